This is an optimization exercise on Yosys and OpenROAD, whose aim is small area, a short achievable clock period and few clock cycles per item, not a production implementation. RTL that was checked went through simulation tests only; none was proved equivalent to the original. Runs are listed by start time; runs that overlapped did not see each other's results, and the first one shown may already differ from the original design. The series may have gaps, and a smaller design here may also do less where the tests do not look. Only the layout flow was run in runs 2 to 4, 8 to 22, 24 to 26, 28, 29, 37, 46 and 47; the RTL was not checked for function there. The clock cells of run 48 come from the design's own scripts or RTL, not from TritonCTS. No driver is modelled on the clock port, so clock power and skew are understated where the tree is cut down; a real chip needs a root buffer or a tree.

$ cat design/flow/design.v
`timescale 1ns/10ps
`default_nettype none
module req_fifo #(
  parameter int depth_bits = 4,
  parameter int afull = 12
) (
  input  wire                           clk,
  input  wire                           rst_n,
  input  wire                           we,
  input  wire [32-1:0]  din,
  input  wire                           re,
  output logic                          valid,
  output logic [32-1:0] dout,
  output logic [5:0] count,
  output logic                          empty,
  output logic                          almost_full
);
  localparam int depth = 2 ** depth_bits;
  localparam int fill_w = 5 + 1;
  logic [32-1:0] mem [0:depth-1];
  logic [depth_bits-1:0] wr_ptr;
  logic [depth_bits-1:0] rd_ptr;
  logic wr_ok;
  logic rd_ok;
  assign wr_ok = we && (count != fill_w'(depth));
  assign rd_ok = re && !empty;
  assign empty = (count == '0);
  assign almost_full = (count >= fill_w'(afull));
  always_ff @(posedge clk) begin
    if (wr_ok) begin
      mem[wr_ptr] <= din;
    end
  end
  always_ff @(posedge clk) begin
    if (rd_ok) begin
      dout <= mem[rd_ptr];
    end
  end
  always_ff @(posedge clk or negedge rst_n) begin
    if (!rst_n) begin
      wr_ptr <= '0;
      rd_ptr <= '0;
      count <= '0;
      valid <= 1'b0;
    end else begin
      if (wr_ok) begin
        wr_ptr <= wr_ptr + 1'b1;
      end
      if (rd_ok) begin
        rd_ptr <= rd_ptr + 1'b1;
      end
      valid <= rd_ok;
      case ({wr_ok, rd_ok})
        2'b10: count <= count + fill_w'(1);
        2'b01: count <= count - fill_w'(1);
        default: begin
        end
      endcase
    end
  end
endmodule
`default_nettype wire
`timescale 1ns/10ps
`default_nettype none
module req_input_bank (
  input  wire                                        clk,
  input  wire                                        rst_n,
  input  wire [5-1:0]                    req_en,
  input  wire [5*32-1:0] req_data,
  output logic [5-1:0]                   req_avail_in,
  input  wire [5-1:0]                    rd_mask,
  output logic [5-1:0]                   burst_ready,
  output logic                                       sel_en,
  output logic [32-1:0]              sel_data
);
  localparam int dw = 32;
  localparam int fill_w = 5 + 1;
  logic [5-1:0] in_we;
  logic [5*dw-1:0] in_din;
  logic [5-1:0] rd_valid;
  logic [5*dw-1:0] rd_dout;
  logic [5*fill_w-1:0] fill;
  logic [5-1:0] fifo_empty;
  logic [5-1:0] fifo_afull;
  logic [$clog2(5)-1:0] valid_idx;
  always_ff @(posedge clk or negedge rst_n) begin
    if (!rst_n) begin
      in_we <= '0;
      req_avail_in <= '0;
    end else begin
      in_we <= req_en;
      req_avail_in <= ~fifo_afull;
    end
  end
  always_ff @(posedge clk) begin
    in_din <= req_data;
  end
  for (genvar i = 0; i < 5; i++) begin : gen_fifo
    req_fifo #(
      .depth_bits(4),
      .afull(12)
    ) u_fifo (
      .clk(clk),
      .rst_n(rst_n),
      .we(in_we[i]),
      .din(in_din[dw*i +: dw]),
      .re(rd_mask[i]),
      .valid(rd_valid[i]),
      .dout(rd_dout[dw*i +: dw]),
      .count(fill[fill_w*i +: fill_w]),
      .empty(fifo_empty[i]),
      .almost_full(fifo_afull[i])
    );
    assign burst_ready[i] = (fill[fill_w*i +: fill_w] >= fill_w'(4));
  end
  always_comb begin
    valid_idx = '0;
    for (int i = 0; i < 5; i++) begin
      if (rd_valid[i]) begin
        valid_idx = i[$clog2(5)-1:0];
      end
    end
  end
  always_ff @(posedge clk or negedge rst_n) begin
    if (!rst_n) begin
      sel_en <= 1'b0;
    end else begin
      sel_en <= |rd_valid;
      sel_data <= rd_dout[dw*valid_idx +: dw];
    end
  end
endmodule
`default_nettype wire
`timescale 1ns/10ps
`default_nettype none
module rr_arbiter (
  input  wire                       clk,
  input  wire                       rst_n,
  input  wire [5-1:0]   request,
  input  wire                       advance,
  output logic [5-1:0]  grant,
  output logic                      grant_valid
);
  localparam int iw = $clog2(5);
  localparam logic [iw-1:0] last_port = iw'(5 - 1);
  logic [iw-1:0] ptr;
  logic [iw-1:0] grant_idx;
  int idx;
  always_comb begin
    grant = '0;
    grant_valid = 1'b0;
    grant_idx = '0;
    idx = 0;
    for (int i = 0; i < 5; i++) begin
      idx = int'(ptr) + i;
      if (idx >= 5) begin
        idx = idx - 5;
      end
      if (!grant_valid && request[idx]) begin
        grant[idx] = 1'b1;
        grant_valid = 1'b1;
        grant_idx = idx[iw-1:0];
      end
    end
  end
  always_ff @(posedge clk or negedge rst_n) begin
    if (!rst_n) begin
      ptr <= '0;
    end else if (advance) begin
      if (grant_idx == last_port) begin
        ptr <= '0;
      end else begin
        ptr <= grant_idx + 1'b1;
      end
    end
  end
endmodule
`default_nettype wire
`timescale 1ns/10ps
`default_nettype none
module burst_sequencer (
  input  wire                       clk,
  input  wire                       rst_n,
  input  wire [5-1:0]   grant,
  input  wire                       grant_valid,
  output logic                      advance,
  output logic [5-1:0]  rd_mask
);
  localparam int burst_w = $clog2(4 + 1);
  localparam int gap_w = $clog2(2 + 1);
  localparam logic [burst_w-1:0] burst_last = burst_w'(4 - 1);
  localparam logic [gap_w-1:0] gap_last = gap_w'(2 - 1);
  localparam logic [1:0] IDLE = 2'd0;
  localparam logic [1:0] READ = 2'd1;
  localparam logic [1:0] GAP = 2'd2;
  logic [1:0] state;
  logic [burst_w-1:0] burst_cnt;
  logic [gap_w-1:0] gap_cnt;
  assign advance = (state == IDLE) && grant_valid;
  always_ff @(posedge clk or negedge rst_n) begin
    if (!rst_n) begin
      state <= IDLE;
      rd_mask <= '0;
      burst_cnt <= '0;
      gap_cnt <= '0;
    end else begin
      case (state)
        IDLE: begin
          if (grant_valid) begin
            rd_mask <= grant;
            burst_cnt <= '0;
            state <= READ;
          end
        end
        READ: begin
          if (burst_cnt == burst_last) begin
            rd_mask <= '0;
            gap_cnt <= '0;
            state <= GAP;
          end else begin
            burst_cnt <= burst_cnt + 1'b1;
          end
        end
        GAP: begin
          if (gap_cnt == gap_last) begin
            state <= IDLE;
          end else begin
            gap_cnt <= gap_cnt + 1'b1;
          end
        end
        default: begin
          rd_mask <= '0;
          state <= IDLE;
        end
      endcase
    end
  end
endmodule
`default_nettype wire
`timescale 1ns/10ps
`default_nettype none
module wr_req_merge_top (
  input  wire                                        clk,
  input  wire                                        rst_n,
  input  wire [5-1:0]                    req_en,
  input  wire [5*32-1:0] req_data,
  output wire [5-1:0]                    req_avail_in,
  input  wire                                        avail_out,
  output logic                                       out_en,
  output logic [32-1:0]              out_data
);
  logic [5-1:0] burst_ready;
  logic [5-1:0] arb_request;
  logic [5-1:0] grant;
  logic [5-1:0] rd_mask;
  logic grant_valid;
  logic advance;
  logic sel_en;
  logic [32-1:0] sel_data;
  logic out_re;
  logic out_valid;
  logic [32-1:0] out_dout;
  logic out_empty;
  logic out_afull;
  req_input_bank u_bank (
    .clk(clk),
    .rst_n(rst_n),
    .req_en(req_en),
    .req_data(req_data),
    .req_avail_in(req_avail_in),
    .rd_mask(rd_mask),
    .burst_ready(burst_ready),
    .sel_en(sel_en),
    .sel_data(sel_data)
  );
  assign arb_request = burst_ready & {5{!out_afull}};
  rr_arbiter u_arbiter (
    .clk(clk),
    .rst_n(rst_n),
    .request(arb_request),
    .advance(advance),
    .grant(grant),
    .grant_valid(grant_valid)
  );
  burst_sequencer u_sequencer (
    .clk(clk),
    .rst_n(rst_n),
    .grant(grant),
    .grant_valid(grant_valid),
    .advance(advance),
    .rd_mask(rd_mask)
  );
  assign out_re = avail_out && !out_empty;
  req_fifo #(
    .depth_bits(5),
    .afull(24)
  ) u_out_fifo (
    .clk(clk),
    .rst_n(rst_n),
    .we(sel_en),
    .din(sel_data),
    .re(out_re),
    .valid(out_valid),
    .dout(out_dout),
    .count( ),
    .empty(out_empty),
    .almost_full(out_afull)
  );
  always_ff @(posedge clk or negedge rst_n) begin
    if (!rst_n) begin
      out_en <= 1'b0;
    end else begin
      out_en <= out_valid;
      out_data <= out_dout;
    end
  end
endmodule
`default_nettype wire
$ cat design/flow/run.sh
#!/bin/bash
# synth_recipe.tcl (not shown) runs the flow's synth.tcl, then flattens the netlist and writes it again
# the make line also repeats each setting of config.mk as NAME=value (left out here)
make -C /OpenROAD-flow-scripts/flow DESIGN_CONFIG=/design/flow/config.mk WORK_HOME=/design/flow/orfs CLKGATE_MAP_FILE= SYNTH_SCRIPT=/design/flow/synth_recipe.tcl finish
$ cat design/flow/config.mk
export PLATFORM = sky130hd
export DESIGN_NAME = wr_req_merge_top
export DESIGN_NICKNAME = wr_req_merge_top
export VERILOG_FILES = /design/flow/design.v
export SDC_FILE = /design/flow/constraint.sdc
export NUM_CORES = 4
export LEC_CHECK = 0
export CAP_MARGIN = 20
export CORE_MARGIN = 2
export CORE_UTILIZATION = 40
export SLEW_MARGIN = 20
$ cat design/flow/constraint.sdc
create_clock -name core_clock -period 5.5 [get_ports {clk}]
set_input_delay 1.1000 -clock core_clock [delete_from_list [all_inputs] [get_ports {clk}]]
set_output_delay 1.1000 -clock core_clock [all_outputs]
set_load 0.01 [all_outputs]
==> results of run 1 <==
synthesized netlist by cell type (39+ instances only):
library cell / number
dfxtp_1: 160
dfrtp_1: 119
nor2_1: 148
inv_1: 76
and2_1: 69
buf_1: 107
mux2i_1: 39
edfxtp_1: 3840
mux2_2: 45
mux4_2: 1122
nand2_1: 130
o21ai_0: 81
a21oi_1: 100
ha_1: 98
clkbuf_1: 201
xnor2_1: 57
worst min path at each step:
| stage | from | endpoint | slack (ps) | depth (start not counted) |
|---|---|---|---|---|
| detailed placement | u_out_fifo.valid | out_en | 340 | 0 |
| finish | rst_n | u_out_fifo.rd_ptr[0] | 110 | 1 |
| global placement | u_out_fifo.valid | out_en | 340 | 0 |
| CTS | rst_n | u_out_fifo.rd_ptr[0] | 100 | 1 |
| global route | rst_n | u_out_fifo.rd_ptr[0] | 130 | 1 |
| floorplan | u_out_fifo.valid | out_en | 330 | 0 |
flip-flops by register name, summed over array words and instances, names as in the netlist, 6 cells and up:
name                           count
u_bank.gen_fifo.u_fifo.rd_ptr     20
u_bank.gen_fifo.u_fifo.mem      2560
u_out_fifo.count                   6
u_bank.in_din                    160
out_data                          32
u_bank.gen_fifo.u_fifo.count      30
u_out_fifo.mem                  1024
u_out_fifo.dout                   32
u_bank.gen_fifo.u_fifo.wr_ptr     20
u_bank.sel_data                   32
u_bank.gen_fifo.u_fifo.dout      160
metal layers:
layer  wire, um  vias up
li1           -    29600
met1     156000    38500
met2     178000     2230
met3      20000      444
met4       9080        0
met5          0        -
critical path, cell delays in order, from the launching register on:
cell and delay [ps]:
dfrtp_1 360, buf_4 370, ha_1 450, nand2b_1 300, a21oi_1 210, nor2_2 230
inv_1 140, o311a_1 420, nor3_1 220, nor3_1 100, a311o_1 370, a221oi_1 400
buf_4 190, inv_1 40, ha_1 230, a2111oi_1 490, a221oi_2 60
metrics by stage:
step | hold slack (ps) | area [um2] | setup WS [ps]
global route | 130 | 180000 | 495
floorplan | 331 | 156000 | 1140
global placement | 337 | 166000 | 866
CTS | 96.5 | 180000 | 856
finish | 112 | 180000 | 785
detailed placement | 340 | 166000 | 919
area by class of cell:
class                      count  share of cell area
timing repair buffer         442              0.0248
multi-input combinational   2225               0.185
clock inverter               248              0.0148
antenna                       10            0.000139
tap                         5197              0.0361
clock buffer                 529              0.0617
sequential                  4119               0.675
inverter                      80             0.00167
cell families after synthesis:
kind of cell	after synthesis	synth area share
compound gates	323	0.0134
simple gates	509	0.0162
fa+ha+maj	105	0.00877
mux	1206	0.168
xor+xnor	82	0.00466
buf+inv	393	0.00952
flops	4119	0.780
==> results.txt, run 1 <==
Worst R2R Setup Slack=slightly below 800 ps; CTS Buffer Depth=4; Top FF cell, synth=edfxtp_1; Crit. End Element=flip-flop; RSZ-0062 raised after global routing=no; gr busiest metal=met2; Yosys cell types=90; Post-synth EDFFs=approximately 3800; crit path launch=u_arbiter.ptr[0]; CTS Hold Bufs=0; Post-synth ARST share=0.0289; final period utilization=0.857; Rows=around 230; clock skew=about 63 ps; slew margin rel.=0.271; IO buf count=slightly above 200; Root Buffer=clkbuf_16; Inst Count DP=about 12000; setup TNS=0 ps; DR WL/cell=about 28 um; grt total ovfl=0; clock transition at the registers of the reported paths=approximately 60 ps; Final GP Congestion=0.822; final hold violation count=0; worst skew pair latency=slightly below 1000 ps; global-route wire length before repair=524000 um; fill cell count=~32000; Setup violations, final=0; Post-Layout Cell Count=about 13000; M3 GR Usage=0.0253; detailed-placement wirelength estimate=approximately 210000 um; CP startpoint kind=flip-flop; drt pass-1 iters=5; Layout Area Growth over Synthesis=15.5%; Ports=roughly 210; via count=just over 70000; area of the multi-input gates=between 30000 and 40000 um2; Setup crit end=u_arbiter.ptr[2]; crit-path max FO=32; Synth top area share=0.740; number of max-cap violations=0; most common cell after layout, fill and taps aside=edfxtp_1; Gate Count Post-Synth=around 6700; Fmax=around 0.21 GHz; post_cts resized=0; drt total wl=363000 um; worst r2r src=u_arbiter.ptr[0]; CTS sink count=approximately 4000; Worst R2R End=u_arbiter.ptr[2]; Layout Utilization=0.463; status=no timing/DRC/antenna violations; vias per cell=between 5 and 6; Syn Std Cell Area=between 150000 and 200000 um2; largest net degree at the start of global routing=132; Synth area leader=edfxtp_1; GRT met1 Usage=0.257; Net count, final=about 7600; DR DRC count=0; Reg area=between 100000 and 150000 um2; Die Width=between 600 and 700 um; die area=a little under 400000 um2; Tightest Pin Transition=roughly 1100 ps; Avg Inst Size Synth=about 23 um2; total CTS buffers=413; vias in the first global route=between 70000 and 80000; CTS tree=done; most frequent cells in the layout=edfxtp_1, mux4_2, clkbuf_16; synth top area cells=edfxtp_1, mux4_2, dfxtp_1; Tmin final=4720 ps; Global Route Usage Sum=0.181; initial drt markers=between 7000 and 8000; Net Count, Synth=between 7000 and 8000; share of layout cells above drive strength 1=0.288; post-synthesis sequential area ratio=0.780; Final Slew Violations=0; min-delay worst type=input pin to async pin; initial antenna violation count=25; Final ANT Viol Nets=0; Yosys Warn Count=6; H-tree levels=5; Die Y-Extent=628 um; required time worst endpoint=about 6300 ps; R2R depth=16; GR Layer Usage met2=0.297; core region area=between 300000 and 400000 um2; WS Path Type=flip-flop to flip-flop; number of post-CTS setup repair buffers=0; Initial Util=0.401; worst path arrival time=between 5000 and 6000 ps; #FFs+latches synth=4119
Testbench counts, summed over its fixed seeds: cycles 17,257, items 9,752.
Power of run 1 is not shown: the default activity estimate is doubtful for this run.
==> run 2, diff against run 1 <==
==> design/flow/design.v (replaced) <==
`timescale 1ns/10ps
`default_nettype none
module wr_req_merge_top (
  input  wire                                        clk,
  input  wire                                        rst_n,
  input  wire [5-1:0]                    req_en,
  input  wire [5*32-1:0] req_data,
  output logic [5-1:0]                   req_avail_in,
  input  wire                                        avail_out,
  output logic                                       out_en,
  output logic [32-1:0]              out_data
);
  localparam int P = 5;
  localparam int DW = 32;
  localparam int BL = 4;
  logic [DW-1:0] slot [0:P*BL-1];
  logic [P*BL-1:0] v;         
  logic [P*BL-1:0] wp;        
  logic [P*BL-1:0] rd;        
  logic [P-1:0] we;
  logic [P-1:0] full;
  logic av_r;
  logic active;
  logic [P-1:0] cur;
  logic [BL-1:0] widx;
  logic [P*BL-1:0] sel;       
  logic [P-1:0] nxt;
  logic nv;
  logic [P-1:0] rr;           
  logic send;
  logic last;
  logic load;
  assign send = av_r && active;
  assign last = send && widx[BL-1];
  assign load = last || !active;
  assign rd = sel & {P*BL{send}};
  for (genvar i = 0; i < P; i++) begin : gen_client
    logic [BL-1:0] wpi;
    logic [BL-1:0] wpn;
    logic [BL-1:0] fr;
    assign wpi = wp[BL*i +: BL];
    assign wpn = {wpi[BL-2:0], wpi[BL-1]};
    assign fr = ~v[BL*i +: BL] | rd[BL*i +: BL];
    assign we[i] = req_en[i] && req_avail_in[i];
    assign full[i] = &v[BL*i +: BL];
    for (genvar j = 0; j < BL; j++) begin : gen_slot
      always_ff @(posedge clk) begin
        if (wpi[j] && req_avail_in[i]) begin
          slot[BL*i+j] <= req_data[DW*i +: DW];
        end
      end
    end
    always_ff @(posedge clk or negedge rst_n) begin
      if (!rst_n) begin
        v[BL*i +: BL] <= '0;
        wp[BL*i +: BL] <= BL'(1);
        req_avail_in[i] <= 1'b0;
      end else begin
        v[BL*i +: BL] <= (v[BL*i +: BL] & ~rd[BL*i +: BL]) | (wpi & {BL{we[i]}});
        if (we[i]) begin
          wp[BL*i +: BL] <= wpn;
          req_avail_in[i] <= |(wpn & fr);
        end else begin
          req_avail_in[i] <= |(wpi & fr);
        end
      end
    end
  end
  logic [P-1:0] cand;
  logic [P-1:0] pick;
  assign cand = full & ~(cur & {P{active}}) & ~(nxt & {P{nv}});
  always_comb begin
    logic [2*P-1:0] dbl;
    logic [2*P-1:0] rq;
    logic found;
    pick = '0;
    found = 1'b0;
    for (int k = 0; k < P; k++) begin
      for (int i = 0; i < P; i++) begin
        if (rr[k] && !found && cand[(k + i) % P]) begin
          pick[(k + i) % P] = 1'b1;
          found = 1'b1;
        end
      end
    end
  end
  always_ff @(posedge clk or negedge rst_n) begin
    if (!rst_n) begin
      av_r <= 1'b0;
      active <= 1'b0;
      cur <= '0;
      widx <= BL'(1);
      sel <= '0;
      nxt <= '0;
      nv <= 1'b0;
      rr <= P'(1);
      out_en <= 1'b0;
    end else begin
      av_r <= avail_out;
      out_en <= send;
      if (load) begin
        cur <= nxt;
        active <= nv;
        widx <= BL'(1);
        for (int i = 0; i < P; i++) begin
          sel[BL*i +: BL] <= {BL{nxt[i] & nv}} & BL'(1);
        end
      end else if (send) begin
        widx <= {widx[BL-2:0], widx[BL-1]};
        for (int i = 0; i < P; i++) begin
          sel[BL*i +: BL] <= {BL{cur[i]}} & {widx[BL-2:0], widx[BL-1]};
        end
      end
      if (load || !nv) begin
        nxt <= pick;
        nv <= |cand;
        if (|cand) begin
          rr <= {pick[P-2:0], pick[P-1]};
        end
      end
    end
  end
  always_ff @(posedge clk) begin
    logic [DW-1:0] d;
    d = '0;
    for (int k = 0; k < P*BL; k++) begin
      d = d | (slot[k] & {DW{sel[k]}});
    end
    out_data <= d;
  end
endmodule
`default_nettype wire
==> results.txt, run 2 <==
number of post-CTS setup repair buffers=0 (unchanged); Fmax=0.356 GHz (+68%); total CTS buffers=76 (-82%); setup TNS=0 ps (unchanged); Die Y-Extent=266 um (-58%); DR DRC count=0 (unchanged); Crit. End Element=primary output; Final Slew Violations=0 (unchanged); final hold violation count=0 (unchanged); crit-path max FO=10 (-69%); Global Route Usage Sum=0.245 (+0.0635); die area=70600 um2 (-82%); Initial Util=0.406 (+0.00444); IO buf count=205 (unchanged); Post-synth ARST share=0.116 (+0.0869); clock skew=15.1 ps (-47.7 ps); Inst Count DP=2574 (-79%); min-delay worst type=flip-flop to flip-flop; drt total wl=87300 um (-76%); Post-Layout Cell Count=2714 (-79%); Gate Count Post-Synth=1546 (-77%); Syn Std Cell Area=27400 um2 (-82%); CTS sink count=760 (-82%); Tmin final=2810 ps (-1910 ps); Worst R2R Setup Slack=3120 ps (+2340 ps); Yosys Warn Count=2 (-4); Layout Utilization=0.488 (+0.0252); CTS tree=done; WS Path Type=flip-flop to primary output; most frequent cells in the layout=edfxtp_1, clkdlybuf4s50_1, a22o_1; initial drt markers=2266 (-68%); Net Count, Synth=1714 (-76%); Slowest Stage Delay on Critical Path=600 ps (+110 ps); slew margin rel.=0.262 (-0.00975); DR WL/cell=32.2 um (+14%); number of max-cap violations=0 (unchanged); final instance area=33000 um2 (-82%); largest net degree at the start of global routing=49 (-63%); detailed-placement wirelength estimate=47700 um (-77%); fill cell count=5589 (-82%); CTS Buffer Depth=3 (-1); Reg area=22100 um2 (-82%); dpl cell area=30500 um2 (-82%); synth top area cells=edfxtp_1, dfrtp_1, a22o_1; biggest regs=slot x640, out_data x32; slowest stage cell, crit path=clkdlybuf4s50_1; most common cell in the netlist=edfxtp_1; Tightest Pin Transition=1110 ps (+14.6 ps); core region area=67500 um2 (-83%); H-tree levels=3 (-2); Die Width=266 um (-58%); Root Buffer=clkbuf_16; most common cell after layout, fill and taps aside=edfxtp_1; Rows=95 (-59%); Top FF cell, synth=edfxtp_1; Net count, final=1947 (-74%); drt pass-1 iters=5 (unchanged); total buffers and inverters traversed by the critical path=1 (-3); Final GP Congestion=0.920 (+12%); share of layout cells above drive strength 1=0.118 (-0.170); worst path arrival time=1710 ps (-3820 ps); clock transition at the registers of the reported paths=60 ps (about the same); Biggest register=slot; worst path cell trace=clkdlybuf4s50_1; via count=16700 (-76%); post-synthesis sequential area ratio=0.806 (+0.0265); Yosys cell types=48 (-47%); RSZ-0062 raised after global routing=no; post_cts resized=0 (unchanged); grt total ovfl=0 (unchanged); CTS Hold Bufs=0 (unchanged); Synth area leader=edfxtp_1; Layout Area Growth over Synthesis=20.4%; CP top delay family=buffers and inverters; required time worst endpoint=4400 ps (-1920 ps); area of the multi-input gates=4940 um2 (-85%); Post-synth EDFFs=640 (-83%); initial antenna violation count=10 (-60%); CP startpoint kind=flip-flop; status=no timing/DRC/antenna violations; Synth top area share=0.702 (-0.0380); Final ANT Viol Nets=0 (unchanged); worst skew pair latency=610 ps (-360 ps); Setup violations, final=0 (unchanged); final period utilization=0.510 (-0.347); max FFs per register=640 (-75%); #FFs+latches synth=760 (-82%); Synth top cells by count=edfxtp_1, a22o_1, a221oi_1; vias in the first global route=16700 (-77%); vias per cell=6.16 (+12%); Avg Inst Size Synth=17.7 um2 (-23%); global-route wire length before repair=122000 um (-77%); Ports=206 (unchanged)
## run 2: tightest hold or removal path, stage by stage (launching register included)
cell	delay, ps
edfxtp_1	320
a22oi_1	60
nand4_1	60
## run 2: area by class of cell
type / instances / area share
multi-input cells: 687 / 0.150
diodes: 4 / 0.000304
well taps: 873 / 0.0331
repair buffers: 247 / 0.0717
clock buffers: 110 / 0.0656
flip-flops and latches: 760 / 0.670
clock inverters: 26 / 0.00876
inverters: 7 / 0.000797
## run 2: layer usage
layer  vias up  share of wire  global-route usage
li1       6882              -                   -
met1      8584           0.39               0.328
met2      1067           0.48               0.405
met3       164           0.10              0.0529
met4        12          0.023              0.0685
met5         -        0.00084                   0
## run 2: cell families after synthesis
group           count (synthesis)  share of synthesized area
simple gates                  277                     0.0509
compound gates                402                      0.125
buf+inv                        99                     0.0145
flops                         760                      0.806
mux                             8                    0.00324
## run 2: metrics by stage
step | setup WS, ps | hold WS, ps
after floorplan | 3760 | 440
after global placement | 3030 | 450
after detailed placement | 2940 | 459
after CTS | 2650 | 473
after global routing | 2600 | 494
final | 2690 | 466
## run 2: final timing paths
kind                            startpoint              end  cells past startpoint
hold reg to reg                slot[15][1]      out_data[1]                      2
hold / removal                 slot[15][1]      out_data[1]                      2
setup reg to reg                    active           nxt[0]                      4
max in group asynchronous            rst_n           sel[2]                      2
min in group asynchronous            rst_n            v[17]                      1
setup / recovery           req_avail_in[2]  req_avail_in[2]                      1
Power of run 2 is not shown: the default activity estimate is doubtful for this run.
==> run 3, diff against run 2 <==
--- a/design/flow/design.v
+++ b/design/flow/design.v
@@ -100,9 +100,9 @@
       out_en <= send;
       if (load) begin
-        cur <= nxt;
-        active <= nv;
+        cur <= nv ? nxt : pick;
+        active <= nv || (|cand);
         widx <= BL'(1);
         for (int i = 0; i < P; i++) begin
-          sel[BL*i +: BL] <= {BL{nxt[i] & nv}} & BL'(1);
+          sel[BL*i +: BL] <= {BL{nv ? nxt[i] : pick[i]}} & BL'(1);
         end
       end else if (send) begin
@@ -112,10 +112,12 @@
         end
       end
-      if (load || !nv) begin
+      if (load != nv) begin
         nxt <= pick;
         nv <= |cand;
-        if (|cand) begin
-          rr <= {pick[P-2:0], pick[P-1]};
-        end
+      end else if (load) begin
+        nv <= 1'b0;
+      end
+      if ((load || !nv) && (|cand)) begin
+        rr <= {pick[P-2:0], pick[P-1]};
       end
     end
--- a/design/flow/config.mk
+++ b/design/flow/config.mk
@@ -8,4 +8,6 @@
 export CAP_MARGIN = 20
 export CORE_MARGIN = 2
-export CORE_UTILIZATION = 40
+export CORE_UTILIZATION = 65
+export CTS_BUF_LIST = sky130_fd_sc_hd__clkbuf_4 sky130_fd_sc_hd__clkbuf_8
+export SETUP_SLACK_MARGIN = 3.5
 export SLEW_MARGIN = 20
==> results.txt, run 3 <==
status=no timing/DRC/antenna violations; Synth top cells by count=edfxtp_1, a22o_1, a221oi_1; share of layout cells above drive strength 1=0.196 (+0.0782); core region area=41800 um2 (-38%); total CTS buffers=112 (+47%); initial drt markers=2334 (+3.0%); Reg area=22200 um2 (+0.28%); Global Route Usage Sum=0.374 (+0.130); WS Path Type=flip-flop to primary output; post-synthesis sequential area ratio=0.806 (about the same); final instance area=32600 um2 (-1.1%); detailed-placement wirelength estimate=43300 um (-9.2%); final hold slack=427 ps (-39.0 ps); most common cell after layout, fill and taps aside=edfxtp_1; global-route wire length before repair=114000 um (-6.5%); Avg Inst Size Synth=17.7 um2 (-0.15%); final period utilization=0.427 (-0.0834); DR WL/cell=33.1 um (+2.8%); Biggest register=slot; via count=17400 (+4.3%); required time worst endpoint=4400 ps (about the same); most frequent cells in the layout=edfxtp_1, clkdlybuf4s50_1, a22o_1; Initial Util=0.656 (+0.250); crit-path max FO=4 (-6); worst path arrival time=1250 ps (-460 ps); Final GP Congestion=0.943 (+2.5%); CTS tree=done; Root Buffer=clkbuf_8; clock skew=30.3 ps (+15.2 ps); Crit. End Element=primary output; worst path cell trace=buf_6; most common cell in the netlist=edfxtp_1; Die Y-Extent=209 um (-21%); vias per cell=7.04 (+14%); Yosys cell types=59 (+23%); dpl cell area=30100 um2 (-1.4%); slew margin rel.=0.451 (+0.189); Rows=75 (-21%); vias in the first global route=17100 (+2.0%); Tmin final=2350 ps (-459 ps); clock transition at the registers of the reported paths=60 ps (about the same); DR DRC count=0 (unchanged); worst skew pair latency=700 ps (+90 ps); max FFs per register=640 (unchanged); final hold violation count=0 (unchanged); Synth area leader=edfxtp_1; min-delay worst type=input pin to async pin; H-tree levels=3 (unchanged); RSZ-0062 raised after global routing=yes; number of max-cap violations=0 (unchanged); Layout Area Growth over Synthesis=19.1%; largest net degree at the start of global routing=48 (-2.0%); CTS Hold Bufs=0 (unchanged); CTS Buffer Depth=3 (unchanged); Synth top area share=0.702 (about the same); Setup violations, final=0 (unchanged); total buffers and inverters traversed by the critical path=1 (unchanged); Net Count, Synth=1719 (+0.29%); Inst Count DP=2240 (-13%); drt total wl=81800 um (-6.2%); Slowest Stage Delay on Critical Path=430 ps (-170 ps); IO buf count=205 (unchanged); drt pass-1 iters=8 (+3); Tightest Pin Transition=824 ps (-283 ps); CP startpoint kind=flip-flop; Post-Layout Cell Count=2474 (-8.8%); fill cell count=2336 (-58%); #FFs+latches synth=760 (unchanged); area of the multi-input gates=4950 um2 (+0.28%); die area=43800 um2 (-38%); Gate Count Post-Synth=1549 (+0.19%); CTS sink count=760 (unchanged); Final ANT Viol Nets=0 (unchanged); initial antenna violation count=6 (-4); Ports=206 (unchanged); Post-synth EDFFs=640 (unchanged); Die Width=209 um (-21%); slowest stage cell, crit path=dfrtp_2; Post-synth ARST share=0.116 (unchanged); Final Slew Violations=0 (unchanged); synth top area cells=edfxtp_1, dfrtp_1, a22o_1; setup TNS=0 ps (unchanged); Fmax=0.426 GHz (+20%); Net count, final=2004 (+2.9%); grt total ovfl=0 (unchanged); CP top delay family=flip-flops; Top FF cell, synth=edfxtp_1; Syn Std Cell Area=27400 um2 (about the same); biggest regs=slot x640, out_data x32; Yosys Warn Count=2 (unchanged)
## run 3: cell count changes after synthesis, sizes merged, moves of 6 or more
cell   change
a21oi     +10
o21ai      +6
nor3       +6
nand3     -10
nand2      -6
## run 3: per-stage QoR
step	setup slack (ps)	utilization
after CTS	3120	0.777
after global placement	3060	0.720
after floorplan	3610	-
after detailed placement	3030	0.720
final	3150	0.781
after global routing	3130	0.781
## run 3: kinds of logic after synthesis
| family | Yosys count | synth area share |
|---|---|---|
| AOI/OAI and AO/OA | 412 | 0.127 |
| and+or+nand+nor | 269 | 0.0503 |
| DFF | 760 | 0.806 |
| adders and majority gates | 2 | 0.000913 |
| muxes | 4 | 0.00160 |
| buffers and inverters | 102 | 0.0150 |
## run 3: cell type report
type                       count  share of cell area
antenna                        4            0.000307
clock buffer                 171              0.0643
clock inverter                40             0.00637
inverter                      10             0.00115
multi-input combinational    687               0.152
sequential                   760               0.679
tap                          539              0.0207
timing repair buffer         263              0.0762
## run 3: path summary, 6_finish.rpt
| path | from | endpoint | slack [ps] | depth (start not counted) |
|---|---|---|---|---|
| worst max-delay path | req_avail_in[2] | req_avail_in[2] | 3150 | 1 |
| worst min-delay path | rst_n | wp[17] | 430 | 1 |
| worst max register to register | sel[14] | req_avail_in[3] | 3530 | 6 |
| worst min register to register | slot[18][14] | out_data[14] | 470 | 2 |
| max in group asynchronous | rst_n | sel[10] | 4090 | 2 |
| min in group core_clock | slot[18][14] | out_data[14] | 470 | 2 |
## run 3: worst reg2reg max path, delay by kind of cell (launching register included)
kind | cells | cell delay (ps)
flops | 1 | 610
compound gates | 1 | 380
simple gates | 3 | 320
buf+inv | 1 | 310
mux | 1 | 220
## run 3: metal layers
metal  GRT usage  part of all wire  up-vias
li1            -                 -     7020
met1       0.498              0.35     8700
met2       0.614              0.48     1439
met3      0.0780              0.13      255
met4       0.154             0.043        6
met5           0           0.00045        -
## run 3: repair_timing
item | CTS | global route
gates resized for setup | 205 | 25
cloned | 0 | 0
setup endpoints to repair | 155 | 68
setup buffers | 8 | 11
pin swaps | 3 | 1
Power of run 3 is not shown: the default activity estimate is doubtful for this run.
==> run 4, diff against run 3 <==
--- a/design/flow/config.mk
+++ b/design/flow/config.mk
@@ -8,6 +8,7 @@
 export CAP_MARGIN = 20
 export CORE_MARGIN = 2
-export CORE_UTILIZATION = 65
-export CTS_BUF_LIST = sky130_fd_sc_hd__clkbuf_4 sky130_fd_sc_hd__clkbuf_8
+export CORE_UTILIZATION = 70
+export CTS_BUF_LIST = sky130_fd_sc_hd__clkbuf_8 sky130_fd_sc_hd__clkbuf_16
+export CTS_CLUSTER_SIZE = 30
 export SETUP_SLACK_MARGIN = 3.5
 export SLEW_MARGIN = 20
==> results.txt, run 4 <==
PnR worst setup slack=3250 ps (+99.5 ps); DR WL/cell=34.6 um (+4.6%); Avg Inst Size Synth=17.7 um2 (unchanged); Initial Util=0.709 (+0.0528); Tightest Pin Transition=879 ps (+55.2 ps); worst path cell trace=buf_6; worst path arrival time=1150 ps (-100 ps); Synth top area share=0.702 (unchanged); number of max-cap violations=0 (unchanged); most frequent cells in the layout=edfxtp_1, clkdlybuf4s50_1, a22o_1; DR DRC count=0 (unchanged); status=no timing/DRC/antenna violations; RSZ-0062 raised after global routing=yes; final hold violation count=0 (unchanged); drt pass-1 iters=6 (-2); IO buf count=205 (unchanged); CTS sink count=760 (unchanged); initial antenna violation count=8 (+2); Post-Layout Cell Count=2378 (-3.9%); Yosys Warn Count=2 (unchanged); clock transition at the registers of the reported paths=60 ps (about the same); max FFs per register=640 (unchanged); most common cell after layout, fill and taps aside=edfxtp_1; WS Path Type=flip-flop to primary output; global-route wire length before repair=117000 um (+1.9%); detailed-placement wirelength estimate=43100 um (-0.62%); Synth top cells by count=edfxtp_1, a22o_1, a221oi_1; Layout Area Growth over Synthesis=19.1% (about the same); final period utilization=0.409 (-0.0181); drt total wl=82300 um (+0.55%); Fmax=0.445 GHz (+4.4%); Ports=206 (unchanged); grt total ovfl=0 (unchanged); slowest stage cell, crit path=dfrtp_2; Inst Count DP=2221 (-0.85%); Gate Count Post-Synth=1549 (unchanged); Yosys cell types=59 (unchanged); most common cell in the netlist=edfxtp_1; Syn Std Cell Area=27400 um2 (unchanged); worst r2r src=active; crit path launch=req_avail_in[0]; vias in the first global route=17400 (+2.2%); Die Width=202 um (-3.6%); post-synthesis sequential area ratio=0.806 (unchanged); Root Buffer=clkbuf_16; total CTS buffers=71 (-37%); largest net degree at the start of global routing=70 (+46%); slew margin rel.=0.414 (-0.0368); required time worst endpoint=4400 ps (about the same); H-tree levels=3 (unchanged); CP top delay family=flip-flops; fill cell count=1736 (-26%); Final GP Congestion=0.909 (-3.6%); Final ANT Viol Nets=0 (unchanged); CTS tree=done; crit-path max FO=2 (-2); total buffers and inverters traversed by the critical path=1 (unchanged); via count=17600 (+1.2%); Post-synth EDFFs=640 (unchanged); clock skew=26.5 ps (-3.85 ps); synth top area cells=edfxtp_1, dfrtp_1, a22o_1; Biggest register=slot; area of the multi-input gates=4980 um2 (+0.48%); CTS Hold Bufs=0 (unchanged); core region area=38600 um2 (-7.5%); initial drt markers=3060 (+31%); CP startpoint kind=flip-flop; Setup violations, final=0 (unchanged); Tmin final=2250 ps (-99.5 ps); die area=40700 um2 (-7.0%); min-delay worst type=input pin to async pin; Crit. End Element=primary output; vias per cell=7.41 (+5.2%); Net count, final=1968 (-1.8%); Die Y-Extent=202 um (-3.6%); share of layout cells above drive strength 1=0.160 (-0.0356); biggest regs=slot x640, out_data x32; Synth area leader=edfxtp_1; Post-synth ARST share=0.116 (unchanged); Global Route Usage Sum=0.407 (+0.0333); #FFs+latches synth=760 (unchanged); worst slack, placed=2890 ps (-136 ps); CTS Buffer Depth=3 (unchanged); Rows=72 (-4.0%); Reg area=22100 um2 (about the same); Top FF cell, synth=edfxtp_1; worst skew pair latency=600 ps (-100 ps); Slowest Stage Delay on Critical Path=430 ps (about the same); Final Slew Violations=0 (unchanged); setup TNS=0 ps (unchanged); Net Count, Synth=1719 (unchanged)
-- run 4: cell counts after synthesis --
Identical to the previous run, type by type.
-- run 4: cells by family (layout without fill, tap and decap cells) --
group	after synthesis	in the layout	synth area share
AOI/OAI and AO/OA	412	412	0.127
adders and majority gates	2	2	0.000913
buffers and inverters	102	407	0.0150
DFF	760	760	0.806
muxes	4	4	0.00160
other	0	6	0
and+or+nand+nor	269	269	0.0503
-- run 4: cell type report --
cell class              count  area share
well taps                 518      0.0199
clock inverters            45     0.00771
clock buffers              84      0.0616
repair buffers            268      0.0779
diodes                      6    0.000460
multi-input cells         687       0.153
inverters                  10     0.00127
flip-flops and latches    760       0.679
-- run 4: worst paths after layout --
path	slack, ps	cells past startpoint	endpoint
worst max-delay path	3250	1	req_avail_in[0]
worst min-delay path	380	1	wp[9]
worst max register to register	3490	6	sel[4]
worst min register to register	470	2	out_data[15]
max in group asynchronous	3890	2	sel[4]
min in group core_clock	470	2	out_data[15]
-- run 4: per-layer routing --
metal	routed length, um	GRT usage
met5	40	0
met4	4030	0.196
met3	11900	0.104
met2	38400	0.629
met1	27800	0.555
-- run 4: metrics by stage --
stage	cell area [um2]	util	hold WS [ps]
finish	32600	0.844	379
global route	32600	0.844	390
CTS	32400	0.838	367
detailed placement	30100	0.778	461
global placement	30100	0.778	450
floorplan	27400	-	440
-- run 4: what timing repair did --
action / in CTS / in global routing
gates cloned: 0 / 0
resized for setup: 213 / 41
hold endpoints to repair: 0 / 0
setup endpoints to repair: 148 / 102
setup buffers: 11 / 11
pin swaps: 2 / 3
Power of run 4 is not shown: the default activity estimate is doubtful for this run.
==> run 5, diff against run 4 <==
--- a/design/flow/design.v
+++ b/design/flow/design.v
@@ -34,17 +34,22 @@
   assign last = send && widx[BL-1];
   assign load = last || !active;
-  assign rd = sel & {P*BL{send}};
+  for (genvar i = 0; i < P; i++) begin : gen_rd
+    assign rd[BL*i +: BL] = widx & {BL{send && cur[i]}};
+  end
   for (genvar i = 0; i < P; i++) begin : gen_client
     logic [BL-1:0] wpi;
     logic [BL-1:0] wpn;
     logic [BL-1:0] fr;
+    logic [BL-1:0] vn;
+    logic le_any;
     assign wpi = wp[BL*i +: BL];
     assign wpn = {wpi[BL-2:0], wpi[BL-1]};
     assign fr = ~v[BL*i +: BL] | rd[BL*i +: BL];
-    assign we[i] = req_en[i] && req_avail_in[i];
-    assign full[i] = &v[BL*i +: BL];
+    assign le_any = |(wpi & ~v[BL*i +: BL]);
+    assign we[i] = req_en[i] && le_any;
+    assign vn = (v[BL*i +: BL] & ~rd[BL*i +: BL]) | (wpi & {BL{we[i]}});
     for (genvar j = 0; j < BL; j++) begin : gen_slot
       always_ff @(posedge clk) begin
-        if (wpi[j] && req_avail_in[i]) begin
+        if (wpi[j] && !v[BL*i+j]) begin
           slot[BL*i+j] <= req_data[DW*i +: DW];
         end
@@ -54,8 +59,10 @@
       if (!rst_n) begin
         v[BL*i +: BL] <= '0;
+        full[i] <= 1'b0;
         wp[BL*i +: BL] <= BL'(1);
         req_avail_in[i] <= 1'b0;
       end else begin
-        v[BL*i +: BL] <= (v[BL*i +: BL] & ~rd[BL*i +: BL]) | (wpi & {BL{we[i]}});
+        v[BL*i +: BL] <= vn;
+        full[i] <= &vn;
         if (we[i]) begin
           wp[BL*i +: BL] <= wpn;
--- a/design/flow/config.mk
+++ b/design/flow/config.mk
@@ -8,7 +8,7 @@
 export CAP_MARGIN = 20
 export CORE_MARGIN = 2
-export CORE_UTILIZATION = 70
+export CORE_UTILIZATION = 75
 export CTS_BUF_LIST = sky130_fd_sc_hd__clkbuf_8 sky130_fd_sc_hd__clkbuf_16
 export CTS_CLUSTER_SIZE = 30
-export SETUP_SLACK_MARGIN = 3.5
+export SETUP_SLACK_MARGIN = 4.0
 export SLEW_MARGIN = 20
==> results.txt, run 5 <==
Synth area leader=edfxtp_1; Error=[ERROR DPL-0033] detailed placement checks failed during check placement.; Die Width=196 um (-2.8%); Post-synth ARST share=0.122 (+0.00578); H-tree levels=3 (unchanged); Rows=70 (-2.8%); Synth top area share=0.694 (-0.00717); Yosys cell types=52 (-12%); Post-synth EDFFs=640 (unchanged); Root Buffer=clkbuf_16; status=aborted with a tool error; #FFs+latches synth=765 (+0.66%); total CTS buffers=71 (unchanged); post_cts resized=511 (+140%); synth top area cells=edfxtp_1, dfrtp_1, a22o_1; Top FF cell, synth=edfxtp_1; CTS sink count=765 (+0.66%); most common cell in the netlist=edfxtp_1; Failed at=clock tree synthesis (4_1_cts); IO buf count=205 (unchanged); Yosys Warn Count=2 (unchanged); detailed-placement wirelength estimate=45400 um (+5.3%); post-synthesis sequential area ratio=0.802 (-0.00371); CTS Hold Bufs=0 (unchanged); Net Count, Synth=1748 (+1.7%); Gate Count Post-Synth=1578 (+1.9%); Synth top cells by count=edfxtp_1, a22o_1, a221oi_1; Ports=206 (unchanged); Syn Std Cell Area=27700 um2 (+1.0%); number of post-CTS setup repair buffers=157 (+146); Avg Inst Size Synth=17.5 um2 (-0.82%); Final GP Congestion=0.906 (-0.33%); CTS Buffer Depth=3 (unchanged); Initial Util=0.760 (+0.0508); Die Y-Extent=196 um (-2.8%)
[run 5: cell families after synthesis]
logic type               count (synthesis)  synth area share
flip-flops                             765             0.802
buffers and inverters                  121            0.0174
AND/OR/NAND/NOR                        233            0.0436
AO/OA/AOI/OAI                          449             0.133
adder cells (fa/ha/maj)                  2          0.000904
multiplexers                             8           0.00289
[run 5: how the worst min path moves through the flow]
stage	end
floorplan	out_data[0]
global placement	out_data[8]
detailed placement	out_data[19]
[run 5: through the flow]
stage	cell area [um2]	std cells	setup slack, ps	hold WS [ps]
after detailed placement	30500	2217	3100	461
after global placement	30500	2217	3180	456
after floorplan	27900	1578	3660	440
Testbench counts for the RTL of run 5, summed over its fixed seeds: cycles 11,987, items 9,752.
==> run 6, diff against run 5 <==
--- a/design/flow/config.mk
+++ b/design/flow/config.mk
@@ -8,7 +8,7 @@
 export CAP_MARGIN = 20
 export CORE_MARGIN = 2
-export CORE_UTILIZATION = 75
+export CORE_UTILIZATION = 70
 export CTS_BUF_LIST = sky130_fd_sc_hd__clkbuf_8 sky130_fd_sc_hd__clkbuf_16
 export CTS_CLUSTER_SIZE = 30
-export SETUP_SLACK_MARGIN = 4.0
+export SETUP_SLACK_MARGIN = 3.5
 export SLEW_MARGIN = 20
==> results.txt, run 6 <==
Final ANT Viol Nets=0; slowest stage cell, crit path=dfrtp_1; Yosys Warn Count=2 (unchanged); worst r2r src=wp[9]; total CTS buffers=72 (+1.4%); clock transition at the registers of the reported paths=60 ps; Syn Std Cell Area=27700 um2 (unchanged); Die Y-Extent=203 um (+3.4%); Tightest Pin Transition=approximately 830 ps; global-route wire length before repair=~120000 um; Avg Inst Size Synth=17.5 um2 (unchanged); most common cell in the netlist=edfxtp_1; hold depth=2; number of max-cap violations=0; IO buf count=205 (unchanged); min-delay worst type=flip-flop to flip-flop; Ports=206 (unchanged); RSZ-0062 raised after global routing=yes; total buffers and inverters traversed by the critical path=1; CP startpoint kind=flip-flop; Root Buffer=clkbuf_16; core region area=about 39000 um2; Worst R2R End=slot[9][12]; crit-path max FO=1; Worst R2R Setup Slack=3490 ps; worst path arrival time=1120 ps; Fmax=0.450 GHz; die area=just over 40000 um2; max FFs per register=between 600 and 700; detailed-placement wirelength estimate=43800 um (-3.3%); post-synthesis sequential area ratio=0.802 (unchanged); Post-synth ARST share=0.122 (unchanged); Layout Utilization=0.852; vias per cell=~7.4; Slowest Stage Delay on Critical Path=about 380 ps; Biggest register=slot; Crit. End Element=primary output; H-tree levels=3 (unchanged); Initial Util=0.713 (-0.0468); Net count, final=between 2000 and 2500; setup TNS=0 ps; Synth top area share=0.694 (unchanged); slew margin rel.=0.444; #FFs+latches synth=765 (unchanged); drt total wl=about 83000 um; fill cell count=1720; share of layout cells above drive strength 1=0.150; Synth top cells by count=edfxtp_1, a22o_1, a221oi_1; Reg area=around 22000 um2; worst path cell trace=buf_2; Die Width=203 um (+3.4%); Final Slew Violations=0; R2R depth=2; Yosys cell types=52 (unchanged); status=no timing/DRC/antenna violations; worst skew pair latency=between 600 and 700 ps; most common cell after layout, fill and taps aside=edfxtp_1; Global Route Usage Sum=0.414; clock skew=approximately 22 ps; Layout Area Growth over Synthesis=19.5%; CTS Buffer Depth=3 (unchanged); DR DRC count=0; Setup violations, final=0; DR WL/cell=around 35 um; grt total ovfl=0; Post-synth EDFFs=640 (unchanged); required time worst endpoint=approximately 4400 ps; WS Path Type=flip-flop to primary output; Worst Hold Launch=slot[19][28]; CTS sink count=765 (unchanged); area of the multi-input gates=roughly 5200 um2; final period utilization=0.404; Top FF cell, synth=edfxtp_1; PnR worst setup slack=around 3300 ps; worst slack, placed=3050 ps (-52.3 ps); Hold Crit Endpoint=out_data[28]; CP top delay family=flip-flops; Gate Count Post-Synth=1578 (unchanged); largest net degree at the start of global routing=51; Rows=72 (+2.9%); Synth area leader=edfxtp_1; Net Count, Synth=1748 (unchanged); CTS tree=done; Tmin final=roughly 2200 ps; biggest regs=slot x640, out_data x32; vias in the first global route=~18000; Final GP Congestion=0.945 (+4.3%); most frequent cells in the layout=edfxtp_1, clkdlybuf4s50_1, a22o_1; final hold violation count=0; initial drt markers=approximately 2800; initial antenna violation count=7; synth top area cells=edfxtp_1, dfrtp_1, a22o_1; drt pass-1 iters=6; via count=approximately 18000
run 6: kinds of logic (layout without fill, tap and decap cells):
family,Yosys count,after routing,synth area share
AOI/OAI and AO/OA,449,450,0.133
other,0,5,0
buffers and inverters,121,436,0.0174
muxes,8,8,0.00289
adders and majority gates,2,2,0.000904
and+or+nand+nor,233,233,0.0436
DFF,765,765,0.802
run 6: final cells by class:
cell class / count / share of cell area
flip-flops and latches: 765 / 0.673
repair buffers: 259 / 0.0750
clock inverters: 54 / 0.0118
diodes: 5 / 0.000378
multi-input cells: 693 / 0.158
inverters: 46 / 0.00522
well taps: 518 / 0.0196
clock buffers: 77 / 0.0572
run 6: worst max-delay path by stage:
stage / from / endpoint / slack, ps / depth (start not counted)
after floorplan: wp[4] / full[1] / 3590 / 5
after global placement: req_en[2] / full[2] / 3180 / 5
after detailed placement: av_r / rr[0] / 3050 / 6
after CTS: req_avail_in[2] / req_avail_in[2] / 3260 / 1
after global routing: req_avail_in[2] / req_avail_in[2] / 3270 / 1
final: req_avail_in[2] / req_avail_in[2] / 3280 / 1
run 6: repair_timing:
item                                    in CTS  in global routing
gates resized for setup                    210                 38
hold buffers                                 0                  0
pin swaps                                    1                  6
setup buffers                                6                  7
endpoints found under the setup margin     135                 80
cloned                                       0                  1
run 6: layer usage:
| layer | GRT usage | part of all wire | vias up |
|---|---|---|---|
| li1 | - | - | 7031 |
| met1 | 0.559 | 0.33 | 8754 |
| met2 | 0.649 | 0.47 | 1836 |
| met3 | 0.103 | 0.15 | 311 |
| met4 | 0.194 | 0.047 | 6 |
| met5 | 0 | 0.00037 | - |
run 6: metrics by stage:
| step | cell area, um2 | hold slack [ps] | cells |
|---|---|---|---|
| 6_report | 33100 | 460 | 2417 |
| 5_1_grt | 33100 | 480 | 2414 |
| 4_1_cts | 32900 | 462 | 2404 |
| 3_5_place_dp | 30500 | 453 | 2267 |
| 3_3_place_gp | 30500 | 448 | 2267 |
| 2_1_floorplan | 27800 | 440 | 1578 |
Power of run 6 is not shown: the default activity estimate is doubtful for this run.
==> run 7, diff against run 6 <==
==> design/flow/flow/run.sh (new file) <==
#!/bin/bash
set -euo pipefail
here=$(cd "$(dirname "${BASH_SOURCE[0]}")" && pwd)
export CTS_ARGS="-sink_clustering_enable -repair_clock_nets -dont_use_dummy_load -sink_clustering_size 30 -sink_clustering_max_diameter 60 -buf_list sky130_fd_sc_hd__clkbuf_16"
export POST_CTS_TCL="$here/collapse_root.tcl"
bash standard.sh > standard_flow.log 2>&1
==> design/flow/flow/collapse_root.tcl (new file) <==
set block [ord::get_db_block]
set clk_net [[$block findBTerm clk] getNet]
set loads {}
foreach it [$clk_net getITerms] {
  if {[[$it getMTerm] getIoType] eq "INPUT"} { lappend loads $it }
}
if {[llength $loads] == 1} {
  set root [[lindex $loads 0] getInst]
  set root_net ""
  foreach it [$root getITerms] {
    if {[[$it getMTerm] getIoType] eq "OUTPUT"} { set root_net [$it getNet] }
  }
  set outs {}
  foreach it [$root_net getITerms] {
    if {[[$it getMTerm] getIoType] eq "INPUT"} { lappend outs $it }
  }
  if {[string match *clkbuf* [[$root getMaster] getName]] && [llength $outs] <= 4} {
    puts "collapse_root: [$root getName] drove [llength $outs] cells; the clock port drives them now"
    foreach it $outs {
      $it disconnect
      $it connect $clk_net
    }
    odb::dbInst_destroy $root
    odb::dbNet_destroy $root_net
  } else {
    puts "collapse_root: root [$root getName] drives [llength $outs] cells; tree kept"
  }
}
==> design/flow/standard.sh (new file) <==
#!/bin/bash
# synth_recipe.tcl (not shown) runs the flow's synth.tcl, then flattens the netlist and writes it again
# the make line also repeats each setting of config.mk as NAME=value (left out here)
make -C /OpenROAD-flow-scripts/flow DESIGN_CONFIG=/design/flow/config.mk WORK_HOME=/design/flow/orfs CLKGATE_MAP_FILE= SYNTH_SCRIPT=/design/flow/synth_recipe.tcl "${@:-finish}"
--- a/design/flow/config.mk
+++ b/design/flow/config.mk
@@ -9,6 +9,4 @@
 export CORE_MARGIN = 2
 export CORE_UTILIZATION = 70
-export CTS_BUF_LIST = sky130_fd_sc_hd__clkbuf_8 sky130_fd_sc_hd__clkbuf_16
-export CTS_CLUSTER_SIZE = 30
 export SETUP_SLACK_MARGIN = 3.5
 export SLEW_MARGIN = 20
removed: design/flow/run.sh
==> results.txt, run 7 <==
status=no timing/DRC/antenna violations; Die Width=203 um (unchanged); share of layout cells above drive strength 1=0.122 (-0.0281); Avg Inst Size Synth=17.5 um2 (unchanged); Final ANT Viol Nets=0 (unchanged); Rows=72 (unchanged); Top FF cell, synth=edfxtp_1; CTS sink count=765 (unchanged); setup TNS=0 ps (unchanged); initial drt markers=2649 (-6.5%); Final Slew Violations=0 (unchanged); post-synthesis sequential area ratio=0.802 (unchanged); required time worst endpoint=4400 ps (about the same); WS Path Type=flip-flop to primary output; number of max-cap violations=0 (unchanged); area share of and/or/nand/nor cells after synthesis=0.0436 (unchanged); worst path arrival time=930 ps (-190 ps); Net count, final=1978 (-1.4%); Setup violations, final=0 (unchanged); Biggest register=slot; max FFs per register=640 (unchanged); worst slack, placed=3050 ps (unchanged); CP top delay family=flip-flops; Die Y-Extent=203 um (unchanged); min-delay worst type=flip-flop to flip-flop; compound-cell area share of the yosys netlist=0.133 (unchanged); clock skew=62.2 ps (+40.2 ps); Global Route Usage Sum=0.390 (-0.0238); #FFs+latches synth=765 (unchanged); most frequent cells in the layout=edfxtp_1, clkdlybuf4s50_1, a22o_1; DR DRC count=0 (unchanged); biggest regs=slot x640, out_data x32; Post-synth EDFFs=640 (unchanged); Slowest Stage Delay on Critical Path=410 ps (+30 ps); CP startpoint kind=flip-flop; detailed-placement wirelength estimate=43800 um (unchanged); most common cell after layout, fill and taps aside=edfxtp_1; main combinational cell family by area after synthesis=compound AO/OA/AOI/OAI gates; total buffers and inverters traversed by the critical path=1 (unchanged); Net Count, Synth=1748 (unchanged); IO buf count=205 (unchanged); slowest stage cell, crit path=dfrtp_1; grt total ovfl=0 (unchanged); RSZ-0062 raised after global routing=yes; Synth area leader=edfxtp_1; vias in the first global route=17100 (-5.5%); Yosys cell types=52 (unchanged); worst skew pair latency=410 ps (-200 ps); DR WL/cell=34.3 um (-0.70%); Fmax=0.493 GHz (+9.5%); post-synthesis adder-cell area fraction=0.000904 (unchanged); synth top area cells=edfxtp_1, dfrtp_1, a22o_1; drt pass-1 iters=6 (unchanged); Initial Util=0.713 (unchanged); Tmin final=2030 ps (-193 ps); initial antenna violation count=10 (+3); Layout Area Growth over Synthesis=14.6%; Synth top area share=0.694 (unchanged); Syn Std Cell Area=27700 um2 (unchanged); via count=17400 (-3.0%); vias per cell=7.47 (+0.71%); crit-path max FO=1 (unchanged); Ports=206 (unchanged); PnR worst setup slack=3470 ps (+193 ps); Post-synth ARST share=0.122 (unchanged); XOR/XNOR Fraction of Synth Area=0 (unchanged); final period utilization=0.369 (-0.0350); core region area=38800 um2 (unchanged); Final GP Congestion=0.945 (unchanged); final hold violation count=0 (unchanged); worst r2r src=wp[9]; mux cell area share after synthesis=0.00289 (unchanged); die area=41100 um2 (unchanged); worst path cell trace=buf_6; largest net degree at the start of global routing=51 (unchanged); Tightest Pin Transition=811 ps (-23.5 ps); Crit. End Element=primary output; global-route wire length before repair=113000 um (-5.4%); Synth top cells by count=edfxtp_1, a22o_1, a221oi_1; drt total wl=79900 um (-4.4%); most common cell in the netlist=edfxtp_1; Yosys Warn Count=2 (unchanged); crit path launch=out_en; Worst Hold Launch=slot[14][27]; slew margin rel.=0.459 (+0.0157); Gate Count Post-Synth=1578 (unchanged); clock transition at the registers of the reported paths=100 ps (+40 ps)
## run 7: cell count changes in the layout (fill, tap and decap cells not counted), moves of 5 or more
cell       before  now
clkinv_1        9    0
buf_6          34   25
buf_4          36   47
clkbuf_16      74   37
inv_1          63   46
bufinv_16       5    0
clkinv_2       17    0
dfrtp_2         9   14
## run 7: layout make-up
class	count	area [um2]
diodes	4	10.0
clock buffers	37	926
fillers	2001	7100
inverters	46	173
multi-input cells	693	5220
flip-flops and latches	765	22200
well taps	518	648
repair buffers	265	2500
## run 7: path summary, 6_finish.rpt
check	endpoint	slack (ps)	depth (start not counted)
max	out_en	3470	1
min	out_data[27]	450	2
max reg2reg	slot[9][19]	3500	2
min reg2reg	out_data[27]	450	2
max in group asynchronous	widx[0]	3910	2
min in group asynchronous	rr[2]	710	1
## run 7: cell families (layout without fill, tap and decap cells)
logic type,Yosys count,count (layout)
simple gates,233,233
other cells,0,4
buf+inv,121,348
mux,8,8
fa+ha+maj,2,2
compound gates,449,450
flops,765,765
## run 7: layer usage
layer | vias to the layer above | track usage | routed length (um)
met2 | 1663 | 0.616 | 37400
met3 | 262 | 0.0913 | 12100
met1 | 8556 | 0.549 | 27100
met4 | 10 | 0.135 | 3200
met5 | - | 0 | 71
li1 | 6910 | - | -
## run 7: through the flow
step           instances  cell area, um2   util  hold WS (ps)
6_report            2328           31700  0.817           451
2_1_floorplan       1578           27800      -           440
3_3_place_gp        2267           30500  0.786           448
3_5_place_dp        2267           30500  0.786           453
5_1_grt             2326           31700  0.817           488
Power of run 7 is not shown: the default activity estimate is doubtful for this run.
==> run 8, diff against run 7 <==
==> design/flow/design.v (replaced) <==
`timescale 1ns/10ps
`default_nettype none
module wr_req_merge_top (
  input  wire                                        clk,
  input  wire                                        rst_n,
  input  wire [5-1:0]                    req_en,
  input  wire [5*32-1:0] req_data,
  output logic [5-1:0]                   req_avail_in,
  input  wire                                        avail_out,
  output logic                                       out_en,
  output logic [32-1:0]              out_data
);
  localparam int P = 5;
  localparam int DW = 32;
  localparam int BL = 4;
  logic [DW-1:0] slot [0:P*BL-1];
  logic [P*BL-1:0] v;         
  logic [P*BL-1:0] wp;        
  logic [P*BL-1:0] le;        
  logic [P*BL-1:0] rd;        
  logic [P-1:0] we;
  logic [P-1:0] full;
  logic av_r;
  logic active;               
  logic [P-1:0] cur;          
  logic [BL-1:0] widx;        
  logic [P*BL-1:0] sel;       
  logic [P-1:0] nxt;          
  logic nv;
  logic [P-1:0] rr;           
  logic [P-1:0] cand;
  logic [P-1:0] pick;
  logic any;
  logic send;
  logic last;
  logic load;
  assign cand = full & ~(cur & {P{active}}) & ~(nxt & {P{nv}});
  assign any = |cand;
  always_comb begin
    logic found;
    pick = '0;
    found = 1'b0;
    for (int k = 0; k < P; k++) begin
      for (int i = 0; i < P; i++) begin
        if (rr[k] && !found && cand[(k + i) % P]) begin
          pick[(k + i) % P] = 1'b1;
          found = 1'b1;
        end
      end
    end
  end
  assign send = av_r && active;
  assign last = send && widx[BL-1];
  assign load = last || !active;
  for (genvar i = 0; i < P; i++) begin : gen_sel
    assign rd[BL*i +: BL] = widx & {BL{send && cur[i]}};
  end
  always_ff @(posedge clk or negedge rst_n) begin
    if (!rst_n) begin
      av_r <= 1'b0;
      active <= 1'b0;
      cur <= '0;
      widx <= BL'(1);
      sel <= '0;
      nxt <= '0;
      nv <= 1'b0;
      rr <= P'(1);
      out_en <= 1'b0;
    end else begin
      av_r <= avail_out;
      out_en <= send;
      if (load) begin
        cur <= nv ? nxt : pick;
        active <= nv || any;
        widx <= BL'(1);
        for (int i = 0; i < P; i++) begin
          sel[BL*i +: BL] <= {BL{nv ? nxt[i] : pick[i]}} & BL'(1);
        end
      end else if (send) begin
        widx <= {widx[BL-2:0], widx[BL-1]};
        for (int i = 0; i < P; i++) begin
          sel[BL*i +: BL] <= {BL{cur[i]}} & {widx[BL-2:0], widx[BL-1]};
        end
      end
      if (load != nv) begin
        nxt <= pick;
        nv <= any;
      end else if (load) begin
        nv <= 1'b0;
      end
      if ((load || !nv) && any) begin
        rr <= {pick[P-2:0], pick[P-1]};
      end
    end
  end
  for (genvar i = 0; i < P; i++) begin : gen_client
    logic [BL-1:0] wpi;
    logic [BL-1:0] wpn;
    logic [BL-1:0] wpx;
    logic [BL-1:0] vn;
    logic [BL-1:0] fr;
    assign wpi = wp[BL*i +: BL];
    assign wpn = {wpi[BL-2:0], wpi[BL-1]};
    assign we[i] = req_en[i] && (|le[BL*i +: BL]);
    assign vn = (v[BL*i +: BL] & ~rd[BL*i +: BL]) | (wpi & {BL{we[i]}});
    assign wpx = we[i] ? wpn : wpi;
    for (genvar j = 0; j < BL; j++) begin : gen_slot
      always_ff @(posedge clk) begin
        if (le[BL*i+j]) begin
          slot[BL*i+j] <= req_data[DW*i +: DW];
        end
      end
    end
    always_ff @(posedge clk or negedge rst_n) begin
      if (!rst_n) begin
        v[BL*i +: BL] <= '0;
        le[BL*i +: BL] <= '0;
        full[i] <= 1'b0;
        wp[BL*i +: BL] <= BL'(1);
        req_avail_in[i] <= 1'b0;
      end else begin
        v[BL*i +: BL] <= vn;
        le[BL*i +: BL] <= wpx & ~vn;
        full[i] <= &vn;
        wp[BL*i +: BL] <= wpx;
        req_avail_in[i] <= |(wpx & ~vn);
      end
    end
  end
  always_ff @(posedge clk) begin
    logic [DW-1:0] d;
    d = '0;
    for (int k = 0; k < P*BL; k++) begin
      d = d | (slot[k] & {DW{sel[k]}});
    end
    out_data <= d;
  end
endmodule
`default_nettype wire
==> results.txt, run 8 <==
final hold violation count=0 (unchanged); PnR worst setup slack=3350 ps (-122 ps); R2R depth=6 (+4); most common cell after layout, fill and taps aside=edfxtp_1; Yosys Warn Count=2 (unchanged); final hold slack=464 ps (+12.8 ps); Die Y-Extent=204 um (+0.42%); most common cell in the netlist=edfxtp_1; DR WL/cell=34.8 um (+1.5%); WS Path Type=input pin to flip-flop; Worst Hold Launch=slot[0][26]; number of max-cap violations=0 (unchanged); main combinational cell family by area after synthesis=compound AO/OA/AOI/OAI gates; Post-synth EDFFs=640 (unchanged); Layout Area Growth over Synthesis=16.3%; worst path arrival time=2470 ps (+1540 ps); vias per cell=7.46 (-0.25%); Tmin final=2150 ps (+122 ps); Post-Layout Cell Count=2376 (+2.1%); Slowest Stage Delay on Critical Path=250 ps (-160 ps); most frequent cells in the layout=edfxtp_1, clkdlybuf4s50_1, a22o_1, a221oi_1, nand2_1; Rows=73 (+1.4%); Final Slew Violations=0 (unchanged); Die Width=204 um (+0.42%); die area=41500 um2 (+0.84%); worst slack, placed=2750 ps (-299 ps); core region area=39500 um2 (+1.9%); Avg Inst Size Synth=17.8 um2 (+1.2%); slew margin rel.=0.441 (-0.0186); largest net degree at the start of global routing=72 (+41%); setup TNS=0 ps (unchanged); Final GP Congestion=0.989 (+4.6%); XOR/XNOR Fraction of Synth Area=0 (unchanged); max FFs per register=640 (unchanged); Biggest register=slot; Net count, final=2020 (+2.1%); share of layout cells above drive strength 1=0.163 (+0.0411); drt pass-1 iters=6 (unchanged); area share of and/or/nand/nor cells after synthesis=0.0482 (+0.00456); Synth area leader=edfxtp_1; RSZ-0062 raised after global routing=yes; clock transition at the registers of the reported paths=110 ps (about the same); Tightest Pin Transition=839 ps (+27.9 ps); compound-cell area share of the yosys netlist=0.125 (-0.00839); hold depth=2 (unchanged); synth top area cells=edfxtp_1, dfrtp_1, a221oi_1; detailed-placement wirelength estimate=44500 um (+1.4%); clock skew=53.6 ps (-8.65 ps); worst r2r src=le[19]; status=no timing/DRC/antenna violations; Yosys cell types=53 (+1.9%); post-synthesis adder-cell area fraction=0.000897 (-0.00000766); worst skew pair latency=420 ps (about the same); min-delay worst type=flip-flop to flip-flop; IO buf count=205 (unchanged); CTS sink count=785 (+2.6%); crit-path max FO=4 (+3); Synth top cells by count=edfxtp_1, nand2_1, a221oi_1, a22o_1, dfrtp_1; biggest regs=slot x640, out_data x32; initial drt markers=2796 (+5.5%); Global Route Usage Sum=0.401 (+0.0108); Synth top area share=0.689 (-0.00588); Top FF cell, synth=edfxtp_1; Gate Count Post-Synth=1572 (-0.38%); Net Count, Synth=1742 (-0.34%); Initial Util=0.706 (-0.00703); drt total wl=82700 um (+3.6%); mux cell area share after synthesis=0.00157 (-0.00132); Fmax=0.465 GHz (-5.7%); grt total ovfl=0 (unchanged); global-route wire length before repair=117000 um (+3.2%); vias in the first global route=17500 (+2.6%); #FFs+latches synth=785 (+2.6%); Crit. End Element=flip-flop; crit path launch=req_en[0]; Setup violations, final=0 (unchanged); DR DRC count=0 (unchanged); final period utilization=0.391 (+0.0221); Ports=206 (unchanged); Top cell by count, worst path=buf_4; Inst Count DP=2270 (+0.13%); Final ANT Viol Nets=0 (unchanged); worst path cell trace=buf_6 -> o41a_1 -> nand2_1 -> buf_4 -> buf_4 -> buf_4 -> buf_4 -> buf_4 -> nand2_1 -> and4_1; Syn Std Cell Area=27900 um2 (+0.85%); via count=17700 (+1.8%); slowest stage cell, crit path=o41a_1; post-synthesis sequential area ratio=0.813 (+0.0111); CP startpoint kind=input pin; Post-synth ARST share=0.144 (+0.0224); initial antenna violation count=4 (-6); required time worst endpoint=5820 ps (+1420 ps)
[run 8: changes by cell type after synthesis, moves of 11 or more]
cell	previous run	this run
o22ai_1	19	5
o21ai_0	42	53
dfrtp_1	86	106
inv_1	46	8
nor2b_1	21	3
nand2_1	89	133
[run 8: layer usage]
| layer | global-route usage | part of all wire | up-vias |
|---|---|---|---|
| met4 | 0.160 | 0.045 | 4 |
| met2 | 0.645 | 0.48 | 1688 |
| met1 | 0.549 | 0.33 | 8760 |
| li1 | - | - | 6967 |
| met3 | 0.0836 | 0.14 | 296 |
| met5 | 0 | 0.00033 | - |
[run 8: cells by family (layout without fill, tap and decap cells)]
family                     Yosys count  count (layout)
buffers and inverters               81             356
and+or+nand+nor                    269             269
muxes                                4               4
other                                0               3
AOI/OAI and AO/OA                  431             432
DFF                                785             785
adders and majority gates            2               2
[run 8: area by class of cell]
type	count	area [um2]
well taps	525	657
flip-flops and latches	785	22800
multi-input cells	707	5120
clock buffers	38	951
inverters	8	30.0
repair buffers	310	2910
diodes	3	7.51
fillers	1986	7100
[run 8: path summary, 6_finish.rpt]
| path | to | slack [ps] |
|---|---|---|
| worst max register to register | req_avail_in[4] | 3470 |
| min in group asynchronous | rr[2] | 690 |
| max in group asynchronous | le[13] | 3760 |
| worst min register to register | out_data[26] | 460 |
| worst min-delay path | out_data[26] | 460 |
| worst max-delay path | full[0] | 3350 |
[run 8: stage by stage]
| stage | area (um2) | utilization |
|---|---|---|
| floorplan | 27900 | - |
| global placement | 30700 | 0.775 |
| detailed placement | 30700 | 0.775 |
| global route | 32500 | 0.821 |
| finish | 32500 | 0.821 |
[run 8: worst max-delay path: cells and delay by family]
| family | cells | cell delay [ps] |
|---|---|---|
| and+or+nand+nor | 3 | 380 |
| buffers and inverters | 6 | 730 |
| AOI/OAI and AO/OA | 1 | 250 |
Power of run 8 is not shown: the default activity estimate is doubtful for this run.
==> run 9, diff against run 8 <==
--- a/design/flow/flow/run.sh
+++ b/design/flow/flow/run.sh
@@ -4,3 +4,4 @@
 export CTS_ARGS="-sink_clustering_enable -repair_clock_nets -dont_use_dummy_load -sink_clustering_size 30 -sink_clustering_max_diameter 60 -buf_list sky130_fd_sc_hd__clkbuf_16"
 export POST_CTS_TCL="$here/collapse_root.tcl"
+export BUFFER_PORTS_ARGS="-buffer_cell sky130_fd_sc_hd__buf_2"
 bash standard.sh > standard_flow.log 2>&1
==> results.txt, run 9 <==
status=no timing/DRC/antenna violations; IO buf count=205 (unchanged); Tightest Pin Transition=1220 ps (+381 ps); Die Y-Extent=204 um (unchanged); global-route wire length before repair=114000 um (-2.3%); DR WL/cell=34.8 um (about the same); Post-synth ARST share=0.144 (unchanged); Inst Count DP=2251 (-0.84%); worst r2r src=le[1]; core region area=39500 um2 (unchanged); vias in the first global route=16800 (-4.1%); crit path launch=le[1]; Top FF cell, synth=edfxtp_1; number of max-cap violations=0 (unchanged); Yosys Warn Count=2 (unchanged); grt total ovfl=0 (unchanged); Slowest Stage Delay on Critical Path=520 ps (+270 ps); worst path cell trace=o41a_1 -> nand2_1 -> o21ai_0 -> and2_1 -> or4_1; Net count, final=2000 (-0.99%); most common cell after layout, fill and taps aside=edfxtp_1; crit-path max FO=5 (+1); most frequent cells in the layout=edfxtp_1, buf_2, a22o_1, a221oi_1, nand2_1; WS Path Type=flip-flop to flip-flop; Yosys cell types=53 (unchanged); slowest stage cell, crit path=o41a_1; biggest regs=slot x640, out_data x32; Setup violations, final=0 (unchanged); Net Count, Synth=1742 (unchanged); Worst Hold Launch=slot[19][1]; Crit. End Element=flip-flop; Fmax=0.476 GHz (+2.2%); synth top area cells=edfxtp_1, dfrtp_1, a221oi_1; die area=41500 um2 (unchanged); share of layout cells above drive strength 1=0.241 (+0.0778); Global Route Usage Sum=0.393 (-0.00796); final hold violation count=0 (unchanged); worst path arrival time=2350 ps (-120 ps); Die Width=204 um (unchanged); CTS sink count=785 (unchanged); Gate Count Post-Synth=1572 (unchanged); initial drt markers=2604 (-6.9%); vias per cell=7.45 (about the same); Rows=73 (unchanged); detailed-placement wirelength estimate=42700 um (-3.9%); Biggest register=slot; worst slack, placed=2970 ps (+227 ps); CP startpoint kind=flip-flop; setup TNS=0 ps (unchanged); max FFs per register=640 (unchanged); post-synthesis sequential area ratio=0.813 (unchanged); Synth top area share=0.689 (unchanged); largest net degree at the start of global routing=75 (+4.2%); Syn Std Cell Area=27900 um2 (unchanged); drt pass-1 iters=7 (+1); Final ANT Viol Nets=0 (unchanged); RSZ-0062 raised after global routing=yes; Initial Util=0.706 (unchanged); Post-Layout Cell Count=2358 (-0.76%); worst skew pair latency=410 ps (about the same); drt total wl=82000 um (-0.85%); Final GP Congestion=0.928 (-6.1%); Layout Area Growth over Synthesis=13.0%; slew margin rel.=0.187 (-0.254); #FFs+latches synth=785 (unchanged); required time worst endpoint=5750 ps (-70 ps); Synth top cells by count=edfxtp_1, nand2_1, a221oi_1, a22o_1, dfrtp_1; Post-synth EDFFs=640 (unchanged); Final Slew Violations=0 (unchanged); PnR worst setup slack=3400 ps (+47.0 ps); clock transition at the registers of the reported paths=90 ps (-20 ps); final period utilization=0.382 (-0.00854); initial antenna violation count=6 (+2); Tmin final=2100 ps (-47.0 ps); Synth area leader=edfxtp_1; min-delay worst type=flip-flop to flip-flop; via count=17600 (-0.78%); Avg Inst Size Synth=17.8 um2 (unchanged); clock skew=64.7 ps (+11.1 ps); Layout Utilization=0.797 (-0.0231); most common cell in the netlist=edfxtp_1; Ports=206 (unchanged); DR DRC count=0 (unchanged)
==> run 9: path summary, 6_finish.rpt <==
| kind | slack (ps) | to | depth (start not counted) |
|---|---|---|---|
| min in group asynchronous | 730 | widx[3] | 1 |
| setup / recovery | 3400 | req_avail_in[0] | 5 |
| setup reg to reg | 3400 | req_avail_in[0] | 5 |
| hold reg to reg | 470 | out_data[1] | 2 |
| max in group asynchronous | 3790 | active | 2 |
| hold / removal | 470 | out_data[1] | 2 |
==> run 9: layer usage <==
| metal | up-vias | GRT usage | wire length (um) |
|---|---|---|---|
| met2 | 1650 | 0.605 | 38000 |
| met5 | - | 0 | 25 |
| li1 | 6911 | - | - |
| met4 | 4 | 0.146 | 3580 |
| met3 | 255 | 0.0978 | 12000 |
| met1 | 8756 | 0.558 | 28400 |
==> run 9: cells by family (layout without fill, tap and decap cells) <==
| family | count (synthesis) | count (layout) | synth area share |
|---|---|---|---|
| other | 0 | 5 | 0 |
| buffers and inverters | 81 | 337 | 0.0114 |
| flip-flops | 785 | 785 | 0.813 |
| multiplexers | 4 | 4 | 0.00157 |
| AND/OR/NAND/NOR | 269 | 269 | 0.0482 |
| AO/OA/AOI/OAI | 431 | 431 | 0.125 |
| adder cells (fa/ha/maj) | 2 | 2 | 0.000896 |
==> run 9: final cells by class <==
cell class	instances	area, um2
clock buffer	39	976
inverter	8	30.0
sequential	785	22800
antenna	5	12.5
fill	2069	8010
timing repair buffer	290	1980
tap	525	657
multi-input combinational	706	5090
==> run 9: critical path: cells and delay by family, from the launching register on <==
kind            cells  cell delay [ps]
simple gates        3              820
compound gates      2              640
flops               1              510
==> run 9: per-stage QoR <==
| stage | hold WS (ps) | area, um2 |
|---|---|---|
| detailed placement | 464 | 29500 |
| global placement | 450 | 29500 |
| finish | 470 | 31500 |
| global route | 483 | 31500 |
| floorplan | 440 | 27900 |
Power of run 9 is not shown: the default activity estimate is doubtful for this run.
==> run 10, diff against run 9 <==
--- a/design/flow/design.v
+++ b/design/flow/design.v
@@ -20,5 +20,5 @@
   logic [P*BL-1:0] rd;        
   logic [P-1:0] we;
-  logic [P-1:0] full;
+  logic [P-1:0] full;       
   logic av_r;
   logic active;               
@@ -35,5 +35,5 @@
   logic last;
   logic load;
-  assign cand = full & ~(cur & {P{active}}) & ~(nxt & {P{nv}});
+  assign cand = full & ~(cur & {P{active}});
   assign any = |cand;
   always_comb begin
@@ -83,5 +83,5 @@
         end
       end
-      if (load != nv) begin
+      if (!load && !nv) begin
         nxt <= pick;
         nv <= any;
@@ -89,5 +89,5 @@
         nv <= 1'b0;
       end
-      if ((load || !nv) && any) begin
+      if (!nv && any) begin
         rr <= {pick[P-2:0], pick[P-1]};
       end
@@ -105,4 +105,5 @@
     assign vn = (v[BL*i +: BL] & ~rd[BL*i +: BL]) | (wpi & {BL{we[i]}});
     assign wpx = we[i] ? wpn : wpi;
+    assign full[i] = &vn;
     for (genvar j = 0; j < BL; j++) begin : gen_slot
       always_ff @(posedge clk) begin
@@ -116,5 +117,4 @@
         v[BL*i +: BL] <= '0;
         le[BL*i +: BL] <= '0;
-        full[i] <= 1'b0;
         wp[BL*i +: BL] <= BL'(1);
         req_avail_in[i] <= 1'b0;
@@ -122,5 +122,4 @@
         v[BL*i +: BL] <= vn;
         le[BL*i +: BL] <= wpx & ~vn;
-        full[i] <= &vn;
         wp[BL*i +: BL] <= wpx;
         req_avail_in[i] <= |(wpx & ~vn);
--- a/design/flow/config.mk
+++ b/design/flow/config.mk
@@ -6,4 +6,5 @@
 export NUM_CORES = 4
 export LEC_CHECK = 0
+export ABC_AREA = 1
 export CAP_MARGIN = 20
 export CORE_MARGIN = 2
==> results.txt, run 10 <==
Crit. End Element=flip-flop; Net Count, Synth=2138 (+23%); clock skew=58.4 ps (-6.27 ps); synth top area cells=edfxtp_1, dfrtp_1, nand2_1; vias in the first global route=17400 (+3.8%); CP startpoint kind=flip-flop; Rows=73 (unchanged); final hold violation count=0 (unchanged); slowest stage cell, crit path=dfrtp_4; Biggest register=slot; die area=42000 um2 (+1.1%); via count=18100 (+2.8%); Avg Inst Size Synth=14.3 um2 (-19%); Ports=206 (unchanged); Setup violations, final=0 (unchanged); Initial Util=0.711 (+0.00485); most common cell in the netlist=edfxtp_1; worst path cell trace=nor2_1 -> nand2_2 -> nand3_4 -> nand2_2 -> nand2_2 -> inv_1 -> nand2_4 -> nand2_4 -> o21ai_4 -> nand3_4 -> nor2_4 -> o21ai_2 -> nand2_2 -> nor2_4 -> buf_6 -> nand2_2 -> nand4_1 -> a21o_1 -> o21ai_2 -> nand2_1; Die Y-Extent=205 um (+0.56%); worst path arrival time=3090 ps (+740 ps); number of max-cap violations=0 (unchanged); global-route wire length before repair=102000 um (-10%); initial drt markers=2164 (-17%); Post-synth ARST share=0.138 (-0.00549); setup TNS=0 ps (unchanged); Final ANT Viol Nets=0 (unchanged); share of layout cells above drive strength 1=0.330 (+0.0889); WS Path Type=flip-flop to flip-flop; Global Route Usage Sum=0.334 (-0.0595); biggest regs=slot x640, out_data x32; Fmax=0.353 GHz (-26%); Layout Area Growth over Synthesis=20.3%; most common cell after layout, fill and taps aside=edfxtp_1; RSZ-0062 raised after global routing=yes; Die Width=205 um (+0.56%); Net count, final=2439 (+22%); largest net degree at the start of global routing=75 (unchanged); R2R depth=20 (+15); Final GP Congestion=0.900 (-3.0%); Top cell by count, worst path=nand2_2; Slowest Stage Delay on Critical Path=490 ps (-30 ps); post-synthesis sequential area ratio=0.799 (-0.0137); DR WL/cell=26.1 um (-25%); Worst R2R End=cur[4]; Top FF cell, synth=edfxtp_1; grt total ovfl=0 (unchanged); hold depth=2 (unchanged); crit-path max FO=5 (unchanged); clock transition at the registers of the reported paths=110 ps (+20 ps); Tmin final=2830 ps (+727 ps); Yosys Warn Count=2 (unchanged); Yosys cell types=41 (-23%); detailed-placement wirelength estimate=41500 um (-2.8%); core region area=39700 um2 (+0.46%); #FFs+latches synth=780 (-0.64%); CTS sink count=780 (-0.64%); min-delay worst type=flip-flop to flip-flop; final period utilization=0.515 (+0.132); worst skew pair latency=410 ps (about the same); required time worst endpoint=5760 ps (about the same); Post-synth EDFFs=640 (unchanged); Worst R2R Setup Slack=2670 ps (-730 ps); Synth top cells by count=edfxtp_1, nand2_1, nand3_1; Synth top area share=0.681 (-0.00784); status=no timing/DRC/antenna violations; DR DRC count=0 (unchanged); IO buf count=205 (unchanged); drt pass-1 iters=5 (-2); Syn Std Cell Area=28200 um2 (+1.2%); initial antenna violation count=17 (+11); vias per cell=6.43 (-14%); Synth area leader=edfxtp_1; Hold Crit Endpoint=out_data[13]; Tightest Pin Transition=713 ps (-506 ps); max FFs per register=640 (unchanged); slew margin rel.=0.524 (+0.337); Gate Count Post-Synth=1970 (+25%); Worst Hold Launch=slot[19][13]; worst r2r src=le[9]; Final Slew Violations=0 (unchanged); drt total wl=73400 um (-11%); most frequent cells in the layout=edfxtp_1, nand2_1, buf_2
-- run 10: cell count changes in the layout (fill, tap and decap cells not counted), sizes merged, moves of 41 or more --
cell | before | now
nand4 | 34 | 75
a21oi | 10 | 57
buf | 286 | 347
inv | 8 | 60
nand3 | 6 | 126
a22oi | 67 | 1
nor2 | 13 | 55
nand2 | 136 | 564
a22o | 128 | 5
-- run 10: metal layers --
metal	vias to the layer above	track usage	share of wire
li1	7776	-	-
met1	9053	0.457	0.37
met2	1052	0.569	0.51
met3	170	0.0509	0.091
met4	12	0.0916	0.031
met5	-	0	0.0011
-- run 10: cells by family (layout without fill, tap and decap cells) --
logic type / after synthesis / after routing / synth area share
AO/OA/AOI/OAI: 212 / 212 / 0.0528
buffers and inverters: 148 / 447 / 0.0202
AND/OR/NAND/NOR: 830 / 830 / 0.128
flip-flops: 780 / 780 / 0.799
other: 0 / 16 / 0
-- run 10: worst max-delay path by stage --
stage / from / end / slack, ps / depth (start not counted)
after detailed placement: le[4] / cur[4] / 2070 / 17
final: le[9] / cur[4] / 2670 / 20
after floorplan: req_en[1] / sel[16] / 2670 / 16
after global routing: le[9] / cur[4] / 2530 / 20
after global placement: le[6] / cur[0] / 2120 / 18
-- run 10: layout make-up --
class                   instances  area [um2]
clock buffers                  37         926
fillers                      1805        5770
diodes                         16        40.0
flip-flops and latches        780       22700
repair buffers                349        2670
inverters                      61         243
well taps                     525         657
multi-input cells            1042        6750
-- run 10: worst max-delay path, delay by kind of cell (launching register included) --
kind                   cells  cell delay [ps]
buffers and inverters      2              200
and+or+nand+nor           14             1360
DFF                        1              490
AOI/OAI and AO/OA          4              610
-- run 10: through the flow --
stage               std cells  instance area, um2  hold slack (ps)  utilization  setup WS [ps]
global placement         2635               29900              440        0.753           2120
finish                   2810               34000              449        0.855           2670
detailed placement       2635               29900              446        0.753           2070
floorplan                1970               28400              431            -           2670
global route             2799               33900              467        0.854           2530
Power of run 10 is not shown: the default activity estimate is doubtful for this run.
==> run 11, diff against run 10 <==
--- a/design/flow/config.mk
+++ b/design/flow/config.mk
@@ -6,5 +6,4 @@
 export NUM_CORES = 4
 export LEC_CHECK = 0
-export ABC_AREA = 1
 export CAP_MARGIN = 20
 export CORE_MARGIN = 2
==> results.txt, run 11 <==
via count=17300 (-4.1%); CP startpoint kind=input pin; worst skew pair latency=410 ps (about the same); dpl cell area=29400 um2 (-1.6%); Final Slew Violations=0 (unchanged); synth top area cells=edfxtp_1, dfrtp_1, a22o_1; clock transition at the registers of the reported paths=90 ps (-20 ps); Yosys cell types=59 (+44%); Biggest register=slot; grt total ovfl=0 (unchanged); RSZ-0062 raised after global routing=yes; Avg Inst Size Synth=17.9 um2 (+25%); Rows=73 (unchanged); worst slack, placed=2330 ps (+261 ps); Initial Util=0.706 (-0.00491); worst path cell trace=buf_8 -> o41a_1 -> a22o_1 -> and4b_4 -> buf_6 -> buf_6 -> o21bai_1 -> a31o_2 -> o211ai_1 -> nand3_1; Post-Layout Cell Count=2327 (-17%); global-route wire length before repair=116000 um (+13%); IO buf count=205 (unchanged); Final GP Congestion=0.880 (-2.2%); slew margin rel.=0.225 (-0.299); Inst Count DP=2215 (-16%); Final ANT Viol Nets=0 (unchanged); WS Path Type=input pin to flip-flop; Synth top area share=0.689 (+0.00790); Tightest Pin Transition=1160 ps (+449 ps); worst path arrival time=2850 ps (-240 ps); final period utilization=0.474 (-0.0404); initial drt markers=2585 (+19%); Fmax=0.383 GHz (+8.5%); Synth top cells by count=edfxtp_1, a22o_1, a221oi_1; share of layout cells above drive strength 1=0.251 (-0.0793); required time worst endpoint=5750 ps (about the same); post-synthesis sequential area ratio=0.809 (+0.00928); Setup violations, final=0 (unchanged); most common cell after layout, fill and taps aside=edfxtp_1; Gate Count Post-Synth=1559 (-21%); drt pass-1 iters=5 (unchanged); DR DRC count=0 (unchanged); total buffers and inverters traversed by the critical path=3 (+1); biggest regs=slot x640, out_data x32; min-delay worst type=flip-flop to flip-flop; Layout Area Growth over Synthesis=13.1%; crit-path max FO=6 (+1); PnR worst setup slack=2890 ps (+222 ps); Die Width=204 um (-0.56%); Net Count, Synth=1727 (-19%); Global Route Usage Sum=0.401 (+0.0669); Slowest Stage Delay on Critical Path=320 ps (-170 ps); Die Y-Extent=204 um (-0.56%); Ports=206 (unchanged); largest net degree at the start of global routing=70 (-6.7%); most frequent cells in the layout=edfxtp_1, buf_2, a22o_1; CTS sink count=780 (unchanged); Top FF cell, synth=edfxtp_1; Synth area leader=edfxtp_1; detailed-placement wirelength estimate=42800 um (+3.0%); Net count, final=1972 (-19%); initial antenna violation count=1 (-16); status=no timing/DRC/antenna violations; Post-synth ARST share=0.138 (unchanged); Tmin final=2610 ps (-222 ps); most common cell in the netlist=edfxtp_1; drt total wl=81900 um (+12%); Crit. End Element=flip-flop; fill cell count=2013 (+12%); Yosys Warn Count=2 (unchanged); max FFs per register=640 (unchanged); vias per cell=7.44 (+16%); core region area=39500 um2 (-0.46%); Top cell by count, worst path=buf_6; #FFs+latches synth=780 (unchanged); Syn Std Cell Area=27900 um2 (-1.1%); vias in the first global route=17200 (-1.2%); CP top delay family=compound AO/OA/AOI/OAI gates; setup TNS=0 ps (unchanged); Post-synth EDFFs=640 (unchanged); number of max-cap violations=0 (unchanged); final instance area=31600 um2 (-7.0%); final hold violation count=0 (unchanged); DR WL/cell=35.2 um (+35%); slowest stage cell, crit path=and4b_4; die area=41500 um2 (-1.1%); clock skew=52.9 ps (-5.47 ps); n_diodes=0 (-16)
run 11: changes by cell type after synthesis, sizes merged, moves of 28 or more:
cell	delta
nand2	-479
and3	+37
a221oi	+35
o21ai	-32
a21oi	-32
a22oi	+63
inv	-43
nand3	-119
nand4	-28
nor2	-46
a22o	+132
run 11: cell type report:
cell class                      instances  area (um2)  area share
Sequential cell                       780       22700       0.718
Multi-Input combinational cell        670        5140       0.163
Timing Repair Buffer                  295        2070      0.0655
Clock buffer                           38         951      0.0301
Tap cell                              525         657      0.0208
Inverter                               19        71.3     0.00226
run 11: worst reg2reg max path, delay by kind of cell, from the launching register on:
family	cells	cell delay, ps
AOI/OAI and AO/OA	5	1060
and+or+nand+nor	2	900
DFF	1	490
run 11: routing by layer:
| layer | part of all wire | vias to the layer above | wire length (um) | track usage |
|---|---|---|---|---|
| met2 | 0.47 | 1520 | 38600 | 0.631 |
| met4 | 0.051 | 2 | 4160 | 0.178 |
| met5 | 0.00013 | - | 11 | 0 |
| li1 | - | 6896 | - | - |
| met1 | 0.35 | 8655 | 28400 | 0.552 |
| met3 | 0.13 | 251 | 10900 | 0.0850 |
run 11: metrics by stage:
stage                      util  hold slack (ps)
after global routing      0.798              482
after detailed placement  0.745              467
after floorplan               -              440
final                     0.798              456
after global placement    0.745              449
run 11: path summary, 6_finish.rpt:
path,start,endpoint,slack [ps],cells past startpoint
worst min-delay path,slot[13][0],out_data[0],460,2
max in group asynchronous,rst_n,sel[8],3730,2
min in group asynchronous,rst_n,req_avail_in[0],680,1
worst min register to register,slot[13][0],out_data[0],460,2
worst max-delay path,req_en[2],cur[2],2890,10
worst max register to register,le[5],rr[3],2930,7
run 11: kinds of logic after synthesis:
logic type	synth area share
buffers and inverters	0.0158
flip-flops	0.809
AO/OA/AOI/OAI	0.125
AND/OR/NAND/NOR	0.0459
multiplexers	0.00480
Power of run 11 is not shown: the default activity estimate is doubtful for this run.
==> run 12, diff against run 11 <==
--- a/design/flow/design.v
+++ b/design/flow/design.v
@@ -20,5 +20,5 @@
   logic [P*BL-1:0] rd;        
   logic [P-1:0] we;
-  logic [P-1:0] full;       
+  logic [P-1:0] full;
   logic av_r;
   logic active;               
@@ -35,5 +35,5 @@
   logic last;
   logic load;
-  assign cand = full & ~(cur & {P{active}});
+  assign cand = full & ~(cur & {P{active}}) & ~(nxt & {P{nv}});
   assign any = |cand;
   always_comb begin
@@ -105,5 +105,4 @@
     assign vn = (v[BL*i +: BL] & ~rd[BL*i +: BL]) | (wpi & {BL{we[i]}});
     assign wpx = we[i] ? wpn : wpi;
-    assign full[i] = &vn;
     for (genvar j = 0; j < BL; j++) begin : gen_slot
       always_ff @(posedge clk) begin
@@ -117,4 +116,5 @@
         v[BL*i +: BL] <= '0;
         le[BL*i +: BL] <= '0;
+        full[i] <= 1'b0;
         wp[BL*i +: BL] <= BL'(1);
         req_avail_in[i] <= 1'b0;
@@ -122,4 +122,5 @@
         v[BL*i +: BL] <= vn;
         le[BL*i +: BL] <= wpx & ~vn;
+        full[i] <= &vn;
         wp[BL*i +: BL] <= wpx;
         req_avail_in[i] <= |(wpx & ~vn);
==> results.txt, run 12 <==
clock skew=52.2 ps (-0.775 ps); DR DRC count=0 (unchanged); grt total ovfl=0 (unchanged); Setup violations, final=0 (unchanged); crit path launch=le[18]; #FFs+latches synth=785 (+0.64%); final hold violation count=0 (unchanged); Post-synth ARST share=0.144 (+0.00549); Tightest Pin Transition=1100 ps (-57.5 ps); worst path arrival time=2360 ps (-490 ps); Layout Area Growth over Synthesis=12.7%; worst r2r src=le[18]; Slowest Stage Delay on Critical Path=660 ps (+340 ps); CP top delay family=simple AND/OR/NAND/NOR gates; slew margin rel.=0.263 (+0.0383); required time worst endpoint=5750 ps (about the same); dpl cell area=29500 um2 (+0.25%); largest net degree at the start of global routing=74 (+5.7%); crit-path max FO=18 (+12); Tmin final=2110 ps (-495 ps); worst path cell trace=o41a_1 -> nand2_1 -> o21ai_1 -> and2_4 -> or4_4; core region area=39500 um2 (unchanged); Gate Count Post-Synth=1573 (+0.90%); initial antenna violation count=4 (+3); post-synthesis sequential area ratio=0.814 (+0.00518); Crit. End Element=flip-flop; worst skew pair latency=410 ps (about the same); IO buf count=205 (unchanged); number of max-cap violations=0 (unchanged); WS Path Type=flip-flop to flip-flop; status=no timing/DRC/antenna violations; PnR worst setup slack=3390 ps (+495 ps); Reg area=22800 um2 (+0.42%); Synth area leader=edfxtp_1; Final ANT Viol Nets=0 (unchanged); Net count, final=1993 (+1.1%); detailed-placement wirelength estimate=42400 um (-0.91%); min-delay worst type=flip-flop to flip-flop; Ports=206 (unchanged); fill cell count=2067 (+2.7%); final instance area=31400 um2 (-0.48%); Worst R2R End=req_avail_in[4]; Biggest register=slot; Post-synth EDFFs=640 (unchanged); stages on the worst setup path=5 (-5); die area=41400 um2 (about the same); Initial Util=0.705 (about the same); most frequent cells in the layout=edfxtp_1, buf_2, a22o_1; max FFs per register=640 (unchanged); Synth top cells by count=edfxtp_1, a22o_1, a221oi_1; synth top area cells=edfxtp_1, dfrtp_1, a22o_1; Layout Utilization=0.795 (-0.00380); Yosys Warn Count=2 (unchanged); share of layout cells above drive strength 1=0.226 (-0.0248); Global Route Usage Sum=0.392 (-0.00872); Fmax=0.473 GHz (+23%); Die Y-Extent=204 um (about the same); slowest stage cell, crit path=dfrtp_4; biggest regs=slot x640, out_data x32; Rows=73 (unchanged); Final Slew Violations=0 (unchanged); Top FF cell, synth=edfxtp_1; most common cell in the netlist=edfxtp_1; vias in the first global route=16900 (-1.7%); Final GP Congestion=0.881 (about the same); Synth top area share=0.689 (about the same); R2R depth=5 (-2); Net Count, Synth=1741 (+0.81%); Avg Inst Size Synth=17.7 um2 (-0.97%); CTS sink count=785 (+0.64%); via count=17600 (+1.4%); drt total wl=82400 um (+0.55%); global-route wire length before repair=114000 um (-2.2%); Die Width=204 um (about the same); DR WL/cell=35.0 um (-0.52%); most common cell after layout, fill and taps aside=edfxtp_1; vias per cell=7.47 (+0.36%); Yosys cell types=48 (-19%); area of the multi-input gates=4930 um2 (-4.1%); CP startpoint kind=flip-flop; initial drt markers=2836 (+9.7%); clock transition at the registers of the reported paths=90 ps (about the same); final period utilization=0.384 (-0.0900); worst slack, placed=3030 ps (+695 ps); Setup crit end=req_avail_in[4]; Worst R2R Setup Slack=3390 ps (+460 ps); Syn Std Cell Area=27900 um2 (about the same); RSZ-0062 raised after global routing=yes; total buffers and inverters traversed by the critical path=0 (-3); drt pass-1 iters=6 (+1); setup TNS=0 ps (unchanged)
## run 12: worst reg2reg max path: cells and delay by family (launching register included)
family	cells	cell delay, ps
simple gates	3	800
flops	1	660
compound gates	2	530
## run 12: layout make-up
cell class	count	area share
Antenna cell	4	0.000318
Clock buffer	37	0.0295
Inverter	11	0.00143
Multi-Input combinational cell	699	0.157
Sequential cell	785	0.725
Tap cell	525	0.0209
Timing Repair Buffer	288	0.0653
Timing Repair inverter	3	0.000717
## run 12: how the worst min path moves through the flow
| stage | cells past startpoint | start | end |
|---|---|---|---|
| 2_1_floorplan | 2 | slot[19][0] | out_data[0] |
| 6_report | 2 | slot[17][28] | out_data[28] |
| 5_1_grt | 2 | slot[10][28] | out_data[28] |
| 3_5_place_dp | 2 | slot[17][27] | out_data[27] |
| 3_3_place_gp | 2 | slot[15][14] | out_data[14] |
## run 12: layer usage
metal / up-vias / track usage / part of all wire
li1: 6930 / - / -
met4: 4 / 0.147 / 0.045
met5: - / 0 / 0.00028
met3: 257 / 0.0858 / 0.14
met2: 1554 / 0.623 / 0.47
met1: 8828 / 0.546 / 0.34
## run 12: logic make-up (layout without fill, tap and decap cells)
kind of cell | after synthesis | after routing | share of synthesized area
flops | 785 | 785 | 0.814
buf+inv | 89 | 339 | 0.0124
compound gates | 433 | 433 | 0.124
simple gates | 266 | 266 | 0.0492
other cells | 0 | 4 | 0
## run 12: per-stage QoR
| stage | hold slack, ps | cells |
|---|---|---|
| after detailed placement | 455 | 2254 |
| after global placement | 448 | 2254 |
| final | 458 | 2352 |
| after floorplan | 440 | 1573 |
| after global routing | 485 | 2349 |
Power of run 12 is not shown: the default activity estimate is doubtful for this run.
==> run 13, diff against run 12 <==
--- a/design/flow/flow/run.sh
+++ b/design/flow/flow/run.sh
@@ -5,3 +5,4 @@
 export POST_CTS_TCL="$here/collapse_root.tcl"
 export BUFFER_PORTS_ARGS="-buffer_cell sky130_fd_sc_hd__buf_2"
+export PRE_DETAIL_PLACE_TCL="$here/io_pull.tcl"
 bash standard.sh > standard_flow.log 2>&1
==> design/flow/flow/io_pull.tcl (new file) <==
# Before detailed placement: put each output port's buffer at its pin and the
# register that drives it (when the buffer is that register's only load) right
# beside it, so the register-to-port paths carry no long wire. Detailed
# placement then makes the placement legal.
set block [ord::get_db_block]
set core [$block getCoreArea]
proc io_pull_clamp {v lo hi} { expr {$v < $lo ? $lo : ($v > $hi ? $hi : $v)} }
set moved 0
foreach bt [$block getBTerms] {
  if {[$bt getIoType] ne "OUTPUT"} continue
  set net [$bt getNet]
  set buf ""
  foreach it [$net getITerms] {
    if {[[$it getMTerm] getIoType] eq "OUTPUT"} { set buf [$it getInst] }
  }
  if {$buf eq ""} continue
  set n2 ""
  foreach it [$buf getITerms] {
    if {[[$it getMTerm] getIoType] eq "INPUT" && [[$it getMTerm] getSigType] eq "SIGNAL"} { set n2 [$it getNet] }
  }
  if {$n2 eq ""} continue
  set ff ""
  set loads 0
  foreach it [$n2 getITerms] {
    if {[[$it getMTerm] getIoType] eq "OUTPUT"} { set ff [$it getInst] } else { incr loads }
  }
  if {$ff eq "" || $loads != 1 || ![[$ff getMaster] isSequential]} continue
  set bb [$bt getBBox]
  set px [expr {([$bb xMin] + [$bb xMax]) / 2}]
  set py [expr {([$bb yMin] + [$bb yMax]) / 2}]
  set x [io_pull_clamp $px [$core xMin] [expr {[$core xMax] - [[$buf getMaster] getWidth]}]]
  set y [io_pull_clamp $py [$core yMin] [expr {[$core yMax] - [[$buf getMaster] getHeight]}]]
  $buf setLocation $x $y
  # The register goes one row further in from the pin.
  set fx [io_pull_clamp $px [$core xMin] [expr {[$core xMax] - [[$ff getMaster] getWidth]}]]
  set fy [io_pull_clamp $py [$core yMin] [expr {[$core yMax] - [[$ff getMaster] getHeight]}]]
  if {$px <= [$core xMin]} { set fx [expr {$x + [[$buf getMaster] getWidth]}] }
  if {$px >= [$core xMax]} { set fx [expr {$x - [[$ff getMaster] getWidth]}] }
  if {$py <= [$core yMin]} { set fy [expr {$y + [[$buf getMaster] getHeight]}] }
  if {$py >= [$core yMax]} { set fy [expr {$y - [[$ff getMaster] getHeight]}] }
  $ff setLocation $fx $fy
  incr moved
}
puts "io_pull: moved $moved output registers and their port buffers to the pins"
==> results.txt, run 13 <==
status=no timing/DRC/antenna violations; Crit. End Element=flip-flop; Synth top area share=0.689 (unchanged); largest net degree at the start of global routing=74 (unchanged); DR WL/cell=34.9 um (-0.40%); worst r2r src=le[5]; WS Path Type=flip-flop to flip-flop; Die Y-Extent=204 um (unchanged); post-synthesis sequential area ratio=0.814 (unchanged); Tightest Pin Transition=1180 ps (+72.0 ps); PnR worst setup slack=3410 ps (+23.0 ps); Hold Crit Endpoint=out_data[8]; initial drt markers=2766 (-2.5%); global-route wire length before repair=116000 um (+1.9%); most frequent cells in the layout=edfxtp_1, buf_2, a22o_1; Net Count, Synth=1741 (unchanged); die area=41400 um2 (unchanged); DR DRC count=0 (unchanged); clock skew=37.2 ps (-15.0 ps); Tmin final=2090 ps (-23.0 ps); Gate Count Post-Synth=1573 (unchanged); worst skew pair latency=400 ps (about the same); biggest regs=slot x640, out_data x32; Synth top cells by count=edfxtp_1, a22o_1, a221oi_1; Top FF cell, synth=edfxtp_1; final instance area=31600 um2 (+0.70%); Worst R2R Setup Slack=3410 ps (+20 ps); Synth area leader=edfxtp_1; Reg area=22800 um2 (about the same); Setup violations, final=0 (unchanged); initial antenna violation count=4 (unchanged); CTS sink count=785 (unchanged); Final GP Congestion=0.881 (unchanged); Biggest register=slot; synth top area cells=edfxtp_1, dfrtp_1, a22o_1; setup TNS=0 ps (unchanged); Rows=73 (unchanged); vias in the first global route=17100 (+0.78%); detailed-placement wirelength estimate=42300 um (about the same); slew margin rel.=0.215 (-0.0480); #FFs+latches synth=785 (unchanged); Die Width=204 um (unchanged); worst path cell trace=o41a_1 -> buf_4 -> nand2_4 -> o21ai_2 -> and2_4 -> or4_4; fill cell count=2032 (-1.7%); min-delay worst type=flip-flop to flip-flop; CP startpoint kind=flip-flop; grt total ovfl=0 (unchanged); Worst R2R End=req_avail_in[1]; drt total wl=82900 um (+0.62%); Slowest Stage Delay on Critical Path=540 ps (-120 ps); max FFs per register=640 (unchanged); vias per cell=7.41 (-0.77%); Fmax=0.479 GHz (+1.1%); total buffers and inverters traversed by the critical path=1 (+1); Post-synth EDFFs=640 (unchanged); RSZ-0062 raised after global routing=yes; required time worst endpoint=5750 ps (about the same); via count=17600 (+0.24%); clock transition at the registers of the reported paths=100 ps (about the same); Global Route Usage Sum=0.401 (+0.00853); slowest stage cell, crit path=or4_4; Yosys cell types=48 (unchanged); core region area=39500 um2 (unchanged); area of the multi-input gates=4960 um2 (+0.63%); Syn Std Cell Area=27900 um2 (unchanged); hold depth=2 (unchanged); Yosys Warn Count=2 (unchanged); IO buf count=205 (unchanged); CP top delay family=simple AND/OR/NAND/NOR gates; number of max-cap violations=0 (unchanged); share of layout cells above drive strength 1=0.240 (+0.0141); worst path arrival time=2340 ps (-20 ps); final period utilization=0.380 (-0.00419); Layout Area Growth over Synthesis=13.5%; final hold violation count=0 (unchanged); Avg Inst Size Synth=17.7 um2 (unchanged); final hold slack=474 ps (+16.5 ps); dpl cell area=29500 um2 (unchanged); Ports=206 (unchanged); Final ANT Viol Nets=0 (unchanged); R2R depth=6 (+1); Post-synth ARST share=0.144 (unchanged); Final Slew Violations=0 (unchanged); Net count, final=2019 (+1.3%); worst slack, placed=3000 ps (-32.8 ps); Worst Hold Launch=slot[14][8]; most common cell after layout, fill and taps aside=edfxtp_1; crit-path max FO=4 (-14); Initial Util=0.705 (unchanged); most common cell in the netlist=edfxtp_1; drt pass-1 iters=5 (-1)
run 13: through the flow:
stage	util	instances
floorplan	-	1573
global placement	0.746	2254
detailed placement	0.746	2254
global route	0.800	2375
finish	0.800	2376
run 13: worst reg2reg max path: cells and delay by family (launching register included):
family / cells / cell delay, ps
and+or+nand+nor: 3 / 760
AOI/OAI and AO/OA: 2 / 530
DFF: 1 / 490
buffers and inverters: 1 / 170
run 13: per-layer routing:
metal | wire length (um) | global-route usage
met5 | 27 | 0
met4 | 4140 | 0.158
met3 | 11600 | 0.0815
met2 | 39100 | 0.639
met1 | 28000 | 0.556
run 13: layout make-up:
| type | instances | share of cell area |
|---|---|---|
| well taps | 525 | 0.0208 |
| flip-flops and latches | 785 | 0.720 |
| repair inverters | 1 | 0.000237 |
| clock buffers | 37 | 0.0293 |
| repair buffers | 316 | 0.0715 |
| inverters | 11 | 0.00142 |
| diodes | 2 | 0.000158 |
| multi-input cells | 699 | 0.157 |
run 13: worst max-delay path by stage:
stage | to | slack [ps] | from | cells after the start
finish | req_avail_in[1] | 3410 | le[5] | 6
global placement | req_avail_in[2] | 3080 | le[11] | 5
global route | req_avail_in[1] | 3370 | le[5] | 6
detailed placement | req_avail_in[4] | 3000 | le[17] | 5
floorplan | req_avail_in[0] | 3340 | req_en[0] | 5
run 13: cells by family (layout without fill, tap and decap cells):
family,count (synthesis),after routing,share of synthesized area
buffers and inverters,89,365,0.0124
DFF,785,785,0.814
other,0,2,0
AOI/OAI and AO/OA,433,433,0.124
and+or+nand+nor,266,266,0.0492
Power of run 13 is not shown: the default activity estimate is doubtful for this run.
==> run 14, diff against run 13 <==
--- a/design/flow/design.v
+++ b/design/flow/design.v
@@ -54,5 +54,6 @@
   assign load = last || !active;
   for (genvar i = 0; i < P; i++) begin : gen_sel
-    assign rd[BL*i +: BL] = widx & {BL{send && cur[i]}};
+    assign sel[BL*i +: BL] = widx & {BL{cur[i]}};
+    assign rd[BL*i +: BL] = sel[BL*i +: BL] & {BL{send}};
   end
   always_ff @(posedge clk or negedge rst_n) begin
@@ -62,5 +63,4 @@
       cur <= '0;
       widx <= BL'(1);
-      sel <= '0;
       nxt <= '0;
       nv <= 1'b0;
@@ -74,12 +74,6 @@
         active <= nv || any;
         widx <= BL'(1);
-        for (int i = 0; i < P; i++) begin
-          sel[BL*i +: BL] <= {BL{nv ? nxt[i] : pick[i]}} & BL'(1);
-        end
       end else if (send) begin
         widx <= {widx[BL-2:0], widx[BL-1]};
-        for (int i = 0; i < P; i++) begin
-          sel[BL*i +: BL] <= {BL{cur[i]}} & {widx[BL-2:0], widx[BL-1]};
-        end
       end
       if (!load && !nv) begin
--- a/design/flow/flow/run.sh
+++ b/design/flow/flow/run.sh
@@ -5,4 +5,3 @@
 export POST_CTS_TCL="$here/collapse_root.tcl"
 export BUFFER_PORTS_ARGS="-buffer_cell sky130_fd_sc_hd__buf_2"
-export PRE_DETAIL_PLACE_TCL="$here/io_pull.tcl"
 bash standard.sh > standard_flow.log 2>&1
removed: design/flow/flow/io_pull.tcl
==> results.txt, run 14 <==
Rows=72 (-1.4%); slew margin rel.=0.454 (+0.238); Initial Util=0.708 (+0.00302); Yosys Warn Count=2 (unchanged); worst path arrival time=2270 ps (-70 ps); clock skew=61.9 ps (+24.7 ps); IO buf count=205 (unchanged); Setup violations, final=0 (unchanged); min-delay worst type=flip-flop to flip-flop; most frequent cells in the layout=edfxtp_1, buf_2, a22o_1; Global Route Usage Sum=0.381 (-0.0196); share of layout cells above drive strength 1=0.266 (+0.0263); Biggest register=slot; die area=40600 um2 (-2.1%); Die Y-Extent=201 um (-1.0%); final hold slack=474 ps (-0.497 ps); post-synthesis sequential area ratio=0.813 (-0.000950); Die Width=201 um (-1.0%); drt pass-1 iters=6 (+1); grt total ovfl=0 (unchanged); CTS sink count=765 (-2.5%); clock transition at the registers of the reported paths=90 ps (about the same); biggest regs=slot x640, out_data x32; crit-path max FO=4 (unchanged); drt total wl=79100 um (-4.6%); hold depth=2 (unchanged); initial drt markers=3025 (+9.4%); most common cell in the netlist=edfxtp_1; DR DRC count=0 (unchanged); Top FF cell, synth=edfxtp_1; Yosys cell types=52 (+8.3%); R2R depth=5 (-1); Synth top cells by count=edfxtp_1, a22o_1, a221oi_1; via count=16900 (-4.1%); Synth area leader=edfxtp_1; Post-synth EDFFs=640 (unchanged); max FFs per register=640 (unchanged); Final ANT Viol Nets=0 (unchanged); fill cell count=2076 (+2.2%); final hold violation count=0 (unchanged); detailed-placement wirelength estimate=40700 um (-4.0%); required time worst endpoint=5740 ps (about the same); crit path launch=req_en[3]; Fmax=0.492 GHz (+2.9%); vias in the first global route=16500 (-3.4%); setup TNS=0 ps (unchanged); Gate Count Post-Synth=1538 (-2.2%); Final Slew Violations=0 (unchanged); synth top area cells=edfxtp_1, dfrtp_1, a22o_1; Ports=206 (unchanged); Crit. End Element=flip-flop; initial antenna violation count=6 (+2); worst skew pair latency=410 ps (about the same); Tightest Pin Transition=820 ps (-357 ps); Tmin final=2030 ps (-58.5 ps); RSZ-0062 raised after global routing=yes; Layout Area Growth over Synthesis=13.0%; vias per cell=7.35 (-0.92%); largest net degree at the start of global routing=94 (+27%); Post-synth ARST share=0.122 (-0.0224); CP startpoint kind=input pin; DR WL/cell=34.4 um (-1.4%); Syn Std Cell Area=27300 um2 (-2.1%); #FFs+latches synth=765 (-2.5%); status=no timing/DRC/antenna violations; global-route wire length before repair=109000 um (-5.8%); number of max-cap violations=0 (unchanged); Worst Hold Launch=slot[3][29]; Net count, final=1945 (-3.7%); Avg Inst Size Synth=17.8 um2 (+0.14%); WS Path Type=input pin to flip-flop; Final GP Congestion=0.912 (+3.6%); core region area=38600 um2 (-2.5%); Net Count, Synth=1706 (-2.0%); final period utilization=0.369 (-0.0106); Synth top area share=0.704 (+0.0147); most common cell after layout, fill and taps aside=edfxtp_1; worst r2r src=le[2]
-- run 14: changes by cell type after synthesis, sizes merged, moves of 7 or more --
cell / before / now
dfrtp: 106 / 86
buf: 19 / 37
nand3: 22 / 5
nor2b: 8 / 0
a22oi: 67 / 74
-- run 14: cell type report --
type	instances	area (um2)	share of cell area
multi-input cells	669	4920	0.159
clock buffers	36	901	0.0292
well taps	518	648	0.0210
repair buffers	297	2060	0.0667
inverters	8	30.0	0.000973
flip-flops and latches	765	22300	0.722
diodes	7	17.5	0.000568
-- run 14: final timing paths --
| check | slack (ps) | end |
|---|---|---|
| setup / recovery | 3470 | req_avail_in[3] |
| hold / removal | 470 | out_data[29] |
| setup reg to reg | 3490 | req_avail_in[0] |
| hold reg to reg | 470 | out_data[29] |
| max in group asynchronous | 4060 | le[9] |
| min in group asynchronous | 800 | req_avail_in[4] |
-- run 14: metal layers --
layer,vias to the layer above,part of all wire,GRT usage
met5,-,0.00016,0
met4,2,0.043,0.139
met3,248,0.15,0.0782
met2,1559,0.47,0.602
met1,8347,0.34,0.539
li1,6738,-,-
-- run 14: kinds of logic (layout without fill, tap and decap cells) --
| logic type | Yosys count | after routing | synth area share |
|---|---|---|---|
| flip-flops | 765 | 765 | 0.813 |
| other | 0 | 7 | 0 |
| AND/OR/NAND/NOR | 250 | 251 | 0.0459 |
| AO/OA/AOI/OAI | 417 | 417 | 0.125 |
| multiplexers | 1 | 1 | 0.000367 |
| buffers and inverters | 105 | 341 | 0.0162 |
-- run 14: worst max-delay path, cell delays in order --
cell and delay (ps):
buf_6 70, o41a_1 300, nand2_2 120, nand2_2 110, a21oi_2 50, or4_1 510
-- run 14: stage by stage --
stage          instance area (um2)  utilization  std cells  setup WS [ps]
2_1_floorplan                27300            -       1538           3380
3_3_place_gp                 28800        0.748       2192           3070
3_5_place_dp                 28800        0.748       2192           3050
5_1_grt                      30800        0.800       2296           3450
6_report                     30900        0.800       2300           3470
Power of run 14 is not shown: the default activity estimate is doubtful for this run.
==> run 15, diff against run 14 <==
--- a/design/flow/flow/run.sh
+++ b/design/flow/flow/run.sh
@@ -5,3 +5,4 @@
 export POST_CTS_TCL="$here/collapse_root.tcl"
 export BUFFER_PORTS_ARGS="-buffer_cell sky130_fd_sc_hd__buf_2"
+export PRE_DETAIL_PLACE_TCL="$here/io_pull.tcl"
 bash standard.sh > standard_flow.log 2>&1
==> design/flow/flow/io_pull.tcl (new file) <==
# Before detailed placement: put each output port's buffer at its pin and the
# register that drives it (when the buffer is that register's only load) right
# beside it, so the register-to-port paths carry no long wire. Detailed
# placement then makes the placement legal.
set block [ord::get_db_block]
set core [$block getCoreArea]
proc io_pull_clamp {v lo hi} { expr {$v < $lo ? $lo : ($v > $hi ? $hi : $v)} }
set moved 0
foreach bt [$block getBTerms] {
  if {[$bt getIoType] ne "OUTPUT"} continue
  set net [$bt getNet]
  set buf ""
  foreach it [$net getITerms] {
    if {[[$it getMTerm] getIoType] eq "OUTPUT"} { set buf [$it getInst] }
  }
  if {$buf eq ""} continue
  set n2 ""
  foreach it [$buf getITerms] {
    if {[[$it getMTerm] getIoType] eq "INPUT" && [[$it getMTerm] getSigType] eq "SIGNAL"} { set n2 [$it getNet] }
  }
  if {$n2 eq ""} continue
  set ff ""
  set loads 0
  foreach it [$n2 getITerms] {
    if {[[$it getMTerm] getIoType] eq "OUTPUT"} { set ff [$it getInst] } else { incr loads }
  }
  if {$ff eq "" || $loads != 1 || ![[$ff getMaster] isSequential]} continue
  set bb [$bt getBBox]
  set px [expr {([$bb xMin] + [$bb xMax]) / 2}]
  set py [expr {([$bb yMin] + [$bb yMax]) / 2}]
  set x [io_pull_clamp $px [$core xMin] [expr {[$core xMax] - [[$buf getMaster] getWidth]}]]
  set y [io_pull_clamp $py [$core yMin] [expr {[$core yMax] - [[$buf getMaster] getHeight]}]]
  $buf setLocation $x $y
  # The register goes one row further in from the pin.
  set fx [io_pull_clamp $px [$core xMin] [expr {[$core xMax] - [[$ff getMaster] getWidth]}]]
  set fy [io_pull_clamp $py [$core yMin] [expr {[$core yMax] - [[$ff getMaster] getHeight]}]]
  if {$px <= [$core xMin]} { set fx [expr {$x + [[$buf getMaster] getWidth]}] }
  if {$px >= [$core xMax]} { set fx [expr {$x - [[$ff getMaster] getWidth]}] }
  if {$py <= [$core yMin]} { set fy [expr {$y + [[$buf getMaster] getHeight]}] }
  if {$py >= [$core yMax]} { set fy [expr {$y - [[$ff getMaster] getHeight]}] }
  $ff setLocation $fx $fy
  incr moved
}
puts "io_pull: moved $moved output registers and their port buffers to the pins"
==> results.txt, run 15 <==
final period utilization=0.373 (+0.00387); clock skew=45.9 ps (-16.0 ps); via count=17200 (+1.8%); DR WL/cell=35.3 um (+2.6%); Post-synth EDFFs=640 (unchanged); RSZ-0062 raised after global routing=yes; most frequent cells in the layout=edfxtp_1, buf_2, a22o_1; initial drt markers=2942 (-2.7%); Slowest Stage Delay on Critical Path=570 ps (+60 ps); worst path arrival time=2310 ps (+40 ps); Synth top cells by count=edfxtp_1, a22o_1, a221oi_1; vias in the first global route=16700 (+1.6%); compound-cell area share of the yosys netlist=0.125 (unchanged); min-delay worst type=flip-flop to flip-flop; final hold slack=488 ps (+14.0 ps); dpl cell area=28800 um2 (unchanged); initial antenna violation count=8 (+2); Top FF cell, synth=edfxtp_1; CTS sink count=765 (unchanged); Die Y-Extent=201 um (unchanged); drt total wl=82100 um (+3.8%); Global Route Usage Sum=0.391 (+0.0105); slew margin rel.=0.443 (-0.0104); post-synthesis sequential area ratio=0.813 (unchanged); Synth area leader=edfxtp_1; DR WL met3=11400 um (-1.7%); Synth top area share=0.704 (unchanged); worst slack, placed=2970 ps (-70.8 ps); core region area=38600 um2 (unchanged); Layout Area Growth over Synthesis=14.2%; slowest stage cell, crit path=or4_4; Final GP Congestion=0.912 (unchanged); Gate Count Post-Synth=1538 (unchanged); area share of and/or/nand/nor cells after synthesis=0.0459 (unchanged); vias per cell=7.39 (+0.64%); final hold violation count=0 (unchanged); status=no timing/DRC/antenna violations; IO buf count=205 (unchanged); final instance area=31200 um2 (+1.1%); Setup violations, final=0 (unchanged); Yosys Warn Count=2 (unchanged); max FFs per register=640 (unchanged); clock transition at the registers of the reported paths=100 ps (about the same); Final ANT Viol Nets=0 (unchanged); Rows=72 (unchanged); required time worst endpoint=5760 ps (+20 ps); Ports=206 (unchanged); DR DRC count=0 (unchanged); grt total ovfl=0 (unchanged); detailed-placement wirelength estimate=40600 um (about the same); Initial Util=0.708 (unchanged); mux cell area share after synthesis=0.000367 (unchanged); WS Path Type=input pin to flip-flop; Final Slew Violations=0 (unchanged); Post-synth ARST share=0.122 (unchanged); fill cell count=1994 (-3.9%); die area=40600 um2 (unchanged); synth top area cells=edfxtp_1, dfrtp_1, a22o_1; Die Width=201 um (unchanged); setup TNS=0 ps (unchanged); met1 wire length=28500 um (+4.8%); drt pass-1 iters=6 (unchanged); Top cell by count, worst path=nand2_2; Avg Inst Size Synth=17.8 um2 (unchanged); number of max-cap violations=0 (unchanged); crit-path max FO=4 (unchanged); Tightest Pin Transition=835 ps (+15.6 ps); post-synthesis adder-cell area fraction=0 (unchanged); most common cell after layout, fill and taps aside=edfxtp_1; most common cell in the netlist=edfxtp_1; Yosys cell types=52 (unchanged); Net count, final=1971 (+1.3%); Biggest register=slot; #FFs+latches synth=765 (unchanged); biggest regs=slot x640, out_data x32; PnR worst setup slack=3450 ps (-21.3 ps); worst skew pair latency=400 ps (about the same); Tmin final=2050 ps (+21.3 ps); share of layout cells above drive strength 1=0.279 (+0.0128); Crit. End Element=flip-flop; highest metal used=met5; XOR/XNOR Fraction of Synth Area=0 (unchanged); global-route wire length before repair=112000 um (+2.4%); Net Count, Synth=1706 (unchanged); metal2 WL=38500 um (+4.2%); main combinational cell family by area after synthesis=compound AO/OA/AOI/OAI gates; Syn Std Cell Area=27300 um2 (unchanged); CP startpoint kind=input pin; worst path cell trace=buf_4 -> o41a_1 -> nand2_2 -> nand2_2 -> a21oi_1 -> or4_4; Fmax=0.487 GHz (-1.0%); largest net degree at the start of global routing=94 (unchanged)
## run 15: cell type report
cell class / count / area, um2 / area share
inverters: 8 / 30.0 / 0.000963
multi-input cells: 674 / 5100 / 0.164
flip-flops and latches: 765 / 22300 / 0.714
well taps: 518 / 648 / 0.0208
repair buffers: 317 / 2200 / 0.0706
clock buffers: 37 / 926 / 0.0297
diodes: 7 / 17.5 / 0.000562
## run 15: routing by layer
metal  vias to the layer above  GRT usage
li1                       6813          -
met1                      8546      0.539
met2                      1567      0.626
met3                       264     0.0792
met4                         4      0.163
met5                         -          0
## run 15: logic make-up after synthesis
group           Yosys count
flops                   765
compound gates          417
simple gates            250
buf+inv                 105
mux                       1
## run 15: worst paths after layout
path	slack, ps	cells after the start	startpoint	to
max	3450	6	req_en[4]	req_avail_in[4]
min	490	2	slot[3][10]	out_data[10]
max reg2reg	3450	6	widx[0]	out_data[0]
min reg2reg	490	2	slot[3][10]	out_data[10]
max in group asynchronous	4070	1	rst_n	le[9]
min in group asynchronous	770	1	rst_n	req_avail_in[3]
## run 15: critical path, delay by kind of cell
| family | cells | cell delay [ps] |
|---|---|---|
| simple gates | 3 | 770 |
| compound gates | 2 | 320 |
| buf+inv | 1 | 110 |
## run 15: through the flow
step	instances	utilization
floorplan	1538	-
global placement	2192	0.748
detailed placement	2192	0.748
global route	2324	0.809
finish	2326	0.809
Power of run 15 is not shown: the default activity estimate is doubtful for this run.
==> run 16, diff against run 15 <==
--- a/design/flow/flow/run.sh
+++ b/design/flow/flow/run.sh
@@ -5,4 +5,3 @@
 export POST_CTS_TCL="$here/collapse_root.tcl"
 export BUFFER_PORTS_ARGS="-buffer_cell sky130_fd_sc_hd__buf_2"
-export PRE_DETAIL_PLACE_TCL="$here/io_pull.tcl"
 bash standard.sh > standard_flow.log 2>&1
--- a/design/flow/config.mk
+++ b/design/flow/config.mk
@@ -9,4 +9,4 @@
 export CORE_MARGIN = 2
 export CORE_UTILIZATION = 70
-export SETUP_SLACK_MARGIN = 3.5
+export SETUP_SLACK_MARGIN = 3.9
 export SLEW_MARGIN = 20
removed: design/flow/flow/io_pull.tcl
==> results.txt, run 16 <==
share of layout cells above drive strength 1=0.403 (+0.124); Post-synth ARST share=0.122 (unchanged); Worst R2R Setup Slack=3370 ps (-80 ps); required time worst endpoint=5770 ps (about the same); Biggest register=slot; Die Y-Extent=201 um (unchanged); Net count, final=2122 (+7.7%); Top FF cell, synth=edfxtp_1; die area=40600 um2 (unchanged); setup TNS=0 ps (unchanged); #FFs+latches synth=765 (unchanged); Layout Area Growth over Synthesis=25.8%; CP startpoint kind=flip-flop; number of max-cap violations=0 (unchanged); Synth top area share=0.704 (unchanged); Avg Inst Size Synth=17.8 um2 (unchanged); crit-path max FO=8 (+4); Ports=206 (unchanged); synth top area cells=edfxtp_1, dfrtp_1, a22o_1; DR DRC count=0 (unchanged); initial antenna violation count=12 (+4); detailed-placement wirelength estimate=41900 um (+3.1%); min-delay worst type=flip-flop to flip-flop; worst skew pair latency=420 ps (+20 ps); Yosys cell types=52 (unchanged); clock skew=64.2 ps (+18.3 ps); slew margin rel.=0.462 (+0.0190); slowest stage cell, crit path=dfrtp_2; Post-synth EDFFs=640 (unchanged); grt total ovfl=0 (unchanged); vias in the first global route=18700 (+12%); global-route wire length before repair=135000 um (+21%); max FFs per register=640 (unchanged); worst slack, placed=3070 ps (+99.6 ps); Slowest Stage Delay on Critical Path=470 ps (-100 ps); Fmax=0.469 GHz (-3.7%); DR WL/cell=41.6 um (+18%); IO buf count=205 (unchanged); worst path cell trace=buf_12 -> and2_4 -> buf_16 -> a22o_1 -> a221oi_2 -> and3_1 -> nand4_1; Global Route Usage Sum=0.483 (+0.0912); drt pass-1 iters=7 (+1); Gate Count Post-Synth=1538 (unchanged); Synth area leader=edfxtp_1; via count=19700 (+14%); biggest regs=slot x640, out_data x32; Final Slew Violations=0 (unchanged); Synth top cells by count=edfxtp_1, a22o_1, a221oi_1; final period utilization=0.387 (+0.0142); Tightest Pin Transition=807 ps (-28.4 ps); Die Width=201 um (unchanged); final hold violation count=0 (unchanged); initial drt markers=4194 (+43%); most frequent cells in the layout=edfxtp_1, buf_2, buf_4; Initial Util=0.708 (unchanged); CTS sink count=765 (unchanged); largest net degree at the start of global routing=65 (-31%); Syn Std Cell Area=27300 um2 (unchanged); status=no timing/DRC/antenna violations; Net Count, Synth=1706 (unchanged); vias per cell=7.94 (+7.5%); RSZ-0062 raised after global routing=yes; Yosys Warn Count=2 (unchanged); Setup violations, final=0 (unchanged); worst path arrival time=2400 ps (+90 ps); WS Path Type=flip-flop to flip-flop; clock transition at the registers of the reported paths=120 ps (+20 ps); Crit. End Element=flip-flop; Rows=72 (unchanged); core region area=38600 um2 (unchanged); most common cell after layout, fill and taps aside=edfxtp_1; most common cell in the netlist=edfxtp_1; PnR worst setup slack=3370 ps (-77.9 ps); Final ANT Viol Nets=0 (unchanged); drt total wl=103000 um (+25%); Final GP Congestion=0.877 (-3.9%); post-synthesis sequential area ratio=0.813 (unchanged); Tmin final=2130 ps (+77.9 ps)
[run 16: logic make-up after synthesis]
family / synth area share
simple gates: 0.0459
compound gates: 0.125
buf+inv: 0.0162
mux: 0.000367
flops: 0.813
[run 16: per-layer routing]
layer  track usage  wire length [um]
met5             0                72
met4         0.304              9050
met3         0.181             19100
met2         0.691             43900
met1         0.634             30800
[run 16: worst max-delay path: cells and delay by family (launching register included)]
kind,cells,cell delay (ps)
AO/OA/AOI/OAI,2,630
buffers and inverters,2,340
flip-flops,1,470
AND/OR/NAND/NOR,3,610
[run 16: worst paths after layout]
path	from	depth (start not counted)	endpoint
worst max-delay path	cur[3]	7	out_data[6]
worst min-delay path	slot[11][28]	2	out_data[28]
worst max register to register	cur[3]	7	out_data[6]
worst min register to register	slot[11][28]	2	out_data[28]
max in group asynchronous	rst_n	2	rr[0]
min in group asynchronous	rst_n	1	le[7]
[run 16: layout make-up]
| cell class | count | area, um2 |
|---|---|---|
| Multi-Input combinational cell | 677 | 5960 |
| Sequential cell | 765 | 22300 |
| Clock buffer | 38 | 951 |
| Inverter | 8 | 30.0 |
| Antenna cell | 8 | 20.0 |
| Tap cell | 518 | 648 |
| Timing Repair Buffer | 464 | 4470 |
| Fill cell | 1403 | 4200 |
[run 16: per-stage QoR]
step	area (um2)	hold slack [ps]	instances	util
floorplan	27800	444	1538	-
global placement	29000	452	2198	0.753
detailed placement	29000	457	2198	0.753
global route	34300	497	2474	0.891
finish	34400	470	2478	0.891
Power of run 16 is not shown: the default activity estimate is doubtful for this run.
==> run 17, diff against run 16 <==
--- a/design/flow/config.mk
+++ b/design/flow/config.mk
@@ -9,4 +9,4 @@
 export CORE_MARGIN = 2
 export CORE_UTILIZATION = 70
-export SETUP_SLACK_MARGIN = 3.9
+export SETUP_SLACK_MARGIN = 3.7
 export SLEW_MARGIN = 20
==> results.txt, run 17 <==
status=no timing/DRC/antenna violations; Synth top area share=0.704 (unchanged); CP startpoint kind=flip-flop; Fmax=0.480 GHz (+2.3%); final period utilization=0.379 (-0.00852); mux cell area share after synthesis=0.000367 (unchanged); DR DRC count=0 (unchanged); clock skew=61.8 ps (-2.38 ps); Synth area leader=edfxtp_1; post-synthesis sequential area ratio=0.813 (unchanged); drt pass-1 iters=8 (+1); Net count, final=2101 (-0.99%); Die Width=201 um (unchanged); post-synthesis adder-cell area fraction=0 (unchanged); CP top delay family=flip-flops; RSZ-0062 raised after global routing=yes; total buffers and inverters traversed by the critical path=1 (-1); initial antenna violation count=9 (-3); initial drt markers=3552 (-15%); CTS sink count=765 (unchanged); slowest stage cell, crit path=dfrtp_1; Rows=72 (unchanged); min-delay worst type=flip-flop to flip-flop; Biggest register=slot; setup TNS=0 ps (unchanged); Die Y-Extent=201 um (unchanged); Initial Util=0.708 (unchanged); Tightest Pin Transition=870 ps (+63.6 ps); Post-synth EDFFs=640 (unchanged); Slowest Stage Delay on Critical Path=410 ps (-60 ps); biggest regs=slot x640, out_data x32; most common cell in the netlist=edfxtp_1; vias in the first global route=17900 (-3.8%); DR WL/cell=38.9 um (-6.3%); Tmin final=2080 ps (-46.9 ps); die area=40600 um2 (unchanged); share of layout cells above drive strength 1=0.382 (-0.0215); Post-synth ARST share=0.122 (unchanged); XOR/XNOR Fraction of Synth Area=0 (unchanged); WS Path Type=flip-flop to primary output; Yosys Warn Count=2 (unchanged); worst path arrival time=980 ps (-1420 ps); Synth top cells by count=edfxtp_1, a22o_1, a221oi_1; worst path cell trace=buf_2; via count=19100 (-3.2%); Ports=206 (unchanged); main combinational cell family by area after synthesis=compound AO/OA/AOI/OAI gates; clock transition at the registers of the reported paths=110 ps (about the same); area share of and/or/nand/nor cells after synthesis=0.0459 (unchanged); Gate Count Post-Synth=1538 (unchanged); drt total wl=95800 um (-7.0%); global-route wire length before repair=127000 um (-5.5%); Final ANT Viol Nets=0 (unchanged); final hold violation count=0 (unchanged); Syn Std Cell Area=27300 um2 (unchanged); Global Route Usage Sum=0.454 (-0.0281); Avg Inst Size Synth=17.8 um2 (unchanged); most frequent cells in the layout=edfxtp_1, buf_2, buf_4; vias per cell=7.74 (-2.5%); number of max-cap violations=0 (unchanged); most common cell after layout, fill and taps aside=edfxtp_1; detailed-placement wirelength estimate=41000 um (-2.0%); Net Count, Synth=1706 (unchanged); slew margin rel.=0.420 (-0.0424); Final GP Congestion=0.937 (+6.9%); Crit. End Element=primary output; Final Slew Violations=0 (unchanged); Setup violations, final=0 (unchanged); crit-path max FO=1 (-7); grt total ovfl=0 (unchanged); required time worst endpoint=4400 ps (-1370 ps); Top FF cell, synth=edfxtp_1; core region area=38600 um2 (unchanged); worst skew pair latency=420 ps (about the same); IO buf count=205 (unchanged); Yosys cell types=52 (unchanged); synth top area cells=edfxtp_1, dfrtp_1, a22o_1; max FFs per register=640 (unchanged); #FFs+latches synth=765 (unchanged); largest net degree at the start of global routing=56 (-14%); compound-cell area share of the yosys netlist=0.125 (unchanged); Layout Area Growth over Synthesis=23.1%
==> run 17: final timing paths <==
kind	end	depth (start not counted)	from	slack, ps
min in group asynchronous	rr[2]	1	rst_n	650
max in group asynchronous	rr[0]	2	rst_n	3910
worst min register to register	out_data[12]	2	slot[6][12]	450
worst max-delay path	req_avail_in[4]	1	req_avail_in[4]	3420
worst max register to register	cur[1]	9	active	3460
worst min-delay path	out_data[12]	2	slot[6][12]	450
==> run 17: per-stage QoR <==
step                instances  hold WS, ps  setup slack, ps   util  area [um2]
floorplan                1538          444             3380      -       27300
global placement         2191          457             3110  0.748       28800
detailed placement       2191          459             3040  0.748       28800
global route             2454          482             3380  0.871       33600
finish                   2461          453             3420  0.872       33600
==> run 17: cell families after synthesis <==
family	after synthesis
mux	1
simple gates	250
flops	765
buf+inv	105
compound gates	417
==> run 17: area by class of cell <==
cell class	count	area [um2]
antenna	12	30.0
clock buffer	37	926
fill	1577	4940
inverter	8	30.0
multi-input combinational	684	5880
sequential	765	22300
tap	518	648
timing repair buffer	437	3810
==> run 17: per-layer routing <==
metal / vias to the layer above / GRT usage / part of all wire
met2: 2232 / 0.677 / 0.44
met1: 9246 / 0.612 / 0.31
met5: - / 0 / 0.00029
met4: 4 / 0.243 / 0.072
met3: 482 / 0.142 / 0.17
li1: 7089 / - / -
Power of run 17 is not shown: the default activity estimate is doubtful for this run.
==> run 18, diff against run 17 <==
--- a/design/flow/design.v
+++ b/design/flow/design.v
@@ -20,5 +20,6 @@
   logic [P*BL-1:0] rd;        
   logic [P-1:0] we;
-  logic [P-1:0] full;
+  logic [P-1:0] full;        
+  logic [P-1:0] almost;      
   logic av_r;
   logic active;               
@@ -35,5 +36,5 @@
   logic last;
   logic load;
-  assign cand = full & ~(cur & {P{active}}) & ~(nxt & {P{nv}});
+  assign cand = (full | (almost & req_en)) & ~(cur & {P{active}});
   assign any = |cand;
   always_comb begin
@@ -93,10 +94,11 @@
     logic [BL-1:0] wpx;
     logic [BL-1:0] vn;
-    logic [BL-1:0] fr;
+    logic [BL-1:0] len;
     assign wpi = wp[BL*i +: BL];
     assign wpn = {wpi[BL-2:0], wpi[BL-1]};
-    assign we[i] = req_en[i] && (|le[BL*i +: BL]);
+    assign we[i] = req_en[i];
     assign vn = (v[BL*i +: BL] & ~rd[BL*i +: BL]) | (wpi & {BL{we[i]}});
     assign wpx = we[i] ? wpn : wpi;
+    assign len = wpx & ~vn;
     for (genvar j = 0; j < BL; j++) begin : gen_slot
       always_ff @(posedge clk) begin
@@ -111,10 +113,12 @@
         le[BL*i +: BL] <= '0;
         full[i] <= 1'b0;
+        almost[i] <= 1'b0;
         wp[BL*i +: BL] <= BL'(1);
         req_avail_in[i] <= 1'b0;
       end else begin
         v[BL*i +: BL] <= vn;
-        le[BL*i +: BL] <= wpx & ~vn;
+        le[BL*i +: BL] <= len;
         full[i] <= &vn;
+        almost[i] <= (&(vn | len)) && (|len);
         wp[BL*i +: BL] <= wpx;
         req_avail_in[i] <= |(wpx & ~vn);
--- a/design/flow/config.mk
+++ b/design/flow/config.mk
@@ -9,4 +9,4 @@
 export CORE_MARGIN = 2
 export CORE_UTILIZATION = 70
-export SETUP_SLACK_MARGIN = 3.7
+export SETUP_SLACK_MARGIN = 3.5
 export SLEW_MARGIN = 20
==> results.txt, run 18 <==
via count=16500 (-13%); post-synthesis sequential area ratio=0.807 (-0.00592); Post-synth ARST share=0.127 (+0.00570); die area=41100 um2 (+1.3%); detailed-placement wirelength estimate=40600 um (-1.1%); final period utilization=0.400 (+0.0212); Yosys Warn Count=2 (unchanged); min-delay worst type=flip-flop to flip-flop; Synth top area share=0.695 (-0.00904); vias in the first global route=16600 (-7.7%); Final Slew Violations=0 (unchanged); Tmin final=2200 ps (+116 ps); PnR worst setup slack=3300 ps (-116 ps); required time worst endpoint=5780 ps (+1380 ps); compound-cell area share of the yosys netlist=0.123 (-0.00115); Tightest Pin Transition=1100 ps (+230 ps); Reg area=22400 um2 (+0.38%); Worst R2R End=out_data[4]; R2R depth=6 (-3); Post-synth EDFFs=640 (unchanged); Rows=72 (unchanged); Layout Area Growth over Synthesis=12.2%; WS Path Type=input pin to flip-flop; main combinational cell family by area after synthesis=compound AO/OA/AOI/OAI gates; Global Route Usage Sum=0.384 (-0.0709); mux cell area share after synthesis=0.00882 (+0.00845); Die Y-Extent=203 um (+0.64%); Final GP Congestion=0.896 (-4.4%); drt total wl=78100 um (-18%); CTS sink count=770 (+0.65%); Ports=206 (unchanged); fill cell count=1980 (+26%); Avg Inst Size Synth=18.4 um2 (+3.5%); Yosys cell types=57 (+9.6%); drt pass-1 iters=5 (-3); Setup violations, final=0 (unchanged); worst skew pair latency=400 ps (-20 ps); area share of and/or/nand/nor cells after synthesis=0.0413 (-0.00462); core region area=38800 um2 (+0.70%); area of the multi-input gates=5140 um2 (-13%); Die Width=203 um (+0.64%); Worst Hold Launch=slot[6][10]; Top FF cell, synth=edfxtp_1; vias per cell=7.34 (-5.2%); largest net degree at the start of global routing=57 (+1.8%); CP startpoint kind=input pin; initial antenna violation count=17 (+8); Final ANT Viol Nets=0 (unchanged); Hold Crit Endpoint=out_data[10]; worst r2r src=cur[1]; hold depth=2 (unchanged); worst slack, placed=2770 ps (-264 ps); post-synthesis adder-cell area fraction=0 (unchanged); final hold violation count=0 (unchanged); Gate Count Post-Synth=1506 (-2.1%); worst path arrival time=2480 ps (+1500 ps); DR WL/cell=34.7 um (-11%); Synth top cells by count=edfxtp_1, a22o_1, a221oi_1; DR DRC count=0 (unchanged); Crit. End Element=flip-flop; XOR/XNOR Fraction of Synth Area=0 (unchanged); max FFs per register=640 (unchanged); Syn Std Cell Area=27700 um2 (+1.3%); IO buf count=205 (unchanged); final hold slack=475 ps (+22.2 ps); crit-path max FO=8 (+7); Initial Util=0.712 (+0.00422); clock skew=61.4 ps (-0.365 ps); synth top area cells=edfxtp_1, dfrtp_1, a22o_1; clock transition at the registers of the reported paths=100 ps (about the same); share of layout cells above drive strength 1=0.262 (-0.119); most common cell after layout, fill and taps aside=edfxtp_1; initial drt markers=2616 (-26%); grt total ovfl=0 (unchanged); Synth area leader=edfxtp_1; setup TNS=0 ps (unchanged); RSZ-0062 raised after global routing=yes; global-route wire length before repair=110000 um (-13%); most frequent cells in the layout=edfxtp_1, buf_2, a22o_1; #FFs+latches synth=770 (+0.65%); Worst R2R Setup Slack=3430 ps (-30 ps); biggest regs=slot x640, out_data x32; most common cell in the netlist=edfxtp_1; Net Count, Synth=1674 (-1.9%); Biggest register=slot; number of max-cap violations=0 (unchanged); status=no timing/DRC/antenna violations; Net count, final=1889 (-10%); slew margin rel.=0.267 (-0.153); Fmax=0.455 GHz (-5.3%)
run 18: cell count changes after synthesis, sizes merged, moves of 12 or more:
cell	delta
nand4	+12
mux2	+19
a22o	+17
nand2	-92
nor2b	+16
o21ai	-23
a21oi	-19
clkbuf	-28
buf	+33
run 18: critical path, cell delays in order:
cell      delay, ps
buf_12          110
a21o_4          230
a222oi_1        320
buf_4           180
and2_4          190
a221oi_4         90
o31ai_2         250
run 18: worst max path at each step:
stage,from,end,slack (ps)
after floorplan,req_en[1],rr[3],3040
after global placement,req_en[2],rr[3],2800
after detailed placement,req_en[2],rr[1],2770
after global routing,req_en[1],nxt[4],3220
final,req_en[1],nxt[4],3300
run 18: area by class of cell:
class / instances / area share
clock buffer: 37 / 0.0298
sequential: 770 / 0.721
tap: 518 / 0.0209
antenna: 13 / 0.00105
multi-input combinational: 624 / 0.166
inverter: 12 / 0.00145
timing repair buffer: 276 / 0.0603
run 18: through the flow:
| stage | cells | area [um2] | utilization |
|---|---|---|---|
| after global placement | 2165 | 29400 | 0.756 |
| after detailed placement | 2165 | 29400 | 0.756 |
| final | 2250 | 31000 | 0.799 |
| after floorplan | 1506 | 27900 | - |
| after global routing | 2242 | 31000 | 0.799 |
run 18: logic make-up (layout without fill, tap and decap cells):
group,Yosys count,after routing
flops,770,770
compound gates,406,406
simple gates,194,196
buf+inv,114,325
mux,22,22
other cells,0,13
run 18: layer usage:
metal | vias up | routed length [um] | track usage
met3 | 216 | 11300 | 0.0961
met4 | 16 | 2940 | 0.138
met5 | - | 104 | 0
li1 | 6646 | - | -
met1 | 8328 | 27200 | 0.539
met2 | 1304 | 36600 | 0.598
Power of run 18 is not shown: the default activity estimate is doubtful for this run.
==> run 19, diff against run 18 <==
--- a/design/flow/config.mk
+++ b/design/flow/config.mk
@@ -9,4 +9,4 @@
 export CORE_MARGIN = 2
 export CORE_UTILIZATION = 70
-export SETUP_SLACK_MARGIN = 3.5
+export SETUP_SLACK_MARGIN = 3.3
 export SLEW_MARGIN = 20
==> results.txt, run 19 <==
status=no timing/DRC/antenna violations; die area=41100 um2 (unchanged); grt total ovfl=0 (unchanged); final period utilization=0.398 (-0.00152); global-route wire length before repair=109000 um (-1.3%); post-synthesis sequential area ratio=0.807 (unchanged); final hold violation count=0 (unchanged); Setup crit end=rr[1]; most common cell after layout, fill and taps aside=edfxtp_1; fill cell count=2144 (+8.3%); required time worst endpoint=5760 ps (-20 ps); dpl cell area=29300 um2 (-0.17%); Die Y-Extent=203 um (unchanged); Net count, final=1868 (-1.1%); CTS sink count=770 (unchanged); Crit. End Element=flip-flop; post-synthesis adder-cell area fraction=0 (unchanged); Tightest Pin Transition=831 ps (-270 ps); max FFs per register=640 (unchanged); Layout Area Growth over Synthesis=10.5%; compound-cell area share of the yosys netlist=0.123 (unchanged); worst skew pair latency=400 ps (about the same); crit-path max FO=6 (-2); Final Slew Violations=0 (unchanged); final instance area=30600 um2 (-1.6%); Rows=72 (unchanged); WS Path Type=input pin to flip-flop; Die Width=203 um (unchanged); R2R depth=7 (+1); Syn Std Cell Area=27700 um2 (unchanged); Yosys Warn Count=2 (unchanged); largest net degree at the start of global routing=65 (+14%); clock transition at the registers of the reported paths=100 ps (about the same); Biggest register=slot; DR WL/cell=34.7 um (-0.15%); slew margin rel.=0.446 (+0.180); M3 GR Usage=0.0957 (-0.000482); vias in the first global route=16200 (-2.2%); Ports=206 (unchanged); slowest stage cell, crit path=a222oi_1; initial antenna violation count=17 (unchanged); Initial Util=0.712 (unchanged); Worst R2R Setup Slack=3370 ps (-60 ps); initial drt markers=2666 (+1.9%); Net Count, Synth=1674 (unchanged); GR Layer Usage met2=0.588 (-0.00966); drt total wl=77400 um (-0.90%); clock skew=54.0 ps (-7.40 ps); Yosys cell types=57 (unchanged); IO buf count=205 (unchanged); area share of and/or/nand/nor cells after synthesis=0.0413 (unchanged); RSZ-0062 raised after global routing=yes; detailed-placement wirelength estimate=40400 um (-0.32%); CP startpoint kind=input pin; Fmax=0.456 GHz (+0.38%); Slowest Stage Delay on Critical Path=300 ps (-20 ps); GRT met1 Usage=0.539 (about the same); Tmin final=2190 ps (-8.38 ps); worst path arrival time=2450 ps (-30 ps); Avg Inst Size Synth=18.4 um2 (unchanged); Gate Count Post-Synth=1506 (unchanged); DR DRC count=0 (unchanged); crit path launch=req_en[1]; Worst R2R End=almost[1]; Top FF cell, synth=edfxtp_1; Setup violations, final=0 (unchanged); most frequent cells in the layout=edfxtp_1, buf_2, a22o_1; synth top area cells=edfxtp_1, dfrtp_1, a22o_1; setup TNS=0 ps (unchanged); Global Route Usage Sum=0.378 (-0.00507); mux cell area share after synthesis=0.00882 (unchanged); Post-synth EDFFs=640 (unchanged); main combinational cell family by area after synthesis=compound AO/OA/AOI/OAI gates; Synth area leader=edfxtp_1; Synth top cells by count=edfxtp_1, a22o_1, a221oi_1; drt pass-1 iters=7 (+2); Final ANT Viol Nets=0 (unchanged); biggest regs=slot x640, out_data x32; #FFs+latches synth=770 (unchanged); XOR/XNOR Fraction of Synth Area=0 (unchanged); most common cell in the netlist=edfxtp_1; worst r2r src=cur[1]; share of layout cells above drive strength 1=0.241 (-0.0215); Post-synth ARST share=0.127 (unchanged); Final GP Congestion=0.881 (-1.7%); min-delay worst type=flip-flop to flip-flop; worst path cell trace=buf_12 -> a21o_4 -> a222oi_1 -> buf_4 -> and2_4 -> a221oi_4 -> o31ai_2; via count=16300 (-1.2%); gr busiest metal=met2; vias per cell=7.31 (-0.42%); number of max-cap violations=0 (unchanged); core region area=38800 um2 (unchanged); Layout Utilization=0.787 (-0.0125); Synth top area share=0.695 (unchanged)
==> run 19: cell counts after synthesis <==
Identical to the previous run, type by type.
==> run 19: final cells by class <==
class | count | area (um2) | area share
antenna | 17 | 42.5 | 0.00139
clock buffer | 38 | 951 | 0.0311
inverter | 12 | 45.0 | 0.00147
multi-input combinational | 622 | 5010 | 0.164
sequential | 770 | 22400 | 0.732
tap | 518 | 648 | 0.0212
timing repair buffer | 256 | 1500 | 0.0489
==> run 19: kinds of logic after synthesis <==
kind of cell | count (synthesis)
buf+inv | 114
compound gates | 406
flops | 770
simple gates | 194
mux | 22
==> run 19: worst max-delay path: cells and delay by family <==
kind            cells  cell delay, ps
compound gates      4             860
buf+inv             2             290
simple gates        1             200
==> run 19: routing by layer <==
| metal | vias up | share of wire |
|---|---|---|
| met2 | 1379 | 0.47 |
| met5 | - | 0.00072 |
| met3 | 220 | 0.15 |
| met4 | 10 | 0.036 |
| li1 | 6612 | - |
| met1 | 8096 | 0.34 |
==> run 19: worst min-delay path by stage <==
stage,cells past startpoint,to,from
after global placement,2,out_data[9],slot[1][9]
after global routing,2,out_data[9],slot[1][9]
after detailed placement,2,out_data[26],slot[7][26]
final,2,out_data[9],slot[1][9]
after floorplan,2,nxt[3],nxt[3]
==> run 19: through the flow <==
step / hold slack [ps] / setup WS [ps] / instances
2_1_floorplan: 440 / 3040 / 1506
3_3_place_gp: 453 / 2760 / 2166
3_5_place_dp: 458 / 2700 / 2166
5_1_grt: 475 / 3220 / 2218
6_report: 458 / 3310 / 2233
Power of run 19 is not shown: the default activity estimate is doubtful for this run.
==> run 20, diff against run 19 <==
--- a/design/flow/design.v
+++ b/design/flow/design.v
@@ -33,22 +33,29 @@
   logic [P-1:0] pick;
   logic any;
+  logic [P-1:0] cand_idle;
+  logic [P-1:0] pick_idle;
+  logic any_idle;
   logic send;
   logic last;
   logic load;
-  assign cand = (full | (almost & req_en)) & ~(cur & {P{active}});
+  assign cand = full & ~(cur & {P{active}});
   assign any = |cand;
-  always_comb begin
+  assign cand_idle = full | (almost & req_en);
+  assign any_idle = |cand_idle;
+  function automatic logic [P-1:0] rr_pick(input logic [P-1:0] c, input logic [P-1:0] r);
     logic found;
-    pick = '0;
+    rr_pick = '0;
     found = 1'b0;
     for (int k = 0; k < P; k++) begin
       for (int i = 0; i < P; i++) begin
-        if (rr[k] && !found && cand[(k + i) % P]) begin
-          pick[(k + i) % P] = 1'b1;
+        if (r[k] && !found && c[(k + i) % P]) begin
+          rr_pick[(k + i) % P] = 1'b1;
           found = 1'b1;
         end
       end
     end
-  end
+  endfunction
+  assign pick = rr_pick(cand, rr);
+  assign pick_idle = rr_pick(cand_idle, rr);
   assign send = av_r && active;
   assign last = send && widx[BL-1];
@@ -71,5 +78,9 @@
       av_r <= avail_out;
       out_en <= send;
-      if (load) begin
+      if (!active) begin
+        cur <= pick_idle;
+        active <= any_idle;
+        widx <= BL'(1);
+      end else if (last) begin
         cur <= nv ? nxt : pick;
         active <= nv || any;
@@ -84,5 +95,9 @@
         nv <= 1'b0;
       end
-      if (!nv && any) begin
+      if (!active) begin
+        if (any_idle) begin
+          rr <= {pick_idle[P-2:0], pick_idle[P-1]};
+        end
+      end else if (!nv && any) begin
         rr <= {pick[P-2:0], pick[P-1]};
       end
--- a/design/flow/config.mk
+++ b/design/flow/config.mk
@@ -9,4 +9,4 @@
 export CORE_MARGIN = 2
 export CORE_UTILIZATION = 70
-export SETUP_SLACK_MARGIN = 3.3
+export SETUP_SLACK_MARGIN = 3.5
 export SLEW_MARGIN = 20
==> results.txt, run 20 <==
Avg Inst Size Synth=18.1 um2 (-1.4%); via count=17400 (+6.8%); DR DRC count=0 (unchanged); Post-synth EDFFs=640 (unchanged); Synth top area share=0.685 (-0.00961); min-delay worst type=flip-flop to flip-flop; R2R depth=6 (-1); IO buf count=205 (unchanged); crit path launch=req_en[2]; CTS sink count=770 (unchanged); Yosys cell types=63 (+11%); required time worst endpoint=5780 ps (+20 ps); Final GP Congestion=0.919 (+4.3%); Top FF cell, synth=edfxtp_1; crit-path max FO=7 (+1); DR WL/cell=36.0 um (+3.9%); Synth top cells by count=edfxtp_1, a22o_1, a221oi_1; Setup crit end=almost[2]; slew margin rel.=0.216 (-0.230); status=no timing/DRC/antenna violations; clock skew=59.1 ps (+5.10 ps); post-synthesis sequential area ratio=0.796 (-0.0112); WS Path Type=input pin to flip-flop; Worst R2R End=rr[0]; Worst R2R Setup Slack=3360 ps (about the same); share of layout cells above drive strength 1=0.290 (+0.0488); number of max-cap violations=0 (unchanged); drt pass-1 iters=5 (-2); drt total wl=84200 um (+8.7%); Global Route Usage Sum=0.400 (+0.0216); Layout Area Growth over Synthesis=13.7%; global-route wire length before repair=115000 um (+6.0%); worst skew pair latency=410 ps (about the same); most frequent cells in the layout=edfxtp_1, buf_2, a22o_1; RSZ-0062 raised after global routing=yes; die area=41700 um2 (+1.4%); vias in the first global route=16800 (+3.4%); Biggest register=slot; max FFs per register=640 (unchanged); clock transition at the registers of the reported paths=110 ps (about the same); setup TNS=0 ps (unchanged); synth top area cells=edfxtp_1, dfrtp_1, a22o_1; most common cell after layout, fill and taps aside=edfxtp_1; area of the multi-input gates=5590 um2 (+12%); Final ANT Viol Nets=0 (unchanged); Reg area=22400 um2 (about the same); Initial Util=0.707 (-0.00483); Crit. End Element=flip-flop; Final Slew Violations=0 (unchanged); final hold violation count=0 (unchanged); Tightest Pin Transition=1180 ps (+345 ps); vias per cell=7.46 (+2.1%); Tmin final=2160 ps (-31.3 ps); Setup violations, final=0 (unchanged); #FFs+latches synth=770 (unchanged); Ports=206 (unchanged); worst path arrival time=2440 ps (about the same); CP startpoint kind=input pin; biggest regs=slot x640, out_data x32; Die Width=204 um (+0.68%); detailed-placement wirelength estimate=43300 um (+7.0%); Fmax=0.463 GHz (+1.4%); Net Count, Synth=1717 (+2.6%); worst r2r src=rr[1]; final period utilization=0.393 (-0.00569); Synth area leader=edfxtp_1; grt total ovfl=0 (unchanged); most common cell in the netlist=edfxtp_1; Post-synth ARST share=0.127 (unchanged); Net count, final=1965 (+5.2%); core region area=39600 um2 (+2.1%); Syn Std Cell Area=28000 um2 (+1.4%); largest net degree at the start of global routing=52 (-20%); Rows=73 (+1.4%); initial drt markers=2860 (+7.3%); initial antenna violation count=21 (+4); Gate Count Post-Synth=1549 (+2.9%); Yosys Warn Count=2 (unchanged); fill cell count=2120 (-1.1%); Die Y-Extent=204 um (+0.68%)
## run 20: changes by cell type after synthesis, moves of 7 or more
cell     delta
nor2_1     +21
a21oi_1     +9
and2_1      -7
a22o_4      +8
nand3_1     +7
nand4_1    -12
a22oi_1     -9
nand2_2     +8
a22o_2      +9
a22o_1     -12
o21ai_0    +11
buf_2      -17
## run 20: area by class of cell
class                           count  area share
Antenna cell                       17     0.00133
Timing Repair Buffer              299      0.0689
Clock buffer                       39      0.0306
Inverter                           10     0.00118
Sequential cell                   770       0.702
Tap cell                          525      0.0206
Multi-Input combinational cell    677       0.175
## run 20: metal layers
metal  vias to the layer above  share of wire  GRT usage  routed length (um)
met1                      8689           0.34      0.535               28400
met3                       237           0.15      0.132               12600
met5                         -         0.0011          0                  89
met2                      1608           0.47      0.623               40000
li1                       6878              -          -                   -
met4                        16          0.037      0.151                3100
## run 20: logic make-up (layout without fill, tap and decap cells)
logic type,Yosys count,after routing,synth area share
flops,770,770,0.796
compound gates,423,423,0.127
simple gates,226,229,0.0490
buf+inv,105,348,0.0183
mux,25,25,0.00977
other cells,0,17,0
## run 20: worst max-delay path, stage by stage
cell and delay (ps):
buf_12 110, buf_4 150, mux2_4 300, nor2b_1 140, or4_4 490, nor4b_4 140
## run 20: metrics by stage
step / util / instance area, um2 / hold WS (ps) / std cells / setup slack, ps
5_1_grt: 0.804 / 31900 / 472 / 2328 / 3240
2_1_floorplan: - / 28200 / 444 / 1549 / 3070
6_report: 0.804 / 31900 / 440 / 2337 / 3340
3_5_place_dp: 0.750 / 29700 / 457 / 2225 / 2820
3_3_place_gp: 0.750 / 29700 / 455 / 2225 / 2820
## run 20: how the worst min path moves through the flow
stage / startpoint / end / slack (ps) / cells past startpoint
3_3_place_gp: slot[9][19] / out_data[19] / 450 / 2
3_5_place_dp: slot[8][25] / out_data[25] / 460 / 2
6_report: slot[4][30] / out_data[30] / 440 / 2
5_1_grt: slot[4][30] / out_data[30] / 470 / 2
2_1_floorplan: slot[5][0] / out_data[0] / 440 / 2
Power of run 20 is not shown: the default activity estimate is doubtful for this run.
==> run 21, diff against run 20 <==
--- a/design/flow/design.v
+++ b/design/flow/design.v
@@ -116,4 +116,5 @@
     assign wpx = we[i] ? wpn : wpi;
     assign len = wpx & ~vn;
+    assign le[BL*i +: BL] = wpi & ~v[BL*i +: BL];
     for (genvar j = 0; j < BL; j++) begin : gen_slot
       always_ff @(posedge clk) begin
@@ -126,5 +127,4 @@
       if (!rst_n) begin
         v[BL*i +: BL] <= '0;
-        le[BL*i +: BL] <= '0;
         full[i] <= 1'b0;
         almost[i] <= 1'b0;
@@ -133,5 +133,4 @@
       end else begin
         v[BL*i +: BL] <= vn;
-        le[BL*i +: BL] <= len;
         full[i] <= &vn;
         almost[i] <= (&(vn | len)) && (|len);
==> results.txt, run 21 <==
status=no timing/DRC/antenna violations; required time worst endpoint=5810 ps (+30 ps); Layout Area Growth over Synthesis=15.2%; Final ANT Viol Nets=0 (unchanged); Ports=206 (unchanged); DR DRC count=0 (unchanged); Gate Count Post-Synth=1577 (+1.8%); Die Y-Extent=202 um (-1.2%); Post-synth ARST share=0.104 (-0.0233); setup TNS=0 ps (unchanged); fill cell count=1954 (-7.8%); highest metal used=met5; worst path arrival time=2550 ps (+110 ps); hold depth=2 (unchanged); initial drt markers=2754 (-3.7%); Post-synth EDFFs=640 (unchanged); most common cell in the netlist=edfxtp_1; final period utilization=0.408 (+0.0148); Post-Layout Cell Count=2354 (+0.73%); met1 wire length=27700 um (-2.4%); synth top area cells=edfxtp_1, dfrtp_1, a221oi_1; Top FF cell, synth=edfxtp_1; Biggest register=slot; Synth area leader=edfxtp_1; Rows=72 (-1.4%); Die Width=202 um (-1.2%); Final GP Congestion=0.897 (-2.4%); vias in the first global route=16700 (-0.14%); clock transition at the registers of the reported paths=80 ps (-30 ps); most common cell after layout, fill and taps aside=edfxtp_1; share of layout cells above drive strength 1=0.273 (-0.0168); min-delay worst type=flip-flop to flip-flop; drt total wl=81500 um (-3.2%); CTS sink count=750 (-2.6%); Yosys Warn Count=2 (unchanged); Syn Std Cell Area=27400 um2 (-2.4%); Tightest Pin Transition=820 ps (-355 ps); area of the multi-input gates=5730 um2 (+2.4%); max FFs per register=640 (unchanged); initial antenna violation count=19 (-9.5%); Avg Inst Size Synth=17.3 um2 (-4.2%); Fmax=0.446 GHz (-3.6%); post-synthesis sequential area ratio=0.798 (+0.00165); metal2 WL=39000 um (-2.5%); number of max-cap violations=0 (unchanged); biggest regs=slot x640, out_data x32; Net Count, Synth=1745 (+1.6%); Net count, final=1991 (+1.3%); #FFs+latches synth=750 (-2.6%); crit-path max FO=7 (unchanged); Reg area=21800 um2 (-2.4%); worst skew pair latency=410 ps (about the same); Tmin final=2240 ps (+81.4 ps); vias per cell=7.43 (-0.37%); Synth top area share=0.702 (+0.0172); DR WL/cell=34.6 um (-3.9%); drt pass-1 iters=8 (+3); DR WL met3=11500 um (-8.8%); Final Slew Violations=0 (unchanged); Synth top cells by count=edfxtp_1, a221oi_1, a22o_1; CP startpoint kind=input pin; via count=17500 (+0.35%); clock skew=56.1 ps (-2.98 ps); grt total ovfl=0 (unchanged); slew margin rel.=0.453 (+0.237); Global Route Usage Sum=0.391 (-0.00934); Setup violations, final=0 (unchanged); final hold violation count=0 (unchanged); die area=40700 um2 (-2.4%); most frequent cells in the layout=edfxtp_1, buf_2, a22o_1; Initial Util=0.708 (about the same); WS Path Type=input pin to flip-flop; largest net degree at the start of global routing=79 (+52%); Yosys cell types=55 (-13%); IO buf count=205 (unchanged); core region area=38600 um2 (-2.5%); Crit. End Element=flip-flop; RSZ-0062 raised after global routing=yes; global-route wire length before repair=113000 um (-2.2%); detailed-placement wirelength estimate=42500 um (-1.7%); Inst Count DP=2239 (+0.63%); R2R depth=6 (unchanged)
==> run 21: kinds of logic (layout without fill, tap and decap cells) <==
group	count (synthesis)	count (layout)	share of synthesized area
multiplexers	14	14	0.00567
flip-flops	750	750	0.798
AO/OA/AOI/OAI	447	447	0.132
other	0	15	0
buffers and inverters	121	363	0.0174
AND/OR/NAND/NOR	245	247	0.0475
==> run 21: final timing paths <==
| check | end | startpoint | slack (ps) |
|---|---|---|---|
| setup / recovery | cur[1] | req_en[3] | 3260 |
| hold / removal | out_data[9] | slot[6][9] | 470 |
| setup reg to reg | cur[1] | active | 3340 |
| hold reg to reg | out_data[9] | slot[6][9] | 470 |
| max in group asynchronous | wp[4] | rst_n | 4210 |
| min in group asynchronous | almost[3] | rst_n | 660 |
==> run 21: cell type report <==
cell class / count / share of cell area
sequential: 750 / 0.693
multi-input combinational: 708 / 0.182
timing repair buffer: 302 / 0.0695
clock buffer: 39 / 0.0310
tap: 518 / 0.0206
inverter: 22 / 0.00262
antenna: 15 / 0.00119
==> run 21: worst max-delay path, stage by stage <==
cell and delay [ps]:
buf_12 100, a21oi_4 290, nand3_2 170, o22ai_2 250
nand3_1 120, a211oi_2 350, a221o_1 150
==> run 21: stage by stage <==
| step | setup WS [ps] | util | hold WS (ps) | instance area [um2] |
|---|---|---|---|---|
| detailed placement | 2920 | 0.756 | 463 | 29200 |
| finish | 3260 | 0.815 | 473 | 31500 |
| global placement | 2930 | 0.756 | 454 | 29200 |
| floorplan | 3280 | - | 444 | 27600 |
| global route | 3220 | 0.815 | 510 | 31500 |
==> run 21: routing by layer <==
metal / global-route usage / vias up
met4: 0.146 / 12
met5: 0 / -
met3: 0.0952 / 253
met1: 0.538 / 8689
met2: 0.619 / 1571
li1: - / 6964
Power of run 21 is not shown: the default activity estimate is doubtful for this run.
==> run 22, diff against run 21 <==
--- a/design/flow/design.v
+++ b/design/flow/design.v
@@ -15,11 +15,9 @@
   localparam int BL = 4;
   logic [DW-1:0] slot [0:P*BL-1];
-  logic [P*BL-1:0] v;         
+  logic [P*(BL+1)-1:0] cnt;   
   logic [P*BL-1:0] wp;        
   logic [P*BL-1:0] le;        
-  logic [P*BL-1:0] rd;        
   logic [P-1:0] we;
-  logic [P-1:0] full;        
-  logic [P-1:0] almost;      
+  logic [P-1:0] full;
   logic av_r;
   logic active;               
@@ -33,4 +31,5 @@
   logic [P-1:0] pick;
   logic any;
+  logic [P-1:0] almost;       
   logic [P-1:0] cand_idle;
   logic [P-1:0] pick_idle;
@@ -63,5 +62,4 @@
   for (genvar i = 0; i < P; i++) begin : gen_sel
     assign sel[BL*i +: BL] = widx & {BL{cur[i]}};
-    assign rd[BL*i +: BL] = sel[BL*i +: BL] & {BL{send}};
   end
   always_ff @(posedge clk or negedge rst_n) begin
@@ -95,9 +93,5 @@
         nv <= 1'b0;
       end
-      if (!active) begin
-        if (any_idle) begin
-          rr <= {pick_idle[P-2:0], pick_idle[P-1]};
-        end
-      end else if (!nv && any) begin
+      if (active && !nv && any) begin
         rr <= {pick[P-2:0], pick[P-1]};
       end
@@ -106,15 +100,16 @@
   for (genvar i = 0; i < P; i++) begin : gen_client
     logic [BL-1:0] wpi;
-    logic [BL-1:0] wpn;
     logic [BL-1:0] wpx;
-    logic [BL-1:0] vn;
-    logic [BL-1:0] len;
+    logic [BL:0] ci;
+    logic rdi;
+    logic fulln;
     assign wpi = wp[BL*i +: BL];
-    assign wpn = {wpi[BL-2:0], wpi[BL-1]};
+    assign ci = cnt[(BL+1)*i +: BL+1];
     assign we[i] = req_en[i];
-    assign vn = (v[BL*i +: BL] & ~rd[BL*i +: BL]) | (wpi & {BL{we[i]}});
-    assign wpx = we[i] ? wpn : wpi;
-    assign len = wpx & ~vn;
-    assign le[BL*i +: BL] = wpi & ~v[BL*i +: BL];
+    assign rdi = send && cur[i];
+    assign wpx = we[i] ? {wpi[BL-2:0], wpi[BL-1]} : wpi;
+    assign fulln = !rdi && (we[i] ? ci[BL-1] : ci[BL]);
+    assign full[i] = ci[BL];
+    assign almost[i] = ci[BL-1];
     for (genvar j = 0; j < BL; j++) begin : gen_slot
       always_ff @(posedge clk) begin
@@ -126,15 +121,17 @@
     always_ff @(posedge clk or negedge rst_n) begin
       if (!rst_n) begin
-        v[BL*i +: BL] <= '0;
-        full[i] <= 1'b0;
-        almost[i] <= 1'b0;
+        cnt[(BL+1)*i +: BL+1] <= (BL+1)'(1);
+        le[BL*i +: BL] <= '0;
         wp[BL*i +: BL] <= BL'(1);
         req_avail_in[i] <= 1'b0;
       end else begin
-        v[BL*i +: BL] <= vn;
-        full[i] <= &vn;
-        almost[i] <= (&(vn | len)) && (|len);
+        if (we[i] && !rdi) begin
+          cnt[(BL+1)*i +: BL+1] <= {ci[BL-1:0], 1'b0};
+        end else if (rdi && !we[i]) begin
+          cnt[(BL+1)*i +: BL+1] <= {1'b0, ci[BL:1]};
+        end
+        le[BL*i +: BL] <= wpx & {BL{!fulln}};
         wp[BL*i +: BL] <= wpx;
-        req_avail_in[i] <= |(wpx & ~vn);
+        req_avail_in[i] <= !fulln;
       end
     end
==> results.txt, run 22 <==
Post-Layout Cell Count=2326 (-1.2%); global-route wire length before repair=111000 um (-1.4%); grt total ovfl=0 (unchanged); initial antenna violation count=18 (-1); status=no timing/DRC/antenna violations; Synth area leader=edfxtp_1; Tightest Pin Transition=840 ps (+19.8 ps); GR Layer Usage met2=0.605 (-0.0141); Global Route Usage Sum=0.384 (-0.00679); Layout Utilization=0.781 (-0.0343); Fmax=0.452 GHz (+1.3%); most frequent cells in the layout=edfxtp_1, buf_2, a22oi_1; fill cell count=2177 (+11%); Final GP Congestion=0.890 (-0.76%); most common cell in the netlist=edfxtp_1; max FFs per register=640 (unchanged); Crit. End Element=flip-flop; Inst Count DP=2260 (+0.94%); DR DRC count=0 (unchanged); Synth top cells by count=edfxtp_1, a22oi_1, a22o_1; vias per cell=7.23 (-2.7%); via count=16800 (-3.8%); Final ANT Viol Nets=0 (unchanged); initial drt markers=2399 (-13%); most common cell after layout, fill and taps aside=edfxtp_1; Tmin final=2210 ps (-29.8 ps); Die Y-Extent=204 um (+1.0%); CTS sink count=765 (+2.0%); Layout Area Growth over Synthesis=10.6%; Gate Count Post-Synth=1600 (+1.5%); DR WL/cell=33.7 um (-2.5%); Rows=73 (+1.4%); worst path arrival time=2510 ps (-40 ps); Ports=206 (unchanged); core region area=39500 um2 (+2.3%); die area=41500 um2 (+2.0%); clock transition at the registers of the reported paths=90 ps (about the same); Yosys cell types=70 (+27%); Avg Inst Size Synth=17.5 um2 (+0.60%); Net count, final=1960 (-1.6%); final period utilization=0.402 (-0.00543); final hold violation count=0 (unchanged); WS Path Type=input pin to flip-flop; drt total wl=78500 um (-3.7%); detailed-placement wirelength estimate=41100 um (-3.3%); clock skew=48.0 ps (-8.12 ps); gr busiest metal=met2; M3 GR Usage=0.107 (+0.0120); synth top area cells=edfxtp_1, dfrtp_1, a22oi_1; CP startpoint kind=input pin; biggest regs=slot x640, out_data x32, cnt x25; Top FF cell, synth=edfxtp_1; Final Slew Violations=0 (unchanged); crit-path max FO=7 (unchanged); worst skew pair latency=400 ps (about the same); Die Width=204 um (+1.0%); Biggest register=slot; number of max-cap violations=0 (unchanged); slew margin rel.=0.440 (-0.0132); Synth top area share=0.688 (-0.0143); Setup violations, final=0 (unchanged); Syn Std Cell Area=27900 um2 (+2.1%); #FFs+latches synth=765 (+2.0%); Yosys Warn Count=2 (unchanged); required time worst endpoint=5800 ps (about the same); Net Count, Synth=1773 (+1.6%); drt pass-1 iters=5 (-3); IO buf count=205 (unchanged); post-synthesis sequential area ratio=0.795 (-0.00252); RSZ-0062 raised after global routing=yes; largest net degree at the start of global routing=50 (-37%); setup TNS=0 ps (unchanged); vias in the first global route=16800 (+0.078%); Post-synth ARST share=0.122 (+0.0176); share of layout cells above drive strength 1=0.244 (-0.0292); Initial Util=0.706 (-0.00182); Post-synth EDFFs=640 (unchanged); GRT met1 Usage=0.522 (-0.0157); min-delay worst type=flip-flop to flip-flop
run 22: cell count changes after synthesis, sizes merged, moves of 11 or more:
cell / before / now
buf: 14 / 37
clkbuf: 85 / 70
inv: 22 / 10
mux2i: 2 / 23
a21oi: 12 / 28
and3: 38 / 10
nand4: 32 / 46
a22o: 128 / 83
nor2b: 15 / 26
a221oi: 133 / 81
nand4b: 0 / 11
mux2: 12 / 23
a22oi: 75 / 158
run 22: layout make-up:
type	instances	area (um2)	share of cell area
well taps	525	657	0.0213
clock buffers	38	951	0.0308
flip-flops and latches	765	22300	0.721
diodes	16	40.0	0.00130
multi-input cells	718	5340	0.173
repair buffers	254	1600	0.0519
inverters	10	37.5	0.00122
run 22: worst max-delay path, stage by stage:
cell	delay [ps]
buf_4	150
a21o_4	240
nor2b_4	140
nand2_2	80
or4_1	410
a31oi_1	200
o221a_1	200
run 22: cells by family after synthesis:
logic type,share of synthesized area
flops,0.795
compound gates,0.120
simple gates,0.0457
buf+inv,0.0194
mux,0.0175
fa+ha+maj,0.00224
run 22: path summary, 6_finish.rpt:
| check | startpoint | endpoint | slack (ps) | depth (start not counted) |
|---|---|---|---|---|
| setup / recovery | req_en[2] | cur[1] | 3290 | 7 |
| hold / removal | slot[11][8] | out_data[8] | 460 | 2 |
| setup reg to reg | active | cur[1] | 3490 | 6 |
| hold reg to reg | slot[11][8] | out_data[8] | 460 | 2 |
| max in group asynchronous | rst_n | cnt[5] | 3890 | 2 |
| min in group asynchronous | rst_n | req_avail_in[3] | 710 | 1 |
run 22: layer usage:
layer  vias up  part of all wire
met4        16             0.035
met2      1467              0.48
met3       211              0.15
li1       6820                 -
met5         -            0.0014
met1      8309              0.34
run 22: through the flow:
step	hold slack (ps)	worst slack (ps)	cell area (um2)
after global placement	455	2830	29400
final	464	3290	30900
after floorplan	444	3050	27900
after global routing	477	3210	30900
after detailed placement	462	2770	29400
Power of run 22 is not shown: the default activity estimate is doubtful for this run.
==> run 23, diff against run 22 <==
--- a/design/flow/design.v
+++ b/design/flow/design.v
@@ -31,30 +31,22 @@
   logic [P-1:0] pick;
   logic any;
-  logic [P-1:0] almost;       
-  logic [P-1:0] cand_idle;
-  logic [P-1:0] pick_idle;
-  logic any_idle;
   logic send;
   logic last;
   logic load;
-  assign cand = full & ~(cur & {P{active}});
+  assign cand = full & ~(cur & {P{active}}) & ~(nxt & {P{nv}});
   assign any = |cand;
-  assign cand_idle = full | (almost & req_en);
-  assign any_idle = |cand_idle;
-  function automatic logic [P-1:0] rr_pick(input logic [P-1:0] c, input logic [P-1:0] r);
+  always_comb begin
     logic found;
-    rr_pick = '0;
+    pick = '0;
     found = 1'b0;
     for (int k = 0; k < P; k++) begin
       for (int i = 0; i < P; i++) begin
-        if (r[k] && !found && c[(k + i) % P]) begin
-          rr_pick[(k + i) % P] = 1'b1;
+        if (rr[k] && !found && cand[(k + i) % P]) begin
+          pick[(k + i) % P] = 1'b1;
           found = 1'b1;
         end
       end
     end
-  endfunction
-  assign pick = rr_pick(cand, rr);
-  assign pick_idle = rr_pick(cand_idle, rr);
+  end
   assign send = av_r && active;
   assign last = send && widx[BL-1];
@@ -76,9 +68,5 @@
       av_r <= avail_out;
       out_en <= send;
-      if (!active) begin
-        cur <= pick_idle;
-        active <= any_idle;
-        widx <= BL'(1);
-      end else if (last) begin
+      if (load) begin
         cur <= nv ? nxt : pick;
         active <= nv || any;
@@ -93,5 +81,5 @@
         nv <= 1'b0;
       end
-      if (active && !nv && any) begin
+      if (!nv && any) begin
         rr <= {pick[P-2:0], pick[P-1]};
       end
@@ -111,5 +99,4 @@
     assign fulln = !rdi && (we[i] ? ci[BL-1] : ci[BL]);
     assign full[i] = ci[BL];
-    assign almost[i] = ci[BL-1];
     for (genvar j = 0; j < BL; j++) begin : gen_slot
       always_ff @(posedge clk) begin
==> results.txt, run 23 <==
final period utilization=0.364 (-0.0377); Final Slew Violations=0 (unchanged); #FFs+latches synth=765 (unchanged); drt pass-1 iters=5 (unchanged); CP startpoint kind=flip-flop; required time worst endpoint=4400 ps (-1400 ps); Fmax=0.499 GHz (+10%); DR DRC count=0 (unchanged); most common cell after layout, fill and taps aside=edfxtp_1; drt total wl=74400 um (-5.1%); compound-cell area share of the yosys netlist=0.117 (-0.00271); largest net degree at the start of global routing=58 (+16%); die area=40900 um2 (-1.5%); vias in the first global route=15900 (-5.1%); Final ANT Viol Nets=0 (unchanged); PnR worst setup slack=3500 ps (+207 ps); clock transition at the registers of the reported paths=100 ps (about the same); worst skew pair latency=410 ps (about the same); Layout Utilization=0.785 (+0.00384); Synth top cells by count=edfxtp_1, a22oi_1, a221oi_1, a22o_1, dfrtp_1; Gate Count Post-Synth=1535 (-4.1%); WS Path Type=flip-flop to primary output; setup TNS=0 ps (unchanged); Slowest Stage Delay on Critical Path=370 ps (-40 ps); clock skew=71.2 ps (+23.1 ps); fill cell count=2170 (-0.32%); mux cell area share after synthesis=0.0155 (-0.00205); Setup violations, final=0 (unchanged); XOR/XNOR Fraction of Synth Area=0 (unchanged); Syn Std Cell Area=27500 um2 (-1.5%); number of max-cap violations=0 (unchanged); area share of and/or/nand/nor cells after synthesis=0.0415 (-0.00417); Synth area leader=edfxtp_1; Final GP Congestion=0.929 (+4.3%); Net count, final=1897 (-3.2%); most frequent cells in the layout=edfxtp_1, buf_2, a22oi_1; detailed-placement wirelength estimate=39300 um (-4.6%); Yosys Warn Count=2 (unchanged); worst path arrival time=900 ps (-1610 ps); Initial Util=0.710 (+0.00392); vias per cell=7.10 (-1.8%); Tightest Pin Transition=778 ps (-62.5 ps); Post-synth ARST share=0.122 (unchanged); Top FF cell, synth=edfxtp_1; core region area=38700 um2 (-2.1%); most common cell in the netlist=edfxtp_1; Global Route Usage Sum=0.367 (-0.0172); DR WL/cell=33.1 um (-2.0%); IO buf count=205 (unchanged); Post-synth EDFFs=640 (unchanged); slowest stage cell, crit path=dfrtp_1; min-delay worst type=flip-flop to flip-flop; biggest regs=slot x640, out_data x32, cnt x25; Biggest register=slot; initial antenna violation count=12 (-6); RSZ-0062 raised after global routing=yes; main combinational cell family by area after synthesis=compound AO/OA/AOI/OAI gates; share of layout cells above drive strength 1=0.235 (-0.00851); Die Width=202 um (-0.74%); synth top area cells=edfxtp_1, dfrtp_1, a22oi_1; final hold violation count=0 (unchanged); Avg Inst Size Synth=17.9 um2 (+2.7%); via count=16000 (-4.9%); global-route wire length before repair=106000 um (-4.9%); Ports=206 (unchanged); initial drt markers=2418 (+0.79%); worst path cell trace=buf_2; Net Count, Synth=1708 (-3.7%); worst slack, placed=3170 ps (+395 ps); Crit. End Element=primary output; max FFs per register=640 (unchanged); post-synthesis adder-cell area fraction=0.00227 (+0.0000343); CP top delay family=flip-flops; Yosys cell types=51 (-27%); Die Y-Extent=202 um (-0.74%); Tmin final=2000 ps (-207 ps); Synth top area share=0.699 (+0.0105); post-synthesis sequential area ratio=0.807 (+0.0122); total buffers and inverters traversed by the critical path=1 (unchanged); CTS sink count=765 (unchanged); Layout Area Growth over Synthesis=10.5% (about the same); Rows=72 (-1.4%); grt total ovfl=0 (unchanged); status=no timing/DRC/antenna violations; slew margin rel.=0.482 (+0.0416); crit-path max FO=1 (-6)
## run 23: cell count changes in the layout (fill, tap and decap cells not counted), sizes merged, moves of 6 or more
cell / previous run / this run
nor2b: 26 / 15
a22o: 83 / 95
nand2: 72 / 66
a221oi: 81 / 97
a22oi: 158 / 136
nand4b: 11 / 3
nor2: 26 / 17
and3: 10 / 20
a21oi: 28 / 11
buf: 253 / 244
## run 23: cell families (layout without fill, tap and decap cells)
family / count (synthesis) / count (layout)
multiplexers: 40 / 40
adder cells (fa/ha/maj): 5 / 5
other: 0 / 12
AND/OR/NAND/NOR: 213 / 213
AO/OA/AOI/OAI: 404 / 404
buffers and inverters: 108 / 295
flip-flops: 765 / 765
## run 23: final cells by class
class | instances | area [um2] | area share
Timing Repair Buffer | 245 | 1470 | 0.0483
Clock buffer | 39 | 976 | 0.0321
Sequential cell | 765 | 22300 | 0.732
Tap cell | 518 | 648 | 0.0213
Inverter | 11 | 41.3 | 0.00136
Multi-Input combinational cell | 662 | 4970 | 0.164
Antenna cell | 12 | 30.0 | 0.000988
## run 23: worst paths after layout
| path | slack [ps] | from | depth (start not counted) | end |
|---|---|---|---|---|
| worst max register to register | 3540 | widx[0] | 6 | out_data[12] |
| min in group asynchronous | 740 | rst_n | 1 | wp[13] |
| max in group asynchronous | 3760 | rst_n | 2 | le[7] |
| worst max-delay path | 3500 | req_avail_in[4] | 1 | req_avail_in[4] |
| worst min register to register | 460 | slot[13][17] | 2 | out_data[17] |
| worst min-delay path | 460 | slot[13][17] | 2 | out_data[17] |
## run 23: worst register-to-register path, stage by stage, from the launching register on
cell	delay, ps
dfstp_2	570
and2_4	400
buf_4	380
a22o_1	210
a221oi_1	50
and3_1	240
nand4_1	90
## run 23: per-stage QoR
| stage | hold slack, ps | cells | instance area, um2 |
|---|---|---|---|
| 6_report | 465 | 2252 | 30400 |
| 3_5_place_dp | 464 | 2192 | 29100 |
| 3_3_place_gp | 454 | 2192 | 29100 |
| 5_1_grt | 482 | 2243 | 30400 |
| 2_1_floorplan | 444 | 1535 | 27500 |
## run 23: layer usage
layer	up-vias	part of all wire	global-route usage
met1	8023	0.36	0.522
met3	152	0.14	0.0926
met4	12	0.024	0.0957
li1	6587	-	-
met5	-	0.0012	0
met2	1223	0.48	0.581
Testbench counts for the RTL of run 23, summed over its fixed seeds: cycles 11,916, items 9,752.
Power of run 23 is not shown: the default activity estimate is doubtful for this run.
==> run 24, diff against run 23 <==
--- a/design/flow/design.v
+++ b/design/flow/design.v
@@ -99,4 +99,5 @@
     assign fulln = !rdi && (we[i] ? ci[BL-1] : ci[BL]);
     assign full[i] = ci[BL];
+    assign le[BL*i +: BL] = wpi & {BL{!ci[BL]}};
     for (genvar j = 0; j < BL; j++) begin : gen_slot
       always_ff @(posedge clk) begin
@@ -109,5 +110,4 @@
       if (!rst_n) begin
         cnt[(BL+1)*i +: BL+1] <= (BL+1)'(1);
-        le[BL*i +: BL] <= '0;
         wp[BL*i +: BL] <= BL'(1);
         req_avail_in[i] <= 1'b0;
@@ -118,5 +118,4 @@
           cnt[(BL+1)*i +: BL+1] <= {1'b0, ci[BL:1]};
         end
-        le[BL*i +: BL] <= wpx & {BL{!fulln}};
         wp[BL*i +: BL] <= wpx;
         req_avail_in[i] <= !fulln;
==> results.txt, run 24 <==
status=no timing/DRC/antenna violations; RSZ-0062 raised after global routing=yes; Setup violations, final=0 (unchanged); required time worst endpoint=4400 ps (about the same); CP top delay family=flip-flops; Tmin final=2000 ps (-8.50 ps); Gate Count Post-Synth=1487 (-3.1%); grt total ovfl=0 (unchanged); biggest regs=slot x640, out_data x32, cnt x25; final hold violation count=0 (unchanged); Post-Layout Cell Count=2186 (-2.9%); most common cell in the netlist=edfxtp_1; Avg Inst Size Synth=18.2 um2 (+1.4%); Syn Std Cell Area=27000 um2 (-1.8%); Yosys cell types=50 (-2.0%); DR WL/cell=33.8 um (+2.1%); Top FF cell, synth=edfxtp_1; WS Path Type=flip-flop to primary output; Final GP Congestion=0.858 (-7.6%); min-delay worst type=flip-flop to flip-flop; post-synthesis sequential area ratio=0.803 (-0.00402); DR DRC count=0 (unchanged); drt pass-1 iters=5 (unchanged); Net count, final=1839 (-3.1%); detailed-placement wirelength estimate=38600 um (-1.6%); initial drt markers=2505 (+3.6%); Net Count, Synth=1660 (-2.8%); worst path cell trace=buf_6; Inst Count DP=2137 (-2.5%); Synth area leader=edfxtp_1; Post-synth ARST share=0.0980 (-0.0236); Die Y-Extent=200 um (-0.87%); total buffers and inverters traversed by the critical path=1 (unchanged); IO buf count=205 (unchanged); Fmax=0.501 GHz (+0.43%); CP startpoint kind=flip-flop; Layout Area Growth over Synthesis=10.2%; number of max-cap violations=0 (unchanged); most frequent cells in the layout=edfxtp_1, buf_2, a22oi_1; Die Width=200 um (-0.87%); Rows=71 (-1.4%); Slowest Stage Delay on Critical Path=390 ps (+20 ps); slew margin rel.=0.396 (-0.0855); Global Route Usage Sum=0.369 (+0.00202); #FFs+latches synth=745 (-2.6%); CTS sink count=745 (-2.6%); clock transition at the registers of the reported paths=110 ps (about the same); Final ANT Viol Nets=0 (unchanged); clock skew=52.8 ps (-18.4 ps); initial antenna violation count=6 (-6); global-route wire length before repair=106000 um (about the same); slowest stage cell, crit path=dfxtp_2; Post-synth EDFFs=640 (unchanged); Final Slew Violations=0 (unchanged); setup TNS=0 ps (unchanged); Biggest register=slot; vias per cell=7.26 (+2.3%); worst path arrival time=900 ps (about the same); Synth top area share=0.711 (+0.0126); max FFs per register=640 (unchanged); share of layout cells above drive strength 1=0.239 (+0.00399); vias in the first global route=15800 (-0.87%); final period utilization=0.363 (-0.00155); most common cell after layout, fill and taps aside=edfxtp_1; drt total wl=73800 um (-0.87%); Initial Util=0.714 (+0.00393); Ports=206 (unchanged); die area=40200 um2 (-1.7%); largest net degree at the start of global routing=74 (+28%); worst skew pair latency=400 ps (about the same); via count=15900 (-0.73%); Yosys Warn Count=2 (unchanged); core region area=37800 um2 (-2.3%); crit-path max FO=1 (unchanged); Tightest Pin Transition=906 ps (+128 ps); Crit. End Element=primary output; synth top area cells=edfxtp_1, dfrtp_1, a22o_1; Synth top cells by count=edfxtp_1, a22oi_1, a22o_1
## run 24: changes by cell type after synthesis, sizes merged, moves of 11 or more
cell	change
clkbuf	-14
dfrtp	-20
a22o	+11
buf	+13
a22oi	-27
## run 24: metal layers
metal | vias up | wire, um | GRT usage
met5 | - | 23 | 0
met4 | 4 | 2170 | 0.106
met3 | 179 | 9460 | 0.0683
met2 | 1259 | 35800 | 0.599
met1 | 8021 | 26400 | 0.526
li1 | 6417 | - | -
## run 24: area by class of cell
type	count	area, um2
antenna	11	27.5
inverter	6	22.5
multi-input combinational	640	4980
fill	2099	8070
sequential	745	21700
timing repair buffer	236	1440
tap	511	639
clock buffer	37	926
## run 24: cell families after synthesis
| kind of cell | synth area share |
|---|---|
| buffers and inverters | 0.0202 |
| AND/OR/NAND/NOR | 0.0433 |
| AO/OA/AOI/OAI | 0.115 |
| multiplexers | 0.0160 |
| adder cells (fa/ha/maj) | 0.00232 |
| flip-flops | 0.803 |
## run 24: per-stage QoR
step | util | instance area [um2] | hold WS, ps | setup slack (ps)
5_1_grt | 0.786 | 29700 | 492 | 3490
6_report | 0.787 | 29800 | 478 | 3500
2_1_floorplan | - | 27000 | 444 | 3170
3_3_place_gp | 0.754 | 28500 | 457 | 3360
3_5_place_dp | 0.754 | 28500 | 469 | 3330
## run 24: final timing paths
| path | cells past startpoint | slack, ps | endpoint | from |
|---|---|---|---|---|
| worst min register to register | 2 | 480 | out_data[0] | slot[1][0] |
| worst max register to register | 6 | 3540 | out_data[9] | widx[2] |
| worst min-delay path | 2 | 480 | out_data[0] | slot[1][0] |
| worst max-delay path | 1 | 3500 | out_data[5] | out_data[5] |
| max in group asynchronous | 2 | 3910 | cnt[19] | rst_n |
| min in group asynchronous | 2 | 910 | cnt[21] | rst_n |
Power of run 24 is not shown: the default activity estimate is doubtful for this run.
==> run 25, diff against run 24 <==
--- a/design/flow/design.v
+++ b/design/flow/design.v
@@ -16,5 +16,5 @@
   logic [DW-1:0] slot [0:P*BL-1];
   logic [P*(BL+1)-1:0] cnt;   
-  logic [P*BL-1:0] wp;        
+  logic [P*2-1:0] wp;         
   logic [P*BL-1:0] le;        
   logic [P-1:0] we;
@@ -87,17 +87,19 @@
   end
   for (genvar i = 0; i < P; i++) begin : gen_client
-    logic [BL-1:0] wpi;
-    logic [BL-1:0] wpx;
+    logic [1:0] wpi;
+    logic [1:0] wpx;
     logic [BL:0] ci;
     logic rdi;
     logic fulln;
-    assign wpi = wp[BL*i +: BL];
+    assign wpi = wp[2*i +: 2];
     assign ci = cnt[(BL+1)*i +: BL+1];
     assign we[i] = req_en[i];
     assign rdi = send && cur[i];
-    assign wpx = we[i] ? {wpi[BL-2:0], wpi[BL-1]} : wpi;
+    assign wpx = wpi + {1'b0, we[i]};
     assign fulln = !rdi && (we[i] ? ci[BL-1] : ci[BL]);
     assign full[i] = ci[BL];
-    assign le[BL*i +: BL] = wpi & {BL{!ci[BL]}};
+    for (genvar j = 0; j < BL; j++) begin : gen_le
+      assign le[BL*i+j] = (wpi == 2'(j)) && !ci[BL];
+    end
     for (genvar j = 0; j < BL; j++) begin : gen_slot
       always_ff @(posedge clk) begin
@@ -110,5 +112,5 @@
       if (!rst_n) begin
         cnt[(BL+1)*i +: BL+1] <= (BL+1)'(1);
-        wp[BL*i +: BL] <= BL'(1);
+        wp[2*i +: 2] <= '0;
         req_avail_in[i] <= 1'b0;
       end else begin
@@ -118,5 +120,5 @@
           cnt[(BL+1)*i +: BL+1] <= {1'b0, ci[BL:1]};
         end
-        wp[BL*i +: BL] <= wpx;
+        wp[2*i +: 2] <= wpx;
         req_avail_in[i] <= !fulln;
       end
==> results.txt, run 25 <==
status=no timing/DRC/antenna violations; worst path arrival time=900 ps (about the same); CTS sink count=735 (-1.3%); WS Path Type=flip-flop to primary output; Final Slew Violations=0 (unchanged); Synth top area share=0.722 (+0.0108); Top FF cell, synth=edfxtp_1; worst skew pair latency=400 ps (about the same); clock transition at the registers of the reported paths=110 ps (about the same); most common cell after layout, fill and taps aside=edfxtp_1; Die Width=199 um (-0.74%); worst path cell trace=buf_6; initial antenna violation count=16 (+10); grt total ovfl=0 (unchanged); Fmax=0.501 GHz (about the same); crit-path max FO=1 (unchanged); Post-Layout Cell Count=2176 (-0.46%); Synth area leader=edfxtp_1; clock skew=40.0 ps (-12.8 ps); Post-synth EDFFs=640 (unchanged); Tightest Pin Transition=828 ps (-78.1 ps); Global Route Usage Sum=0.373 (+0.00474); post-synthesis sequential area ratio=0.806 (+0.00260); Inst Count DP=2127 (-0.47%); Post-synth ARST share=0.0857 (-0.0123); DR DRC count=0 (unchanged); Synth top cells by count=edfxtp_1, a22oi_1, a221oi_1, a22o_1, nand2_1; Biggest register=slot; drt pass-1 iters=8 (+3); vias in the first global route=15600 (-1.3%); slowest stage cell, crit path=dfxtp_4; via count=15800 (-0.67%); Syn Std Cell Area=26600 um2 (-1.5%); slew margin rel.=0.448 (+0.0521); Avg Inst Size Synth=17.9 um2 (-1.3%); max FFs per register=640 (unchanged); largest net degree at the start of global routing=64 (-14%); #FFs+latches synth=735 (-1.3%); synth top area cells=edfxtp_1, dfrtp_1, a22oi_1; Net count, final=1836 (-0.16%); Tmin final=2000 ps (-0.300 ps); Yosys cell types=45 (-10%); setup TNS=0 ps (unchanged); Rows=71 (unchanged); share of layout cells above drive strength 1=0.219 (-0.0200); number of max-cap violations=0 (unchanged); fill cell count=2056 (-2.0%); Final GP Congestion=0.915 (+6.6%); IO buf count=205 (unchanged); vias per cell=7.25 (-0.21%); Setup violations, final=0 (unchanged); final hold violation count=0 (unchanged); Ports=206 (unchanged); Yosys Warn Count=2 (unchanged); Layout Area Growth over Synthesis=10.7%; min-delay worst type=flip-flop to flip-flop; required time worst endpoint=4400 ps (about the same); final period utilization=0.363 (about the same); most common cell in the netlist=edfxtp_1; initial drt markers=2422 (-3.3%); Final ANT Viol Nets=0 (unchanged); drt total wl=73000 um (-1.0%); most frequent cells in the layout=edfxtp_1, buf_2, a22oi_1; total buffers and inverters traversed by the critical path=1 (unchanged); RSZ-0062 raised after global routing=yes; Crit. End Element=primary output; Gate Count Post-Synth=1484 (-0.20%); biggest regs=slot x640, out_data x32, cnt x25; detailed-placement wirelength estimate=37700 um (-2.4%); DR WL/cell=33.6 um (-0.59%); Slowest Stage Delay on Critical Path=380 ps (about the same); Die Y-Extent=199 um (-0.74%); core region area=37600 um2 (-0.70%); die area=39600 um2 (-1.5%); CP startpoint kind=flip-flop; global-route wire length before repair=102000 um (-3.2%); Initial Util=0.708 (-0.00572); Net Count, Synth=1662 (+0.12%); CP top delay family=flip-flops
## run 25: area by class of cell
| type | count | area [um2] | area share |
|---|---|---|---|
| inverters | 6 | 22.5 | 0.000765 |
| diodes | 9 | 22.5 | 0.000765 |
| clock buffers | 36 | 901 | 0.0306 |
| well taps | 511 | 639 | 0.0217 |
| repair buffers | 237 | 1430 | 0.0486 |
| multi-input cells | 642 | 4950 | 0.168 |
| flip-flops and latches | 735 | 21500 | 0.729 |
## run 25: cell families (layout without fill, tap and decap cells)
group / count (synthesis) / after routing / synth area share
simple gates: 223 / 223 / 0.0463
xor+xnor: 5 / 5 / 0.00165
other cells: 0 / 9 / 0
flops: 735 / 735 / 0.806
fa+ha+maj: 10 / 10 / 0.00470
buf+inv: 107 / 279 / 0.0169
compound gates: 380 / 380 / 0.115
mux: 24 / 24 / 0.00936
## run 25: stage by stage
step | setup WS [ps] | instance area (um2) | util | hold WS, ps
2_1_floorplan | 3120 | 26800 | - | 444
3_3_place_gp | 3370 | 28300 | 0.752 | 454
3_5_place_dp | 3310 | 28300 | 0.752 | 466
5_1_grt | 3480 | 29400 | 0.783 | 502
6_report | 3500 | 29500 | 0.784 | 476
## run 25: worst min-delay path, stage by stage, from the launching register on
cell,delay [ps]
edfxtp_1,320
a22oi_1,80
nand4_1,90
## run 25: worst paths after layout
kind                               from               to  slack (ps)  cells after the start
setup / recovery            out_data[9]      out_data[9]        3500                      1
hold / removal             slot[11][11]     out_data[11]         480                      2
setup reg to reg                widx[3]     out_data[27]        3550                      6
hold reg to reg            slot[11][11]     out_data[11]         480                      2
max in group asynchronous         rst_n           cnt[9]        4000                      2
min in group asynchronous         rst_n  req_avail_in[2]         870                      2
## run 25: metal layers
layer,GRT usage,wire (um)
met3,0.0907,10600
met2,0.570,33700
met4,0.153,3100
met1,0.529,25500
met5,0,86
Power of run 25 is not shown: the default activity estimate is doubtful for this run.
==> run 26, diff against run 25 <==
--- a/design/flow/design.v
+++ b/design/flow/design.v
@@ -15,5 +15,5 @@
   localparam int BL = 4;
   logic [DW-1:0] slot [0:P*BL-1];
-  logic [P*(BL+1)-1:0] cnt;   
+  logic [P*3-1:0] cnt;        
   logic [P*2-1:0] wp;         
   logic [P*BL-1:0] le;        
@@ -89,16 +89,16 @@
     logic [1:0] wpi;
     logic [1:0] wpx;
-    logic [BL:0] ci;
+    logic [2:0] ci;
     logic rdi;
     logic fulln;
     assign wpi = wp[2*i +: 2];
-    assign ci = cnt[(BL+1)*i +: BL+1];
+    assign ci = cnt[3*i +: 3];
     assign we[i] = req_en[i];
     assign rdi = send && cur[i];
     assign wpx = wpi + {1'b0, we[i]};
-    assign fulln = !rdi && (we[i] ? ci[BL-1] : ci[BL]);
-    assign full[i] = ci[BL];
+    assign fulln = !rdi && (we[i] ? (ci == 3'd3) : ci[2]);
+    assign full[i] = ci[2];
     for (genvar j = 0; j < BL; j++) begin : gen_le
-      assign le[BL*i+j] = (wpi == 2'(j)) && !ci[BL];
+      assign le[BL*i+j] = (wpi == 2'(j)) && !ci[2];
     end
     for (genvar j = 0; j < BL; j++) begin : gen_slot
@@ -111,12 +111,12 @@
     always_ff @(posedge clk or negedge rst_n) begin
       if (!rst_n) begin
-        cnt[(BL+1)*i +: BL+1] <= (BL+1)'(1);
+        cnt[3*i +: 3] <= '0;
         wp[2*i +: 2] <= '0;
         req_avail_in[i] <= 1'b0;
       end else begin
         if (we[i] && !rdi) begin
-          cnt[(BL+1)*i +: BL+1] <= {ci[BL-1:0], 1'b0};
+          cnt[3*i +: 3] <= ci + 3'd1;
         end else if (rdi && !we[i]) begin
-          cnt[(BL+1)*i +: BL+1] <= {1'b0, ci[BL:1]};
+          cnt[3*i +: 3] <= ci - 3'd1;
         end
         wp[2*i +: 2] <= wpx;
==> results.txt, run 26 <==
Slowest Stage Delay on Critical Path=380 ps (about the same); RSZ-0062 raised after global routing=yes; Final GP Congestion=0.897 (-1.9%); via count=15400 (-2.3%); Syn Std Cell Area=26300 um2 (-1.2%); Gate Count Post-Synth=1425 (-4.0%); Net Count, Synth=1608 (-3.2%); max FFs per register=640 (unchanged); slowest stage cell, crit path=dfrtp_1; final period utilization=0.366 (+0.00316); worst path arrival time=910 ps (about the same); most common cell after layout, fill and taps aside=edfxtp_1; CTS sink count=725 (-1.4%); WS Path Type=flip-flop to primary output; Yosys cell types=59 (+31%); worst path cell trace=buf_2; largest net degree at the start of global routing=54 (-16%); Final Slew Violations=0 (unchanged); setup TNS=0 ps (unchanged); Rows=71 (unchanged); IO buf count=205 (unchanged); worst skew pair latency=410 ps (about the same); share of layout cells above drive strength 1=0.238 (+0.0185); Die Width=198 um (-0.57%); Worst R2R Setup Slack=3520 ps (-30 ps); most frequent cells in the layout=edfxtp_1, buf_2, a22oi_1; status=no timing/DRC/antenna violations; synth top area cells=edfxtp_1, dfrtp_1, a22o_1; Post-Layout Cell Count=2099 (-3.5%); Tightest Pin Transition=819 ps (-9.15 ps); Global Route Usage Sum=0.382 (+0.00826); Net count, final=1796 (-2.2%); total buffers and inverters traversed by the critical path=1 (unchanged); core region area=37300 um2 (-0.71%); DR WL met3=11000 um (+3.5%); Synth top area share=0.731 (+0.00848); drt total wl=73100 um (+0.15%); Initial Util=0.705 (-0.00322); CP startpoint kind=flip-flop; most common cell in the netlist=edfxtp_1; worst r2r src=widx[1]; crit-path max FO=1 (unchanged); required time worst endpoint=4400 ps (about the same); Post-synth ARST share=0.0731 (-0.0126); #FFs+latches synth=725 (-1.4%); global-route wire length before repair=104000 um (+1.3%); metal2 WL=34200 um (+1.6%); main combinational cell family by area after synthesis=compound AO/OA/AOI/OAI gates; Post-synth EDFFs=640 (unchanged); initial antenna violation count=20 (+4); post-synthesis adder-cell area fraction=0.00856 (+0.00386); Tmin final=2010 ps (+17.4 ps); Crit. End Element=primary output; Worst Hold Launch=slot[5][29]; vias in the first global route=15500 (-0.66%); grt total ovfl=0 (unchanged); clock skew=78.0 ps (+38.0 ps); met1 wire length=25400 um (-0.72%); Yosys Warn Count=2 (unchanged); area share of and/or/nand/nor cells after synthesis=0.0419 (-0.00445); Final ANT Viol Nets=0 (unchanged); PnR worst setup slack=3490 ps (-17.4 ps); clock transition at the registers of the reported paths=100 ps (about the same); DR DRC count=0 (unchanged); min-delay worst type=flip-flop to flip-flop; Die Y-Extent=198 um (-0.57%); mux cell area share after synthesis=0.00381 (-0.00555); biggest regs=slot x640, out_data x32, cnt x15; worst slack, placed=3040 ps (-278 ps); Worst R2R End=out_data[28]; Layout Area Growth over Synthesis=11.3%; Synth top cells by count=edfxtp_1, a22oi_1, a22o_1; Hold Crit Endpoint=out_data[29]; slew margin rel.=0.454 (+0.00610); CP top delay family=flip-flops; initial drt markers=2505 (+3.4%); R2R depth=6 (unchanged); fill cell count=2026 (-1.5%); drt pass-1 iters=5 (-3); highest metal used=met5; Avg Inst Size Synth=18.5 um2 (+2.9%); detailed-placement wirelength estimate=38400 um (+1.8%); DR WL/cell=34.8 um (+3.8%); vias per cell=7.34 (+1.3%); final hold violation count=0 (unchanged); Top FF cell, synth=edfxtp_1; Setup violations, final=0 (unchanged); Ports=206 (unchanged); Biggest register=slot; post-synthesis sequential area ratio=0.805 (about the same); compound-cell area share of the yosys netlist=0.117 (+0.00126); Synth area leader=edfxtp_1; die area=39100 um2 (-1.1%); number of max-cap violations=0 (unchanged); Fmax=0.497 GHz (-0.86%); XOR/XNOR Fraction of Synth Area=0.00666 (+0.00501); hold depth=2 (unchanged); Inst Count DP=2045 (-3.9%)
==> run 26: worst max-delay path by stage <==
stage	from	slack, ps	cells after the start	endpoint
detailed placement	nv	3040	5	nxt[4]
global placement	nv	3020	5	cur[2]
global route	av_r	3450	8	cnt[2]
floorplan	cnt[8]	3200	2	slot[10][0]
finish	req_avail_in[3]	3490	1	req_avail_in[3]
==> run 26: cell families after synthesis <==
| kind of cell | Yosys count |
|---|---|
| buf+inv | 105 |
| fa+ha+maj | 15 |
| flops | 725 |
| compound gates | 371 |
| mux | 9 |
| xor+xnor | 20 |
| simple gates | 180 |
==> run 26: area by class of cell <==
type | count | area, um2 | area share
inverters | 13 | 48.8 | 0.00167
diodes | 14 | 35.0 | 0.00120
multi-input cells | 595 | 5010 | 0.171
clock buffers | 36 | 901 | 0.0308
flip-flops and latches | 725 | 21200 | 0.725
well taps | 474 | 593 | 0.0203
repair buffers | 242 | 1480 | 0.0505
==> run 26: stage by stage <==
step / util / area [um2] / hold slack (ps)
floorplan: - / 26500 / 444
global placement: 0.752 / 28000 / 456
detailed placement: 0.752 / 28000 / 463
global route: 0.784 / 29300 / 490
finish: 0.785 / 29300 / 459
==> run 26: metal layers <==
layer,GRT usage,vias to the layer above
li1,-,6274
met2,0.593,1279
met4,0.131,22
met5,0,-
met1,0.529,7627
met3,0.112,205
Power of run 26 is not shown: the default activity estimate is doubtful for this run.
==> run 27, diff against run 26 <==
--- a/design/flow/design.v
+++ b/design/flow/design.v
@@ -31,4 +31,7 @@
   logic [P-1:0] pick;
   logic any;
+  logic [P-1:0] almost;       
+  logic [P-1:0] cand_idle;
+  logic [P-1:0] pick_idle;
   logic send;
   logic last;
@@ -36,4 +39,14 @@
   assign cand = full & ~(cur & {P{active}}) & ~(nxt & {P{nv}});
   assign any = |cand;
+  assign cand_idle = full | (almost & req_en);
+  always_comb begin
+    pick_idle = '0;
+    for (int i = P - 1; i >= 0; i--) begin
+      if (cand_idle[i]) begin
+        pick_idle = '0;
+        pick_idle[i] = 1'b1;
+      end
+    end
+  end
   always_comb begin
     logic found;
@@ -68,5 +81,9 @@
       av_r <= avail_out;
       out_en <= send;
-      if (load) begin
+      if (!active) begin
+        cur <= pick_idle;
+        active <= |cand_idle;
+        widx <= BL'(1);
+      end else if (last) begin
         cur <= nv ? nxt : pick;
         active <= nv || any;
@@ -81,5 +98,5 @@
         nv <= 1'b0;
       end
-      if (!nv && any) begin
+      if (active && !nv && any) begin
         rr <= {pick[P-2:0], pick[P-1]};
       end
@@ -99,4 +116,5 @@
     assign fulln = !rdi && (we[i] ? (ci == 3'd3) : ci[2]);
     assign full[i] = ci[2];
+    assign almost[i] = (ci == 3'd3);
     for (genvar j = 0; j < BL; j++) begin : gen_le
       assign le[BL*i+j] = (wpi == 2'(j)) && !ci[2];
==> results.txt, run 27 <==
Net Count, Synth=1635 (+1.7%); Ports=206 (unchanged); Tmin final=2010 ps (+1.60 ps); initial drt markers=2183 (-13%); crit-path max FO=1 (unchanged); vias in the first global route=15400 (-0.62%); Slowest Stage Delay on Critical Path=400 ps (+20 ps); post-synthesis sequential area ratio=0.802 (-0.00347); final hold slack=477 ps (+17.9 ps); min-delay worst type=flip-flop to flip-flop; clock transition at the registers of the reported paths=90 ps (about the same); drt pass-1 iters=5 (unchanged); worst slack, placed=2980 ps (-54.5 ps); WS Path Type=flip-flop to primary output; Synth area leader=edfxtp_1; worst path cell trace=buf_2; #FFs+latches synth=725 (unchanged); Top FF cell, synth=edfxtp_1; share of layout cells above drive strength 1=0.235 (-0.00255); CTS sink count=725 (unchanged); worst path arrival time=910 ps (about the same); status=no timing/DRC/antenna violations; highest metal used=met5; Avg Inst Size Synth=18.2 um2 (-1.4%); RSZ-0062 raised after global routing=yes; Layout Area Growth over Synthesis=11.3% (about the same); DR WL met3=9410 um (-14%); max FFs per register=640 (unchanged); Yosys Warn Count=2 (unchanged); IO buf count=205 (unchanged); slowest stage cell, crit path=dfrtp_1; R2R depth=5 (-1); Die Width=198 um (+0.21%); Final GP Congestion=0.841 (-6.2%); Worst Hold Launch=slot[1][9]; slew margin rel.=0.480 (+0.0262); most common cell after layout, fill and taps aside=edfxtp_1; most common cell in the netlist=edfxtp_1; worst r2r src=cur[1]; core region area=37400 um2 (+0.24%); Syn Std Cell Area=26400 um2 (+0.43%); global-route wire length before repair=102000 um (-1.7%); die area=39300 um2 (+0.43%); synth top area cells=edfxtp_1, dfrtp_1, a221oi_1; DR DRC count=0 (unchanged); Initial Util=0.706 (+0.00137); Biggest register=slot; Post-synth EDFFs=640 (unchanged); vias per cell=7.24 (-1.3%); largest net degree at the start of global routing=54 (unchanged); final hold violation count=0 (unchanged); number of max-cap violations=0 (unchanged); Synth top area share=0.727 (-0.00315); final period utilization=0.366 (about the same); fill cell count=2037 (+0.54%); Worst R2R Setup Slack=3530 ps (about the same); total buffers and inverters traversed by the critical path=1 (unchanged); Final ANT Viol Nets=0 (unchanged); Die Y-Extent=198 um (+0.21%); dpl cell area=28100 um2 (+0.34%); clock skew=57.9 ps (-20.2 ps); Post-synth ARST share=0.0731 (unchanged); setup TNS=0 ps (unchanged); grt total ovfl=0 (unchanged); Yosys cell types=56 (-5.1%); CP startpoint kind=flip-flop; CP top delay family=flip-flops; biggest regs=slot x640, out_data x32, cnt x15; Gate Count Post-Synth=1452 (+1.9%); drt total wl=72400 um (-1.1%); initial antenna violation count=16 (-20%); final instance area=29400 um2 (+0.42%); most frequent cells in the layout=edfxtp_1, buf_2, a22oi_1; met1 wire length=26300 um (+3.9%); required time worst endpoint=4400 ps (about the same); Worst R2R End=out_data[19]; Hold Crit Endpoint=out_data[9]; Fmax=0.496 GHz (about the same); via count=15700 (+1.8%); Rows=71 (unchanged); stages on the worst setup path=1 (unchanged); Tightest Pin Transition=779 ps (-39.3 ps); Setup violations, final=0 (unchanged); Crit. End Element=primary output; metal2 WL=34000 um (-0.66%); PnR worst setup slack=3490 ps (-1.60 ps); Global Route Usage Sum=0.374 (-0.00740); worst skew pair latency=400 ps (about the same); Synth top cells by count=edfxtp_1, a22oi_1, a221oi_1, a22o_1, clkbuf_1; Final Slew Violations=0 (unchanged); DR WL/cell=33.4 um (-4.1%); hold depth=2 (unchanged); Net count, final=1822 (+1.4%); detailed-placement wirelength estimate=38200 um (-0.43%)
[run 27: cell count changes after synthesis, moves of 7 or more]
cell      change
nand2_1       +7
nor2b_1       +7
clkbuf_1      +8
and3_1        -8
nand4_1       -7
nand3_1      +12
[run 27: worst register-to-register path, cell delays in order, from the launching register on]
cell and delay [ps]:
dfrtp_1 500, and2_2 220, buf_4 340, a22o_1 360, a221oi_1 290, nand4b_1 150
[run 27: final cells by class]
cell class              count  area, um2  area share
multi-input cells         625       5140       0.175
inverters                   9       33.8     0.00115
repair buffers            241       1410      0.0480
flip-flops and latches    725      21200       0.721
well taps                 511        639      0.0217
diodes                     18       45.0     0.00153
clock buffers              37        926      0.0315
[run 27: routing by layer]
metal | vias up | GRT usage
met4 | 8 | 0.127
met3 | 190 | 0.0860
met2 | 1230 | 0.588
met5 | - | 0
met1 | 7908 | 0.529
li1 | 6355 | -
[run 27: cell families after synthesis]
| family | after synthesis | share of synthesized area |
|---|---|---|
| AOI/OAI and AO/OA | 379 | 0.117 |
| xor gates and xnor gates | 20 | 0.00663 |
| adders and majority gates | 15 | 0.00852 |
| buffers and inverters | 102 | 0.0169 |
| DFF | 725 | 0.802 |
| muxes | 10 | 0.00403 |
| and+or+nand+nor | 201 | 0.0448 |
[run 27: worst max path at each step]
stage	startpoint	slack, ps	endpoint
detailed placement	active	2980	cnt[13]
floorplan	cnt[8]	3160	slot[10][0]
global placement	active	3030	cnt[13]
global route	nv	3420	cur[1]
finish	req_avail_in[2]	3490	req_avail_in[2]
[run 27: stage by stage]
stage,instances,utilization
detailed placement,2101,0.752
floorplan,1452,-
global route,2152,0.785
finish,2166,0.786
global placement,2101,0.752
Testbench counts for the RTL of run 27, summed over its fixed seeds: cycles 11,814, items 9,752.
Power of run 27 is not shown: the default activity estimate is doubtful for this run.
==> run 28, diff against run 27 <==
--- a/design/flow/design.v
+++ b/design/flow/design.v
@@ -15,5 +15,5 @@
   localparam int BL = 4;
   logic [DW-1:0] slot [0:P*BL-1];
-  logic [P*3-1:0] cnt;        
+  logic [P*(BL+1)-1:0] cnt;   
   logic [P*2-1:0] wp;         
   logic [P*BL-1:0] le;        
@@ -106,17 +106,17 @@
     logic [1:0] wpi;
     logic [1:0] wpx;
-    logic [2:0] ci;
+    logic [BL:0] ci;
     logic rdi;
     logic fulln;
     assign wpi = wp[2*i +: 2];
-    assign ci = cnt[3*i +: 3];
+    assign ci = cnt[(BL+1)*i +: BL+1];
     assign we[i] = req_en[i];
     assign rdi = send && cur[i];
     assign wpx = wpi + {1'b0, we[i]};
-    assign fulln = !rdi && (we[i] ? (ci == 3'd3) : ci[2]);
-    assign full[i] = ci[2];
-    assign almost[i] = (ci == 3'd3);
+    assign fulln = !rdi && (we[i] ? ci[BL-1] : ci[BL]);
+    assign full[i] = ci[BL];
+    assign almost[i] = ci[BL-1];
     for (genvar j = 0; j < BL; j++) begin : gen_le
-      assign le[BL*i+j] = (wpi == 2'(j)) && !ci[2];
+      assign le[BL*i+j] = (wpi == 2'(j)) && !ci[BL];
     end
     for (genvar j = 0; j < BL; j++) begin : gen_slot
@@ -129,12 +129,12 @@
     always_ff @(posedge clk or negedge rst_n) begin
       if (!rst_n) begin
-        cnt[3*i +: 3] <= '0;
+        cnt[(BL+1)*i +: BL+1] <= (BL+1)'(1);
         wp[2*i +: 2] <= '0;
         req_avail_in[i] <= 1'b0;
       end else begin
         if (we[i] && !rdi) begin
-          cnt[3*i +: 3] <= ci + 3'd1;
+          cnt[(BL+1)*i +: BL+1] <= {ci[BL-1:0], 1'b0};
         end else if (rdi && !we[i]) begin
-          cnt[3*i +: 3] <= ci - 3'd1;
+          cnt[(BL+1)*i +: BL+1] <= {1'b0, ci[BL:1]};
         end
         wp[2*i +: 2] <= wpx;
==> results.txt, run 28 <==
status=no timing/DRC/antenna violations; core region area=37700 um2 (+0.71%); most common cell in the netlist=edfxtp_1; final period utilization=0.362 (-0.00383); Net count, final=1864 (+2.3%); vias per cell=7.29 (+0.61%); initial antenna violation count=14 (-2); Crit. End Element=primary output; Synth top cells by count=edfxtp_1, a22oi_1, a221oi_1; Final ANT Viol Nets=0 (unchanged); worst skew pair latency=410 ps (about the same); PnR worst setup slack=3510 ps (+21.0 ps); crit path launch=out_data[25]; Yosys cell types=56 (unchanged); Worst R2R End=slot[11][28]; Post-synth ARST share=0.0857 (+0.0126); Die Y-Extent=200 um (+0.75%); Synth area leader=edfxtp_1; Global Route Usage Sum=0.375 (+0.000505); CTS sink count=735 (+1.4%); Gate Count Post-Synth=1505 (+3.7%); #FFs+latches synth=735 (+1.4%); CP top delay family=flip-flops; global-route wire length before repair=104000 um (+1.8%); share of layout cells above drive strength 1=0.218 (-0.0173); Layout Area Growth over Synthesis=10.9%; DR WL/cell=33.5 um (+0.20%); Ports=206 (unchanged); GR Layer Usage met2=0.593 (+0.00481); RSZ-0062 raised after global routing=yes; DR DRC count=0 (unchanged); largest net degree at the start of global routing=41 (-24%); Yosys Warn Count=2 (unchanged); Tightest Pin Transition=790 ps (+11.1 ps); Slowest Stage Delay on Critical Path=370 ps (-30 ps); R2R depth=2 (-3); biggest regs=slot x640, out_data x32, cnt x25; die area=39900 um2 (+1.5%); Fmax=0.502 GHz (+1.1%); min-delay worst type=flip-flop to flip-flop; slowest stage cell, crit path=dfxtp_4; grt total ovfl=0 (unchanged); Final Slew Violations=0 (unchanged); setup TNS=0 ps (unchanged); crit-path max FO=1 (unchanged); Setup violations, final=0 (unchanged); clock skew=83.3 ps (+25.5 ps); worst path arrival time=890 ps (-20 ps); detailed-placement wirelength estimate=39200 um (+2.6%); CP startpoint kind=flip-flop; final hold violation count=0 (unchanged); total buffers and inverters traversed by the critical path=1 (unchanged); initial drt markers=2305 (+5.6%); Avg Inst Size Synth=17.8 um2 (-2.0%); M3 GR Usage=0.0785 (-0.00755); Rows=71 (unchanged); hold depth=2 (unchanged); final hold slack=433 ps (-44.1 ps); Biggest register=slot; Top FF cell, synth=edfxtp_1; GRT met1 Usage=0.533 (+0.00318); vias in the first global route=15500 (+1.2%); most common cell after layout, fill and taps aside=edfxtp_1; via count=16100 (+2.8%); Synth top area share=0.716 (-0.0110); clock transition at the registers of the reported paths=110 ps (+20 ps); Final GP Congestion=0.855 (+1.6%); worst r2r src=cnt[14]; Tmin final=1990 ps (-21.0 ps); drt total wl=74100 um (+2.4%); required time worst endpoint=4400 ps (about the same); number of max-cap violations=0 (unchanged); Worst Hold Launch=slot[5][28]; Hold Crit Endpoint=out_data[28]; Worst R2R Setup Slack=3520 ps (about the same); most frequent cells in the layout=edfxtp_1, buf_2, a22oi_1; Initial Util=0.712 (+0.00576); gr busiest metal=met2; synth top area cells=edfxtp_1, dfrtp_1, a22oi_1; worst slack, placed=3180 ps (+201 ps); Net Count, Synth=1683 (+2.9%); Layout Utilization=0.790 (+0.00347); IO buf count=205 (unchanged); max FFs per register=640 (unchanged); WS Path Type=flip-flop to primary output; slew margin rel.=0.473 (-0.00743); Post-synth EDFFs=640 (unchanged); Syn Std Cell Area=26800 um2 (+1.5%); post-synthesis sequential area ratio=0.799 (-0.00256); worst path cell trace=buf_6; Die Width=200 um (+0.75%); drt pass-1 iters=6 (+1)
-- run 28: cell count changes after synthesis, sizes merged, moves of 6 or more --
cell	before	now
mux2i	5	22
xor2	14	5
nor2b	7	1
o21ai	15	32
a22o	103	95
clkbuf	56	63
a22oi	124	137
xnor2	6	0
nand3	14	6
a221oi	103	96
nand2	37	72
nor2	18	11
-- run 28: worst register-to-register path, cell delays in order (launching register included) --
cell,delay [ps]
dfrtp_1,670
and3b_2,350
buf_4,570
-- run 28: worst max path at each step --
| stage | slack [ps] | end | cells after the start |
|---|---|---|---|
| 6_report | 3510 | out_data[25] | 1 |
| 5_1_grt | 3480 | out_data[7] | 6 |
| 3_5_place_dp | 3180 | nxt[2] | 5 |
| 3_3_place_gp | 3220 | cur[4] | 6 |
| 2_1_floorplan | 3080 | slot[10][0] | 2 |
-- run 28: metal layers --
layer	up-vias	wire [um]	part of all wire
met2	1285	35000	0.47
met5	-	70	0.00094
met3	206	9780	0.13
met1	8078	26900	0.36
met4	12	2330	0.031
li1	6549	-	-
-- run 28: cell families (layout without fill, tap and decap cells) --
kind of cell	count (synthesis)	after routing	share of synthesized area
AOI/OAI and AO/OA	406	406	0.122
xor gates and xnor gates	5	5	0.00163
adders and majority gates	10	10	0.00466
buffers and inverters	108	287	0.0178
DFF	735	735	0.799
muxes	27	27	0.0103
other	0	18	0
and+or+nand+nor	214	214	0.0444
-- run 28: through the flow --
step,area [um2],cells
after floorplan,27000,1505
after global placement,28500,2149
after detailed placement,28500,2151
after global routing,29700,2199
final,29800,2213
-- run 28: layout make-up --
class | instances | area (um2)
diodes | 18 | 45.0
clock buffers | 37 | 926
fillers | 2187 | 7920
inverters | 6 | 22.5
multi-input cells | 662 | 5150
flip-flops and latches | 735 | 21500
well taps | 511 | 639
repair buffers | 244 | 1490
Power of run 28 is not shown: the default activity estimate is doubtful for this run.
==> run 29, diff against run 28 <==
--- a/design/flow/design.v
+++ b/design/flow/design.v
@@ -31,7 +31,4 @@
   logic [P-1:0] pick;
   logic any;
-  logic [P-1:0] almost;       
-  logic [P-1:0] cand_idle;
-  logic [P-1:0] pick_idle;
   logic send;
   logic last;
@@ -39,14 +36,4 @@
   assign cand = full & ~(cur & {P{active}}) & ~(nxt & {P{nv}});
   assign any = |cand;
-  assign cand_idle = full | (almost & req_en);
-  always_comb begin
-    pick_idle = '0;
-    for (int i = P - 1; i >= 0; i--) begin
-      if (cand_idle[i]) begin
-        pick_idle = '0;
-        pick_idle[i] = 1'b1;
-      end
-    end
-  end
   always_comb begin
     logic found;
@@ -81,9 +68,5 @@
       av_r <= avail_out;
       out_en <= send;
-      if (!active) begin
-        cur <= pick_idle;
-        active <= |cand_idle;
-        widx <= BL'(1);
-      end else if (last) begin
+      if (load) begin
         cur <= nv ? nxt : pick;
         active <= nv || any;
@@ -98,5 +81,5 @@
         nv <= 1'b0;
       end
-      if (active && !nv && any) begin
+      if (!nv && any) begin
         rr <= {pick[P-2:0], pick[P-1]};
       end
@@ -116,5 +99,4 @@
     assign fulln = !rdi && (we[i] ? ci[BL-1] : ci[BL]);
     assign full[i] = ci[BL];
-    assign almost[i] = ci[BL-1];
     for (genvar j = 0; j < BL; j++) begin : gen_le
       assign le[BL*i+j] = (wpi == 2'(j)) && !ci[BL];
==> design/flow/flow/run.sh (replaced) <==
#!/bin/bash
set -euo pipefail
here=$(cd "$(dirname "${BASH_SOURCE[0]}")" && pwd)
export CTS_ARGS="-sink_clustering_enable -repair_clock_nets -dont_use_dummy_load -sink_clustering_size 30 -sink_clustering_max_diameter 60 -buf_list sky130_fd_sc_hd__clkbuf_16"
export POST_CTS_TCL="$here/collapse_root.tcl"
export BUFFER_PORTS_ARGS="-buffer_cell sky130_fd_sc_hd__buf_1"
bash standard.sh > standard_flow.log 2>&1
==> results.txt, run 29 <==
Global Route Usage Sum=0.372 (-0.00262); area share of and/or/nand/nor cells after synthesis=0.0463 (+0.00190); Fmax=0.499 GHz (-0.48%); Yosys cell types=45 (-20%); #FFs+latches synth=735 (unchanged); mux cell area share after synthesis=0.00936 (-0.000953); Rows=71 (unchanged); crit-path max FO=1 (unchanged); Post-Layout Cell Count=2183 (-1.4%); post-synthesis sequential area ratio=0.806 (+0.00631); clock skew=46.5 ps (-36.9 ps); clock transition at the registers of the reported paths=80 ps (-30 ps); DR DRC count=0 (unchanged); Final Slew Violations=0 (unchanged); Crit. End Element=primary output; Die Width=199 um (-0.38%); Syn Std Cell Area=26600 um2 (-0.78%); Synth area leader=edfxtp_1; Setup violations, final=0 (unchanged); Gate Count Post-Synth=1484 (-1.4%); CTS sink count=735 (unchanged); WS Path Type=flip-flop to primary output; main combinational cell family by area after synthesis=compound AO/OA/AOI/OAI gates; worst path cell trace=clkbuf_2; biggest regs=slot x640, out_data x32, cnt x25; Post-synth EDFFs=640 (unchanged); Ports=206 (unchanged); vias in the first global route=15500 (-0.55%); die area=39600 um2 (-0.76%); Net count, final=1840 (-1.3%); synth top area cells=edfxtp_1, dfrtp_1, a22oi_1; most common cell after layout, fill and taps aside=edfxtp_1; Avg Inst Size Synth=17.9 um2 (+0.62%); required time worst endpoint=4400 ps (about the same); worst path arrival time=900 ps (about the same); Final GP Congestion=0.889 (+3.9%); Layout Area Growth over Synthesis=10.0%; final period utilization=0.364 (+0.00175); Synth top cells by count=edfxtp_1, a22oi_1, a221oi_1, a22o_1, nand2_1; detailed-placement wirelength estimate=37600 um (-4.2%); drt total wl=72400 um (-2.3%); global-route wire length before repair=102000 um (-1.6%); setup TNS=0 ps (unchanged); RSZ-0062 raised after global routing=yes; XOR/XNOR Fraction of Synth Area=0.00165 (+0.0000129); Post-synth ARST share=0.0857 (unchanged); most common cell in the netlist=edfxtp_1; core region area=37600 um2 (-0.24%); Biggest register=slot; compound-cell area share of the yosys netlist=0.115 (-0.00647); most frequent cells in the layout=edfxtp_1, buf_1, a22oi_1; Final ANT Viol Nets=0 (unchanged); Net Count, Synth=1662 (-1.2%); initial drt markers=2579 (+12%); Tmin final=2000 ps (+9.61 ps); final hold violation count=0 (unchanged); via count=15600 (-3.3%); CP top delay family=flip-flops; initial antenna violation count=13 (-1); grt total ovfl=0 (unchanged); Tightest Pin Transition=865 ps (+74.7 ps); share of layout cells above drive strength 1=0.119 (-0.0987); Inst Count DP=2127 (-1.1%); max FFs per register=640 (unchanged); post-synthesis adder-cell area fraction=0.00470 (+0.0000368); slew margin rel.=0.423 (-0.0498); largest net degree at the start of global routing=64 (+56%); Die Y-Extent=199 um (-0.38%); worst skew pair latency=400 ps (about the same); IO buf count=205 (unchanged); slowest stage cell, crit path=dfrtp_1; Yosys Warn Count=2 (unchanged); Initial Util=0.708 (-0.00391); CP startpoint kind=flip-flop; min-delay worst type=flip-flop to flip-flop; status=no timing/DRC/antenna violations; total buffers and inverters traversed by the critical path=1 (unchanged); drt pass-1 iters=5 (-1); DR WL/cell=33.2 um (-0.93%); vias per cell=7.15 (-1.9%); number of max-cap violations=0 (unchanged); Synth top area share=0.722 (+0.00566); Slowest Stage Delay on Critical Path=390 ps (+20 ps); Top FF cell, synth=edfxtp_1
run 29: cell types whose count changed after synthesis, sizes merged, moves of 3 or more:
cell	change
clkbuf	+7
nor2	+6
o211a	-3
o21ai	-5
o211ai	+3
a211oi	-3
a21oi	-3
mux2i	-5
nand2	+4
buf	-8
run 29: final cells by class:
type,instances,area [um2]
tap,511,639
sequential,735,21500
antenna,12,30.0
timing repair buffer,239,1210
fill,2076,8290
multi-input combinational,642,4960
inverter,6,22.5
clock buffer,38,951
run 29: final timing paths:
path	endpoint	from	slack (ps)	depth (start not counted)
min reg2reg	out_data[13]	slot[18][13]	480	2
max in group asynchronous	cnt[24]	rst_n	4020	2
min	out_data[13]	slot[18][13]	480	2
max	req_avail_in[0]	req_avail_in[0]	3500	1
min in group asynchronous	cnt[14]	rst_n	860	2
max reg2reg	out_data[19]	widx[2]	3530	6
run 29: layer usage:
layer  vias to the layer above  global-route usage  wire (um)
li1                       6415                   -          -
met1                      7752               0.515      25700
met2                      1231               0.579      33800
met3                       197              0.0943      10000
met4                         8               0.149       2780
met5                         -                   0         54
run 29: cells by family (layout without fill, tap and decap cells):
group	count (synthesis)	count (layout)
muxes	24	24
DFF	735	735
other	0	12
AOI/OAI and AO/OA	380	380
xor gates and xnor gates	5	5
buffers and inverters	107	283
and+or+nand+nor	223	223
adders and majority gates	10	10
run 29: per-stage QoR:
step	hold WS, ps	utilization	setup WS, ps	cell area [um2]
after floorplan	444	-	3120	26800
after global placement	456	0.745	3370	28000
after detailed placement	467	0.745	3330	28000
after global routing	510	0.779	3460	29300
final	481	0.779	3500	29300
run 29: worst register-to-register path, stage by stage, from the launching register on:
cell and delay, ps:
dfrtp_1 480, and2_2 250, buf_8 220, a22o_1 310, a221oi_1 300, and3_1 200
nand4_1 90
Power of run 29 is not shown: the default activity estimate is doubtful for this run.
==> run 30, diff against run 29 <==
==> design/flow/design.v: back to that of run 27 <==
--- a/design/flow/config.mk
+++ b/design/flow/config.mk
@@ -9,4 +9,4 @@
 export CORE_MARGIN = 2
 export CORE_UTILIZATION = 70
-export SETUP_SLACK_MARGIN = 3.5
+export SETUP_SLACK_MARGIN = 3.8
 export SLEW_MARGIN = 20
==> results.txt, run 30 <==
RSZ-0062 raised after global routing=yes; DR WL/cell=38.1 um (+15%); share of layout cells above drive strength 1=0.292 (+0.172); worst skew pair latency=410 ps (about the same); Gate Count Post-Synth=1452 (-2.2%); min-delay worst type=flip-flop to flip-flop; core region area=37400 um2 (-0.47%); Rows=71 (unchanged); crit-path max FO=1 (unchanged); worst slack, placed=3020 ps (-305 ps); Setup violations, final=0 (unchanged); final hold slack=467 ps (-13.9 ps); Slowest Stage Delay on Critical Path=380 ps (about the same); Synth area leader=edfxtp_1; fill cell count=1628 (-22%); initial drt markers=3027 (+17%); required time worst endpoint=4400 ps (about the same); Layout Area Growth over Synthesis=21.1%; Synth top cells by count=edfxtp_1, a22oi_1, a221oi_1, a22o_1, clkbuf_1; Net count, final=1986 (+7.9%); global-route wire length before repair=113000 um (+11%); most frequent cells in the layout=edfxtp_1, buf_1, buf_4; Top FF cell, synth=edfxtp_1; Crit. End Element=primary output; Die Y-Extent=198 um (-0.36%); synth top area cells=edfxtp_1, dfrtp_1, a221oi_1; hold depth=2 (unchanged); Final GP Congestion=0.861 (-3.2%); PnR worst setup slack=3500 ps (+1.63 ps); slew margin rel.=0.531 (+0.108); most common cell after layout, fill and taps aside=edfxtp_1; Tightest Pin Transition=703 ps (-162 ps); Final Slew Violations=0 (unchanged); Avg Inst Size Synth=18.2 um2 (+1.5%); status=no timing/DRC/antenna violations; final hold violation count=0 (unchanged); Net Count, Synth=1635 (-1.6%); post-synthesis sequential area ratio=0.802 (-0.00376); setup TNS=0 ps (unchanged); number of max-cap violations=0 (unchanged); Layout Utilization=0.855 (+0.0758); Global Route Usage Sum=0.423 (+0.0511); Fmax=0.500 GHz (about the same); vias in the first global route=16500 (+6.5%); Post-synth ARST share=0.0731 (-0.0126); via count=17700 (+13%); Ports=206 (unchanged); DR DRC count=0 (unchanged); worst r2r src=nv; Initial Util=0.706 (-0.00185); detailed-placement wirelength estimate=38000 um (+1.2%); Final ANT Viol Nets=0 (unchanged); slowest stage cell, crit path=dfrtp_1; Worst Hold Launch=slot[18][11]; R2R depth=9 (+3); Worst R2R End=nxt[3]; clock skew=62.3 ps (+15.9 ps); Hold Crit Endpoint=out_data[11]; most common cell in the netlist=edfxtp_1; Synth top area share=0.727 (+0.00534); grt total ovfl=0 (unchanged); max FFs per register=640 (unchanged); Yosys Warn Count=2 (unchanged); total buffers and inverters traversed by the critical path=1 (unchanged); biggest regs=slot x640, out_data x32, cnt x15; IO buf count=205 (unchanged); initial antenna violation count=11 (-2); WS Path Type=flip-flop to primary output; Worst R2R Setup Slack=3510 ps (-20 ps); largest net degree at the start of global routing=54 (-16%); worst path cell trace=clkbuf_2; CTS sink count=725 (-1.4%); Yosys cell types=56 (+24%); worst path arrival time=900 ps (about the same); CP startpoint kind=flip-flop; #FFs+latches synth=725 (-1.4%); Syn Std Cell Area=26400 um2 (-0.73%); drt total wl=88600 um (+22%); Die Width=198 um (-0.36%); vias per cell=7.59 (+6.2%); Post-synth EDFFs=640 (unchanged); clock transition at the registers of the reported paths=100 ps (+20 ps); die area=39300 um2 (-0.72%); Biggest register=slot; CP top delay family=flip-flops; Tmin final=2000 ps (-1.63 ps); drt pass-1 iters=6 (+1); final period utilization=0.364 (about the same)
run 30: tightest hold or removal path: cells and delay by family (launching register included):
kind	cells	cell delay, ps
compound gates	1	70
flops	1	320
simple gates	1	60
run 30: cells by family (layout without fill, tap and decap cells):
kind of cell / Yosys count / after routing / share of synthesized area
AO/OA/AOI/OAI: 379 / 380 / 0.117
other: 0 / 16 / 0
XOR/XNOR: 20 / 20 / 0.00663
multiplexers: 10 / 10 / 0.00403
buffers and inverters: 102 / 419 / 0.0169
AND/OR/NAND/NOR: 201 / 232 / 0.0448
flip-flops: 725 / 725 / 0.802
adder cells (fa/ha/maj): 15 / 15 / 0.00852
run 30: worst max-delay path by stage:
stage,to,slack (ps),depth (start not counted),startpoint
floorplan,cnt[1],3420,4,req_en[0]
finish,req_avail_in[1],3500,1,req_avail_in[1]
detailed placement,cnt[13],3020,6,active
global placement,cnt[13],3070,6,active
global route,nxt[3],3450,9,active
run 30: layout make-up:
cell class	count	area (um2)	share of cell area
Sequential cell	725	21200	0.664
Antenna cell	16	40.0	0.00125
Multi-Input combinational cell	657	6280	0.196
Tap cell	511	639	0.0200
Inverter	9	33.8	0.00106
Timing Repair Buffer	373	2820	0.0882
Clock buffer	37	926	0.0289
run 30: through the flow:
stage,instances,instance area [um2]
finish,2328,32000
global route,2318,32000
detailed placement,2100,27900
global placement,2100,27900
floorplan,1452,26700
run 30: layer usage:
layer,GRT usage,routed length (um),vias to the layer above
met4,0.217,5930,8
met2,0.643,39900,1866
met1,0.566,28400,8627
li1,-,-,6732
met3,0.125,14400,443
met5,0,54,-
Testbench counts for the RTL of run 30, summed over its fixed seeds: cycles 11,814, items 9,752.
Power of run 30 is not shown: the default activity estimate is doubtful for this run.
==> run 31, diff against run 30 <==
--- a/design/flow/config.mk
+++ b/design/flow/config.mk
@@ -9,4 +9,4 @@
 export CORE_MARGIN = 2
 export CORE_UTILIZATION = 70
-export SETUP_SLACK_MARGIN = 3.8
+export SETUP_SLACK_MARGIN = 3.6
 export SLEW_MARGIN = 20
==> results.txt, run 31 <==
largest net degree at the start of global routing=54 (unchanged); die area=39300 um2 (unchanged); Global Route Usage Sum=0.390 (-0.0329); DR DRC count=0 (unchanged); slowest stage cell, crit path=dfxtp_2; Biggest register=slot; Net Count, Synth=1635 (unchanged); Worst R2R End=cur[1]; Fmax=0.498 GHz (-0.23%); grt total ovfl=0 (unchanged); Final GP Congestion=0.829 (-3.7%); via count=16200 (-8.6%); Ports=206 (unchanged); WS Path Type=flip-flop to primary output; total buffers and inverters traversed by the critical path=1 (unchanged); synth top area cells=edfxtp_1, dfrtp_1, a221oi_1; Worst R2R Setup Slack=3520 ps (about the same); CP startpoint kind=flip-flop; Synth top area share=0.727 (unchanged); Die Y-Extent=198 um (unchanged); Slowest Stage Delay on Critical Path=380 ps (about the same); status=no timing/DRC/antenna violations; share of layout cells above drive strength 1=0.185 (-0.106); clock transition at the registers of the reported paths=100 ps (about the same); Rows=71 (unchanged); IO buf count=205 (unchanged); final hold violation count=0 (unchanged); post-synthesis sequential area ratio=0.802 (unchanged); crit path launch=out_data[3]; most frequent cells in the layout=edfxtp_1, buf_1, a22oi_1; Setup violations, final=0 (unchanged); Net count, final=1886 (-5.0%); initial drt markers=2191 (-28%); fill cell count=2013 (+24%); #FFs+latches synth=725 (unchanged); Yosys Warn Count=2 (unchanged); biggest regs=slot x640, out_data x32, cnt x15; initial antenna violation count=13 (+2); most common cell after layout, fill and taps aside=edfxtp_1; Post-synth EDFFs=640 (unchanged); RSZ-0062 raised after global routing=yes; vias in the first global route=15400 (-6.6%); R2R depth=6 (-3); drt pass-1 iters=6 (unchanged); Syn Std Cell Area=26400 um2 (unchanged); Die Width=198 um (unchanged); DR WL/cell=34.9 um (-8.3%); core region area=37400 um2 (unchanged); Post-synth ARST share=0.0731 (unchanged); Synth top cells by count=edfxtp_1, a22oi_1, a221oi_1, a22o_1, clkbuf_1; max FFs per register=640 (unchanged); CP top delay family=flip-flops; min-delay worst type=flip-flop to flip-flop; Tightest Pin Transition=835 ps (+132 ps); detailed-placement wirelength estimate=37200 um (-2.1%); Top FF cell, synth=edfxtp_1; Initial Util=0.706 (unchanged); Crit. End Element=primary output; final period utilization=0.365 (+0.000831); stages on the worst setup path=1 (unchanged); required time worst endpoint=4400 ps (about the same); Synth area leader=edfxtp_1; Final Slew Violations=0 (unchanged); slew margin rel.=0.443 (-0.0878); worst path cell trace=buf_6; worst path arrival time=910 ps (about the same); Setup crit end=out_data[3]; area of the multi-input gates=5440 um2 (-13%); clock skew=65.1 ps (+2.79 ps); Avg Inst Size Synth=18.2 um2 (unchanged); Final ANT Viol Nets=0 (unchanged); worst r2r src=cur[2]; crit-path max FO=1 (unchanged); Reg area=21200 um2 (about the same); global-route wire length before repair=105000 um (-7.5%); most common cell in the netlist=edfxtp_1; drt total wl=77600 um (-12%); CTS sink count=725 (unchanged); vias per cell=7.27 (-4.3%); Gate Count Post-Synth=1452 (unchanged); Tmin final=2010 ps (+4.57 ps); worst skew pair latency=420 ps (about the same); Yosys cell types=56 (unchanged); Layout Area Growth over Synthesis=13.6%; setup TNS=0 ps (unchanged); number of max-cap violations=0 (unchanged)
[run 31: cell families after synthesis]
logic type / Yosys count / synth area share
buffers and inverters: 102 / 0.0169
and+or+nand+nor: 201 / 0.0448
muxes: 10 / 0.00403
adders and majority gates: 15 / 0.00852
DFF: 725 / 0.802
AOI/OAI and AO/OA: 379 / 0.117
xor gates and xnor gates: 20 / 0.00663
[run 31: how the worst min path moves through the flow]
| stage | cells past startpoint | to | slack, ps | from |
|---|---|---|---|---|
| after global placement | 2 | out_data[11] | 460 | slot[18][11] |
| final | 2 | out_data[28] | 460 | slot[2][28] |
| after floorplan | 2 | out_data[11] | 440 | slot[18][11] |
| after global routing | 2 | out_data[28] | 480 | slot[2][28] |
| after detailed placement | 2 | out_data[21] | 470 | slot[12][21] |
[run 31: area by class of cell]
type | instances | area share
timing repair buffer | 285 | 0.0562
clock buffer | 38 | 0.0317
multi-input combinational | 644 | 0.181
sequential | 725 | 0.708
antenna | 10 | 0.000834
inverter | 9 | 0.00113
tap | 511 | 0.0213
[run 31: per-layer routing]
metal	GRT usage	routed length, um	vias to the layer above
met1	0.545	26800	7965
li1	-	-	6497
met5	0	93	-
met2	0.602	35700	1422
met4	0.167	3570	12
met3	0.0916	11400	254
[run 31: through the flow]
step / hold slack [ps] / setup slack (ps) / cell area [um2] / instances / util
final: 460 / 3490 / 30000 / 2222 / 0.802
after global routing: 480 / 3450 / 30000 / 2217 / 0.802
after detailed placement: 465 / 3000 / 27900 / 2098 / 0.745
after global placement: 458 / 3040 / 27900 / 2098 / 0.745
after floorplan: 444 / 3180 / 26700 / 1452 / -
Power of run 31 is not shown: the default activity estimate is doubtful for this run.
==> run 32, diff against run 31 <==
--- a/design/flow/config.mk
+++ b/design/flow/config.mk
@@ -9,4 +9,4 @@
 export CORE_MARGIN = 2
 export CORE_UTILIZATION = 70
-export SETUP_SLACK_MARGIN = 3.6
+export SETUP_SLACK_MARGIN = 3.5
 export SLEW_MARGIN = 20
==> results.txt, run 32 <==
worst r2r src=cur[4]; Synth top cells by count=edfxtp_1, a22oi_1, a221oi_1, a22o_1, clkbuf_1; Biggest register=slot; DR WL/cell=33.7 um (-3.4%); setup TNS=0 ps (unchanged); final period utilization=0.361 (-0.00396); CP top delay family=flip-flops; total buffers and inverters traversed by the critical path=1 (unchanged); Yosys cell types=56 (unchanged); Hold Crit Endpoint=out_data[1]; #FFs+latches synth=725 (unchanged); share of layout cells above drive strength 1=0.129 (-0.0561); worst skew pair latency=410 ps (about the same); Final Slew Violations=0 (unchanged); Worst R2R Setup Slack=3540 ps (+20 ps); post-synthesis sequential area ratio=0.802 (unchanged); Tmin final=1980 ps (-21.8 ps); Ports=206 (unchanged); GRT met1 Usage=0.537 (-0.00835); Die Width=198 um (unchanged); Rows=71 (unchanged); Synth top area share=0.727 (unchanged); core region area=37400 um2 (unchanged); vias per cell=7.29 (+0.29%); Initial Util=0.706 (unchanged); Top FF cell, synth=edfxtp_1; Layout Area Growth over Synthesis=10.3%; Worst R2R End=out_data[9]; number of max-cap violations=0 (unchanged); Yosys Warn Count=2 (unchanged); required time worst endpoint=4400 ps (about the same); most common cell in the netlist=edfxtp_1; Tightest Pin Transition=789 ps (-45.9 ps); worst path cell trace=buf_6; Net count, final=1820 (-3.5%); slew margin rel.=0.474 (+0.0306); hold depth=2 (unchanged); die area=39300 um2 (unchanged); Gate Count Post-Synth=1452 (unchanged); max FFs per register=640 (unchanged); detailed-placement wirelength estimate=38400 um (+3.1%); initial drt markers=2272 (+3.7%); worst path arrival time=880 ps (-30 ps); CTS sink count=725 (unchanged); Final GP Congestion=0.860 (+3.7%); Post-synth ARST share=0.0731 (unchanged); largest net degree at the start of global routing=54 (unchanged); drt total wl=72800 um (-6.2%); biggest regs=slot x640, out_data x32, cnt x15; Setup violations, final=0 (unchanged); Final ANT Viol Nets=0 (unchanged); synth top area cells=edfxtp_1, dfrtp_1, a221oi_1; most frequent cells in the layout=edfxtp_1, buf_1, a22oi_1; slowest stage cell, crit path=dfxtp_2; Syn Std Cell Area=26400 um2 (unchanged); most common cell after layout, fill and taps aside=edfxtp_1; R2R depth=6 (unchanged); Synth area leader=edfxtp_1; global-route wire length before repair=103000 um (-1.7%); grt total ovfl=0 (unchanged); WS Path Type=flip-flop to primary output; clock transition at the registers of the reported paths=100 ps (about the same); Slowest Stage Delay on Critical Path=380 ps (about the same); Avg Inst Size Synth=18.2 um2 (unchanged); initial antenna violation count=12 (-1); Die Y-Extent=198 um (unchanged); RSZ-0062 raised after global routing=yes; crit-path max FO=1 (unchanged); status=no timing/DRC/antenna violations; drt pass-1 iters=5 (-1); Post-synth EDFFs=640 (unchanged); stages on the worst setup path=1 (unchanged); final hold violation count=0 (unchanged); Worst Hold Launch=slot[11][1]; GR Layer Usage met2=0.597 (-0.00559); gr busiest metal=met2; final hold slack=459 ps (-0.751 ps); vias in the first global route=15500 (+0.93%); Net Count, Synth=1635 (unchanged); CP startpoint kind=flip-flop; Fmax=0.504 GHz (+1.1%); DR DRC count=0 (unchanged); M3 GR Usage=0.0749 (-0.0167); Global Route Usage Sum=0.379 (-0.0118); IO buf count=205 (unchanged); Crit. End Element=primary output; via count=15700 (-2.6%); min-delay worst type=flip-flop to flip-flop; clock skew=77.0 ps (+11.9 ps)
## run 32: cell type report
cell class	count	area, um2
flip-flops and latches	725	21200
fillers	2125	8250
well taps	511	639
repair buffers	240	1200
clock buffers	36	901
multi-input cells	625	5120
diodes	12	30.0
inverters	9	33.8
## run 32: cells by family (layout without fill, tap and decap cells)
group                    count (synthesis)  count (layout)  synth area share
flip-flops                             725             725             0.802
AO/OA/AOI/OAI                          379             379             0.117
AND/OR/NAND/NOR                        201             201            0.0448
buffers and inverters                  102             285            0.0169
XOR/XNOR                                20              20           0.00663
adder cells (fa/ha/maj)                 15              15           0.00852
multiplexers                            10              10           0.00403
other                                    0              12                 0
## run 32: per-layer routing
layer  share of wire  wire (um)
met1            0.35      25800
met2            0.47      34400
met3            0.14       9860
met4           0.037       2680
met5         0.00063         46
## run 32: worst max-delay path by stage
stage                               to  slack (ps)         start
after floorplan            slot[10][0]        3160        cnt[8]
after global placement         cnt[13]        3050        active
after detailed placement       cnt[13]        3000        active
after global routing            cur[4]        3440     req_en[1]
final                     out_data[23]        3520  out_data[23]
## run 32: worst register-to-register path, cell delays in order, from the launching register on
cell	delay [ps]
dfrtp_1	500
and2_4	250
buf_6	270
a22o_1	280
a221oi_1	230
and3_1	220
nand4_1	100
## run 32: through the flow
stage	util	setup slack (ps)	cell area (um2)	cells
after global placement	0.746	3050	27900	2102
final	0.779	3520	29100	2158
after floorplan	-	3160	26600	1452
after detailed placement	0.746	3000	27900	2102
after global routing	0.779	3440	29100	2148
Power of run 32 is not shown: the default activity estimate is doubtful for this run.
==> run 33, diff against run 32 <==
--- a/design/flow/flow/run.sh
+++ b/design/flow/flow/run.sh
@@ -5,3 +5,4 @@
 export POST_CTS_TCL="$here/collapse_root.tcl"
 export BUFFER_PORTS_ARGS="-buffer_cell sky130_fd_sc_hd__buf_1"
+export PRE_DETAIL_PLACE_TCL="$here/io_pull.tcl"
 bash standard.sh > standard_flow.log 2>&1
==> design/flow/flow/io_pull.tcl (new file) <==
# Before detailed placement: put each output port's buffer at its pin and the
# register that drives it (when the buffer is that register's only load) right
# beside it, so the register-to-port paths carry no long wire. Detailed
# placement then makes the placement legal.
set block [ord::get_db_block]
set core [$block getCoreArea]
proc io_pull_clamp {v lo hi} { expr {$v < $lo ? $lo : ($v > $hi ? $hi : $v)} }
set moved 0
foreach bt [$block getBTerms] {
  if {[$bt getIoType] ne "OUTPUT"} continue
  set net [$bt getNet]
  set buf ""
  foreach it [$net getITerms] {
    if {[[$it getMTerm] getIoType] eq "OUTPUT"} { set buf [$it getInst] }
  }
  if {$buf eq ""} continue
  set n2 ""
  foreach it [$buf getITerms] {
    if {[[$it getMTerm] getIoType] eq "INPUT" && [[$it getMTerm] getSigType] eq "SIGNAL"} { set n2 [$it getNet] }
  }
  if {$n2 eq ""} continue
  set ff ""
  set loads 0
  foreach it [$n2 getITerms] {
    if {[[$it getMTerm] getIoType] eq "OUTPUT"} { set ff [$it getInst] } else { incr loads }
  }
  if {$ff eq "" || $loads != 1 || ![[$ff getMaster] isSequential]} continue
  set bb [$bt getBBox]
  set px [expr {([$bb xMin] + [$bb xMax]) / 2}]
  set py [expr {([$bb yMin] + [$bb yMax]) / 2}]
  set x [io_pull_clamp $px [$core xMin] [expr {[$core xMax] - [[$buf getMaster] getWidth]}]]
  set y [io_pull_clamp $py [$core yMin] [expr {[$core yMax] - [[$buf getMaster] getHeight]}]]
  $buf setLocation $x $y
  # The register goes one row further in from the pin.
  set fx [io_pull_clamp $px [$core xMin] [expr {[$core xMax] - [[$ff getMaster] getWidth]}]]
  set fy [io_pull_clamp $py [$core yMin] [expr {[$core yMax] - [[$ff getMaster] getHeight]}]]
  if {$px <= [$core xMin]} { set fx [expr {$x + [[$buf getMaster] getWidth]}] }
  if {$px >= [$core xMax]} { set fx [expr {$x - [[$ff getMaster] getWidth]}] }
  if {$py <= [$core yMin]} { set fy [expr {$y + [[$buf getMaster] getHeight]}] }
  if {$py >= [$core yMax]} { set fy [expr {$y - [[$ff getMaster] getHeight]}] }
  $ff setLocation $fx $fy
  incr moved
}
puts "io_pull: moved $moved output registers and their port buffers to the pins"
==> results.txt, run 33 <==
post-synthesis sequential area ratio=0.802 (unchanged); Crit. End Element=flip-flop; DR DRC count=0 (unchanged); Ports=206 (unchanged); via count=16000 (+1.7%); Final Slew Violations=0 (unchanged); Tmin final=2040 ps (+58.2 ps); number of max-cap violations=0 (unchanged); initial drt markers=2594 (+14%); Yosys cell types=56 (unchanged); Setup violations, final=0 (unchanged); global-route wire length before repair=106000 um (+2.3%); initial antenna violation count=14 (+2); most common cell after layout, fill and taps aside=edfxtp_1; vias per cell=7.33 (+0.51%); Fmax=0.490 GHz (-2.9%); setup TNS=0 ps (unchanged); Synth area leader=edfxtp_1; vias in the first global route=15700 (+0.97%); WS Path Type=flip-flop to flip-flop; most common cell in the netlist=edfxtp_1; biggest regs=slot x640, out_data x32, cnt x15; most frequent cells in the layout=edfxtp_1, buf_1, a22oi_1; Yosys Warn Count=2 (unchanged); worst path cell trace=and2_4 -> buf_12 -> a22o_1 -> a221oi_2 -> and3_1 -> nand4_1; grt total ovfl=0 (unchanged); clock skew=64.5 ps (-12.5 ps); Initial Util=0.706 (unchanged); Net Count, Synth=1635 (unchanged); drt total wl=75900 um (+4.2%); Tightest Pin Transition=808 ps (+18.8 ps); Avg Inst Size Synth=18.2 um2 (unchanged); largest net degree at the start of global routing=54 (unchanged); Global Route Usage Sum=0.390 (+0.0115); Inst Count DP=2102 (unchanged); slew margin rel.=0.461 (-0.0125); Final GP Congestion=0.860 (unchanged); worst skew pair latency=410 ps (about the same); detailed-placement wirelength estimate=38400 um (about the same); clock transition at the registers of the reported paths=90 ps (about the same); die area=39300 um2 (unchanged); Die Y-Extent=198 um (unchanged); #FFs+latches synth=725 (unchanged); Post-Layout Cell Count=2183 (+1.2%); worst path arrival time=2210 ps (+1330 ps); max FFs per register=640 (unchanged); share of layout cells above drive strength 1=0.141 (+0.0123); core region area=37400 um2 (unchanged); Gate Count Post-Synth=1452 (unchanged); CP startpoint kind=flip-flop; final hold violation count=0 (unchanged); required time worst endpoint=5670 ps (+1270 ps); Rows=71 (unchanged); Post-synth ARST share=0.0731 (unchanged); synth top area cells=edfxtp_1, dfrtp_1, a221oi_1; Synth top cells by count=edfxtp_1, a22oi_1, a221oi_1, a22o_1, clkbuf_1; Die Width=198 um (unchanged); Final ANT Viol Nets=0 (unchanged); status=no timing/DRC/antenna violations; drt pass-1 iters=6 (+1); min-delay worst type=flip-flop to flip-flop; Synth top area share=0.727 (unchanged); Post-synth EDFFs=640 (unchanged); DR WL/cell=34.8 um (+3.0%); Top FF cell, synth=edfxtp_1; Syn Std Cell Area=26400 um2 (unchanged); Net count, final=1847 (+1.5%); CTS sink count=725 (unchanged); slowest stage cell, crit path=dfrtp_2; crit-path max FO=16 (+15); IO buf count=205 (unchanged); Slowest Stage Delay on Critical Path=460 ps (+80 ps); RSZ-0062 raised after global routing=yes; final period utilization=0.371 (+0.0106); Biggest register=slot; Layout Area Growth over Synthesis=11.1%
## run 33: cell counts after synthesis
No cell type changed its count.
## run 33: worst max-delay path, delay by kind of cell (launching register included)
kind	cells	cell delay, ps
AOI/OAI and AO/OA	2	510
buffers and inverters	1	170
DFF	1	460
and+or+nand+nor	3	680
## run 33: worst paths after layout
check                              from  slack [ps]  cells past startpoint           end
min reg2reg                slot[18][22]         460                      2  out_data[22]
min                        slot[18][22]         460                      2  out_data[22]
min in group asynchronous         rst_n         840                      2         wp[8]
max reg2reg                     widx[2]        3460                      6  out_data[30]
max                             widx[2]        3460                      6  out_data[30]
max in group asynchronous         rst_n        4070                      2        active
## run 33: layout make-up
type                            instances  area [um2]
Antenna cell                           10        25.0
Multi-Input combinational cell        634        5220
Tap cell                              511         639
Inverter                                9        33.8
Clock buffer                           36         901
Timing Repair Buffer                  258        1320
Sequential cell                       725       21200
Fill cell                            2087        8060
## run 33: kinds of logic (layout without fill, tap and decap cells)
kind of cell	count (synthesis)	after routing	share of synthesized area
AO/OA/AOI/OAI	379	379	0.117
AND/OR/NAND/NOR	201	210	0.0448
adder cells (fa/ha/maj)	15	15	0.00852
flip-flops	725	725	0.802
other	0	10	0
multiplexers	10	10	0.00403
buffers and inverters	102	303	0.0169
XOR/XNOR	20	20	0.00663
## run 33: metal layers
| layer | global-route usage | vias up | share of wire |
|---|---|---|---|
| met2 | 0.612 | 1381 | 0.47 |
| met1 | 0.551 | 8016 | 0.36 |
| met3 | 0.0826 | 191 | 0.14 |
| li1 | - | 6400 | - |
| met4 | 0.147 | 6 | 0.034 |
| met5 | 0 | - | 0.00063 |
## run 33: per-stage QoR
stage               worst slack (ps)  hold slack, ps  instance area (um2)  utilization
finish                          3460             461                29300        0.785
global route                    3480             485                29300        0.784
detailed placement              3000             469                27900        0.746
global placement                3050             458                27900        0.746
floorplan                       3160             444                26600            -
Power of run 33 is not shown: the default activity estimate is doubtful for this run.
==> run 34, diff against run 33 <==
--- a/design/flow/flow/run.sh
+++ b/design/flow/flow/run.sh
@@ -5,4 +5,3 @@
 export POST_CTS_TCL="$here/collapse_root.tcl"
 export BUFFER_PORTS_ARGS="-buffer_cell sky130_fd_sc_hd__buf_1"
-export PRE_DETAIL_PLACE_TCL="$here/io_pull.tcl"
 bash standard.sh > standard_flow.log 2>&1
--- a/design/flow/config.mk
+++ b/design/flow/config.mk
@@ -6,4 +6,5 @@
 export NUM_CORES = 4
 export LEC_CHECK = 0
+export ABC_CLOCK_PERIOD_IN_PS = 1500
 export CAP_MARGIN = 20
 export CORE_MARGIN = 2
removed: design/flow/flow/io_pull.tcl
==> results.txt, run 34 <==
setup TNS=0 ps (unchanged); Synth top cells by count=edfxtp_1, a22oi_1, a221oi_1, a22o_1, clkbuf_1; crit path launch=out_data[23]; largest net degree at the start of global routing=54 (unchanged); vias per cell=7.29 (-0.50%); Slowest Stage Delay on Critical Path=380 ps (-80 ps); final period utilization=0.361 (-0.0106); post-synthesis sequential area ratio=0.802 (unchanged); stages on the worst setup path=1 (-5); Worst R2R End=out_data[9]; PnR worst setup slack=3520 ps (+58.2 ps); Tightest Pin Transition=789 ps (-18.8 ps); worst skew pair latency=410 ps (about the same); core region area=37400 um2 (unchanged); synth top area cells=edfxtp_1, dfrtp_1, a221oi_1; Fmax=0.504 GHz (+2.9%); RSZ-0062 raised after global routing=yes; Yosys Warn Count=2 (unchanged); Gate Count Post-Synth=1452 (unchanged); WS Path Type=flip-flop to primary output; worst path cell trace=buf_6; vias in the first global route=15500 (-0.96%); clock transition at the registers of the reported paths=100 ps (about the same); worst r2r src=cur[4]; via count=15700 (-1.6%); most common cell in the netlist=edfxtp_1; DR WL/cell=33.7 um (-2.9%); Setup violations, final=0 (unchanged); required time worst endpoint=4400 ps (-1270 ps); share of layout cells above drive strength 1=0.129 (-0.0123); Synth top area share=0.727 (unchanged); initial drt markers=2272 (-12%); Final Slew Violations=0 (unchanged); slew margin rel.=0.474 (+0.0125); slowest stage cell, crit path=dfxtp_2; worst path arrival time=880 ps (-1330 ps); Post-synth ARST share=0.0731 (unchanged); Tmin final=1980 ps (-58.2 ps); grt total ovfl=0 (unchanged); total buffers and inverters traversed by the critical path=1 (unchanged); most frequent cells in the layout=edfxtp_1, buf_1, a22oi_1; drt pass-1 iters=5 (-1); Avg Inst Size Synth=18.2 um2 (unchanged); min-delay worst type=flip-flop to flip-flop; Crit. End Element=primary output; Worst R2R Setup Slack=3540 ps (+80 ps); R2R depth=6 (unchanged); Final GP Congestion=0.860 (unchanged); worst slack, placed=3000 ps (-2.87 ps); drt total wl=72800 um (-4.1%); Syn Std Cell Area=26400 um2 (unchanged); #FFs+latches synth=725 (unchanged); initial antenna violation count=12 (-2); Synth area leader=edfxtp_1; Setup crit end=out_data[23]; DR DRC count=0 (unchanged); biggest regs=slot x640, out_data x32, cnt x15; Die Y-Extent=198 um (unchanged); Global Route Usage Sum=0.379 (-0.0115); Post-synth EDFFs=640 (unchanged); Initial Util=0.706 (unchanged); number of max-cap violations=0 (unchanged); Net Count, Synth=1635 (unchanged); global-route wire length before repair=103000 um (-2.3%); IO buf count=205 (unchanged); status=no timing/DRC/antenna violations; Ports=206 (unchanged); Yosys cell types=56 (unchanged); Layout Area Growth over Synthesis=10.3%; max FFs per register=640 (unchanged); Biggest register=slot; detailed-placement wirelength estimate=38400 um (about the same); Top FF cell, synth=edfxtp_1; Net count, final=1820 (-1.5%); Die Width=198 um (unchanged); CP top delay family=flip-flops; die area=39300 um2 (unchanged); CTS sink count=725 (unchanged); Rows=71 (unchanged); most common cell after layout, fill and taps aside=edfxtp_1; crit-path max FO=1 (-15); CP startpoint kind=flip-flop; Final ANT Viol Nets=0 (unchanged); clock skew=77.0 ps (+12.5 ps); final hold violation count=0 (unchanged); fill cell count=2125 (+1.8%)
run 34: cell counts after synthesis:
No cell type changed its count.
run 34: routing by layer:
layer | GRT usage | part of all wire | wire, um
met1 | 0.537 | 0.35 | 25800
met2 | 0.597 | 0.47 | 34400
met3 | 0.0749 | 0.14 | 9860
met4 | 0.140 | 0.037 | 2680
met5 | 0 | 0.00063 | 46
run 34: worst min path at each step:
| stage | start | slack (ps) | endpoint | cells past startpoint |
|---|---|---|---|---|
| after floorplan | slot[18][11] | 440 | out_data[11] | 2 |
| after global placement | slot[12][5] | 460 | out_data[5] | 2 |
| after detailed placement | slot[18][9] | 460 | out_data[9] | 2 |
| after global routing | slot[16][1] | 490 | out_data[1] | 2 |
| final | slot[11][1] | 460 | out_data[1] | 2 |
run 34: kinds of logic (layout without fill, tap and decap cells):
| logic type | Yosys count | count (layout) | share of synthesized area |
|---|---|---|---|
| flops | 725 | 725 | 0.802 |
| compound gates | 379 | 379 | 0.117 |
| simple gates | 201 | 201 | 0.0448 |
| buf+inv | 102 | 285 | 0.0169 |
| xor+xnor | 20 | 20 | 0.00663 |
| fa+ha+maj | 15 | 15 | 0.00852 |
| mux | 10 | 10 | 0.00403 |
| other cells | 0 | 12 | 0 |
run 34: layout make-up:
cell class	count	area, um2	area share
antenna	12	30.0	0.00103
clock buffer	36	901	0.0309
inverter	9	33.8	0.00116
multi-input combinational	625	5120	0.176
sequential	725	21200	0.728
tap	511	639	0.0219
timing repair buffer	240	1200	0.0413
run 34: metrics by stage:
step	cell area (um2)	util	instances	hold WS (ps)
finish	29100	0.779	2158	459
global route	29100	0.779	2148	487
detailed placement	27900	0.746	2102	461
global placement	27900	0.746	2102	458
floorplan	26600	-	1452	444
Power of run 34 is not shown: the default activity estimate is doubtful for this run.
==> run 35, diff against run 34 <==
--- a/design/flow/config.mk
+++ b/design/flow/config.mk
@@ -6,8 +6,8 @@
 export NUM_CORES = 4
 export LEC_CHECK = 0
-export ABC_CLOCK_PERIOD_IN_PS = 1500
 export CAP_MARGIN = 20
 export CORE_MARGIN = 2
 export CORE_UTILIZATION = 70
+export GPL_ROUTABILITY_DRIVEN = 0
 export SETUP_SLACK_MARGIN = 3.5
 export SLEW_MARGIN = 20
==> results.txt, run 35 <==
Yosys Warn Count=2 (unchanged); vias in the first global route=15500 (unchanged); Crit. End Element=primary output; WS Path Type=flip-flop to primary output; Worst Hold Launch=slot[11][1]; core region area=37400 um2 (unchanged); max FFs per register=640 (unchanged); DR WL/cell=33.7 um (unchanged); most common cell after layout, fill and taps aside=edfxtp_1; Layout Area Growth over Synthesis=10.3% (unchanged); DR DRC count=0 (unchanged); clock skew=77.0 ps (unchanged); Ports=206 (unchanged); final hold violation count=0 (unchanged); most frequent cells in the layout=edfxtp_1, buf_1, a22oi_1; Synth area leader=edfxtp_1; Global Route Usage Sum=0.379 (unchanged); post-synthesis sequential area ratio=0.802 (unchanged); crit-path max FO=1 (unchanged); Hold Crit Endpoint=out_data[1]; Yosys cell types=56 (unchanged); grt total ovfl=0 (unchanged); fill cell count=2125 (unchanged); CTS sink count=725 (unchanged); worst skew pair latency=410 ps (about the same); biggest regs=slot x640, out_data x32, cnt x15; initial antenna violation count=12 (unchanged); final period utilization=0.361 (unchanged); hold depth=2 (unchanged); Initial Util=0.706 (unchanged); vias per cell=7.29 (unchanged); required time worst endpoint=4400 ps (about the same); Worst R2R Setup Slack=3540 ps (about the same); via count=15700 (unchanged); Net Count, Synth=1635 (unchanged); IO buf count=205 (unchanged); Fmax=0.504 GHz (unchanged); initial drt markers=2272 (unchanged); Slowest Stage Delay on Critical Path=380 ps (about the same); R2R depth=6 (unchanged); worst path cell trace=buf_6; slew margin rel.=0.474 (unchanged); Reg area=21200 um2 (unchanged); slowest stage cell, crit path=dfxtp_2; Die Width=198 um (unchanged); Setup violations, final=0 (unchanged); Tmin final=1980 ps (unchanged); worst path arrival time=880 ps (about the same); Die Y-Extent=198 um (unchanged); number of max-cap violations=0 (unchanged); Worst R2R End=out_data[9]; min-delay worst type=flip-flop to flip-flop; #FFs+latches synth=725 (unchanged); total buffers and inverters traversed by the critical path=1 (unchanged); largest net degree at the start of global routing=54 (unchanged); Gate Count Post-Synth=1452 (unchanged); drt pass-1 iters=5 (unchanged); area of the multi-input gates=5120 um2 (unchanged); Synth top area share=0.727 (unchanged); RSZ-0062 raised after global routing=yes; Post-synth ARST share=0.0731 (unchanged); Avg Inst Size Synth=18.2 um2 (unchanged); share of layout cells above drive strength 1=0.129 (unchanged); Syn Std Cell Area=26400 um2 (unchanged); clock transition at the registers of the reported paths=100 ps (about the same); drt total wl=72800 um (unchanged); Tightest Pin Transition=789 ps (unchanged); Final Slew Violations=0 (unchanged); synth top area cells=edfxtp_1, dfrtp_1, a221oi_1; worst r2r src=cur[4]; status=no timing/DRC/antenna violations; Net count, final=1820 (unchanged); Biggest register=slot; Rows=71 (unchanged); detailed-placement wirelength estimate=38400 um (unchanged); Synth top cells by count=edfxtp_1, a22oi_1, a221oi_1, a22o_1, clkbuf_1; CP top delay family=flip-flops; CP startpoint kind=flip-flop; Top FF cell, synth=edfxtp_1; setup TNS=0 ps (unchanged); die area=39300 um2 (unchanged); Post-synth EDFFs=640 (unchanged); global-route wire length before repair=103000 um (unchanged); Final ANT Viol Nets=0 (unchanged); most common cell in the netlist=edfxtp_1
[run 35: final cells by class]
type,count,area share
antenna,12,0.00103
clock buffer,36,0.0309
inverter,9,0.00116
multi-input combinational,625,0.176
sequential,725,0.728
tap,511,0.0219
timing repair buffer,240,0.0413
[run 35: worst max path at each step]
stage / slack (ps) / from / cells after the start / to
2_1_floorplan: 3160 / cnt[8] / 2 / slot[10][0]
3_3_place_gp: 3050 / active / 6 / cnt[13]
5_1_grt: 3440 / req_en[1] / 6 / cur[4]
6_report: 3520 / out_data[23] / 1 / out_data[23]
3_5_place_dp: 3000 / active / 6 / cnt[13]
[run 35: kinds of logic (layout without fill, tap and decap cells)]
group                    after synthesis  after routing  synth area share
flip-flops                           725            725             0.802
AO/OA/AOI/OAI                        379            379             0.117
AND/OR/NAND/NOR                      201            201            0.0448
buffers and inverters                102            285            0.0169
XOR/XNOR                              20             20           0.00663
adder cells (fa/ha/maj)               15             15           0.00852
multiplexers                          10             10           0.00403
other                                  0             12                 0
[run 35: per-layer routing]
layer,share of wire,track usage,vias to the layer above
li1,-,-,6343
met5,0.00063,0,-
met4,0.037,0.140,6
met1,0.35,0.537,7882
met2,0.47,0.597,1297
met3,0.14,0.0749,203
[run 35: stage by stage]
stage,hold slack [ps],setup WS (ps),cells,area [um2],util
floorplan,444,3160,1452,26600,-
global placement,458,3050,2102,27900,0.746
detailed placement,461,3000,2102,27900,0.746
global route,487,3440,2148,29100,0.779
finish,459,3520,2158,29100,0.779
Power of run 35 is not shown: the default activity estimate is doubtful for this run.
==> run 36, diff against run 35 <==
--- a/design/flow/config.mk
+++ b/design/flow/config.mk
@@ -9,5 +9,5 @@
 export CORE_MARGIN = 2
 export CORE_UTILIZATION = 70
-export GPL_ROUTABILITY_DRIVEN = 0
+export PLACE_DENSITY = 0.8
 export SETUP_SLACK_MARGIN = 3.5
 export SLEW_MARGIN = 20
==> results.txt, run 36 <==
Tightest Pin Transition=803 ps (+13.8 ps); main combinational cell family by area after synthesis=compound AO/OA/AOI/OAI gates; die area=39300 um2 (unchanged); R2R depth=6 (unchanged); compound-cell area share of the yosys netlist=0.117 (unchanged); M3 GR Usage=0.0928 (+0.0179); min-delay worst type=flip-flop to flip-flop; IO buf count=205 (unchanged); area share of and/or/nand/nor cells after synthesis=0.0448 (unchanged); initial antenna violation count=16 (+4); GR Layer Usage met2=0.566 (-0.0304); drt pass-1 iters=6 (+1); Global Route Usage Sum=0.373 (-0.00530); Synth area leader=edfxtp_1; Die Y-Extent=198 um (unchanged); RSZ-0062 raised after global routing=yes; initial drt markers=2516 (+11%); Yosys cell types=56 (unchanged); core region area=37400 um2 (unchanged); crit-path max FO=8 (+7); Slowest Stage Delay on Critical Path=550 ps (+170 ps); Final ANT Viol Nets=0 (unchanged); post-synthesis sequential area ratio=0.802 (unchanged); number of max-cap violations=0 (unchanged); worst path cell trace=a22oi_2 -> nand2_1 -> a41oi_1 -> o221ai_1 -> a221oi_1 -> a21oi_1; clock transition at the registers of the reported paths=90 ps (about the same); Layout Area Growth over Synthesis=10.8%; DR DRC count=0 (unchanged); DR WL/cell=33.2 um (-1.6%); most common cell in the netlist=edfxtp_1; GRT met1 Usage=0.525 (-0.0114); Net Count, Synth=1635 (unchanged); Fmax=0.503 GHz (-0.28%); vias in the first global route=15600 (+0.57%); CTS sink count=725 (unchanged); final period utilization=0.362 (+0.00100); fill cell count=2025 (-4.7%); vias per cell=7.21 (-1.0%); Net count, final=1825 (+0.27%); required time worst endpoint=5730 ps (+1330 ps); Gate Count Post-Synth=1452 (unchanged); Synth top area share=0.727 (unchanged); most frequent cells in the layout=edfxtp_1, buf_1, a22oi_1; most common cell after layout, fill and taps aside=edfxtp_1; max FFs per register=640 (unchanged); synth top area cells=edfxtp_1, dfrtp_1, a221oi_1; Crit. End Element=flip-flop; Worst R2R Setup Slack=3510 ps (-30 ps); global-route wire length before repair=102000 um (-1.2%); Die Width=198 um (unchanged); Hold Crit Endpoint=out_data[21]; Synth top cells by count=edfxtp_1, a22oi_1, a221oi_1, a22o_1, clkbuf_1; largest net degree at the start of global routing=54 (unchanged); status=no timing/DRC/antenna violations; post-synthesis adder-cell area fraction=0.00852 (unchanged); Syn Std Cell Area=26400 um2 (unchanged); setup TNS=0 ps (unchanged); via count=15600 (-0.59%); Worst Hold Launch=slot[12][21]; drt total wl=72000 um (-1.2%); worst skew pair latency=400 ps (about the same); Top FF cell, synth=edfxtp_1; Avg Inst Size Synth=18.2 um2 (unchanged); biggest regs=slot x640, out_data x32, cnt x15; Post-synth EDFFs=640 (unchanged); WS Path Type=flip-flop to flip-flop; Final GP Congestion=about 0.86; Yosys Warn Count=2 (unchanged); Ports=206 (unchanged); Setup violations, final=0 (unchanged); Tmin final=1990 ps (+5.51 ps); clock skew=59.9 ps (-17.1 ps); Biggest register=slot; worst path arrival time=2220 ps (+1340 ps); share of layout cells above drive strength 1=0.137 (+0.00753); slew margin rel.=0.465 (-0.00921); worst r2r src=active; XOR/XNOR Fraction of Synth Area=0.00663 (unchanged); grt total ovfl=0 (unchanged); mux cell area share after synthesis=0.00403 (unchanged); #FFs+latches synth=725 (unchanged); CP startpoint kind=flip-flop; Post-synth ARST share=0.0731 (unchanged); hold depth=2 (unchanged); Worst R2R End=cur[1]; Initial Util=0.706 (unchanged); slowest stage cell, crit path=dfrtp_4; detailed-placement wirelength estimate=38200 um (-0.38%); Rows=71 (unchanged); gr busiest metal=met2; Final Slew Violations=0 (unchanged); final hold violation count=0 (unchanged)
==> run 36: cell counts after synthesis <==
Identical to the previous run, type by type.
==> run 36: worst max-delay path by stage <==
stage            from           to  slack (ps)  depth (start not counted)
2_1_floorplan  cnt[8]  slot[10][0]        3160                          2
5_1_grt        active        rr[1]        3420                          6
3_5_place_dp   active      cnt[13]        2990                          6
6_report       active       cur[1]        3510                          6
3_3_place_gp   active      cnt[13]        3050                          6
==> run 36: layer usage <==
metal | share of wire | wire, um
met1 | 0.35 | 25000
met2 | 0.47 | 33700
met3 | 0.15 | 10900
met4 | 0.032 | 2330
met5 | 0.00058 | 42
==> run 36: cell families (layout without fill, tap and decap cells) <==
kind of cell,Yosys count,in the layout
compound gates,379,379
other cells,0,17
buf+inv,102,290
xor+xnor,20,20
flops,725,725
simple gates,201,201
fa+ha+maj,15,15
mux,10,10
==> run 36: worst max-delay path, delay by kind of cell (launching register included) <==
kind / cells / cell delay (ps)
AO/OA/AOI/OAI: 5 / 1070
flip-flops: 1 / 550
AND/OR/NAND/NOR: 1 / 230
==> run 36: stage by stage <==
stage                     hold slack [ps]  utilization  setup slack (ps)  instances  area [um2]
after floorplan                       444            -              3160       1452       26600
after detailed placement              469        0.746              2990       2103       27900
after global placement                454        0.746              3050       2103       27900
final                                 465        0.782              3510       2168       29300
after global routing                  476        0.782              3420       2159       29200
==> run 36: area by class of cell <==
| class | count | area (um2) | area share |
|---|---|---|---|
| sequential | 725 | 21200 | 0.725 |
| multi-input combinational | 625 | 5160 | 0.176 |
| timing repair buffer | 245 | 1270 | 0.0434 |
| clock buffer | 36 | 901 | 0.0308 |
| tap | 511 | 639 | 0.0219 |
| antenna | 17 | 42.5 | 0.00145 |
| inverter | 9 | 33.8 | 0.00115 |
Power of run 36 is not shown: the default activity estimate is doubtful for this run.
==> run 37, diff against run 36 <==
--- a/design/flow/design.v
+++ b/design/flow/design.v
@@ -20,4 +20,5 @@
   logic [P-1:0] we;
   logic [P-1:0] full;
+  logic [P-1:0] la;           
   logic av_r;
   logic active;               
@@ -109,4 +110,5 @@
     logic rdi;
     logic fulln;
+    logic lan;
     assign wpi = wp[2*i +: 2];
     assign ci = cnt[3*i +: 3];
@@ -114,9 +116,10 @@
     assign rdi = send && cur[i];
     assign wpx = wpi + {1'b0, we[i]};
-    assign fulln = !rdi && (we[i] ? (ci == 3'd3) : ci[2]);
+    assign fulln = rdi ? (we[i] && ci[2]) : (we[i] ? (ci == 3'd3) : ci[2]);
     assign full[i] = ci[2];
     assign almost[i] = (ci == 3'd3);
+    assign lan = fulln && avail_out && active && !last && cur[i];
     for (genvar j = 0; j < BL; j++) begin : gen_le
-      assign le[BL*i+j] = (wpi == 2'(j)) && !ci[2];
+      assign le[BL*i+j] = (wpi == 2'(j)) && (!ci[2] || la[i]);
     end
     for (genvar j = 0; j < BL; j++) begin : gen_slot
@@ -132,5 +135,7 @@
         wp[2*i +: 2] <= '0;
         req_avail_in[i] <= 1'b0;
+        la[i] <= 1'b0;
       end else begin
+        la[i] <= lan;
         if (we[i] && !rdi) begin
           cnt[3*i +: 3] <= ci + 3'd1;
@@ -139,5 +144,5 @@
         end
         wp[2*i +: 2] <= wpx;
-        req_avail_in[i] <= !fulln;
+        req_avail_in[i] <= !fulln || lan;
       end
     end
--- a/design/flow/config.mk
+++ b/design/flow/config.mk
@@ -9,5 +9,4 @@
 export CORE_MARGIN = 2
 export CORE_UTILIZATION = 70
-export PLACE_DENSITY = 0.8
 export SETUP_SLACK_MARGIN = 3.5
 export SLEW_MARGIN = 20
==> results.txt, run 37 <==
status=no timing/DRC/antenna violations; XOR/XNOR Fraction of Synth Area=0.00819 (+0.00156); initial drt markers=2154 (-14%); most common cell in the netlist=edfxtp_1; Die Y-Extent=199 um (+0.60%); RSZ-0062 raised after global routing=yes; Net count, final=1879 (+3.0%); initial antenna violation count=14 (-2); crit path launch=req_avail_in[3]; number of max-cap violations=0 (unchanged); WS Path Type=flip-flop to primary output; synth top area cells=edfxtp_1, dfrtp_1, a221oi_1; Synth top area share=0.719 (-0.00885); drt total wl=73200 um (+1.7%); Worst R2R End=out_data[0]; DR DRC count=0 (unchanged); Syn Std Cell Area=26700 um2 (+1.2%); max FFs per register=640 (unchanged); Top FF cell, synth=edfxtp_1; Die Width=199 um (+0.60%); Net Count, Synth=1683 (+2.9%); vias in the first global route=15800 (+1.6%); Post-synth EDFFs=640 (unchanged); clock transition at the registers of the reported paths=100 ps (about the same); DR WL/cell=33.0 um (-0.50%); min-delay worst type=flip-flop to flip-flop; IO buf count=205 (unchanged); drt pass-1 iters=5 (-1); CTS sink count=730 (+0.69%); worst skew pair latency=410 ps (about the same); CP top delay family=flip-flops; Tmin final=2020 ps (+31.7 ps); highest metal used=met5; Initial Util=0.710 (+0.00364); die area=39800 um2 (+1.2%); crit-path max FO=1 (-7); Yosys Warn Count=2 (unchanged); Setup crit end=req_avail_in[3]; Gate Count Post-Synth=1500 (+3.3%); most common cell after layout, fill and taps aside=edfxtp_1; global-route wire length before repair=103000 um (+1.1%); share of layout cells above drive strength 1=0.135 (-0.00199); slew margin rel.=0.502 (+0.0371); detailed-placement wirelength estimate=39900 um (+4.3%); Yosys cell types=58 (+3.6%); grt total ovfl=0 (unchanged); worst path arrival time=920 ps (-1300 ps); largest net degree at the start of global routing=59 (+9.3%); stages on the worst setup path=1 (-5); final period utilization=0.368 (+0.00576); Post-synth ARST share=0.0795 (+0.00635); total buffers and inverters traversed by the critical path=1 (+1); compound-cell area share of the yosys netlist=0.117 (about the same); R2R depth=5 (-1); Tightest Pin Transition=747 ps (-55.6 ps); via count=16000 (+2.2%); Synth area leader=edfxtp_1; #FFs+latches synth=730 (+0.69%); Final ANT Viol Nets=0 (unchanged); Synth top cells by count=edfxtp_1, a22oi_1, a221oi_1; worst r2r src=cur[1]; Final GP Congestion=0.872 (+1.4%); core region area=37700 um2 (+0.71%); mux cell area share after synthesis=0.00374 (-0.000283); Setup violations, final=0 (unchanged); Slowest Stage Delay on Critical Path=420 ps (-130 ps); area share of and/or/nand/nor cells after synthesis=0.0482 (+0.00348); main combinational cell family by area after synthesis=compound AO/OA/AOI/OAI gates; Avg Inst Size Synth=17.8 um2 (-2.0%); worst path cell trace=buf_6; metal2 WL=35700 um (+5.8%); setup TNS=0 ps (unchanged); most frequent cells in the layout=edfxtp_1, buf_1, a22oi_1; post-synthesis adder-cell area fraction=0.00842 (-0.000104); Crit. End Element=primary output; Final Slew Violations=0 (unchanged); met1 wire length=26100 um (+4.3%); vias per cell=7.21 (about the same); required time worst endpoint=4400 ps (-1330 ps); Layout Area Growth over Synthesis=10.9%; DR WL met3=9110 um (-16%); CP startpoint kind=flip-flop; Ports=206 (unchanged); final hold violation count=0 (unchanged); slowest stage cell, crit path=dfrtp_1; post-synthesis sequential area ratio=0.797 (-0.00508); clock skew=81.6 ps (+21.7 ps); Biggest register=slot; biggest regs=slot x640, out_data x32, cnt x15; Rows=71 (unchanged); Global Route Usage Sum=0.371 (-0.00185); Fmax=0.495 GHz (-1.6%); Worst R2R Setup Slack=3520 ps (about the same)
==> run 37: cell count changes after synthesis, moves of 7 or more <==
cell	before	now
nor2_1	18	29
nor3_1	7	16
nor2b_1	7	14
buf_2	29	14
nand4b_1	20	8
and3_1	12	26
==> run 37: metrics by stage <==
step | setup WS [ps] | instance area, um2 | hold WS (ps) | instances | utilization
after floorplan | 3120 | 27000 | 444 | 1500 | -
after global placement | 2900 | 28200 | 454 | 2154 | 0.749
after detailed placement | 2820 | 28200 | 462 | 2154 | 0.749
after global routing | 3470 | 29600 | 484 | 2212 | 0.787
final | 3480 | 29700 | 465 | 2217 | 0.787
==> run 37: cell families after synthesis <==
logic type	Yosys count
XOR/XNOR	25
AND/OR/NAND/NOR	231
buffers and inverters	102
multiplexers	9
flip-flops	730
adder cells (fa/ha/maj)	15
AO/OA/AOI/OAI	388
==> run 37: worst min path at each step <==
stage | startpoint | endpoint | slack [ps] | cells after the start
after global placement | slot[9][0] | out_data[0] | 450 | 2
after detailed placement | slot[9][16] | out_data[16] | 460 | 2
after floorplan | slot[9][0] | out_data[0] | 440 | 2
final | slot[9][23] | out_data[23] | 460 | 2
after global routing | slot[9][16] | out_data[16] | 480 | 2
==> run 37: metal layers <==
layer	track usage	up-vias
li1	-	6529
met1	0.512	8065
met2	0.601	1204
met3	0.0738	173
met4	0.138	10
met5	0	-
==> run 37: area by class of cell <==
cell class	instances	area, um2
inverter	8	30.0
antenna	12	30.0
fill	2132	8010
sequential	730	21300
multi-input combinational	668	5380
timing repair buffer	251	1320
tap	511	639
clock buffer	37	926
Power of run 37 is not shown: the default activity estimate is doubtful for this run.
==> run 38, diff against run 37 <==
--- a/design/flow/design.v
+++ b/design/flow/design.v
@@ -20,5 +20,4 @@
   logic [P-1:0] we;
   logic [P-1:0] full;
-  logic [P-1:0] la;           
   logic av_r;
   logic active;               
@@ -110,5 +109,4 @@
     logic rdi;
     logic fulln;
-    logic lan;
     assign wpi = wp[2*i +: 2];
     assign ci = cnt[3*i +: 3];
@@ -116,10 +114,9 @@
     assign rdi = send && cur[i];
     assign wpx = wpi + {1'b0, we[i]};
-    assign fulln = rdi ? (we[i] && ci[2]) : (we[i] ? (ci == 3'd3) : ci[2]);
+    assign fulln = !rdi && (we[i] ? (ci == 3'd3) : ci[2]);
     assign full[i] = ci[2];
     assign almost[i] = (ci == 3'd3);
-    assign lan = fulln && avail_out && active && !last && cur[i];
     for (genvar j = 0; j < BL; j++) begin : gen_le
-      assign le[BL*i+j] = (wpi == 2'(j)) && (!ci[2] || la[i]);
+      assign le[BL*i+j] = (wpi == 2'(j)) && !ci[2];
     end
     for (genvar j = 0; j < BL; j++) begin : gen_slot
@@ -135,7 +132,5 @@
         wp[2*i +: 2] <= '0;
         req_avail_in[i] <= 1'b0;
-        la[i] <= 1'b0;
       end else begin
-        la[i] <= lan;
         if (we[i] && !rdi) begin
           cnt[3*i +: 3] <= ci + 3'd1;
@@ -144,5 +139,5 @@
         end
         wp[2*i +: 2] <= wpx;
-        req_avail_in[i] <= !fulln || lan;
+        req_avail_in[i] <= !fulln;
       end
     end
==> design/flow/flow/run.sh (replaced) <==
#!/bin/bash
set -euo pipefail
here=$(cd "$(dirname "${BASH_SOURCE[0]}")" && pwd)
export CTS_ARGS="-sink_clustering_enable -repair_clock_nets -dont_use_dummy_load -sink_clustering_size 25 -sink_clustering_max_diameter 50 -buf_list sky130_fd_sc_hd__clkbuf_16"
export POST_CTS_TCL="$here/collapse_root.tcl"
export BUFFER_PORTS_ARGS="-buffer_cell sky130_fd_sc_hd__buf_1"
bash standard.sh > standard_flow.log 2>&1
==> results.txt, run 38 <==
post-synthesis adder-cell area fraction=0.00852 (+0.000104); Final ANT Viol Nets=0 (unchanged); Net Count, Synth=1635 (-2.9%); Gate Count Post-Synth=1452 (-3.2%); Synth top area share=0.727 (+0.00885); Rows=71 (unchanged); Tmin final=2020 ps (-4.56 ps); crit-path max FO=1 (unchanged); RSZ-0062 raised after global routing=yes; Die Width=198 um (-0.60%); Fmax=0.496 GHz (+0.23%); final period utilization=0.367 (-0.000829); fill cell count=2073 (-2.8%); CTS sink count=725 (-0.68%); drt total wl=73300 um (+0.11%); Slowest Stage Delay on Critical Path=380 ps (-40 ps); Biggest register=slot; Syn Std Cell Area=26400 um2 (-1.2%); worst path arrival time=920 ps (about the same); Crit. End Element=primary output; Final Slew Violations=0 (unchanged); clock transition at the registers of the reported paths=80 ps (-20 ps); XOR/XNOR Fraction of Synth Area=0.00663 (-0.00156); area of the multi-input gates=5130 um2 (-4.6%); final hold violation count=0 (unchanged); clock skew=74.2 ps (-7.40 ps); Top FF cell, synth=edfxtp_1; via count=15700 (-1.7%); synth top area cells=edfxtp_1, dfrtp_1, a221oi_1; Synth area leader=edfxtp_1; main combinational cell family by area after synthesis=compound AO/OA/AOI/OAI gates; detailed-placement wirelength estimate=38400 um (-3.7%); die area=39300 um2 (-1.2%); core region area=37400 um2 (-0.71%); initial drt markers=2401 (+11%); Setup violations, final=0 (unchanged); most frequent cells in the layout=edfxtp_1, buf_1, a22oi_1; compound-cell area share of the yosys netlist=0.117 (about the same); Yosys Warn Count=2 (unchanged); biggest regs=slot x640, out_data x32, cnt x15; Initial Util=0.706 (-0.00364); Global Route Usage Sum=0.380 (+0.00865); required time worst endpoint=4400 ps (about the same); worst path cell trace=clkbuf_2; status=no timing/DRC/antenna violations; setup TNS=0 ps (unchanged); Reg area=21200 um2 (-0.56%); Final GP Congestion=0.860 (-1.4%); vias in the first global route=15600 (-1.7%); largest net degree at the start of global routing=54 (-8.5%); Die Y-Extent=198 um (-0.60%); drt pass-1 iters=5 (unchanged); max FFs per register=640 (unchanged); number of max-cap violations=0 (unchanged); Post-synth ARST share=0.0731 (-0.00635); WS Path Type=flip-flop to primary output; Yosys cell types=56 (-3.4%); CP top delay family=flip-flops; Net count, final=1831 (-2.6%); Post-Layout Cell Count=2168 (-2.2%); most common cell after layout, fill and taps aside=edfxtp_1; DR WL/cell=33.8 um (+2.4%); worst skew pair latency=420 ps (about the same); Post-synth EDFFs=640 (unchanged); Synth top cells by count=edfxtp_1, a22oi_1, a221oi_1, a22o_1, clkbuf_1; most common cell in the netlist=edfxtp_1; slowest stage cell, crit path=dfrtp_1; initial antenna violation count=14 (unchanged); Inst Count DP=2102 (-2.4%); grt total ovfl=0 (unchanged); vias per cell=7.25 (+0.53%); DR DRC count=0 (unchanged); min-delay worst type=flip-flop to flip-flop; total buffers and inverters traversed by the critical path=1 (unchanged); post-synthesis sequential area ratio=0.802 (+0.00508); Tightest Pin Transition=783 ps (+35.3 ps); Ports=206 (unchanged); CP startpoint kind=flip-flop; area share of and/or/nand/nor cells after synthesis=0.0448 (-0.00348); Avg Inst Size Synth=18.2 um2 (+2.0%); slew margin rel.=0.478 (-0.0235); global-route wire length before repair=104000 um (+0.50%); #FFs+latches synth=725 (-0.68%); IO buf count=205 (unchanged); share of layout cells above drive strength 1=0.138 (+0.00332); mux cell area share after synthesis=0.00403 (+0.000283); Layout Area Growth over Synthesis=11.4%
==> run 38: metrics by stage <==
step	cell area [um2]	utilization	setup slack (ps)	hold WS [ps]
after floorplan	26600	-	3160	444
after global placement	27900	0.746	3050	458
after detailed placement	27900	0.746	3000	461
after global routing	29400	0.787	3460	503
final	29400	0.787	3480	452
==> run 38: cells by family (layout without fill, tap and decap cells) <==
logic type               after synthesis  in the layout
AO/OA/AOI/OAI                        379            379
adder cells (fa/ha/maj)               15             15
multiplexers                          10             10
other                                  0             11
buffers and inverters                102            296
flip-flops                           725            725
AND/OR/NAND/NOR                      201            201
XOR/XNOR                              20             20
==> run 38: layout make-up <==
cell class	instances	share of cell area
sequential	725	0.721
multi-input combinational	625	0.174
timing repair buffer	240	0.0411
clock buffer	47	0.0400
tap	511	0.0217
inverter	9	0.00115
antenna	11	0.000935
==> run 38: worst paths after layout <==
check	startpoint	slack, ps	end	cells past startpoint
worst max-delay path	req_avail_in[4]	3480	req_avail_in[4]	1
worst max register to register	widx[2]	3560	out_data[29]	6
min in group asynchronous	rst_n	810	req_avail_in[4]	2
worst min-delay path	slot[6][1]	450	out_data[1]	2
worst min register to register	slot[6][1]	450	out_data[1]	2
max in group asynchronous	rst_n	4070	active	2
==> run 38: layer usage <==
| metal | track usage | share of wire | routed length [um] |
|---|---|---|---|
| met1 | 0.538 | 0.36 | 26200 |
| met2 | 0.602 | 0.47 | 34800 |
| met3 | 0.0724 | 0.13 | 9370 |
| met4 | 0.143 | 0.039 | 2880 |
| met5 | 0 | 0.00079 | 58 |
Testbench counts for the RTL of run 38, summed over its fixed seeds: cycles 11,814, items 9,752.
Power of run 38 is not shown: the default activity estimate is doubtful for this run.
==> run 39, diff against run 38 <==
==> design/flow/flow/run.sh (replaced) <==
#!/bin/bash
set -euo pipefail
here=$(cd "$(dirname "${BASH_SOURCE[0]}")" && pwd)
export CTS_ARGS="-sink_clustering_enable -repair_clock_nets -dont_use_dummy_load -sink_clustering_size 30 -sink_clustering_max_diameter 60 -buf_list sky130_fd_sc_hd__clkbuf_16"
export POST_CTS_TCL="$here/collapse_root.tcl"
export BUFFER_PORTS_ARGS="-buffer_cell sky130_fd_sc_hd__buf_1"
bash standard.sh > standard_flow.log 2>&1
--- a/design/flow/config.mk
+++ b/design/flow/config.mk
@@ -9,4 +9,4 @@
 export CORE_MARGIN = 2
 export CORE_UTILIZATION = 70
-export SETUP_SLACK_MARGIN = 3.5
+export SETUP_SLACK_MARGIN = 3.45
 export SLEW_MARGIN = 20
==> results.txt, run 39 <==
Yosys Warn Count=2 (unchanged); required time worst endpoint=5510 ps (+1110 ps); worst skew pair latency=410 ps (about the same); fill cell count=2140 (+3.2%); synth top area cells=edfxtp_1, dfrtp_1, a221oi_1; die area=39300 um2 (unchanged); crit-path max FO=25 (+24); Net count, final=1822 (-0.49%); hold depth=2 (unchanged); R2R depth=2 (-4); total buffers and inverters traversed by the critical path=1 (unchanged); Setup violations, final=0 (unchanged); clock skew=71.2 ps (-3.05 ps); CTS sink count=725 (unchanged); global-route wire length before repair=101000 um (-2.5%); min-delay worst type=flip-flop to flip-flop; drt total wl=72000 um (-1.8%); Die Y-Extent=198 um (unchanged); final hold slack=459 ps (+7.58 ps); biggest regs=slot x640, out_data x32, cnt x15; Final ANT Viol Nets=0 (unchanged); worst path arrival time=2070 ps (+1150 ps); share of layout cells above drive strength 1=0.128 (-0.0102); DR WL/cell=33.3 um (-1.5%); WS Path Type=flip-flop to flip-flop; final period utilization=0.374 (+0.00750); Reg area=21200 um2 (about the same); status=no timing/DRC/antenna violations; Synth top area share=0.727 (unchanged); Post-synth EDFFs=640 (unchanged); Post-Layout Cell Count=2161 (-0.32%); detailed-placement wirelength estimate=38100 um (-0.60%); Worst Hold Launch=slot[12][29]; most frequent cells in the layout=edfxtp_1, buf_1, a22oi_1; Yosys cell types=56 (unchanged); final hold violation count=0 (unchanged); initial antenna violation count=15 (+1); CP startpoint kind=flip-flop; Avg Inst Size Synth=18.2 um2 (unchanged); Final Slew Violations=0 (unchanged); largest net degree at the start of global routing=54 (unchanged); #FFs+latches synth=725 (unchanged); grt total ovfl=0 (unchanged); Fmax=0.486 GHz (-2.0%); post-synthesis sequential area ratio=0.802 (unchanged); most common cell in the netlist=edfxtp_1; Ports=206 (unchanged); vias in the first global route=15200 (-2.4%); vias per cell=7.18 (-0.97%); RSZ-0062 raised after global routing=yes; Initial Util=0.706 (unchanged); setup TNS=0 ps (unchanged); number of max-cap violations=0 (unchanged); Net Count, Synth=1635 (unchanged); Tightest Pin Transition=783 ps (+0.606 ps); drt pass-1 iters=5 (unchanged); max FFs per register=640 (unchanged); Global Route Usage Sum=0.370 (-0.0103); Gate Count Post-Synth=1452 (unchanged); Top FF cell, synth=edfxtp_1; clock transition at the registers of the reported paths=100 ps (+20 ps); Syn Std Cell Area=26400 um2 (unchanged); Synth area leader=edfxtp_1; core region area=37400 um2 (unchanged); Crit. End Element=flip-flop; area of the multi-input gates=5100 um2 (-0.59%); Slowest Stage Delay on Critical Path=670 ps (+290 ps); Synth top cells by count=edfxtp_1, a22oi_1, a221oi_1, a22o_1, clkbuf_1; Tmin final=2060 ps (+41.2 ps); via count=15500 (-1.3%); Layout Area Growth over Synthesis=10.4%; DR DRC count=0 (unchanged); CP top delay family=simple AND/OR/NAND/NOR gates; slowest stage cell, crit path=nor3b_4; Biggest register=slot; Inst Count DP=2101 (-0.048%); worst path cell trace=nor3b_4 -> buf_6; IO buf count=205 (unchanged); Post-synth ARST share=0.0731 (unchanged); Rows=71 (unchanged); Final GP Congestion=0.862 (+0.34%); crit path launch=cnt[11]; most common cell after layout, fill and taps aside=edfxtp_1; initial drt markers=2292 (-4.5%); Die Width=198 um (unchanged); stages on the worst setup path=2 (+1); worst r2r src=cnt[11]; slew margin rel.=0.478 (about the same)
## run 39: cell counts after synthesis
No cell type changed its count.
## run 39: metal layers
| metal | share of wire | track usage | up-vias |
|---|---|---|---|
| li1 | - | - | 6355 |
| met2 | 0.46 | 0.573 | 1242 |
| met1 | 0.36 | 0.527 | 7734 |
| met5 | 0.00079 | 0 | - |
| met3 | 0.14 | 0.0893 | 169 |
| met4 | 0.033 | 0.126 | 8 |
## run 39: cell families after synthesis
kind of cell,after synthesis,share of synthesized area
buf+inv,102,0.0169
compound gates,379,0.117
mux,10,0.00403
flops,725,0.802
xor+xnor,20,0.00663
fa+ha+maj,15,0.00852
simple gates,201,0.0448
## run 39: worst paths after layout
| path | slack (ps) | endpoint |
|---|---|---|
| min in group asynchronous | 830 | cnt[12] |
| max | 3440 | slot[13][16] |
| min reg2reg | 460 | out_data[29] |
| max in group asynchronous | 4090 | active |
| min | 460 | out_data[29] |
| max reg2reg | 3440 | slot[13][16] |
## run 39: through the flow
| step | utilization | cell area (um2) | worst slack (ps) |
|---|---|---|---|
| finish | 0.780 | 29200 | 3440 |
| detailed placement | 0.746 | 27900 | 2960 |
| floorplan | - | 26600 | 3160 |
| global route | 0.780 | 29200 | 3340 |
| global placement | 0.746 | 27900 | 3050 |
## run 39: worst reg2reg max path, cell delays in order (launching register included)
cell and delay (ps):
dfrtp_1 540, nor3b_4 670, buf_6 470
## run 39: final cells by class
| type | count | area share |
|---|---|---|
| antenna | 13 | 0.00111 |
| timing repair buffer | 240 | 0.0413 |
| clock buffer | 38 | 0.0326 |
| tap | 511 | 0.0219 |
| multi-input combinational | 625 | 0.175 |
| inverter | 9 | 0.00116 |
| sequential | 725 | 0.727 |
Power of run 39 is not shown: the default activity estimate is doubtful for this run.
==> run 40, diff against run 39 <==
--- a/design/flow/config.mk
+++ b/design/flow/config.mk
@@ -9,4 +9,4 @@
 export CORE_MARGIN = 2
 export CORE_UTILIZATION = 70
-export SETUP_SLACK_MARGIN = 3.45
+export SETUP_SLACK_MARGIN = 3.55
 export SLEW_MARGIN = 20
==> results.txt, run 40 <==
Yosys cell types=56 (unchanged); synth top area cells=edfxtp_1, dfrtp_1, a221oi_1; DR DRC count=0 (unchanged); RSZ-0062 raised after global routing=yes; Hold Crit Endpoint=out_data[9]; Ports=206 (unchanged); Net Count, Synth=1635 (unchanged); share of layout cells above drive strength 1=0.145 (+0.0175); Top FF cell, synth=edfxtp_1; CP startpoint kind=flip-flop; vias in the first global route=15200 (-0.20%); R2R depth=6 (+4); slew margin rel.=0.486 (+0.00781); Slowest Stage Delay on Critical Path=380 ps (-290 ps); number of max-cap violations=0 (unchanged); final period utilization=0.360 (-0.0139); worst path cell trace=clkbuf_2; Post-synth ARST share=0.0731 (unchanged); Worst Hold Launch=slot[18][9]; most common cell after layout, fill and taps aside=edfxtp_1; Rows=71 (unchanged); Post-synth EDFFs=640 (unchanged); total buffers and inverters traversed by the critical path=1 (unchanged); post-synthesis sequential area ratio=0.802 (unchanged); Layout Area Growth over Synthesis=10.8%; Synth top area share=0.727 (unchanged); Die Y-Extent=198 um (unchanged); Global Route Usage Sum=0.369 (-0.00119); Biggest register=slot; IO buf count=205 (unchanged); DR WL/cell=32.9 um (-1.1%); Final ANT Viol Nets=0 (unchanged); status=no timing/DRC/antenna violations; Tightest Pin Transition=772 ps (-11.7 ps); clock transition at the registers of the reported paths=90 ps (about the same); setup TNS=0 ps (unchanged); Synth top cells by count=edfxtp_1, a22oi_1, a221oi_1, a22o_1, clkbuf_1; worst skew pair latency=390 ps (-20 ps); via count=15500 (-0.25%); Fmax=0.505 GHz (+3.9%); final hold violation count=0 (unchanged); Worst R2R End=cur[1]; initial antenna violation count=11 (-4); most common cell in the netlist=edfxtp_1; die area=39300 um2 (unchanged); Setup violations, final=0 (unchanged); Die Width=198 um (unchanged); Avg Inst Size Synth=18.2 um2 (unchanged); grt total ovfl=0 (unchanged); vias per cell=7.16 (-0.16%); worst path arrival time=880 ps (-1190 ps); max FFs per register=640 (unchanged); Initial Util=0.706 (unchanged); Final GP Congestion=0.827 (-4.1%); Tmin final=1980 ps (-76.5 ps); #FFs+latches synth=725 (unchanged); Syn Std Cell Area=26400 um2 (unchanged); hold depth=2 (unchanged); core region area=37400 um2 (unchanged); detailed-placement wirelength estimate=37900 um (-0.54%); Net count, final=1824 (+0.11%); worst r2r src=active; drt pass-1 iters=5 (unchanged); Final Slew Violations=0 (unchanged); WS Path Type=flip-flop to primary output; Crit. End Element=primary output; CP top delay family=flip-flops; Inst Count DP=2101 (unchanged); slowest stage cell, crit path=dfrtp_1; Post-Layout Cell Count=2159 (-0.093%); clock skew=53.5 ps (-17.7 ps); biggest regs=slot x640, out_data x32, cnt x15; crit-path max FO=1 (-96%); Synth area leader=edfxtp_1; largest net degree at the start of global routing=54 (unchanged); drt total wl=71100 um (-1.2%); initial drt markers=2205 (-3.8%); min-delay worst type=flip-flop to flip-flop; fill cell count=2101 (-1.8%); most frequent cells in the layout=edfxtp_1, buf_1, a22oi_1; CTS sink count=725 (unchanged); Yosys Warn Count=2 (unchanged); Gate Count Post-Synth=1452 (unchanged); required time worst endpoint=4400 ps (-1110 ps); global-route wire length before repair=101000 um (-0.40%); Worst R2R Setup Slack=3590 ps (+150 ps)
## run 40: cell types whose count changed in the layout (fill, tap and decap cells not counted), sizes merged
| cell | previous run | this run |
|---|---|---|
| diode | 13 | 9 |
| clkbuf | 45 | 47 |
## run 40: stage by stage
| stage | setup WS, ps | hold slack [ps] | area, um2 | utilization |
|---|---|---|---|---|
| after global placement | 3030 | 452 | 27900 | 0.746 |
| after detailed placement | 2970 | 460 | 27900 | 0.746 |
| after floorplan | 3160 | 444 | 26600 | - |
| final | 3520 | 457 | 29300 | 0.783 |
| after global routing | 3490 | 502 | 29300 | 0.782 |
## run 40: worst max path at each step
| stage | start | to | slack [ps] | cells past startpoint |
|---|---|---|---|---|
| 2_1_floorplan | cnt[8] | slot[10][0] | 3160 | 2 |
| 3_3_place_gp | active | cnt[13] | 3030 | 6 |
| 3_5_place_dp | active | cnt[13] | 2970 | 6 |
| 5_1_grt | out_en | out_en | 3490 | 1 |
| 6_report | out_en | out_en | 3520 | 1 |
## run 40: area by class of cell
class	count	area (um2)	area share
sequential	725	21200	0.725
inverter	9	33.8	0.00115
multi-input combinational	625	5180	0.177
timing repair buffer	244	1260	0.0432
antenna	9	22.5	0.000769
tap	511	639	0.0218
clock buffer	36	901	0.0308
## run 40: cell families (layout without fill, tap and decap cells)
logic type / count (synthesis) / in the layout / share of synthesized area
flip-flops: 725 / 725 / 0.802
AO/OA/AOI/OAI: 379 / 379 / 0.117
AND/OR/NAND/NOR: 201 / 201 / 0.0448
buffers and inverters: 102 / 289 / 0.0169
XOR/XNOR: 20 / 20 / 0.00663
adder cells (fa/ha/maj): 15 / 15 / 0.00852
multiplexers: 10 / 10 / 0.00403
other: 0 / 9 / 0
## run 40: routing by layer
layer | vias up | track usage | share of wire
met5 | - | 0 | 0.00072
met4 | 8 | 0.134 | 0.034
met3 | 183 | 0.0726 | 0.13
met2 | 1211 | 0.580 | 0.47
met1 | 7727 | 0.526 | 0.36
li1 | 6340 | - | -
Power of run 40 is not shown: the default activity estimate is doubtful for this run.
==> run 41, diff against run 40 <==
--- a/design/flow/flow/run.sh
+++ b/design/flow/flow/run.sh
@@ -1,3 +1,10 @@
 #!/bin/bash
+# The standard layout (standard.sh, unchanged synthesis), with three
+# changes to how the layout is made:
+# - ports are buffered with buf_1 cells (repair sizes them up where timing
+#   needs it) instead of the larger default buffer;
+# - the flow settings in config.mk.
+# Each ORFS step writes its full log under orfs/logs; make's own output goes
+# to standard_flow.log here.
 set -euo pipefail
 here=$(cd "$(dirname "${BASH_SOURCE[0]}")" && pwd)
==> results.txt, run 41 <==
post-synthesis sequential area ratio=0.802 (unchanged); vias per cell=7.16 (unchanged); worst path cell trace=clkbuf_2; Inst Count DP=2101 (unchanged); Crit. End Element=primary output; via count=15500 (unchanged); Tmin final=1980 ps (unchanged); most common cell after layout, fill and taps aside=edfxtp_1; CP startpoint kind=flip-flop; biggest regs=slot x640, out_data x32, cnt x15; Post-Layout Cell Count=2159 (unchanged); min-delay worst type=flip-flop to flip-flop; DR DRC count=0 (unchanged); slowest stage cell, crit path=dfrtp_1; Initial Util=0.706 (unchanged); worst slack, placed=2970 ps (unchanged); #FFs+latches synth=725 (unchanged); global-route wire length before repair=101000 um (unchanged); Final Slew Violations=0 (unchanged); status=no timing/DRC/antenna violations; drt total wl=71100 um (unchanged); vias in the first global route=15200 (unchanged); most common cell in the netlist=edfxtp_1; share of layout cells above drive strength 1=0.145 (unchanged); detailed-placement wirelength estimate=37900 um (unchanged); Rows=71 (unchanged); Fmax=0.505 GHz (unchanged); CTS sink count=725 (unchanged); DR WL/cell=32.9 um (unchanged); IO buf count=205 (unchanged); Tightest Pin Transition=772 ps (unchanged); total buffers and inverters traversed by the critical path=1 (unchanged); WS Path Type=flip-flop to primary output; RSZ-0062 raised after global routing=yes; CP top delay family=flip-flops; Yosys cell types=56 (unchanged); Biggest register=slot; Net count, final=1824 (unchanged); grt total ovfl=0 (unchanged); drt pass-1 iters=5 (unchanged); crit-path max FO=1 (unchanged); required time worst endpoint=4400 ps (about the same); Synth top area share=0.727 (unchanged); worst skew pair latency=390 ps (about the same); final period utilization=0.360 (unchanged); Ports=206 (unchanged); Final GP Congestion=0.827 (unchanged); clock transition at the registers of the reported paths=90 ps (about the same); core region area=37400 um2 (unchanged); slew margin rel.=0.486 (unchanged); PnR worst setup slack=3520 ps (unchanged); largest net degree at the start of global routing=54 (unchanged); Syn Std Cell Area=26400 um2 (unchanged); Die Y-Extent=198 um (unchanged); initial antenna violation count=11 (unchanged); Net Count, Synth=1635 (unchanged); Die Width=198 um (unchanged); Avg Inst Size Synth=18.2 um2 (unchanged); initial drt markers=2205 (unchanged); Post-synth ARST share=0.0731 (unchanged); Global Route Usage Sum=0.369 (unchanged); Synth top cells by count=edfxtp_1, a22oi_1, a221oi_1, a22o_1, clkbuf_1; number of max-cap violations=0 (unchanged); Setup violations, final=0 (unchanged); max FFs per register=640 (unchanged); Layout Area Growth over Synthesis=10.8% (unchanged); Yosys Warn Count=2 (unchanged); clock skew=53.5 ps (unchanged); synth top area cells=edfxtp_1, dfrtp_1, a221oi_1; fill cell count=2101 (unchanged); Final ANT Viol Nets=0 (unchanged); die area=39300 um2 (unchanged); Synth area leader=edfxtp_1; Slowest Stage Delay on Critical Path=380 ps (about the same); final hold violation count=0 (unchanged); Worst R2R Setup Slack=3590 ps (about the same); most frequent cells in the layout=edfxtp_1, buf_1, a22oi_1; Gate Count Post-Synth=1452 (unchanged); worst path arrival time=880 ps (about the same); Top FF cell, synth=edfxtp_1; Post-synth EDFFs=640 (unchanged); setup TNS=0 ps (unchanged)
[run 41: cell counts after synthesis]
No cell type changed its count.
[run 41: cell families (layout without fill, tap and decap cells)]
| kind of cell | after synthesis | after routing | share of synthesized area |
|---|---|---|---|
| muxes | 10 | 10 | 0.00403 |
| adders and majority gates | 15 | 15 | 0.00852 |
| xor gates and xnor gates | 20 | 20 | 0.00663 |
| DFF | 725 | 725 | 0.802 |
| buffers and inverters | 102 | 289 | 0.0169 |
| other | 0 | 9 | 0 |
| and+or+nand+nor | 201 | 201 | 0.0448 |
| AOI/OAI and AO/OA | 379 | 379 | 0.117 |
[run 41: layout make-up]
class | instances | area [um2] | share of cell area
antenna | 9 | 22.5 | 0.000769
tap | 511 | 639 | 0.0218
multi-input combinational | 625 | 5180 | 0.177
timing repair buffer | 244 | 1260 | 0.0432
inverter | 9 | 33.8 | 0.00115
clock buffer | 36 | 901 | 0.0308
sequential | 725 | 21200 | 0.725
[run 41: worst min-delay path: stages (launching register included)]
cell	delay [ps]
edfxtp_1	330
a22oi_1	60
nand4_1	60
[run 41: metal layers]
layer | GRT usage | vias to the layer above | part of all wire
li1 | - | 6340 | -
met1 | 0.526 | 7727 | 0.36
met2 | 0.580 | 1211 | 0.47
met3 | 0.0726 | 183 | 0.13
met4 | 0.134 | 8 | 0.034
met5 | 0 | - | 0.00072
[run 41: final timing paths]
check / cells after the start / from / to
min: 2 / slot[18][9] / out_data[9]
max reg2reg: 6 / active / cur[1]
min in group asynchronous: 2 / rst_n / wp[8]
max: 1 / out_en / out_en
max in group asynchronous: 2 / rst_n / active
min reg2reg: 2 / slot[18][9] / out_data[9]
[run 41: metrics by stage]
stage / util / hold WS, ps / instance area (um2)
finish: 0.783 / 457 / 29300
global placement: 0.746 / 452 / 27900
global route: 0.782 / 502 / 29300
detailed placement: 0.746 / 460 / 27900
floorplan: - / 444 / 26600
Power of run 41 is not shown: the default activity estimate is doubtful for this run.
==> run 42, diff against run 41 <==
==> design/flow/flow/run.sh (replaced) <==
#!/bin/bash
set -euo pipefail
here=$(cd "$(dirname "${BASH_SOURCE[0]}")" && pwd)
export CTS_ARGS="-sink_clustering_enable -repair_clock_nets -dont_use_dummy_load -sink_clustering_size 30 -sink_clustering_max_diameter 60 -buf_list sky130_fd_sc_hd__clkbuf_16"
export POST_CTS_TCL="$here/collapse_root.tcl"
export BUFFER_PORTS_ARGS="-buffer_cell sky130_fd_sc_hd__buf_1"
bash standard.sh > standard_flow.log 2>&1
--- a/design/flow/config.mk
+++ b/design/flow/config.mk
@@ -6,7 +6,7 @@
 export NUM_CORES = 4
 export LEC_CHECK = 0
-export CAP_MARGIN = 20
+export CAP_MARGIN = 5
 export CORE_MARGIN = 2
 export CORE_UTILIZATION = 70
-export SETUP_SLACK_MARGIN = 3.55
-export SLEW_MARGIN = 20
+export SETUP_SLACK_MARGIN = 3.5
+export SLEW_MARGIN = 5
==> results.txt, run 42 <==
Final ANT Viol Nets=0 (unchanged); main combinational cell family by area after synthesis=compound AO/OA/AOI/OAI gates; Yosys cell types=56 (unchanged); Gate Count Post-Synth=1452 (unchanged); Rows=71 (unchanged); Final GP Congestion=0.860 (+3.9%); required time worst endpoint=4400 ps (about the same); XOR/XNOR Fraction of Synth Area=0.00663 (unchanged); Slowest Stage Delay on Critical Path=380 ps (about the same); Syn Std Cell Area=26400 um2 (unchanged); Crit. End Element=primary output; worst skew pair latency=410 ps (+20 ps); max FFs per register=640 (unchanged); global-route wire length before repair=103000 um (+2.6%); worst path arrival time=880 ps (about the same); Avg Inst Size Synth=18.2 um2 (unchanged); final period utilization=0.361 (+0.000485); setup TNS=0 ps (unchanged); clock transition at the registers of the reported paths=100 ps (about the same); slew margin rel.=0.474 (-0.0117); Die Width=198 um (unchanged); worst path cell trace=buf_6; Global Route Usage Sum=0.379 (+0.00995); Post-synth ARST share=0.0731 (unchanged); total buffers and inverters traversed by the critical path=1 (unchanged); min-delay worst type=flip-flop to flip-flop; Tmin final=1980 ps (+2.67 ps); Fmax=0.504 GHz (-0.13%); Top FF cell, synth=edfxtp_1; post-synthesis adder-cell area fraction=0.00852 (unchanged); Tightest Pin Transition=789 ps (+17.6 ps); share of layout cells above drive strength 1=0.129 (-0.0162); number of max-cap violations=0 (unchanged); crit-path max FO=1 (unchanged); CTS sink count=725 (unchanged); most frequent cells in the layout=edfxtp_1, buf_1, a22oi_1; DR DRC count=0 (unchanged); CP startpoint kind=flip-flop; die area=39300 um2 (unchanged); WS Path Type=flip-flop to primary output; via count=15700 (+1.7%); Layout Area Growth over Synthesis=10.3%; Post-synth EDFFs=640 (unchanged); status=no timing/DRC/antenna violations; Biggest register=slot; most common cell after layout, fill and taps aside=edfxtp_1; vias in the first global route=15500 (+2.3%); detailed-placement wirelength estimate=38400 um (+1.1%); initial drt markers=2272 (+3.0%); area share of and/or/nand/nor cells after synthesis=0.0448 (unchanged); post-synthesis sequential area ratio=0.802 (unchanged); grt total ovfl=0 (unchanged); core region area=37400 um2 (unchanged); clock skew=77.0 ps (+23.5 ps); compound-cell area share of the yosys netlist=0.117 (unchanged); Net count, final=1820 (-0.22%); Initial Util=0.706 (unchanged); IO buf count=205 (unchanged); Setup violations, final=0 (unchanged); Die Y-Extent=198 um (unchanged); drt total wl=72800 um (+2.3%); Ports=206 (unchanged); drt pass-1 iters=5 (unchanged); synth top area cells=edfxtp_1, dfrtp_1, a221oi_1; Final Slew Violations=0 (unchanged); Synth top cells by count=edfxtp_1, a22oi_1, a221oi_1, a22o_1, clkbuf_1; Synth top area share=0.727 (unchanged); initial antenna violation count=12 (+1); largest net degree at the start of global routing=54 (unchanged); Synth area leader=edfxtp_1; Yosys Warn Count=2 (unchanged); RSZ-0062 raised after global routing=yes; vias per cell=7.29 (+1.7%); CP top delay family=flip-flops; most common cell in the netlist=edfxtp_1; mux cell area share after synthesis=0.00403 (unchanged); biggest regs=slot x640, out_data x32, cnt x15; Net Count, Synth=1635 (unchanged); DR WL/cell=33.7 um (+2.4%); slowest stage cell, crit path=dfxtp_2; #FFs+latches synth=725 (unchanged); final hold violation count=0 (unchanged)
## run 42: cell counts after synthesis
Identical to the previous run, type by type.
## run 42: path summary, 6_finish.rpt
kind	from	to	slack, ps	cells past startpoint
setup / recovery	out_data[23]	out_data[23]	3520	1
hold / removal	slot[11][1]	out_data[1]	460	2
setup reg to reg	cur[4]	out_data[9]	3540	6
hold reg to reg	slot[11][1]	out_data[1]	460	2
max in group asynchronous	rst_n	active	4090	2
min in group asynchronous	rst_n	wp[5]	830	2
## run 42: worst register-to-register path, stage by stage, from the launching register on
cell and delay, ps:
dfrtp_1 500, and2_4 250, buf_6 270, a22o_1 280, a221oi_1 230, and3_1 220, nand4_1 100
## run 42: metrics by stage
| step | std cells | area (um2) | worst slack (ps) | util | hold slack, ps |
|---|---|---|---|---|---|
| 5_1_grt | 2148 | 29100 | 3440 | 0.779 | 487 |
| 6_report | 2158 | 29100 | 3520 | 0.779 | 459 |
| 2_1_floorplan | 1452 | 26600 | 3160 | - | 444 |
| 3_5_place_dp | 2102 | 27900 | 3000 | 0.746 | 461 |
| 3_3_place_gp | 2102 | 27900 | 3050 | 0.746 | 458 |
## run 42: kinds of logic (layout without fill, tap and decap cells)
group | Yosys count | after routing
other | 0 | 12
flip-flops | 725 | 725
buffers and inverters | 102 | 285
adder cells (fa/ha/maj) | 15 | 15
AND/OR/NAND/NOR | 201 | 201
multiplexers | 10 | 10
XOR/XNOR | 20 | 20
AO/OA/AOI/OAI | 379 | 379
## run 42: routing by layer
layer  share of wire  wire length, um  track usage  up-vias
met5         0.00063               46            0        -
met4           0.037             2680        0.140        6
met3            0.14             9860       0.0749      203
met2            0.47            34400        0.597     1297
met1            0.35            25800        0.537     7882
li1                -                -            -     6343
## run 42: final cells by class
class / instances / area [um2]
well taps: 511 / 639
inverters: 9 / 33.8
flip-flops and latches: 725 / 21200
repair buffers: 240 / 1200
diodes: 12 / 30.0
multi-input cells: 625 / 5120
clock buffers: 36 / 901
fillers: 2125 / 8250
Power of run 42 is not shown: the default activity estimate is doubtful for this run.
==> run 43, diff against run 42 <==
--- a/design/flow/flow/run.sh
+++ b/design/flow/flow/run.sh
@@ -1,3 +1,10 @@
 #!/bin/bash
+# The standard layout (standard.sh, unchanged synthesis), with three
+# changes to how the layout is made:
+# - ports are buffered with buf_1 cells (repair sizes them up where timing
+#   needs it) instead of the larger default buffer;
+# - the flow settings in config.mk.
+# Each ORFS step writes its full log under orfs/logs; make's own output goes
+# to standard_flow.log here.
 set -euo pipefail
 here=$(cd "$(dirname "${BASH_SOURCE[0]}")" && pwd)
@@ -5,3 +12,4 @@
 export POST_CTS_TCL="$here/collapse_root.tcl"
 export BUFFER_PORTS_ARGS="-buffer_cell sky130_fd_sc_hd__buf_1"
+export PRE_DETAIL_PLACE_TCL="$here/outbuf_pull.tcl"
 bash standard.sh > standard_flow.log 2>&1
==> design/flow/flow/outbuf_pull.tcl (new file) <==
# Before detailed placement: move each output port's buffer next to the
# register that drives it, so that the strong port buffer, not the register,
# drives the wire to the pin. Detailed placement then makes the placement
# legal.
set block [ord::get_db_block]
set moved 0
foreach bt [$block getBTerms] {
  if {[$bt getIoType] ne "OUTPUT"} continue
  set buf ""
  foreach it [[$bt getNet] getITerms] {
    if {[[$it getMTerm] getIoType] eq "OUTPUT"} { set buf [$it getInst] }
  }
  if {$buf eq ""} continue
  set n2 ""
  foreach it [$buf getITerms] {
    if {[[$it getMTerm] getIoType] eq "INPUT" && [[$it getMTerm] getSigType] eq "SIGNAL"} { set n2 [$it getNet] }
  }
  if {$n2 eq ""} continue
  set ff ""
  set loads 0
  foreach it [$n2 getITerms] {
    if {[[$it getMTerm] getIoType] eq "OUTPUT"} { set ff [$it getInst] } else { incr loads }
  }
  if {$ff eq "" || $loads != 1 || ![[$ff getMaster] isSequential]} continue
  set loc [$ff getLocation]
  $buf setLocation [expr {[lindex $loc 0] + [[$ff getMaster] getWidth]}] [lindex $loc 1]
  incr moved
}
puts "outbuf_pull: moved $moved output buffers next to their registers"
--- a/design/flow/config.mk
+++ b/design/flow/config.mk
@@ -6,7 +6,7 @@
 export NUM_CORES = 4
 export LEC_CHECK = 0
-export CAP_MARGIN = 5
+export CAP_MARGIN = 20
 export CORE_MARGIN = 2
 export CORE_UTILIZATION = 70
-export SETUP_SLACK_MARGIN = 3.5
-export SLEW_MARGIN = 5
+export SETUP_SLACK_MARGIN = 3.55
+export SLEW_MARGIN = 20
==> results.txt, run 43 <==
vias in the first global route=15200 (-2.0%); Yosys Warn Count=2 (unchanged); DR WL/cell=33.1 um (-2.0%); vias per cell=7.14 (-2.1%); Post-synth ARST share=0.0731 (unchanged); compound-cell area share of the yosys netlist=0.117 (unchanged); total buffers and inverters traversed by the critical path=1 (unchanged); Synth top area share=0.727 (unchanged); Die Y-Extent=198 um (unchanged); crit-path max FO=1 (unchanged); Net Count, Synth=1635 (unchanged); Net count, final=1825 (+0.27%); biggest regs=slot x640, out_data x32, cnt x15; final instance area=29300 um2 (+0.49%); number of max-cap violations=0 (unchanged); Tmin final=1980 ps (-8.29 ps); most common cell after layout, fill and taps aside=edfxtp_1; DR DRC count=0 (unchanged); Avg Inst Size Synth=18.2 um2 (unchanged); WS Path Type=flip-flop to primary output; most frequent cells in the layout=edfxtp_1, buf_1, a22oi_1; Ports=206 (unchanged); worst path cell trace=buf_6; #FFs+latches synth=725 (unchanged); RSZ-0062 raised after global routing=yes; via count=15400 (-1.9%); final hold slack=459 ps (+0.110 ps); slew margin rel.=0.479 (+0.00492); CTS sink count=725 (unchanged); most common cell in the netlist=edfxtp_1; CP startpoint kind=flip-flop; main combinational cell family by area after synthesis=compound AO/OA/AOI/OAI gates; Slowest Stage Delay on Critical Path=390 ps (about the same); clock skew=56.2 ps (-20.8 ps); Tightest Pin Transition=782 ps (-7.38 ps); post-synthesis adder-cell area fraction=0.00852 (unchanged); Gate Count Post-Synth=1452 (unchanged); required time worst endpoint=4400 ps (about the same); die area=39300 um2 (unchanged); Die Width=198 um (unchanged); core region area=37400 um2 (unchanged); min-delay worst type=flip-flop to flip-flop; drt total wl=71500 um (-1.8%); Crit. End Element=primary output; global-route wire length before repair=100000 um (-3.0%); worst path arrival time=880 ps (about the same); Final ANT Viol Nets=0 (unchanged); detailed-placement wirelength estimate=38000 um (-0.87%); final period utilization=0.359 (-0.00151); worst slack, placed=3000 ps (-1.48 ps); mux cell area share after synthesis=0.00403 (unchanged); Yosys cell types=56 (unchanged); Initial Util=0.706 (unchanged); Synth area leader=edfxtp_1; slowest stage cell, crit path=dfrtp_1; initial antenna violation count=15 (+3); setup TNS=0 ps (unchanged); largest net degree at the start of global routing=54 (unchanged); grt total ovfl=0 (unchanged); dpl cell area=27900 um2 (about the same); PnR worst setup slack=3520 ps (+8.29 ps); Layout Area Growth over Synthesis=10.9%; IO buf count=205 (unchanged); final hold violation count=0 (unchanged); area share of and/or/nand/nor cells after synthesis=0.0448 (unchanged); Fmax=0.506 GHz (+0.42%); Final Slew Violations=0 (unchanged); post-synthesis sequential area ratio=0.802 (unchanged); Post-synth EDFFs=640 (unchanged); worst skew pair latency=400 ps (about the same); synth top area cells=edfxtp_1, dfrtp_1, a221oi_1; Synth top cells by count=edfxtp_1, a22oi_1, a221oi_1, a22o_1, clkbuf_1; fill cell count=2075 (-2.4%); Rows=71 (unchanged); Syn Std Cell Area=26400 um2 (unchanged); Top FF cell, synth=edfxtp_1; drt pass-1 iters=6 (+1); Final GP Congestion=0.827 (-3.8%); Biggest register=slot; max FFs per register=640 (unchanged); clock transition at the registers of the reported paths=100 ps (about the same); share of layout cells above drive strength 1=0.141 (+0.0124); Setup violations, final=0 (unchanged); Global Route Usage Sum=0.369 (-0.00940); CP top delay family=flip-flops; status=no timing/DRC/antenna violations; initial drt markers=2020 (-11%); XOR/XNOR Fraction of Synth Area=0.00663 (unchanged)
-- run 43: cell counts after synthesis --
No cell type changed its count.
-- run 43: through the flow --
stage	std cells	util
after floorplan	1452	-
after global placement	2101	0.746
after detailed placement	2101	0.746
after global routing	2160	0.783
final	2162	0.783
-- run 43: cell type report --
class	count	area [um2]	share of cell area
timing repair buffer	244	1270	0.0432
inverter	9	33.8	0.00115
tap	511	639	0.0218
clock buffer	37	926	0.0316
sequential	725	21200	0.724
multi-input combinational	625	5180	0.177
antenna	11	27.5	0.000940
-- run 43: path summary, 6_finish.rpt --
path / start / endpoint / slack (ps) / cells past startpoint
max in group asynchronous: rst_n / active / 4110 / 2
min in group asynchronous: rst_n / wp[8] / 800 / 2
worst max-delay path: out_en / out_en / 3520 / 1
worst min-delay path: slot[12][5] / out_data[5] / 460 / 2
worst min register to register: slot[12][5] / out_data[5] / 460 / 2
worst max register to register: cnt[8] / slot[11][12] / 3580 / 2
-- run 43: per-layer routing --
layer | track usage | share of wire
met5 | 0 | 0.00066
met4 | 0.137 | 0.034
met3 | 0.0920 | 0.13
met2 | 0.583 | 0.47
met1 | 0.508 | 0.36
-- run 43: kinds of logic after synthesis --
logic type | Yosys count
mux | 10
flops | 725
compound gates | 379
buf+inv | 102
fa+ha+maj | 15
xor+xnor | 20
simple gates | 201
Power of run 43 is not shown: the default activity estimate is doubtful for this run.
==> run 44, diff against run 43 <==
--- a/design/flow/flow/run.sh
+++ b/design/flow/flow/run.sh
@@ -4,4 +4,6 @@
 # - ports are buffered with buf_1 cells (repair sizes them up where timing
 #   needs it) instead of the larger default buffer;
+# - outbuf_pull.tcl, run before detailed placement, puts each output
+#   port's buffer next to the register that drives it;
 # - the flow settings in config.mk.
 # Each ORFS step writes its full log under orfs/logs; make's own output goes
==> results.txt, run 44 <==
status=no timing/DRC/antenna violations; worst r2r src=cnt[8]; vias per cell=7.14 (unchanged); post-synthesis sequential area ratio=0.802 (unchanged); worst skew pair latency=400 ps (about the same); hold depth=2 (unchanged); Tightest Pin Transition=782 ps (unchanged); number of max-cap violations=0 (unchanged); Die Width=198 um (unchanged); die area=39300 um2 (unchanged); Biggest register=slot; core region area=37400 um2 (unchanged); Net Count, Synth=1635 (unchanged); slowest stage cell, crit path=dfrtp_1; most common cell after layout, fill and taps aside=edfxtp_1; CP top delay family=flip-flops; Inst Count DP=2101 (unchanged); Post-synth EDFFs=640 (unchanged); crit-path max FO=1 (unchanged); initial antenna violation count=15 (unchanged); DR DRC count=0 (unchanged); global-route wire length before repair=100000 um (unchanged); Top FF cell, synth=edfxtp_1; Yosys cell types=56 (unchanged); Final GP Congestion=0.827 (unchanged); Rows=71 (unchanged); detailed-placement wirelength estimate=38000 um (unchanged); Die Y-Extent=198 um (unchanged); #FFs+latches synth=725 (unchanged); slew margin rel.=0.479 (unchanged); Post-Layout Cell Count=2162 (unchanged); Synth top area share=0.727 (unchanged); CP startpoint kind=flip-flop; Final Slew Violations=0 (unchanged); drt pass-1 iters=6 (unchanged); worst path cell trace=buf_6; WS Path Type=flip-flop to primary output; RSZ-0062 raised after global routing=yes; Final ANT Viol Nets=0 (unchanged); via count=15400 (unchanged); required time worst endpoint=4400 ps (about the same); Avg Inst Size Synth=18.2 um2 (unchanged); Layout Area Growth over Synthesis=10.9% (unchanged); drt total wl=71500 um (unchanged); Synth area leader=edfxtp_1; IO buf count=205 (unchanged); grt total ovfl=0 (unchanged); Initial Util=0.706 (unchanged); R2R depth=2 (unchanged); final hold slack=459 ps (unchanged); Yosys Warn Count=2 (unchanged); Crit. End Element=primary output; worst path arrival time=880 ps (about the same); max FFs per register=640 (unchanged); final period utilization=0.359 (unchanged); Tmin final=1980 ps (unchanged); min-delay worst type=flip-flop to flip-flop; Slowest Stage Delay on Critical Path=390 ps (about the same); biggest regs=slot x640, out_data x32, cnt x15; Synth top cells by count=edfxtp_1, a22oi_1, a221oi_1, a22o_1, clkbuf_1; Fmax=0.506 GHz (unchanged); CTS sink count=725 (unchanged); Syn Std Cell Area=26400 um2 (unchanged); Layout Utilization=0.783 (unchanged); Net count, final=1825 (unchanged); initial drt markers=2020 (unchanged); Global Route Usage Sum=0.369 (unchanged); clock transition at the registers of the reported paths=100 ps (about the same); setup TNS=0 ps (unchanged); Ports=206 (unchanged); most frequent cells in the layout=edfxtp_1, buf_1, a22oi_1; Gate Count Post-Synth=1452 (unchanged); largest net degree at the start of global routing=54 (unchanged); DR WL/cell=33.1 um (unchanged); most common cell in the netlist=edfxtp_1; Setup violations, final=0 (unchanged); clock skew=56.2 ps (unchanged); total buffers and inverters traversed by the critical path=1 (unchanged); crit path launch=out_en; final hold violation count=0 (unchanged); vias in the first global route=15200 (unchanged); synth top area cells=edfxtp_1, dfrtp_1, a221oi_1; share of layout cells above drive strength 1=0.141 (unchanged); Worst Hold Launch=slot[12][5]; Post-synth ARST share=0.0731 (unchanged); stages on the worst setup path=1 (unchanged)
-- run 44: cell counts after synthesis --
Identical to the previous run, type by type.
-- run 44: area by class of cell --
class / instances / area (um2)
timing repair buffer: 244 / 1270
multi-input combinational: 625 / 5180
sequential: 725 / 21200
antenna: 11 / 27.5
inverter: 9 / 33.8
tap: 511 / 639
clock buffer: 37 / 926
fill: 2075 / 8110
-- run 44: logic make-up (layout without fill, tap and decap cells) --
logic type | count (synthesis) | count (layout) | synth area share
xor+xnor | 20 | 20 | 0.00663
flops | 725 | 725 | 0.802
simple gates | 201 | 201 | 0.0448
other cells | 0 | 11 | 0
buf+inv | 102 | 290 | 0.0169
compound gates | 379 | 379 | 0.117
mux | 10 | 10 | 0.00403
fa+ha+maj | 15 | 15 | 0.00852
-- run 44: path summary, 6_finish.rpt --
path	end	slack (ps)
max	out_en	3520
min in group asynchronous	wp[8]	800
min	out_data[5]	460
max in group asynchronous	active	4110
max reg2reg	slot[11][12]	3580
min reg2reg	out_data[5]	460
-- run 44: layer usage --
layer  vias to the layer above  global-route usage  share of wire
li1                       6349                   -              -
met1                      7724               0.508           0.36
met2                      1179               0.583           0.47
met3                       176              0.0920           0.13
met4                         8               0.137          0.034
met5                         -                   0        0.00066
-- run 44: metrics by stage --
step	setup slack [ps]	cell area, um2
2_1_floorplan	3160	26600
3_3_place_gp	3030	27900
3_5_place_dp	3000	27900
5_1_grt	3490	29300
6_report	3520	29300
Power of run 44 is not shown: the default activity estimate is doubtful for this run.
==> run 45, diff against run 44 <==
--- a/design/flow/config.mk
+++ b/design/flow/config.mk
@@ -6,4 +6,5 @@
 export NUM_CORES = 4
 export LEC_CHECK = 0
+export ABC_AREA = 1
 export CAP_MARGIN = 20
 export CORE_MARGIN = 2
==> results.txt, run 45 <==
most frequent cells in the layout=edfxtp_1, nand2_1, buf_1; die area=40000 um2 (+1.7%); clock transition at the registers of the reported paths=90 ps (about the same); total buffers and inverters traversed by the critical path=2 (+1); grt total ovfl=0 (unchanged); CTS sink count=725 (unchanged); post-synthesis sequential area ratio=0.788 (-0.0136); Synth top area share=0.715 (-0.0123); DR WL/cell=24.5 um (-26%); drt total wl=65300 um (-8.6%); worst r2r src=cur[0]; Synth area leader=edfxtp_1; RSZ-0062 raised after global routing=yes; hold depth=2 (unchanged); Syn Std Cell Area=26900 um2 (+1.7%); Worst R2R End=out_data[7]; synth top area cells=edfxtp_1, nand2_1, dfrtp_1; Top cell by count, worst path=a21oi_2; detailed-placement wirelength estimate=38600 um (+1.6%); Ports=206 (unchanged); Yosys Warn Count=2 (unchanged); Crit. End Element=flip-flop; Net count, final=2331 (+28%); Gate Count Post-Synth=1868 (+29%); final hold violation count=0 (unchanged); Synth top cells by count=edfxtp_1, nand2_1, nand4_1; global-route wire length before repair=93700 um (-6.3%); Worst Hold Launch=slot[19][31]; #FFs+latches synth=725 (unchanged); most common cell after layout, fill and taps aside=edfxtp_1; worst path cell trace=nand2_2 -> inv_4 -> buf_12 -> a22o_1 -> a21oi_2 -> nand4_1 -> a21oi_2 -> nand4_1 -> a21oi_2 -> nand4_1 -> a21oi_2 -> nand3_1 -> a21oi_2 -> nand3_1; Die Y-Extent=200 um (+0.84%); Initial Util=0.712 (+0.00541); initial drt markers=1582 (-22%); dpl cell area=28700 um2 (+2.8%); crit path launch=cur[0]; vias per cell=6.29 (-12%); Tightest Pin Transition=764 ps (-17.6 ps); status=no timing/DRC/antenna violations; vias in the first global route=16300 (+7.2%); final instance area=31400 um2 (+7.2%); DR DRC count=0 (unchanged); Fmax=0.393 GHz (-22%); max FFs per register=640 (unchanged); CP top delay family=compound AO/OA/AOI/OAI gates; Biggest register=slot; setup TNS=0 ps (unchanged); worst skew pair latency=390 ps (about the same); Setup violations, final=0 (unchanged); Final ANT Viol Nets=0 (unchanged); Tmin final=2550 ps (+571 ps); Top FF cell, synth=edfxtp_1; required time worst endpoint=5770 ps (+1370 ps); Rows=71 (unchanged); slew margin rel.=0.488 (+0.00894); Post-synth EDFFs=640 (unchanged); Hold Crit Endpoint=out_data[31]; Die Width=200 um (+0.84%); core region area=37800 um2 (+0.95%); Worst R2R Setup Slack=2950 ps (-630 ps); Final GP Congestion=0.875 (+5.8%); Yosys cell types=51 (-8.9%); final period utilization=0.463 (+0.104); slowest stage cell, crit path=dfrtp_2; Avg Inst Size Synth=14.4 um2 (-21%); Global Route Usage Sum=0.321 (-0.0479); CP startpoint kind=flip-flop; final hold slack=437 ps (-21.8 ps); most common cell in the netlist=edfxtp_1; initial antenna violation count=15 (unchanged); WS Path Type=flip-flop to flip-flop; share of layout cells above drive strength 1=0.203 (+0.0617); Layout Area Growth over Synthesis=16.8%; Net Count, Synth=2051 (+25%); drt pass-1 iters=6 (unchanged); Final Slew Violations=0 (unchanged); R2R depth=14 (+12); number of max-cap violations=0 (unchanged); crit-path max FO=16 (+15); via count=16800 (+8.7%); min-delay worst type=flip-flop to flip-flop; clock skew=43.0 ps (-13.2 ps); biggest regs=slot x640, out_data x32, cnt x15; IO buf count=205 (unchanged); Post-synth ARST share=0.0731 (unchanged); worst path arrival time=2820 ps (+1940 ps); Slowest Stage Delay on Critical Path=470 ps (+80 ps); largest net degree at the start of global routing=54 (unchanged)
## run 45: changes by cell type after synthesis, sizes merged, moves of 43 or more
cell / previous run / this run
nand3: 14 / 58
nand2: 37 / 559
a22oi: 124 / 0
a22o: 103 / 6
a221oi: 103 / 60
inv: 9 / 65
a21oi: 10 / 92
nand4: 37 / 111
## run 45: worst max-delay path by stage
stage | to | slack (ps) | cells past startpoint
global placement | out_data[10] | 2780 | 13
detailed placement | out_data[10] | 2700 | 13
floorplan | slot[4][0] | 3230 | 2
finish | out_data[7] | 2950 | 14
global route | out_data[21] | 2860 | 13
## run 45: cells by family (layout without fill, tap and decap cells)
family / count (synthesis) / count (layout) / synth area share
mux: 5 / 5 / 0.00209
xor+xnor: 15 / 15 / 0.00489
simple gates: 780 / 780 / 0.129
flops: 725 / 725 / 0.788
compound gates: 196 / 196 / 0.0481
other cells: 0 / 10 / 0
buf+inv: 132 / 410 / 0.0190
fa+ha+maj: 15 / 15 / 0.00838
## run 45: routing by layer
layer	track usage	wire (um)	up-vias
met5	0	115	-
met4	0.120	2430	16
met3	0.0638	5430	160
met2	0.543	33500	776
met1	0.421	23900	8414
li1	-	-	7407
## run 45: layout make-up
cell class / count / area (um2)
sequential: 725 / 21200
fill: 1912 / 6350
multi-input combinational: 1011 / 6350
timing repair buffer: 304 / 1930
clock buffer: 38 / 951
tap: 511 / 639
inverter: 68 / 298
antenna: 10 / 25.0
## run 45: per-stage QoR
stage,std cells,setup slack [ps],utilization
3_3_place_gp,2561,2780,0.759
3_5_place_dp,2561,2700,0.759
5_1_grt,2661,2860,0.831
6_report,2667,2950,0.832
2_1_floorplan,1868,3230,-
## run 45: worst min-delay path, stage by stage (launching register included)
cell and delay, ps:
edfxtp_1 320, nand2_1 50, nand3_1 50
Power of run 45 is not shown: the default activity estimate is doubtful for this run.
==> run 46, diff against run 45 <==
--- a/design/flow/design.v
+++ b/design/flow/design.v
@@ -25,6 +25,4 @@
   logic [BL-1:0] widx;        
   logic [P*BL-1:0] sel;       
-  logic [P-1:0] nxt;          
-  logic nv;
   logic [P-1:0] rr;           
   logic [P-1:0] cand;
@@ -36,6 +34,5 @@
   logic send;
   logic last;
-  logic load;
-  assign cand = full & ~(cur & {P{active}}) & ~(nxt & {P{nv}});
+  assign cand = full & ~(cur & {P{active}});
   assign any = |cand;
   assign cand_idle = full | (almost & req_en);
@@ -64,5 +61,4 @@
   assign send = av_r && active;
   assign last = send && widx[BL-1];
-  assign load = last || !active;
   for (genvar i = 0; i < P; i++) begin : gen_sel
     assign sel[BL*i +: BL] = widx & {BL{cur[i]}};
@@ -74,6 +70,4 @@
       cur <= '0;
       widx <= BL'(1);
-      nxt <= '0;
-      nv <= 1'b0;
       rr <= P'(1);
       out_en <= 1'b0;
@@ -86,17 +80,11 @@
         widx <= BL'(1);
       end else if (last) begin
-        cur <= nv ? nxt : pick;
-        active <= nv || any;
+        cur <= pick;
+        active <= any;
         widx <= BL'(1);
       end else if (send) begin
         widx <= {widx[BL-2:0], widx[BL-1]};
       end
-      if (!load && !nv) begin
-        nxt <= pick;
-        nv <= any;
-      end else if (load) begin
-        nv <= 1'b0;
-      end
-      if (active && !nv && any) begin
+      if (last && any) begin
         rr <= {pick[P-2:0], pick[P-1]};
       end
--- a/design/flow/config.mk
+++ b/design/flow/config.mk
@@ -6,5 +6,4 @@
 export NUM_CORES = 4
 export LEC_CHECK = 0
-export ABC_AREA = 1
 export CAP_MARGIN = 20
 export CORE_MARGIN = 2
==> results.txt, run 46 <==
status=no timing/DRC/antenna violations; crit path launch=active; Final ANT Viol Nets=0 (unchanged); share of layout cells above drive strength 1=0.175 (-0.0279); final hold violation count=0 (unchanged); Final GP Congestion=0.896 (+2.3%); Gate Count Post-Synth=1438 (-23%); Post-Layout Cell Count=2141 (-20%); Final Slew Violations=0 (unchanged); drt total wl=74400 um (+14%); Yosys Warn Count=2 (unchanged); Ports=206 (unchanged); Top FF cell, synth=edfxtp_1; global-route wire length before repair=104000 um (+10%); vias per cell=7.39 (+18%); core region area=36700 um2 (-2.8%); initial antenna violation count=9 (-6); detailed-placement wirelength estimate=37700 um (-2.5%); Slowest Stage Delay on Critical Path=520 ps (+50 ps); Crit. End Element=flip-flop; total buffers and inverters traversed by the critical path=3 (+1); post-synthesis sequential area ratio=0.806 (+0.0171); number of max-cap violations=0 (unchanged); biggest regs=slot x640, out_data x32, cnt x15; Net count, final=1851 (-21%); Synth area leader=edfxtp_1; dpl cell area=27600 um2 (-3.6%); via count=15800 (-5.7%); fill cell count=1884 (-1.5%); CP top delay family=compound AO/OA/AOI/OAI gates; Inst Count DP=2049 (-20%); DR DRC count=0 (unchanged); final instance area=29500 um2 (-6.0%); grt total ovfl=0 (unchanged); initial drt markers=2634 (+66%); worst path arrival time=2350 ps (-470 ps); Initial Util=0.712 (about the same); most frequent cells in the layout=edfxtp_1, buf_1, a22oi_1; vias in the first global route=15300 (-6.3%); #FFs+latches synth=719 (-0.83%); min-delay worst type=flip-flop to flip-flop; Post-synth EDFFs=640 (unchanged); slew margin rel.=0.481 (-0.00627); RSZ-0062 raised after global routing=yes; largest net degree at the start of global routing=48 (-11%); worst r2r src=active; Layout Area Growth over Synthesis=13.1%; IO buf count=205 (unchanged); Yosys cell types=57 (+12%); area of the multi-input gates=5240 um2 (-17%); Die Width=197 um (-1.4%); Biggest register=slot; Net Count, Synth=1621 (-21%); crit-path max FO=5 (-11); CP startpoint kind=flip-flop; Top cell by count, worst path=buf_6; required time worst endpoint=5740 ps (-30 ps); Synth top cells by count=edfxtp_1, a22oi_1, a221oi_1, a22o_1, clkbuf_1; Post-synth ARST share=0.0654 (-0.00773); Tmin final=2120 ps (-427 ps); max FFs per register=640 (unchanged); final period utilization=0.385 (-0.0777); Synth top area share=0.736 (+0.0208); Worst Hold Launch=slot[3][2]; Layout Utilization=0.805 (-0.0272); WS Path Type=flip-flop to flip-flop; Fmax=0.472 GHz (+20%); Avg Inst Size Synth=18.2 um2 (+26%); drt pass-1 iters=5 (-1); die area=38900 um2 (-2.8%); Rows=70 (-1.4%); synth top area cells=edfxtp_1, dfrtp_1, a22oi_1; clock transition at the registers of the reported paths=110 ps (+20 ps); most common cell in the netlist=edfxtp_1; Die Y-Extent=197 um (-1.4%); Reg area=21100 um2 (-0.64%); slowest stage cell, crit path=dfrtp_4; Setup violations, final=0 (unchanged); most common cell after layout, fill and taps aside=edfxtp_1; worst skew pair latency=420 ps (+30 ps); Syn Std Cell Area=26100 um2 (-2.8%); DR WL/cell=34.8 um (+42%); CTS sink count=719 (-0.83%); Global Route Usage Sum=0.384 (+0.0623); setup TNS=0 ps (unchanged); clock skew=76.0 ps (+33.0 ps); worst path cell trace=buf_6 -> buf_6 -> o21bai_1 -> nand3b_1 -> o21ai_2 -> a31oi_2 -> buf_4 -> o22a_1 -> o21a_1 -> o22ai_1; Tightest Pin Transition=778 ps (+13.6 ps)
## run 46: worst paths after layout
kind,endpoint,slack (ps),cells after the start
max in group asynchronous,active,4190,2
max,cur[4],3380,10
min in group asynchronous,wp[5],820,2
min reg2reg,out_data[2],460,2
max reg2reg,cur[4],3380,10
min,out_data[2],460,2
## run 46: worst min-delay path, stage by stage, from the launching register on
cell and delay (ps):
edfxtp_1 320, a22oi_1 60, nand4_1 70
## run 46: layer usage
layer | track usage | part of all wire | vias to the layer above
met2 | 0.609 | 0.47 | 1316
met1 | 0.542 | 0.35 | 7955
met3 | 0.0791 | 0.13 | 183
li1 | - | - | 6361
met4 | 0.138 | 0.035 | 8
met5 | 0 | 0.00090 | -
## run 46: metrics by stage
stage          worst slack, ps  hold slack [ps]
2_1_floorplan             3210              444
3_3_place_gp              2990              458
3_5_place_dp              2910              458
5_1_grt                   3320              481
6_report                  3380              458
## run 46: logic make-up (layout without fill, tap and decap cells)
family                     Yosys count  in the layout  synth area share
AOI/OAI and AO/OA                  368            368             0.114
other                                0              7                 0
xor gates and xnor gates            21             21           0.00704
and+or+nand+nor                    200            201            0.0446
muxes                               12             12           0.00484
DFF                                719            719             0.806
adders and majority gates           15             15           0.00862
buffers and inverters              103            330            0.0153
## run 46: layout make-up
type | count | share of cell area
antenna | 7 | 0.000593
clock buffer | 37 | 0.0314
inverter | 10 | 0.00127
multi-input combinational | 617 | 0.177
sequential | 719 | 0.714
tap | 468 | 0.0198
timing repair buffer | 283 | 0.0555
Power of run 46 is not shown: the default activity estimate is doubtful for this run.
==> run 47, diff against run 46 <==
--- a/design/flow/design.v
+++ b/design/flow/design.v
@@ -34,5 +34,5 @@
   logic send;
   logic last;
-  assign cand = full & ~(cur & {P{active}});
+  assign cand = full & ~cur;
   assign any = |cand;
   assign cand_idle = full | (almost & req_en);
==> results.txt, run 47 <==
status=no timing/DRC/antenna violations; Tmin final=1990 ps (-132 ps); CP startpoint kind=flip-flop; final hold slack=472 ps (+14.1 ps); initial drt markers=2155 (-18%); vias per cell=7.39 (about the same); Net count, final=1809 (-2.3%); Layout Area Growth over Synthesis=12.5%; Final Slew Violations=0 (unchanged); largest net degree at the start of global routing=48 (unchanged); global-route wire length before repair=101000 um (-2.1%); drt pass-1 iters=5 (unchanged); Synth top cells by count=edfxtp_1, a22o_1, a221oi_1; final period utilization=0.361 (-0.0239); Fmax=0.503 GHz (+6.6%); worst skew pair latency=390 ps (-30 ps); Yosys Warn Count=2 (unchanged); synth top area cells=edfxtp_1, dfrtp_1, a22o_1; Post-synth EDFFs=640 (unchanged); Gate Count Post-Synth=1402 (-2.5%); Post-synth ARST share=0.0654 (unchanged); Initial Util=0.710 (-0.00195); Syn Std Cell Area=26000 um2 (-0.51%); vias in the first global route=15000 (-2.0%); Yosys cell types=50 (-12%); share of layout cells above drive strength 1=0.161 (-0.0146); most common cell in the netlist=edfxtp_1; slowest stage cell, crit path=or4b_4; clock skew=47.7 ps (-28.3 ps); Global Route Usage Sum=0.375 (-0.00818); Synth area leader=edfxtp_1; final hold violation count=0 (unchanged); Reg area=21100 um2 (about the same); required time worst endpoint=5780 ps (+40 ps); Synth top area share=0.740 (+0.00379); Die Width=197 um (-0.25%); core region area=36600 um2 (-0.24%); IO buf count=205 (unchanged); DR WL/cell=34.6 um (-0.37%); setup TNS=0 ps (unchanged); final instance area=29200 um2 (-0.99%); #FFs+latches synth=719 (unchanged); die area=38700 um2 (-0.50%); crit-path max FO=5 (unchanged); Slowest Stage Delay on Critical Path=500 ps (-20 ps); Top FF cell, synth=edfxtp_1; dpl cell area=27600 um2 (-0.30%); detailed-placement wirelength estimate=37200 um (-1.1%); most frequent cells in the layout=edfxtp_1, buf_1, a22o_1; Net Count, Synth=1585 (-2.2%); clock transition at the registers of the reported paths=80 ps (-30 ps); Tightest Pin Transition=787 ps (+8.76 ps); min-delay worst type=flip-flop to flip-flop; via count=15600 (-1.5%); WS Path Type=flip-flop to flip-flop; initial antenna violation count=15 (+6); fill cell count=1989 (+5.6%); Die Y-Extent=197 um (-0.25%); DR DRC count=0 (unchanged); Avg Inst Size Synth=18.5 um2 (+2.0%); biggest regs=slot x640, out_data x32, cnt x15; Final ANT Viol Nets=0 (unchanged); Crit. End Element=flip-flop; RSZ-0062 raised after global routing=yes; max FFs per register=640 (unchanged); worst path cell trace=buf_6 -> nor2b_4 -> o211ai_1 -> a2bb2oi_2 -> or4b_4 -> a211oi_4 -> a311o_1; number of max-cap violations=0 (unchanged); Ports=206 (unchanged); post-synthesis sequential area ratio=0.810 (+0.00415); Final GP Congestion=0.908 (+1.4%); worst path arrival time=2270 ps (-80 ps); Biggest register=slot; area of the multi-input gates=5020 um2 (-4.3%); slew margin rel.=0.476 (-0.00584); Setup violations, final=0 (unchanged); most common cell after layout, fill and taps aside=edfxtp_1; CTS sink count=719 (unchanged); Rows=70 (unchanged); grt total ovfl=0 (unchanged); drt total wl=73000 um (-1.9%)
-- run 47: changes by cell type in the layout (fill, tap and decap cells not counted), sizes merged, moves of 6 or more --
cell,change
a22oi,-40
a22o,+22
a221oi,+18
and3,+16
nand4b,-15
buf,-9
diode,+9
nand2,-7
nor2,-6
o31ai,-6
-- run 47: kinds of logic (layout without fill, tap and decap cells) --
logic type / after synthesis / count (layout) / share of synthesized area
buf+inv: 96 / 316 / 0.0157
other cells: 0 / 16 / 0
simple gates: 190 / 192 / 0.0423
flops: 719 / 719 / 0.810
xor+xnor: 20 / 20 / 0.00674
mux: 13 / 13 / 0.00525
compound gates: 349 / 349 / 0.112
fa+ha+maj: 15 / 15 / 0.00867
-- run 47: layout make-up --
class,instances,area share
Multi-Input combinational cell,589,0.172
Sequential cell,719,0.721
Tap cell,468,0.0200
Antenna cell,16,0.00137
Timing Repair Buffer,270,0.0526
Inverter,8,0.00103
Clock buffer,38,0.0325
-- run 47: worst paths after layout --
check,start,endpoint,slack (ps),depth (start not counted)
min,slot[7][11],out_data[11],470,2
min in group asynchronous,rst_n,cnt[0],840,2
min reg2reg,slot[7][11],out_data[11],470,2
max in group asynchronous,rst_n,widx[3],4210,2
max reg2reg,cur[3],cur[1],3510,7
max,cur[3],cur[1],3510,7
-- run 47: critical path, delay by kind of cell, from the launching register on --
kind	cells	cell delay (ps)
AOI/OAI and AO/OA	4	680
and+or+nand+nor	2	660
DFF	1	440
buffers and inverters	1	140
-- run 47: through the flow --
step	util	setup slack, ps	std cells
2_1_floorplan	-	3240	1402
6_report	0.798	3510	2108
3_5_place_dp	0.753	3000	2026
5_1_grt	0.798	3470	2098
3_3_place_gp	0.753	3080	2026
-- run 47: routing by layer --
| metal | vias to the layer above | wire, um | track usage |
|---|---|---|---|
| li1 | 6236 | - | - |
| met1 | 7808 | 25300 | 0.524 |
| met2 | 1333 | 35100 | 0.607 |
| met3 | 205 | 9840 | 0.0811 |
| met4 | 6 | 2740 | 0.123 |
| met5 | - | 47 | 0 |
Power of run 47 is not shown: the default activity estimate is doubtful for this run.
==> run 48, diff against run 47 <==
--- a/design/flow/design.v
+++ b/design/flow/design.v
@@ -25,4 +25,6 @@
   logic [BL-1:0] widx;        
   logic [P*BL-1:0] sel;       
+  logic [P-1:0] nxt;          
+  logic nv;
   logic [P-1:0] rr;           
   logic [P-1:0] cand;
@@ -34,5 +36,6 @@
   logic send;
   logic last;
-  assign cand = full & ~cur;
+  logic load;
+  assign cand = full & ~(cur & {P{active}}) & ~(nxt & {P{nv}});
   assign any = |cand;
   assign cand_idle = full | (almost & req_en);
@@ -61,4 +64,5 @@
   assign send = av_r && active;
   assign last = send && widx[BL-1];
+  assign load = last || !active;
   for (genvar i = 0; i < P; i++) begin : gen_sel
     assign sel[BL*i +: BL] = widx & {BL{cur[i]}};
@@ -70,4 +74,6 @@
       cur <= '0;
       widx <= BL'(1);
+      nxt <= '0;
+      nv <= 1'b0;
       rr <= P'(1);
       out_en <= 1'b0;
@@ -80,11 +86,17 @@
         widx <= BL'(1);
       end else if (last) begin
-        cur <= pick;
-        active <= any;
+        cur <= nv ? nxt : pick;
+        active <= nv || any;
         widx <= BL'(1);
       end else if (send) begin
         widx <= {widx[BL-2:0], widx[BL-1]};
       end
-      if (last && any) begin
+      if (!load && !nv) begin
+        nxt <= pick;
+        nv <= any;
+      end else if (load) begin
+        nv <= 1'b0;
+      end
+      if (active && !nv && any) begin
         rr <= {pick[P-2:0], pick[P-1]};
       end
==> design/flow/flow/run.sh (replaced) <==
#!/bin/bash
# The standard layout (standard.sh, unchanged synthesis), with these
# changes to how the layout is made:
# - ports are buffered with buf_1 cells (repair sizes them up where timing
#   needs it) instead of the larger default buffer;
# - grid_cts.tcl, run after CTS, replaces the clock tree CTS built with a
#   balanced two-level tree: the registers in GRIDxGRID clusters of equal
#   size, one clkbuf_16 per cluster, and one clkbuf_16 per quarter of the
#   grid on the clock port;
# - outbuf_pull.tcl, run before detailed placement, puts each output
#   port's buffer next to the register that drives it;
# - the flow settings in config.mk.
# Each ORFS step writes its full log under orfs/logs; make's own output goes
# to standard_flow.log here.
set -euo pipefail
here=$(cd "$(dirname "${BASH_SOURCE[0]}")" && pwd)
export CTS_ARGS="-sink_clustering_enable -repair_clock_nets -dont_use_dummy_load -sink_clustering_size 30 -sink_clustering_max_diameter 60 -buf_list sky130_fd_sc_hd__clkbuf_16"
export POST_CTS_TCL="$here/grid_cts.tcl"
export GCTS_GRID=6
export BUFFER_PORTS_ARGS="-buffer_cell sky130_fd_sc_hd__buf_1"
export PRE_DETAIL_PLACE_TCL="$here/outbuf_pull.tcl"
bash standard.sh > standard_flow.log 2>&1
==> design/flow/flow/grid_cts.tcl (new file) <==
# Build the clock tree by hand: the registers are split into a GRIDxGRID grid
# of clusters of equal size (by x, then by y within each column), each cluster
# gets a leaf clkbuf_16 at its centre, each quarter of the grid gets a clkbuf_16
# at the centre of its leaves, and the clock port drives those four.
# Any clock buffers already on the clock net are removed first.
proc gcts_centre {insts} {
  set sx 0; set sy 0
  foreach i $insts {
    set bb [$i getBBox]
    set sx [expr {$sx + ([$bb xMin] + [$bb xMax]) / 2.0}]
    set sy [expr {$sy + ([$bb yMin] + [$bb yMax]) / 2.0}]
  }
  set n [llength $insts]
  return [list [expr {int($sx / $n)}] [expr {int($sy / $n)}]]
}
proc gcts_split {items n key} {
  # items: list of {inst x y}; split into n runs of equal size sorted by key (1=x, 2=y)
  set s [lsort -real -index $key $items]
  set total [llength $s]
  set out {}
  for {set k 0} {$k < $n} {incr k} {
    set a [expr {($k * $total) / $n}]
    set b [expr {(($k + 1) * $total) / $n - 1}]
    lappend out [lrange $s $a $b]
  }
  return $out
}
set gcts_grid [expr {[info exists ::env(GCTS_GRID)] ? $::env(GCTS_GRID) : 6}]
set block [ord::get_db_block]
set clk_bterm [$block findBTerm clk]
set clk_net [$clk_bterm getNet]
set db [ord::get_db]
set buf_master [$db findMaster sky130_fd_sc_hd__clkbuf_16]

# Collect the register clock pins below the clock port, and the buffers above them.
set sinks {}
set bufs {}
set todo [list $clk_net]
while {[llength $todo]} {
  set n [lindex $todo 0]; set todo [lrange $todo 1 end]
  foreach it [$n getITerms] {
    if {[[$it getMTerm] getIoType] ne "INPUT"} continue
    set inst [$it getInst]
    if {[[$inst getMaster] isSequential]} {
      lappend sinks $it
    } else {
      lappend bufs $inst
      foreach o [$inst getITerms] {
        if {[[$o getMTerm] getIoType] eq "OUTPUT" && [$o getNet] ne "NULL"} { lappend todo [$o getNet] }
      }
    }
  }
}
foreach it $sinks { $it disconnect }
foreach b $bufs {
  set nets {}
  foreach o [$b getITerms] {
    if {[[$o getMTerm] getIoType] eq "OUTPUT" && [$o getNet] ne "NULL"} { lappend nets [$o getNet] }
  }
  odb::dbInst_destroy $b
  foreach n $nets { if {[llength [$n getITerms]] == 0} { odb::dbNet_destroy $n } }
}
set items {}
foreach it $sinks {
  set bb [[$it getInst] getBBox]
  lappend items [list $it [expr {([$bb xMin] + [$bb xMax]) / 2.0}] [expr {([$bb yMin] + [$bb yMax]) / 2.0}]]
}
set cols [gcts_split $items $gcts_grid 1]
set half [expr {$gcts_grid / 2}]
set quads [dict create]
set ci 0
foreach col $cols {
  set cells [gcts_split $col $gcts_grid 2]
  set ri 0
  foreach cl $cells {
    set net [odb::dbNet_create $block "clknet_gcts_leaf_${ci}_${ri}"]
    $net setSigType CLOCK
    set insts {}
    foreach e $cl { [lindex $e 0] connect $net; lappend insts [[lindex $e 0] getInst] }
    set leaf [odb::dbInst_create $block $buf_master "clkbuf_gcts_leaf_${ci}_${ri}"]
    foreach o [$leaf getITerms] {
      set mt [$o getMTerm]
      if {[$mt getIoType] eq "OUTPUT"} { $o connect $net }
    }
    lassign [gcts_centre $insts] x y
    $leaf setLocation $x $y
    $leaf setPlacementStatus PLACED
    set q [expr {($ci >= $half ? 2 : 0) + ($ri >= $half ? 1 : 0)}]
    dict lappend quads $q $leaf
    incr ri
  }
  incr ci
}
foreach q [dict keys $quads] {
  set leaves [dict get $quads $q]
  set net [odb::dbNet_create $block "clknet_gcts_q$q"]
  $net setSigType CLOCK
  set l1 [odb::dbInst_create $block $buf_master "clkbuf_gcts_q$q"]
  foreach o [$l1 getITerms] {
    set mt [$o getMTerm]
    if {[$mt getIoType] eq "OUTPUT"} { $o connect $net }
    if {[$mt getIoType] eq "INPUT" && [$mt getSigType] eq "SIGNAL"} { $o connect $clk_net }
  }
  foreach l $leaves {
    foreach o [$l getITerms] {
      set mt [$o getMTerm]
      if {[$mt getIoType] eq "INPUT" && [$mt getSigType] eq "SIGNAL"} { $o connect $net }
    }
  }
  lassign [gcts_centre $leaves] x y
  $l1 setLocation $x $y
  $l1 setPlacementStatus PLACED
}
# Power pins of the new buffers.
foreach inst [$block getInsts] {
  if {![string match clkbuf_gcts_* [$inst getName]]} continue
  foreach o [$inst getITerms] {
    set st [[$o getMTerm] getSigType]
    if {$st eq "POWER"} { $o connect [$block findNet VDD] }
    if {$st eq "GROUND"} { $o connect [$block findNet VSS] }
  }
}
puts "grid_cts: [llength $sinks] registers, [llength $bufs] old buffers removed, [expr {$gcts_grid * $gcts_grid}] leaves, [dict size $quads] buffers on the clock port"
detailed_placement
removed: design/flow/flow/collapse_root.tcl
==> results.txt, run 48 <==
detailed-placement wirelength estimate=38000 um (+2.1%); synth top area cells=edfxtp_1, dfrtp_1, a221oi_1; worst slack, placed=3000 ps (-5.64 ps); number of max-cap violations=0 (unchanged); core region area=37400 um2 (+2.2%); most frequent cells in the layout=edfxtp_1, buf_1, a22oi_1; Tmin final=2010 ps (+18.5 ps); Tightest Pin Transition=789 ps (+2.35 ps); Yosys cell types=56 (+12%); largest net degree at the start of global routing=54 (+13%); Setup violations, final=0 (unchanged); die area=39300 um2 (+1.6%); initial drt markers=2142 (-0.60%); Biggest register=slot; grt total ovfl=0 (unchanged); Layout Area Growth over Synthesis=11.3%; CP top delay family=flip-flops; CTS sink count=725 (+0.83%); slowest stage cell, crit path=dfrtp_1; crit-path max FO=1 (-4); drt total wl=71700 um (-1.8%); Crit. End Element=primary output; biggest regs=slot x640, out_data x32, cnt x15; Rows=71 (+1.4%); DR WL/cell=33.1 um (-4.4%); via count=15500 (-0.55%); clock transition at the registers of the reported paths=80 ps (about the same); #FFs+latches synth=725 (+0.83%); Final Slew Violations=0 (unchanged); min-delay worst type=flip-flop to flip-flop; Synth top cells by count=edfxtp_1, a22oi_1, a221oi_1, a22o_1, clkbuf_1; Slowest Stage Delay on Critical Path=390 ps (-110 ps); PnR worst setup slack=3490 ps (-18.5 ps); Die Width=198 um (+0.82%); setup TNS=0 ps (unchanged); fill cell count=2042 (+2.7%); final hold violation count=0 (unchanged); share of layout cells above drive strength 1=0.145 (-0.0154); worst path cell trace=buf_6; drt pass-1 iters=5 (unchanged); Fmax=0.498 GHz (-0.92%); Final ANT Viol Nets=0 (unchanged); initial antenna violation count=12 (-3); most common cell after layout, fill and taps aside=edfxtp_1; vias in the first global route=15300 (+2.3%); slew margin rel.=0.474 (-0.00157); Net count, final=1835 (+1.4%); Reg area=21200 um2 (+0.68%); Syn Std Cell Area=26400 um2 (+1.7%); Post-synth ARST share=0.0731 (+0.00773); RSZ-0062 raised after global routing=yes; clock skew=17.1 ps (-30.6 ps); vias per cell=7.16 (-3.2%); Yosys Warn Count=2 (unchanged); Final GP Congestion=0.827 (-8.9%); Net Count, Synth=1635 (+3.2%); Die Y-Extent=198 um (+0.82%); post-synthesis sequential area ratio=0.802 (-0.00770); global-route wire length before repair=101000 um (-0.26%); WS Path Type=flip-flop to primary output; CP startpoint kind=flip-flop; Initial Util=0.706 (-0.00331); max FFs per register=640 (unchanged); worst path arrival time=910 ps (-1360 ps); Post-synth EDFFs=640 (unchanged); final period utilization=0.365 (+0.00336); status=no timing/DRC/antenna violations; Top FF cell, synth=edfxtp_1; Ports=206 (unchanged); most common cell in the netlist=edfxtp_1; required time worst endpoint=4400 ps (-1380 ps); Gate Count Post-Synth=1452 (+3.6%); total buffers and inverters traversed by the critical path=1 (unchanged); Global Route Usage Sum=0.372 (-0.00363); Avg Inst Size Synth=18.2 um2 (-1.8%); Synth top area share=0.727 (-0.0122); worst skew pair latency=390 ps (about the same); final hold slack=476 ps (+3.21 ps); area of the multi-input gates=5200 um2 (+3.7%); IO buf count=205 (unchanged); DR DRC count=0 (unchanged); Synth area leader=edfxtp_1
-- run 48: changes by cell type after synthesis, sizes merged, moves of 6 or more --
cell,delta
o21ai,+13
nand4b,+20
dfrtp,+6
nand2,+9
a221oi,-10
a22oi,+34
a22o,-14
and3,-17
-- run 48: metal layers --
metal,vias up,track usage,part of all wire
li1,6358,-,-
met5,-,0,0.00059
met4,6,0.131,0.029
met2,1189,0.587,0.48
met3,157,0.0872,0.13
met1,7792,0.519,0.36
-- run 48: final timing paths --
| path | startpoint | endpoint | slack [ps] | depth (start not counted) |
|---|---|---|---|---|
| worst max register to register | cur[4] | out_data[5] | 3560 | 5 |
| worst min-delay path | slot[18][1] | out_data[1] | 480 | 2 |
| worst min register to register | slot[18][1] | out_data[1] | 480 | 2 |
| worst max-delay path | out_en | out_en | 3490 | 1 |
| max in group asynchronous | rst_n | active | 4180 | 2 |
| min in group asynchronous | rst_n | wp[8] | 810 | 2 |
-- run 48: area by class of cell --
cell class,instances,area share
diodes,9,0.000766
well taps,511,0.0217
flip-flops and latches,725,0.722
multi-input cells,625,0.177
plain buffers,40,0.0340
inverters,9,0.00115
repair buffers,246,0.0436
-- run 48: cell families (layout without fill, tap and decap cells) --
logic type	count (synthesis)	after routing	share of synthesized area
DFF	725	725	0.802
AOI/OAI and AO/OA	379	379	0.117
and+or+nand+nor	201	201	0.0448
buffers and inverters	102	295	0.0169
xor gates and xnor gates	20	20	0.00663
adders and majority gates	15	15	0.00852
muxes	10	10	0.00403
other	0	9	0
-- run 48: through the flow --
stage	instance area (um2)	std cells	utilization
finish	29400	2165	0.786
global route	29400	2163	0.786
detailed placement	27900	2101	0.746
global placement	27900	2101	0.746
floorplan	26600	1452	-
Testbench counts for the RTL of run 48, summed over its fixed seeds: cycles 11,814, items 9,752.
Power of run 48 is not shown: the default activity estimate is doubtful for this run.

port drivers added, routing unchanged:
Ports are ideal in the flow. The routed layouts listed here were re-timed in OpenROAD. Step 1 (the two cells are an assumption about what drives the block):
set clk [get_ports {clk}]
set_driving_cell -lib_cell sky130_fd_sc_hd__clkbuf_16 $clk
set_driving_cell -lib_cell sky130_fd_sc_hd__buf_2 [delete_from_list [all_inputs] $clk]
Step 2 moves the port delays by t, midway between the first and last clock arrival at a register: inputs arrive t later, outputs are due t later. That takes back most of the time a late clock gives input paths. a / b / c = ideal / step 1 / step 2; a / b = the first two.
run | t, ns | setup slack, ns | worst slew at a driven data input, ns
run 1 | 1.046 | 0.785 / 0.785 / 0.785 | 0.30
run 2 | 0.659 | 2.692 / 2.633 / 3.124 | 0.14
run 3 | 0.738 | 3.151 / 3.099 / 3.075 | 0.12
run 4 | 0.651 | 3.250 / 3.190 / 3.041 | 0.13
run 6 | 0.657 | 3.280 / 3.221 / 3.030 | 0.12
run 7 | 0.498 | 3.472 / 3.354 / 3.155 | 0.12
run 8 | 0.514 | 3.351 / 3.308 / 2.891 | 0.12
run 9 | 0.501 | 3.398 / 3.320 / 2.970 | 0.10
run 10 | 0.493 | 2.670 / 2.670 / 2.254 | 0.11
run 11 | 0.509 | 2.892 / 2.933 / 2.455 | 0.10
run 12 | 0.499 | 3.387 / 3.306 / 3.073 | 0.10
run 13 | 0.504 | 3.410 / 3.349 / 3.005 | 0.10
run 14 | 0.499 | 3.469 / 3.352 / 3.051 | 0.10
run 15 | 0.504 | 3.448 / 3.375 / 3.028 | 0.11
run 16 | 0.518 | 3.370 / 3.326 / 3.042 | 0.21
run 17 | 0.516 | 3.417 / 3.292 / 3.042 | 0.14
run 18 | 0.496 | 3.300 / 3.356 / 2.883 | 0.10
run 19 | 0.497 | 3.308 / 3.367 / 2.884 | 0.12
run 20 | 0.502 | 3.340 / 3.298 / 2.913 | 0.11
run 21 | 0.503 | 3.258 / 3.336 / 2.833 | 0.12
run 22 | 0.502 | 3.288 / 3.360 / 2.866 | 0.12
run 23 | 0.490 | 3.496 / 3.379 / 3.184 | 0.10
run 24 | 0.480 | 3.504 / 3.395 / 3.472 | 0.11
run 25 | 0.493 | 3.504 / 3.385 / 3.525 | 0.11
run 26 | 0.493 | 3.487 / 3.365 / 3.221 | 0.11
run 27 | 0.498 | 3.485 / 3.364 / 3.173 | 0.10
run 28 | 0.484 | 3.506 / 3.387 / 3.237 | 0.09
run 29 | 0.499 | 3.497 / 3.375 / 3.467 | 0.10
run 30 | 0.502 | 3.498 / 3.372 / 3.171 | 0.12
run 31 | 0.500 | 3.494 / 3.376 / 3.213 | 0.11
run 32 | 0.494 | 3.516 / 3.393 / 3.148 | 0.11
run 33 | 0.496 | 3.457 / 3.383 / 3.142 | 0.10
run 34 | 0.494 | 3.516 / 3.393 / 3.148 | 0.11
run 35 | 0.494 | 3.516 / 3.393 / 3.148 | 0.11
run 36 | 0.483 | 3.510 / 3.406 / 3.152 | 0.10
run 37 | 0.483 | 3.478 / 3.360 / 3.161 | 0.11
run 38 | 0.502 | 3.483 / 3.360 / 3.125 | 0.10
run 39 | 0.490 | 3.442 / 3.398 / 3.116 | 0.11
run 40 | 0.483 | 3.518 / 3.401 / 3.179 | 0.12
run 41 | 0.483 | 3.518 / 3.401 / 3.179 | 0.12
run 42 | 0.494 | 3.516 / 3.393 / 3.148 | 0.11
run 43 | 0.493 | 3.524 / 3.401 / 3.157 | 0.12
run 44 | 0.493 | 3.524 / 3.401 / 3.157 | 0.12
run 45 | 0.488 | 2.953 / 2.954 / 2.954 | 0.11
run 46 | 0.500 | 3.381 / 3.381 / 3.143 | 0.10
run 47 | 0.475 | 3.512 / 3.437 / 3.199 | 0.11
run 48 | 0.502 | 3.494 / 3.375 / 3.203 | 0.10
After both steps setup and hold are still met in every run listed. For run 8, which loses most, drivers alone change the setup slack by -0.043 ns; drivers and shift together by -0.460 ns.
